This is an optimization exercise on Yosys and OpenROAD, whose aim is small area, a short achievable clock period and few clock cycles per item, not a production implementation.
RTL that was checked went through simulation tests only; none was proved equivalent to the original.
The runs stand in the order in which they began. Some may have run side by side, so a run need not build on the results above it, and the first need not be the original design.
Not every run is shown, and edits may drop behaviour that the tests do not exercise.
The RTL of runs 2 to 7, 9 to 11, 13 to 17 and 20 to 22 was laid out without a check of its function.
Power is estimated from default activity; no workload was simulated.

**flow/config.mk**
```make
export PLATFORM = sky130hd
export DESIGN_NAME = message_field_filter_core
export DESIGN_NICKNAME = message_field_filter_core
export VERILOG_FILES = /design/flow/design.v
export SDC_FILE = /design/flow/constraint.sdc
export NUM_CORES = 4
export LEC_CHECK = 0
export CAP_MARGIN = 20
export CORE_MARGIN = 2
export CORE_UTILIZATION = 40
export SLEW_MARGIN = 20
```
**flow/constraint.sdc**
```tcl
create_clock -name core_clock -period 8.5 [get_ports {clk}]
set_input_delay 1.7000 -clock core_clock [delete_from_list [all_inputs] [get_ports {clk}]]
set_output_delay 1.7000 -clock core_clock [all_outputs]
set_load 0.01 [all_outputs]
```
**flow/design.v**
```verilog
`timescale 1ns / 1ps
package mff_pkg;
    localparam int TEMPLATE_BYTES = 8;
    localparam int SIZE_BITS      = 16;
    localparam int TB_IDX_BITS    = (TEMPLATE_BYTES > 1) ? $clog2(TEMPLATE_BYTES) : 1;
    localparam int LEN_W          = ((SIZE_BITS > 16) ? SIZE_BITS : 16) + 1;
    localparam logic [SIZE_BITS-1:0] SIZE_MAX = {SIZE_BITS{1'b1}};
    localparam logic [1:0] MODE_TEMPLATE = 2'd0;
    localparam logic [1:0] MODE_RANGE    = 2'd1;
    localparam logic [1:0] MODE_SLICE    = 2'd2;
    localparam logic [2:0] CFG_FILTER_MODE     = 3'd0;
    localparam logic [2:0] CFG_REQUIRED_LENGTH = 3'd1;
    localparam logic [2:0] CFG_FIELD_OFFSET    = 3'd2;
    localparam logic [2:0] CFG_COMPARE_COUNT   = 3'd3;
    localparam logic [2:0] CFG_TEMPLATE_BYTES  = 3'd4;
    localparam logic [2:0] CFG_RANGE_START     = 3'd5;
    localparam logic [2:0] CFG_RANGE_WIDTH     = 3'd6;
    localparam logic [2:0] CFG_SLICE_SIZE      = 3'd7;
    typedef struct packed {
        logic [1:0]  filter_mode;
        logic [15:0] required_length;
        logic [15:0] field_offset;
        logic [3:0]  compare_count;
        logic [63:0] template_bytes;
        logic [31:0] range_start;
        logic [31:0] range_width;
        logic [15:0] slice_size;
    } cfg_t;
    typedef struct packed {
        logic [SIZE_BITS-1:0] size;
        logic                 overflow;
        logic                 template_equal;
        logic [31:0]          range_word;
    } msg_t;
    typedef struct packed {
        logic        matched;
        logic [15:0] slice_start;
        logic [15:0] slice_length;
        logic [15:0] message_size;
        logic        size_overflow;
    } result_t;
endpackage
`timescale 1ns / 1ps
import mff_pkg::*;
module mff_accum
(
    input  logic       clk,
    input  logic       rst_n,
    input  mff_pkg::cfg_t       cfg,
    input  logic       fire,
    input  logic [7:0] data_byte,
    input  logic       last_byte,
    output mff_pkg::msg_t       msg_next
);
    mff_pkg::msg_t                   msg_reg;
    logic [LEN_W-1:0]       pos_w;
    logic [LEN_W-1:0]       off_w;
    logic [LEN_W-1:0]       rel;
    logic [TB_IDX_BITS-1:0] tb_idx;
    logic [7:0]             tb_byte;
    logic [3:0]             eff;
    assign pos_w   = LEN_W'(msg_reg.size);
    assign off_w   = LEN_W'(cfg.field_offset);
    assign rel     = pos_w - off_w;
    assign tb_idx  = rel[TB_IDX_BITS-1:0];
    assign tb_byte = cfg.template_bytes[{tb_idx, 3'b000} +: 8];
    assign eff     = (cfg.compare_count > 4'(TEMPLATE_BYTES)) ? 4'(TEMPLATE_BYTES)
                                                          : cfg.compare_count;
    always_comb
    begin
        msg_next = msg_reg;
        if (msg_reg.size == SIZE_MAX)
        begin
            msg_next.overflow = 1'b1;
        end
        else
        begin
            msg_next.size = msg_reg.size + SIZE_BITS'(1);
            if (pos_w >= off_w)
            begin
                if (cfg.filter_mode == MODE_TEMPLATE && rel < LEN_W'(eff))
                begin
                    if (tb_byte != data_byte)
                    begin
                        msg_next.template_equal = 1'b0;
                    end
                end
                else if (cfg.filter_mode == MODE_RANGE && rel < LEN_W'(4))
                begin
                    msg_next.range_word[{rel[1:0], 3'b000} +: 8] =
                        msg_reg.range_word[{rel[1:0], 3'b000} +: 8] | data_byte;
                end
            end
        end
    end
    always_ff @(posedge clk or negedge rst_n)
    begin
        if (!rst_n)
        begin
            msg_reg <= {SIZE_BITS'(0), 1'b0, 1'b1, 32'd0};
        end
        else if (fire)
        begin
            if (last_byte)
            begin
                msg_reg <= {SIZE_BITS'(0), 1'b0, 1'b1, 32'd0};
            end
            else
            begin
                msg_reg <= msg_next;
            end
        end
    end
endmodule
`timescale 1ns / 1ps
import mff_pkg::*;
module mff_verdict
(
    input  mff_pkg::cfg_t    cfg,
    input  mff_pkg::msg_t    msg,
    output mff_pkg::result_t result
);
    logic [LEN_W-1:0] size_w;
    logic [LEN_W-1:0] off_w;
    logic [31:0]      word_diff;
    logic             ok;
    logic [3:0]       eff;
    assign size_w    = LEN_W'(msg.size);
    assign off_w     = LEN_W'(cfg.field_offset);
    assign word_diff = msg.range_word - cfg.range_start;
    assign eff       = (cfg.compare_count > 4'(TEMPLATE_BYTES)) ? 4'(TEMPLATE_BYTES)
                                                            : cfg.compare_count;
    always_comb
    begin
        ok                  = !msg.overflow;
        result.slice_start  = '0;
        result.slice_length = 16'(msg.size);
        if (cfg.required_length != '0 && size_w != LEN_W'(cfg.required_length))
        begin
            ok = 1'b0;
        end
        case (cfg.filter_mode)
            MODE_TEMPLATE:
            begin
                if (size_w < off_w + LEN_W'(eff)
                    || !msg.template_equal)
                begin
                    ok = 1'b0;
                end
            end
            MODE_RANGE:
            begin
                if (size_w < off_w + LEN_W'(4) || !(word_diff < cfg.range_width))
                begin
                    ok = 1'b0;
                end
            end
            MODE_SLICE:
            begin
                result.slice_start  = cfg.field_offset;
                result.slice_length = cfg.slice_size;
                if (size_w < off_w + LEN_W'(cfg.slice_size))
                begin
                    ok = 1'b0;
                end
            end
            default:
            begin
                ok = 1'b0;
            end
        endcase
        result.matched       = ok;
        result.message_size  = 16'(msg.size);
        result.size_overflow = msg.overflow;
    end
endmodule
`timescale 1ns / 1ps
import mff_pkg::*;
module mff_out_buf
(
    input  logic    clk,
    input  logic    rst_n,
    input  logic    push,
    input  mff_pkg::result_t push_data,
    input  logic    out_stall,
    output logic    out_valid,
    output mff_pkg::result_t out_data,
    output logic    full
);
    logic    main_valid_reg;
    logic    skid_valid_reg;
    mff_pkg::result_t main_reg;
    mff_pkg::result_t skid_reg;
    logic    pop;
    assign pop       = main_valid_reg && !out_stall;
    assign out_valid = main_valid_reg;
    assign out_data  = main_reg;
    assign full      = skid_valid_reg;
    always_ff @(posedge clk or negedge rst_n)
    begin
        if (!rst_n)
        begin
            main_valid_reg <= 1'b0;
            skid_valid_reg <= 1'b0;
        end
        else if (skid_valid_reg)
        begin
            if (pop)
            begin
                main_valid_reg <= 1'b1;
                skid_valid_reg <= 1'b0;
            end
        end
        else if (!main_valid_reg || pop)
        begin
            main_valid_reg <= push;
        end
        else if (push)
        begin
            skid_valid_reg <= 1'b1;
        end
    end
    always_ff @(posedge clk)
    begin
        if (skid_valid_reg)
        begin
            if (pop)
            begin
                main_reg <= skid_reg;
            end
        end
        else if (!main_valid_reg || pop)
        begin
            main_reg <= push_data;
        end
        else if (push)
        begin
            skid_reg <= push_data;
        end
    end
endmodule
`timescale 1ns / 1ps
import mff_pkg::*;
module message_field_filter_core
(
    input  logic        clk,
    input  logic        rst_n,
    input  logic        cfg_we,
    input  logic [2:0]  cfg_index,
    input  logic [63:0] cfg_data,
    input  logic        in_valid,
    output logic        in_stall,
    input  logic [7:0]  data_byte,
    input  logic        last_byte,
    output logic        out_valid,
    input  logic        out_stall,
    output logic        matched,
    output logic [15:0] slice_start,
    output logic [15:0] slice_length,
    output logic [15:0] message_size,
    output logic        size_overflow
);
    mff_pkg::cfg_t       cfg_reg;
    logic       in_valid_reg;
    logic [7:0] data_reg;
    logic       last_reg;
    logic       buf_full;
    logic       fire;
    logic       accept;
    mff_pkg::msg_t       msg_next;
    mff_pkg::result_t    result;
    mff_pkg::result_t    out_data;
    assign fire     = in_valid_reg && (!last_reg || !buf_full);
    assign in_stall = in_valid_reg && last_reg && buf_full;
    assign accept   = in_valid && !in_stall;
    always_ff @(posedge clk or negedge rst_n)
    begin
        if (!rst_n)
        begin
            cfg_reg <= '0;
        end
        else if (cfg_we)
        begin
            case (cfg_index)
                CFG_FILTER_MODE:     cfg_reg.filter_mode     <= cfg_data[1:0];
                CFG_REQUIRED_LENGTH: cfg_reg.required_length <= cfg_data[15:0];
                CFG_FIELD_OFFSET:    cfg_reg.field_offset    <= cfg_data[15:0];
                CFG_COMPARE_COUNT:   cfg_reg.compare_count   <= cfg_data[3:0];
                CFG_TEMPLATE_BYTES:  cfg_reg.template_bytes  <= cfg_data;
                CFG_RANGE_START:     cfg_reg.range_start     <= cfg_data[31:0];
                CFG_RANGE_WIDTH:     cfg_reg.range_width     <= cfg_data[31:0];
                CFG_SLICE_SIZE:      cfg_reg.slice_size      <= cfg_data[15:0];
                default:             cfg_reg                 <= cfg_reg;
            endcase
        end
    end
    always_ff @(posedge clk or negedge rst_n)
    begin
        if (!rst_n)
        begin
            in_valid_reg <= 1'b0;
        end
        else if (accept)
        begin
            in_valid_reg <= 1'b1;
        end
        else if (fire)
        begin
            in_valid_reg <= 1'b0;
        end
    end
    always_ff @(posedge clk)
    begin
        if (accept)
        begin
            data_reg <= data_byte;
            last_reg <= last_byte;
        end
    end
    mff_accum u_accum (
        .clk       (clk),
        .rst_n     (rst_n),
        .cfg       (cfg_reg),
        .fire      (fire),
        .data_byte (data_reg),
        .last_byte (last_reg),
        .msg_next  (msg_next)
    );
    mff_verdict u_verdict (
        .cfg    (cfg_reg),
        .msg    (msg_next),
        .result (result)
    );
    mff_out_buf u_out_buf (
        .clk       (clk),
        .rst_n     (rst_n),
        .push      (fire && last_reg),
        .push_data (result),
        .out_stall (out_stall),
        .out_valid (out_valid),
        .out_data  (out_data),
        .full      (buf_full)
    );
    assign matched       = out_data.matched;
    assign slice_start   = out_data.slice_start;
    assign slice_length  = out_data.slice_length;
    assign message_size  = out_data.message_size;
    assign size_overflow = out_data.size_overflow;
endmodule
```
**flow/run.sh**
```bash
#!/bin/bash
# synth_recipe.tcl (not shown) runs the flow's synth.tcl, then flattens the netlist and writes it again
# the make line also repeats each setting of config.mk as NAME=value (left out here)
make -C /OpenROAD-flow-scripts/flow DESIGN_CONFIG=/design/flow/config.mk WORK_HOME=/design/flow/orfs CLKGATE_MAP_FILE= SYNTH_SCRIPT=/design/flow/synth_recipe.tcl finish
```
==> results of run 1 <==
-- logic make-up after synthesis --
group	synth area share (%)
simple gates	12.1
xor+xnor	4.33
buf+inv	4.22
compound gates	13.6
mux	13.1
flops	43.2
fa+ha+maj	9.41
-- power groups by stage --
stage,Sequential [mW],Combinational (mW),Clock (mW)
6_report,2.19,1.98,1.99
3_5_place_dp,2.22,1.96,0
3_3_place_gp,2.21,1.92,0
4_1_cts,2.19,1.97,2.02
5_1_grt,2.22,2.16,2.10
2_1_floorplan,2.17,1.29,0
-- worst max-delay path, delay by kind of cell (launching register included) --
| kind | cells | cell delay, ns |
|---|---|---|
| compound gates | 21 | 4.91 |
| fa+ha+maj | 4 | 1.24 |
| simple gates | 4 | 0.88 |
| flops | 1 | 0.34 |
| buf+inv | 2 | 0.28 |
| mux | 1 | 0.19 |
-- Yosys cell counts (all sizes together), types with 7 or more instances --
cell type,n
a2111oi,11
a211oi,8
a21o,42
a21oi,84
a31oi,12
a32oi,25
and2,7
and3,7
buf,20
clkbuf,58
clkinv,8
dfrtp,234
edfxtp,109
ha,153
inv,125
mux2,191
mux2i,9
mux4,24
nand2,211
nand2b,18
nand3,35
nand4,36
nor2,127
nor2b,20
nor3,27
nor4,19
o2111ai,10
o21a,19
o21ai,127
o21bai,7
o2bb2ai,16
o31ai,23
or3,12
xnor2,82
xor2,20
-- cell type report --
cell class	instances	area (um2)
fillers	4820	27400
multi-input cells	1460	11300
flip-flops and latches	344	9160
repair buffers	187	1760
clock buffers	51	1150
well taps	688	861
inverters	133	499
clock inverters	27	385
diodes	2	5.00
-- path summary, 6_finish.rpt --
check                                          to           startpoint  slack [ns]  cells past startpoint
min reg2reg                          cfg_reg[144]         cfg_reg[144]        0.50                      1
min in group asynchronous            cfg_reg[127]                rst_n        1.20                      1
max in group asynchronous     u_accum.msg_reg[49]                rst_n        6.02                      2
max reg2reg                u_out_buf.main_reg[49]  u_accum.msg_reg[34]        0.51                     32
max                        u_out_buf.main_reg[49]  u_accum.msg_reg[34]        0.51                     32
min                                  cfg_reg[144]         cfg_reg[144]        0.50                      1
-- what timing repair did --
| action | 4_1_cts | 5_1_grt |
|---|---|---|
| resized for setup | 0 | 18 |
| endpoints found under the setup margin | 0 | 2 |
| setup buffers | 0 | 1 |
-- per-stage QoR --
stage / hold slack, ns / area, um2 / setup WS [ns] / util, %
after floorplan: 0.471 / 21200 / 1.10 / -
after global placement: 0.482 / 23500 / 0.439 / 44.7
after detailed placement: 0.489 / 23500 / 0.330 / 44.7
after CTS: 0.502 / 25000 / 0.275 / 47.7
after global routing: 0.508 / 25100 / -0.00546 / 47.8
final: 0.500 / 25100 / 0.509 / 47.8
-- layer usage --
metal | vias to the layer above | share of wire (%) | global-route usage (%) | wire length (um)
met2 | 524 | 50 | 44.6 | 34300
met1 | 8205 | 41 | 30.8 | 28200
li1 | 7686 | - | - | -
met4 | 0 | 4.1 | 9.49 | 2820
met3 | 155 | 4.6 | 3.34 | 3110
met5 | - | 0 | 0 | 0
==> impl_results.md, run 1 <==
- Status: timing/DRC/antenna clean
- Leak: ~11 nW
- Fin. Hold Viols: 0
- Vias in the first global route: 16,700
- Worst Path Arrival: 8.45 ns
- Vias post-DR: 16,600
- Die H: around 230 um
- Post-synth top area share: between 20 and 30%
- Fin crit share: between 90% and 100%
- Clock sinks: roughly 340
- Root Buffer: clkbuf_16
- Switching Fraction: about 33%
- Largest register FFs: between 150 and 200
- Post-Syn Nets: 2,255
- Detailed Routing Iterations Pass 1: 6
- Setup Total Neg Slack: 0 ns
- Gr ovfl total: 0
- Mapped cell area: about 21,000 um2
- Yosys warning count: 4
- Most frequent cells in the layout: dfrtp_1, nand2_1, mux2_2
- Non-Filler Instances: 2,892
- Starting density of the core: between 40% and 50%
- Post-synth cell types: 90
- Ys flop type: dfrtp_1
- Overall routed net length: approximately 70 mm
- Initial antenna violation count: 4
- Core area: 52,400 um2
- Critical path type: reg -> reg
- Clk latency of the worst-skew pair: between 0.5 and 0.6 ns
- Post-Syn Instances: 2,017
- TritonCTS clock tree: done
- Post-DR wirelength/cell: ~24 um
- DRC errors left: 0
- Comb power frac: between 30% and 40%
- Pin count of the biggest net entering global routing: 123
- Tmin final: approximately 8 ns
- # port buffers: approximately 130
- Clk_skew: 0.0191 ns
- P&R area growth vs syn: 18.3%
- Sequential fraction of the synthesis area: ~43%
- Die area: 54,900 um2
- Worst slew margin: between 20% and 30%
- DR iter-0 viols: ~1,300
- MaxCap Viol Count: 0
- Hpwl dp: between 50 and 60 mm
- Clock power share: between 30% and 40%
- Dominant cells by area after synthesis: dfrtp_1, edfxtp_1, mux2_2, ha_1, nand2_1
- Slowest CP cell: nor4b_4
- EDFF count, synth: approximately 110
- CTS Buf Count: between 40 and 50
- Asr flop ratio synth: between 60% and 70%
- Nets: approximately 2,400
- Rows: 84
- Commonest non-fill, non-tap cell in the layout: dfrtp_1
- Worst Hold Class: reg -> reg
- Share of post-route cells with drive strength above 1: 17.5%
- Post-CTS Hold Fix Bufs: 0
- Cell taking the most area after synthesis: dfrtp_1
- Global-route wire length before repair: about 100 mm
- Post-route ant nets: 0
- CP endpoint kind: flop
- Total chip power: ~6.2 mW
- VDD IR max: ~0.15 mV
- Worst EP required: between 8 and 9 ns
- Clk buf depth: 3
- Slew Viols, Final: 0
- Seq pwr share: 35.6%
- Max Fclk: 125 MHz
- Critical path's largest stage delay: approximately 0.44 ns
- CP Launch Type: flop
- Final setup violation count: 0
- Placed cells: 2,811
- Internal power: just over 4 mW
- GRT Resource Usage Total: between 20% and 30%
- Die W: between 200 and 250 um
- Post-synthesis register bit count: ~340
- Routed vias/inst: approximately 5.7
- Htree depth: 2
- PD cells: 245 nW/um2
- Avg Inst Size Synth: around 11 um2
- Sw Pwr: between 2 and 2.5 mW
- Top Ports: approximately 130
- Crit path max fanout: 8
- Clock slew at reported path FFs: around 0.06 ns
- Worst Tran Pin Value: 1.06 ns
- Gp weighted congestion: between 0.9 and 1
Testbench counts, summed over its fixed seeds: cycles 31,396, items 2,400.
==> run 2, diff against run 1 <==
==> flow/design.v (replaced) <==
`timescale 1ns / 1ps
module message_field_filter_core
(
    input  logic        clk,
    input  logic        rst_n,
    input  logic        cfg_we,
    input  logic [2:0]  cfg_index,
    input  logic [63:0] cfg_data,
    input  logic        in_valid,
    output logic        in_stall,
    input  logic [7:0]  data_byte,
    input  logic        last_byte,
    output logic        out_valid,
    input  logic        out_stall,
    output logic        matched,
    output logic [15:0] slice_start,
    output logic [15:0] slice_length,
    output logic [15:0] message_size,
    output logic        size_overflow
);
    logic [1:0]  c_mode;
    logic [15:0] c_req;
    logic [15:0] c_off;
    logic [3:0]  c_cnt;
    logic [63:0] c_tmpl;
    logic [31:0] c_rstart;
    logic [31:0] c_rwidth;
    logic [15:0] c_slice;
    always_ff @(posedge clk)
    begin
        if (cfg_we)
        begin
            case (cfg_index)
                3'd0: c_mode   <= cfg_data[1:0];
                3'd1: c_req    <= cfg_data[15:0];
                3'd2: c_off    <= cfg_data[15:0];
                3'd3: c_cnt    <= cfg_data[3:0];
                3'd4: c_tmpl   <= cfg_data;
                3'd5: c_rstart <= cfg_data[31:0];
                3'd6: c_rwidth <= cfg_data[31:0];
                default: c_slice <= cfg_data[15:0];
            endcase
        end
    end
    logic       in_valid_reg;
    logic [7:0] data_reg;
    logic       last_reg;
    logic        st;         
    logic        done;       
    logic [15:0] size;
    logic        ovf;
    logic        teq;        
    logic        b1;         
    logic        b2;         
    logic        o_matched;
    logic [15:0] o_size;
    logic        o_ovf;
    logic push, fire;
    assign push     = done && !out_valid;
    assign fire     = in_valid_reg && (!done || push);
    assign in_stall = in_valid_reg && done && out_valid;
    always_ff @(posedge clk or negedge rst_n)
    begin
        if (!rst_n)
            in_valid_reg <= 1'b0;
        else
            in_valid_reg <= in_valid || in_stall;
    end
    always_ff @(posedge clk)
    begin
        if (!in_stall)
        begin
            data_reg <= data_byte;
            last_reg <= last_byte;
        end
    end
    logic [16:0] rel;
    logic        off_zero;
    logic        win8, win4;
    logic [2:0]  idx;
    assign rel      = {1'b0, size} - {1'b0, c_off};
    assign off_zero = (c_off == 16'd0);
    assign win8     = st ? off_zero : (rel[16:3] == 14'd0);
    assign win4     = win8 && !idx[2];
    assign idx      = st ? 3'd0 : rel[2:0];
    logic [15:0] size_cur;
    logic        ovf_cur, teq_cur, b1_cur, b2_cur;
    assign size_cur = st ? 16'd0 : size;
    assign ovf_cur  = !st && ovf;
    assign teq_cur  = st || teq;
    assign b1_cur   = !st && b1;
    assign b2_cur   = !st && b2;
    logic       full;
    logic       t_win, r_win;
    logic [7:0] t_byte, rs_byte, rw_byte;
    logic [8:0] d1, d2;
    assign full    = (size_cur == 16'hFFFF);
    assign t_win   = (c_mode == 2'd0) && win8 && (c_cnt[3] || idx < c_cnt[2:0]);
    assign r_win   = (c_mode == 2'd1) && win4;
    assign t_byte  = c_tmpl[{idx, 3'b000} +: 8];
    assign rs_byte = c_rstart[{idx[1:0], 3'b000} +: 8];
    assign rw_byte = c_rwidth[{idx[1:0], 3'b000} +: 8];
    assign d1      = {1'b0, data_reg} - {1'b0, rs_byte} - {8'd0, b1_cur};
    assign d2      = {1'b0, d1[7:0]} - {1'b0, rw_byte} - {8'd0, b2_cur};
    always_ff @(posedge clk or negedge rst_n)
    begin
        if (!rst_n)
        begin
            st   <= 1'b1;
            done <= 1'b0;
        end
        else
        begin
            if (fire)
                st <= last_reg;
            done <= (fire && last_reg) || (done && !push);
        end
    end
    always_ff @(posedge clk)
    begin
        if (fire)
        begin
            if (full)
            begin
                size <= size_cur;
                ovf  <= 1'b1;
                teq  <= teq_cur;
                b1   <= b1_cur;
                b2   <= b2_cur;
            end
            else
            begin
                size <= size_cur + 16'd1;
                ovf  <= ovf_cur;
                teq  <= teq_cur && !(t_win && (t_byte != data_reg));
                b1   <= r_win ? d1[8] : b1_cur;
                b2   <= r_win ? d2[8] : b2_cur;
            end
        end
    end
    logic [3:0] n_eff;
    logic       ok_len, ok_mode;
    assign n_eff  = c_cnt[3] ? 4'd8 : c_cnt;
    assign ok_len = (c_req == 16'd0) || (size == c_req);
    always_comb
    begin
        case (c_mode)
            2'd0:    ok_mode = !rel[16] && (rel[15:0] >= {12'd0, n_eff}) && teq;
            2'd1:    ok_mode = !rel[16] && (rel[15:0] >= 16'd4) && b2;
            2'd2:    ok_mode = !rel[16] && (rel[15:0] >= c_slice);
            default: ok_mode = 1'b0;
        endcase
    end
    always_ff @(posedge clk or negedge rst_n)
    begin
        if (!rst_n)
            out_valid <= 1'b0;
        else
            out_valid <= push || (out_valid && out_stall);
    end
    always_ff @(posedge clk)
    begin
        if (push)
        begin
            o_matched <= !ovf && ok_len && ok_mode;
            o_size    <= size;
            o_ovf     <= ovf;
        end
    end
    logic is_slice;
    assign is_slice      = (c_mode == 2'd2);
    assign matched       = o_matched;
    assign message_size  = o_size;
    assign size_overflow = o_ovf;
    assign slice_start   = is_slice ? c_off : 16'd0;
    assign slice_length  = is_slice ? c_slice : o_size;
endmodule
==> run 2 against run 1 <==
Effect of this change:
- via count fell by 55%
- fmax rose by 60%
- sequential share of layout area up 13 points
- largest power group is now combinational cells
==> impl_results.md, run 2 <==
- Fin crit share: between 50% and 60%
- Final setup violation count: 0
- Post-synth cell types: 66
- Gp weighted congestion: around 0.88
- Pin count of the biggest net entering global routing: 65
- Comb power frac: 41.4%
- Share of post-route cells with drive strength above 1: a little under a tenth
- Die area: approximately 30,000 um2
- Post-Syn Nets: 1,029
- Most frequent cells in the layout: edfxtp_1, clkdlybuf4s50_1, inv_1
- Max Fclk: ~200 MHz
- DRC errors left: 0
- Worst slew margin: approximately 46%
- Crit-path cells: inv_1 > ha_2 > fa_1 > or2_2 > buf_4 > a211oi_1 > a31oi_1 > fa_1 > fa_1 > a21boi_0 > o21ai_0 > nand2b_1 > a21oi_1 > xnor2_1 > ha_1 > inv_1 > ha_1 > o21ai_0 > a21oi_1 > xor2_1 > mux2i_1
- Post-synth top area share: 59.7%
- R2R Setup Slk: between 3 and 4 ns
- Critical path type: reg -> reg
- Dominant cells by area after synthesis: edfxtp_1, ha_1, inv_1, xor2_1, nand2_1
- Clk latency of the worst-skew pair: ~0.54 ns
- Die W: around 170 um
- GRT Resource Usage Total: approximately a fifth
- Global-route wire length before repair: around 45 mm
- Starting density of the core: between 40% and 50%
- Most numerous cell in the Yosys netlist: edfxtp_1
- Post-synthesis compound-gate area fraction: approximately 8.0%
- Largest register FFs: 64
- Post-synthesis register bit count: 233
- Commonest cells in the netlist: edfxtp_1, inv_1, ha_1
- Worst setup path startpoint: size[0]
- Area after DPL: approximately 13,000 um2
- Adder-cell area share of the yosys netlist: about 7.7%
- Clock slew at reported path FFs: around 0.06 ns
- Detailed Routing Iterations Pass 1: 6
- Critical path's largest stage delay: roughly 0.46 ns
- Ys flop type: edfxtp_1
- Worst Hold Class: reg -> reg
- CTS Buf Count: 26
- # port buffers: 132
- Yosys warning count: 1
- Most used cell, CP: fa_1
- Area of the multi-input gates: 4160 um2
- CP Launch Type: flop
- Leak: ~5.3 nW
- Routed vias/inst: between 5 and 6
- Post-DR wirelength/cell: around 20 um
- Switching Fraction: 35.4%
- Status: timing/DRC/antenna clean
- Biggest registers after layout: c_tmpl (64), c_rstart (32), c_rwidth (32)
- Worst EP required: 8.78 ns
- Hpwl dp: about 21 mm
- Mapped cell area: between 10,000 and 15,000 um2
- Crit path max fanout: 45
- Gr ovfl total: 0
- Post-CTS resize count: 0
- Clk buf depth: 3
- Avg Inst Size Synth: 13.1 um2
- Cell taking the most area after synthesis: edfxtp_1
- P&R area growth vs syn: 23.1%
- Top Ports: 133
- Clock sinks: 233
- TritonCTS clock tree: done
- Multiplexer share of the synthesized area: around 5.4%
- Setup Total Neg Slack: 0 ns
- Commonest non-fill, non-tap cell in the layout: edfxtp_1
- Synthesized-area fraction occupied by xor and xnor cells: roughly 4%
- Vias post-DR: 7,432
- Post-CTS Hold Fix Bufs: 0
- Vias in the first global route: between 7,000 and 8,000
- Seq pwr share: between 30% and 40%
- Internal power: between 2 and 3 mW
- Root Buffer: clkbuf_16
- Register area: roughly 7000 um2
- Die H: around 170 um
- Core area: between 20,000 and 30,000 um2
- CP endpoint kind: flop
- R2R Path Start: size[0]
- PD cells: 319 nW/um2
- Nets: about 1,200
- VDD IR max: roughly 0.17 mV
- Post-route ant nets: 0
- Diode count: 0
- Overall routed net length: between 20 and 30 mm
- Slew Viols, Final: 0
- Sw Pwr: approximately 1.6 mW
- Unrepaired setup endpoints after global routing: false
- Clk_skew: between 0.015 and 0.02 ns
- Rows: slightly above 60
- Post-CTS setup buffer count: 0
- Clock power share: approximately 25%
- Post-Layout Inst Area: about 14,000 um2
- Post-synthesis simple-gate area fraction: 10.8%
- DR iter-0 viols: 486
- Sequential fraction of the synthesis area: between 60% and 70%
- Initial antenna violation count: 1
- Worst Tran Pin Value: 0.813 ns
- Fin. Hold Viols: 0
- EDFF count, synth: roughly 230
- Asr flop ratio synth: under 10%
- MaxCap Viol Count: 0
- Fill cells: approximately 2,600
- Post-Syn Instances: between 800 and 900
- Htree depth: 1
- Tmin final: between 4 and 5 ns
- Worst Hold Launch: last_reg
- Main combinational cell family by area after synthesis: simple AND/OR/NAND/NOR gates
- Slowest CP cell: fa_1
- Worst Path Arrival: around 5.3 ns
run 2: worst paths after layout:
| check | endpoint | cells after the start |
|---|---|---|
| max reg2reg | b2 | 21 |
| min reg2reg | done | 1 |
| min in group asynchronous | out_valid | 1 |
| max in group asynchronous | st | 1 |
| max | b2 | 21 |
| min | done | 1 |
run 2: final cells by class:
type / instances / area share (%)
Multi-Input combinational cell: 540 / 29.3
Timing Repair Buffer: 144 / 9.96
Inverter: 81 / 2.16
Clock inverter: 17 / 1.11
Clock buffer: 30 / 4.85
Sequential cell: 233 / 49.2
Tap cell: 384 / 3.39
run 2: power groups by stage:
stage	sequential [mW]	clock [mW]	combinational, mW
2_1_floorplan	1.51	0	1.36
6_report	1.54	1.11	1.87
5_1_grt	1.56	1.19	2.13
3_5_place_dp	1.56	0	1.88
3_3_place_gp	1.56	0	1.85
4_1_cts	1.54	1.14	1.89
run 2: stage by stage:
stage	cells	setup WS, ns	utilization (%)	hold slack, ns	power, mW
after detailed placement	1382	3.51	46.7	0.485	3.44
after global routing	1429	3.11	49.7	0.543	4.88
after floorplan	879	1.77	-	0.450	2.88
after global placement	1382	3.57	46.7	0.487	3.41
after CTS	1429	3.51	49.7	0.500	4.57
final	1429	3.51	49.7	0.491	4.52
run 2: kinds of logic (layout without fill, tap and decap cells):
kind of cell / Yosys count / after routing
compound gates: 137 / 137
xor+xnor: 50 / 50
fa+ha+maj: 69 / 69
buf+inv: 106 / 272
flops: 233 / 233
mux: 49 / 49
simple gates: 235 / 235
run 2: critical path, delay by kind of cell, from the launching register on:
kind	cells	cell delay, ns
xor+xnor	2	0.29
fa+ha+maj	6	2.02
flops	1	0.45
mux	1	0.07
buf+inv	3	0.43
compound gates	7	1.07
simple gates	2	0.39
run 2: metal layers:
| metal | vias to the layer above | share of wire [%] | track usage [%] |
|---|---|---|---|
| met5 | - | 0 | 0 |
| met4 | 0 | 2.2 | 4.73 |
| met3 | 39 | 5.5 | 2.76 |
| met2 | 254 | 48 | 32.7 |
| met1 | 3582 | 44 | 26.8 |
| li1 | 3557 | - | - |
==> run 3, diff against run 2 <==
--- a/flow/design.v
+++ b/flow/design.v
@@ -52,6 +52,8 @@
     logic        teq;        
     logic        b1;         
     logic        b2;         
+    logic        nwin;       
+    logic [2:0]  nidx;       
     logic        o_matched;
     logic [15:0] o_size;
     logic        o_ovf;
@@ -75,33 +77,49 @@
         end
     end
     logic [16:0] rel;
-    logic        off_zero;
-    logic        win8, win4;
-    logic [2:0]  idx;
-    assign rel      = {1'b0, size} - {1'b0, c_off};
+    assign rel = {1'b0, size} - {1'b0, c_off};
+    logic       off_zero;
+    logic       win8;
+    logic [2:0] idx;
     assign off_zero = (c_off == 16'd0);
-    assign win8     = st ? off_zero : (rel[16:3] == 14'd0);
-    assign win4     = win8 && !idx[2];
-    assign idx      = st ? 3'd0 : rel[2:0];
-    logic [15:0] size_cur;
-    logic        ovf_cur, teq_cur, b1_cur, b2_cur;
-    assign size_cur = st ? 16'd0 : size;
-    assign ovf_cur  = !st && ovf;
-    assign teq_cur  = st || teq;
-    assign b1_cur   = !st && b1;
-    assign b2_cur   = !st && b2;
-    logic       full;
-    logic       t_win, r_win;
-    logic [7:0] t_byte, rs_byte, rw_byte;
-    logic [8:0] d1, d2;
-    assign full    = (size_cur == 16'hFFFF);
+    assign win8     = st ? off_zero : nwin;
+    assign idx      = st ? 3'd0 : nidx;
+    logic       nwin_next;
+    logic [2:0] nidx_next;
+    assign nwin_next = st ? (c_off[15:1] == 15'd0)
+                         : ((&rel) || (rel[16:3] == 14'd0 && rel[2:0] != 3'd7));
+    assign nidx_next = st ? {2'b00, !c_off[0]} : rel[2:0] + 3'd1;
+    logic        full;
+    logic        t_win, r_win;
+    logic [7:0]  t_byte, rs_byte, rw_byte;
+    logic        b1_cur, b2_cur;
+    logic        b1_new, b2_new;
+    logic [15:0] size_inc;
+    assign b1_cur  = !st && b1;
+    assign b2_cur  = !st && b2;
+    assign full    = !st && (size == 16'hFFFF);
     assign t_win   = (c_mode == 2'd0) && win8 && (c_cnt[3] || idx < c_cnt[2:0]);
-    assign r_win   = (c_mode == 2'd1) && win4;
+    assign r_win   = (c_mode == 2'd1) && win8 && !idx[2];
     assign t_byte  = c_tmpl[{idx, 3'b000} +: 8];
     assign rs_byte = c_rstart[{idx[1:0], 3'b000} +: 8];
     assign rw_byte = c_rwidth[{idx[1:0], 3'b000} +: 8];
-    assign d1      = {1'b0, data_reg} - {1'b0, rs_byte} - {8'd0, b1_cur};
-    assign d2      = {1'b0, d1[7:0]} - {1'b0, rw_byte} - {8'd0, b2_cur};
+    genvar gi;
+    generate
+        for (gi = 0; gi < 16; gi++)
+        begin : g_inc
+            if (gi == 0)
+                assign size_inc[gi] = !size[0];
+            else
+                assign size_inc[gi] = size[gi] ^ (&size[gi-1:0]);
+        end
+    endgenerate
+    logic [8:0] t1;
+    logic [9:0] t2;
+    assign t1     = {1'b0, data_reg} - {1'b0, rs_byte} - {8'd0, b1_cur};
+    assign t2     = {2'b00, data_reg} - {2'b00, rs_byte} - {2'b00, rw_byte}
+                    - {9'd0, b1_cur} - {9'd0, b2_cur};
+    assign b1_new = t1[8];
+    assign b2_new = b1_new ? (t2[9] && !t2[8]) : t2[9];
     always_ff @(posedge clk or negedge rst_n)
     begin
         if (!rst_n)
@@ -120,21 +138,19 @@
     begin
         if (fire)
         begin
+            nwin <= nwin_next;
+            nidx <= nidx_next;
             if (full)
             begin
-                size <= size_cur;
                 ovf  <= 1'b1;
-                teq  <= teq_cur;
-                b1   <= b1_cur;
-                b2   <= b2_cur;
             end
             else
             begin
-                size <= size_cur + 16'd1;
-                ovf  <= ovf_cur;
-                teq  <= teq_cur && !(t_win && (t_byte != data_reg));
-                b1   <= r_win ? d1[8] : b1_cur;
-                b2   <= r_win ? d2[8] : b2_cur;
+                size <= st ? 16'd1 : size_inc;
+                ovf  <= !st && ovf;
+                teq  <= (st || teq) && !(t_win && (t_byte != data_reg));
+                b1   <= r_win ? b1_new : b1_cur;
+                b2   <= r_win ? b2_new : b2_cur;
             end
         end
     end
--- a/flow/config.mk
+++ b/flow/config.mk
@@ -8,4 +8,5 @@
 export CAP_MARGIN = 20
 export CORE_MARGIN = 2
 export CORE_UTILIZATION = 40
+export SETUP_SLACK_MARGIN = 5
 export SLEW_MARGIN = 20
==> run 3 against run 2 <==
Effect of this change:
- die area is 4.7% higher
- largest cell class unchanged
- critical path depth is the same
- fmax increased by 24%
- still clean
- core utilization rose by 4.5 points
- clock power is essentially flat
- register-to-register slack improved by 0.98 ns
- design area rose by 14%
- final cell count increased by 10%
- flip-flop and latch count is 4 higher
==> impl_results.md, run 3 <==
- Die W: 178 um
- Root Buffer: clkbuf_16
- Diode count: 0
- Pin count of the biggest net entering global routing: 65
- Setup Total Neg Slack: 0 ns
- EDFF count, synth: ~230
- Met1 usage: a little under a third
- Placed cells: ~1,500
- Internal power: ~3.4 mW
- Post-DR wirelength/cell: about 21 um
- Fin crit share: between 40 and 50%
- Tmin final: around 4.0 ns
- Die H: approximately 180 um
- Avg Inst Size Synth: roughly 13 um2
- Die area: approximately 32,000 um2
- Share of the core filled with cells: between 50% and 60%
- Htree depth: 1
- CP endpoint kind: flop
- Top Ports: between 100 and 150
- Dominant cells by area after synthesis: edfxtp_1, ha_1, inv_1, nand2_1, a211oi_1
- Post-synth cell types: 70
- Max Fclk: roughly 250 MHz
- VDD IR max: 0.264 mV
- Post-synth top area share: between 50% and 60%
- Asr flop ratio synth: 1.69%
- Sequential fraction of the synthesis area: 58.8%
- Clock sinks: between 200 and 250
- GRT Resource Usage Total: a little over a fifth
- P&R area growth vs syn: 33.3%
- Fill cells: between 2,000 and 2,500
- Fin. Hold Viols: 0
- CP Launch Type: flop
- Slew Viols, Final: 0
- Hpwl dp: about 23 mm
- Non-Filler Instances: ~1,600
- Most frequent cells in the layout: edfxtp_1, clkdlybuf4s50_1, inv_1
- Overall routed net length: 33.7 mm
- WHS: around 0.55 ns
- Clk_skew: around 0.014 ns
- Worst slew margin: a little under a third
- Core area: between 20,000 and 30,000 um2
- Area of the multi-input gates: around 5100 um2
- Cell taking the most area after synthesis: edfxtp_1
- Post-synthesis register bit count: 237
- PD cells: around 340 nW/um2
- Final setup violation count: 0
- M2 GR Usage: between 30% and 40%
- Routed vias/inst: 5.39
- DR iter-0 viols: around 700
- Worst Hold Class: reg -> reg
- Global-route wire length before repair: ~49 mm
- GRT met3 Usage: under 10%
- Clk latency of the worst-skew pair: between 0.5 and 0.6 ns
- Clk buf depth: 3
- Post-CTS Hold Fix Bufs: 0
- Post-Syn Instances: 957
- Vias post-DR: ~8,500
- Yosys warning count: 1
- Worst EP required: 8.78 ns
- CTS Buf Count: 27
- Detailed Routing Iterations Pass 1: 5
- MaxCap Viol Count: 0
- Commonest non-fill, non-tap cell in the layout: edfxtp_1
- Most numerous cell in the Yosys netlist: edfxtp_1
- Gr ovfl total: 0
- # port buffers: 132
- Largest register FFs: 64
- Post-route ant nets: 0
- Nets: between 1,000 and 1,500
- Share of post-route cells with drive strength above 1: around a quarter
- Rows: 63
- Starting density of the core: about two fifths
- DRC errors left: 0
- Post-Syn Nets: around 1,100
- Seq pwr share: 29.1%
- Post-Layout Inst Area: between 15,000 and 20,000 um2
- Switching Fraction: between 30% and 40%
- Busiest grt layer: met2
- Worst Tran Pin Value: 1.03 ns
- Initial antenna violation count: 0
- Clock power share: between 20% and 30%
- Register area: approximately 7000 um2
- Critical path type: reg -> reg
- Crit path max fanout: 4
- Clock slew at reported path FFs: about 0.06 ns
- TritonCTS clock tree: done
- Gp weighted congestion: roughly 0.87
- Comb power frac: between 50% and 60%
- Biggest registers after layout: c_tmpl (64), c_rstart (32), c_rwidth (32)
- Mapped cell area: roughly 12,000 um2
- Area after DPL: between 10,000 and 15,000 um2
- Leak: ~6.2 nW
- Vias in the first global route: 8,005
- Unrepaired setup endpoints after global routing: true
- Commonest cells in the netlist: edfxtp_1, inv_1, ha_1
- Worst Path Arrival: about 4.3 ns
- Sw Pwr: 2.01 mW
- Ys flop type: edfxtp_1
- Status: timing/DRC/antenna clean
[run 3: area by class of cell]
cell class | instances | share of cell area [%]
Clock inverter | 17 | 0.886
Tap cell | 390 | 3.03
Inverter | 99 | 2.39
Sequential cell | 237 | 44.1
Clock buffer | 30 | 4.27
Multi-Input combinational cell | 592 | 31.8
Timing Repair Buffer | 208 | 13.5
[run 3: per-stage QoR]
step | worst slack, ns | power (mW)
final | 4.49 | 5.39
after global routing | 4.27 | 5.72
after CTS | 4.51 | 5.12
after detailed placement | 3.40 | 3.56
after global placement | 3.48 | 3.53
after floorplan | 4.38 | 2.97
[run 3: routing by layer]
layer  part of all wire [%]  up-vias
met4                    1.9        0
met5                      0        -
met1                     45     4188
met3                    7.0       43
met2                     46      307
li1                       -     3941
[run 3: timing repair]
item                                   4_1_cts  5_1_grt
resized for setup                          234       70
setup buffers                               50       10
endpoints found under the hold margin        0        0
pin swaps                                   33       28
setup endpoints to repair                   38       35
cloned                                       5        1
[run 3: kinds of logic (layout without fill, tap and decap cells)]
| kind of cell | count (synthesis) | after routing | synth area share [%] |
|---|---|---|---|
| AND/OR/NAND/NOR | 253 | 253 | 11.0 |
| flip-flops | 237 | 237 | 58.8 |
| buffers and inverters | 128 | 354 | 4.00 |
| XOR/XNOR | 46 | 46 | 3.34 |
| adder cells (fa/ha/maj) | 84 | 84 | 8.89 |
| multiplexers | 42 | 42 | 4.50 |
| AO/OA/AOI/OAI | 167 | 167 | 9.50 |
[run 3: power by group through the flow]
stage          clock (mW)  combinational [mW]  sequential, mW
3_3_place_gp            0                1.90            1.63
2_1_floorplan           0                1.42            1.55
6_report             1.11                2.72            1.57
3_5_place_dp            0                1.94            1.63
4_1_cts              1.12                2.43            1.57
5_1_grt              1.17                2.97            1.58
[run 3: final timing paths]
kind,startpoint,end,slack [ns],depth (start not counted)
max in group asynchronous,rst_n,st,6.87,1
max,st,b2,4.49,21
min reg2reg,last_reg,done,0.55,1
max reg2reg,st,b2,4.49,21
min,last_reg,done,0.55,1
min in group asynchronous,rst_n,in_valid_reg,1.38,1
[run 3: worst max-delay path, cell delays in order (launching register included)]
cell,delay [ns]
dfstp_4,0.64
nand2b_4,0.15
buf_12,0.13
clkinv_8,0.04
nand2_2,0.04
and2_4,0.15
ha_4,0.13
inv_2,0.04
fa_2,0.33
a21o_1,0.18
a21oi_2,0.19
xnor2_1,0.10
ha_1,0.30
inv_2,0.07
ha_4,0.20
nand3_4,0.07
a21oi_4,0.05
a2111oi_4,0.36
o21bai_2,0.15
a21oi_2,0.15
nand2_1,0.07
a41o_1,0.22
==> run 4, diff against run 3 <==
==> flow/design.v (replaced) <==
`timescale 1ns / 1ps
module mff_prefix #(parameter int N = 8)
(
    input  logic [N-1:0] g,
    input  logic [N-1:0] p,
    input  logic         cin,
    output logic [N:0]   c
);
    logic [N-1:0] gg;
    logic [N-1:0] pp;
    always_comb
    begin
        gg = g;
        pp = p;
        gg[0] = g[0] | (p[0] & cin);
        for (int l = 0; (1 << l) < N; l++)
        begin
            for (int i = 0; i < N; i++)
            begin
                if (((i >> l) & 1) == 1)
                begin
                    gg[i] = gg[i] | (pp[i] & gg[((i >> l) << l) - 1]);
                    pp[i] = pp[i] & pp[((i >> l) << l) - 1];
                end
            end
        end
        c = {gg, cin};
    end
endmodule
`timescale 1ns / 1ps
module message_field_filter_core
(
    input  logic        clk,
    input  logic        rst_n,
    input  logic        cfg_we,
    input  logic [2:0]  cfg_index,
    input  logic [63:0] cfg_data,
    input  logic        in_valid,
    output logic        in_stall,
    input  logic [7:0]  data_byte,
    input  logic        last_byte,
    output logic        out_valid,
    input  logic        out_stall,
    output logic        matched,
    output logic [15:0] slice_start,
    output logic [15:0] slice_length,
    output logic [15:0] message_size,
    output logic        size_overflow
);
    logic [1:0]  c_mode;
    logic [15:0] c_req;
    logic [15:0] c_off;
    logic [3:0]  c_cnt;
    logic [63:0] c_tmpl;
    logic [31:0] c_rstart;
    logic [31:0] c_rwidth;
    logic [15:0] c_slice;
    always_ff @(posedge clk)
    begin
        if (cfg_we)
        begin
            case (cfg_index)
                3'd0: c_mode   <= cfg_data[1:0];
                3'd1: c_req    <= cfg_data[15:0];
                3'd2: c_off    <= cfg_data[15:0];
                3'd3: c_cnt    <= cfg_data[3:0];
                3'd4: c_tmpl   <= cfg_data;
                3'd5: c_rstart <= cfg_data[31:0];
                3'd6: c_rwidth <= cfg_data[31:0];
                default: c_slice <= cfg_data[15:0];
            endcase
        end
    end
    logic       in_valid_reg;
    logic [7:0] data_reg;
    logic       last_reg;
    logic        inmsg;      
    logic        done;       
    logic [15:0] size;
    logic        ovf;
    logic        teq;        
    logic        b1;         
    logic        b2;         
    logic        nwin;       
    logic [2:0]  idx;        
    logic        o_matched;
    logic [15:0] o_size;
    logic        o_ovf;
    logic push, fire;
    assign push     = done && !out_valid;
    assign fire     = in_valid_reg && (!done || push);
    assign in_stall = in_valid_reg && done && out_valid;
    always_ff @(posedge clk or negedge rst_n)
    begin
        if (!rst_n)
            in_valid_reg <= 1'b0;
        else
            in_valid_reg <= in_valid || in_stall;
    end
    always_ff @(posedge clk)
    begin
        if (!in_stall)
        begin
            data_reg <= data_byte;
            last_reg <= last_byte;
        end
    end
    logic [16:0] rel;
    logic [16:0] rel_c;
    mff_prefix #(.N(16)) u_rel (
        .g   (size & ~c_off),
        .p   (size | ~c_off),
        .cin (1'b1),
        .c   (rel_c)
    );
    assign rel = {!rel_c[16], size ^ ~c_off ^ rel_c[15:0]};
    logic off_zero;
    logic win8;
    assign off_zero = (c_off == 16'd0);
    assign win8     = inmsg ? nwin : off_zero;
    logic       nwin_next;
    logic [2:0] idx_next;
    assign nwin_next = !inmsg ? (c_off[15:1] == 15'd0)
                              : ((&rel) || (rel[16:3] == 14'd0 && rel[2:0] != 3'd7));
    assign idx_next  = last_reg ? 3'd0
                     : !inmsg   ? {2'b00, !c_off[0]}
                     :            rel[2:0] + 3'd1;
    logic        full;
    logic        t_win, r_win;
    logic [7:0]  t_byte, rs_byte, rw_byte;
    logic        b1_cur, b2_cur;
    logic        b1_new, b2_new;
    assign b1_cur  = inmsg && b1;
    assign b2_cur  = inmsg && b2;
    assign full    = inmsg && (&size);
    assign t_win   = (c_mode == 2'd0) && win8 && (c_cnt[3] || idx < c_cnt[2:0]);
    assign r_win   = (c_mode == 2'd1) && win8 && !idx[2];
    assign t_byte  = c_tmpl[{idx, 3'b000} +: 8];
    assign rs_byte = c_rstart[{idx[1:0], 3'b000} +: 8];
    assign rw_byte = c_rwidth[{idx[1:0], 3'b000} +: 8];
    logic [15:0] size_inc;
    logic [16:0] inc_c;
    mff_prefix #(.N(16)) u_inc (
        .g   (16'd0),
        .p   (size),
        .cin (1'b1),
        .c   (inc_c)
    );
    assign size_inc = size ^ inc_c[15:0];
    logic [8:0] c1;
    mff_prefix #(.N(8)) u_b1 (
        .g   (data_reg & ~rs_byte),
        .p   (data_reg | ~rs_byte),
        .cin (!b1_cur),
        .c   (c1)
    );
    assign b1_new = !c1[8];
    logic [7:0] s3, k3;
    logic [8:0] y3;
    logic [8:0] c3;
    assign s3 = data_reg ^ ~rs_byte ^ ~rw_byte;
    assign k3 = (data_reg & ~rs_byte) | (data_reg & ~rw_byte) | (~rs_byte & ~rw_byte);
    assign y3 = {k3, !b1_cur};
    mff_prefix #(.N(8)) u_b2 (
        .g   (s3 & y3[7:0]),
        .p   (s3 | y3[7:0]),
        .cin (!b2_cur),
        .c   (c3)
    );
    assign b2_new = b1_new ? !(y3[8] | c3[8]) : !(y3[8] & c3[8]);
    always_ff @(posedge clk or negedge rst_n)
    begin
        if (!rst_n)
        begin
            inmsg <= 1'b0;
            done  <= 1'b0;
            idx   <= 3'd0;
        end
        else
        begin
            if (fire)
            begin
                inmsg <= !last_reg;
                idx   <= idx_next;
            end
            done <= (fire && last_reg) || (done && !push);
        end
    end
    always_ff @(posedge clk)
    begin
        if (fire)
        begin
            nwin <= nwin_next;
            if (full)
            begin
                ovf  <= 1'b1;
            end
            else
            begin
                size <= inmsg ? size_inc : 16'd1;
                ovf  <= inmsg && ovf;
                teq  <= (!inmsg || teq) && !(t_win && (t_byte != data_reg));
                b1   <= r_win ? b1_new : b1_cur;
                b2   <= r_win ? b2_new : b2_cur;
            end
        end
    end
    logic [15:0] lim;
    logic [16:0] ge_c;
    logic        ge;
    logic        ok_len, ok_mode;
    always_comb
    begin
        case (c_mode)
            2'd0:    lim = c_cnt[3] ? 16'd8 : {12'd0, c_cnt};
            2'd1:    lim = 16'd4;
            default: lim = c_slice;
        endcase
    end
    mff_prefix #(.N(16)) u_ge (
        .g   (rel[15:0] & ~lim),
        .p   (rel[15:0] | ~lim),
        .cin (1'b1),
        .c   (ge_c)
    );
    assign ge     = !rel[16] && ge_c[16];
    assign ok_len = (c_req == 16'd0) || (size == c_req);
    always_comb
    begin
        case (c_mode)
            2'd0:    ok_mode = ge && teq;
            2'd1:    ok_mode = ge && b2;
            2'd2:    ok_mode = ge;
            default: ok_mode = 1'b0;
        endcase
    end
    always_ff @(posedge clk or negedge rst_n)
    begin
        if (!rst_n)
            out_valid <= 1'b0;
        else
            out_valid <= push || (out_valid && out_stall);
    end
    always_ff @(posedge clk)
    begin
        if (push)
        begin
            o_matched <= !ovf && ok_len && ok_mode;
            o_size    <= size;
            o_ovf     <= ovf;
        end
    end
    logic is_slice;
    assign is_slice      = (c_mode == 2'd2);
    assign matched       = o_matched;
    assign message_size  = o_size;
    assign size_overflow = o_ovf;
    assign slice_start   = is_slice ? c_off : 16'd0;
    assign slice_length  = is_slice ? c_slice : o_size;
endmodule
--- a/flow/config.mk
+++ b/flow/config.mk
@@ -8,5 +8,4 @@
 export CAP_MARGIN = 20
 export CORE_MARGIN = 2
 export CORE_UTILIZATION = 40
-export SETUP_SLACK_MARGIN = 5
 export SLEW_MARGIN = 20
==> run 4 against run 3 <==
Effect of this change:
- still clean
- via count down 18%
- synthesized area is 4.6% lower
- power shrank 27%
- count of clock-buffer cells in the layout grew 2
- clock power is 6% higher
- sequential power about the same
- fmax fell by 19%
- sequential share of layout area increased by 5.5 points
- largest cell class unchanged
- highest routed layer unchanged
==> impl_results.md, run 4 <==
- Fin. Hold Viols: 0
- Htree depth: 1
- Hpwl dp: 19.3 mm
- EDFF count, synth: 230
- Die H: ~170 um
- Cell taking the most area after synthesis: edfxtp_1
- Diode count: 0
- Clk latency of the worst-skew pair: about 0.55 ns
- Met3 routed WL: 1.36 mm
- Pin count of the biggest net entering global routing: 65
- Asr flop ratio synth: between 2 and 3%
- Gr ovfl total: 0
- Slew Viols, Final: 0
- Leak: roughly 5.1 nW
- # port buffers: roughly 130
- Slowest CP cell: edfxtp_1
- DRC errors left: 0
- Core area: 28,500 um2
- Sequential fraction of the synthesis area: roughly three fifths
- WP buf/inv: 2
- Yosys warning count: 3
- Post-synthesis register bit count: roughly 240
- Overall routed net length: between 20 and 30 mm
- Starting density of the core: ~40%
- Vias post-DR: approximately 6,900
- Gp weighted congestion: ~0.87
- Biggest registers after layout: c_tmpl (64), c_rstart (32), c_rwidth (32)
- Worst Tran Pin Value: slightly below 0.9 ns
- GRT Resource Usage Total: 17.7%
- Critical path type: reg -> out
- Avg Inst Size Synth: ~15 um2
- Fin crit share: 58.2%
- Die area: roughly 30,000 um2
- Initial antenna violation count: 1
- Post-CTS Hold Fix Bufs: 0
- Final setup violation count: 0
- Vias in the first global route: around 7,100
- Clk buf depth: 3
- Mapped cell area: 11,500 um2
- Critical path's largest stage delay: between 0.6 and 0.7 ns
- Clk_skew: just over 0.009 ns
- Worst Path Arrival: 3.25 ns
- Root Buffer: clkbuf_16
- CTS Buf Count: 28
- Setup Total Neg Slack: 0 ns
- P&R area growth vs syn: 24.0%
- Fill cells: approximately 2,500
- DR top layer: met4
- Dominant cells by area after synthesis: edfxtp_1, mux4_2, ha_1, inv_1, fa_1
- Post-synth cell types: 66
- Most numerous cell in the Yosys netlist: edfxtp_1
- Worst EP required: 6.80 ns
- Crit-path cells: inv_1 > nor2_4 > mux2_2 > clkdlybuf4s50_1
- Post-Syn Nets: 937
- Top Ports: 133
- Post-Syn Instances: between 700 and 800
- VDD IR max: approximately 0.2 mV
- Global-route wire length before repair: between 40 and 50 mm
- Clock slew at reported path FFs: roughly 0.060 ns
- Worst Hold Class: reg -> reg
- M1 wire length: 11.5 mm
- Post-CTS resize count: 0
- Worst slew margin: between 40% and 50%
- Crit path max fanout: 22
- Total chip power: just under 4 mW
- Commonest non-fill, non-tap cell in the layout: edfxtp_1
- Post-CTS setup buffer count: 0
- Die W: 174 um
- Metal2 WL: about 13 mm
- Tmin final: a little under 5 ns
- Rows: 62
- Commonest cells in the netlist: edfxtp_1, inv_1, ha_1
- Post-route ant nets: 0
- Status: timing/DRC/antenna clean
- Largest register FFs: 64
- Ys flop type: edfxtp_1
- Post-synth top area share: between 50% and 60%
- TritonCTS clock tree: done
- Most frequent cells in the layout: edfxtp_1, clkdlybuf4s50_1, inv_1
- PD cells: around 280 nW/um2
- Clock sinks: around 240
- Share of post-route cells with drive strength above 1: around 13%
- MaxCap Viol Count: 0
- Unrepaired setup endpoints after global routing: false
- Routed vias/inst: 5.14
- CP endpoint kind: output pin
- DR iter-0 viols: approximately 500
- Max Fclk: between 200 and 250 MHz
- Detailed Routing Iterations Pass 1: 6
- CP top delay family: buffers and inverters
- CP Launch Type: flop
- Nets: between 1,000 and 1,500
- Post-DR wirelength/cell: approximately 20 um
[run 4: path summary, 6_finish.rpt]
path / from / slack [ns] / to / depth (start not counted)
worst max-delay path: c_mode[1] / 3.55 / slice_length[0] / 4
worst min-delay path: in_valid_reg / 0.51 / done / 2
worst max register to register: c_off[0] / 4.26 / o_matched / 15
worst min register to register: in_valid_reg / 0.51 / done / 2
max in group asynchronous: rst_n / 6.73 / idx[0] / 1
min in group asynchronous: rst_n / 1.45 / done / 1
[run 4: metal layers]
metal | vias to the layer above | GRT usage [%]
li1 | 3271 | -
met3 | 43 | 2.85
met5 | - | 0
met4 | 0 | 4.62
met2 | 202 | 30.5
met1 | 3418 | 23.3
[run 4: area by class of cell]
class	instances	area [um2]	area share (%)
repair buffers	143	1400	9.83
multi-input cells	454	4090	28.6
flip-flops and latches	237	7080	49.6
inverters	79	297	2.08
clock buffers	32	716	5.01
well taps	384	480	3.36
clock inverters	20	211	1.48
[run 4: power breakdown]
group / internal [mW] / leakage, nW / switching, mW
Sequential: 1.43 / 2.21 / 0.148
Combinational: 0.584 / 2.43 / 0.621
Clock: 0.700 / 0.441 / 0.476
Total: 2.71 / 5.08 / 1.25
[run 4: kinds of logic after synthesis]
logic type | Yosys count | synth area share, %
flip-flops | 237 | 61.5
AND/OR/NAND/NOR | 177 | 8.20
AO/OA/AOI/OAI | 102 | 6.42
buffers and inverters | 100 | 3.28
adder cells (fa/ha/maj) | 70 | 8.29
multiplexers | 60 | 8.88
XOR/XNOR | 45 | 3.42
[run 4: per-stage QoR]
stage	worst slack (ns)	cells	instance area [um2]	hold slack [ns]	util (%)
after global placement	3.78	1297	13300	0.483	46.8
after global routing	3.33	1349	14300	0.542	50.0
after floorplan	3.44	791	11500	0.452	-
final	3.55	1349	14300	0.513	50.0
after detailed placement	3.73	1297	13300	0.489	46.8
after CTS	3.14	1349	14300	0.514	50.0
[run 4: worst min-delay path, delay by kind of cell (launching register included)]
| family | cells | cell delay (ns) |
|---|---|---|
| flip-flops | 1 | 0.36 |
| AND/OR/NAND/NOR | 2 | 0.12 |
==> run 5, diff against run 4 <==
--- a/flow/config.mk
+++ b/flow/config.mk
@@ -8,4 +8,5 @@
 export CAP_MARGIN = 20
 export CORE_MARGIN = 2
 export CORE_UTILIZATION = 40
+export SETUP_SLACK_MARGIN = 5
 export SLEW_MARGIN = 20
==> run 5 against run 4 <==
Effect of this change:
- still clean on timing, DRC and antenna
- hold slack gained 0.017 ns
- fmax grew 26%
- worst setup slack gained 1.0 ns
- die area is the same
- flip-flop and latch count is the same
- non-clock buffer count grew 34
- highest routed layer unchanged
==> impl_results.md, run 5 <==
- Detailed Routing Iterations Pass 1: 5
- R2R Setup Slk: around 5 ns
- R2R Path Start: size[0]
- Worst EP required: just under 7 ns
- P&R area growth vs syn: 29.3%
- Commonest non-fill, non-tap cell in the layout: edfxtp_1
- Vias in the first global route: about 7,300
- Fill cells: between 2,000 and 2,500
- Critical path's largest stage delay: approximately 0.49 ns
- Dominant cells by area after synthesis: edfxtp_1, mux4_2, ha_1, inv_1, fa_1
- Gr ovfl total: 0
- TritonCTS clock tree: done
- CP top delay family: buffers and inverters
- Clk buf depth: 3
- Post-Syn Instances: about 800
- Mapped cell area: roughly 12,000 um2
- Area after DPL: 13,400 um2
- Yosys warning count: 3
- Hold depth: 0
- Post-Layout Inst Area: 14,900 um2
- Rows: 62
- Post-synth top area share: 60.0%
- WP buf/inv: 6
- Cell taking the most area after synthesis: edfxtp_1
- DR iter-0 viols: 500
- Commonest cells in the netlist: edfxtp_1, inv_1, ha_1
- Clock slew at reported path FFs: about 0.050 ns
- Routed vias/inst: about 5.2
- Avg Inst Size Synth: between 10 and 15 um2
- Worst Path Arrival: approximately 2.2 ns
- Share of the core filled with cells: a little over half
- Sequential fraction of the synthesis area: around 62%
- Top Ports: approximately 130
- Root Buffer: clkbuf_16
- Post-route ant nets: 0
- VDD IR max: between 0.2 and 0.25 mV
- MaxCap Viol Count: 0
- Ys flop type: edfxtp_1
- Fin crit share: 46.1%
- Register-to-Register Path Depth: 14
- Overall routed net length: approximately 28 mm
- Die W: 174 um
- Htree depth: 1
- Biggest registers after layout: c_tmpl (64), c_rstart (32), c_rwidth (32)
- Worst r2r dst: nwin
- Most numerous cell in the Yosys netlist: edfxtp_1
- Clk latency of the worst-skew pair: roughly 0.55 ns
- Worst Hold Class: reg -> reg
- EDFF count, synth: 230
- Max Fclk: 255 MHz
- PD cells: 275 nW/um2
- Crit-path cells: clkinvlp_4 > nor2_4 > buf_6 > buf_8 > buf_12 > buf_16 > mux2_4 > buf_6
- Most used cell, CP: buf_6
- Global-route wire length before repair: approximately 43 mm
- Hpwl dp: around 20 mm
- # port buffers: roughly 130
- Pin count of the biggest net entering global routing: between 60 and 70
- Worst slew margin: 36.4%
- DRC errors left: 0
- Starting density of the core: 40.3%
- Fin. Hold Viols: 0
- Die H: ~170 um
- Post-synthesis register bit count: 237
- CP endpoint kind: output pin
- Slew Viols, Final: 0
- Worst Tran Pin Value: ~0.95 ns
- Worst Hold Path EP: o_ovf
- Diode count: 0
- Initial antenna violation count: 0
- Largest register FFs: 64
- Tmin final: ~3.9 ns
- Leak: around 5.4 nW
- Status: timing/DRC/antenna clean
- Die area: 30,200 um2
- Post-Syn Nets: ~940
- Post-CTS Hold Fix Bufs: 0
- CP Launch Type: flop
- Most frequent cells in the layout: edfxtp_1, clkdlybuf4s50_1, inv_1
- Final setup violation count: 0
- Clk_skew: between 0.02 and 0.025 ns
- Core area: 28,500 um2
- Setup Total Neg Slack: 0 ns
- Critical path type: reg -> out
- Crit path max fanout: 3
- Nets: approximately 1,100
- Unrepaired setup endpoints after global routing: true
- Gp weighted congestion: between 0.8 and 0.9
- Share of post-route cells with drive strength above 1: about 22%
- Clock sinks: 237
- Asr flop ratio synth: under 10%
- Post-DR wirelength/cell: about 20 um
- PnR worst setup slack: 4.58 ns
- Slowest CP cell: edfxtp_1
- Vias post-DR: ~7,000
- Post-synth cell types: 66
- CTS Buf Count: 27
- Place WS: approximately 4 ns
- Worst Hold Launch: ovf
- Total chip power: roughly 4 mW
- GRT Resource Usage Total: roughly a fifth
[run 5: layout make-up]
type	count	area, um2	area share, %
Multi-Input combinational cell	454	4290	28.8
Tap cell	384	480	3.23
Timing Repair inverter	1	7.51	0.0504
Inverter	79	300	2.02
Clock inverter	14	189	1.27
Timing Repair Buffer	177	1810	12.2
Sequential cell	237	7090	47.6
Clock buffer	34	722	4.85
[run 5: worst max-delay path by stage]
stage,from,endpoint,slack [ns],cells after the start
floorplan,idx[0],b2,5.01,14
global placement,c_mode[1],slice_length[3],4.15,4
detailed placement,c_mode[1],slice_length[8],4.09,4
CTS,c_mode[1],slice_length[0],4.61,8
global route,c_mode[1],slice_length[0],4.53,8
finish,c_mode[1],slice_length[0],4.58,8
[run 5: cells by family after synthesis]
logic type | count (synthesis) | share of synthesized area, %
flip-flops | 237 | 61.5
AND/OR/NAND/NOR | 177 | 8.20
AO/OA/AOI/OAI | 102 | 6.42
buffers and inverters | 100 | 3.28
adder cells (fa/ha/maj) | 70 | 8.29
multiplexers | 60 | 8.88
XOR/XNOR | 45 | 3.42
[run 5: timing repair]
action | CTS | global route
cloned | 4 | 0
gates resized for setup | 165 | 33
endpoints found under the setup margin | 36 | 34
setup buffers | 18 | 13
pin swaps | 14 | 12
[run 5: stage by stage]
step,hold slack (ns),cells
detailed placement,0.490,1297
finish,0.529,1380
global placement,0.485,1297
global route,0.544,1380
floorplan,0.452,791
CTS,0.544,1367
[run 5: power breakdown]
part / leakage, nW / total (mW) / switching, mW / internal [mW]
logic: 2.77 / 1.34 / 0.676 / 0.665
clock network: 0.446 / 1.19 / 0.462 / 0.723
registers: 2.21 / 1.57 / 0.138 / 1.43
[run 5: layer usage]
layer / vias up / share of wire (%) / global-route usage (%)
met2: 238 / 49 / 32.2
met5: - / 0 / 0
li1: 3336 / - / -
met4: 0 / 2.8 / 5.29
met3: 58 / 5.4 / 3.07
met1: 3493 / 43 / 25.2
==> run 6, diff against run 5 <==
--- a/flow/design.v
+++ b/flow/design.v
@@ -71,6 +71,10 @@
             endcase
         end
     end
+    logic is_tmpl, is_range, is_slice;
+    assign is_tmpl  = (c_mode == 2'd0);
+    assign is_range = (c_mode == 2'd1);
+    assign is_slice = (c_mode == 2'd2);
     logic       in_valid_reg;
     logic [7:0] data_reg;
     logic       last_reg;
@@ -78,15 +82,19 @@
     logic        done;       
     logic [15:0] size;
     logic        ovf;
+    logic        flag;       
+    logic        met;        
     logic        teq;        
     logic        b1;         
     logic        b2;         
-    logic        nwin;       
     logic [2:0]  idx;        
+    logic        ended;      
     logic        o_matched;
     logic [15:0] o_size;
     logic        o_ovf;
-    logic push, fire;
+    logic [15:0] o_start;
+    logic [15:0] o_len;
+    logic push, fire, adv;
     assign push     = done && !out_valid;
     assign fire     = in_valid_reg && (!done || push);
     assign in_stall = in_valid_reg && done && out_valid;
@@ -105,41 +113,10 @@
             last_reg <= last_byte;
         end
     end
-    logic [16:0] rel;
-    logic [16:0] rel_c;
-    mff_prefix #(.N(16)) u_rel (
-        .g   (size & ~c_off),
-        .p   (size | ~c_off),
-        .cin (1'b1),
-        .c   (rel_c)
-    );
-    assign rel = {!rel_c[16], size ^ ~c_off ^ rel_c[15:0]};
-    logic off_zero;
-    logic win8;
-    assign off_zero = (c_off == 16'd0);
-    assign win8     = inmsg ? nwin : off_zero;
-    logic       nwin_next;
-    logic [2:0] idx_next;
-    assign nwin_next = !inmsg ? (c_off[15:1] == 15'd0)
-                              : ((&rel) || (rel[16:3] == 14'd0 && rel[2:0] != 3'd7));
-    assign idx_next  = last_reg ? 3'd0
-                     : !inmsg   ? {2'b00, !c_off[0]}
-                     :            rel[2:0] + 3'd1;
     logic        full;
-    logic        t_win, r_win;
-    logic [7:0]  t_byte, rs_byte, rw_byte;
-    logic        b1_cur, b2_cur;
-    logic        b1_new, b2_new;
-    assign b1_cur  = inmsg && b1;
-    assign b2_cur  = inmsg && b2;
-    assign full    = inmsg && (&size);
-    assign t_win   = (c_mode == 2'd0) && win8 && (c_cnt[3] || idx < c_cnt[2:0]);
-    assign r_win   = (c_mode == 2'd1) && win8 && !idx[2];
-    assign t_byte  = c_tmpl[{idx, 3'b000} +: 8];
-    assign rs_byte = c_rstart[{idx[1:0], 3'b000} +: 8];
-    assign rw_byte = c_rwidth[{idx[1:0], 3'b000} +: 8];
     logic [15:0] size_inc;
     logic [16:0] inc_c;
+    logic [15:0] cnt_next;
     mff_prefix #(.N(16)) u_inc (
         .g   (16'd0),
         .p   (size),
@@ -147,6 +124,34 @@
         .c   (inc_c)
     );
     assign size_inc = size ^ inc_c[15:0];
+    assign full     = inmsg && (&size);
+    assign adv      = fire && !full;
+    assign cnt_next = inmsg ? size_inc : 16'd1;
+    logic        eq_off, eq_sum;
+    logic [16:0] sx, sk;
+    assign eq_off = (cnt_next == c_off);
+    assign sx     = {1'b0, c_off} ^ {1'b0, c_slice} ^ {1'b0, cnt_next};
+    assign sk     = {(c_off & c_slice) | ((c_off | c_slice) & ~cnt_next), 1'b0};
+    assign eq_sum = (sx == sk);
+    logic t_zero;
+    assign t_zero = (c_off == 16'd0) && (!is_slice || c_slice == 16'd0);
+    logic flag_cur, met_cur, teq_cur, b1_cur, b2_cur, win;
+    assign flag_cur = inmsg ? flag : t_zero;
+    assign met_cur  = inmsg && met;
+    assign teq_cur  = !inmsg || teq;
+    assign b1_cur   = inmsg && b1;
+    assign b2_cur   = inmsg && b2;
+    assign win      = flag_cur && !ended;
+    logic [2:0] m_last;
+    assign m_last = is_range ? 3'd3 : (c_cnt[3] ? 3'd7 : c_cnt[2:0] - 3'd1);
+    logic        t_win, r_win;
+    logic [7:0]  t_byte, rs_byte, rw_byte;
+    assign t_win   = is_tmpl && win && (c_cnt[3] || idx < c_cnt[2:0]);
+    assign r_win   = is_range && win && !idx[2];
+    assign t_byte  = c_tmpl[{idx, 3'b000} +: 8];
+    assign rs_byte = c_rstart[{idx[1:0], 3'b000} +: 8];
+    assign rw_byte = c_rwidth[{idx[1:0], 3'b000} +: 8];
+    logic       b1_new, b2_new;
     logic [8:0] c1;
     mff_prefix #(.N(8)) u_b1 (
         .g   (data_reg & ~rs_byte),
@@ -175,62 +180,48 @@
             inmsg <= 1'b0;
             done  <= 1'b0;
             idx   <= 3'd0;
+            ended <= 1'b0;
         end
         else
         begin
             if (fire)
+                inmsg <= !last_reg;
+            if (fire && last_reg)
             begin
-                inmsg <= !last_reg;
-                idx   <= idx_next;
+                idx   <= 3'd0;
+                ended <= 1'b0;
+            end
+            else if (adv && win)
+            begin
+                idx   <= idx + 3'd1;
+                ended <= (idx == 3'd7);
             end
             done <= (fire && last_reg) || (done && !push);
         end
     end
     always_ff @(posedge clk)
     begin
-        if (fire)
-        begin
-            nwin <= nwin_next;
-            if (full)
-            begin
-                ovf  <= 1'b1;
-            end
-            else
-            begin
-                size <= inmsg ? size_inc : 16'd1;
-                ovf  <= inmsg && ovf;
-                teq  <= (!inmsg || teq) && !(t_win && (t_byte != data_reg));
-                b1   <= r_win ? b1_new : b1_cur;
-                b2   <= r_win ? b2_new : b2_cur;
-            end
-        end
-    end
-    logic [15:0] lim;
-    logic [16:0] ge_c;
-    logic        ge;
-    logic        ok_len, ok_mode;
-    always_comb
-    begin
-        case (c_mode)
-            2'd0:    lim = c_cnt[3] ? 16'd8 : {12'd0, c_cnt};
-            2'd1:    lim = 16'd4;
-            default: lim = c_slice;
-        endcase
-    end
-    mff_prefix #(.N(16)) u_ge (
-        .g   (rel[15:0] & ~lim),
-        .p   (rel[15:0] | ~lim),
-        .cin (1'b1),
-        .c   (ge_c)
-    );
-    assign ge     = !rel[16] && ge_c[16];
+        if (fire && full)
+            ovf <= 1'b1;
+        if (adv)
+        begin
+            size <= cnt_next;
+            ovf  <= inmsg && ovf;
+            flag <= flag_cur || (is_slice ? eq_sum : eq_off);
+            met  <= met_cur || (win && idx == m_last);
+            teq  <= teq_cur && !(t_win && (t_byte != data_reg));
+            b1   <= r_win ? b1_new : b1_cur;
+            b2   <= r_win ? b2_new : b2_cur;
+        end
+    end
+    logic ok_len, ok_mode;
     assign ok_len = (c_req == 16'd0) || (size == c_req);
     always_comb
     begin
         case (c_mode)
-            2'd0:    ok_mode = ge && teq;
-            2'd1:    ok_mode = ge && b2;
-            2'd2:    ok_mode = ge;
+            2'd0:    ok_mode = teq && ((c_cnt == 4'd0) ? flag : met);
+            2'd1:    ok_mode = b2 && met;
+            2'd2:    ok_mode = flag;
             default: ok_mode = 1'b0;
         endcase
     end
@@ -248,13 +239,13 @@
             o_matched <= !ovf && ok_len && ok_mode;
             o_size    <= size;
             o_ovf     <= ovf;
-        end
-    end
-    logic is_slice;
-    assign is_slice      = (c_mode == 2'd2);
+            o_start   <= is_slice ? c_off : 16'd0;
+            o_len     <= is_slice ? c_slice : size;
+        end
+    end
     assign matched       = o_matched;
     assign message_size  = o_size;
     assign size_overflow = o_ovf;
-    assign slice_start   = is_slice ? c_off : 16'd0;
-    assign slice_length  = is_slice ? c_slice : o_size;
+    assign slice_start   = o_start;
+    assign slice_length  = o_len;
 endmodule
==> flow/flow/run.sh (new file) <==
#!/bin/bash
set -euo pipefail
export BUFFER_PORTS_ARGS="-buffer_cell sky130_fd_sc_hd__buf_2"
bash standard.sh > flow_make.log 2>&1
==> flow/standard.sh (new file) <==
#!/bin/bash
# synth_recipe.tcl (not shown) runs the flow's synth.tcl, then flattens the netlist and writes it again
# the make line also repeats each setting of config.mk as NAME=value (left out here)
make -C /OpenROAD-flow-scripts/flow DESIGN_CONFIG=/design/flow/config.mk WORK_HOME=/design/flow/orfs CLKGATE_MAP_FILE= SYNTH_SCRIPT=/design/flow/synth_recipe.tcl "${@:-finish}"
removed: flow/run.sh
==> run 6 against run 5 <==
Effect of this change:
- worst setup slack improved by 0.60 ns
- global-route usage decreased by 2.3 points
- count of clock-buffer cells in the layout increased by 3
- clock skew increased by 0.0091 ns
- sequential share of layout area increased by 8.5 points
- non-clock buffer count decreased by 31
==> impl_results.md, run 6 <==
- Status: timing/DRC/antenna clean
- Clk_skew: 0.0337 ns
- Post-synthesis register bit count: 271
- Ys flop type: edfxtp_1
- Post-Syn Nets: between 900 and 1,000
- Unrepaired setup endpoints after global routing: false
- Sequential fraction of the synthesis area: 65.4%
- Diode count: 0
- Clock power share: approximately 29%
- Post-CTS Hold Fix Bufs: 0
- Routed vias/inst: 5.25
- Die W: roughly 180 um
- Top Ports: approximately 130
- Internal power: 2.84 mW
- Global-route wire length before repair: between 40 and 50 mm
- Seq pwr share: 44.4%
- Core area: 30,500 um2
- GRT Resource Usage Total: roughly 17%
- Fin. Hold Viols: 0
- WHS: approximately 0.55 ns
- Post-Layout Inst Area: between 10,000 and 15,000 um2
- Post-synth cell types: 67
- Mapped cell area: 12,400 um2
- Clk buf depth: 3
- Switching Fraction: between 30% and 40%
- Detailed Routing Iterations Pass 1: 4
- Rows: 64
- VDD IR max: 0.162 mV
- Post-DR wirelength/cell: about 20 um
- EDFF count, synth: approximately 260
- Root Buffer: clkbuf_16
- Worst Tran Pin Value: 0.825 ns
- Worst Path Arrival: about 1.6 ns
- Yosys warning count: 3
- DR iter-0 viols: 525
- Vias post-DR: around 7,100
- Post-Syn Instances: between 800 and 900
- Most numerous cell in the Yosys netlist: edfxtp_1
- Largest register FFs: 64
- Die H: between 150 and 200 um
- Gr ovfl total: 0
- PD cells: 283 nW/um2
- Asr flop ratio synth: 2.95%
- Initial antenna violation count: 0
- Dominant cells by area after synthesis: edfxtp_1, mux4_2, fa_1, ha_1, xor2_1
- P&R area growth vs syn: 16.6%
- Overall routed net length: between 20 and 30 mm
- Commonest cells in the netlist: edfxtp_1, inv_1, nand2_1
- Post-synth top area share: ~64%
- Setup Total Neg Slack: 0 ns
- Clock slew at reported path FFs: 0.06 ns
- Nets: 1,071
- Worst EP required: approximately 6.8 ns
- Pin count of the biggest net entering global routing: 65
- Vias in the first global route: ~7,200
- Sw Pwr: approximately 1.2 mW
- Commonest non-fill, non-tap cell in the layout: edfxtp_1
- Place WS: 4.94 ns
- Max Fclk: approximately 300 MHz
- Area after DPL: around 14,000 um2
- Share of the core filled with cells: roughly 47%
- Clk latency of the worst-skew pair: about 0.55 ns
- Cell taking the most area after synthesis: edfxtp_1
- MaxCap Viol Count: 0
- Final setup violation count: 0
- DRC errors left: 0
- Die area: 32,400 um2
- Worst Hold Class: reg -> reg
- Worst slew margin: 44.8%
- Comb power frac: 26.8%
- # port buffers: approximately 130
- Biggest registers after layout: c_tmpl (64), c_rstart (32), c_rwidth (32)
- Tmin final: about 3.3 ns
- TritonCTS clock tree: done
- Critical path type: reg -> out
- Most frequent cells in the layout: edfxtp_1, buf_2, inv_1
- CP endpoint kind: output pin
- Starting density of the core: between 40% and 50%
- Share of post-route cells with drive strength above 1: about 26%
- Non-Filler Instances: roughly 1,400
- Leak: approximately 5.2 nW
- Clock sinks: around 270
- Avg Inst Size Synth: approximately 15 um2
- Post-route ant nets: 0
- Crit path max fanout: 11
- Htree depth: 1
- Total chip power: slightly above 4 mW
- Fin crit share: around two fifths
- CP Launch Type: flop
- Placed cells: ~1,300
- Hpwl dp: 19.5 mm
- Gp weighted congestion: approximately 0.86
- CTS Buf Count: 28
- Slew Viols, Final: 0
- PnR worst setup slack: 5.18 ns
[run 6: changes by cell type in the layout (fill, tap and decap cells not counted), sizes merged, moves of 8 or more]
cell / previous run / this run
clkdlybuf4s50: 100 / 0
edfxtp: 230 / 263
nor3: 21 / 11
buf: 65 / 146
inv: 79 / 60
ha: 53 / 23
a21oi: 30 / 14
fa: 12 / 24
clkdlybuf4s15: 8 / 0
nor4: 17 / 25
[run 6: logic make-up after synthesis]
group | Yosys count | synth area share [%]
buf+inv | 96 | 3.01
fa+ha+maj | 48 | 6.28
mux | 60 | 8.20
flops | 271 | 65.4
xor+xnor | 55 | 3.89
compound gates | 82 | 4.56
simple gates | 191 | 8.69
[run 6: layout make-up]
cell class	instances	area, um2
clock buffer	37	756
clock inverter	15	124
fill	2624	16100
inverter	60	225
multi-input combinational	436	3980
sequential	271	8100
tap	396	495
timing repair buffer	146	766
[run 6: what timing repair did]
action,4_1_cts,5_1_grt
setup endpoints to repair,2,1
resized for setup,3,2
setup buffers,0,0
pin swaps,0,1
endpoints found under the hold margin,0,0
[run 6: critical path, stage by stage (launching register included)]
cell and delay, ns:
dfrtp_1 0.48, nand3_2 0.36, inv_1 0.12, buf_2 0.13
[run 6: worst paths after layout]
check	from	endpoint	slack, ns	depth (start not counted)
setup / recovery	out_valid	in_stall	5.18	3
hold / removal	done	done	0.55	1
setup reg to reg	size[2]	flag	5.23	10
hold reg to reg	done	done	0.55	1
max in group asynchronous	rst_n	idx[1]	7.29	1
min in group asynchronous	rst_n	idx[1]	1.02	1
[run 6: metal layers]
metal | track usage, % | vias to the layer above | share of wire (%)
met1 | 22.5 | 3577 | 43
met4 | 4.23 | 0 | 2.1
met2 | 28.0 | 212 | 49
li1 | - | 3306 | -
met5 | 0 | - | 0
met3 | 2.90 | 45 | 5.4
[run 6: power groups by stage]
stage / combinational (mW) / sequential (mW) / clock [mW]
after detailed placement: 1.10 / 1.84 / 0
after global routing: 1.22 / 1.84 / 1.26
final: 1.09 / 1.81 / 1.18
after global placement: 1.09 / 1.84 / 0
after floorplan: 0.791 / 1.81 / 0
after CTS: 1.11 / 1.81 / 1.20
==> run 7, diff against run 6 <==
==> flow/run.sh (new file) <==
#!/bin/bash
# synth_recipe.tcl (not shown) runs the flow's synth.tcl, then flattens the netlist and writes it again
# the make line also repeats each setting of config.mk as NAME=value (left out here)
make -C /OpenROAD-flow-scripts/flow DESIGN_CONFIG=/design/flow/config.mk WORK_HOME=/design/flow/orfs CLKGATE_MAP_FILE= SYNTH_SCRIPT=/design/flow/synth_recipe.tcl finish
removed: flow/flow/run.sh
removed: flow/standard.sh
==> run 7 against run 6 <==
Effect of this change:
- still clean on timing, DRC and antenna
- flip-flop and latch count did not move
- non-clock buffer count rose by 1
- worst setup slack got worse by 0.048 ns
- hold slack improved by 0.013 ns
- register-to-register slack got worse by 0.07 ns
- critical endpoint unchanged
==> impl_results.md, run 7 <==
- Status: timing/DRC/antenna clean
- Gr ovfl total: 0
- GRT Resource Usage Total: between 10% and 20%
- Dominant cells by area after synthesis: edfxtp_1, mux4_2, fa_1, ha_1, xor2_1
- Sw Pwr: ~1.2 mW
- CP Launch Type: flop
- Comb power frac: 27.7%
- Seq pwr share: between 40% and 50%
- Post-Syn Nets: just over 900
- Worst EP required: roughly 6.8 ns
- # port buffers: between 100 and 150
- Clock slew at reported path FFs: ~0.06 ns
- Pin count of the biggest net entering global routing: 65
- Overall routed net length: 27.3 mm
- PD cells: around 280 nW/um2
- Share of the core filled with cells: around half
- Clk_skew: around 0.008 ns
- Fin. Hold Viols: 0
- Final setup violation count: 0
- Routed vias/inst: 5.24
- Slew Viols, Final: 0
- Vias post-DR: a little over 7,000
- Asr flop ratio synth: under 10%
- CTS Buf Count: 29
- EDFF count, synth: about 260
- Rows: 64
- Cell taking the most area after synthesis: edfxtp_1
- Detailed Routing Iterations Pass 1: 8
- Clock power share: 29.4%
- Area of the multi-input gates: about 4000 um2
- Worst slew margin: between 40% and 50%
- Post-synthesis register bit count: 271
- Switching Fraction: between 20% and 30%
- Max Fclk: 297 MHz
- DRC errors left: 0
- Biggest registers after layout: c_tmpl (64), c_rstart (32), c_rwidth (32)
- CP endpoint kind: output pin
- Post-synth top area share: between 60% and 70%
- Diode count: 0
- Leak: 5.25 nW
- Post-CTS Hold Fix Bufs: 0
- Post-route ant nets: 0
- Total chip power: 4.23 mW
- MaxCap Viol Count: 0
- Avg Inst Size Synth: between 15 and 20 um2
- Global-route wire length before repair: 42.1 mm
- Top Ports: about 130
- Most frequent cells in the layout: edfxtp_1, clkdlybuf4s50_1, inv_1
- Setup Total Neg Slack: 0 ns
- Sequential fraction of the synthesis area: between 60% and 70%
- Most numerous cell in the Yosys netlist: edfxtp_1
- Die W: ~180 um
- TritonCTS clock tree: done
- Hpwl dp: about 20 mm
- P&R area growth vs syn: 22.5%
- Clk latency of the worst-skew pair: between 0.5 and 0.6 ns
- Initial antenna violation count: 0
- Die H: between 150 and 200 um
- VDD IR max: approximately 0.17 mV
- Crit path max fanout: 6
- Largest register FFs: 64
- Post-DR wirelength/cell: approximately 20 um
- Post-Syn Instances: 803
- Die area: about 32,000 um2
- Worst Path Arrival: between 1.5 and 2 ns
- Commonest non-fill, non-tap cell in the layout: edfxtp_1
- Tmin final: between 3 and 4 ns
- Root Buffer: clkbuf_16
- Worst Hold Class: reg -> reg
- DR iter-0 viols: approximately 510
- Fill cells: ~2,600
- Gp weighted congestion: around 0.87
- Clk buf depth: 3
- Clock sinks: 271
- Vias in the first global route: between 7,000 and 8,000
- Area after DPL: approximately 14,000 um2
- Yosys warning count: 3
- Htree depth: 1
- Ys flop type: edfxtp_1
- Post-synth cell types: 67
- Nets: 1,073
- Unrepaired setup endpoints after global routing: true
- Commonest cells in the netlist: edfxtp_1, inv_1, nand2_1
- Critical path type: reg -> out
- Worst Tran Pin Value: 0.810 ns
- Core area: 30,500 um2
- Mapped cell area: around 12,000 um2
- Post-Layout Inst Area: between 15,000 and 20,000 um2
- Share of post-route cells with drive strength above 1: approximately 12%
- Fin crit share: between 30% and 40%
- Register area: between 8000 and 9000 um2
- Starting density of the core: 40.6%
- Internal power: around 3.0 mW
run 7: worst max-delay path, stage by stage (launching register included):
cell and delay [ns]:
dfrtp_2 0.45, nand3_4 0.10, inv_1 0.06, clkdlybuf4s50_1 0.52
run 7: power groups by stage:
| stage | Sequential, mW | Combinational, mW | Clock (mW) |
|---|---|---|---|
| 2_1_floorplan | 1.81 | 0.791 | 0 |
| 3_3_place_gp | 1.84 | 1.17 | 0 |
| 3_5_place_dp | 1.84 | 1.18 | 0 |
| 4_1_cts | 1.82 | 1.18 | 1.27 |
| 5_1_grt | 1.84 | 1.29 | 1.33 |
| 6_report | 1.82 | 1.17 | 1.24 |
run 7: logic make-up (layout without fill, tap and decap cells):
family	count (synthesis)	in the layout	share of synthesized area, %
adder cells (fa/ha/maj)	48	48	6.28
flip-flops	271	271	65.4
buffers and inverters	96	258	3.01
AO/OA/AOI/OAI	82	82	4.56
AND/OR/NAND/NOR	191	191	8.69
XOR/XNOR	55	55	3.89
multiplexers	60	60	8.20
run 7: layout make-up:
type	instances	share of cell area, %
timing repair buffer	147	9.45
tap	396	3.26
multi-input combinational	436	26.3
sequential	271	53.4
clock buffer	40	5.05
clock inverter	11	1.10
inverter	60	1.48
run 7: layer usage:
metal / GRT usage, % / vias to the layer above / part of all wire, %
met5: 0 / - / 0
met1: 22.4 / 3565 / 43
li1: - / 3308 / -
met3: 2.31 / 52 / 4.6
met2: 28.3 / 213 / 49
met4: 5.50 / 0 / 3.4
run 7: stage by stage:
| step | hold slack [ns] | setup slack, ns | cells |
|---|---|---|---|
| after floorplan | 0.421 | 5.07 | 803 |
| after global routing | 0.567 | 4.89 | 1361 |
| after global placement | 0.511 | 4.94 | 1308 |
| after detailed placement | 0.522 | 4.83 | 1308 |
| after CTS | 0.566 | 4.85 | 1359 |
| final | 0.564 | 5.13 | 1361 |
run 7: repair_timing:
| action | 4_1_cts | 5_1_grt |
|---|---|---|
| setup buffers | 0 | 2 |
| resized for setup | 4 | 3 |
| setup endpoints to repair | 2 | 2 |
| pin swaps | 0 | 2 |
| cloned | 0 | 0 |
run 7: final timing paths:
kind | depth (start not counted) | end | slack [ns] | start
max | 3 | in_stall | 5.13 | out_valid
min | 0 | o_ovf | 0.56 | ovf
max reg2reg | 10 | flag | 5.16 | size[2]
min reg2reg | 0 | o_ovf | 0.56 | ovf
max in group asynchronous | 1 | idx[1] | 6.73 | rst_n
min in group asynchronous | 1 | done | 1.46 | rst_n
==> run 8, diff against run 7 <==
--- a/flow/design.v
+++ b/flow/design.v
@@ -75,48 +75,75 @@
     assign is_tmpl  = (c_mode == 2'd0);
     assign is_range = (c_mode == 2'd1);
     assign is_slice = (c_mode == 2'd2);
+    logic [7:0] nmask, mlast;
+    always_comb
+    begin
+        for (int j = 0; j < 8; j++)
+        begin
+            nmask[j] = c_cnt[3] || (3'(j) < c_cnt[2:0]);
+            mlast[j] = is_range ? (j == 3)
+                     : c_cnt[3] ? (j == 7)
+                     :            (3'(j + 1) == c_cnt[2:0]);
+        end
+    end
     logic       in_valid_reg;
     logic [7:0] data_reg;
     logic       last_reg;
     logic        inmsg;      
     logic        done;       
     logic [15:0] size;
+    logic        full_r;     
     logic        ovf;
     logic        flag;       
     logic        met;        
     logic        teq;        
     logic        b1;         
     logic        b2;         
-    logic [2:0]  idx;        
-    logic        ended;      
+    logic [8:0]  pos;        
+    logic [3:0]  rpos;       
     logic        o_matched;
     logic [15:0] o_size;
     logic        o_ovf;
     logic [15:0] o_start;
     logic [15:0] o_len;
-    logic push, fire, adv;
+    logic        stall_r;
+    logic push, fire, adv, full;
     assign push     = done && !out_valid;
     assign fire     = in_valid_reg && (!done || push);
-    assign in_stall = in_valid_reg && done && out_valid;
+    assign full     = inmsg && full_r;
+    assign adv      = fire && !full;
+    assign in_stall = stall_r;
+    logic in_valid_reg_n, done_n, out_valid_n;
+    assign in_valid_reg_n = in_valid || stall_r;
+    assign done_n         = (fire && last_reg) || (done && !push);
+    assign out_valid_n    = push || (out_valid && out_stall);
     always_ff @(posedge clk or negedge rst_n)
     begin
         if (!rst_n)
+        begin
             in_valid_reg <= 1'b0;
+            done         <= 1'b0;
+            out_valid    <= 1'b0;
+            stall_r      <= 1'b0;
+        end
         else
-            in_valid_reg <= in_valid || in_stall;
-    end
-    always_ff @(posedge clk)
-    begin
-        if (!in_stall)
+        begin
+            in_valid_reg <= in_valid_reg_n;
+            done         <= done_n;
+            out_valid    <= out_valid_n;
+            stall_r      <= in_valid_reg_n && done_n && out_valid_n;
+        end
+    end
+    always_ff @(posedge clk)
+    begin
+        if (!stall_r)
         begin
             data_reg <= data_byte;
             last_reg <= last_byte;
         end
     end
-    logic        full;
     logic [15:0] size_inc;
     logic [16:0] inc_c;
-    logic [15:0] cnt_next;
     mff_prefix #(.N(16)) u_inc (
         .g   (16'd0),
         .p   (size),
@@ -124,15 +151,17 @@
         .c   (inc_c)
     );
     assign size_inc = size ^ inc_c[15:0];
-    assign full     = inmsg && (&size);
-    assign adv      = fire && !full;
-    assign cnt_next = inmsg ? size_inc : 16'd1;
-    logic        eq_off, eq_sum;
-    logic [16:0] sx, sk;
-    assign eq_off = (cnt_next == c_off);
-    assign sx     = {1'b0, c_off} ^ {1'b0, c_slice} ^ {1'b0, cnt_next};
-    assign sk     = {(c_off & c_slice) | ((c_off | c_slice) & ~cnt_next), 1'b0};
-    assign eq_sum = (sx == sk);
+    logic [16:0] ncnt, oa, sa, sb, ssum, scar;
+    logic        hit_off, hit_sum, hit;
+    assign ncnt    = ~{1'b0, (inmsg ? size : 16'd0)};
+    assign oa      = {1'b0, c_off};
+    assign hit_off = ((oa ^ ncnt) == {(oa[15:0] | ncnt[15:0]), 1'b0});
+    assign sa      = {1'b0, c_slice};
+    assign ssum    = oa ^ sa ^ ncnt;
+    assign scar    = {(oa[15:0] & sa[15:0]) | (oa[15:0] & ncnt[15:0]) | (sa[15:0] & ncnt[15:0]), 1'b0};
+    assign sb      = {(ssum[15:0] | scar[15:0]), 1'b0};
+    assign hit_sum = ((ssum ^ scar) == sb);
+    assign hit     = is_slice ? hit_sum : hit_off;
     logic t_zero;
     assign t_zero = (c_off == 16'd0) && (!is_slice || c_slice == 16'd0);
     logic flag_cur, met_cur, teq_cur, b1_cur, b2_cur, win;
@@ -141,16 +170,24 @@
     assign teq_cur  = !inmsg || teq;
     assign b1_cur   = inmsg && b1;
     assign b2_cur   = inmsg && b2;
-    assign win      = flag_cur && !ended;
-    logic [2:0] m_last;
-    assign m_last = is_range ? 3'd3 : (c_cnt[3] ? 3'd7 : c_cnt[2:0] - 3'd1);
+    assign win      = flag_cur && !pos[8];
     logic        t_win, r_win;
     logic [7:0]  t_byte, rs_byte, rw_byte;
-    assign t_win   = is_tmpl && win && (c_cnt[3] || idx < c_cnt[2:0]);
-    assign r_win   = is_range && win && !idx[2];
-    assign t_byte  = c_tmpl[{idx, 3'b000} +: 8];
-    assign rs_byte = c_rstart[{idx[1:0], 3'b000} +: 8];
-    assign rw_byte = c_rwidth[{idx[1:0], 3'b000} +: 8];
+    always_comb
+    begin
+        t_byte  = '0;
+        rs_byte = '0;
+        rw_byte = '0;
+        for (int j = 0; j < 8; j++)
+            t_byte = t_byte | ({8{pos[j]}} & c_tmpl[8*j +: 8]);
+        for (int j = 0; j < 4; j++)
+        begin
+            rs_byte = rs_byte | ({8{rpos[j]}} & c_rstart[8*j +: 8]);
+            rw_byte = rw_byte | ({8{rpos[j]}} & c_rwidth[8*j +: 8]);
+        end
+    end
+    assign t_win = is_tmpl && win && (|(pos[7:0] & nmask));
+    assign r_win = is_range && win && (|rpos);
     logic       b1_new, b2_new;
     logic [8:0] c1;
     mff_prefix #(.N(8)) u_b1 (
@@ -178,9 +215,8 @@
         if (!rst_n)
         begin
             inmsg <= 1'b0;
-            done  <= 1'b0;
-            idx   <= 3'd0;
-            ended <= 1'b0;
+            pos   <= 9'd1;
+            rpos  <= 4'd1;
         end
         else
         begin
@@ -188,15 +224,15 @@
                 inmsg <= !last_reg;
             if (fire && last_reg)
             begin
-                idx   <= 3'd0;
-                ended <= 1'b0;
+                pos  <= 9'd1;
+                rpos <= 4'd1;
             end
             else if (adv && win)
             begin
-                idx   <= idx + 3'd1;
-                ended <= (idx == 3'd7);
+                pos <= {pos[7:0], 1'b0};
+                if (is_range)
+                    rpos <= {rpos[2:0], 1'b0};
             end
-            done <= (fire && last_reg) || (done && !push);
         end
     end
     always_ff @(posedge clk)
@@ -205,13 +241,14 @@
             ovf <= 1'b1;
         if (adv)
         begin
-            size <= cnt_next;
-            ovf  <= inmsg && ovf;
-            flag <= flag_cur || (is_slice ? eq_sum : eq_off);
-            met  <= met_cur || (win && idx == m_last);
-            teq  <= teq_cur && !(t_win && (t_byte != data_reg));
-            b1   <= r_win ? b1_new : b1_cur;
-            b2   <= r_win ? b2_new : b2_cur;
+            size   <= inmsg ? size_inc : 16'd1;
+            full_r <= inmsg && (&size[15:1]) && !size[0];
+            ovf    <= inmsg && ovf;
+            flag   <= flag_cur || hit;
+            met    <= met_cur || (win && (|(pos[7:0] & mlast)));
+            teq    <= teq_cur && !(t_win && (t_byte != data_reg));
+            b1     <= r_win ? b1_new : b1_cur;
+            b2     <= r_win ? b2_new : b2_cur;
         end
     end
     logic ok_len, ok_mode;
@@ -225,13 +262,6 @@
             default: ok_mode = 1'b0;
         endcase
     end
-    always_ff @(posedge clk or negedge rst_n)
-    begin
-        if (!rst_n)
-            out_valid <= 1'b0;
-        else
-            out_valid <= push || (out_valid && out_stall);
-    end
     always_ff @(posedge clk)
     begin
         if (push)
==> flow/flow/run.sh (new file) <==
#!/bin/bash
set -euo pipefail
export BUFFER_PORTS_ARGS="-buffer_cell sky130_fd_sc_hd__buf_2"
bash standard.sh > flow_make.log 2>&1
==> flow/standard.sh (new file) <==
#!/bin/bash
# synth_recipe.tcl (not shown) runs the flow's synth.tcl, then flattens the netlist and writes it again
# the make line also repeats each setting of config.mk as NAME=value (left out here)
make -C /OpenROAD-flow-scripts/flow DESIGN_CONFIG=/design/flow/config.mk WORK_HOME=/design/flow/orfs CLKGATE_MAP_FILE= SYNTH_SCRIPT=/design/flow/synth_recipe.tcl "${@:-finish}"
removed: flow/run.sh
==> run 8 against run 7 <==
Effect of this change:
- hold slack got worse by 0.049 ns
- non-clock buffer count shrank 3
- global-route usage rose by 1.6 points
- clock power is 11% higher
- design area shrank 2.1%
- fmax up 3.7%
- combinational power down 23%
- largest cell class unchanged
==> impl_results.md, run 8 <==
- EDFF count, synth: 264
- GRT Resource Usage Total: approximately 18%
- Post-Syn Instances: between 800 and 900
- VDD IR max: approximately 0.19 mV
- Hold depth: 1
- Share of post-route cells with drive strength above 1: a little over a fifth
- MaxCap Viol Count: 0
- Tmin final: 3.25 ns
- CTS Buf Count: 30
- Fin. Hold Viols: 0
- Clk_skew: 0.0204 ns
- Post-synth top area share: roughly 63%
- Vias in the first global route: between 7,000 and 8,000
- Commonest non-fill, non-tap cell in the layout: edfxtp_1
- Setup Total Neg Slack: 0 ns
- Register-to-Register Path Depth: 10
- Post-synthesis register bit count: 282
- DRC errors left: 0
- Post-Syn Nets: around 1,000
- Ys flop type: edfxtp_1
- Rows: 64
- PD cells: 282 nW/um2
- Placed cells: roughly 1,400
- Hpwl dp: 21.5 mm
- Clk latency of the worst-skew pair: between 0.5 and 0.6 ns
- Worst slew margin: a little under a third
- GRT met3 Usage: 3.13%
- Crit path max fanout: 19
- Yosys warning count: 3
- Final setup violation count: 0
- Slew Viols, Final: 0
- Fin crit share: between 30% and 40%
- Root Buffer: clkbuf_16
- # port buffers: ~130
- Global-route wire length before repair: about 45 mm
- Leak: 5.72 nW
- R2R Path Start: rpos[0]
- Detailed Routing Iterations Pass 1: 6
- Worst Path Arrival: ~3.6 ns
- Vias post-DR: between 7,000 and 8,000
- Worst Hold Class: reg -> reg
- Gp weighted congestion: slightly above 0.8
- P&R area growth vs syn: 18.1%
- Critical path type: reg -> reg
- CP Launch Type: flop
- Post-route ant nets: 0
- Die area: between 30,000 and 40,000 um2
- Most frequent cells in the layout: edfxtp_1, buf_2, inv_1
- TritonCTS clock tree: done
- Post-synth cell types: 57
- Worst Tran Pin Value: 1.04 ns
- Worst EP required: between 8 and 9 ns
- Nets: approximately 1,200
- Avg Inst Size Synth: approximately 14 um2
- Unrepaired setup endpoints after global routing: false
- Mapped cell area: around 13,000 um2
- Max Fclk: 308 MHz
- Biggest registers after layout: c_tmpl (64), c_rstart (32), c_rwidth (32)
- Diode count: 0
- Clock sinks: around 280
- Most numerous cell in the Yosys netlist: edfxtp_1
- Cell taking the most area after synthesis: edfxtp_1
- R2R Setup Slk: approximately 5.3 ns
- Gr ovfl total: 0
- Clk buf depth: 3
- M2 GR Usage: between 30% and 40%
- Routed vias/inst: just over 5
- CP endpoint kind: flop
- Initial antenna violation count: 2
- Met1 usage: between 20% and 30%
- Top Ports: 133
- Clock slew at reported path FFs: 0.06 ns
- Dominant cells by area after synthesis: edfxtp_1, ha_1, fa_1, a22oi_1, dfrtp_1
- Htree depth: 1
- Busiest grt layer: met2
- Commonest cells in the netlist: edfxtp_1, inv_1, a22oi_1
- Core area: around 31,000 um2
- Post-DR wirelength/cell: between 20 and 25 um
- Die W: approximately 180 um
- Post-CTS Hold Fix Bufs: 0
- Overall routed net length: ~30 mm
- Sequential fraction of the synthesis area: 66.6%
- Non-Filler Instances: about 1,400
- Pin count of the biggest net entering global routing: 65
- Worst Hold Launch: stall_r
- Die H: about 180 um
- Asr flop ratio synth: around 6.4%
- Total chip power: between 4 and 5 mW
- Largest register FFs: between 60 and 70
- Starting density of the core: about 41%
- Worst r2r dst: b2
- DR iter-0 viols: just over 700
- Worst Hold Path EP: in_valid_reg
- Status: timing/DRC/antenna clean
[run 8: worst max-delay path by stage]
| stage | startpoint | end | slack [ns] | cells after the start |
|---|---|---|---|---|
| floorplan | cfg_we | c_tmpl[0] | 4.76 | 2 |
| global placement | cfg_index[2] | c_req[4] | 5.07 | 3 |
| detailed placement | rpos[3] | b2 | 5.04 | 10 |
| CTS | rpos[3] | b2 | 5.01 | 10 |
| global route | rpos[3] | b2 | 5.06 | 10 |
| finish | rpos[0] | b2 | 5.25 | 10 |
[run 8: layout make-up]
class,count,area (um2)
Tap cell,396,495
Timing Repair Buffer,144,751
Inverter,61,229
Sequential cell,282,8390
Multi-Input combinational cell,500,3930
Clock inverter,23,313
Clock buffer,33,762
Fill cell,2666,16000
[run 8: what timing repair did]
action	4_1_cts	5_1_grt
gates resized for setup	0	8
endpoints found under the setup margin	0	1
setup buffers	0	3
endpoints found under the hold margin	0	0
[run 8: cells by family after synthesis]
logic type	Yosys count	share of synthesized area, %
buf+inv	90	2.70
flops	282	66.6
simple gates	219	8.99
compound gates	126	7.00
mux	13	1.16
fa+ha+maj	77	9.05
xor+xnor	65	4.52
[run 8: where the power goes]
group	internal [mW]	switching, mW	total, mW	leakage [nW]
clock	0.838	0.546	1.38	0.511
combinational	0.386	0.515	0.901	2.53
sequential	1.74	0.161	1.90	2.67
[run 8: metrics by stage]
stage	area [um2]	util, %	hold WS, ns	setup WS [ns]
2_1_floorplan	12600	-	0.421	4.76
3_3_place_gp	13700	44.5	0.496	5.07
3_5_place_dp	13700	44.6	0.508	5.04
4_1_cts	14800	48.1	0.522	5.01
5_1_grt	14900	48.2	0.544	5.06
6_report	14900	48.2	0.515	5.25
[run 8: worst max-delay path, stage by stage, from the launching register on]
cell,delay (ns)
dfstp_4,0.74
a22o_1,0.19
a221oi_2,0.05
fa_1,0.51
nor2b_1,0.15
maj3_1,0.35
maj3_2,0.36
nor3_2,0.19
o21bai_1,0.09
o211a_1,0.14
o41ai_2,0.30
[run 8: routing by layer]
metal | vias up | part of all wire, %
li1 | 3514 | -
met1 | 3625 | 43
met2 | 269 | 48
met3 | 53 | 6.0
met4 | 4 | 3.1
met5 | - | 0.10
Testbench counts for the RTL of run 8, summed over its fixed seeds: cycles 31,637, items 2,400.
==> run 9, diff against run 8 <==
--- a/flow/design.v
+++ b/flow/design.v
@@ -101,6 +101,13 @@
     logic        b2;         
     logic [8:0]  pos;        
     logic [3:0]  rpos;       
+    logic        pos0_n;     
+    logic        rpos0_n;    
+    logic [8:1]  pos_hi;
+    logic [3:1]  rpos_hi;
+    logic [9:0]  rt;         
+    logic        rt_v;       
+    logic        rt_first;   
     logic        o_matched;
     logic [15:0] o_size;
     logic        o_ovf;
@@ -164,12 +171,12 @@
     assign hit     = is_slice ? hit_sum : hit_off;
     logic t_zero;
     assign t_zero = (c_off == 16'd0) && (!is_slice || c_slice == 16'd0);
-    logic flag_cur, met_cur, teq_cur, b1_cur, b2_cur, win;
+    logic flag_cur, met_cur, teq_cur, win;
+    assign pos  = {pos_hi, !pos0_n};
+    assign rpos = {rpos_hi, !rpos0_n};
     assign flag_cur = inmsg ? flag : t_zero;
     assign met_cur  = inmsg && met;
     assign teq_cur  = !inmsg || teq;
-    assign b1_cur   = inmsg && b1;
-    assign b2_cur   = inmsg && b2;
     assign win      = flag_cur && !pos[8];
     logic        t_win, r_win;
     logic [7:0]  t_byte, rs_byte, rw_byte;
@@ -188,35 +195,52 @@
     end
     assign t_win = is_tmpl && win && (|(pos[7:0] & nmask));
     assign r_win = is_range && win && (|rpos);
-    logic       b1_new, b2_new;
+    logic       b1_in, b1_new;
     logic [8:0] c1;
+    assign b1_in = !rpos[0] && b1;
     mff_prefix #(.N(8)) u_b1 (
         .g   (data_reg & ~rs_byte),
         .p   (data_reg | ~rs_byte),
-        .cin (!b1_cur),
+        .cin (!b1_in),
         .c   (c1)
     );
     assign b1_new = !c1[8];
     logic [7:0] s3, k3;
     logic [8:0] y3;
     logic [8:0] c3;
+    logic [9:0] u3;
     assign s3 = data_reg ^ ~rs_byte ^ ~rw_byte;
     assign k3 = (data_reg & ~rs_byte) | (data_reg & ~rw_byte) | (~rs_byte & ~rw_byte);
-    assign y3 = {k3, !b1_cur};
+    assign y3 = {k3, !b1_in};
     mff_prefix #(.N(8)) u_b2 (
         .g   (s3 & y3[7:0]),
         .p   (s3 | y3[7:0]),
-        .cin (!b2_cur),
+        .cin (1'b1),
         .c   (c3)
     );
-    assign b2_new = b1_new ? !(y3[8] | c3[8]) : !(y3[8] & c3[8]);
+    assign u3 = {y3[8] & c3[8], y3[8] ^ c3[8], s3 ^ y3[7:0] ^ c3[7:0]};
+    logic [9:0] rx;
+    logic       b2_new;
+    assign rx     = {rt[9:8] + {1'b0, b1}, rt[7:0]};
+    assign b2_new = rx[9] || ((rx == 10'd0) && !rt_first && b2);
+    assign b2_eff = rt_v ? b2_new : b2;
+    always_ff @(posedge clk)
+    begin
+        rt       <= {!u3[9], u3[8:0]};
+        rt_first <= rpos[0];
+        rt_v     <= adv && r_win;
+        if (rt_v)
+            b2 <= b2_new;
+    end
     always_ff @(posedge clk or negedge rst_n)
     begin
         if (!rst_n)
         begin
             inmsg <= 1'b0;
-            pos   <= 9'd1;
-            rpos  <= 4'd1;
+            pos0_n  <= 1'b0;
+            pos_hi  <= '0;
+            rpos0_n <= 1'b0;
+            rpos_hi <= '0;
         end
         else
         begin
@@ -224,14 +248,20 @@
                 inmsg <= !last_reg;
             if (fire && last_reg)
             begin
-                pos  <= 9'd1;
-                rpos <= 4'd1;
+                pos0_n  <= 1'b0;
+                pos_hi  <= '0;
+                rpos0_n <= 1'b0;
+                rpos_hi <= '0;
             end
             else if (adv && win)
             begin
-                pos <= {pos[7:0], 1'b0};
+                pos0_n <= 1'b1;
+                pos_hi <= pos[7:0];
                 if (is_range)
-                    rpos <= {rpos[2:0], 1'b0};
+                begin
+                    rpos0_n <= 1'b1;
+                    rpos_hi <= rpos[2:0];
+                end
             end
         end
     end
@@ -247,17 +277,17 @@
             flag   <= flag_cur || hit;
             met    <= met_cur || (win && (|(pos[7:0] & mlast)));
             teq    <= teq_cur && !(t_win && (t_byte != data_reg));
-            b1     <= r_win ? b1_new : b1_cur;
-            b2     <= r_win ? b2_new : b2_cur;
-        end
-    end
-    logic ok_len, ok_mode;
+            if (r_win)
+                b1 <= b1_new;
+        end
+    end
+    logic ok_len, ok_mode, b2_eff;
     assign ok_len = (c_req == 16'd0) || (size == c_req);
     always_comb
     begin
         case (c_mode)
             2'd0:    ok_mode = teq && ((c_cnt == 4'd0) ? flag : met);
-            2'd1:    ok_mode = b2 && met;
+            2'd1:    ok_mode = b2_eff && met;
             2'd2:    ok_mode = flag;
             default: ok_mode = 1'b0;
         endcase
@@ -269,10 +299,11 @@
             o_matched <= !ovf && ok_len && ok_mode;
             o_size    <= size;
             o_ovf     <= ovf;
-            o_start   <= is_slice ? c_off : 16'd0;
             o_len     <= is_slice ? c_slice : size;
         end
     end
+    always_ff @(posedge clk)
+        o_start <= is_slice ? c_off : 16'd0;
     assign matched       = o_matched;
     assign message_size  = o_size;
     assign size_overflow = o_ovf;
==> flow/flow/run.sh (replaced) <==
#!/bin/bash
set -euo pipefail
export BUFFER_PORTS_ARGS="-buffer_cell sky130_fd_sc_hd__buf_2"
export SETUP_SLACK_MARGIN=6
bash standard.sh > flow_make.log 2>&1
--- a/flow/config.mk
+++ b/flow/config.mk
@@ -8,5 +8,4 @@
 export CAP_MARGIN = 20
 export CORE_MARGIN = 2
 export CORE_UTILIZATION = 40
-export SETUP_SLACK_MARGIN = 5
 export SLEW_MARGIN = 20
==> run 9 against run 8 <==
Effect of this change:
- highest routed layer is now met4
- hold slack worse by 0.0079 ns
- still clean
- register-to-register slack gained 0.14 ns
- routed wire length up 8.0%
==> impl_results.md, run 9 <==
- # port buffers: around 130
- Dominant cells by area after synthesis: edfxtp_1, ha_1, dfxtp_1, fa_1, dfrtp_1
- Unrepaired setup endpoints after global routing: true
- Clock power share: a little under a third
- Clock slew at reported path FFs: 0.06 ns
- GRT Resource Usage Total: 18.8%
- Critical path type: reg -> reg
- Sequential fraction of the synthesis area: between 60 and 70%
- DRC errors left: 0
- Non-Filler Instances: about 1,600
- Setup Total Neg Slack: 0 ns
- Crit path max fanout: 4
- Avg Inst Size Synth: 13.9 um2
- Cell taking the most area after synthesis: edfxtp_1
- Most numerous cell in the Yosys netlist: edfxtp_1
- PD cells: roughly 270 nW/um2
- Post-Syn Instances: approximately 940
- Worst Hold Class: reg -> reg
- GRT met3 Usage: about 4.3%
- Post-route ant nets: 0
- Detailed Routing Iterations Pass 1: 4
- Top Ports: between 100 and 150
- Share of the core filled with cells: 49.9%
- Placed cells: roughly 1,500
- Comb power frac: around a quarter
- Biggest registers after layout: c_tmpl (64), c_rstart (32), c_rwidth (32)
- CP endpoint kind: flop
- Fill cells: 2,823
- Internal power: slightly above 3 mW
- Final setup violation count: 0
- M2 GR Usage: 26.9%
- Hpwl dp: between 20 and 25 mm
- Worst slew margin: 58.9%
- CTS Buf Count: 34
- Mapped cell area: around 13,000 um2
- Post-DR wirelength/cell: between 20 and 25 um
- Ys flop type: edfxtp_1
- Commonest cells in the netlist: edfxtp_1, inv_1, nand2_1
- Die area: about 34,000 um2
- CP Launch Type: flop
- Share of post-route cells with drive strength above 1: between 20% and 30%
- Gr ovfl total: 0
- Starting density of the core: between 40% and 50%
- Commonest non-fill, non-tap cell in the layout: edfxtp_1
- Core area: about 32,000 um2
- Pin count of the biggest net entering global routing: 65
- Seq pwr share: around 44%
- Largest register FFs: 64
- Gp weighted congestion: about 0.9
- Clk buf depth: 3
- TritonCTS clock tree: done
- Yosys warning count: 3
- Clk latency of the worst-skew pair: around 0.52 ns
- Status: timing/DRC/antenna clean
- Clock sinks: between 200 and 300
- Worst Tran Pin Value: between 0.6 and 0.7 ns
- Worst EP required: between 8 and 9 ns
- Nets: ~1,300
- Overall routed net length: approximately 32 mm
- Diode count: 0
- Die W: ~180 um
- Post-synth top area share: ~57%
- Worst Path Arrival: 3.50 ns
- Fin crit share: 36.5%
- Rows: 66
- Clk_skew: 0.0269 ns
- Initial antenna violation count: 0
- Fin. Hold Viols: 0
- Tmin final: about 3.1 ns
- Leak: between 6 and 7 nW
- Slew Viols, Final: 0
- Vias post-DR: about 8,200
- DR iter-0 viols: 772
- Asr flop ratio synth: 6.12%
- Post-synthesis register bit count: slightly below 300
- Met1 usage: 28.6%
- Root Buffer: clkbuf_16
- Switching Fraction: between 20 and 30%
- Vias in the first global route: approximately 7,800
- VDD IR max: about 0.17 mV
- Die H: 185 um
- Post-synth cell types: 57
- Htree depth: 2
- Busiest grt layer: met1
- Routed vias/inst: just over 5
- Most frequent cells in the layout: edfxtp_1, buf_2, inv_1
- P&R area growth vs syn: 23.4%
- EDFF count, synth: ~250
- Global-route wire length before repair: roughly 48 mm
- Sw Pwr: 1.30 mW
- Max Fclk: roughly 320 MHz
- MaxCap Viol Count: 0
- Post-Syn Nets: approximately 1,100
-- run 9: kinds of logic after synthesis --
logic type | Yosys count | synth area share, %
flops | 294 | 64.5
fa+ha+maj | 93 | 10.4
compound gates | 128 | 7.86
simple gates | 218 | 8.29
xor+xnor | 61 | 4.08
mux | 8 | 0.631
buf+inv | 139 | 4.18
-- run 9: timing repair --
item                                    in CTS  in global routing
endpoints found under the setup margin     138                 96
setup buffers                               18                 35
gates cloned                                 1                  0
hold buffers                                 0                  0
gates resized for setup                     25                 46
pin swaps                                   11                 23
-- run 9: final timing paths --
kind | from | endpoint | slack, ns | depth (start not counted)
min | stall_r | in_valid_reg | 0.51 | 1
max reg2reg | rpos_hi[1] | rt[8] | 5.40 | 13
max | rpos_hi[1] | rt[8] | 5.40 | 13
min in group asynchronous | rst_n | rpos_hi[3] | 1.14 | 1
max in group asynchronous | rst_n | rpos_hi[1] | 6.96 | 1
min reg2reg | stall_r | in_valid_reg | 0.51 | 1
-- run 9: final cells by class --
| cell class | count | area (um2) | area share [%] |
|---|---|---|---|
| flip-flops and latches | 294 | 8470 | 52.4 |
| inverters | 104 | 395 | 2.45 |
| clock inverters | 22 | 175 | 1.08 |
| clock buffers | 37 | 893 | 5.53 |
| multi-input cells | 508 | 4430 | 27.4 |
| repair buffers | 195 | 1240 | 7.70 |
| well taps | 442 | 553 | 3.42 |
-- run 9: per-stage QoR --
step / power, mW / hold WS (ns) / worst slack (ns) / instance area [um2]
4_1_cts: 4.26 / 0.509 / 5.34 / 15600
6_report: 4.38 / 0.507 / 5.40 / 16200
3_3_place_gp: 2.77 / 0.490 / 5.08 / 14300
3_5_place_dp: 2.79 / 0.493 / 5.01 / 14300
2_1_floorplan: 2.49 / 0.421 / 4.76 / 13200
5_1_grt: 4.60 / 0.535 / 5.26 / 16200
-- run 9: worst max-delay path: stages (launching register included) --
cell	delay, ns
dfrtp_4	0.50
buf_6	0.13
buf_6	0.10
a22o_1	0.18
a221o_1	0.32
fa_1	0.53
ha_2	0.22
inv_2	0.05
a21oi_2	0.05
o21bai_2	0.17
a21oi_2	0.08
o31ai_2	0.27
a21o_1	0.20
ha_4	0.20
-- run 9: power by group through the flow --
stage          clock network [mW]  logic (mW)  registers [mW]
2_1_floorplan                   0       0.583            1.90
5_1_grt                      1.48        1.18            1.93
6_report                     1.39        1.07            1.92
3_3_place_gp                    0       0.804            1.97
4_1_cts                      1.42       0.912            1.93
3_5_place_dp                    0       0.821            1.97
-- run 9: per-layer routing --
layer / up-vias / wire length [um]
met2: 343 / 14000
met3: 50 / 2640
met1: 3991 / 15100
met4: 0 / 629
li1: 3813 / -
met5: - / 0
==> run 10, diff against run 9 <==
--- a/flow/design.v
+++ b/flow/design.v
@@ -158,23 +158,20 @@
         .c   (inc_c)
     );
     assign size_inc = size ^ inc_c[15:0];
-    logic [16:0] ncnt, oa, sa, sb, ssum, scar;
-    logic        hit_off, hit_sum, hit;
-    assign ncnt    = ~{1'b0, (inmsg ? size : 16'd0)};
-    assign oa      = {1'b0, c_off};
-    assign hit_off = ((oa ^ ncnt) == {(oa[15:0] | ncnt[15:0]), 1'b0});
-    assign sa      = {1'b0, c_slice};
-    assign ssum    = oa ^ sa ^ ncnt;
-    assign scar    = {(oa[15:0] & sa[15:0]) | (oa[15:0] & ncnt[15:0]) | (sa[15:0] & ncnt[15:0]), 1'b0};
-    assign sb      = {(ssum[15:0] | scar[15:0]), 1'b0};
-    assign hit_sum = ((ssum ^ scar) == sb);
-    assign hit     = is_slice ? hit_sum : hit_off;
+    logic [16:0] ek, ex, ec;
+    logic        eq_off, eq_sum, eq_t;
+    assign eq_off = (size == c_off);
+    assign ek     = {1'b0, size};
+    assign ex     = {1'b0, c_off ^ c_slice} ^ ek;
+    assign ec     = {(c_off & c_slice) | ((c_off ^ c_slice) & ~size), 1'b0};
+    assign eq_sum = (ex == ec);
+    assign eq_t   = is_slice ? eq_sum : eq_off;
     logic t_zero;
     assign t_zero = (c_off == 16'd0) && (!is_slice || c_slice == 16'd0);
     logic flag_cur, met_cur, teq_cur, win;
     assign pos  = {pos_hi, !pos0_n};
     assign rpos = {rpos_hi, !rpos0_n};
-    assign flag_cur = inmsg ? flag : t_zero;
+    assign flag_cur = inmsg ? (flag || eq_t) : t_zero;
     assign met_cur  = inmsg && met;
     assign teq_cur  = !inmsg || teq;
     assign win      = flag_cur && !pos[8];
@@ -274,21 +271,22 @@
             size   <= inmsg ? size_inc : 16'd1;
             full_r <= inmsg && (&size[15:1]) && !size[0];
             ovf    <= inmsg && ovf;
-            flag   <= flag_cur || hit;
+            flag   <= flag_cur;
             met    <= met_cur || (win && (|(pos[7:0] & mlast)));
             teq    <= teq_cur && !(t_win && (t_byte != data_reg));
             if (r_win)
                 b1 <= b1_new;
         end
     end
-    logic ok_len, ok_mode, b2_eff;
+    logic ok_len, ok_mode, b2_eff, flag_end;
+    assign flag_end = flag || eq_t;
     assign ok_len = (c_req == 16'd0) || (size == c_req);
     always_comb
     begin
         case (c_mode)
-            2'd0:    ok_mode = teq && ((c_cnt == 4'd0) ? flag : met);
+            2'd0:    ok_mode = teq && ((c_cnt == 4'd0) ? flag_end : met);
             2'd1:    ok_mode = b2_eff && met;
-            2'd2:    ok_mode = flag;
+            2'd2:    ok_mode = flag_end;
             default: ok_mode = 1'b0;
         endcase
     end
--- a/flow/config.mk
+++ b/flow/config.mk
@@ -8,4 +8,6 @@
 export CAP_MARGIN = 20
 export CORE_MARGIN = 2
 export CORE_UTILIZATION = 40
+export CTS_CLUSTER_DIAMETER = 80
+export CTS_CLUSTER_SIZE = 24
 export SLEW_MARGIN = 20
==> run 10 against run 9 <==
Effect of this change:
- non-clock buffer count increased by 2
- core utilization decreased by 1.6 points
- final cell count decreased by 11%
- synthesized area decreased by 4.2%
- hold slack improved by 0.020 ns
- critical path type unchanged
- largest power group unchanged
==> impl_results.md, run 10 <==
- Mapped cell area: between 10,000 and 15,000 um2
- Clock slew at reported path FFs: around 0.1 ns
- PD cells: 244 nW/um2
- Most frequent cells in the layout: edfxtp_1, buf_2, inv_1, buf_4, nand2_1
- Status: timing/DRC/antenna clean
- Critical path's largest stage delay: 0.51 ns
- Most numerous cell in the Yosys netlist: edfxtp_1
- Worst setup path startpoint: rpos_hi[1]
- Starting density of the core: 40.8%
- Rows: 64
- Final setup violation count: 0
- Fin. Hold Viols: 0
- R2R Setup Slk: between 5 and 6 ns
- # port buffers: ~130
- Post-synth top area share: between 50 and 60%
- Worst Tran Pin Value: 0.943 ns
- GRT Resource Usage Total: ~18%
- Die H: between 150 and 200 um
- Ys flop type: edfxtp_1
- Vias in the first global route: around 7,400
- Tmin final: 3.25 ns
- Unrepaired setup endpoints after global routing: true
- Post-CTS Hold Fix Bufs: 0
- Post-DR wirelength/cell: ~21 um
- Routed vias/inst: approximately 5.2
- Overall routed net length: 30.1 mm
- Commonest cells in the netlist: edfxtp_1, inv_1, nand2_1
- MaxCap Viol Count: 0
- R2R Path Start: rpos_hi[1]
- Leak: approximately 5.6 nW
- CP Launch Type: flop
- Crit-path cells: a22o_1 > a221o_1 > inv_2 > fa_1 > inv_1 > ha_2 > inv_2 > fa_2 > a21oi_2 > o21bai_2 > a21oi_2 > o21ba_4 > o21bai_4 > a21o_1 > ha_2
- Worst Hold Class: reg -> reg
- DR iter-0 viols: 522
- Htree depth: 1
- Post-route ant nets: 0
- Critical path type: reg -> reg
- Place WS: slightly below 5 ns
- TritonCTS clock tree: done
- Slowest CP cell: dfrtp_4
- Critical path destination: rt[8]
- Slew Viols, Final: 0
- Pin count of the biggest net entering global routing: 65
- Avg Inst Size Synth: 14.8 um2
- Top Ports: 133
- Worst slew margin: between 30% and 40%
- Detailed Routing Iterations Pass 1: 7
- P&R area growth vs syn: 18.4%
- Total chip power: about 3.6 mW
- EDFF count, synth: roughly 250
- Post-synth cell types: 61
- Die area: around 33,000 um2
- Gr ovfl total: 0
- Root Buffer: clkbuf_16
- Fill cells: 2,707
- Setup Total Neg Slack: 0 ns
- Largest register FFs: 64
- Area after DPL: between 10,000 and 15,000 um2
- Post-Syn Instances: about 850
- Nets: about 1,200
- Post-synthesis register bit count: a little under 300
- Worst r2r dst: rt[8]
- Initial antenna violation count: 0
- Placed cells: roughly 1,300
- Vias post-DR: 7,502
- Sequential fraction of the synthesis area: between 60 and 70%
- Clk latency of the worst-skew pair: between 0.5 and 0.6 ns
- CTS Buf Count: 17
- Dominant cells by area after synthesis: edfxtp_1, dfxtp_1, fa_1, dfrtp_1, ha_1
- Post-Layout Inst Area: between 10,000 and 15,000 um2
- Max Fclk: 307 MHz
- Non-Filler Instances: 1,432
- Diode count: 0
- Worst EP required: 8.94 ns
- Fin crit share: around two fifths
- DRC errors left: 0
- Share of the core filled with cells: 48.3%
- Yosys warning count: 3
- WHS: between 0.5 and 0.6 ns
- Register-to-Register Path Depth: 15
- Cell taking the most area after synthesis: edfxtp_1
- Asr flop ratio synth: ~6.1%
- Hpwl dp: between 20 and 25 mm
- Global-route wire length before repair: ~45 mm
- Worst Path Arrival: 3.69 ns
- Clock sinks: a little under 300
- Biggest registers after layout: c_tmpl (64), c_rstart (32), c_rwidth (32)
- Share of post-route cells with drive strength above 1: about 28%
- Core area: ~30,000 um2
- Post-Syn Nets: 990
- Clk_skew: roughly 0.026 ns
- Clk buf depth: 3
- PnR worst setup slack: roughly 5.2 ns
- CP endpoint kind: flop
- Crit path max fanout: 3
- VDD IR max: 0.126 mV
- Gp weighted congestion: slightly below 0.9
- Die W: ~180 um
- Commonest non-fill, non-tap cell in the layout: edfxtp_1
[run 10: final cells by class]
| type | instances | area [um2] | area share [%] |
|---|---|---|---|
| clock inverters | 5 | 50.0 | 0.337 |
| repair buffers | 197 | 1240 | 8.36 |
| inverters | 67 | 256 | 1.73 |
| multi-input cells | 449 | 3900 | 26.2 |
| well taps | 396 | 495 | 3.34 |
| flip-flops and latches | 294 | 8460 | 57.0 |
| clock buffers | 24 | 452 | 3.04 |
[run 10: kinds of logic after synthesis]
group | after synthesis | share of synthesized area [%]
AOI/OAI and AO/OA | 133 | 8.02
xor gates and xnor gates | 71 | 4.96
adders and majority gates | 62 | 7.80
buffers and inverters | 104 | 3.61
DFF | 294 | 67.3
muxes | 9 | 0.818
and+or+nand+nor | 174 | 7.46
[run 10: worst min path at each step]
stage | from | endpoint | slack [ns] | depth (start not counted)
3_3_place_gp | done | done | 0.50 | 2
4_1_cts | done | done | 0.54 | 2
5_1_grt | b2 | b2 | 0.57 | 1
3_5_place_dp | done | done | 0.51 | 2
6_report | done | done | 0.53 | 2
2_1_floorplan | size[13] | o_size[13] | 0.42 | 0
[run 10: power breakdown]
| part | total [mW] | internal, mW | switching (mW) |
|---|---|---|---|
| clock | 0.859 | 0.386 | 0.473 |
| combinational | 0.891 | 0.390 | 0.501 |
| sequential | 1.87 | 1.77 | 0.105 |
[run 10: routing by layer]
| metal | vias up | global-route usage [%] | share of wire (%) | wire length, um |
|---|---|---|---|---|
| met3 | 48 | 2.60 | 5.7 | 1720 |
| met2 | 280 | 29.9 | 47 | 14300 |
| li1 | 3459 | - | - | - |
| met1 | 3715 | 24.6 | 43 | 13000 |
| met5 | - | 0 | 0 | 0 |
| met4 | 0 | 6.24 | 3.5 | 1060 |
[run 10: worst max-delay path: cells and delay by family, from the launching register on]
| family | cells | cell delay [ns] |
|---|---|---|
| flip-flops | 1 | 0.51 |
| AO/OA/AOI/OAI | 8 | 1.28 |
| buffers and inverters | 3 | 0.17 |
| adder cells (fa/ha/maj) | 4 | 1.20 |
[run 10: what timing repair did]
item                                    in CTS  in global routing
pin swaps                                   14                  8
gates resized for setup                     39                 28
endpoints found under the setup margin     161                143
cloned                                       1                  0
setup buffers                               47                 11
==> run 11, diff against run 10 <==
--- a/flow/config.mk
+++ b/flow/config.mk
@@ -8,6 +8,5 @@
 export CAP_MARGIN = 20
 export CORE_MARGIN = 2
 export CORE_UTILIZATION = 40
-export CTS_CLUSTER_DIAMETER = 80
-export CTS_CLUSTER_SIZE = 24
+export CTS_BUF_LIST = sky130_fd_sc_hd__clkbuf_8
 export SLEW_MARGIN = 20
==> run 11 against run 10 <==
Effect of this change:
- power increased by 9.3%
- sequential power about the same
- register-to-register slack about the same
- synthesized cell count unchanged
- combinational power increased by 1%
- highest routed layer unchanged
- still clean on timing, DRC and antenna
- core utilization increased by 1.5 points
- final cell count increased by 4.5%
- clock power increased by 37%
- largest cell class unchanged
- synthesized area unchanged
==> impl_results.md, run 11 <==
- Status: timing/DRC/antenna clean
- Critical path type: reg -> reg
- Fin. Hold Viols: 0
- Commonest cells in the netlist: edfxtp_1, inv_1, nand2_1
- Share of the core filled with cells: around half
- Crit path max fanout: 3
- Post-route ant nets: 0
- Post-synthesis register bit count: around 290
- Pin count of the biggest net entering global routing: 65
- Cell taking the most area after synthesis: edfxtp_1
- Seq pwr share: between 40% and 50%
- Post-Syn Nets: 990
- Most frequent cells in the layout: edfxtp_1, buf_2, inv_1
- Tmin final: 3.25 ns
- Core area: between 30,000 and 40,000 um2
- GRT Resource Usage Total: a little under a fifth
- Starting density of the core: about two fifths
- Sequential fraction of the synthesis area: between 60% and 70%
- Htree depth: 2
- Worst slew margin: between 30% and 40%
- Worst Path Arrival: 3.70 ns
- CP endpoint kind: flop
- Adder-cell area share of the yosys netlist: around 7.8%
- DR iter-0 viols: between 500 and 600
- Sw Pwr: between 1 and 1.5 mW
- Dominant cells by area after synthesis: edfxtp_1, dfxtp_1, fa_1, dfrtp_1, ha_1
- Overall routed net length: ~30 mm
- Most numerous cell in the Yosys netlist: edfxtp_1
- Avg Inst Size Synth: 14.8 um2
- Ys flop type: edfxtp_1
- Switching Fraction: 29.8%
- CTS Buf Count: 50
- Die H: 181 um
- Commonest non-fill, non-tap cell in the layout: edfxtp_1
- Asr flop ratio synth: 6.12%
- DRC errors left: 0
- Critical path's largest stage delay: around 0.5 ns
- Global-route wire length before repair: ~46 mm
- Rows: 64
- TritonCTS clock tree: done
- Max Fclk: roughly 300 MHz
- Post-synthesis compound-gate area fraction: ~8%
- Clk buf depth: 3
- Synthesized-area fraction occupied by xor and xnor cells: between 4 and 5%
- Post-Layout Inst Area: approximately 15,000 um2
- Clock slew at reported path FFs: 0.06 ns
- Clock sinks: 294
- Post-synthesis simple-gate area fraction: under 10%
- Main combinational cell family by area after synthesis: compound AO/OA/AOI/OAI gates
- Area after DPL: 13,700 um2
- Unrepaired setup endpoints after global routing: true
- Share of post-route cells with drive strength above 1: a little over 30%
- Clk_skew: around 0.026 ns
- Leak: around 5.9 nW
- Worst EP required: ~9.0 ns
- Die W: 181 um
- Slowest CP cell: dfrtp_4
- Vias post-DR: ~7,800
- Vias in the first global route: 7,769
- Routed vias/inst: 5.21
- Initial antenna violation count: 0
- Largest register FFs: 64
- Root Buffer: clkbuf_8
- Post-synth top area share: around three fifths
- Internal power: roughly 2.8 mW
- Gp weighted congestion: 0.896
- Hpwl dp: between 20 and 25 mm
- Detailed Routing Iterations Pass 1: 5
- Clock power share: 29.8%
- Nets: 1,203
- MaxCap Viol Count: 0
- Final setup violation count: 0
- Total chip power: between 3 and 4 mW
- P&R area growth vs syn: 22.0%
- Crit-path cells: a22o_1 > a221o_1 > inv_2 > fa_1 > inv_1 > ha_2 > inv_2 > fa_2 > a21oi_2 > o21bai_2 > a21oi_2 > o21ba_4 > o21bai_4 > a21o_1 > ha_4
- Setup Total Neg Slack: 0 ns
- Biggest registers after layout: c_tmpl (64), c_rstart (32), c_rwidth (32)
- PD cells: ~260 nW/um2
- Yosys warning count: 3
- CP Launch Type: flop
- Gr ovfl total: 0
- Post-Syn Instances: ~850
- Mapped cell area: 12,500 um2
- Multiplexer share of the synthesized area: less than 1%
- Clk latency of the worst-skew pair: roughly 0.58 ns
- Post-synth cell types: slightly above 60
- # port buffers: 132
- Post-DR wirelength/cell: 20.6 um
- Comb power frac: a little under a quarter
- Slew Viols, Final: 0
- Post-CTS Hold Fix Bufs: 0
- Die area: about 33,000 um2
- VDD IR max: 0.129 mV
- Fin crit share: a little under two fifths
- Worst Hold Class: reg -> reg
- EDFF count, synth: approximately 250
- Worst Tran Pin Value: around 0.94 ns
- Top Ports: between 100 and 150
## run 11: cells by family after synthesis
kind of cell	count (synthesis)
xor gates and xnor gates	71
DFF	294
AOI/OAI and AO/OA	133
muxes	9
adders and majority gates	62
and+or+nand+nor	174
buffers and inverters	104
## run 11: metal layers
metal / wire length (um) / track usage, % / up-vias
li1: - / - / 3556
met1: 13100 / 24.7 / 3827
met2: 14500 / 30.0 / 340
met3: 2100 / 3.49 / 71
met4: 1090 / 7.90 / 0
met5: 0 / 0 / -
## run 11: final timing paths
kind	startpoint	endpoint	slack, ns	cells after the start
hold / removal	done	done	0.52	2
hold reg to reg	done	done	0.52	2
setup / recovery	rpos_hi[1]	rt[8]	5.25	15
max in group asynchronous	rst_n	rpos_hi[1]	7.05	1
setup reg to reg	rpos_hi[1]	rt[8]	5.25	15
min in group asynchronous	rst_n	pos_hi[5]	1.08	1
## run 11: power by group through the flow
stage	Sequential [mW]	Combinational [mW]	Clock, mW
floorplan	1.89	0.501	0
global placement	1.96	0.670	0
detailed placement	1.97	0.684	0
CTS	1.88	0.874	1.21
global route	1.89	0.986	1.28
finish	1.88	0.903	1.18
## run 11: final cells by class
type | count | area (um2)
diodes | 1 | 2.50
clock buffers | 53 | 729
clock inverters | 38 | 205
fillers | 2705 | 15400
inverters | 67 | 256
multi-input cells | 449 | 3920
flip-flops and latches | 294 | 8460
well taps | 396 | 495
repair buffers | 198 | 1240
## run 11: worst max-delay path: cells and delay by family (launching register included)
family	cells	cell delay, ns
buf+inv	3	0.19
compound gates	8	1.31
fa+ha+maj	4	1.14
flops	1	0.50
## run 11: metrics by stage
step	hold slack, ns	cells	worst slack [ns]
2_1_floorplan	0.421	847	4.76
3_3_place_gp	0.503	1344	4.94
3_5_place_dp	0.509	1344	4.91
4_1_cts	0.529	1484	5.25
5_1_grt	0.557	1495	5.14
6_report	0.523	1496	5.25
## run 11: timing repair
item | 4_1_cts | 5_1_grt
cloned | 1 | 0
setup buffers | 48 | 11
setup endpoints to repair | 145 | 95
pin swaps | 15 | 23
resized for setup | 41 | 28
==> run 12, diff against run 11 <==
==> flow/design.v: back to that of run 8 <==
--- a/flow/config.mk
+++ b/flow/config.mk
@@ -8,5 +8,4 @@
 export CAP_MARGIN = 20
 export CORE_MARGIN = 2
 export CORE_UTILIZATION = 40
-export CTS_BUF_LIST = sky130_fd_sc_hd__clkbuf_8
 export SLEW_MARGIN = 20
==> run 12 against run 11 <==
Effect of this change:
- register-to-register slack better by 0.18 ns
- largest power group unchanged
- count of clock-buffer cells in the layout decreased by 20
- critical endpoint is now b2
- via count shrank 2.2%
- routed wire length up 0.96%
- critical path depth is 5 lower
- design area down 0.57%
==> impl_results.md, run 12 <==
- Die area: approximately 33,000 um2
- Most numerous cell in the Yosys netlist: edfxtp_1
- Nets: about 1,200
- Post-Syn Nets: between 1,000 and 1,500
- DR iter-0 viols: just under 500
- Most frequent cells in the layout: edfxtp_1, buf_2, inv_1
- Gp weighted congestion: 0.855
- Clk buf depth: 3
- Largest register FFs: 64
- Crit path max fanout: 5
- TritonCTS clock tree: done
- Cell taking the most area after synthesis: edfxtp_1
- Top Ports: between 100 and 150
- Share of post-route cells with drive strength above 1: between 20% and 30%
- R2R Setup Slk: between 5 and 6 ns
- Commonest cells in the netlist: edfxtp_1, inv_1, a22oi_1
- Worst Hold Launch: pos[8]
- Die H: approximately 180 um
- Clk_skew: around 0.011 ns
- Sw Pwr: around 1.2 mW
- R2R Path Start: rpos[0]
- Ys flop type: edfxtp_1
- Yosys warning count: 3
- Hpwl dp: 21.9 mm
- Worst EP required: 8.87 ns
- Comb power frac: between 20% and 30%
- Switching Fraction: 29.0%
- Asr flop ratio synth: 6.38%
- MaxCap Viol Count: 0
- Mapped cell area: 12,600 um2
- Clock slew at reported path FFs: approximately 0.060 ns
- Worst r2r dst: b2
- Routed vias/inst: 5.22
- Critical path type: reg -> reg
- Post-route ant nets: 0
- Total chip power: around 4.2 mW
- Register-to-Register Path Depth: 10
- Critical path's largest stage delay: between 0.5 and 0.6 ns
- VDD IR max: 0.187 mV
- CP endpoint kind: flop
- PD cells: between 200 and 300 nW/um2
- Fin crit share: a little over a third
- Unrepaired setup endpoints after global routing: true
- Commonest non-fill, non-tap cell in the layout: edfxtp_1
- Clock sinks: around 280
- Vias post-DR: 7,626
- Sequential fraction of the synthesis area: between 60% and 70%
- Starting density of the core: 40.8%
- Dominant cells by area after synthesis: edfxtp_1, ha_1, fa_1, a22oi_1, dfrtp_1
- Gr ovfl total: 0
- Register area: between 8000 and 9000 um2
- Status: timing/DRC/antenna clean
- Biggest registers after layout: c_tmpl (64), c_rstart (32), c_rwidth (32)
- Global-route wire length before repair: between 40 and 50 mm
- Avg Inst Size Synth: ~14 um2
- Setup Total Neg Slack: 0 ns
- Htree depth: 1
- Worst slew margin: 49.4%
- Overall routed net length: slightly above 30 mm
- Root Buffer: clkbuf_16
- GRT Resource Usage Total: between 10% and 20%
- Post-DR wirelength/cell: around 21 um
- Max Fclk: between 300 and 400 MHz
- Post-Syn Instances: a little under 900
- PnR worst setup slack: about 5.4 ns
- Pin count of the biggest net entering global routing: 65
- Core area: approximately 30,000 um2
- Rows: 64
- Post-CTS Hold Fix Bufs: 0
- Initial antenna violation count: 2
- Clock power share: ~30%
- Slew Viols, Final: 0
- Internal power: 3.02 mW
- CTS Buf Count: 29
- Hold depth: 2
- Crit-path cells: buf_6 > buf_4 > a22oi_1 > nand2_1 > fa_1 > nor2_1 > or3b_4 > o221a_2 > and3_1 > o41ai_2
- Place WS: approximately 5.2 ns
- Post-synth top area share: 63.0%
- Detailed Routing Iterations Pass 1: 7
- WP buf/inv: 2
- Die W: about 180 um
- DRC errors left: 0
- EDFF count, synth: ~260
- Post-synth cell types: 57
- Worst Hold Path EP: pos[8]
- Slowest CP cell: fa_1
- Worst Path Arrival: about 3.5 ns
- Worst Tran Pin Value: between 0.7 and 0.8 ns
- # port buffers: around 130
- Leak: 5.87 nW
- Vias in the first global route: 7,748
- CP Launch Type: flop
- Fill cells: approximately 2,700
- Fin. Hold Viols: 0
- Area of the multi-input gates: 4110 um2
- Tmin final: 3.08 ns
- CP top delay family: simple AND/OR/NAND/NOR gates
- Clk latency of the worst-skew pair: approximately 0.55 ns
- Final setup violation count: 0
- Worst Hold Class: reg -> reg
- P&R area growth vs syn: 20.9%
- Seq pwr share: approximately 45%
- Post-synthesis register bit count: approximately 280
-- run 12: layout make-up --
class	instances	area share (%)
well taps	396	3.26
multi-input cells	500	27.0
flip-flops and latches	282	55.2
clock inverters	17	1.54
inverters	61	1.53
repair buffers	170	6.62
clock buffers	33	4.87
diodes	2	0.0329
-- run 12: metrics by stage --
stage	hold slack [ns]	util (%)	cell area, um2	cells
4_1_cts	0.508	48.8	15000	1451
3_3_place_gp	0.481	44.7	13800	1378
2_1_floorplan	0.421	-	12700	872
3_5_place_dp	0.492	44.7	13800	1378
5_1_grt	0.551	49.4	15200	1460
6_report	0.501	49.4	15200	1461
-- run 12: worst max-delay path by stage --
stage | start | endpoint | slack [ns] | cells past startpoint
6_report | rpos[0] | b2 | 5.42 | 10
3_5_place_dp | rpos[1] | b2 | 5.19 | 9
2_1_floorplan | cfg_we | c_tmpl[0] | 4.76 | 2
3_3_place_gp | cfg_we | c_slice[15] | 5.20 | 3
5_1_grt | rpos[0] | b2 | 5.25 | 12
4_1_cts | rpos[0] | b2 | 5.44 | 12
-- run 12: worst min-delay path: stages, from the launching register on --
cell     delay, ns
dfrtp_1       0.35
a21oi_1       0.04
nor2_1        0.07
-- run 12: power by group through the flow --
stage	clock network (mW)	registers, mW	logic, mW
after floorplan	0	1.88	0.633
after global placement	0	1.93	0.896
after detailed placement	0	1.94	0.913
after CTS	1.34	1.90	0.992
after global routing	1.39	1.91	1.17
final	1.31	1.89	1.05
-- run 12: kinds of logic after synthesis --
group / after synthesis / synth area share (%)
flip-flops: 282 / 66.6
XOR/XNOR: 65 / 4.52
buffers and inverters: 90 / 2.70
AO/OA/AOI/OAI: 126 / 7.00
adder cells (fa/ha/maj): 77 / 9.05
multiplexers: 13 / 1.16
AND/OR/NAND/NOR: 219 / 8.99
-- run 12: per-layer routing --
layer  track usage (%)  up-vias  share of wire, %
met5                 0        -                 0
met4              6.21        0               3.2
met3              2.77       58               5.5
met2              32.6      267                49
met1              24.8     3742                42
li1                  -     3559                 -
-- run 12: timing repair --
action / in CTS / in global routing
setup buffers: 23 / 8
endpoints found under the setup margin: 130 / 141
pin swaps: 10 / 9
gates resized for setup: 25 / 18
Testbench counts for the RTL of run 12, summed over its fixed seeds: cycles 31,637, items 2,400.
==> run 13, diff against run 12 <==
--- a/flow/design.v
+++ b/flow/design.v
@@ -101,6 +101,13 @@
     logic        b2;         
     logic [8:0]  pos;        
     logic [3:0]  rpos;       
+    logic        pos0_n;     
+    logic        rpos0_n;    
+    logic [8:1]  pos_hi;
+    logic [3:1]  rpos_hi;
+    logic [9:0]  rt;         
+    logic        rt_v;       
+    logic        rt_first;   
     logic        o_matched;
     logic [15:0] o_size;
     logic        o_ovf;
@@ -151,87 +158,115 @@
         .c   (inc_c)
     );
     assign size_inc = size ^ inc_c[15:0];
-    logic [16:0] ncnt, oa, sa, sb, ssum, scar;
-    logic        hit_off, hit_sum, hit;
-    assign ncnt    = ~{1'b0, (inmsg ? size : 16'd0)};
-    assign oa      = {1'b0, c_off};
-    assign hit_off = ((oa ^ ncnt) == {(oa[15:0] | ncnt[15:0]), 1'b0});
-    assign sa      = {1'b0, c_slice};
-    assign ssum    = oa ^ sa ^ ncnt;
-    assign scar    = {(oa[15:0] & sa[15:0]) | (oa[15:0] & ncnt[15:0]) | (sa[15:0] & ncnt[15:0]), 1'b0};
-    assign sb      = {(ssum[15:0] | scar[15:0]), 1'b0};
-    assign hit_sum = ((ssum ^ scar) == sb);
-    assign hit     = is_slice ? hit_sum : hit_off;
+    logic [16:0] ek, ex, ec;
+    logic        eq_off, eq_sum, eq_t;
+    assign eq_off = (size == c_off);
+    assign ek     = {1'b0, size};
+    assign ex     = {1'b0, c_off ^ c_slice} ^ ek;
+    assign ec     = {(c_off & c_slice) | ((c_off ^ c_slice) & ~size), 1'b0};
+    assign eq_sum = (ex == ec);
+    assign eq_t   = is_slice ? eq_sum : eq_off;
     logic t_zero;
     assign t_zero = (c_off == 16'd0) && (!is_slice || c_slice == 16'd0);
-    logic flag_cur, met_cur, teq_cur, b1_cur, b2_cur, win;
-    assign flag_cur = inmsg ? flag : t_zero;
+    logic flag_cur, met_cur, teq_cur, win;
+    assign pos  = {pos_hi, !pos0_n};
+    assign rpos = {rpos_hi, !rpos0_n};
+    assign flag_cur = inmsg ? (flag || eq_t) : t_zero;
     assign met_cur  = inmsg && met;
     assign teq_cur  = !inmsg || teq;
-    assign b1_cur   = inmsg && b1;
-    assign b2_cur   = inmsg && b2;
     assign win      = flag_cur && !pos[8];
     logic        t_win, r_win;
     logic [7:0]  t_byte, rs_byte, rw_byte;
     always_comb
     begin
         t_byte  = '0;
-        rs_byte = '0;
-        rw_byte = '0;
         for (int j = 0; j < 8; j++)
             t_byte = t_byte | ({8{pos[j]}} & c_tmpl[8*j +: 8]);
+    end
+    logic [3:0] rpos_n;
+    logic [7:0] rs_sel, rw_sel;
+    assign rpos_n = (fire && last_reg)            ? 4'b0001
+                  : (adv && win && is_range)      ? {rpos[2:0], 1'b0}
+                  :                                 rpos;
+    always_comb
+    begin
+        rs_sel = '0;
+        rw_sel = '0;
         for (int j = 0; j < 4; j++)
         begin
-            rs_byte = rs_byte | ({8{rpos[j]}} & c_rstart[8*j +: 8]);
-            rw_byte = rw_byte | ({8{rpos[j]}} & c_rwidth[8*j +: 8]);
-        end
+            rs_sel = rs_sel | ({8{rpos_n[j]}} & c_rstart[8*j +: 8]);
+            rw_sel = rw_sel | ({8{rpos_n[j]}} & c_rwidth[8*j +: 8]);
+        end
+    end
+    always_ff @(posedge clk)
+    begin
+        rs_byte <= rs_sel;
+        rw_byte <= rw_sel;
     end
     assign t_win = is_tmpl && win && (|(pos[7:0] & nmask));
     assign r_win = is_range && win && (|rpos);
-    logic       b1_new, b2_new;
+    logic       b1_in, b1_new;
     logic [8:0] c1;
+    assign b1_in = !rpos[0] && b1;
     mff_prefix #(.N(8)) u_b1 (
         .g   (data_reg & ~rs_byte),
         .p   (data_reg | ~rs_byte),
-        .cin (!b1_cur),
+        .cin (!b1_in),
         .c   (c1)
     );
     assign b1_new = !c1[8];
     logic [7:0] s3, k3;
     logic [8:0] y3;
     logic [8:0] c3;
+    logic [9:0] u3;
     assign s3 = data_reg ^ ~rs_byte ^ ~rw_byte;
     assign k3 = (data_reg & ~rs_byte) | (data_reg & ~rw_byte) | (~rs_byte & ~rw_byte);
-    assign y3 = {k3, !b1_cur};
+    assign y3 = {k3, !b1_in};
     mff_prefix #(.N(8)) u_b2 (
         .g   (s3 & y3[7:0]),
         .p   (s3 | y3[7:0]),
-        .cin (!b2_cur),
+        .cin (1'b1),
         .c   (c3)
     );
-    assign b2_new = b1_new ? !(y3[8] | c3[8]) : !(y3[8] & c3[8]);
+    assign u3 = {y3[8] & c3[8], y3[8] ^ c3[8], s3 ^ y3[7:0] ^ c3[7:0]};
+    logic [9:0] rx;
+    logic       b2_new;
+    assign rx     = {rt[9:8] + {1'b0, b1}, rt[7:0]};
+    assign b2_new = rx[9] || ((rx == 10'd0) && !rt_first && b2);
+    assign b2_eff = rt_v ? b2_new : b2;
+    always_ff @(posedge clk)
+    begin
+        rt       <= {!u3[9], u3[8:0]};
+        rt_first <= rpos[0];
+        rt_v     <= adv && r_win;
+        if (rt_v)
+            b2 <= b2_new;
+    end
     always_ff @(posedge clk or negedge rst_n)
     begin
         if (!rst_n)
         begin
             inmsg <= 1'b0;
-            pos   <= 9'd1;
-            rpos  <= 4'd1;
+            pos0_n  <= 1'b0;
+            pos_hi  <= '0;
+            rpos0_n <= 1'b0;
+            rpos_hi <= '0;
         end
         else
         begin
+            rpos0_n <= !rpos_n[0];
+            rpos_hi <= rpos_n[3:1];
             if (fire)
                 inmsg <= !last_reg;
             if (fire && last_reg)
             begin
-                pos  <= 9'd1;
-                rpos <= 4'd1;
+                pos0_n  <= 1'b0;
+                pos_hi  <= '0;
             end
             else if (adv && win)
             begin
-                pos <= {pos[7:0], 1'b0};
-                if (is_range)
-                    rpos <= {rpos[2:0], 1'b0};
+                pos0_n <= 1'b1;
+                pos_hi <= pos[7:0];
             end
         end
     end
@@ -244,21 +279,22 @@
             size   <= inmsg ? size_inc : 16'd1;
             full_r <= inmsg && (&size[15:1]) && !size[0];
             ovf    <= inmsg && ovf;
-            flag   <= flag_cur || hit;
+            flag   <= flag_cur;
             met    <= met_cur || (win && (|(pos[7:0] & mlast)));
             teq    <= teq_cur && !(t_win && (t_byte != data_reg));
-            b1     <= r_win ? b1_new : b1_cur;
-            b2     <= r_win ? b2_new : b2_cur;
-        end
-    end
-    logic ok_len, ok_mode;
+            if (r_win)
+                b1 <= b1_new;
+        end
+    end
+    logic ok_len, ok_mode, b2_eff, flag_end;
+    assign flag_end = flag || eq_t;
     assign ok_len = (c_req == 16'd0) || (size == c_req);
     always_comb
     begin
         case (c_mode)
-            2'd0:    ok_mode = teq && ((c_cnt == 4'd0) ? flag : met);
-            2'd1:    ok_mode = b2 && met;
-            2'd2:    ok_mode = flag;
+            2'd0:    ok_mode = teq && ((c_cnt == 4'd0) ? flag_end : met);
+            2'd1:    ok_mode = b2_eff && met;
+            2'd2:    ok_mode = flag_end;
             default: ok_mode = 1'b0;
         endcase
     end
@@ -269,10 +305,11 @@
             o_matched <= !ovf && ok_len && ok_mode;
             o_size    <= size;
             o_ovf     <= ovf;
-            o_start   <= is_slice ? c_off : 16'd0;
             o_len     <= is_slice ? c_slice : size;
         end
     end
+    always_ff @(posedge clk)
+        o_start <= is_slice ? c_off : 16'd0;
     assign matched       = o_matched;
     assign message_size  = o_size;
     assign size_overflow = o_ovf;
--- a/flow/config.mk
+++ b/flow/config.mk
@@ -8,4 +8,6 @@
 export CAP_MARGIN = 20
 export CORE_MARGIN = 2
 export CORE_UTILIZATION = 40
+export CTS_CLUSTER_DIAMETER = 80
+export CTS_CLUSTER_SIZE = 24
 export SLEW_MARGIN = 20
==> run 13 against run 12 <==
Effect of this change:
- flip-flop and latch count grew 28
- critical path depth down 1
- power fell by 5.5%
- non-clock buffer count up 26
- final cell count up 12%
- sequential power up 7%
- design area up 7.5%
- global-route usage increased by 1.4 points
- hold slack worse by 0.022 ns
- largest power group unchanged
==> impl_results.md, run 13 <==
- Status: timing/DRC/antenna clean
- Top Ports: around 130
- Fin crit share: approximately a third
- Pin count of the biggest net entering global routing: 100
- Ys flop type: edfxtp_1
- Post-Syn Instances: 1,015
- Main combinational cell family by area after synthesis: simple AND/OR/NAND/NOR gates
- Die area: 36,000 um2
- Post-route ant nets: 0
- Slowest CP cell: edfxtp_1
- Critical path's largest stage delay: between 0.5 and 0.6 ns
- WP buf/inv: 3
- Worst EP required: around 9 ns
- Fin. Hold Viols: 0
- TritonCTS clock tree: done
- Yosys warning count: 3
- Clock sinks: 310
- P&R area growth vs syn: 18.6%
- Commonest cells in the netlist: edfxtp_1, nand3_1, inv_1
- Comb power frac: between 20% and 30%
- CP endpoint kind: flop
- EDFF count, synth: ~250
- Clk buf depth: 3
- Switching Fraction: approximately a third
- Sw Pwr: around 1.3 mW
- Overall routed net length: ~37 mm
- Critical path type: reg -> reg
- Commonest non-fill, non-tap cell in the layout: edfxtp_1
- Post-synthesis register bit count: 310
- Seq pwr share: between 50% and 60%
- Total chip power: ~4 mW
- Most frequent cells in the layout: edfxtp_1, buf_2, nand3_1
- GRT Resource Usage Total: between 20% and 30%
- Worst Tran Pin Value: ~0.95 ns
- Setup Total Neg Slack: 0 ns
- Starting density of the core: around two fifths
- Worst Hold Class: reg -> reg
- DR iter-0 viols: slightly above 900
- Clock power share: between 20% and 30%
- Global-route wire length before repair: about 54 mm
- Max Fclk: between 300 and 400 MHz
- Synthesized-area fraction occupied by xor and xnor cells: about 4.5%
- DRC errors left: 0
- Leak: between 6 and 7 nW
- Gp weighted congestion: between 0.8 and 0.9
- Rows: 67
- Root Buffer: clkbuf_16
- Htree depth: 1
- Post-synthesis compound-gate area fraction: 5.59%
- Post-DR wirelength/cell: between 20 and 25 um
- Multiplexer share of the synthesized area: 4.22%
- Final setup violation count: 0
- Post-synth top area share: between 50% and 60%
- Tmin final: about 2.9 ns
- MaxCap Viol Count: 0
- Largest register FFs: 64
- Dominant cells by area after synthesis: edfxtp_1, dfxtp_1, fa_1, dfrtp_1, ha_1
- Initial antenna violation count: 1
- # port buffers: 132
- Cell taking the most area after synthesis: edfxtp_1
- Diode count: 0
- Crit-path cells: nor2b_2 > buf_4 > or3_1 > o32a_1 > a21oi_4 > buf_12 > clkbuf_16 > mux2_4 > nand4_1
- Worst Path Arrival: between 3 and 4 ns
- Clock slew at reported path FFs: 0.09 ns
- Hpwl dp: about 25 mm
- Vias in the first global route: between 8,000 and 9,000
- Mapped cell area: roughly 14,000 um2
- Internal power: between 2 and 3 mW
- Routed vias/inst: approximately 5.4
- Die H: roughly 190 um
- Biggest registers after layout: c_tmpl (64), c_rstart (32), c_rwidth (32)
- Clk_skew: roughly 0.034 ns
- Adder-cell area share of the yosys netlist: 7.10%
- Detailed Routing Iterations Pass 1: 5
- Slew Viols, Final: 0
- CTS Buf Count: 19
- Post-Syn Nets: around 1,200
- Sequential fraction of the synthesis area: between 60 and 70%
- Vias post-DR: just under 9,000
- Avg Inst Size Synth: 13.6 um2
- CP Launch Type: flop
- Post-synthesis simple-gate area fraction: 11.4%
- Asr flop ratio synth: 5.81%
- Most numerous cell in the Yosys netlist: edfxtp_1
- VDD IR max: approximately 0.16 mV
- Nets: between 1,000 and 1,500
- Worst slew margin: roughly 36%
- Gr ovfl total: 0
- CP top delay family: simple AND/OR/NAND/NOR gates
- Core area: approximately 34,000 um2
- Post-synth cell types: 58
- Unrepaired setup endpoints after global routing: true
- PD cells: 246 nW/um2
- Crit path max fanout: between 40 and 50
- Die W: about 190 um
- Clk latency of the worst-skew pair: 0.54 ns
- Share of post-route cells with drive strength above 1: between 20% and 30%
## run 13: cells by family after synthesis
kind of cell / count (synthesis)
XOR/XNOR: 71
flip-flops: 310
adder cells (fa/ha/maj): 62
AND/OR/NAND/NOR: 287
multiplexers: 54
AO/OA/AOI/OAI: 107
buffers and inverters: 124
## run 13: timing repair
| item | CTS | global route |
|---|---|---|
| gates resized for setup | 23 | 19 |
| gates cloned | 4 | 3 |
| endpoints found under the hold margin | 0 | 0 |
| pin swaps | 19 | 11 |
| setup buffers | 40 | 8 |
| endpoints found under the setup margin | 153 | 149 |
| hold buffers | 0 | 0 |
## run 13: worst reg2reg max path: stages (launching register included)
cell	delay (ns)
edfxtp_1	0.51
nor2b_2	0.20
buf_4	0.27
or3_1	0.48
o32a_1	0.40
a21oi_4	0.18
buf_12	0.19
clkbuf_16	0.20
mux2_4	0.29
nand4_1	0.09
## run 13: path summary, 6_finish.rpt
kind                              from          to  slack (ns)  depth (start not counted)
hold / removal             c_rstart[7]  rs_byte[7]        0.48                          2
max in group asynchronous        rst_n  rpos_hi[1]        7.08                          1
setup / recovery             c_mode[1]  rs_byte[2]        5.64                          9
min in group asynchronous        rst_n  rpos_hi[3]        1.09                          1
hold reg to reg            c_rstart[7]  rs_byte[7]        0.48                          2
setup reg to reg             c_mode[1]  rs_byte[2]        5.64                          9
## run 13: through the flow
step	setup slack (ns)	hold slack, ns	std cells	util (%)	instance area, um2
4_1_cts	5.66	0.480	1626	47.9	16200
6_report	5.64	0.479	1637	48.5	16400
5_1_grt	5.49	0.513	1637	48.5	16400
3_3_place_gp	4.98	0.460	1548	44.6	15000
2_1_floorplan	4.76	0.421	1015	-	14000
3_5_place_dp	4.94	0.455	1548	44.6	15000
## run 13: final cells by class
| class | count | area [um2] |
|---|---|---|
| sequential | 310 | 8780 |
| multi-input combinational | 581 | 4800 |
| clock inverter | 9 | 98.8 |
| tap | 448 | 561 |
| inverter | 68 | 258 |
| timing repair buffer | 196 | 1360 |
| fill | 2997 | 17300 |
| clock buffer | 25 | 498 |
## run 13: per-layer routing
layer | global-route usage, % | up-vias | wire (um)
met3 | 2.73 | 39 | 2700
met1 | 32.2 | 4441 | 17500
met2 | 29.6 | 318 | 16000
met5 | 0 | - | 13
li1 | - | 4026 | -
met4 | 4.59 | 2 | 744
## run 13: power by group through the flow
stage	clock network, mW	logic (mW)	registers, mW
2_1_floorplan	0	0.632	2.01
3_3_place_gp	0	0.839	2.10
3_5_place_dp	0	0.850	2.10
4_1_cts	0.985	1.01	2.02
5_1_grt	1.04	1.13	2.05
6_report	0.966	1.03	2.03
==> run 14, diff against run 13 <==
==> flow/flow/run.sh (replaced) <==
#!/bin/bash
set -euo pipefail
export BUFFER_PORTS_ARGS="-buffer_cell sky130_fd_sc_hd__buf_2"
export SETUP_SLACK_MARGIN=5.6
bash standard.sh > flow_make.log 2>&1
==> run 14 against run 13 <==
Effect of this change:
- routed wire length decreased by 0.29%
- largest power group unchanged
- still clean
- fmax decreased by 4.6%
- worst setup slack got worse by 0.14 ns
- highest routed layer is now met4
==> impl_results.md, run 14 <==
- Status: timing/DRC/antenna clean
- Crit-path cells: fa_1 > xnor2_1 > nor4_2 > nand4_1 > a21o_1 > a21oi_4 > buf_12 > clkbuf_16 > mux2_1 > nand4_1
- DR iter-0 viols: 910
- WP buf/inv: 2
- Core area: between 30,000 and 40,000 um2
- Worst slew margin: 33.4%
- Yosys warning count: 3
- Nets: ~1,300
- Worst EP required: roughly 9.0 ns
- Clk latency of the worst-skew pair: about 0.52 ns
- Largest register FFs: 64
- Post-route ant nets: 0
- Pin count of the biggest net entering global routing: slightly above 100
- M2 GR Usage: between 20 and 30%
- Setup Total Neg Slack: 0 ns
- Mapped cell area: 13,800 um2
- Adder-cell area share of the yosys netlist: under 10%
- VDD IR max: about 0.12 mV
- Fin crit share: about a third
- Commonest cells in the netlist: edfxtp_1, nand3_1, inv_1
- Post-synthesis simple-gate area fraction: around 11%
- # port buffers: roughly 130
- Fin. Hold Viols: 0
- Fill cells: between 2,000 and 3,000
- TritonCTS clock tree: done
- Post-Syn Instances: roughly 1,000
- Detailed Routing Iterations Pass 1: 5
- Htree depth: 1
- P&R area growth vs syn: 17.4%
- Post-synth top area share: 53.8%
- CP Launch Type: flop
- Commonest non-fill, non-tap cell in the layout: edfxtp_1
- Clock slew at reported path FFs: 0.09 ns
- Register area: about 9000 um2
- Placed cells: between 1,500 and 2,000
- Clk buf depth: 3
- Diode count: 0
- Avg Inst Size Synth: about 14 um2
- Main combinational cell family by area after synthesis: simple AND/OR/NAND/NOR gates
- CP endpoint kind: flop
- Global-route wire length before repair: roughly 53 mm
- Sequential fraction of the synthesis area: between 60 and 70%
- Die area: 36,000 um2
- GRT Resource Usage Total: 20.1%
- Gr ovfl total: 0
- Met1 usage: a little under a third
- Leak: around 6.0 nW
- Asr flop ratio synth: 5.81%
- Critical path type: reg -> reg
- Post-DR wirelength/cell: approximately 22 um
- Area of the multi-input gates: approximately 4600 um2
- Gp weighted congestion: between 0.9 and 1
- Synthesized-area fraction occupied by xor and xnor cells: about 4.5%
- Post-synthesis register bit count: 310
- Unrepaired setup endpoints after global routing: true
- PD cells: ~250 nW/um2
- Non-Filler Instances: 1,638
- Most numerous cell in the Yosys netlist: edfxtp_1
- Worst Hold Class: reg -> reg
- Biggest registers after layout: c_tmpl (64), c_rstart (32), c_rwidth (32)
- Post-synthesis compound-gate area fraction: 5.59%
- Critical path's largest stage delay: between 0.5 and 0.6 ns
- Die H: ~190 um
- Post-Syn Nets: 1,158
- Top Ports: approximately 130
- Root Buffer: clkbuf_16
- Worst Tran Pin Value: roughly 1.0 ns
- Ys flop type: edfxtp_1
- Vias in the first global route: 8,281
- Slowest CP cell: fa_1
- Most used cell, CP: nand4_1
- Clock sinks: 310
- Busiest grt layer: met1
- Multiplexer share of the synthesized area: roughly 4.2%
- Share of post-route cells with drive strength above 1: 22.4%
- GRT met3 Usage: around 2.9%
- DRC errors left: 0
- Final setup violation count: 0
- Tmin final: between 2 and 3 ns
- Clk_skew: between 0.015 and 0.02 ns
- CTS Buf Count: 19
- Dominant cells by area after synthesis: edfxtp_1, dfxtp_1, fa_1, dfrtp_1, ha_1
- CP top delay family: simple AND/OR/NAND/NOR gates
- Starting density of the core: around 40%
- Die W: 190 um
- Crit path max fanout: 6
- Rows: 67
- Post-CTS Hold Fix Bufs: 0
- Initial antenna violation count: 0
- Slew Viols, Final: 0
- Max Fclk: 333 MHz
- Vias post-DR: 8,769
- Overall routed net length: around 37 mm
- Routed vias/inst: approximately 5.4
- Most frequent cells in the layout: edfxtp_1, buf_2, nand3_1
- MaxCap Viol Count: 0
- EDFF count, synth: around 250
- Post-synth cell types: a little under 60
- Cell taking the most area after synthesis: edfxtp_1
- Worst Path Arrival: around 3.5 ns
- Hpwl dp: between 20 and 25 mm
run 14: worst register-to-register path, stage by stage, from the launching register on:
cell and delay [ns]:
edfxtp_1 0.49, fa_1 0.52, xnor2_1 0.16, nor4_2 0.35
nand4_1 0.22, a21o_1 0.27, a21oi_4 0.18, buf_12 0.17
clkbuf_16 0.17, mux2_1 0.32, nand4_1 0.09
run 14: worst paths after layout:
path	slack (ns)	endpoint	cells after the start	startpoint
worst max-delay path	5.50	rw_byte[3]	10	c_slice[14]
worst min-delay path	0.48	rs_byte[7]	2	c_rstart[7]
worst max register to register	5.50	rw_byte[3]	10	c_slice[14]
worst min register to register	0.48	rs_byte[7]	2	c_rstart[7]
max in group asynchronous	7.03	rpos_hi[1]	1	rst_n
min in group asynchronous	1.11	pos_hi[7]	1	rst_n
run 14: where the power goes:
part	internal, mW	switching (mW)	total, mW
Combinational	0.418	0.587	1.01
Sequential	1.87	0.138	2.01
Clock	0.461	0.523	0.984
Total	2.75	1.25	4.00
run 14: routing by layer:
metal / wire length (um) / up-vias / part of all wire, %
met1: 17200 / 4310 / 47
li1: - / 4031 / -
met3: 2970 / 43 / 8.1
met5: 0 / - / 0
met2: 15900 / 385 / 43
met4: 772 / 0 / 2.1
run 14: final cells by class:
class | count | share of cell area, %
clock inverters | 8 | 0.533
clock buffers | 25 | 3.27
repair buffers | 198 | 8.29
flip-flops and latches | 310 | 54.2
inverters | 68 | 1.58
multi-input cells | 581 | 28.7
well taps | 448 | 3.46
run 14: cells by family after synthesis:
group           Yosys count
flops                   310
buf+inv                 124
fa+ha+maj                62
mux                      54
simple gates            287
xor+xnor                 71
compound gates          107
run 14: metrics by stage:
step / setup slack [ns] / instance area [um2] / hold slack, ns / total power [mW] / util (%)
finish: 5.50 / 16200 / 0.482 / 4.00 / 48.0
global route: 5.45 / 16200 / 0.498 / 4.20 / 48.0
CTS: 5.61 / 16000 / 0.485 / 4.00 / 47.4
detailed placement: 5.00 / 14900 / 0.456 / 2.93 / 44.2
global placement: 5.07 / 14900 / 0.460 / 2.92 / 44.2
floorplan: 4.76 / 13800 / 0.421 / 2.61 / -
run 14: what timing repair did:
action / in CTS / in global routing
setup buffers: 38 / 12
endpoints found under the setup margin: 32 / 31
pin swaps: 10 / 12
gates resized for setup: 18 / 9
gates cloned: 4 / 3
==> run 15, diff against run 14 <==
--- a/flow/design.v
+++ b/flow/design.v
@@ -184,24 +184,35 @@
             t_byte = t_byte | ({8{pos[j]}} & c_tmpl[8*j +: 8]);
     end
     logic [3:0] rpos_n;
-    logic [7:0] rs_sel, rw_sel;
-    assign rpos_n = (fire && last_reg)            ? 4'b0001
-                  : (adv && win && is_range)      ? {rpos[2:0], 1'b0}
-                  :                                 rpos;
+    logic       r_shift, r_start;
+    logic [7:0] rs_nxt, rw_nxt;
+    assign r_shift = adv && win && is_range;
+    assign r_start = !inmsg || (fire && last_reg);
+    assign rpos_n  = (fire && last_reg) ? 4'b0001
+                   : r_shift            ? {rpos[2:0], 1'b0}
+                   :                      rpos;
     always_comb
     begin
-        rs_sel = '0;
-        rw_sel = '0;
-        for (int j = 0; j < 4; j++)
+        rs_nxt = '0;
+        rw_nxt = '0;
+        for (int j = 0; j < 3; j++)
         begin
-            rs_sel = rs_sel | ({8{rpos_n[j]}} & c_rstart[8*j +: 8]);
-            rw_sel = rw_sel | ({8{rpos_n[j]}} & c_rwidth[8*j +: 8]);
+            rs_nxt = rs_nxt | ({8{rpos[j]}} & c_rstart[8*(j+1) +: 8]);
+            rw_nxt = rw_nxt | ({8{rpos[j]}} & c_rwidth[8*(j+1) +: 8]);
         end
     end
     always_ff @(posedge clk)
     begin
-        rs_byte <= rs_sel;
-        rw_byte <= rw_sel;
+        if (r_shift && !last_reg)
+        begin
+            rs_byte <= rs_nxt;
+            rw_byte <= rw_nxt;
+        end
+        else if (r_start)
+        begin
+            rs_byte <= c_rstart[7:0];
+            rw_byte <= c_rwidth[7:0];
+        end
     end
     assign t_win = is_tmpl && win && (|(pos[7:0] & nmask));
     assign r_win = is_range && win && (|rpos);
==> run 15 against run 14 <==
Effect of this change:
- clock skew is 0.0016 ns higher
- critical endpoint is now rw_byte[4]
- highest routed layer unchanged
- combinational power hardly changed
- count of clock-buffer cells in the layout is 1 higher
- hold slack better by 0.031 ns
- clock power is 5.1% lower
==> impl_results.md, run 15 <==
- Status: timing/DRC/antenna clean
- Worst slew margin: 33.8%
- TritonCTS clock tree: done
- Multiplexer share of the synthesized area: 2.15%
- Root Buffer: clkbuf_16
- Mapped cell area: about 13,000 um2
- Clk_skew: between 0.015 and 0.02 ns
- Critical path type: reg -> reg
- Nets: approximately 1,200
- Vias in the first global route: around 7,500
- Crit path max fanout: 16
- Clock sinks: 310
- Max Fclk: 338 MHz
- Biggest registers after layout: c_tmpl (64), c_rstart (32), c_rwidth (32)
- EDFF count, synth: ~260
- Post-Syn Instances: ~900
- MaxCap Viol Count: 0
- R2R Setup Slk: 5.54 ns
- Fin crit share: 34.9%
- Yosys warning count: 3
- Commonest non-fill, non-tap cell in the layout: edfxtp_1
- Die area: between 30,000 and 40,000 um2
- Fin. Hold Viols: 0
- Post-CTS Hold Fix Bufs: 0
- Diode count: 0
- # port buffers: ~130
- Most numerous cell in the Yosys netlist: edfxtp_1
- PD cells: about 270 nW/um2
- P&R area growth vs syn: 15.9%
- Synthesized-area fraction occupied by xor and xnor cells: around 4.7%
- Core area: approximately 32,000 um2
- Cell taking the most area after synthesis: edfxtp_1
- Worst Path Arrival: about 3.2 ns
- Gp weighted congestion: around 0.9
- Adder-cell area share of the yosys netlist: 7.47%
- Main combinational cell family by area after synthesis: adder cells
- Register-to-Register Path Depth: 10
- Post-route ant nets: 0
- Htree depth: 1
- GRT Resource Usage Total: ~18%
- Post-synth cell types: 60
- Global-route wire length before repair: 46.7 mm
- Worst EP required: 8.73 ns
- Clk latency of the worst-skew pair: 0.52 ns
- Routed vias/inst: 5.08
- Worst Hold Path EP: in_valid_reg
- Post-Syn Nets: between 1,000 and 1,500
- Sequential fraction of the synthesis area: between 60% and 70%
- Rows: 66
- Post-synth top area share: 60.3%
- CP Launch Type: flop
- Post-synthesis compound-gate area fraction: 6.43%
- Clk buf depth: 3
- Hpwl dp: approximately 22 mm
- Share of post-route cells with drive strength above 1: roughly 22%
- Largest register FFs: 64
- Vias post-DR: roughly 7,600
- Clock slew at reported path FFs: approximately 0.10 ns
- Tmin final: between 2 and 3 ns
- Commonest cells in the netlist: edfxtp_1, inv_1, nand2_1
- WHS: just over 0.5 ns
- Worst Hold Launch: stall_r
- VDD IR max: around 0.15 mV
- Post-DR wirelength/cell: between 20 and 25 um
- Dominant cells by area after synthesis: edfxtp_1, dfxtp_1, fa_1, dfrtp_1, ha_1
- Setup Total Neg Slack: 0 ns
- R2R Path Start: size[7]
- CP endpoint kind: flop
- Worst Hold Class: reg -> reg
- Post-synthesis register bit count: 310
- Initial antenna violation count: 0
- Unrepaired setup endpoints after global routing: true
- Gr ovfl total: 0
- Top Ports: around 130
- Ys flop type: edfxtp_1
- Detailed Routing Iterations Pass 1: 6
- Pin count of the biggest net entering global routing: 65
- Worst r2r dst: rw_byte[4]
- Die W: around 180 um
- Post-synthesis simple-gate area fraction: 7.20%
- Worst Tran Pin Value: 0.992 ns
- DR iter-0 viols: 681
- Die H: ~180 um
- Asr flop ratio synth: 5.81%
- CTS Buf Count: 18
- Starting density of the core: a little over 40%
- Slew Viols, Final: 0
- DRC errors left: 0
- Overall routed net length: around 31 mm
- Most frequent cells in the layout: edfxtp_1, buf_2, inv_1
- Leak: 5.67 nW
- Final setup violation count: 0
- Hold depth: 1
- Avg Inst Size Synth: about 15 um2
[run 15: kinds of logic (layout without fill, tap and decap cells)]
logic type	Yosys count	after routing
xor+xnor	71	71
fa+ha+maj	62	62
compound gates	114	114
flops	310	310
buf+inv	123	298
simple gates	175	175
mux	28	28
[run 15: how the worst max path moves through the flow]
stage	startpoint	end	slack [ns]	cells past startpoint
4_1_cts	size[7]	rs_byte[6]	5.58	10
3_5_place_dp	size[0]	rs_byte[6]	4.55	9
6_report	size[7]	rw_byte[4]	5.54	10
3_3_place_gp	size[0]	rs_byte[6]	4.68	9
5_1_grt	size[7]	rw_byte[3]	5.40	10
2_1_floorplan	cfg_we	c_tmpl[0]	4.76	2
[run 15: worst max-delay path: stages, from the launching register on]
cell,delay [ns]
edfxtp_1,0.46
inv_4,0.08
fa_1,0.44
xnor2_2,0.17
nor4_4,0.31
nand4_1,0.21
a21oi_2,0.19
o31a_2,0.17
nor3b_4,0.25
nand3b_1,0.20
buf_12,0.17
[run 15: routing by layer]
metal / track usage (%) / up-vias / wire length (um)
met5: 0 / - / 0
met2: 28.0 / 268 / 14000
met4: 3.59 / 0 / 475
met3: 2.04 / 35 / 2000
li1: - / 3537 / -
met1: 28.5 / 3786 / 14700
[run 15: stage by stage]
stage	worst slack [ns]	cells	power (mW)	cell area (um2)	utilization, %
6_report	5.54	1500	4.03	15200	46.9
5_1_grt	5.40	1500	4.26	15200	46.9
4_1_cts	5.58	1495	4.05	15100	46.7
3_5_place_dp	4.55	1428	3.04	14200	44.0
3_3_place_gp	4.68	1428	3.03	14200	44.0
2_1_floorplan	4.76	883	2.70	13200	-
[run 15: cell type report]
class	instances	area, um2
Clock inverter	6	62.6
Fill cell	2873	17200
Timing Repair Buffer	180	1040
Tap cell	442	553
Sequential cell	310	8930
Inverter	86	325
Multi-Input combinational cell	450	3760
Clock buffer	26	502
[run 15: power breakdown]
group | total, mW | leakage [nW] | switching (mW) | internal (mW)
Sequential | 2.07 | 2.92 | 0.172 | 1.90
Combinational | 1.02 | 2.48 | 0.581 | 0.443
Clock | 0.934 | 0.274 | 0.504 | 0.430
[run 15: what timing repair did]
| item | 4_1_cts | 5_1_grt |
|---|---|---|
| gates resized for setup | 8 | 5 |
| setup buffers | 35 | 5 |
| setup endpoints to repair | 46 | 39 |
| pin swaps | 6 | 7 |
==> run 16, diff against run 15 <==
--- a/flow/design.v
+++ b/flow/design.v
@@ -150,6 +150,7 @@
         end
     end
     logic [15:0] size_inc;
+    logic [15:0] cnt_next;
     logic [16:0] inc_c;
     mff_prefix #(.N(16)) u_inc (
         .g   (16'd0),
@@ -158,14 +159,18 @@
         .c   (inc_c)
     );
     assign size_inc = size ^ inc_c[15:0];
+    assign cnt_next = inmsg ? size_inc : 16'd1;
+    logic [15:0] size_nx;
     logic [16:0] ek, ex, ec;
     logic        eq_off, eq_sum, eq_t;
-    assign eq_off = (size == c_off);
-    assign ek     = {1'b0, size};
-    assign ex     = {1'b0, c_off ^ c_slice} ^ ek;
-    assign ec     = {(c_off & c_slice) | ((c_off ^ c_slice) & ~size), 1'b0};
-    assign eq_sum = (ex == ec);
-    assign eq_t   = is_slice ? eq_sum : eq_off;
+    assign size_nx = adv ? cnt_next : size;
+    assign eq_off  = (size_nx == c_off);
+    assign ek      = {1'b0, size_nx};
+    assign ex      = {1'b0, c_off ^ c_slice} ^ ek;
+    assign ec      = {(c_off & c_slice) | ((c_off ^ c_slice) & ~size_nx), 1'b0};
+    assign eq_sum  = (ex == ec);
+    always_ff @(posedge clk)
+        eq_t <= is_slice ? eq_sum : eq_off;
     logic t_zero;
     assign t_zero = (c_off == 16'd0) && (!is_slice || c_slice == 16'd0);
     logic flag_cur, met_cur, teq_cur, win;
@@ -287,7 +292,7 @@
             ovf <= 1'b1;
         if (adv)
         begin
-            size   <= inmsg ? size_inc : 16'd1;
+            size   <= cnt_next;
             full_r <= inmsg && (&size[15:1]) && !size[0];
             ovf    <= inmsg && ovf;
             flag   <= flag_cur;
==> flow/flow/run.sh (replaced) <==
#!/bin/bash
set -euo pipefail
export BUFFER_PORTS_ARGS="-buffer_cell sky130_fd_sc_hd__buf_1"
export SETUP_SLACK_MARGIN=5.6
bash standard.sh > flow_make.log 2>&1
--- a/flow/config.mk
+++ b/flow/config.mk
@@ -7,7 +7,7 @@
 export LEC_CHECK = 0
 export CAP_MARGIN = 20
 export CORE_MARGIN = 2
-export CORE_UTILIZATION = 40
+export CORE_UTILIZATION = 55
 export CTS_CLUSTER_DIAMETER = 80
 export CTS_CLUSTER_SIZE = 24
 export SLEW_MARGIN = 20
==> run 16 against run 15 <==
Effect of this change:
- final cell count decreased by 6.3%
- largest power group unchanged
- critical path type unchanged
- synthesized cell count increased by 4.6%
- non-clock buffer count decreased by 9
- count of clock-buffer cells in the layout decreased by 2
- via count increased by 8.1%
- register-to-register slack got worse by 0.07 ns
- hold slack improved by 0.0011 ns
==> impl_results.md, run 16 <==
- MaxCap Viol Count: 0
- Post-synth cell types: ~70
- Rows: 56
- Biggest registers after layout: c_tmpl (64), c_rstart (32), c_rwidth (32)
- Clk_skew: between 0.015 and 0.02 ns
- Clock sinks: approximately 310
- Ys flop type: edfxtp_1
- Fin crit share: 35.6%
- Nets: around 1,200
- Vias post-DR: around 8,200
- Final setup violation count: 0
- CP Launch Type: flop
- Root Buffer: clkbuf_16
- Share of the core filled with cells: 64.2%
- Post-DR wirelength/cell: 23.3 um
- CTS Buf Count: 17
- Leak: 5.41 nW
- PD cells: 250 nW/um2
- Post-Syn Nets: approximately 1,100
- Seq pwr share: between 50% and 60%
- EDFF count, synth: about 250
- Overall routed net length: roughly 33 mm
- # port buffers: approximately 130
- TritonCTS clock tree: done
- Post-Layout Inst Area: 15,200 um2
- Htree depth: 1
- Critical path type: reg -> reg
- Pin count of the biggest net entering global routing: 65
- Worst Hold Path EP: rpos_hi[3]
- Dominant cells by area after synthesis: edfxtp_1, dfxtp_1, fa_1, dfrtp_1, ha_1
- R2R Setup Slk: around 5.5 ns
- R2R Path Start: out_valid
- Slew Viols, Final: 0
- Global-route wire length before repair: a little under 50 mm
- Yosys warning count: 3
- Detailed Routing Iterations Pass 1: 5
- Unrepaired setup endpoints after global routing: true
- VDD IR max: 0.158 mV
- Sequential fraction of the synthesis area: between 60 and 70%
- Placed cells: between 1,000 and 1,500
- Hpwl dp: about 23 mm
- Worst Hold Launch: rpos_hi[3]
- Clock slew at reported path FFs: 0.09 ns
- CP endpoint kind: flop
- Setup Total Neg Slack: 0 ns
- Switching Fraction: 29.8%
- Post-synthesis register bit count: 311
- Non-Filler Instances: between 1,000 and 1,500
- Routed vias/inst: ~5.9
- Share of post-route cells with drive strength above 1: approximately 13%
- Initial antenna violation count: 0
- Max Fclk: around 330 MHz
- Mapped cell area: 13,300 um2
- Commonest cells in the netlist: edfxtp_1, inv_1, dfxtp_1
- Asr flop ratio synth: ~5.8%
- Post-route ant nets: 0
- Status: timing/DRC/antenna clean
- Area after DPL: 14,100 um2
- Cell taking the most area after synthesis: edfxtp_1
- Place WS: a little over 5 ns
- Die area: approximately 25,000 um2
- Worst Hold Class: reg -> reg
- Gp weighted congestion: 0.910
- GRT Resource Usage Total: between 20 and 30%
- Commonest non-fill, non-tap cell in the layout: edfxtp_1
- Die W: 159 um
- DRC errors left: 0
- Worst r2r dst: eq_t
- Clk buf depth: 3
- Post-Syn Instances: about 920
- Register-to-Register Path Depth: 13
- Avg Inst Size Synth: roughly 14 um2
- Sw Pwr: about 1.1 mW
- Core area: 23,600 um2
- Internal power: about 2.7 mW
- Largest register FFs: between 60 and 70
- DR iter-0 viols: 1,094
- Worst Tran Pin Value: 0.860 ns
- Comb power frac: between 20 and 25%
- Most numerous cell in the Yosys netlist: edfxtp_1
- Clock power share: a little under a quarter
- PnR worst setup slack: 5.47 ns
- Area of the multi-input gates: around 4200 um2
- Gr ovfl total: 0
- Clk latency of the worst-skew pair: 0.51 ns
- Crit path max fanout: 5
- Register area: 8810 um2
- Hold depth: 1
- Fin. Hold Viols: 0
- Post-synth top area share: between 50% and 60%
- Diode count: 0
- P&R area growth vs syn: 14.1%
- Fill cells: ~1,800
- Most frequent cells in the layout: edfxtp_1, buf_1, inv_1
- Vias in the first global route: roughly 7,800
- Worst Path Arrival: approximately 3.5 ns
- Starting density of the core: about 56%
- Die H: approximately 160 um
- Worst EP required: about 8.9 ns
- Top Ports: 133
- Tmin final: 3.03 ns
- Worst slew margin: 42.6%
==> run 16: cell types whose count changed in the layout (fill, tap and decap cells not counted), sizes merged, moves of 8 or more <==
| cell | change |
|---|---|
| nor3 | +10 |
| o21ai | -9 |
| a22o | +9 |
| mux2 | +12 |
| buf | -10 |
| and2 | -12 |
| xnor2 | -9 |
| dfxtp | +17 |
| edfxtp | -16 |
| nand2 | -12 |
| xor2 | -8 |
==> run 16: cell families after synthesis <==
logic type	Yosys count	share of synthesized area, %
mux	33	2.61
simple gates	185	7.81
buf+inv	128	3.86
flops	311	66.2
xor+xnor	54	3.56
compound gates	153	8.83
fa+ha+maj	60	7.18
==> run 16: worst max-delay path, stage by stage (launching register included) <==
cell and delay, ns:
dfrtp_2 0.41, a21bo_1 0.22, buf_12 0.15, inv_8 0.06, and4_4 0.24, and3_4 0.19, xnor2_1 0.07, or2_4 0.26
fa_1 0.49, xor2_1 0.21, nand4_1 0.15, nor4_2 0.31, nand3_1 0.12, o31ai_2 0.08
==> run 16: final cells by class <==
type	instances	area share [%]
Tap cell	319	2.63
Sequential cell	311	58.1
Timing Repair Buffer	171	5.67
Inverter	91	2.30
Multi-Input combinational cell	485	27.8
Clock buffer	24	2.98
Clock inverter	5	0.545
==> run 16: how the worst max path moves through the flow <==
stage          cells past startpoint        end  startpoint  slack, ns
3_5_place_dp                      13       eq_t   out_valid       5.03
3_3_place_gp                      13       eq_t   out_valid       5.12
2_1_floorplan                      2  c_tmpl[0]      cfg_we       4.76
4_1_cts                           13       eq_t        done       5.47
5_1_grt                           13       eq_t   out_valid       5.31
6_report                          13       eq_t   out_valid       5.47
==> run 16: power by group through the flow <==
stage | logic (mW) | clock network [mW] | registers, mW
after global placement | 0.769 | 0 | 2.00
after global routing | 1.02 | 0.987 | 1.98
after detailed placement | 0.774 | 0 | 2.00
after CTS | 0.832 | 0.932 | 1.97
final | 0.917 | 0.911 | 1.96
after floorplan | 0.513 | 0 | 1.96
==> run 16: routing by layer <==
layer	global-route usage, %	vias to the layer above	wire length (um)
li1	-	3728	-
met1	40.8	4094	15200
met2	35.2	381	13700
met3	7.48	41	3220
met4	5.29	0	580
met5	0	-	0
==> run 16: what timing repair did <==
action / 4_1_cts / 5_1_grt
pin swaps: 6 / 15
gates resized for setup: 31 / 32
endpoints found under the setup margin: 40 / 40
setup buffers: 15 / 13
hold buffers: 0 / 0
gates cloned: 0 / 1
==> run 16: stage by stage <==
step	total power, mW	hold slack (ns)
final	3.79	0.514
after global routing	3.99	0.545
after CTS	3.73	0.517
after detailed placement	2.77	0.487
after floorplan	2.48	0.403
after global placement	2.77	0.489
==> run 17, diff against run 16 <==
==> flow/flow/run.sh (replaced) <==
#!/bin/bash
set -euo pipefail
export BUFFER_PORTS_ARGS="-buffer_cell sky130_fd_sc_hd__buf_2"
export SETUP_SLACK_MARGIN=5.6
bash standard.sh > flow_make.log 2>&1
--- a/flow/config.mk
+++ b/flow/config.mk
@@ -7,7 +7,7 @@
 export LEC_CHECK = 0
 export CAP_MARGIN = 20
 export CORE_MARGIN = 2
-export CORE_UTILIZATION = 55
+export CORE_UTILIZATION = 40
 export CTS_CLUSTER_DIAMETER = 80
 export CTS_CLUSTER_SIZE = 24
 export SLEW_MARGIN = 20
==> run 17 against run 16 <==
Effect of this change:
- still clean on timing, DRC and antenna
- power shrank 0.44%
- global-route usage is 6.6 points lower
- hold slack improved by 0.0034 ns
- combinational power is 9.2% lower
- via count shrank 2.0%
- fmax grew 3.4%
- count of clock-buffer cells in the layout is 2 higher
- critical endpoint is now out_valid
- largest cell class unchanged
- highest routed layer unchanged
==> impl_results.md, run 17 <==
- Post-Syn Nets: ~1,100
- Detailed Routing Iterations Pass 1: 6
- Fin. Hold Viols: 0
- Post-Syn Instances: about 920
- Gp weighted congestion: ~0.90
- Post-Layout Inst Area: about 15,000 um2
- CP Launch Type: flop
- TritonCTS clock tree: done
- Clk latency of the worst-skew pair: 0.53 ns
- Most numerous cell in the Yosys netlist: edfxtp_1
- Dominant cells by area after synthesis: edfxtp_1, dfxtp_1, fa_1, dfrtp_1, ha_1
- Post-synthesis register bit count: 311
- Non-Filler Instances: between 1,500 and 2,000
- Yosys warning count: 3
- Crit-path cells: buf_4 > buf_2
- Htree depth: 1
- Seq pwr share: 52.2%
- Worst Hold Class: reg -> reg
- Critical path's largest stage delay: around 0.42 ns
- Most frequent cells in the layout: edfxtp_1, buf_2, inv_1
- Fin crit share: about a third
- Post-synth cell types: 72
- Mapped cell area: roughly 13,000 um2
- Commonest cells in the netlist: edfxtp_1, inv_1, dfxtp_1
- Clk buf depth: 3
- Slowest CP cell: dfrtp_2
- Post-route ant nets: 0
- Diode count: 0
- Final setup violation count: 0
- Internal power: ~2.6 mW
- Core area: 32,600 um2
- Cell taking the most area after synthesis: edfxtp_1
- Slew Viols, Final: 0
- EDFF count, synth: about 250
- Worst Hold Launch: pos_hi[8]
- P&R area growth vs syn: 16.0%
- Switching Fraction: between 30% and 40%
- Clk_skew: roughly 0.024 ns
- MaxCap Viol Count: 0
- Die H: ~190 um
- Post-CTS Hold Fix Bufs: 0
- Critical path type: reg -> out
- Sequential fraction of the synthesis area: about two thirds
- Routed vias/inst: 5.28
- Global-route wire length before repair: 48.7 mm
- Crit path max fanout: 4
- Worst Path Arrival: between 1 and 1.5 ns
- GRT Resource Usage Total: about a fifth
- Share of the core filled with cells: between 40% and 50%
- VDD IR max: between 0.1 and 0.15 mV
- Max Fclk: about 340 MHz
- Nets: approximately 1,200
- Asr flop ratio synth: between 5 and 6%
- PnR worst setup slack: 5.57 ns
- DR iter-0 viols: between 900 and 1,000
- Fill cells: 2,897
- Clock power share: between 20 and 30%
- CP endpoint kind: output pin
- Vias post-DR: 8,083
- Worst slew margin: between 30% and 40%
- Post-synth top area share: between 50 and 60%
- Die W: approximately 190 um
- Initial antenna violation count: 0
- CTS Buf Count: 19
- Unrepaired setup endpoints after global routing: true
- Comb power frac: approximately 22%
- WP buf/inv: 2
- # port buffers: 132
- Rows: 66
- Overall routed net length: ~33 mm
- Setup Total Neg Slack: 0 ns
- Hpwl dp: approximately 23 mm
- WHS: around 0.52 ns
- Ys flop type: edfxtp_1
- Tmin final: 2.93 ns
- Pin count of the biggest net entering global routing: 65
- Share of post-route cells with drive strength above 1: about 25%
- PD cells: 245 nW/um2
- Avg Inst Size Synth: ~14 um2
- Sw Pwr: 1.13 mW
- Vias in the first global route: 7,881
- Status: timing/DRC/antenna clean
- Starting density of the core: 40.7%
- Worst Tran Pin Value: just under 1 ns
- Area after DPL: ~14,000 um2
- CP top delay family: flip-flops
- Worst setup path startpoint: out_valid
- Die area: 34,700 um2
- R2R Path Start: c_off[13]
- Total chip power: 3.77 mW
- Biggest registers after layout: c_tmpl (64), c_rstart (32), c_rwidth (32)
- Clock sinks: between 300 and 400
- Placed cells: 1,468
- Leak: around 5.8 nW
- Commonest non-fill, non-tap cell in the layout: edfxtp_1
- Top Ports: between 100 and 150
- Place WS: slightly below 5 ns
- Post-DR wirelength/cell: between 20 and 25 um
- Root Buffer: clkbuf_16
- Clock slew at reported path FFs: around 0.090 ns
- Worst EP required: slightly below 7 ns
- DRC errors left: 0
- Largest register FFs: 64
- Gr ovfl total: 0
[run 17: cell counts after synthesis]
No cell type changed its count.
[run 17: metal layers]
layer  wire length [um]  GRT usage [%]  vias up
met5                  0              0        -
met2              14300           28.0      300
li1                   -              -     3740
met3               2110           2.98       48
met1              15500           29.2     3995
met4                801           5.61        0
[run 17: cell families after synthesis]
family	count (synthesis)	synth area share, %
buffers and inverters	128	3.86
multiplexers	33	2.61
adder cells (fa/ha/maj)	60	7.18
AND/OR/NAND/NOR	185	7.81
AO/OA/AOI/OAI	153	8.83
flip-flops	311	66.2
XOR/XNOR	54	3.56
[run 17: final cells by class]
| type | instances | area (um2) | share of cell area, % |
|---|---|---|---|
| clock buffers | 26 | 512 | 3.32 |
| well taps | 442 | 553 | 3.59 |
| flip-flops and latches | 311 | 8830 | 57.3 |
| inverters | 91 | 353 | 2.29 |
| multi-input cells | 485 | 4140 | 26.9 |
| repair buffers | 167 | 931 | 6.04 |
| clock inverters | 8 | 91.3 | 0.593 |
[run 17: power groups by stage]
| stage | Clock (mW) | Combinational, mW | Sequential (mW) |
|---|---|---|---|
| final | 0.969 | 0.833 | 1.97 |
| after global routing | 1.05 | 0.932 | 1.99 |
| after CTS | 0.996 | 0.824 | 1.97 |
| after detailed placement | 0 | 0.755 | 2.01 |
| after global placement | 0 | 0.747 | 2.01 |
| after floorplan | 0 | 0.513 | 1.96 |
[run 17: worst paths after layout]
check / end / slack [ns] / cells past startpoint
min in group asynchronous: rpos_hi[1] / 1.11 / 1
max in group asynchronous: out_valid / 7.05 / 1
setup / recovery: out_valid / 5.57 / 2
setup reg to reg: rw_byte[5] / 5.65 / 8
hold reg to reg: pos_hi[8] / 0.52 / 1
hold / removal: pos_hi[8] / 0.52 / 1
[run 17: timing repair]
action                     CTS  global route
setup endpoints to repair   15            35
resized for setup           38            19
setup buffers               21             7
pin swaps                    7            10
==> run 18, diff against run 17 <==
--- a/flow/design.v
+++ b/flow/design.v
@@ -172,7 +172,8 @@
     always_ff @(posedge clk)
         eq_t <= is_slice ? eq_sum : eq_off;
     logic t_zero;
-    assign t_zero = (c_off == 16'd0) && (!is_slice || c_slice == 16'd0);
+    always_ff @(posedge clk)
+        t_zero <= (c_off == 16'd0) && (!is_slice || c_slice == 16'd0);
     logic flag_cur, met_cur, teq_cur, win;
     assign pos  = {pos_hi, !pos0_n};
     assign rpos = {rpos_hi, !rpos0_n};
==> run 18 against run 17 <==
Effect of this change:
- hold slack worse by 0.032 ns
- global-route usage shrank 0.45 points
- die area shrank 1.1%
- flip-flop and latch count rose by 1
- final cell count down 1.6%
- worst setup slack lost 0.051 ns
- combinational power grew 4.3%
- clock power fell by 1%
- register-to-register slack lost 0.13 ns
- non-clock buffer count is 4 higher
- fmax is 1.7% lower
- core utilization decreased by 0.36 points
- highest routed layer unchanged
==> impl_results.md, run 18 <==
- Most numerous cell in the Yosys netlist: edfxtp_1
- Post-DR wirelength/cell: 21.2 um
- Worst Tran Pin Value: approximately 1.0 ns
- Clk latency of the worst-skew pair: between 0.5 and 0.6 ns
- Worst EP required: 8.96 ns
- Biggest registers after layout: c_tmpl (64), c_rstart (32), c_rwidth (32)
- Area of the multi-input gates: 4000 um2
- Clock power share: about a quarter
- Total chip power: roughly 3.8 mW
- Clock slew at reported path FFs: 0.10 ns
- Largest register FFs: 64
- Pin count of the biggest net entering global routing: 65
- Sw Pwr: 1.11 mW
- Starting density of the core: 40.5%
- Rows: 66
- # port buffers: ~130
- Slowest CP cell: fa_1
- Switching Fraction: between 20% and 30%
- Commonest non-fill, non-tap cell in the layout: edfxtp_1
- Ys flop type: edfxtp_1
- Yosys warning count: 3
- Post-synth cell types: 75
- Comb power frac: 22.9%
- P&R area growth vs syn: 15.8%
- Placed cells: 1,442
- Clk_skew: ~0.015 ns
- Worst Hold Launch: size[8]
- Most used cell, CP: nand4_1
- MaxCap Viol Count: 0
- Post-Layout Inst Area: between 15,000 and 20,000 um2
- Critical path's largest stage delay: 0.55 ns
- Gr ovfl total: 0
- CTS Buf Count: 18
- Fin crit share: a little over a third
- Status: timing/DRC/antenna clean
- Register area: about 9000 um2
- GRT Resource Usage Total: approximately a fifth
- Global-route wire length before repair: approximately 47 mm
- Sequential fraction of the synthesis area: 67.1%
- Routed vias/inst: about 5.2
- Leak: around 5.7 nW
- Register-to-Register Path Depth: 12
- Clk buf depth: 3
- Diode count: 0
- Die W: approximately 190 um
- Setup Total Neg Slack: 0 ns
- Vias in the first global route: about 7,500
- R2R Path Start: size[1]
- Commonest cells in the netlist: edfxtp_1, inv_1, dfxtp_1
- Clock sinks: 312
- Worst slew margin: a little under a third
- Final setup violation count: 0
- Unrepaired setup endpoints after global routing: true
- Post-synth top area share: a little under three fifths
- DR iter-0 viols: ~870
- Worst Hold Path EP: o_size[8]
- Crit-path cells: ha_1 > a21boi_2 > and2_4 > nand4_1 > xnor2_1 > nand2_1 > fa_1 > xor2_1 > nand4_1 > or4_4 > nor3_2 > a41o_1
- Gp weighted congestion: between 0.8 and 0.9
- Nets: approximately 1,200
- Mapped cell area: around 13,000 um2
- Top Ports: around 130
- Post-CTS Hold Fix Bufs: 0
- Overall routed net length: between 30 and 40 mm
- Initial antenna violation count: 0
- Post-route ant nets: 0
- Dominant cells by area after synthesis: edfxtp_1, dfxtp_1, fa_1, dfrtp_1, ha_1
- Die H: about 190 um
- PnR worst setup slack: 5.52 ns
- Hold depth: 0
- Share of post-route cells with drive strength above 1: 25.7%
- Area after DPL: ~14,000 um2
- Core area: between 30,000 and 40,000 um2
- Crit path max fanout: 5
- Place WS: around 5.1 ns
- EDFF count, synth: 247
- Fill cells: 2,866
- Fin. Hold Viols: 0
- Critical path type: reg -> reg
- Die area: ~34,000 um2
- TritonCTS clock tree: done
- VDD IR max: 0.107 mV
- R2R Setup Slk: between 5 and 6 ns
- Most frequent cells in the layout: edfxtp_1, buf_2, inv_1
- Worst Hold Class: reg -> reg
- CP endpoint kind: flop
- Seq pwr share: 51.8%
- Worst r2r dst: eq_t
- Post-synthesis register bit count: between 300 and 400
- Slew Viols, Final: 0
- Non-Filler Instances: 1,505
- Hpwl dp: 23.0 mm
- Worst Path Arrival: approximately 3.4 ns
- Post-Syn Nets: 1,037
- Vias post-DR: just under 8,000
- Avg Inst Size Synth: 14.7 um2
- Tmin final: 2.98 ns
- Cell taking the most area after synthesis: edfxtp_1
- Detailed Routing Iterations Pass 1: 5
- DRC errors left: 0
- PD cells: 249 nW/um2
- Post-Syn Instances: around 900
- CP Launch Type: flop
- Asr flop ratio synth: a little under 6%
- Max Fclk: around 340 MHz
- Internal power: about 2.7 mW
- Htree depth: 1
- Root Buffer: clkbuf_16
run 18: layout make-up:
cell class	instances	area share [%]
timing repair buffer	171	6.33
clock inverter	7	0.567
inverter	68	1.71
clock buffer	25	3.27
sequential	312	58.2
tap	442	3.63
multi-input combinational	480	26.3
run 18: worst max-delay path by stage:
stage | startpoint | depth (start not counted) | slack (ns) | end
2_1_floorplan | cfg_we | 2 | 4.76 | c_tmpl[0]
3_3_place_gp | size[0] | 12 | 5.17 | eq_t
3_5_place_dp | size[0] | 12 | 5.08 | eq_t
4_1_cts | size[10] | 10 | 5.55 | eq_t
5_1_grt | size[1] | 12 | 5.40 | eq_t
6_report | size[1] | 12 | 5.52 | eq_t
run 18: cell families (layout without fill, tap and decap cells):
logic type	count (synthesis)	count (layout)	synth area share, %
AND/OR/NAND/NOR	191	191	7.93
AO/OA/AOI/OAI	148	148	8.42
XOR/XNOR	62	62	4.13
buffers and inverters	104	271	3.61
adder cells (fa/ha/maj)	60	60	7.26
flip-flops	312	312	67.1
multiplexers	19	19	1.59
run 18: per-layer routing:
metal,global-route usage (%),vias to the layer above,part of all wire [%]
met2,26.7,301,44
met3,2.85,40,7.7
met1,29.2,3882,47
met4,4.83,0,2.0
li1,-,3628,-
met5,0,-,0
run 18: critical path, delay by kind of cell, from the launching register on:
family                   cells  cell delay [ns]
AO/OA/AOI/OAI                2             0.31
adder cells (fa/ha/maj)      2             0.74
XOR/XNOR                     2             0.35
AND/OR/NAND/NOR              6             1.12
flip-flops                   1             0.38
run 18: timing repair:
action / 4_1_cts / 5_1_grt
gates resized for setup: 42 / 16
pin swaps: 4 / 11
setup buffers: 18 / 13
cloned: 0 / 0
endpoints found under the setup margin: 3 / 4
run 18: metrics by stage:
step | util, % | hold WS [ns]
after detailed placement | 43.9 | 0.484
after CTS | 46.4 | 0.512
final | 46.9 | 0.486
after global placement | 43.9 | 0.488
after floorplan | - | 0.403
after global routing | 46.9 | 0.491
run 18: power by group through the flow:
stage | logic (mW) | registers, mW | clock network [mW]
final | 0.869 | 1.96 | 0.957
after detailed placement | 0.753 | 2.01 | 0
after CTS | 0.837 | 1.96 | 0.984
after global placement | 0.746 | 2.01 | 0
after floorplan | 0.508 | 1.97 | 0
after global routing | 0.967 | 1.98 | 1.04
Testbench counts for the RTL of run 18, summed over its fixed seeds: cycles 31,637, items 2,400.
==> run 19, diff against run 18 <==
==> flow/flow/run.sh (replaced) <==
#!/bin/bash
set -euo pipefail
export BUFFER_PORTS_ARGS="-buffer_cell sky130_fd_sc_hd__buf_2"
export SETUP_SLACK_MARGIN=5.8
bash standard.sh > flow_make.log 2>&1
==> run 19 against run 18 <==
Effect of this change:
- still clean on timing, DRC and antenna
- sequential share of layout area shrank 0.15 points
- synthesized cell count unchanged
- sequential power about the same
- critical path type unchanged
- critical endpoint unchanged
==> impl_results.md, run 19 <==
- Vias post-DR: 7,840
- Ys flop type: edfxtp_1
- Status: timing/DRC/antenna clean
- Post-synth top area share: 56.5%
- Multiplexer share of the synthesized area: approximately 1.6%
- MaxCap Viol Count: 0
- Pin count of the biggest net entering global routing: 65
- Synthesized-area fraction occupied by xor and xnor cells: between 4 and 5%
- Comb power frac: 23.5%
- CP endpoint kind: flop
- Routed vias/inst: ~5.2
- EDFF count, synth: 247
- GRT Resource Usage Total: between 10% and 20%
- Switching Fraction: ~30%
- Place WS: around 5.0 ns
- Post-synthesis compound-gate area fraction: ~8.4%
- Hpwl dp: between 20 and 25 mm
- Asr flop ratio synth: between 5 and 6%
- Post-Syn Nets: a little over 1,000
- Clk buf depth: 3
- Most numerous cell in the Yosys netlist: edfxtp_1
- Max Fclk: 344 MHz
- PnR worst setup slack: 5.60 ns
- Yosys warning count: 3
- Clock power share: about a quarter
- Register-to-Register Path Depth: 10
- Post-synth cell types: between 70 and 80
- Clock sinks: roughly 310
- Crit path max fanout: 7
- Nets: 1,191
- Sequential fraction of the synthesis area: between 60% and 70%
- Gr ovfl total: 0
- Htree depth: 1
- Main combinational cell family by area after synthesis: compound AO/OA/AOI/OAI gates
- Final setup violation count: 0
- Most frequent cells in the layout: edfxtp_1, buf_2, inv_1
- CTS Buf Count: 19
- Starting density of the core: just over 40%
- Worst Tran Pin Value: 1.05 ns
- Clk latency of the worst-skew pair: 0.52 ns
- Worst slew margin: roughly 30%
- Cell taking the most area after synthesis: edfxtp_1
- Rows: 66
- Worst Hold Class: reg -> reg
- Worst EP required: 8.96 ns
- Sw Pwr: 1.13 mW
- CP Launch Type: flop
- Die area: about 34,000 um2
- Critical path type: reg -> reg
- Overall routed net length: between 30 and 40 mm
- Share of post-route cells with drive strength above 1: roughly a quarter
- # port buffers: between 100 and 150
- Slew Viols, Final: 0
- Root Buffer: clkbuf_16
- Most used cell, CP: or4_1
- Avg Inst Size Synth: around 15 um2
- Unrepaired setup endpoints after global routing: true
- Post-synthesis simple-gate area fraction: 7.93%
- Detailed Routing Iterations Pass 1: 7
- Worst Path Arrival: approximately 3.4 ns
- Commonest cells in the netlist: edfxtp_1, inv_1, dfxtp_1
- Leak: between 5 and 6 nW
- P&R area growth vs syn: 16.1%
- Dominant cells by area after synthesis: edfxtp_1, dfxtp_1, fa_1, dfrtp_1, ha_1
- Top Ports: around 130
- PD cells: between 200 and 300 nW/um2
- Seq pwr share: about half
- Clk_skew: 0.0184 ns
- DRC errors left: 0
- Setup Total Neg Slack: 0 ns
- Fin. Hold Viols: 0
- Tmin final: slightly below 3 ns
- Post-DR wirelength/cell: ~21 um
- Internal power: approximately 2.7 mW
- Commonest non-fill, non-tap cell in the layout: edfxtp_1
- DR iter-0 viols: between 800 and 900
- Post-route ant nets: 0
- Clock slew at reported path FFs: 0.09 ns
- Die W: around 190 um
- Critical path's largest stage delay: ~0.54 ns
- Biggest registers after layout: c_tmpl (64), c_rstart (32), c_rwidth (32)
- Fin crit share: between 30% and 40%
- Global-route wire length before repair: approximately 48 mm
- Hold depth: 1
- Adder-cell area share of the yosys netlist: approximately 7.3%
- Initial antenna violation count: 0
- Crit-path cells: a21bo_4 > inv_4 > nand2_2 > or4_1 > and2_1 > fa_1 > xnor2_1 > or4_1 > nor3_2 > a41o_1
- Mapped cell area: ~13,000 um2
- Largest register FFs: 64
- Vias in the first global route: between 7,000 and 8,000
- Post-synthesis register bit count: around 310
- Diode count: 0
- Core area: approximately 32,000 um2
- Die H: approximately 190 um
- TritonCTS clock tree: done
- VDD IR max: around 0.13 mV
- Gp weighted congestion: approximately 0.85
- Post-Syn Instances: about 900
- Fill cells: 2,825
- Slowest CP cell: or4_1
[run 19: stage by stage]
step	power [mW]	area [um2]	cells	utilization [%]	hold slack (ns)
floorplan	2.49	13200	896	-	0.403
global placement	2.76	14300	1442	43.9	0.485
global route	4.05	15300	1504	47.0	0.514
finish	3.84	15300	1504	47.0	0.515
CTS	3.84	15100	1500	46.7	0.511
detailed placement	2.77	14300	1442	43.9	0.494
[run 19: critical path, delay by kind of cell, from the launching register on]
family                   cells  cell delay [ns]
XOR/XNOR                     1             0.14
buffers and inverters        1             0.08
AO/OA/AOI/OAI                2             0.36
flip-flops                   1             0.43
adder cells (fa/ha/maj)      1             0.38
AND/OR/NAND/NOR              5             1.47
[run 19: cell type report]
cell class	instances	area, um2	share of cell area (%)
clock buffer	25	498	3.26
clock inverter	8	111	0.730
inverter	68	258	1.69
multi-input combinational	480	4010	26.3
sequential	312	8850	58.0
tap	442	553	3.63
timing repair buffer	169	968	6.35
[run 19: final timing paths]
path | start | end | slack, ns
worst max-delay path | out_valid | eq_t | 5.60
worst min-delay path | rpos_hi[3] | rpos_hi[3] | 0.52
worst max register to register | out_valid | eq_t | 5.60
worst min register to register | rpos_hi[3] | rpos_hi[3] | 0.52
max in group asynchronous | rst_n | inmsg | 7.08
min in group asynchronous | rst_n | in_valid_reg | 1.11
[run 19: logic make-up after synthesis]
| kind of cell | Yosys count |
|---|---|
| flip-flops | 312 |
| multiplexers | 19 |
| AO/OA/AOI/OAI | 148 |
| adder cells (fa/ha/maj) | 60 |
| AND/OR/NAND/NOR | 191 |
| XOR/XNOR | 62 |
| buffers and inverters | 104 |
[run 19: repair_timing]
action	in CTS	in global routing
hold buffers	0	0
pin swaps	15	13
setup buffers	25	4
setup endpoints to repair	39	52
gates resized for setup	44	22
[run 19: power groups by stage]
stage	clock network [mW]	registers [mW]	logic, mW
2_1_floorplan	0	1.97	0.510
3_3_place_gp	0	2.01	0.749
3_5_place_dp	0	2.01	0.760
4_1_cts	1.01	1.96	0.869
5_1_grt	1.06	1.98	1.01
6_report	0.980	1.96	0.904
[run 19: routing by layer]
layer / vias up / wire length, um / track usage [%]
met1: 3893 / 15200 / 29.0
met2: 289 / 14100 / 27.8
li1: 3635 / - / -
met5: - / 0 / 0
met4: 0 / 416 / 3.62
met3: 23 / 2270 / 3.38
==> run 20, diff against run 19 <==
--- a/flow/design.v
+++ b/flow/design.v
@@ -163,14 +163,15 @@
     logic [15:0] size_nx;
     logic [16:0] ek, ex, ec;
     logic        eq_off, eq_sum, eq_t;
-    assign size_nx = adv ? cnt_next : size;
+    assign size_nx = cnt_next;
     assign eq_off  = (size_nx == c_off);
     assign ek      = {1'b0, size_nx};
     assign ex      = {1'b0, c_off ^ c_slice} ^ ek;
     assign ec      = {(c_off & c_slice) | ((c_off ^ c_slice) & ~size_nx), 1'b0};
     assign eq_sum  = (ex == ec);
     always_ff @(posedge clk)
-        eq_t <= is_slice ? eq_sum : eq_off;
+        if (adv)
+            eq_t <= is_slice ? eq_sum : eq_off;
     logic t_zero;
     always_ff @(posedge clk)
         t_zero <= (c_off == 16'd0) && (!is_slice || c_slice == 16'd0);
==> run 20 against run 19 <==
Effect of this change:
- critical path depth grew 4
- synthesized cell count shrank 0.33%
- die area grew 1.8%
- clock power shrank 5.3%
- final cell count grew 2.5%
- hold slack gained 0.0046 ns
- design area grew 4.2%
==> impl_results.md, run 20 <==
- Worst slew margin: a little over a third
- Post-Syn Instances: around 890
- Starting density of the core: 40.9%
- Post-Syn Nets: roughly 1,000
- Worst Path Arrival: between 3 and 4 ns
- Clock sinks: approximately 310
- Biggest registers after layout: c_tmpl (64), c_rstart (32), c_rwidth (32)
- Place WS: around 5.3 ns
- Gp weighted congestion: around 0.89
- Fill cells: approximately 2,800
- Critical path's largest stage delay: 0.46 ns
- Register-to-Register Path Depth: 14
- Post-synthesis register bit count: 312
- Rows: 66
- Slew Viols, Final: 0
- Top Ports: between 100 and 150
- Setup Total Neg Slack: 0 ns
- VDD IR max: around 0.14 mV
- Tmin final: between 2 and 3 ns
- Register area: ~9000 um2
- CP endpoint kind: flop
- Diode count: 0
- Mapped cell area: around 13,000 um2
- Unrepaired setup endpoints after global routing: true
- Vias in the first global route: approximately 8,000
- Commonest cells in the netlist: edfxtp_1, inv_1, xor2_1
- Fin crit share: 33.7%
- Worst Hold Class: reg -> reg
- CTS Buf Count: 18
- Root Buffer: clkbuf_16
- Hold depth: 1
- Crit path max fanout: 5
- Slowest CP cell: edfxtp_1
- Worst Tran Pin Value: around 0.98 ns
- GRT Resource Usage Total: about a fifth
- Clk buf depth: 3
- Dominant cells by area after synthesis: edfxtp_1, dfxtp_1, fa_1, dfrtp_1, ha_1
- Post-route ant nets: 0
- Avg Inst Size Synth: 15.0 um2
- Routed vias/inst: ~5.3
- Non-Filler Instances: between 1,500 and 2,000
- Most used cell, CP: buf_4
- Post-synth cell types: 67
- PnR worst setup slack: roughly 5.6 ns
- Final setup violation count: 0
- Gr ovfl total: 0
- MaxCap Viol Count: 0
- Most numerous cell in the Yosys netlist: edfxtp_1
- Asr flop ratio synth: under 10%
- PD cells: approximately 270 nW/um2
- Cell taking the most area after synthesis: edfxtp_1
- Sequential fraction of the synthesis area: between 60 and 70%
- Vias post-DR: about 8,200
- Post-DR wirelength/cell: around 22 um
- Post-CTS Hold Fix Bufs: 0
- DRC errors left: 0
- Pin count of the biggest net entering global routing: 65
- Ys flop type: edfxtp_1
- Die area: roughly 35,000 um2
- Worst EP required: around 8.8 ns
- Initial antenna violation count: 0
- Global-route wire length before repair: about 50 mm
- Max Fclk: around 350 MHz
- # port buffers: around 130
- Placed cells: ~1,400
- Post-synth top area share: roughly three fifths
- Clk latency of the worst-skew pair: approximately 0.52 ns
- Most frequent cells in the layout: edfxtp_1, buf_2, inv_1
- Hpwl dp: 22.9 mm
- DR iter-0 viols: roughly 860
- EDFF count, synth: 264
- Clk_skew: roughly 0.023 ns
- P&R area growth vs syn: 18.8%
- Critical path type: reg -> reg
- Fin. Hold Viols: 0
- CP Launch Type: flop
- TritonCTS clock tree: done
- Nets: ~1,200
- Clock slew at reported path FFs: 0.09 ns
- Area of the multi-input gates: approximately 4200 um2
- Share of post-route cells with drive strength above 1: 28.6%
- Yosys warning count: 3
- Core area: ~33,000 um2
- Total chip power: between 4 and 5 mW
- Detailed Routing Iterations Pass 1: 8
- Commonest non-fill, non-tap cell in the layout: edfxtp_1
- Htree depth: 1
- Crit-path cells: and4_4 > nand4_1 > buf_4 > buf_4 > buf_4 > buf_4 > buf_4 > buf_4 > buf_4 > buf_4 > buf_4 > buf_4 > buf_4 > nor4_2
- Largest register FFs: 64
- Die H: approximately 190 um
- WHS: 0.520 ns
- Leak: between 5 and 6 nW
- Status: timing/DRC/antenna clean
- Overall routed net length: 33.2 mm
- Die W: 187 um
run 20: logic make-up after synthesis:
group	share of synthesized area, %
AO/OA/AOI/OAI	8.44
XOR/XNOR	3.47
buffers and inverters	3.47
AND/OR/NAND/NOR	7.44
multiplexers	2.90
adder cells (fa/ha/maj)	7.13
flip-flops	67.1
run 20: final timing paths:
| path | start | end | slack [ns] |
|---|---|---|---|
| max | size[2] | full_r | 5.64 |
| min | rpos_hi[3] | rpos_hi[3] | 0.52 |
| max reg2reg | size[2] | full_r | 5.64 |
| min reg2reg | rpos_hi[3] | rpos_hi[3] | 0.52 |
| max in group asynchronous | rst_n | out_valid | 7.06 |
| min in group asynchronous | rst_n | rpos0_n | 1.12 |
run 20: critical path, delay by kind of cell, from the launching register on:
kind          cells  cell delay, ns
buf+inv          11            1.43
simple gates      3            0.79
flops             1            0.46
run 20: what timing repair did:
item / in CTS / in global routing
setup buffers: 61 / 7
cloned: 1 / 1
gates resized for setup: 33 / 12
setup endpoints to repair: 64 / 75
pin swaps: 21 / 11
run 20: final cells by class:
cell class	count	share of cell area, %
Sequential cell	312	56.6
Multi-Input combinational cell	467	26.6
Timing Repair Buffer	207	7.89
Tap cell	442	3.48
Clock buffer	26	3.22
Inverter	81	1.94
Clock inverter	6	0.354
run 20: power by group:
group	internal (mW)	total [mW]	switching, mW
Sequential	1.91	2.06	0.150
Combinational	0.563	1.25	0.683
Clock	0.435	0.928	0.493
Total	2.91	4.24	1.33
run 20: per-layer routing:
metal	track usage [%]	share of wire, %	vias to the layer above
li1	-	-	3753
met1	28.5	45	4080
met2	28.3	45	362
met3	2.95	7.9	45
met4	3.85	1.7	0
met5	0	0	-
run 20: through the flow:
stage	instance area, um2	util, %
finish	15900	48.6
detailed placement	14600	44.6
floorplan	13500	-
CTS	15800	48.3
global placement	14600	44.6
global route	15900	48.6
==> run 21, diff against run 20 <==
--- a/flow/design.v
+++ b/flow/design.v
@@ -105,9 +105,6 @@
     logic        rpos0_n;    
     logic [8:1]  pos_hi;
     logic [3:1]  rpos_hi;
-    logic [9:0]  rt;         
-    logic        rt_v;       
-    logic        rt_first;   
     logic        o_matched;
     logic [15:0] o_size;
     logic        o_ovf;
@@ -223,9 +220,10 @@
     end
     assign t_win = is_tmpl && win && (|(pos[7:0] & nmask));
     assign r_win = is_range && win && (|rpos);
-    logic       b1_in, b1_new;
+    logic       b1_in, b2_in, b1_new, b2_new;
     logic [8:0] c1;
     assign b1_in = !rpos[0] && b1;
+    assign b2_in = !rpos[0] && b2;
     mff_prefix #(.N(8)) u_b1 (
         .g   (data_reg & ~rs_byte),
         .p   (data_reg | ~rs_byte),
@@ -236,30 +234,23 @@
     logic [7:0] s3, k3;
     logic [8:0] y3;
     logic [8:0] c3;
-    logic [9:0] u3;
     assign s3 = data_reg ^ ~rs_byte ^ ~rw_byte;
     assign k3 = (data_reg & ~rs_byte) | (data_reg & ~rw_byte) | (~rs_byte & ~rw_byte);
     assign y3 = {k3, !b1_in};
     mff_prefix #(.N(8)) u_b2 (
         .g   (s3 & y3[7:0]),
         .p   (s3 | y3[7:0]),
-        .cin (1'b1),
+        .cin (!b2_in),
         .c   (c3)
     );
-    assign u3 = {y3[8] & c3[8], y3[8] ^ c3[8], s3 ^ y3[7:0] ^ c3[7:0]};
-    logic [9:0] rx;
-    logic       b2_new;
-    assign rx     = {rt[9:8] + {1'b0, b1}, rt[7:0]};
-    assign b2_new = rx[9] || ((rx == 10'd0) && !rt_first && b2);
-    assign b2_eff = rt_v ? b2_new : b2;
+    assign b2_new = b1_new ? !(y3[8] | c3[8]) : !(y3[8] & c3[8]);
+    assign b2_eff = b2;
     always_ff @(posedge clk)
-    begin
-        rt       <= {!u3[9], u3[8:0]};
-        rt_first <= rpos[0];
-        rt_v     <= adv && r_win;
-        if (rt_v)
+        if (adv && r_win)
+        begin
+            b1 <= b1_new;
             b2 <= b2_new;
-    end
+        end
     always_ff @(posedge clk or negedge rst_n)
     begin
         if (!rst_n)
@@ -300,8 +291,6 @@
             flag   <= flag_cur;
             met    <= met_cur || (win && (|(pos[7:0] & mlast)));
             teq    <= teq_cur && !(t_win && (t_byte != data_reg));
-            if (r_win)
-                b1 <= b1_new;
         end
     end
     logic ok_len, ok_mode, b2_eff, flag_end;
==> run 21 against run 20 <==
Effect of this change:
- non-clock buffer count fell by 33
- critical path depth fell by 3
- flip-flop and latch count fell by 12
- design area fell by 5.9%
- via count fell by 4.4%
- core utilization fell by 1.3 points
- register-to-register slack got worse by 0.07 ns
- die area fell by 3.4%
- sequential share of layout area rose by 2.0 points
==> impl_results.md, run 21 <==
- Yosys warning count: 3
- Hpwl dp: roughly 22 mm
- Met3 routed WL: 2.22 mm
- Status: timing/DRC/antenna clean
- GRT Resource Usage Total: a little under a fifth
- Overall routed net length: around 31 mm
- Die H: 184 um
- Dominant cells by area after synthesis: edfxtp_1, fa_1, dfrtp_1, dfxtp_1, xor2_1
- DRC errors left: 0
- Most numerous cell in the Yosys netlist: edfxtp_1
- Share of the core filled with cells: 47.3%
- Die W: around 180 um
- Rows: 65
- Clock sinks: 300
- Pin count of the biggest net entering global routing: 65
- # port buffers: 132
- DR top layer: met4
- Crit path max fanout: 5
- PD cells: 262 nW/um2
- Post-Syn Nets: a little under 1,000
- Final setup violation count: 0
- R2R Setup Slk: about 5.6 ns
- CTS Buf Count: 18
- Vias post-DR: slightly below 8,000
- Worst EP required: just under 9 ns
- Fill cells: between 2,000 and 3,000
- Gr ovfl total: 0
- Leak: ~5.4 nW
- Sequential fraction of the synthesis area: between 60% and 70%
- CP endpoint kind: flop
- Commonest cells in the netlist: edfxtp_1, inv_1, nand2_1
- Post-route ant nets: 0
- Largest register FFs: 64
- Unrepaired setup endpoints after global routing: true
- Nets: around 1,100
- Total chip power: around 4 mW
- Cell taking the most area after synthesis: edfxtp_1
- M1 wire length: 14.6 mm
- Detailed Routing Iterations Pass 1: 5
- Htree depth: 1
- Asr flop ratio synth: under 10%
- Most frequent cells in the layout: edfxtp_1, buf_2, inv_1
- Share of post-route cells with drive strength above 1: roughly 25%
- Die area: 33,700 um2
- CP Launch Type: flop
- Biggest registers after layout: c_tmpl (64), c_rstart (32), c_rwidth (32)
- Max Fclk: ~340 MHz
- Commonest non-fill, non-tap cell in the layout: edfxtp_1
- Starting density of the core: around 40%
- Worst Path Arrival: roughly 3.3 ns
- Clk_skew: roughly 0.019 ns
- Gp weighted congestion: 0.870
- Fin crit share: 34.5%
- EDFF count, synth: ~270
- TritonCTS clock tree: done
- Tmin final: slightly below 3 ns
- Post-synth top area share: about three fifths
- Ys flop type: edfxtp_1
- Core area: around 32,000 um2
- Root Buffer: clkbuf_16
- Vias in the first global route: between 7,000 and 8,000
- Diode count: 0
- Worst Tran Pin Value: around 0.98 ns
- Initial antenna violation count: 0
- P&R area growth vs syn: 15.8%
- Clk buf depth: 3
- Clk latency of the worst-skew pair: between 0.5 and 0.6 ns
- Top Ports: 133
- Post-DR wirelength/cell: 21.5 um
- Post-synthesis register bit count: 300
- Slew Viols, Final: 0
- VDD IR max: about 0.15 mV
- Metal2 WL: ~14 mm
- Post-Syn Instances: approximately 870
- Area after DPL: approximately 14,000 um2
- Critical path type: reg -> reg
- Routed vias/inst: 5.48
- Avg Inst Size Synth: 14.9 um2
- DR iter-0 viols: slightly below 900
- Worst slew margin: roughly a third
- WHS: between 0.5 and 0.6 ns
- Setup Total Neg Slack: 0 ns
- Post-synth cell types: 71
- MaxCap Viol Count: 0
- Fin. Hold Viols: 0
- Worst Hold Class: reg -> reg
- Clock slew at reported path FFs: approximately 0.090 ns
- Global-route wire length before repair: around 46 mm
- Mapped cell area: ~13,000 um2
- Post-Layout Inst Area: roughly 15,000 um2
[run 21: changes by cell type after synthesis, sizes merged, moves of 11 or more]
cell    previous run  this run
inv               79        59
o21ai             10        29
o31ai              1        17
ha                33        18
dfxtp             30        17
mux2i             17         4
nand2             25        38
clkbuf            18        29
[run 21: final timing paths]
check                      startpoint         end  depth (start not counted)
max                           size[1]        eq_t                         11
min                        rpos_hi[3]  rpos_hi[3]                          1
max reg2reg                   size[1]        eq_t                         11
min reg2reg                rpos_hi[3]  rpos_hi[3]                          1
max in group asynchronous       rst_n   pos_hi[5]                          1
min in group asynchronous       rst_n   pos_hi[4]                          1
[run 21: worst max-delay path, cell delays in order, from the launching register on]
cell      delay (ns)
edfxtp_1        0.45
ha_4            0.18
nand3_4         0.11
or4_4           0.58
xor2_1          0.16
nand2b_4        0.15
fa_1            0.50
xor2_1          0.16
nand4_1         0.11
nor4_1          0.17
nand3_1         0.12
o41ai_2         0.07
[run 21: logic make-up (layout without fill, tap and decap cells)]
logic type / count (synthesis) / after routing / share of synthesized area [%]
muxes: 21 / 21 / 1.82
DFF: 300 / 300 / 67.8
AOI/OAI and AO/OA: 166 / 167 / 9.43
xor gates and xnor gates: 48 / 48 / 3.26
and+or+nand+nor: 187 / 188 / 8.36
adders and majority gates: 45 / 45 / 5.70
buffers and inverters: 101 / 266 / 3.65
[run 21: area by class of cell]
type	count	area [um2]	area share (%)
flip-flops and latches	300	8760	58.6
multi-input cells	469	3870	25.9
repair buffers	174	1000	6.70
clock buffers	26	523	3.50
well taps	402	503	3.36
inverters	60	225	1.51
clock inverters	6	72.6	0.485
[run 21: timing repair]
item | 4_1_cts | 5_1_grt
hold buffers | 0 | 0
endpoints found under the setup margin | 80 | 59
resized for setup | 11 | 13
setup buffers | 30 | 4
gates cloned | 2 | 0
pin swaps | 1 | 0
[run 21: through the flow]
stage	instances	setup slack (ns)
floorplan	868	4.76
global placement	1369	5.27
detailed placement	1369	5.19
CTS	1433	5.55
global route	1437	5.34
finish	1437	5.57
[run 21: power by group]
group,internal (mW),switching [mW]
combinational,0.430,0.584
sequential,1.82,0.142
clock,0.449,0.484
total,2.70,1.21
[run 21: metal layers]
layer | global-route usage [%] | vias to the layer above
met5 | 0 | -
met4 | 3.20 | 0
met3 | 2.50 | 27
met2 | 27.6 | 319
met1 | 28.8 | 3910
li1 | - | 3621
==> run 22, diff against run 21 <==
==> flow/flow/run.sh (replaced) <==
#!/bin/bash
set -euo pipefail
export BUFFER_PORTS_ARGS="-buffer_cell sky130_fd_sc_hd__buf_2"
export SETUP_SLACK_MARGIN=5.4
bash standard.sh > flow_make.log 2>&1
==> run 22 against run 21 <==
Effect of this change:
- clock skew is 0.0027 ns lower
- power is 0.15% lower
- sequential share of layout area up 0.22 points
- hold slack better by 0.0080 ns
- die area unchanged
- synthesized area unchanged
- non-clock buffer count down 1
- first-iteration DRC count fell by 1.5%
- routed wire length fell by 0.70%
- design area shrank 0.45%
- core utilization decreased by 0.21 points
- largest power group unchanged
- highest routed layer unchanged
==> impl_results.md, run 22 <==
- Status: timing/DRC/antenna clean
- Fill cells: about 2,700
- R2R Setup Slk: about 5.5 ns
- Asr flop ratio synth: roughly 6.0%
- Internal power: 2.70 mW
- DRC errors left: 0
- Die area: around 34,000 um2
- Detailed Routing Iterations Pass 1: 7
- Max Fclk: between 300 and 400 MHz
- CP endpoint kind: flop
- Switching Fraction: between 30% and 40%
- Total chip power: a little under 4 mW
- Post-route ant nets: 0
- Cell taking the most area after synthesis: edfxtp_1
- Overall routed net length: 30.6 mm
- PnR worst setup slack: around 5.5 ns
- Worst Hold Class: reg -> reg
- CP top delay family: simple AND/OR/NAND/NOR gates
- Slowest CP cell: fa_1
- DR iter-0 viols: just under 900
- Pin count of the biggest net entering global routing: between 60 and 70
- Clock slew at reported path FFs: approximately 0.09 ns
- Post-synth cell types: between 70 and 80
- Worst EP required: just under 9 ns
- Post-Syn Nets: about 990
- Fin. Hold Viols: 0
- VDD IR max: approximately 0.12 mV
- Yosys warning count: 3
- Die H: 184 um
- Initial antenna violation count: 0
- Post-DR wirelength/cell: about 21 um
- Worst Hold Path EP: rpos_hi[3]
- Share of post-route cells with drive strength above 1: approximately a quarter
- Critical path's largest stage delay: ~0.50 ns
- # port buffers: roughly 130
- Sw Pwr: around 1.2 mW
- Fin crit share: between 30% and 40%
- Worst Tran Pin Value: 0.986 ns
- Avg Inst Size Synth: 14.9 um2
- Gr ovfl total: 0
- Final setup violation count: 0
- Worst Path Arrival: 3.32 ns
- Worst r2r dst: eq_t
- Tmin final: between 2 and 3 ns
- Setup Total Neg Slack: 0 ns
- Crit-path cells: buf_4 > ha_2 > nand4_1 > or4_4 > and2_1 > fa_1 > xor2_1 > nand4_1 > nor4_2 > nand3_1 > o41ai_2
- Post-synthesis register bit count: 300
- Biggest registers after layout: c_tmpl (64), c_rstart (32), c_rwidth (32)
- P&R area growth vs syn: 15.3%
- Seq pwr share: 50.5%
- Die W: around 180 um
- Placed cells: between 1,000 and 1,500
- MaxCap Viol Count: 0
- Clock sinks: 300
- Post-Layout Inst Area: between 10,000 and 15,000 um2
- Rows: 65
- Commonest non-fill, non-tap cell in the layout: edfxtp_1
- Area after DPL: between 10,000 and 15,000 um2
- Largest register FFs: 64
- Worst slew margin: between 30% and 40%
- Most numerous cell in the Yosys netlist: edfxtp_1
- Vias post-DR: between 7,000 and 8,000
- Hpwl dp: about 22 mm
- PD cells: 263 nW/um2
- Mapped cell area: ~13,000 um2
- Crit path max fanout: 4
- Leak: about 5.4 nW
- EDFF count, synth: around 270
- Comb power frac: around 25%
- Clk_skew: 0.0160 ns
- CTS Buf Count: 18
- Crit path depth: 11
- Post-synth top area share: between 60% and 70%
- Clock power share: between 20% and 30%
- Most frequent cells in the layout: edfxtp_1, buf_2, inv_1
- CP Launch Type: flop
- Hold depth: 1
- Core area: approximately 32,000 um2
- Ys flop type: edfxtp_1
- Worst Hold Launch: rpos_hi[3]
- Non-Filler Instances: roughly 1,400
- Starting density of the core: 40.8%
- TritonCTS clock tree: done
- WHS: approximately 0.53 ns
- Unrepaired setup endpoints after global routing: false
- Gp weighted congestion: around 0.9
- Register-to-Register Path Depth: 11
- Post-Syn Instances: between 800 and 900
- Top Ports: roughly 130
- Global-route wire length before repair: 46.2 mm
- Critical path type: reg -> reg
- Sequential fraction of the synthesis area: around 68%
- Dominant cells by area after synthesis: edfxtp_1, fa_1, dfrtp_1, dfxtp_1, xor2_1
- Slew Viols, Final: 0
- Htree depth: 1
- R2R Path Start: size[1]
- Vias in the first global route: about 7,500
- Share of the core filled with cells: 47.0%
- Commonest cells in the netlist: edfxtp_1, inv_1, nand2_1
- Root Buffer: clkbuf_16
- Clk latency of the worst-skew pair: between 0.5 and 0.6 ns
- Clk buf depth: 3
- WP buf/inv: 1
- Nets: around 1,100
- GRT Resource Usage Total: a little under a fifth
- Most used cell, CP: nand4_1
- Routed vias/inst: roughly 5.5
- Diode count: 0
- Place WS: approximately 5.1 ns
## run 22: cell counts after synthesis
No cell type changed its count.
## run 22: worst register-to-register path, delay by kind of cell, from the launching register on
kind / cells / cell delay (ns)
and+or+nand+nor: 6 / 1.22
adders and majority gates: 2 / 0.72
DFF: 1 / 0.47
xor gates and xnor gates: 1 / 0.17
buffers and inverters: 1 / 0.15
AOI/OAI and AO/OA: 1 / 0.06
## run 22: final cells by class
class | instances | area (um2) | share of cell area (%)
tap | 402 | 503 | 3.38
sequential | 300 | 8750 | 58.8
timing repair buffer | 173 | 972 | 6.53
clock inverter | 5 | 63.8 | 0.429
multi-input combinational | 468 | 3830 | 25.8
inverter | 60 | 225 | 1.51
clock buffer | 26 | 533 | 3.58
## run 22: cell families (layout without fill, tap and decap cells)
| kind of cell | Yosys count | count (layout) | share of synthesized area [%] |
|---|---|---|---|
| adders and majority gates | 45 | 45 | 5.70 |
| and+or+nand+nor | 187 | 187 | 8.36 |
| DFF | 300 | 300 | 67.8 |
| muxes | 21 | 21 | 1.82 |
| buffers and inverters | 101 | 264 | 3.65 |
| xor gates and xnor gates | 48 | 48 | 3.26 |
| AOI/OAI and AO/OA | 166 | 167 | 9.43 |
## run 22: metal layers
layer	GRT usage [%]	vias to the layer above	wire length [um]
met1	28.8	3857	14400
met4	5.22	0	788
met3	2.52	43	2550
met5	0	-	0
li1	-	3613	-
met2	26.0	344	12900
## run 22: worst max path at each step
stage	start	end	slack [ns]
2_1_floorplan	cfg_we	c_tmpl[0]	4.76
3_3_place_gp	out_valid	rs_byte[6]	5.28
5_1_grt	size[1]	eq_t	5.38
3_5_place_dp	out_valid	rs_byte[7]	5.14
6_report	size[1]	eq_t	5.52
4_1_cts	size[4]	eq_t	5.40
## run 22: power by group through the flow
| stage | sequential, mW | clock, mW | combinational [mW] |
|---|---|---|---|
| 2_1_floorplan | 1.97 | 0 | 0.628 |
| 3_3_place_gp | 2.05 | 0 | 0.827 |
| 4_1_cts | 2.00 | 0.974 | 0.906 |
| 6_report | 1.97 | 0.954 | 0.981 |
| 3_5_place_dp | 2.05 | 0 | 0.840 |
| 5_1_grt | 1.99 | 1.03 | 1.08 |
## run 22: what timing repair did
action	in CTS	in global routing
gates resized for setup	2	13
endpoints found under the hold margin	0	0
pin swaps	0	2
setup buffers	12	19
hold buffers	0	0
gates cloned	1	0
setup endpoints to repair	33	1
==> run 23, diff against run 22 <==
--- a/flow/design.v
+++ b/flow/design.v
@@ -157,15 +157,16 @@
     );
     assign size_inc = size ^ inc_c[15:0];
     assign cnt_next = inmsg ? size_inc : 16'd1;
-    logic [15:0] size_nx;
-    logic [16:0] ek, ex, ec;
+    logic [16:0] ncnt, oa, sa, sb, ssum, scar;
     logic        eq_off, eq_sum, eq_t;
-    assign size_nx = cnt_next;
-    assign eq_off  = (size_nx == c_off);
-    assign ek      = {1'b0, size_nx};
-    assign ex      = {1'b0, c_off ^ c_slice} ^ ek;
-    assign ec      = {(c_off & c_slice) | ((c_off ^ c_slice) & ~size_nx), 1'b0};
-    assign eq_sum  = (ex == ec);
+    assign ncnt   = ~{1'b0, (inmsg ? size : 16'd0)};
+    assign oa     = {1'b0, c_off};
+    assign eq_off = ((oa ^ ncnt) == {(oa[15:0] | ncnt[15:0]), 1'b0});
+    assign sa     = {1'b0, c_slice};
+    assign ssum   = oa ^ sa ^ ncnt;
+    assign scar   = {(oa[15:0] & sa[15:0]) | (oa[15:0] & ncnt[15:0]) | (sa[15:0] & ncnt[15:0]), 1'b0};
+    assign sb     = {(ssum[15:0] | scar[15:0]), 1'b0};
+    assign eq_sum = ((ssum ^ scar) == sb);
     always_ff @(posedge clk)
         if (adv)
             eq_t <= is_slice ? eq_sum : eq_off;
==> flow/flow/run.sh (replaced) <==
#!/bin/bash
set -euo pipefail
export BUFFER_PORTS_ARGS="-buffer_cell sky130_fd_sc_hd__buf_2"
export SETUP_SLACK_MARGIN=5.8
bash standard.sh > flow_make.log 2>&1
==> run 23 against run 22 <==
Effect of this change:
- clock power fell by 6.1%
- count of clock-buffer cells in the layout is 3 lower
- synthesized cell count up 3.5%
- sequential share of layout area decreased by 0.86 points
- critical path type is now reg -> out
- fmax up 8.0%
- power down 0.73%
- design area increased by 1.5%
- die area grew 2.5%
- via count down 0.93%
- non-clock buffer count down 28
- highest routed layer unchanged
==> impl_results.md, run 23 <==
- Post-DR wirelength/cell: roughly 21 um
- Metal2 WL: ~14 mm
- Crit path max fanout: 3
- Max Fclk: 362 MHz
- Gr ovfl total: 0
- Fill cells: 2,912
- Vias in the first global route: roughly 7,400
- Tmin final: 2.76 ns
- Gp weighted congestion: just over 0.8
- Clk buf depth: 3
- Slew Viols, Final: 0
- # port buffers: about 130
- Largest register FFs: 64
- Post-Syn Instances: around 900
- Post-Syn Nets: between 1,000 and 1,500
- Vias post-DR: slightly below 8,000
- Leak: 5.83 nW
- Status: timing/DRC/antenna clean
- Worst slew margin: a little over a third
- Fin. Hold Viols: 0
- Post-synthesis register bit count: 300
- CP Launch Type: flop
- Die H: approximately 190 um
- Slowest CP cell: dfrtp_1
- Htree depth: 1
- Post-CTS Hold Fix Bufs: 0
- Critical path's largest stage delay: roughly 0.40 ns
- Die area: 34,600 um2
- Critical path type: reg -> out
- Top Ports: ~130
- DR top layer: met4
- WP buf/inv: 1
- Post-synth top area share: between 60% and 70%
- Unrepaired setup endpoints after global routing: true
- Commonest cells in the netlist: edfxtp_1, inv_1, ha_1
- Mapped cell area: roughly 13,000 um2
- Diode count: 0
- Crit-path cells: buf_2
- Worst EP required: around 6.8 ns
- Overall routed net length: between 30 and 40 mm
- Comb power frac: between 20 and 30%
- Share of post-route cells with drive strength above 1: between 20% and 30%
- Non-Filler Instances: about 1,500
- Final setup violation count: 0
- Asr flop ratio synth: 6.00%
- Met3 routed WL: ~2.1 mm
- Sequential fraction of the synthesis area: 66.1%
- Setup Total Neg Slack: 0 ns
- Worst Path Arrival: 1.06 ns
- Nets: ~1,200
- Placed cells: 1,451
- Most numerous cell in the Yosys netlist: edfxtp_1
- Clk_skew: around 0.022 ns
- Core area: ~33,000 um2
- TritonCTS clock tree: done
- Worst Hold Class: reg -> reg
- GRT Resource Usage Total: a little under a fifth
- PD cells: ~260 nW/um2
- Cell taking the most area after synthesis: edfxtp_1
- Commonest non-fill, non-tap cell in the layout: edfxtp_1
- Most frequent cells in the layout: edfxtp_1, buf_2, inv_1
- Sw Pwr: between 1 and 1.5 mW
- Clk latency of the worst-skew pair: between 0.5 and 0.6 ns
- Pin count of the biggest net entering global routing: 65
- Share of the core filled with cells: between 40% and 50%
- Root Buffer: clkbuf_16
- CP top delay family: flip-flops
- Total chip power: between 3 and 4 mW
- Die W: ~190 um
- Avg Inst Size Synth: 14.7 um2
- Global-route wire length before repair: roughly 46 mm
- Clock slew at reported path FFs: ~0.09 ns
- Post-route ant nets: 0
- EDFF count, synth: 265
- Ys flop type: edfxtp_1
- P&R area growth vs syn: 14.2%
- Dominant cells by area after synthesis: edfxtp_1, ha_1, fa_1, dfrtp_1, inv_1
- Hpwl dp: approximately 22 mm
- Biggest registers after layout: c_tmpl (64), c_rstart (32), c_rwidth (32)
- Detailed Routing Iterations Pass 1: 7
- MaxCap Viol Count: 0
- Post-Layout Inst Area: ~15,000 um2
- DRC errors left: 0
- Initial antenna violation count: 0
- VDD IR max: 0.131 mV
- CP endpoint kind: output pin
- Worst Tran Pin Value: around 0.96 ns
- Seq pwr share: roughly 52%
- Clock power share: between 20% and 30%
- Area after DPL: 14,400 um2
- Switching Fraction: slightly above 30%
- Internal power: 2.67 mW
- M1 wire length: about 15 mm
- CTS Buf Count: 17
- Routed vias/inst: 5.23
- Fin crit share: 32.5%
- Post-synth cell types: 60
- DR iter-0 viols: about 770
- Starting density of the core: roughly two fifths
- Clock sinks: 300
- Rows: 66
- Yosys warning count: 3
run 23: worst paths after layout:
| path | start | to | slack [ns] | depth (start not counted) |
|---|---|---|---|---|
| max in group asynchronous | rst_n | pos_hi[3] | 7.05 | 1 |
| max reg2reg | pos_hi[6] | teq | 5.91 | 6 |
| min | rpos_hi[3] | rpos_hi[3] | 0.52 | 1 |
| min in group asynchronous | rst_n | pos_hi[7] | 1.11 | 1 |
| max | stall_r | in_stall | 5.74 | 1 |
| min reg2reg | rpos_hi[3] | rpos_hi[3] | 0.52 | 1 |
run 23: per-layer routing:
layer,vias up,global-route usage (%)
met5,-,0
met4,0,3.53
met3,31,3.13
met2,254,26.7
met1,3900,28.4
li1,3599,-
run 23: timing repair:
item,4_1_cts,5_1_grt
cloned,1,1
setup buffers,1,5
gates resized for setup,2,13
setup endpoints to repair,56,85
pin swaps,0,1
run 23: logic make-up after synthesis:
family,count (synthesis),synth area share (%)
xor gates and xnor gates,57,3.77
AOI/OAI and AO/OA,119,7.48
DFF,300,66.1
adders and majority gates,77,8.60
buffers and inverters,140,4.24
and+or+nand+nor,172,7.15
muxes,33,2.66
run 23: area by class of cell:
cell class                 instances  area [um2]  share of cell area [%]
sequential                       300        8750                    57.9
multi-input combinational        460        4050                    26.8
timing repair buffer             145         796                    5.27
tap                              442         553                    3.66
clock buffer                      23         458                    3.03
inverter                         112         420                    2.78
clock inverter                     7        78.8                   0.522
run 23: power by group through the flow:
stage	clock network, mW	registers [mW]	logic, mW
after floorplan	0	1.98	0.666
after CTS	0.920	2.01	0.959
after detailed placement	0	2.04	0.936
final	0.896	2.00	0.980
after global routing	0.972	2.03	1.11
after global placement	0	2.04	0.920
run 23: through the flow:
stage | hold slack, ns | worst slack, ns
after CTS | 0.520 | 5.72
after floorplan | 0.424 | 4.76
after detailed placement | 0.499 | 5.22
after global routing | 0.549 | 5.70
after global placement | 0.484 | 5.38
final | 0.523 | 5.74
Testbench counts for the RTL of run 23, summed over its fixed seeds: cycles 31,637, items 2,400.
==> run 24, diff against run 23 <==
==> flow/flow/run.sh (replaced) <==
#!/bin/bash
set -euo pipefail
export BUFFER_PORTS_ARGS="-buffer_cell sky130_fd_sc_hd__buf_2"
export SETUP_SLACK_MARGIN=5.7
bash standard.sh > flow_make.log 2>&1
--- a/flow/config.mk
+++ b/flow/config.mk
@@ -8,6 +8,6 @@
 export CAP_MARGIN = 20
 export CORE_MARGIN = 2
 export CORE_UTILIZATION = 40
-export CTS_CLUSTER_DIAMETER = 80
-export CTS_CLUSTER_SIZE = 24
+export CTS_CLUSTER_DIAMETER = 60
+export CTS_CLUSTER_SIZE = 30
 export SLEW_MARGIN = 20
==> run 24 against run 23 <==
Effect of this change:
- fmax down 1.3%
- final cell count increased by 1.3%
- count of clock-buffer cells in the layout is 5 higher
- clock power up 43%
- die area unchanged
- global-route usage is 0.21 points higher
- power is 10% higher
- synthesized area stayed put
- synthesized cell count unchanged
- flip-flop and latch count unchanged
- core utilization increased by 1.1 points
- critical path type unchanged
- critical endpoint unchanged
- largest power group unchanged
- highest routed layer unchanged
==> impl_results.md, run 24 <==
- Status: timing/DRC/antenna clean
- Tmin final: approximately 2.8 ns
- Post-synth cell types: 60
- Share of post-route cells with drive strength above 1: 22.6%
- Leak: 6.03 nW
- Global-route wire length before repair: about 47 mm
- Asr flop ratio synth: 6.00%
- Starting density of the core: 40.7%
- VDD IR max: between 0.1 and 0.15 mV
- GRT Resource Usage Total: 18.4%
- Most frequent cells in the layout: edfxtp_1, buf_2, inv_1
- Slowest CP cell: dfrtp_1
- PD cells: 276 nW/um2
- Fin crit share: around a third
- Gp weighted congestion: roughly 0.86
- TritonCTS clock tree: done
- Post-route ant nets: 0
- DRC errors left: 0
- Diode count: 0
- Max Fclk: roughly 360 MHz
- Clk buf depth: 3
- Yosys warning count: 3
- Most numerous cell in the Yosys netlist: edfxtp_1
- Post-CTS Hold Fix Bufs: 0
- Worst Tran Pin Value: between 0.9 and 1 ns
- Crit-path cells: buf_6
- Post-DR wirelength/cell: ~21 um
- Fin. Hold Viols: 0
- Mapped cell area: between 10,000 and 15,000 um2
- Rows: 66
- Worst EP required: just under 7 ns
- Vias post-DR: slightly below 8,000
- WP buf/inv: 1
- Post-synth top area share: 60.1%
- Clock slew at reported path FFs: roughly 0.07 ns
- Post-synthesis register bit count: 300
- Core area: 32,500 um2
- Ys flop type: edfxtp_1
- Sequential fraction of the synthesis area: about 66%
- Routed vias/inst: between 5 and 6
- Top Ports: 133
- Final setup violation count: 0
- Pin count of the biggest net entering global routing: 65
- Fill cells: about 2,900
- Slew Viols, Final: 0
- Initial antenna violation count: 0
- Worst Path Arrival: between 1 and 1.5 ns
- Clk latency of the worst-skew pair: about 0.56 ns
- Nets: 1,202
- Setup Total Neg Slack: 0 ns
- Crit path max fanout: 3
- Overall routed net length: 31.6 mm
- Critical path type: reg -> out
- Die W: roughly 190 um
- Vias in the first global route: between 7,000 and 8,000
- Detailed Routing Iterations Pass 1: 5
- Clock sinks: 300
- # port buffers: ~130
- DR iter-0 viols: 702
- Die area: 34,600 um2
- CP endpoint kind: output pin
- Cell taking the most area after synthesis: edfxtp_1
- MaxCap Viol Count: 0
- Share of the core filled with cells: between 40% and 50%
- Gr ovfl total: 0
- Critical path's largest stage delay: a little over 0.4 ns
- Root Buffer: clkbuf_16
- Commonest cells in the netlist: edfxtp_1, inv_1, ha_1
- Post-Syn Nets: around 1,100
- CP Launch Type: flop
- R2R Setup Slk: between 5 and 6 ns
- Biggest registers after layout: c_tmpl (64), c_rstart (32), c_rwidth (32)
- Clk_skew: 0.0265 ns
- CP top delay family: flip-flops
- Avg Inst Size Synth: between 10 and 15 um2
- Dominant cells by area after synthesis: edfxtp_1, ha_1, fa_1, dfrtp_1, inv_1
- Worst Hold Class: reg -> reg
- Largest register FFs: 64
- CTS Buf Count: 27
- Die H: ~190 um
- Commonest non-fill, non-tap cell in the layout: edfxtp_1
- Unrepaired setup endpoints after global routing: true
- P&R area growth vs syn: 17.0%
- Hpwl dp: 22.6 mm
- EDFF count, synth: about 270
- Post-Syn Instances: roughly 900
- Htree depth: 1
- Worst slew margin: a little over a third
## run 24: cell counts after synthesis
Identical to the previous run, type by type.
## run 24: final cells by class
| cell class | instances | area [um2] | area share, % |
|---|---|---|---|
| clock buffer | 28 | 701 | 4.52 |
| clock inverter | 22 | 254 | 1.64 |
| inverter | 112 | 420 | 2.71 |
| multi-input combinational | 459 | 4020 | 25.9 |
| sequential | 300 | 8750 | 56.5 |
| tap | 442 | 553 | 3.57 |
| timing repair buffer | 146 | 790 | 5.10 |
## run 24: path summary, 6_finish.rpt
path                            from        end  cells past startpoint
setup / recovery             stall_r   in_stall                      1
hold / removal               rpos0_n    rpos0_n                      1
setup reg to reg           pos_hi[3]        teq                      6
hold reg to reg              rpos0_n    rpos0_n                      1
max in group asynchronous      rst_n  out_valid                      1
min in group asynchronous      rst_n  pos_hi[2]                      1
## run 24: what timing repair did
action,CTS,global route
gates cloned,1,0
setup endpoints to repair,20,17
resized for setup,3,3
setup buffers,2,4
pin swaps,0,0
## run 24: report_power, final
group	switching, mW	total [mW]	internal [mW]
sequential	0.183	2.01	1.83
clock	0.613	1.28	0.670
combinational	0.555	0.975	0.419
## run 24: kinds of logic after synthesis
logic type      count (synthesis)  share of synthesized area [%]
xor+xnor                       57                           3.77
fa+ha+maj                      77                           8.60
buf+inv                       140                           4.24
flops                         300                           66.1
simple gates                  172                           7.15
mux                            33                           2.66
compound gates                119                           7.48
## run 24: routing by layer
layer | vias up | GRT usage (%) | share of wire (%)
met5 | - | 0 | 0
met3 | 39 | 2.31 | 5.9
li1 | 3645 | - | -
met4 | 0 | 4.72 | 2.0
met2 | 279 | 26.5 | 44
met1 | 3882 | 29.2 | 49
## run 24: per-stage QoR
step / cells / worst slack, ns / power, mW / hold WS [ns] / cell area, um2
final: 1509 / 5.70 / 4.27 / 0.531 / 15500
after global routing: 1509 / 5.66 / 4.49 / 0.553 / 15500
after CTS: 1505 / 5.67 / 4.29 / 0.533 / 15400
after detailed placement: 1452 / 5.36 / 2.99 / 0.517 / 14400
after global placement: 1451 / 5.36 / 2.96 / 0.487 / 14400
after floorplan: 898 / 4.76 / 2.64 / 0.424 / 13300
==> run 25, diff against run 24 <==
--- a/flow/design.v
+++ b/flow/design.v
@@ -181,7 +181,7 @@
     assign teq_cur  = !inmsg || teq;
     assign win      = flag_cur && !pos[8];
     logic        t_win, r_win;
-    logic [7:0]  t_byte, rs_byte, rw_byte;
+    logic [7:0]  t_byte, nrs_byte, nrw_byte;    
     always_comb
     begin
         t_byte  = '0;
@@ -210,13 +210,13 @@
     begin
         if (r_shift && !last_reg)
         begin
-            rs_byte <= rs_nxt;
-            rw_byte <= rw_nxt;
+            nrs_byte <= ~rs_nxt;
+            nrw_byte <= ~rw_nxt;
         end
         else if (r_start)
         begin
-            rs_byte <= c_rstart[7:0];
-            rw_byte <= c_rwidth[7:0];
+            nrs_byte <= ~c_rstart[7:0];
+            nrw_byte <= ~c_rwidth[7:0];
         end
     end
     assign t_win = is_tmpl && win && (|(pos[7:0] & nmask));
@@ -226,8 +226,8 @@
     assign b1_in = !rpos[0] && b1;
     assign b2_in = !rpos[0] && b2;
     mff_prefix #(.N(8)) u_b1 (
-        .g   (data_reg & ~rs_byte),
-        .p   (data_reg | ~rs_byte),
+        .g   (data_reg & nrs_byte),
+        .p   (data_reg | nrs_byte),
         .cin (!b1_in),
         .c   (c1)
     );
@@ -235,8 +235,8 @@
     logic [7:0] s3, k3;
     logic [8:0] y3;
     logic [8:0] c3;
-    assign s3 = data_reg ^ ~rs_byte ^ ~rw_byte;
-    assign k3 = (data_reg & ~rs_byte) | (data_reg & ~rw_byte) | (~rs_byte & ~rw_byte);
+    assign s3 = data_reg ^ nrs_byte ^ nrw_byte;
+    assign k3 = (data_reg & nrs_byte) | (data_reg & nrw_byte) | (nrs_byte & nrw_byte);
     assign y3 = {k3, !b1_in};
     mff_prefix #(.N(8)) u_b2 (
         .g   (s3 & y3[7:0]),
==> flow/flow/run.sh (replaced) <==
#!/bin/bash
set -euo pipefail
export BUFFER_PORTS_ARGS="-buffer_cell sky130_fd_sc_hd__buf_2"
export SETUP_SLACK_MARGIN=5.8
bash standard.sh > flow_make.log 2>&1
--- a/flow/config.mk
+++ b/flow/config.mk
@@ -8,6 +8,6 @@
 export CAP_MARGIN = 20
 export CORE_MARGIN = 2
 export CORE_UTILIZATION = 40
-export CTS_CLUSTER_DIAMETER = 60
-export CTS_CLUSTER_SIZE = 30
+export CTS_CLUSTER_DIAMETER = 80
+export CTS_CLUSTER_SIZE = 24
 export SLEW_MARGIN = 20
==> run 25 against run 24 <==
Effect of this change:
- still clean
- synthesized area decreased by 0.26%
- final cell count decreased by 1.3%
- clock power decreased by 25%
- global-route usage decreased by 0.25 points
- critical path depth unchanged
- non-clock buffer count increased by 2
- combinational power decreased by 4.9%
- count of clock-buffer cells in the layout decreased by 2
- largest cell class unchanged
==> impl_results.md, run 25 <==
- Overall routed net length: between 30 and 40 mm
- Register-to-Register Path Depth: 6
- Area after DPL: about 14,000 um2
- Tmin final: roughly 2.8 ns
- Met1 usage: about 28%
- Diode count: 0
- Yosys warning count: 3
- Hpwl dp: ~22 mm
- Post-synthesis register bit count: 300
- TritonCTS clock tree: done
- Most frequent cells in the layout: edfxtp_1, buf_2, inv_1
- Sequential fraction of the synthesis area: about two thirds
- Clock slew at reported path FFs: 0.10 ns
- Die area: roughly 34,000 um2
- Mapped cell area: between 10,000 and 15,000 um2
- Critical path destination: out_valid
- WHS: 0.515 ns
- R2R Setup Slk: roughly 6 ns
- Most numerous cell in the Yosys netlist: edfxtp_1
- PnR worst setup slack: between 5 and 6 ns
- Post-Syn Instances: roughly 890
- Asr flop ratio synth: ~6.0%
- Post-synth cell types: 60
- Detailed Routing Iterations Pass 1: 6
- Global-route wire length before repair: about 46 mm
- Post-Syn Nets: around 1,000
- Post-route ant nets: 0
- Place WS: roughly 5.4 ns
- Die H: about 190 um
- Worst setup path startpoint: out_valid
- Busiest grt layer: met1
- Pin count of the biggest net entering global routing: 65
- Dominant cells by area after synthesis: edfxtp_1, ha_1, fa_1, dfrtp_1, inv_1
- Worst Path Arrival: approximately 1.1 ns
- Htree depth: 1
- Commonest non-fill, non-tap cell in the layout: edfxtp_1
- # port buffers: ~130
- Ys flop type: edfxtp_1
- PD cells: ~260 nW/um2
- Unrepaired setup endpoints after global routing: true
- Post-DR wirelength/cell: just over 20 um
- Fill cells: just under 3,000
- DRC errors left: 0
- Clk buf depth: 3
- Slowest CP cell: dfrtp_2
- Crit path max fanout: 3
- Crit-path cells: buf_6
- Worst EP required: between 6 and 7 ns
- VDD IR max: between 0.1 and 0.15 mV
- Top Ports: around 130
- P&R area growth vs syn: 14.7%
- Worst slew margin: roughly 39%
- Worst Hold Class: reg -> reg
- Fin. Hold Viols: 0
- Leak: slightly below 6 nW
- M2 GR Usage: about a quarter
- Crit path depth: 1
- Critical path's largest stage delay: around 0.43 ns
- Slew Viols, Final: 0
- DR iter-0 viols: around 750
- GRT met3 Usage: approximately 3.1%
- WP buf/inv: 1
- Post-Layout Inst Area: 15,100 um2
- Rows: 66
- Vias in the first global route: between 7,000 and 8,000
- Gr ovfl total: 0
- Setup Total Neg Slack: 0 ns
- Routed vias/inst: around 5.2
- CP endpoint kind: output pin
- Starting density of the core: about two fifths
- Status: timing/DRC/antenna clean
- CP Launch Type: flop
- Die W: approximately 190 um
- CP top delay family: flip-flops
- Post-CTS Hold Fix Bufs: 0
- Vias post-DR: 7,744
- Gp weighted congestion: between 0.8 and 0.9
- EDFF count, synth: roughly 270
- Largest register FFs: 64
- Core area: around 33,000 um2
- MaxCap Viol Count: 0
- Max Fclk: ~360 MHz
- Biggest registers after layout: c_tmpl (64), c_rstart (32), c_rwidth (32)
- Post-synth top area share: about three fifths
- Final setup violation count: 0
- Critical path type: reg -> out
- Clk latency of the worst-skew pair: roughly 0.53 ns
- Root Buffer: clkbuf_16
- Cell taking the most area after synthesis: edfxtp_1
- Initial antenna violation count: 1
- Commonest cells in the netlist: edfxtp_1, inv_1, ha_1
- Avg Inst Size Synth: 14.8 um2
- Worst Tran Pin Value: 0.913 ns
- Worst r2r dst: teq
- CTS Buf Count: 19
- Nets: 1,192
- Share of post-route cells with drive strength above 1: 23.0%
- R2R Path Start: pos_hi[3]
- Clock sinks: 300
- GRT Resource Usage Total: between 10% and 20%
- Clk_skew: between 0.02 and 0.03 ns
- Fin crit share: around 33%
==> run 25: kinds of logic (layout without fill, tap and decap cells) <==
kind of cell	after synthesis	in the layout	share of synthesized area [%]
multiplexers	33	33	2.82
XOR/XNOR	56	56	3.72
AO/OA/AOI/OAI	115	116	7.11
AND/OR/NAND/NOR	175	175	7.38
buffers and inverters	137	291	4.08
adder cells (fa/ha/maj)	77	77	8.63
flip-flops	300	300	66.3
==> run 25: stage by stage <==
stage / power, mW / utilization, % / cells
floorplan: 2.60 / - / 893
global placement: 2.92 / 44.3 / 1448
detailed placement: 2.93 / 44.3 / 1448
CTS: 3.90 / 46.3 / 1484
global route: 4.11 / 46.5 / 1490
finish: 3.90 / 46.5 / 1490
==> run 25: what timing repair did <==
| item | CTS | global route |
|---|---|---|
| setup buffers | 2 | 6 |
| endpoints found under the setup margin | 53 | 58 |
| pin swaps | 0 | 0 |
| resized for setup | 1 | 13 |
| gates cloned | 1 | 0 |
==> run 25: area by class of cell <==
class / instances / area [um2] / share of cell area [%]
flip-flops and latches: 300 / 8760 / 57.8
multi-input cells: 457 / 4000 / 26.4
repair buffers: 148 / 813 / 5.37
well taps: 442 / 553 / 3.65
clock buffers: 26 / 502 / 3.31
inverters: 110 / 413 / 2.73
clock inverters: 7 / 101 / 0.669
==> run 25: worst min path at each step <==
stage	depth (start not counted)	to	slack [ns]	start
2_1_floorplan	0	o_size[10]	0.42	size[10]
3_3_place_gp	1	rpos_hi[3]	0.49	rpos_hi[3]
6_report	1	rpos_hi[3]	0.52	rpos_hi[3]
5_1_grt	1	rpos_hi[3]	0.54	rpos_hi[3]
3_5_place_dp	1	rpos_hi[3]	0.49	rpos_hi[3]
4_1_cts	1	rpos_hi[3]	0.51	rpos_hi[3]
==> run 25: power by group <==
part	total (mW)	internal, mW	switching (mW)	leakage (nW)
Combinational	0.927	0.414	0.513	2.77
Sequential	2.01	1.82	0.182	2.83
Clock	0.962	0.442	0.520	0.290
Total	3.90	2.68	1.21	5.89
==> run 25: per-layer routing <==
| layer | share of wire, % | wire, um |
|---|---|---|
| met3 | 7.2 | 2220 |
| met1 | 47 | 14600 |
| met2 | 44 | 13500 |
| met5 | 0.042 | 13 |
| met4 | 1.5 | 472 |
Testbench counts for the RTL of run 25, summed over its fixed seeds: cycles 31,637, items 2,400.
==> run 26, diff against run 25 <==
==> flow/flow/run.sh (replaced) <==
#!/bin/bash
set -euo pipefail
export BUFFER_PORTS_ARGS="-buffer_cell sky130_fd_sc_hd__buf_2"
export SETUP_SLACK_MARGIN=5.74
bash standard.sh > flow_make.log 2>&1
==> run 26 against run 25 <==
Effect of this change:
- still clean on timing, DRC and antenna
- flip-flop and latch count is the same
- design area decreased by 0.55%
- non-clock buffer count fell by 3
- critical endpoint unchanged
- largest cell class unchanged
==> impl_results.md, run 26 <==
- Status: timing/DRC/antenna clean
- Worst Tran Pin Value: roughly 0.9 ns
- CTS Buf Count: 18
- Root Buffer: clkbuf_16
- Clk latency of the worst-skew pair: between 0.5 and 0.6 ns
- Most frequent cells in the layout: edfxtp_1, buf_2, inv_1
- Rows: 66
- CP top delay family: flip-flops
- Clock slew at reported path FFs: approximately 0.10 ns
- DR iter-0 viols: between 700 and 800
- DRC errors left: 0
- Sequential fraction of the synthesis area: around two thirds
- MaxCap Viol Count: 0
- Yosys warning count: 3
- Routed vias/inst: a little over 5
- Critical path type: reg -> out
- Clock sinks: 300
- Tmin final: about 2.8 ns
- Crit-path cells: buf_6
- Gr ovfl total: 0
- Detailed Routing Iterations Pass 1: 8
- Post-DR wirelength/cell: roughly 20 um
- Cell taking the most area after synthesis: edfxtp_1
- Slowest CP cell: dfrtp_2
- Worst Hold Class: reg -> reg
- Overall routed net length: slightly above 30 mm
- Core area: ~33,000 um2
- Avg Inst Size Synth: ~15 um2
- Worst Path Arrival: approximately 1.1 ns
- Global-route wire length before repair: about 45 mm
- WP buf/inv: 1
- Dominant cells by area after synthesis: edfxtp_1, ha_1, fa_1, dfrtp_1, inv_1
- CP endpoint kind: output pin
- Initial antenna violation count: 0
- P&R area growth vs syn: 14.1%
- Nets: between 1,000 and 1,500
- EDFF count, synth: around 270
- WHS: 0.524 ns
- VDD IR max: about 0.13 mV
- Post-Syn Instances: a little under 900
- Ys flop type: edfxtp_1
- Asr flop ratio synth: about 6%
- PD cells: 255 nW/um2
- Unrepaired setup endpoints after global routing: true
- Largest register FFs: 64
- Leak: around 5.9 nW
- Post-synthesis register bit count: 300
- Fill cells: ~2,900
- Commonest cells in the netlist: edfxtp_1, inv_1, ha_1
- Post-route ant nets: 0
- Clk_skew: about 0.025 ns
- Final setup violation count: 0
- Post-synth cell types: 60
- Starting density of the core: between 40% and 50%
- CP Launch Type: flop
- Top Ports: about 130
- Clk buf depth: 3
- Slew Viols, Final: 0
- Critical path's largest stage delay: about 0.42 ns
- Die H: about 190 um
- Area of the multi-input gates: between 3000 and 4000 um2
- Diode count: 0
- Register area: 8750 um2
- Post-CTS Hold Fix Bufs: 0
- Htree depth: 1
- Post-Syn Nets: between 1,000 and 1,500
- Worst slew margin: between 30% and 40%
- Mapped cell area: 13,200 um2
- Die W: 186 um
- Gp weighted congestion: ~0.86
- Commonest non-fill, non-tap cell in the layout: edfxtp_1
- Hpwl dp: ~22 mm
- GRT Resource Usage Total: 17.8%
- Fin crit share: around 33%
- # port buffers: 132
- Worst EP required: ~6.8 ns
- Biggest registers after layout: c_tmpl (64), c_rstart (32), c_rwidth (32)
- TritonCTS clock tree: done
- Fin. Hold Viols: 0
- Vias post-DR: approximately 7,700
- Die area: 34,500 um2
- Vias in the first global route: 7,245
- Max Fclk: between 300 and 400 MHz
- Crit path max fanout: 2
- Most numerous cell in the Yosys netlist: edfxtp_1
- Post-synth top area share: between 60% and 70%
- Pin count of the biggest net entering global routing: 65
- Share of post-route cells with drive strength above 1: between 20% and 30%
- Setup Total Neg Slack: 0 ns
run 26: cell count changes in the layout (fill, tap and decap cells not counted), moves of 2 or more:
cell,delta
dfxtp_2,-3
buf_6,-3
buf_4,-2
clkinv_2,+2
dfxtp_1,+3
nor2_4,-2
dfrtp_2,-3
dfrtp_1,+3
buf_2,+2
nor2_2,+2
run 26: through the flow:
step                      utilization, %  instance area (um2)  power (mW)  cells  setup slack (ns)
after global placement              44.3                14400        2.92   1448              5.38
final                               46.3                15100        3.85   1486              5.74
after floorplan                        -                13200        2.60    893              4.76
after detailed placement            44.3                14400        2.94   1448              5.37
after global routing                46.3                15100        4.05   1486              5.69
after CTS                           46.2                15000        3.87   1483              5.71
run 26: area by class of cell:
| class | count | area share [%] |
|---|---|---|
| clock buffer | 27 | 3.36 |
| tap | 442 | 3.67 |
| timing repair buffer | 145 | 5.14 |
| sequential | 300 | 58.1 |
| multi-input combinational | 457 | 26.5 |
| clock inverter | 5 | 0.507 |
| inverter | 110 | 2.74 |
run 26: where the power goes:
group / leakage [nW] / internal, mW / switching [mW] / total (mW)
clock network: 0.279 / 0.433 / 0.492 / 0.925
registers: 2.84 / 1.82 / 0.188 / 2.01
logic: 2.75 / 0.404 / 0.505 / 0.909
run 26: cell families (layout without fill, tap and decap cells):
| family | count (synthesis) | after routing | synth area share, % |
|---|---|---|---|
| AO/OA/AOI/OAI | 115 | 116 | 7.11 |
| AND/OR/NAND/NOR | 175 | 175 | 7.38 |
| XOR/XNOR | 56 | 56 | 3.72 |
| adder cells (fa/ha/maj) | 77 | 77 | 8.63 |
| flip-flops | 300 | 300 | 66.3 |
| multiplexers | 33 | 33 | 2.82 |
| buffers and inverters | 137 | 287 | 4.08 |
run 26: timing repair:
| item | in CTS | in global routing |
|---|---|---|
| cloned | 1 | 0 |
| endpoints found under the setup margin | 25 | 48 |
| setup buffers | 2 | 3 |
| gates resized for setup | 1 | 2 |
run 26: metal layers:
metal / GRT usage [%] / vias up / share of wire, %
met4: 3.06 / 0 / 1.1
met2: 26.7 / 299 / 44
met5: 0 / - / 0
li1: - / 3569 / -
met3: 2.27 / 23 / 8.2
met1: 28.0 / 3799 / 47
run 26: final timing paths:
| path | depth (start not counted) | end | from | slack, ns |
|---|---|---|---|---|
| max | 1 | out_valid | out_valid | 5.74 |
| min | 1 | rpos_hi[3] | rpos_hi[3] | 0.52 |
| max reg2reg | 6 | teq | pos_hi[2] | 5.89 |
| min reg2reg | 1 | rpos_hi[3] | rpos_hi[3] | 0.52 |
| max in group asynchronous | 1 | out_valid | rst_n | 7.08 |
| min in group asynchronous | 1 | done | rst_n | 1.09 |
==> run 27, diff against run 26 <==
==> flow/flow/run.sh (replaced) <==
#!/bin/bash
set -euo pipefail
export BUFFER_PORTS_ARGS="-buffer_cell sky130_fd_sc_hd__buf_2"
export SETUP_SLACK_MARGIN=5.8
bash standard.sh > flow_make.log 2>&1
--- a/flow/config.mk
+++ b/flow/config.mk
@@ -7,7 +7,7 @@
 export LEC_CHECK = 0
 export CAP_MARGIN = 20
 export CORE_MARGIN = 2
-export CORE_UTILIZATION = 40
+export CORE_UTILIZATION = 60
 export CTS_CLUSTER_DIAMETER = 80
 export CTS_CLUSTER_SIZE = 24
 export SLEW_MARGIN = 20
==> run 27 against run 26 <==
Effect of this change:
- still clean
- via count grew 1.5%
- sequential share of layout area grew 0.79 points
- flip-flop and latch count is the same
- hold slack gained 0.012 ns
- clock skew shrank 0.012 ns
- global-route usage grew 9.1 points
- non-clock buffer count grew 6
- combinational power grew 4.8%
- largest cell class unchanged
- largest power group unchanged
==> impl_results.md, run 27 <==
- Setup Total Neg Slack: 0 ns
- Commonest non-fill, non-tap cell in the layout: edfxtp_1
- CP endpoint kind: output pin
- Initial antenna violation count: 2
- Critical path type: reg -> out
- Worst Hold Class: reg -> reg
- Share of the core filled with cells: between 60% and 70%
- Nets: 1,193
- Routed vias/inst: just under 6
- Gr ovfl total: 0
- Worst slew margin: 31.6%
- Vias post-DR: roughly 7,800
- Ys flop type: edfxtp_1
- Avg Inst Size Synth: 14.8 um2
- P&R area growth vs syn: 12.6%
- Slew Viols, Final: 0
- WP buf/inv: 1
- Post-DR wirelength/cell: approximately 23 um
- DRC errors left: 0
- Critical path's largest stage delay: roughly 0.43 ns
- Worst Hold Launch: rpos_hi[3]
- VDD IR max: 0.183 mV
- Biggest registers after layout: c_tmpl (64), c_rstart (32), c_rwidth (32)
- CTS Buf Count: 17
- Clk_skew: 0.0132 ns
- CP top delay family: flip-flops
- MaxCap Viol Count: 0
- Yosys warning count: 3
- Crit path max fanout: 2
- Clock sinks: 300
- Post-synth top area share: between 60 and 70%
- Place WS: between 5 and 6 ns
- Post-synthesis register bit count: 300
- Clk latency of the worst-skew pair: 0.51 ns
- Die area: roughly 23,000 um2
- Mapped cell area: 13,200 um2
- Worst Tran Pin Value: ~1.0 ns
- R2R Setup Slk: about 5.9 ns
- Core area: ~22,000 um2
- Most numerous cell in the Yosys netlist: edfxtp_1
- Placed cells: roughly 1,300
- Unrepaired setup endpoints after global routing: true
- Asr flop ratio synth: roughly 6.0%
- CP Launch Type: flop
- Rows: 54
- Crit-path cells: buf_6
- Sequential fraction of the synthesis area: around 66%
- TritonCTS clock tree: done
- Fin crit share: between 30% and 40%
- Hpwl dp: ~22 mm
- DR iter-0 viols: 525
- Commonest cells in the netlist: edfxtp_1, inv_1, ha_1
- Post-Syn Instances: 893
- Worst Hold Path EP: rpos_hi[3]
- Crit path depth: 1
- Status: timing/DRC/antenna clean
- Die W: ~150 um
- EDFF count, synth: approximately 270
- Post-route ant nets: 0
- Max Fclk: around 360 MHz
- Die H: approximately 150 um
- Share of post-route cells with drive strength above 1: a little under a quarter
- Cell taking the most area after synthesis: edfxtp_1
- Most frequent cells in the layout: edfxtp_1, buf_2, inv_1
- # port buffers: roughly 130
- Overall routed net length: 30.9 mm
- Hold depth: 1
- Non-Filler Instances: between 1,000 and 1,500
- Starting density of the core: approximately 60%
- Htree depth: 1
- Total chip power: between 3 and 4 mW
- Tmin final: about 2.8 ns
- Post-Syn Nets: 1,049
- R2R Path Start: inmsg
- Post-CTS Hold Fix Bufs: 0
- Final setup violation count: 0
- Worst Path Arrival: about 1.1 ns
- Worst EP required: between 6 and 7 ns
- Clk buf depth: 3
- Gp weighted congestion: roughly 0.9
- Leak: ~5.9 nW
- PD cells: around 260 nW/um2
- Top Ports: 133
- Fin. Hold Viols: 0
- Vias in the first global route: between 8,000 and 9,000
- PnR worst setup slack: between 5 and 6 ns
- Slowest CP cell: dfrtp_2
- Worst r2r dst: eq_t
- Clock slew at reported path FFs: around 0.1 ns
- Global-route wire length before repair: between 40 and 50 mm
- Register-to-Register Path Depth: 10
- Post-synth cell types: 60
- Root Buffer: clkbuf_16
- Pin count of the biggest net entering global routing: 65
- Detailed Routing Iterations Pass 1: 6
- GRT Resource Usage Total: between 20% and 30%
- Dominant cells by area after synthesis: edfxtp_1, ha_1, fa_1, dfrtp_1, inv_1
- Largest register FFs: 64
-- run 27: metrics by stage --
stage | hold slack, ns | cell area [um2]
2_1_floorplan | 0.424 | 13300
3_3_place_gp | 0.486 | 14200
3_5_place_dp | 0.494 | 14200
4_1_cts | 0.527 | 14800
5_1_grt | 0.551 | 14900
6_report | 0.536 | 14900
-- run 27: kinds of logic (layout without fill, tap and decap cells) --
group | after synthesis | in the layout | synth area share, %
flops | 300 | 300 | 66.3
simple gates | 175 | 175 | 7.38
buf+inv | 137 | 290 | 4.08
compound gates | 115 | 116 | 7.11
fa+ha+maj | 77 | 77 | 8.63
xor+xnor | 56 | 56 | 3.72
mux | 33 | 33 | 2.82
other cells | 0 | 1 | 0
-- run 27: worst max-delay path by stage --
stage                       from    endpoint  slack (ns)
floorplan                 cfg_we   c_tmpl[0]        4.76
global placement          cfg_we  c_slice[3]        5.32
detailed placement  cfg_index[1]  c_slice[4]        5.27
CTS                      stall_r    in_stall        5.73
global route               inmsg        eq_t        5.71
finish                 out_valid   out_valid        5.74
-- run 27: what timing repair did --
action | in CTS | in global routing
gates resized for setup | 5 | 4
pin swaps | 0 | 0
setup endpoints to repair | 58 | 40
setup buffers | 4 | 8
gates cloned | 1 | 0
-- run 27: area by class of cell --
| class | count | area [um2] |
|---|---|---|
| Sequential cell | 300 | 8760 |
| Fill cell | 1529 | 6820 |
| Multi-Input combinational cell | 457 | 4010 |
| Timing Repair Buffer | 151 | 817 |
| Clock buffer | 26 | 480 |
| Inverter | 110 | 413 |
| Tap cell | 280 | 350 |
| Clock inverter | 3 | 41.3 |
| Antenna cell | 1 | 2.50 |
-- run 27: layer usage --
metal / track usage [%] / vias up / wire (um)
met3: 2.79 / 46 / 1480
li1: - / 3574 / -
met2: 50.3 / 259 / 16800
met4: 7.43 / 2 / 767
met5: 0 / - / 7
met1: 33.5 / 3924 / 11800
-- run 27: power by group --
group | total (mW) | switching, mW | internal (mW)
sequential | 2.01 | 0.179 | 1.83
combinational | 0.953 | 0.532 | 0.420
clock | 0.871 | 0.466 | 0.405
total | 3.83 | 1.18 | 2.65
==> run 28, diff against run 27 <==
==> flow/flow/run.sh (replaced) <==
#!/bin/bash
set -euo pipefail
export BUFFER_PORTS_ARGS="-buffer_cell sky130_fd_sc_hd__buf_2"
export SETUP_SLACK_MARGIN=5.8
export CTS_ARGS="-repair_clock_nets"
bash standard.sh > flow_make.log 2>&1
--- a/flow/config.mk
+++ b/flow/config.mk
@@ -7,7 +7,5 @@
 export LEC_CHECK = 0
 export CAP_MARGIN = 20
 export CORE_MARGIN = 2
-export CORE_UTILIZATION = 60
-export CTS_CLUSTER_DIAMETER = 80
-export CTS_CLUSTER_SIZE = 24
+export CORE_UTILIZATION = 50
 export SLEW_MARGIN = 20
==> run 28 against run 27 <==
Effect of this change:
- count of clock-buffer cells in the layout increased by 26
- design area increased by 6.7%
- first-iteration DRC count increased by 54%
- synthesized area unchanged
- sequential power about the same
- final cell count increased by 6.7%
- clock power increased by 100%
- critical endpoint is now slice_length[7]
- global-route usage decreased by 3.9 points
- register-to-register slack about the same
- flip-flop and latch count unchanged
- still clean
- worst setup slack got worse by 0.0081 ns
- power increased by 23%
==> impl_results.md, run 28 <==
- Worst slew margin: approximately a third
- Post-Syn Nets: 1,049
- Worst Hold Launch: rpos_hi[3]
- Setup Total Neg Slack: 0 ns
- Critical path's largest stage delay: ~0.38 ns
- GRT Resource Usage Total: a little under a quarter
- Die W: 166 um
- CP top delay family: flip-flops
- Overall routed net length: approximately 32 mm
- Clk buf depth: 3
- EDFF count, synth: between 200 and 300
- Worst Tran Pin Value: just under 1 ns
- WP buf/inv: 1
- Critical path type: reg -> out
- Yosys warning count: 3
- Worst Path Arrival: about 1.1 ns
- Nets: 1,224
- Root Buffer: clkbuf_16
- P&R area growth vs syn: 20.2%
- Seq pwr share: a little over two fifths
- CP endpoint kind: output pin
- Gp weighted congestion: ~0.9
- Leak: around 6.3 nW
- Worst Hold Class: reg -> reg
- DR iter-0 viols: between 800 and 900
- Detailed Routing Iterations Pass 1: 6
- DRC errors left: 0
- CTS Buf Count: between 40 and 50
- Slowest CP cell: edfxtp_1
- Fill cells: around 2,000
- Sw Pwr: 1.31 mW
- Clock sinks: 300
- Tmin final: around 2.8 ns
- Die area: between 20,000 and 30,000 um2
- Die H: 166 um
- Top Ports: approximately 130
- Pin count of the biggest net entering global routing: 65
- Largest register FFs: 64
- Biggest registers after layout: c_tmpl (64), c_rstart (32), c_rwidth (32)
- VDD IR max: roughly 0.19 mV
- Most frequent cells in the layout: edfxtp_1, buf_2, inv_1
- # port buffers: about 130
- Rows: a little under 60
- MaxCap Viol Count: 0
- Status: timing/DRC/antenna clean
- Core area: 26,000 um2
- Clock slew at reported path FFs: roughly 0.050 ns
- Worst EP required: 6.80 ns
- Most numerous cell in the Yosys netlist: edfxtp_1
- R2R Path Start: inmsg
- Unrepaired setup endpoints after global routing: true
- Comb power frac: 20.0%
- Crit-path cells: buf_2
- Routed vias/inst: ~5.6
- Clk_skew: approximately 0.030 ns
- Post-synth cell types: 60
- Post-synthesis register bit count: 300
- Final setup violation count: 0
- Fin crit share: 32.6%
- TritonCTS clock tree: done
- WHS: roughly 0.52 ns
- Post-Syn Instances: 893
- CP Launch Type: flop
- Mapped cell area: 13,200 um2
- Crit path max fanout: 1
- Gr ovfl total: 0
- Cell taking the most area after synthesis: edfxtp_1
- Htree depth: 5
- Asr flop ratio synth: approximately 6.0%
- PD cells: slightly below 300 nW/um2
- Commonest non-fill, non-tap cell in the layout: edfxtp_1
- Slew Viols, Final: 0
- Switching Fraction: about 28%
- Commonest cells in the netlist: edfxtp_1, inv_1, ha_1
- Clock power share: a little under two fifths
- Vias post-DR: 7,954
- Ys flop type: edfxtp_1
- Post-DR wirelength/cell: 22.4 um
- Internal power: around 3.4 mW
- Global-route wire length before repair: 47.4 mm
- Max Fclk: around 360 MHz
- Vias in the first global route: 7,689
- Fin. Hold Viols: 0
- Clk latency of the worst-skew pair: 0.56 ns
- Starting density of the core: 50.8%
- Post-synth top area share: about three fifths
- Dominant cells by area after synthesis: edfxtp_1, ha_1, fa_1, dfrtp_1, inv_1
- Hpwl dp: 21.7 mm
- Initial antenna violation count: 0
- Worst setup path startpoint: o_len[7]
- Post-route ant nets: 0
- Share of post-route cells with drive strength above 1: 25.8%
- Sequential fraction of the synthesis area: between 60 and 70%
- Avg Inst Size Synth: roughly 15 um2
[run 28: cell types whose count changed in the layout (fill, tap and decap cells not counted), moves of 2 or more]
cell | previous run | this run
clkinv_2 | 0 | 2
buf_6 | 1 | 11
clkinv_1 | 1 | 5
buf_2 | 131 | 122
dfxtp_2 | 1 | 9
dfxtp_1 | 16 | 8
clkbuf_1 | 8 | 2
bufinv_16 | 0 | 4
clkbuf_16 | 18 | 49
dfrtp_1 | 15 | 17
[run 28: through the flow]
step	setup slack [ns]	cells	utilization, %	instance area, um2	power, mW
floorplan	4.76	893	-	13300	2.60
global placement	5.39	1341	55.0	14300	2.92
detailed placement	5.36	1341	55.0	14300	2.94
CTS	5.72	1410	60.7	15800	4.73
global route	5.69	1416	61.1	15900	4.92
finish	5.73	1417	61.1	15900	4.70
[run 28: repair_timing]
action / 4_1_cts / 5_1_grt
setup buffers: 4 / 6
gates resized for setup: 5 / 16
gates cloned: 1 / 0
hold buffers: 0 / 0
setup endpoints to repair: 84 / 53
[run 28: metal layers]
layer	share of wire, %	global-route usage [%]	vias to the layer above	routed length, um
li1	-	-	3634	-
met1	48	36.8	3953	15100
met2	43	31.4	323	13500
met3	7.9	5.42	44	2520
met4	1.6	6.41	0	519
met5	0	0	-	0
[run 28: power by group through the flow]
stage	logic, mW	clock network (mW)	registers [mW]
after floorplan	0.628	0	1.98
after global placement	0.890	0	2.03
after detailed placement	0.908	0	2.03
after CTS	0.936	1.79	2.00
after global routing	1.05	1.85	2.02
final	0.943	1.76	2.00
[run 28: layout make-up]
cell class	count	area [um2]	area share, %
clock buffers	52	1250	7.86
diodes	1	2.50	0.0158
well taps	335	419	2.64
clock inverters	12	161	1.02
multi-input cells	457	4000	25.2
repair buffers	150	862	5.43
flip-flops and latches	300	8760	55.2
inverters	110	413	2.60
[run 28: path summary, 6_finish.rpt]
kind	endpoint	slack, ns	depth (start not counted)
max	slice_length[7]	5.73	1
min	rpos_hi[3]	0.52	1
max reg2reg	eq_t	5.91	10
min reg2reg	rpos_hi[3]	0.52	1
max in group asynchronous	out_valid	7.05	1
min in group asynchronous	done	1.11	1
[run 28: kinds of logic after synthesis]
group	count (synthesis)	synth area share, %
multiplexers	33	2.82
AO/OA/AOI/OAI	115	7.11
buffers and inverters	137	4.08
XOR/XNOR	56	3.72
AND/OR/NAND/NOR	175	7.38
adder cells (fa/ha/maj)	77	8.63
flip-flops	300	66.3
==> run 29, diff against run 28 <==
==> flow/flow/run.sh (replaced) <==
#!/bin/bash
set -euo pipefail
export BUFFER_PORTS_ARGS="-buffer_cell sky130_fd_sc_hd__buf_2"
export SETUP_SLACK_MARGIN=5.8
bash standard.sh > flow_make.log 2>&1
--- a/flow/config.mk
+++ b/flow/config.mk
@@ -8,4 +8,6 @@
 export CAP_MARGIN = 20
 export CORE_MARGIN = 2
 export CORE_UTILIZATION = 50
+export CTS_CLUSTER_DIAMETER = 80
+export CTS_CLUSTER_SIZE = 24
 export SLEW_MARGIN = 20
==> run 29 against run 28 <==
Effect of this change:
- still clean on timing, DRC and antenna
- non-clock buffer count unchanged
- hold slack better by 0.00084 ns
- count of clock-buffer cells in the layout fell by 28
- power is 19% lower
- first-iteration DRC count up 7.5%
- clock skew fell by 0.014 ns
- largest power group unchanged
- highest routed layer unchanged
==> impl_results.md, run 29 <==
- MaxCap Viol Count: 0
- VDD IR max: 0.217 mV
- Post-synthesis simple-gate area fraction: around 7.4%
- Unrepaired setup endpoints after global routing: true
- Tmin final: approximately 2.8 ns
- Post-DR wirelength/cell: approximately 22 um
- Adder-cell area share of the yosys netlist: about 8.6%
- Fill cells: between 2,000 and 2,500
- Pin count of the biggest net entering global routing: 65
- Critical path type: reg -> out
- Slowest CP cell: edfxtp_1
- DRC errors left: 0
- Yosys warning count: 3
- Non-Filler Instances: ~1,400
- Post-synthesis register bit count: 300
- Area of the multi-input gates: 4000 um2
- Routed vias/inst: around 5.6
- Share of post-route cells with drive strength above 1: 22.5%
- Avg Inst Size Synth: approximately 15 um2
- Detailed Routing Iterations Pass 1: 5
- Top Ports: between 100 and 150
- Max Fclk: about 360 MHz
- Ys flop type: edfxtp_1
- Post-Syn Nets: roughly 1,000
- Post-CTS Hold Fix Bufs: 0
- Htree depth: 1
- Rows: slightly below 60
- CP endpoint kind: output pin
- Mapped cell area: 13,200 um2
- Root Buffer: clkbuf_16
- Gp weighted congestion: 0.884
- Overall routed net length: slightly above 30 mm
- Worst Hold Class: reg -> reg
- Crit path max fanout: 1
- Status: timing/DRC/antenna clean
- Register area: approximately 8800 um2
- Post-route ant nets: 0
- Vias post-DR: 7,704
- Leak: 5.85 nW
- CP Launch Type: flop
- Biggest registers after layout: c_tmpl (64), c_rstart (32), c_rwidth (32)
- WP buf/inv: 1
- Setup Total Neg Slack: 0 ns
- Fin crit share: 32.4%
- Cell taking the most area after synthesis: edfxtp_1
- Multiplexer share of the synthesized area: 2.82%
- Busiest grt layer: met1
- P&R area growth vs syn: 12.8%
- PnR worst setup slack: 5.75 ns
- Post-synth cell types: 60
- Worst Path Arrival: roughly 1.1 ns
- Asr flop ratio synth: roughly 6.0%
- Commonest cells in the netlist: edfxtp_1, inv_1, ha_1
- Initial antenna violation count: 0
- Slew Viols, Final: 0
- CTS Buf Count: 17
- Clk_skew: between 0.015 and 0.02 ns
- Clk latency of the worst-skew pair: about 0.50 ns
- Most numerous cell in the Yosys netlist: edfxtp_1
- Largest register FFs: 64
- # port buffers: about 130
- PD cells: ~250 nW/um2
- Sequential fraction of the synthesis area: between 60% and 70%
- Critical path's largest stage delay: 0.39 ns
- Post-synth top area share: ~60%
- Clk buf depth: 3
- Met1 usage: roughly 37%
- Nets: 1,192
- Worst slew margin: around 34%
- Core area: roughly 26,000 um2
- Starting density of the core: approximately half
- GRT Resource Usage Total: ~22%
- DR iter-0 viols: around 870
- Placed cells: around 1,300
- Die area: approximately 28,000 um2
- Hpwl dp: 21.7 mm
- Vias in the first global route: between 7,000 and 8,000
- Diode count: 0
- Crit-path cells: buf_2
- TritonCTS clock tree: done
- Gr ovfl total: 0
- Place WS: roughly 5.4 ns
- CP top delay family: flip-flops
- Post-Syn Instances: about 900
- Die W: around 170 um
- Die H: roughly 170 um
- Global-route wire length before repair: between 40 and 50 mm
- M2 GR Usage: just under 30%
- Main combinational cell family by area after synthesis: adder cells
- Fin. Hold Viols: 0
- Synthesized-area fraction occupied by xor and xnor cells: under 10%
- Post-synthesis compound-gate area fraction: roughly 7%
- Most frequent cells in the layout: edfxtp_1, buf_2, inv_1
- Clock slew at reported path FFs: roughly 0.1 ns
- Dominant cells by area after synthesis: edfxtp_1, ha_1, fa_1, dfrtp_1, inv_1
- Final setup violation count: 0
- Commonest non-fill, non-tap cell in the layout: edfxtp_1
- Clock sinks: 300
- EDFF count, synth: roughly 270
- GRT met3 Usage: under 10%
- Worst Tran Pin Value: between 0.9 and 1 ns
- Worst EP required: between 6 and 7 ns
## run 29: where the power goes
part / internal (mW) / leakage (nW) / switching, mW
clock: 0.385 / 0.241 / 0.472
sequential: 1.82 / 2.83 / 0.169
combinational: 0.410 / 2.78 / 0.530
## run 29: cell families (layout without fill, tap and decap cells)
| logic type | count (synthesis) | in the layout |
|---|---|---|
| flip-flops | 300 | 300 |
| AND/OR/NAND/NOR | 175 | 175 |
| buffers and inverters | 137 | 289 |
| AO/OA/AOI/OAI | 115 | 116 |
| adder cells (fa/ha/maj) | 77 | 77 |
| XOR/XNOR | 56 | 56 |
| multiplexers | 33 | 33 |
## run 29: through the flow
stage               utilization (%)  instance area (um2)  total power, mW  hold slack, ns
floorplan                         -                13300             2.60           0.424
finish                         57.3                14900             3.79           0.524
global placement               55.0                14300             2.92           0.489
detailed placement             55.0                14300             2.94           0.494
global route                   57.3                14900             4.00           0.553
CTS                            57.1                14800             3.81           0.527
## run 29: worst paths after layout
path,to,start,slack [ns],cells past startpoint
max in group asynchronous,pos_hi[3],rst_n,7.02,1
max,slice_length[7],o_len[7],5.75,1
min reg2reg,rpos_hi[3],rpos_hi[3],0.52,1
max reg2reg,eq_t,inmsg,5.90,10
min in group asynchronous,out_valid,rst_n,1.14,1
min,rpos_hi[3],rpos_hi[3],0.52,1
## run 29: routing by layer
| metal | vias up | share of wire, % |
|---|---|---|
| met5 | - | 0 |
| met4 | 0 | 2.2 |
| met3 | 35 | 6.4 |
| met2 | 268 | 41 |
| met1 | 3829 | 50 |
| li1 | 3572 | - |
## run 29: final cells by class
class                           count  area share [%]
Sequential cell                   300            58.8
Multi-Input combinational cell    457            26.9
Timing Repair Buffer              150            5.43
Clock buffer                       24            3.03
Tap cell                          335            2.82
Inverter                          110            2.77
Clock inverter                      5           0.311
## run 29: timing repair
| action | 4_1_cts | 5_1_grt |
|---|---|---|
| gates resized for setup | 1 | 4 |
| gates cloned | 1 | 0 |
| setup buffers | 4 | 6 |
| setup endpoints to repair | 77 | 40 |
==> run 30, diff against run 29 <==
==> flow/flow/run.sh (replaced) <==
#!/bin/bash
set -euo pipefail
export BUFFER_PORTS_ARGS="-buffer_cell sky130_fd_sc_hd__buf_1"
export SETUP_SLACK_MARGIN=5.8
bash standard.sh > flow_make.log 2>&1
--- a/flow/config.mk
+++ b/flow/config.mk
@@ -8,6 +8,7 @@
 export CAP_MARGIN = 20
 export CORE_MARGIN = 2
 export CORE_UTILIZATION = 50
+export CTS_BUF_LIST = sky130_fd_sc_hd__clkbuf_8 sky130_fd_sc_hd__clkbuf_16
 export CTS_CLUSTER_DIAMETER = 80
 export CTS_CLUSTER_SIZE = 24
 export SLEW_MARGIN = 20
==> run 30 against run 29 <==
Effect of this change:
- clock power grew 2%
- count of clock-buffer cells in the layout fell by 7
- power about the same
- highest routed layer unchanged
- fmax rose by 0.33%
- global-route usage is 0.44 points lower
- via count is 1.2% lower
- first-iteration DRC count shrank 5.1%
- die area stayed put
==> impl_results.md, run 30 <==
- Status: timing/DRC/antenna clean
- WP buf/inv: 1
- EDFF count, synth: around 270
- Clk_skew: around 0.027 ns
- Sequential fraction of the synthesis area: between 60% and 70%
- Worst Hold Path EP: rpos_hi[3]
- Cell taking the most area after synthesis: edfxtp_1
- Largest register FFs: 64
- Worst EP required: slightly below 7 ns
- R2R Path Start: data_reg[3]
- Global-route wire length before repair: 44.9 mm
- Most frequent cells in the layout: edfxtp_1, inv_1, buf_1
- Fin. Hold Viols: 0
- Worst Tran Pin Value: roughly 0.95 ns
- Area after DPL: 14,100 um2
- Dominant cells by area after synthesis: edfxtp_1, ha_1, fa_1, dfrtp_1, inv_1
- Post-CTS Hold Fix Bufs: 0
- P&R area growth vs syn: 12.0%
- Post-Syn Nets: 1,049
- Crit path max fanout: 1
- Worst Hold Launch: rpos_hi[3]
- Routed vias/inst: 5.53
- Diode count: 0
- Tmin final: between 2 and 3 ns
- Htree depth: 1
- Top Ports: about 130
- Fin crit share: 32.3%
- Commonest non-fill, non-tap cell in the layout: edfxtp_1
- Rows: slightly below 60
- Mapped cell area: 13,200 um2
- Fill cells: 2,120
- Commonest cells in the netlist: edfxtp_1, inv_1, ha_1
- Register-to-Register Path Depth: 7
- CP endpoint kind: output pin
- CTS Buf Count: 17
- TritonCTS clock tree: done
- Critical path type: reg -> out
- Share of post-route cells with drive strength above 1: 13.5%
- Vias post-DR: between 7,000 and 8,000
- Nets: ~1,200
- PnR worst setup slack: between 5 and 6 ns
- Yosys warning count: 3
- Clk latency of the worst-skew pair: 0.51 ns
- Worst Hold Class: reg -> reg
- Pin count of the biggest net entering global routing: 65
- Unrepaired setup endpoints after global routing: true
- Initial antenna violation count: 0
- Biggest registers after layout: c_tmpl (64), c_rstart (32), c_rwidth (32)
- Clock slew at reported path FFs: ~0.09 ns
- Clk buf depth: 3
- Avg Inst Size Synth: 14.8 um2
- Core area: ~26,000 um2
- Final setup violation count: 0
- Ys flop type: edfxtp_1
- Critical path's largest stage delay: about 0.4 ns
- Total chip power: between 3 and 4 mW
- MaxCap Viol Count: 0
- Most numerous cell in the Yosys netlist: edfxtp_1
- Post-synthesis register bit count: 300
- Post-Syn Instances: just under 900
- GRT Resource Usage Total: around 22%
- Vias in the first global route: between 7,000 and 8,000
- VDD IR max: roughly 0.18 mV
- Asr flop ratio synth: under 10%
- R2R Setup Slk: ~6 ns
- Post-route ant nets: 0
- Die H: ~170 um
- Overall routed net length: between 30 and 40 mm
- Slew Viols, Final: 0
- Gp weighted congestion: 0.912
- Max Fclk: around 360 MHz
- Hold depth: 1
- Clock sinks: 300
- Starting density of the core: between 50% and 60%
- Leak: between 5 and 6 nW
- Slowest CP cell: edfxtp_1
- DRC errors left: 0
- Detailed Routing Iterations Pass 1: 5
- DR iter-0 viols: slightly above 800
- Setup Total Neg Slack: 0 ns
- Crit-path cells: clkbuf_2
- Worst r2r dst: b2
- WHS: around 0.52 ns
- Root Buffer: clkbuf_16
- Worst Path Arrival: 1.04 ns
- Place WS: 5.27 ns
- CP top delay family: flip-flops
- Die area: around 28,000 um2
- Post-DR wirelength/cell: around 22 um
- Post-Layout Inst Area: between 10,000 and 15,000 um2
- Post-synth top area share: between 60% and 70%
- Gr ovfl total: 0
- Post-synth cell types: 60
- # port buffers: ~130
- Die W: 166 um
- Worst slew margin: 36.4%
- PD cells: 257 nW/um2
- CP Launch Type: flop
- Hpwl dp: approximately 21 mm
[run 30: logic make-up (layout without fill, tap and decap cells)]
logic type	count (synthesis)	in the layout	synth area share [%]
AOI/OAI and AO/OA	115	116	7.11
xor gates and xnor gates	56	56	3.72
adders and majority gates	77	77	8.63
buffers and inverters	137	284	4.08
DFF	300	300	66.3
muxes	33	33	2.82
and+or+nand+nor	175	175	7.38
[run 30: metrics by stage]
stage | std cells | utilization [%]
global placement | 1341 | 54.4
finish | 1376 | 56.9
CTS | 1374 | 56.5
detailed placement | 1341 | 54.4
global route | 1376 | 56.9
floorplan | 893 | -
[run 30: worst max path at each step]
stage | depth (start not counted) | end | startpoint | slack (ns)
after floorplan | 2 | c_tmpl[0] | cfg_we | 4.76
after detailed placement | 4 | c_tmpl[23] | cfg_we | 5.27
final | 1 | matched | o_matched | 5.76
after CTS | 1 | out_valid | out_valid | 5.75
after global routing | 1 | matched | o_matched | 5.71
after global placement | 4 | c_tmpl[63] | cfg_we | 5.29
[run 30: layout make-up]
cell class                      instances  area, um2  area share [%]
Tap cell                              335        419            2.84
Clock buffer                           17        425            2.88
Multi-Input combinational cell        457       4010            27.1
Timing Repair Buffer                  145        668            4.52
Sequential cell                       300       8750            59.2
Clock inverter                         12       93.8           0.635
Inverter                              110        413            2.79
[run 30: metal layers]
layer | vias up | track usage (%) | wire length (um)
met5 | - | 0 | 0
met4 | 0 | 3.52 | 393
met3 | 28 | 3.23 | 2240
met2 | 250 | 29.6 | 12700
met1 | 3769 | 36.7 | 14800
li1 | 3564 | - | -
[run 30: power breakdown]
part | switching, mW | internal (mW)
logic | 0.521 | 0.399
registers | 0.170 | 1.82
clock network | 0.472 | 0.405
total | 1.16 | 2.63
[run 30: what timing repair did]
action	in CTS	in global routing
hold endpoints to repair	0	0
cloned	1	0
setup buffers	3	2
gates resized for setup	3	48
endpoints found under the setup margin	53	113
==> run 31, diff against run 30 <==
==> flow/flow/run.sh (replaced) <==
#!/bin/bash
set -euo pipefail
export BUFFER_PORTS_ARGS="-buffer_cell sky130_fd_sc_hd__buf_1"
export SETUP_SLACK_MARGIN=5.76
bash standard.sh > flow_make.log 2>&1
--- a/flow/config.mk
+++ b/flow/config.mk
@@ -8,7 +8,6 @@
 export CAP_MARGIN = 20
 export CORE_MARGIN = 2
 export CORE_UTILIZATION = 50
-export CTS_BUF_LIST = sky130_fd_sc_hd__clkbuf_8 sky130_fd_sc_hd__clkbuf_16
 export CTS_CLUSTER_DIAMETER = 80
 export CTS_CLUSTER_SIZE = 24
 export SLEW_MARGIN = 20
==> run 31 against run 30 <==
Effect of this change:
- still clean
- combinational power decreased by 1%
- clock power decreased by 1%
- clock skew increased by 0.0022 ns
- synthesized area unchanged
- largest cell class unchanged
- largest power group unchanged
==> impl_results.md, run 31 <==
- Crit path max fanout: 1
- Die W: around 170 um
- Crit-path cells: clkbuf_2
- Post-route ant nets: 0
- Initial antenna violation count: 0
- CP endpoint kind: output pin
- Overall routed net length: 30.3 mm
- Synthesized-area fraction occupied by xor and xnor cells: between 3 and 4%
- Multiplexer share of the synthesized area: 2.82%
- Fill cells: 2,168
- Ys flop type: edfxtp_1
- Asr flop ratio synth: under 10%
- Final setup violation count: 0
- Max Fclk: ~360 MHz
- Rows: 59
- Avg Inst Size Synth: ~15 um2
- Post-synthesis register bit count: 300
- Post-synth top area share: 60.3%
- Biggest registers after layout: c_tmpl (64), c_rstart (32), c_rwidth (32)
- Clock slew at reported path FFs: around 0.09 ns
- Commonest non-fill, non-tap cell in the layout: edfxtp_1
- MaxCap Viol Count: 0
- TritonCTS clock tree: done
- Root Buffer: clkbuf_16
- CP top delay family: flip-flops
- Leak: 5.55 nW
- Comb power frac: 24.1%
- Die H: between 150 and 200 um
- DR iter-0 viols: between 800 and 900
- WP buf/inv: 1
- Yosys warning count: 3
- Nets: 1,186
- Worst Path Arrival: 1.11 ns
- Switching Fraction: 30.7%
- Seq pwr share: a little over half
- Sequential fraction of the synthesis area: ~66%
- Critical path type: reg -> out
- Pin count of the biggest net entering global routing: 65
- Slew Viols, Final: 0
- DRC errors left: 0
- CP Launch Type: flop
- Clock sinks: 300
- Tmin final: about 2.8 ns
- Vias in the first global route: between 7,000 and 8,000
- Die area: 27,700 um2
- Clk latency of the worst-skew pair: 0.51 ns
- Diode count: 0
- Post-Syn Nets: 1,049
- Fin crit share: about 33%
- Post-CTS Hold Fix Bufs: 0
- Vias post-DR: about 7,800
- Slowest CP cell: edfxtp_1
- Post-Syn Instances: 893
- Gr ovfl total: 0
- Most frequent cells in the layout: edfxtp_1, inv_1, buf_1
- Setup Total Neg Slack: 0 ns
- Core area: approximately 26,000 um2
- Hpwl dp: about 21 mm
- Htree depth: 1
- Most numerous cell in the Yosys netlist: edfxtp_1
- Gp weighted congestion: between 0.8 and 0.9
- Commonest cells in the netlist: edfxtp_1, inv_1, ha_1
- EDFF count, synth: 265
- Starting density of the core: about half
- P&R area growth vs syn: 11.6%
- Clk_skew: about 0.029 ns
- Dominant cells by area after synthesis: edfxtp_1, ha_1, fa_1, dfrtp_1, inv_1
- Status: timing/DRC/antenna clean
- Sw Pwr: about 1.2 mW
- Routed vias/inst: 5.67
- Mapped cell area: approximately 13,000 um2
- VDD IR max: roughly 0.21 mV
- Post-synthesis simple-gate area fraction: between 7 and 8%
- CTS Buf Count: 17
- Main combinational cell family by area after synthesis: adder cells
- Post-synth cell types: 60
- Detailed Routing Iterations Pass 1: 6
- Largest register FFs: 64
- GRT Resource Usage Total: 21.7%
- Fin. Hold Viols: 0
- Clk buf depth: 3
- Top Ports: about 130
- PD cells: between 200 and 300 nW/um2
- Worst slew margin: around a third
- Internal power: about 2.6 mW
- # port buffers: between 100 and 150
- Worst EP required: 6.80 ns
- Post-synthesis compound-gate area fraction: under 10%
- Unrepaired setup endpoints after global routing: true
- Post-DR wirelength/cell: 22.0 um
- Global-route wire length before repair: 45.0 mm
- Critical path's largest stage delay: 0.44 ns
- Clock power share: 23.0%
- Share of post-route cells with drive strength above 1: between 10% and 20%
- Place WS: approximately 5.3 ns
- Worst Tran Pin Value: 0.990 ns
- Worst Hold Class: reg -> reg
- PnR worst setup slack: between 5 and 6 ns
- Cell taking the most area after synthesis: edfxtp_1
- Adder-cell area share of the yosys netlist: about 8.6%
==> run 31: cell types whose count changed in the layout (fill, tap and decap cells not counted), moves of 2 or more <==
cell,before,now
nor2_4,2,0
buf_1,90,98
clkbuf_2,39,33
inv_1,115,108
buf_2,2,0
nor2_2,2,4
clkbuf_1,0,7
==> run 31: stage by stage <==
stage                     hold slack (ns)  area [um2]  util [%]  std cells  total power [mW]
after global placement              0.497       14100      54.3       1341              2.90
after global routing                0.531       14700      56.7       1376              3.98
final                               0.512       14700      56.7       1376              3.77
after detailed placement            0.489       14100      54.3       1341              2.91
after floorplan                     0.424       13200         -        893              2.60
after CTS                           0.517       14700      56.4       1373              3.79
==> run 31: power by group through the flow <==
| stage | sequential (mW) | combinational, mW | clock, mW |
|---|---|---|---|
| 2_1_floorplan | 1.98 | 0.628 | 0 |
| 3_3_place_gp | 2.03 | 0.868 | 0 |
| 3_5_place_dp | 2.03 | 0.880 | 0 |
| 4_1_cts | 2.00 | 0.902 | 0.887 |
| 5_1_grt | 2.02 | 1.02 | 0.937 |
| 6_report | 2.00 | 0.908 | 0.868 |
==> run 31: final cells by class <==
class                           instances  area [um2]  area share, %
Sequential cell                       300        8750           59.4
Multi-Input combinational cell        457        3990           27.1
Timing Repair Buffer                  144         642           4.36
Clock buffer                           25         465           3.16
Tap cell                              335         419           2.85
Inverter                              110         413           2.80
Clock inverter                          5        50.0          0.340
==> run 31: cells by family after synthesis <==
group | Yosys count
adders and majority gates | 77
AOI/OAI and AO/OA | 115
and+or+nand+nor | 175
buffers and inverters | 137
muxes | 33
xor gates and xnor gates | 56
DFF | 300
==> run 31: per-layer routing <==
metal	track usage, %	routed length (um)	vias to the layer above
li1	-	-	3562
met1	37.1	14700	3836
met2	28.4	12300	362
met3	3.49	2510	38
met4	5.51	824	0
met5	0	0	-
==> run 31: worst paths after layout <==
check,from,to,slack [ns],cells past startpoint
max,o_len[0],slice_length[0],5.69,1
min,stall_r,in_valid_reg,0.51,1
max reg2reg,data_reg[3],b2,5.88,7
min reg2reg,stall_r,in_valid_reg,0.51,1
max in group asynchronous,rst_n,out_valid,6.98,1
min in group asynchronous,rst_n,pos_hi[7],1.13,1
==> run 31: timing repair <==
action / in CTS / in global routing
setup buffers: 1 / 3
resized for setup: 2 / 34
gates cloned: 1 / 0
endpoints found under the setup margin: 31 / 97
==> run 32, diff against run 31 <==
==> flow/flow/run.sh (replaced) <==
#!/bin/bash
set -euo pipefail
export BUFFER_PORTS_ARGS="-buffer_cell sky130_fd_sc_hd__buf_1"
export SETUP_SLACK_MARGIN=5.8
bash standard.sh > flow_make.log 2>&1
==> run 32 against run 31 <==
Effect of this change:
- clock skew fell by 0.0013 ns
- power rose by 0.75%
- design area is 0.37% higher
- count of clock-buffer cells in the layout down 1
- flip-flop and latch count is the same
- synthesized area unchanged
- critical path depth unchanged
- worst setup slack improved by 0.065 ns
- routed wire length decreased by 0.55%
- fmax is 2.4% higher
- critical path type unchanged
- highest routed layer unchanged
==> impl_results.md, run 32 <==
- Status: timing/DRC/antenna clean
- Slowest CP cell: edfxtp_1
- Internal power: between 2 and 3 mW
- Global-route wire length before repair: roughly 45 mm
- CTS Buf Count: 17
- Overall routed net length: around 30 mm
- # port buffers: between 100 and 150
- Post-Syn Nets: about 1,000
- WHS: ~0.52 ns
- Vias post-DR: about 7,600
- Seq pwr share: 52.5%
- Worst EP required: 6.80 ns
- CP top delay family: flip-flops
- Root Buffer: clkbuf_16
- Slew Viols, Final: 0
- Critical path type: reg -> out
- Commonest cells in the netlist: edfxtp_1, inv_1, ha_1
- CP Launch Type: flop
- Post-Syn Instances: 893
- Nets: 1,187
- Dominant cells by area after synthesis: edfxtp_1, ha_1, fa_1, dfrtp_1, inv_1
- Core area: ~26,000 um2
- Gp weighted congestion: 0.912
- Unrepaired setup endpoints after global routing: true
- Gr ovfl total: 0
- Worst Tran Pin Value: around 0.95 ns
- VDD IR max: about 0.18 mV
- Worst slew margin: a little over a third
- Post-DR wirelength/cell: 21.9 um
- Initial antenna violation count: 0
- Starting density of the core: between 50% and 60%
- Clock sinks: 300
- Post-route ant nets: 0
- GRT Resource Usage Total: 21.6%
- Total chip power: 3.80 mW
- Share of post-route cells with drive strength above 1: approximately 14%
- Htree depth: 1
- Vias in the first global route: ~7,200
- Most numerous cell in the Yosys netlist: edfxtp_1
- Die H: roughly 170 um
- Diode count: 0
- Comb power frac: approximately 24%
- Largest register FFs: 64
- Die W: around 170 um
- Crit path max fanout: 1
- Sw Pwr: roughly 1.2 mW
- Clock power share: approximately a quarter
- Main combinational cell family by area after synthesis: adder cells
- Rows: between 50 and 60
- Routed vias/inst: approximately 5.5
- Worst Hold Class: reg -> reg
- Crit-path cells: clkbuf_2
- Clk buf depth: 3
- Clock slew at reported path FFs: about 0.09 ns
- Worst Path Arrival: roughly 1.0 ns
- Clk latency of the worst-skew pair: between 0.5 and 0.6 ns
- PnR worst setup slack: between 5 and 6 ns
- Detailed Routing Iterations Pass 1: 5
- Mapped cell area: 13,200 um2
- Asr flop ratio synth: 6.00%
- PD cells: about 260 nW/um2
- MaxCap Viol Count: 0
- Post-synth cell types: 60
- Post-synthesis compound-gate area fraction: 7.11%
- Cell taking the most area after synthesis: edfxtp_1
- Leak: 5.59 nW
- Biggest registers after layout: c_tmpl (64), c_rstart (32), c_rwidth (32)
- Final setup violation count: 0
- Non-Filler Instances: between 1,000 and 1,500
- Place WS: between 5 and 6 ns
- Setup Total Neg Slack: 0 ns
- Clk_skew: between 0.02 and 0.03 ns
- Die area: approximately 28,000 um2
- Post-synth top area share: between 60 and 70%
- Commonest non-fill, non-tap cell in the layout: edfxtp_1
- Max Fclk: about 360 MHz
- Critical path's largest stage delay: roughly 0.40 ns
- Synthesized-area fraction occupied by xor and xnor cells: under 10%
- Post-synthesis register bit count: 300
- DRC errors left: 0
- Ys flop type: edfxtp_1
- Adder-cell area share of the yosys netlist: 8.63%
- Yosys warning count: 3
- Placed cells: between 1,000 and 1,500
- Tmin final: roughly 2.7 ns
- Avg Inst Size Synth: about 15 um2
- WP buf/inv: 1
- CP endpoint kind: output pin
- Multiplexer share of the synthesized area: under 10%
- Hpwl dp: about 21 mm
- Fin crit share: around a third
- Top Ports: ~130
- EDFF count, synth: 265
- Pin count of the biggest net entering global routing: 65
- Fin. Hold Viols: 0
- Sequential fraction of the synthesis area: about two thirds
- DR iter-0 viols: between 800 and 900
- TritonCTS clock tree: done
- Post-CTS Hold Fix Bufs: 0
- Most frequent cells in the layout: edfxtp_1, inv_1, buf_1
- Switching Fraction: ~30%
- Post-synthesis simple-gate area fraction: under 10%
- P&R area growth vs syn: 12.0%
[run 32: layout make-up]
type | count | area (um2)
Fill cell | 2120 | 11200
Sequential cell | 300 | 8750
Multi-Input combinational cell | 457 | 4010
Timing Repair Buffer | 145 | 668
Clock buffer | 24 | 452
Tap cell | 335 | 419
Inverter | 110 | 413
Clock inverter | 5 | 67.6
[run 32: metal layers]
layer | up-vias | GRT usage (%) | routed length (um)
li1 | 3560 | - | -
met1 | 3770 | 36.7 | 14900
met2 | 262 | 29.6 | 12600
met3 | 28 | 3.23 | 2190
met4 | 0 | 3.52 | 400
met5 | - | 0 | 0
[run 32: stage by stage]
stage	area, um2	utilization [%]
5_1_grt	14800	56.9
2_1_floorplan	13300	-
6_report	14800	56.9
3_5_place_dp	14100	54.4
4_1_cts	14700	56.5
3_3_place_gp	14100	54.4
[run 32: cell families after synthesis]
family                     Yosys count
DFF                                300
and+or+nand+nor                    175
buffers and inverters              137
AOI/OAI and AO/OA                  115
adders and majority gates           77
xor gates and xnor gates            56
muxes                               33
[run 32: power by group through the flow]
stage / Sequential, mW / Combinational, mW / Clock [mW]
3_3_place_gp: 2.03 / 0.872 / 0
5_1_grt: 2.02 / 1.03 / 0.955
4_1_cts: 1.99 / 0.906 / 0.904
2_1_floorplan: 1.98 / 0.628 / 0
6_report: 2.00 / 0.920 / 0.886
3_5_place_dp: 2.03 / 0.883 / 0
[run 32: path summary, 6_finish.rpt]
check	from	to	slack, ns	depth (start not counted)
min in group asynchronous	rst_n	stall_r	1.13	1
setup / recovery	o_matched	matched	5.76	1
hold / removal	rpos_hi[3]	rpos_hi[3]	0.52	1
hold reg to reg	rpos_hi[3]	rpos_hi[3]	0.52	1
max in group asynchronous	rst_n	out_valid	7.01	1
setup reg to reg	data_reg[3]	b2	5.89	7
[run 32: timing repair]
item	CTS	global route
endpoints found under the hold margin	0	0
setup endpoints to repair	53	113
resized for setup	3	48
gates cloned	1	0
setup buffers	3	2
==> run 33, diff against run 32 <==
--- a/flow/config.mk
+++ b/flow/config.mk
@@ -8,6 +8,6 @@
 export CAP_MARGIN = 20
 export CORE_MARGIN = 2
 export CORE_UTILIZATION = 50
-export CTS_CLUSTER_DIAMETER = 80
-export CTS_CLUSTER_SIZE = 24
+export CTS_CLUSTER_DIAMETER = 60
+export CTS_CLUSTER_SIZE = 40
 export SLEW_MARGIN = 20
==> run 33 against run 32 <==
Effect of this change:
- critical path depth did not move
- sequential share of layout area shrank 1.6 points
- final cell count increased by 1.1%
- worst setup slack got worse by 0.020 ns
- flip-flop and latch count is the same
- power rose by 8.3%
- clock skew fell by 0.0083 ns
- combinational power down 0.4%
- design area is 2.8% higher
- non-clock buffer count did not move
- register-to-register slack about the same
- largest cell class unchanged
==> impl_results.md, run 33 <==
- Status: timing/DRC/antenna clean
- Rows: between 50 and 60
- Diode count: 0
- Largest register FFs: 64
- # port buffers: around 130
- M2 GR Usage: 29.4%
- Slowest CP cell: edfxtp_1
- Comb power frac: 22.3%
- Commonest cells in the netlist: edfxtp_1, inv_1, ha_1
- CTS Buf Count: 24
- Avg Inst Size Synth: about 15 um2
- Most frequent cells in the layout: edfxtp_1, inv_1, buf_1
- Clock slew at reported path FFs: 0.08 ns
- Fill cells: around 2,100
- Overall routed net length: ~30 mm
- Sequential fraction of the synthesis area: 66.3%
- Worst Path Arrival: 1.06 ns
- CP endpoint kind: output pin
- PnR worst setup slack: 5.74 ns
- Slew Viols, Final: 0
- Worst r2r dst: b2
- Root Buffer: clkbuf_16
- Die W: 166 um
- Tmin final: about 2.8 ns
- GRT Resource Usage Total: 21.6%
- VDD IR max: 0.202 mV
- Total chip power: between 4 and 5 mW
- Post-synthesis register bit count: 300
- Place WS: roughly 5.3 ns
- Cell taking the most area after synthesis: edfxtp_1
- Htree depth: 1
- Routed vias/inst: around 5.5
- Crit path max fanout: 1
- Commonest non-fill, non-tap cell in the layout: edfxtp_1
- Leak: approximately 5.8 nW
- MaxCap Viol Count: 0
- Busiest grt layer: met1
- Fin. Hold Viols: 0
- CP top delay family: flip-flops
- Post-Syn Instances: just under 900
- R2R Path Start: data_reg[3]
- Clk buf depth: 3
- Vias post-DR: approximately 7,600
- R2R Setup Slk: between 5 and 6 ns
- Worst Hold Launch: rpos_hi[3]
- Asr flop ratio synth: around 6.0%
- Worst EP required: between 6 and 7 ns
- Critical path's largest stage delay: 0.39 ns
- Starting density of the core: about half
- EDFF count, synth: ~270
- Worst slew margin: between 30% and 40%
- PD cells: roughly 270 nW/um2
- Unrepaired setup endpoints after global routing: true
- Detailed Routing Iterations Pass 1: 5
- Post-Syn Nets: between 1,000 and 1,500
- Critical path type: reg -> out
- Worst Hold Path EP: rpos_hi[3]
- Post-CTS Hold Fix Bufs: 0
- Clock sinks: 300
- Yosys warning count: 3
- WP buf/inv: 1
- Fin crit share: between 30% and 40%
- Post-synth top area share: between 60% and 70%
- Clock power share: 29.2%
- Top Ports: ~130
- Most numerous cell in the Yosys netlist: edfxtp_1
- Hpwl dp: between 20 and 25 mm
- Clk latency of the worst-skew pair: 0.54 ns
- GRT met3 Usage: 3.78%
- Gp weighted congestion: about 0.91
- Dominant cells by area after synthesis: edfxtp_1, ha_1, fa_1, dfrtp_1, inv_1
- Gr ovfl total: 0
- Met1 usage: approximately 36%
- Post-synth cell types: 60
- DR iter-0 viols: 755
- Clk_skew: ~0.019 ns
- Pin count of the biggest net entering global routing: between 60 and 70
- Nets: around 1,200
- Seq pwr share: between 40% and 50%
- Mapped cell area: between 10,000 and 15,000 um2
- Register-to-Register Path Depth: 7
- Crit-path cells: clkbuf_2
- P&R area growth vs syn: 15.1%
- Hold depth: 1
- Post-DR wirelength/cell: ~22 um
- Ys flop type: edfxtp_1
- Internal power: approximately 2.8 mW
- Sw Pwr: approximately 1.3 mW
- Switching Fraction: 31.0%
- Final setup violation count: 0
- Die H: 166 um
- Post-route ant nets: 0
- Worst Hold Class: reg -> reg
- DRC errors left: 0
- Biggest registers after layout: c_tmpl (64), c_rstart (32), c_rwidth (32)
- Die area: between 20,000 and 30,000 um2
- CP Launch Type: flop
- Worst Tran Pin Value: around 0.95 ns
- Share of post-route cells with drive strength above 1: between 15 and 20%
- Initial antenna violation count: 0
- Max Fclk: between 300 and 400 MHz
- TritonCTS clock tree: done
- Global-route wire length before repair: approximately 45 mm
- Vias in the first global route: 7,341
- Core area: 26,000 um2
- Setup Total Neg Slack: 0 ns
-- run 33: cell counts after synthesis --
Identical to the previous run, type by type.
-- run 33: logic make-up after synthesis --
kind of cell    count (synthesis)  synth area share (%)
fa+ha+maj                      77                  8.63
simple gates                  175                  7.38
xor+xnor                       56                  3.72
buf+inv                       137                  4.08
flops                         300                  66.3
mux                            33                  2.82
compound gates                115                  7.11
-- run 33: worst max-delay path by stage --
stage / from / to / slack [ns] / depth (start not counted)
4_1_cts: o_len[5] / slice_length[5] / 5.72 / 1
3_3_place_gp: cfg_we / c_tmpl[63] / 5.29 / 4
3_5_place_dp: cfg_we / c_tmpl[23] / 5.27 / 4
2_1_floorplan: cfg_we / c_tmpl[0] / 4.76 / 2
5_1_grt: o_matched / matched / 5.68 / 1
6_report: o_matched / matched / 5.74 / 1
-- run 33: power by group through the flow --
stage	Clock, mW	Combinational (mW)	Sequential [mW]
6_report	1.20	0.916	2.00
5_1_grt	1.28	1.03	2.02
4_1_cts	1.23	0.906	1.99
3_5_place_dp	0	0.883	2.03
3_3_place_gp	0	0.872	2.03
2_1_floorplan	0	0.628	1.98
-- run 33: layer usage --
layer,vias to the layer above,wire (um)
met5,-,0
met4,0,524
met2,265,12600
li1,3593,-
met1,3749,15000
met3,35,1930
-- run 33: worst register-to-register path, stage by stage (launching register included) --
cell	delay [ns]
edfxtp_1	0.53
fa_1	0.58
inv_1	0.05
o22ai_1	0.12
o21ai_0	0.11
maj3_1	0.36
a41o_1	0.22
maj3_1	0.38
-- run 33: final cells by class --
cell class	instances	area, um2	share of cell area [%]
clock buffer	25	626	4.12
clock inverter	19	248	1.63
inverter	110	413	2.72
multi-input combinational	457	4000	26.4
sequential	300	8760	57.7
tap	335	419	2.76
timing repair buffer	145	724	4.77
-- run 33: metrics by stage --
| step | cells | cell area [um2] | utilization [%] | hold WS, ns |
|---|---|---|---|---|
| 5_1_grt | 1391 | 15200 | 58.5 | 0.553 |
| 3_5_place_dp | 1341 | 14100 | 54.4 | 0.484 |
| 4_1_cts | 1389 | 15100 | 58.0 | 0.512 |
| 3_3_place_gp | 1341 | 14100 | 54.4 | 0.486 |
| 6_report | 1391 | 15200 | 58.5 | 0.511 |
| 2_1_floorplan | 893 | 13300 | - | 0.424 |
-- run 33: repair_timing --
| action | in CTS | in global routing |
|---|---|---|
| cloned | 1 | 0 |
| setup endpoints to repair | 69 | 114 |
| gates resized for setup | 24 | 46 |
| setup buffers | 3 | 2 |
==> run 34, diff against run 33 <==
--- a/flow/config.mk
+++ b/flow/config.mk
@@ -8,6 +8,7 @@
 export CAP_MARGIN = 20
 export CORE_MARGIN = 2
 export CORE_UTILIZATION = 50
-export CTS_CLUSTER_DIAMETER = 60
-export CTS_CLUSTER_SIZE = 40
+export CTS_CLUSTER_DIAMETER = 80
+export CTS_CLUSTER_SIZE = 24
+export PLACE_DENSITY = 0.7
 export SLEW_MARGIN = 20
==> run 34 against run 33 <==
Effect of this change:
- still clean
- critical path depth is the same
- global-route usage shrank 0.19 points
- combinational power increased by 2%
- via count is 2.4% higher
- sequential share of layout area is 1.3 points higher
- worst setup slack better by 0.016 ns
- flip-flop and latch count stayed put
- hold slack improved by 0.016 ns
- first-iteration DRC count up 18%
- clock skew decreased by 0.0082 ns
- critical path type unchanged
- largest cell class unchanged
==> impl_results.md, run 34 <==
- Status: timing/DRC/antenna clean
- Ys flop type: edfxtp_1
- Clk buf depth: 3
- Register-to-Register Path Depth: 10
- Slowest CP cell: dfrtp_2
- CP endpoint kind: output pin
- Multiplexer share of the synthesized area: 2.82%
- TritonCTS clock tree: done
- Die W: 166 um
- MaxCap Viol Count: 0
- Yosys warning count: 3
- Post-route ant nets: 0
- Sequential fraction of the synthesis area: approximately 66%
- Cell taking the most area after synthesis: edfxtp_1
- Adder-cell area share of the yosys netlist: between 8 and 9%
- CTS Buf Count: 17
- Critical path type: reg -> out
- Worst Path Arrival: between 1 and 1.5 ns
- Main combinational cell family by area after synthesis: adder cells
- Starting density of the core: 50.8%
- P&R area growth vs syn: 12.5%
- Asr flop ratio synth: ~6.0%
- Post-Layout Inst Area: 14,900 um2
- Overall routed net length: between 30 and 40 mm
- Initial antenna violation count: 0
- Hold depth: 1
- CP Launch Type: flop
- Die H: 166 um
- Crit-path cells: clkbuf_2
- Global-route wire length before repair: 45.1 mm
- PD cells: around 260 nW/um2
- Leak: approximately 5.6 nW
- Post-synthesis register bit count: 300
- R2R Setup Slk: 5.87 ns
- GRT Resource Usage Total: 21.4%
- Slew Viols, Final: 0
- Clock sinks: 300
- Gr ovfl total: 0
- Worst r2r dst: eq_t
- Post-DR wirelength/cell: about 22 um
- Final setup violation count: 0
- Post-synthesis compound-gate area fraction: 7.11%
- Share of post-route cells with drive strength above 1: about 14%
- Nets: between 1,000 and 1,500
- Post-synth top area share: between 60% and 70%
- Post-Syn Nets: 1,049
- Root Buffer: clkbuf_16
- Crit path depth: 1
- Fin. Hold Viols: 0
- Critical path's largest stage delay: 0.41 ns
- Dominant cells by area after synthesis: edfxtp_1, ha_1, fa_1, dfrtp_1, inv_1
- Htree depth: 1
- Biggest registers after layout: c_tmpl (64), c_rstart (32), c_rwidth (32)
- Commonest cells in the netlist: edfxtp_1, inv_1, ha_1
- Rows: 59
- Vias in the first global route: 7,438
- Worst Hold Path EP: rpos_hi[3]
- Fin crit share: ~32%
- R2R Path Start: inmsg
- Routed vias/inst: around 5.6
- Clk_skew: around 0.011 ns
- Vias post-DR: slightly below 8,000
- Max Fclk: approximately 360 MHz
- Most numerous cell in the Yosys netlist: edfxtp_1
- Clock slew at reported path FFs: 0.09 ns
- Commonest non-fill, non-tap cell in the layout: edfxtp_1
- Worst Hold Class: reg -> reg
- Pin count of the biggest net entering global routing: 65
- Tmin final: 2.75 ns
- Detailed Routing Iterations Pass 1: 5
- Unrepaired setup endpoints after global routing: true
- Avg Inst Size Synth: roughly 15 um2
- VDD IR max: 0.219 mV
- Core area: between 20,000 and 30,000 um2
- EDFF count, synth: about 270
- Crit path max fanout: 2
- Post-Syn Instances: slightly below 900
- Largest register FFs: 64
- Most frequent cells in the layout: edfxtp_1, inv_1, buf_1
- Mapped cell area: 13,200 um2
- Top Ports: roughly 130
- Area after DPL: approximately 14,000 um2
- Total chip power: 3.85 mW
- Die area: around 28,000 um2
- DR iter-0 viols: 893
- Clk latency of the worst-skew pair: approximately 0.52 ns
- Post-synth cell types: 60
- Post-synthesis simple-gate area fraction: under 10%
- Worst Tran Pin Value: around 0.76 ns
- Setup Total Neg Slack: 0 ns
- Worst Hold Launch: rpos_hi[3]
- Fill cells: between 2,000 and 2,500
- Worst slew margin: between 40% and 50%
- WHS: ~0.53 ns
- Diode count: 0
- Gp weighted congestion: between 0.8 and 0.9
- Worst EP required: 6.80 ns
- CP top delay family: flip-flops
- WP buf/inv: 1
- Hpwl dp: about 21 mm
- # port buffers: between 100 and 150
- Synthesized-area fraction occupied by xor and xnor cells: around 3.7%
- DRC errors left: 0
run 34: timing repair:
action	in CTS	in global routing
cloned	1	0
pin swaps	0	1
hold buffers	0	0
gates resized for setup	4	45
setup endpoints to repair	56	129
setup buffers	2	10
run 34: logic make-up after synthesis:
family                   after synthesis
buffers and inverters                137
adder cells (fa/ha/maj)               77
AO/OA/AOI/OAI                        115
multiplexers                          33
flip-flops                           300
AND/OR/NAND/NOR                      175
XOR/XNOR                              56
run 34: how the worst max path moves through the flow:
stage / start / end / slack, ns
detailed placement: cfg_we / c_tmpl[54] / 5.26
global placement: cfg_we / c_tmpl[52] / 5.30
global route: inmsg / eq_t / 5.66
CTS: out_valid / out_valid / 5.73
finish: out_valid / out_valid / 5.75
floorplan: cfg_we / c_tmpl[0] / 4.76
run 34: worst reg2reg max path, stage by stage, from the launching register on:
cell     delay, ns
dfrtp_1       0.39
buf_12        0.22
nand2_1       0.15
fa_1          0.51
inv_1         0.04
ha_1          0.28
xor2_1        0.23
nand3_1       0.13
nor4_2        0.30
nand3_1       0.10
o31ai_1       0.09
run 34: cell type report:
class	count	area (um2)	share of cell area, %
sequential	300	8750	58.9
clock inverter	6	75.1	0.505
clock buffer	24	473	3.18
multi-input combinational	457	4000	26.9
timing repair buffer	153	724	4.88
tap	335	419	2.82
inverter	110	413	2.78
run 34: metrics by stage:
stage                     instances  util, %  setup WS, ns
after detailed placement       1342     54.4          5.26
final                          1385     57.2          5.75
after CTS                      1375     56.6          5.73
after floorplan                 893        -          4.76
after global placement         1342     54.4          5.30
after global routing           1385     57.2          5.66
run 34: report_power, final:
group          total [mW]  leakage, nW  internal [mW]  switching, mW
logic               0.931         2.54          0.407          0.524
clock network       0.910        0.268          0.434          0.476
registers            2.01         2.84           1.82          0.182
run 34: per-layer routing:
metal / up-vias / share of wire (%) / GRT usage, %
met5: - / 0 / 0
met2: 326 / 44 / 31.4
met1: 3869 / 46 / 33.6
li1: 3584 / - / -
met3: 46 / 6.7 / 2.95
met4: 0 / 2.6 / 6.45
==> run 35, diff against run 34 <==
--- a/flow/config.mk
+++ b/flow/config.mk
@@ -10,5 +10,5 @@
 export CORE_UTILIZATION = 50
 export CTS_CLUSTER_DIAMETER = 80
 export CTS_CLUSTER_SIZE = 24
-export PLACE_DENSITY = 0.7
+export GPL_TIMING_DRIVEN = 0
 export SLEW_MARGIN = 20
==> run 35 against run 34 <==
Effect of this change:
- hold slack worse by 0.057 ns
- sequential share of layout area down 0.79 points
- die area unchanged
- clock power down 6.2%
- flip-flop and latch count stayed put
- global-route usage is 0.85 points higher
- worst setup slack gained 0.0098 ns
- non-clock buffer count is 25 higher
- first-iteration DRC count decreased by 13%
- clock skew up 0.0052 ns
- sequential power fell by 2%
- final cell count up 1.7%
- critical endpoint is now slice_length[10]
- largest cell class unchanged
- largest power group unchanged
==> impl_results.md, run 35 <==
- Status: timing/DRC/antenna clean
- Ys flop type: edfxtp_1
- Placed cells: around 1,400
- Root Buffer: clkbuf_16
- Commonest non-fill, non-tap cell in the layout: edfxtp_1
- Starting density of the core: 50.8%
- Final setup violation count: 0
- Dominant cells by area after synthesis: edfxtp_1, ha_1, fa_1, dfrtp_1, inv_1
- Non-Filler Instances: between 1,000 and 1,500
- Worst Path Arrival: 1.04 ns
- Post-Syn Nets: around 1,000
- Share of the core filled with cells: between 50% and 60%
- Die area: about 28,000 um2
- DR iter-0 viols: 781
- Post-route ant nets: 0
- VDD IR max: around 0.17 mV
- P&R area growth vs syn: 14.1%
- CP endpoint kind: output pin
- PnR worst setup slack: a little under 6 ns
- Slowest CP cell: edfxtp_1
- Commonest cells in the netlist: edfxtp_1, inv_1, ha_1
- Area after DPL: 14,400 um2
- Mapped cell area: between 10,000 and 15,000 um2
- GRT Resource Usage Total: between 20% and 30%
- Slew Viols, Final: 0
- Largest register FFs: 64
- Worst Hold Class: reg -> reg
- DRC errors left: 0
- Fill cells: ~2,100
- Most numerous cell in the Yosys netlist: edfxtp_1
- Asr flop ratio synth: roughly 6%
- Critical path's largest stage delay: about 0.39 ns
- Clock slew at reported path FFs: ~0.10 ns
- PD cells: ~250 nW/um2
- Post-synthesis register bit count: 300
- Area of the multi-input gates: about 4000 um2
- Post-synth top area share: between 60% and 70%
- Place WS: around 5.0 ns
- Biggest registers after layout: c_tmpl (64), c_rstart (32), c_rwidth (32)
- Fin crit share: between 30% and 40%
- Crit path max fanout: 1
- Routed vias/inst: 5.50
- CTS Buf Count: 17
- Clock sinks: 300
- Worst Tran Pin Value: slightly above 0.8 ns
- Critical path type: reg -> out
- Fin. Hold Viols: 0
- Total chip power: between 3 and 4 mW
- Leak: about 5.7 nW
- Pin count of the biggest net entering global routing: 30
- Unrepaired setup endpoints after global routing: true
- Setup Total Neg Slack: 0 ns
- Vias in the first global route: around 7,500
- Max Fclk: approximately 370 MHz
- Gr ovfl total: 0
- Post-DR wirelength/cell: roughly 22 um
- Cell taking the most area after synthesis: edfxtp_1
- Clk latency of the worst-skew pair: between 0.5 and 0.6 ns
- Vias post-DR: ~7,800
- # port buffers: about 130
- Sequential fraction of the synthesis area: between 60% and 70%
- CP Launch Type: flop
- Global-route wire length before repair: between 40 and 50 mm
- Worst slew margin: around 46%
- EDFF count, synth: between 200 and 300
- MaxCap Viol Count: 0
- Tmin final: 2.74 ns
- Die H: 166 um
- Post-Syn Instances: 893
- Nets: between 1,000 and 1,500
- Diode count: 0
- WP buf/inv: 1
- Die W: around 170 um
- Rows: 59
- Detailed Routing Iterations Pass 1: 6
- Register area: 8750 um2
- Hpwl dp: approximately 22 mm
- Clk buf depth: 3
- CP top delay family: flip-flops
- Most frequent cells in the layout: edfxtp_1, inv_1, buf_1
- Post-Layout Inst Area: 15,100 um2
- Initial antenna violation count: 0
- WHS: around 0.47 ns
- TritonCTS clock tree: done
- Post-synth cell types: 60
- Gp weighted congestion: around 0.88
- Core area: ~26,000 um2
- Clk_skew: about 0.016 ns
- Overall routed net length: between 30 and 40 mm
- Crit-path cells: clkbuf_2
- Avg Inst Size Synth: around 15 um2
- Share of post-route cells with drive strength above 1: 14.8%
- Worst EP required: ~7 ns
- Yosys warning count: 3
- Top Ports: approximately 130
- Htree depth: 1
[run 35: cell count changes in the layout (fill, tap and decap cells not counted), sizes merged]
cell | before | now
bufinv | 1 | 0
inv | 113 | 112
clkbuf | 65 | 76
clkinv | 2 | 3
buf | 112 | 126
[run 35: kinds of logic (layout without fill, tap and decap cells)]
| logic type | count (synthesis) | after routing | share of synthesized area, % |
|---|---|---|---|
| compound gates | 115 | 116 | 7.11 |
| flops | 300 | 300 | 66.3 |
| mux | 33 | 33 | 2.82 |
| simple gates | 175 | 175 | 7.38 |
| xor+xnor | 56 | 56 | 3.72 |
| buf+inv | 137 | 317 | 4.08 |
| fa+ha+maj | 77 | 77 | 8.63 |
[run 35: power breakdown]
group	internal [mW]	leakage [nW]	switching, mW
combinational	0.423	2.64	0.572
clock	0.391	0.245	0.463
sequential	1.82	2.83	0.137
total	2.64	5.71	1.17
[run 35: metal layers]
metal	routed length [um]	share of wire [%]	up-vias	track usage (%)
li1	-	-	3627	-
met1	15100	49	3828	37.0
met2	13200	43	273	31.5
met3	2280	7.3	22	3.23
met4	412	1.3	0	3.90
met5	0	0	-	0
[run 35: layout make-up]
| class | count | share of cell area [%] |
|---|---|---|
| clock inverter | 5 | 0.274 |
| clock buffer | 24 | 3.07 |
| buffer | 27 | 0.997 |
| sequential | 300 | 58.1 |
| tap | 335 | 2.78 |
| multi-input combinational | 457 | 26.7 |
| timing repair buffer | 151 | 5.33 |
| inverter | 110 | 2.74 |
[run 35: what timing repair did]
action,4_1_cts,5_1_grt
pin swaps,1,2
cloned,1,0
gates resized for setup,11,51
hold buffers,0,0
setup buffers,6,3
setup endpoints to repair,89,57
[run 35: path summary, 6_finish.rpt]
| kind | from | to | slack (ns) | cells after the start |
|---|---|---|---|---|
| max | o_len[10] | slice_length[10] | 5.76 | 1 |
| min | size[10] | o_size[10] | 0.47 | 0 |
| max reg2reg | inmsg | eq_t | 5.85 | 11 |
| min reg2reg | size[10] | o_size[10] | 0.47 | 0 |
| max in group asynchronous | rst_n | out_valid | 6.96 | 1 |
| min in group asynchronous | rst_n | stall_r | 1.15 | 1 |

[port drivers added, routing unchanged]
Ports are ideal in the flow. The routed layouts listed here were re-timed in OpenROAD.
Step 1, drivers: a clkbuf_16 drives clk and a buf_2 each remaining input, both assumed.
Step 2 also shifts input and output timing later by t, the mid clock arrival at the registers, as if the neighbouring blocks saw the same clock.
a / b / c = no drivers / after step 1 / after step 2; a / b = the first two.
| run | t (ns) | setup slack, ns | worst slew at a driven data input, ns |
|---|---|---|---|
| run 1 | 0.629 | 0.509 / 0.509 / 0.509 | 0.06 |
| run 2 | 0.576 | 3.507 / 3.507 / 3.507 | 0.04 |
| run 3 | 0.577 | 4.489 / 4.489 / 4.489 | 0.04 |
| run 4 | 0.591 | 3.553 / 3.510 / 4.101 | 0.04 |
| run 5 | 0.583 | 4.585 / 4.539 / 4.835 | 0.04 |
| run 6 | 0.583 | 5.180 / 5.129 / 5.228 | 0.04 |
| run 7 | 0.585 | 5.132 / 5.085 / 4.901 | 0.04 |
| run 8 | 0.608 | 5.252 / 5.252 / 5.172 | 0.09 |
| run 9 | 0.555 | 5.396 / 5.396 / 5.396 | 0.04 |
| run 10 | 0.547 | 5.246 / 5.246 / 5.246 | 0.04 |
| run 11 | 0.609 | 5.250 / 5.250 / 5.250 | 0.04 |
| run 12 | 0.600 | 5.425 / 5.425 / 5.425 | 0.08 |
| run 13 | 0.569 | 5.640 / 5.640 / 5.515 | 0.05 |
| run 14 | 0.564 | 5.501 / 5.501 / 5.375 | 0.05 |
| run 15 | 0.563 | 5.537 / 5.537 / 5.269 | 0.04 |
| run 16 | 0.548 | 5.470 / 5.470 / 5.293 | 0.06 |
| run 17 | 0.569 | 5.569 / 5.520 / 5.366 | 0.04 |
| run 18 | 0.555 | 5.518 / 5.476 / 5.343 | 0.04 |
| run 19 | 0.554 | 5.597 / 5.581 / 5.373 | 0.04 |
| run 20 | 0.556 | 5.636 / 5.636 / 5.383 | 0.04 |
| run 21 | 0.550 | 5.567 / 5.567 / 5.401 | 0.05 |
| run 22 | 0.559 | 5.516 / 5.516 / 5.397 | 0.05 |
| run 23 | 0.557 | 5.736 / 5.688 / 5.394 | 0.05 |
| run 24 | 0.589 | 5.701 / 5.655 / 5.384 | 0.09 |
| run 25 | 0.571 | 5.729 / 5.675 / 5.384 | 0.05 |
| run 26 | 0.562 | 5.737 / 5.685 / 5.394 | 0.05 |
| run 27 | 0.546 | 5.739 / 5.692 / 5.381 | 0.06 |
| run 28 | 0.591 | 5.731 / 5.684 / 5.345 | 0.04 |
| run 29 | 0.544 | 5.749 / 5.701 / 5.359 | 0.04 |
| run 30 | 0.548 | 5.758 / 5.709 / 5.439 | 0.07 |
| run 31 | 0.551 | 5.693 / 5.642 / 5.317 | 0.06 |
| run 32 | 0.550 | 5.758 / 5.708 / 5.444 | 0.07 |
| run 33 | 0.577 | 5.738 / 5.688 / 5.432 | 0.07 |
| run 34 | 0.558 | 5.754 / 5.707 / 5.438 | 0.04 |
| run 35 | 0.546 | 5.764 / 5.715 / 5.369 | 0.06 |
After both steps setup and hold are still met in every run listed. For run 35, which loses most, drivers alone change the setup slack by -0.049 ns; drivers and shift together by -0.395 ns.
